This is an optimization exercise on Yosys and OpenROAD, whose aim is small area, a short achievable clock period and few clock cycles per item, not a production implementation. Where RTL was checked, it was by simulation tests only, not by an equivalence proof against the original. The runs stand in the order in which they began. Some may have run side by side, so a run need not build on the results above it, and the first need not be the original design. The series may have gaps, and a smaller design here may also do less where the tests do not look. Only the layout flow was run in runs 2 to 8, 17, 24 and 28 to 30; the RTL was not checked for function there. Power figures rest on the tool's default switching activity, not on a simulated workload.

**flow/run.sh**
```bash
#!/bin/bash
# synth_recipe.tcl (not shown) runs the flow's synth.tcl, then flattens the netlist and writes it again
# the make line also repeats each setting of config.mk as NAME=value (left out here)
make -C /OpenROAD-flow-scripts/flow DESIGN_CONFIG=/design/flow/config.mk WORK_HOME=/design/flow/orfs CLKGATE_MAP_FILE= SYNTH_SCRIPT=/design/flow/synth_recipe.tcl finish
```
**flow/config.mk**
```make
export PLATFORM = sky130hd
export DESIGN_NAME = bmem_bridge
export DESIGN_NICKNAME = bmem_bridge
export VERILOG_FILES = /design/flow/design.v
export SDC_FILE = /design/flow/constraint.sdc
export NUM_CORES = 4
export LEC_CHECK = 0
export CAP_MARGIN = 20
export CORE_AREA = 5 5 355 355
export DIE_AREA = 0 0 360 360
export SLEW_MARGIN = 20
```
**flow/constraint.sdc**
```tcl
create_clock -name core_clock -period 5.0 [get_ports {clk}]
set_input_delay 1.0000 -clock core_clock [delete_from_list [all_inputs] [get_ports {clk}]]
set_output_delay 1.0000 -clock core_clock [all_outputs]
set_load 0.01 [all_outputs]
```
**flow/design.v**
```verilog
`default_nettype none
package bmem_pkg;
    localparam int WORD_BITS = 32;
    localparam int BEAT_BITS = 64;
    localparam int LINE_BITS = 256;
    localparam int BEATS_PER_LINE = LINE_BITS / BEAT_BITS;
    localparam int WORDS_PER_LINE = LINE_BITS / WORD_BITS;
    localparam int OFFSET_BITS = $clog2(LINE_BITS / 8);
    typedef union packed {
        logic [BEATS_PER_LINE-1:0][BEAT_BITS-1:0] beats;
        logic [WORDS_PER_LINE-1:0][WORD_BITS-1:0] words;
    } line_t;
endpackage
`default_nettype wire
`default_nettype none
module beat_counter
(
    input  wire logic       clk,
    input  wire logic       rst,
    input  wire logic       clear_i,
    input  wire logic       count_en_i,
    output logic      [1:0] beat_idx_o,
    output logic            last_beat_o
);
    logic [1:0] count_q;
    always_ff @(posedge clk) begin
        if (rst) begin
            count_q <= 2'd0;
        end else if (clear_i) begin
            count_q <= 2'd0;
        end else if (count_en_i) begin
            count_q <= count_q + 2'd1;
        end
    end
    assign beat_idx_o = count_q;
    assign last_beat_o = (count_q == 2'(bmem_pkg::BEATS_PER_LINE - 1));
endmodule
`default_nettype wire
`default_nettype none
module line_beat_buffer
(
    input  wire logic                 clk,
    input  wire logic                 rst,
    input  bmem_pkg::line_t                     wdata_i,
    input  wire logic                 load_wdata_i,
    input  wire logic                 capture_i,
    input  wire logic [1:0]           beat_idx_i,
    input  wire logic [bmem_pkg::BEAT_BITS-1:0] beat_i,
    output bmem_pkg::line_t                     line_o,
    output logic      [bmem_pkg::BEAT_BITS-1:0] beat_o
);
    bmem_pkg::line_t line_q;
    always_ff @(posedge clk) begin
        if (rst) begin
            line_q <= '0;
        end else if (load_wdata_i) begin
            line_q <= wdata_i;
        end else if (capture_i) begin
            line_q.beats[beat_idx_i] <= beat_i;
        end
    end
    assign beat_o = line_q.beats[beat_idx_i];
    assign line_o = line_q;
endmodule
`default_nettype wire
`default_nettype none
module inst_line_buffer
#(
    parameter int ADDR_W = 32
) (
    input  wire logic              clk,
    input  wire logic              rst,
    input  wire logic [ADDR_W-1:0] fetch_addr_i,
    output logic                   hit_o,
    output logic [bmem_pkg::WORD_BITS-1:0]   word_o,
    input  wire logic              fill_i,
    input  bmem_pkg::line_t                  fill_line_i,
    input  wire logic [ADDR_W-1:0] fill_addr_i,
    input  wire logic              inval_i,
    input  wire logic [ADDR_W-1:0] inval_addr_i
);
    localparam int TAG_W = ADDR_W - bmem_pkg::OFFSET_BITS;
    logic             valid_q;
    logic [TAG_W-1:0] tag_q;
    bmem_pkg::line_t            line_q;
    logic             inval_match;
    assign inval_match = (inval_addr_i[ADDR_W-1:bmem_pkg::OFFSET_BITS] == tag_q);
    always_ff @(posedge clk) begin
        if (rst) begin
            valid_q <= 1'b0;
        end else if (fill_i) begin
            valid_q <= 1'b1;
        end else if (inval_i && inval_match) begin
            valid_q <= 1'b0;
        end
    end
    always_ff @(posedge clk) begin
        if (fill_i) begin
            tag_q  <= fill_addr_i[ADDR_W-1:bmem_pkg::OFFSET_BITS];
            line_q <= fill_line_i;
        end
    end
    assign hit_o = valid_q && (tag_q == fetch_addr_i[ADDR_W-1:bmem_pkg::OFFSET_BITS]);
    assign word_o = line_q.words[fetch_addr_i[bmem_pkg::OFFSET_BITS-1:2]];
endmodule
`default_nettype wire
`default_nettype none
module bridge_fsm
#(
    parameter int ADDR_W = 32
) (
    input  wire logic              clk,
    input  wire logic              rst,
    input  wire logic              fetch_req_i,
    input  wire logic [ADDR_W-1:0] fetch_addr_i,
    input  wire logic              fetch_hit_i,
    output logic                   fetch_resp_o,
    input  wire logic              dline_read_i,
    input  wire logic              dline_write_i,
    input  wire logic [ADDR_W-1:0] dline_addr_i,
    output logic                   dline_resp_o,
    input  wire logic              bmem_ready_i,
    input  wire logic              bmem_rvalid_i,
    output logic                   bmem_read_o,
    output logic                   bmem_write_o,
    output logic [ADDR_W-1:0]      bmem_addr_o,
    input  wire logic              last_beat_i,
    output logic                   beat_count_en_o,
    output logic                   beat_clear_o,
    output logic                   capture_o,
    output logic                   load_wdata_o,
    output logic                   fill_done_o
);
    localparam logic [2:0] S_IDLE     = 3'd0;
    localparam logic [2:0] S_RD_ISSUE = 3'd1;
    localparam logic [2:0] S_RD_WAIT  = 3'd2;
    localparam logic [2:0] S_WR_BEATS = 3'd3;
    localparam logic [2:0] S_RESPOND  = 3'd4;
    logic [2:0]        state_q;
    logic              serve_data_q;
    logic [ADDR_W-1:0] addr_q;
    logic              data_pending;
    logic              rd_beat;
    logic              wr_beat;
    assign data_pending = dline_read_i || dline_write_i;
    assign rd_beat      = (state_q == S_RD_WAIT) && bmem_rvalid_i;
    assign wr_beat      = (state_q == S_WR_BEATS) && bmem_ready_i;
    always_ff @(posedge clk) begin
        if (rst) begin
            state_q      <= S_IDLE;
            serve_data_q <= 1'b0;
        end else begin
            case (state_q)
                S_IDLE: begin
                    if (data_pending) begin
                        serve_data_q <= 1'b1;
                        state_q      <= dline_write_i ? S_WR_BEATS : S_RD_ISSUE;
                    end else if (fetch_req_i) begin
                        serve_data_q <= 1'b0;
                        state_q      <= fetch_hit_i ? S_RESPOND : S_RD_ISSUE;
                    end
                end
                S_RD_ISSUE: begin
                    if (bmem_ready_i) begin
                        state_q <= S_RD_WAIT;
                    end
                end
                S_RD_WAIT: begin
                    if (rd_beat && last_beat_i) begin
                        state_q <= S_RESPOND;
                    end
                end
                S_WR_BEATS: begin
                    if (wr_beat && last_beat_i) begin
                        state_q <= S_RESPOND;
                    end
                end
                default: begin
                    state_q <= S_IDLE;
                end
            endcase
        end
    end
    always_ff @(posedge clk) begin
        if (state_q == S_IDLE) begin
            if (data_pending) begin
                addr_q <= {dline_addr_i[ADDR_W-1:bmem_pkg::OFFSET_BITS], {bmem_pkg::OFFSET_BITS{1'b0}}};
            end else if (fetch_req_i) begin
                addr_q <= {fetch_addr_i[ADDR_W-1:bmem_pkg::OFFSET_BITS], {bmem_pkg::OFFSET_BITS{1'b0}}};
            end
        end
    end
    assign bmem_read_o  = (state_q == S_RD_ISSUE);
    assign bmem_write_o = (state_q == S_WR_BEATS);
    assign bmem_addr_o  = addr_q;
    assign beat_clear_o    = (state_q == S_IDLE);
    assign beat_count_en_o = rd_beat || wr_beat;
    assign capture_o       = rd_beat;
    assign load_wdata_o = (state_q == S_IDLE) && dline_write_i;
    assign fill_done_o = rd_beat && last_beat_i && !serve_data_q;
    assign fetch_resp_o = (state_q == S_RESPOND) && !serve_data_q;
    assign dline_resp_o = (state_q == S_RESPOND) && serve_data_q;
endmodule
`default_nettype wire
`default_nettype none
module bmem_bridge
#(
    parameter int ADDR_W = 32
) (
    input  wire logic                 clk,
    input  wire logic                 rst,
    input  wire logic                 fetch_req_i,
    input  wire logic [ADDR_W-1:0]    fetch_addr_i,
    output logic                      fetch_resp_o,
    output logic      [bmem_pkg::WORD_BITS-1:0] fetch_word_o,
    input  wire logic                 dline_read_i,
    input  wire logic                 dline_write_i,
    input  wire logic [ADDR_W-1:0]    dline_addr_i,
    input  wire logic [bmem_pkg::LINE_BITS-1:0] dline_wdata_i,
    output logic                      dline_resp_o,
    output logic      [bmem_pkg::LINE_BITS-1:0] dline_rdata_o,
    output logic      [ADDR_W-1:0]    bmem_addr_o,
    output logic                      bmem_read_o,
    output logic                      bmem_write_o,
    output logic      [bmem_pkg::BEAT_BITS-1:0] bmem_wdata_o,
    input  wire logic                 bmem_ready_i,
    input  wire logic [bmem_pkg::BEAT_BITS-1:0] bmem_rdata_i,
    input  wire logic                 bmem_rvalid_i
);
    logic       fetch_hit;
    logic       beat_count_en;
    logic       beat_clear;
    logic       capture;
    logic       load_wdata;
    logic       fill_done;
    logic [1:0] beat_idx;
    logic       last_beat;
    logic       inval;
    bmem_pkg::line_t      buf_line;
    bmem_pkg::line_t      fill_line;
    bridge_fsm #(
        .ADDR_W          (ADDR_W)
    ) bridge_fsm_i (
        .clk             (clk),
        .rst             (rst),
        .fetch_req_i     (fetch_req_i),
        .fetch_addr_i    (fetch_addr_i),
        .fetch_hit_i     (fetch_hit),
        .fetch_resp_o    (fetch_resp_o),
        .dline_read_i    (dline_read_i),
        .dline_write_i   (dline_write_i),
        .dline_addr_i    (dline_addr_i),
        .dline_resp_o    (dline_resp_o),
        .bmem_ready_i    (bmem_ready_i),
        .bmem_rvalid_i   (bmem_rvalid_i),
        .bmem_read_o     (bmem_read_o),
        .bmem_write_o    (bmem_write_o),
        .bmem_addr_o     (bmem_addr_o),
        .last_beat_i     (last_beat),
        .beat_count_en_o (beat_count_en),
        .beat_clear_o    (beat_clear),
        .capture_o       (capture),
        .load_wdata_o    (load_wdata),
        .fill_done_o     (fill_done)
    );
    beat_counter beat_counter_i (
        .clk         (clk),
        .rst         (rst),
        .clear_i     (beat_clear),
        .count_en_i  (beat_count_en),
        .beat_idx_o  (beat_idx),
        .last_beat_o (last_beat)
    );
    line_beat_buffer line_beat_buffer_i (
        .clk          (clk),
        .rst          (rst),
        .wdata_i      (dline_wdata_i),
        .load_wdata_i (load_wdata),
        .capture_i    (capture),
        .beat_idx_i   (beat_idx),
        .beat_i       (bmem_rdata_i),
        .line_o       (buf_line),
        .beat_o       (bmem_wdata_o)
    );
    assign dline_rdata_o = buf_line;
    assign fill_line = bmem_pkg::line_t'({bmem_rdata_i, buf_line.beats[bmem_pkg::BEATS_PER_LINE-2:0]});
    assign inval = dline_resp_o && dline_write_i;
    inst_line_buffer #(
        .ADDR_W       (ADDR_W)
    ) inst_line_buffer_i (
        .clk          (clk),
        .rst          (rst),
        .fetch_addr_i (fetch_addr_i),
        .hit_o        (fetch_hit),
        .word_o       (fetch_word_o),
        .fill_i       (fill_done),
        .fill_line_i  (fill_line),
        .fill_addr_i  (bmem_addr_o),
        .inval_i      (inval),
        .inval_addr_i (dline_addr_i)
    );
endmodule
`default_nettype wire
```
==> results of run 1 <==
## cells by family (layout without fill, tap and decap cells)
kind of cell,count (synthesis),after routing
buffers and inverters,167,942
flip-flops,573,573
adder cells (fa/ha/maj),4,4
other,1,13
AO/OA/AOI/OAI,278,278
XOR/XNOR,55,55
multiplexers,189,189
AND/OR/NAND/NOR,451,451
## report_power, final
group          internal, mW  switching (mW)  total [mW]
logic                  2.58            2.67        5.25
clock network          3.24            2.15        5.39
registers              5.70           0.780        6.48
## cell usage after synthesis (all sizes together)
cell type	number
a21oi	76
a222oi	185
a22o	1
a22oi	8
and2	8
and2b	1
and3	4
buf	94
clkbuf	67
conb	1
dfxtp	263
edfxtp	310
ha	4
inv	6
mux2	59
mux2i	2
mux4	128
nand2	16
nand2b	1
nand3	2
nand3b	2
nand4	6
nor2	322
nor2b	2
nor3	7
nor3b	2
nor4	75
o211ai	1
o21ai	5
o311a	1
o41ai	1
or2	2
or4	1
xnor2	10
xor2	45
## stage by stage
step,setup WS [ns],cell area (um^2)
floorplan,-1.07,24000
global placement,0.747,33300
detailed placement,0.706,33300
CTS,0.703,35800
global route,0.639,35800
finish,0.775,35800
## worst max path at each step
stage                                             endpoint  slack (ns)  cells past startpoint
floorplan           inst_line_buffer_i.line_q[0]$_DFFE_PP_       -1.07                      5
global placement                          fetch_word_o[19]        0.75                      5
detailed placement                        fetch_word_o[19]        0.71                      5
CTS                                       fetch_word_o[19]        0.70                      5
global route                              fetch_word_o[19]        0.64                      5
finish                                    fetch_word_o[19]        0.77                      5
## flip-flops by register name, indices dropped and copies added (netlist names)
signal,count
inst_line_buffer_i.line_q,256
line_beat_buffer_i.line_q,256
bridge_fsm_i.addr_q,27
inst_line_buffer_i.tag_q,27
bridge_fsm_i.state_q,3
beat_counter_i.count_q,2
bridge_fsm_i.serve_data_q,1
inst_line_buffer_i.valid_q,1
## routing by layer
metal	part of all wire, %	vias to the layer above	global-route usage [%]
li1	-	8372	-
met1	40	9821	20.0
met2	48	1164	26.4
met3	8.4	199	3.72
met4	3.5	10	5.88
met5	0.073	-	0
## layout make-up
cell class | count | area [um^2] | share of cell area [%]
Clock buffer | 95 | 2020 | 5.65
Inverter | 6 | 26.3 | 0.0734
Antenna cell | 8 | 20.0 | 0.0560
Timing Repair Buffer | 807 | 8110 | 22.7
Tap cell | 1625 | 2030 | 5.68
Clock inverter | 34 | 432 | 1.21
Multi-Input combinational cell | 982 | 8550 | 23.9
Sequential cell | 573 | 14600 | 40.8
## worst reg2reg max path, delay by kind of cell, from the launching register on
family	cells	cell delay, ns
and+or+nand+nor	3	1.89
DFF	1	0.35
adders and majority gates	1	0.40
buffers and inverters	2	0.39
AOI/OAI and AO/OA	1	0.33
==> results.json, run 1 <==
{
  "synth_xor_area_share_pct": 2.01,
  "place_congestion": 0.838,
  "ys_top_cells_by_area": "edfxtp_1 (39%), dfxtp_1 (22%), mux4_2 (12%)",
  "die_area_um2": 130000,
  "die_h_um": 360,
  "first_global_vias": 19983,
  "routed_wl_um": 108000,
  "final_common_cell": "clkdlybuf4s50_1",
  "r2r_slack_ns": 1.56,
  "worst-r2r-cell-count": 7,
  "initial_core_util_pct": 19.7,
  "tightest_slew_ns": 1.16,
  "remaining_drc_errors": 0,
  "finalSetupTns_ns": 0,
  "grt-ovfl-total": 0,
  "synth_mux_area_share_pct": 14.9,
  "cp-end-kind": "output pin",
  "die_x_um": 360,
  "core_area_um2": 122000,
  "cp-startpoint": "fetch_addr_i[2]",
  "irDropWorstVdd_v": 0.000294,
  "place_inst": 3993,
  "cts_tree": "done",
  "post-route-period-util_pct": 84.5,
  "cp_slowest_cell": "mux4_2",
  "synthCells": 1718,
  "post-route-util_pct": 29.4,
  "path_cells": "buf_6 -> buf_4 -> mux4_2 -> mux2_2 -> clkdlybuf4s50_1",
  "drt_iter0_markers": 2637,
  "synth_warnings": 4,
  "first_pass_iters": 8,
  "final_cell_mix": "clkdlybuf4s50_1 (762), nor2_1 (320), edfxtp_1 (310), dfxtp_1 (261), a222oi_1 (185)",
  "synth_top_area_share_pct": 38.9,
  "hold_class": "flop to flop",
  "worst_path_largest_cell_delay_ns": 0.58,
  "avgSynthCellArea_um2": 13.9,
  "setup_viol": 0,
  "crit_path_start_kind": "input port",
  "drive_gt1_share_pct": 14.8,
  "rows": 128,
  "cp.arrival_ns": 3.23,
  "worst_ep_required_time_ns": 4.00,
  "cts_buffers": 70,
  "holdPathStages": 0,
  "dp_hpwl_um": 77400,
  "area_delta_synth_final_pct": 49.4,
  "critPathBufInv": 3,
  "hold_viol_final": 0,
  "rr_endpoint": "line_beat_buffer_i.line_q[236]$_SDFFE_PP0P_",
  "synth_compound_area_share_pct": 9.88,
  "ctsHoldBuffers": 0,
  "hold_end": "inst_line_buffer_i.tag_q[2]$_DFFE_PP_",
  "worst_hold_slack_ns": 0.451,
  "maxCapViolCount": 0,
  "clkLatencyLatePin_ns": 0.62,
  "instances_no_fill": 4130,
  "ant_nets": 0,
  "io_pins": 779,
  "drv_slew": 0,
  "postCtsSetupBuffers": 0,
  "grt_antenna_before_repair": 16,
  "synth_area_leader_cell": "edfxtp_1",
  "fin_nets": 2835,
  "synth-simple-area-share_pct": 8.39,
  "status": "timing/DRC/antenna clean",
  "num_vias": 19566,
  "clk_pin_slew_worst_paths_ns": 0.06,
  "relSlewSlack_pct": 22.9,
  "path_class": "input port to output pin",
  "synth-adder-area-share_pct": 0.209,
  "track_usage_pct": 15.8,
  "root_buffer": "clkbuf_16",
  "fmax_ghz": 0.237,
  "synth_cell_types": 48,
  "clock_path_buffers": 3,
  "nFillCells": 12350,
  "synth_comb_area_leader": "multiplexers",
  "power.density_nw_per_um2": 479,
  "htree_num_levels": 3,
  "skew_ns": 0.0236,
  "synth_area_um2": 24000,
  "io_buffers": 766,
  "drt-vias-per-instance": 4.74,
  "rsz0062_at_grt": "false",
  "path_delay_family": "buffers and inverters",
  "cp_max_fo": 21,
  "ys_seq_area_share_pct": 60.8,
  "power.leakage_nw": 12.0,
  "hp-start": "bridge_fsm_i.addr_q[7]$_DFFE_PP_",
  "cts_resized": 0,
  "wire_per_inst_um": 26.0,
  "p_total_mw": 17.1,
  "grt_pass1_wl_um": 151000,
  "grt_max_degree": 107,
  "reg2reg_from": "beat_counter_i.count_q[0]$_SDFFE_PP0P_",
  "clock_sinks": 573,
  "ys_ff_latch": 573,
  "fin_crit_ns": 4.23
}
Testbench counts, summed over its fixed seeds: cycles 10,540, items 2,640.
==> run 2: changes to the inputs <==
==> flow/design.v (replaced) <==
`default_nettype none
package bmem_pkg;
    localparam int WORD_BITS = 32;
    localparam int BEAT_BITS = 64;
    localparam int LINE_BITS = 256;
    localparam int BEATS_PER_LINE = LINE_BITS / BEAT_BITS;
    localparam int WORDS_PER_LINE = LINE_BITS / WORD_BITS;
    localparam int OFFSET_BITS = $clog2(LINE_BITS / 8);
    typedef union packed {
        logic [BEATS_PER_LINE-1:0][BEAT_BITS-1:0] beats;
        logic [WORDS_PER_LINE-1:0][WORD_BITS-1:0] words;
    } line_t;
endpackage
`default_nettype wire
`default_nettype none
module bmem_bridge
#(
    parameter int ADDR_W = 32
) (
    input  wire logic                 clk,
    input  wire logic                 rst,
    input  wire logic                 fetch_req_i,
    input  wire logic [ADDR_W-1:0]    fetch_addr_i,
    output logic                      fetch_resp_o,
    output logic      [bmem_pkg::WORD_BITS-1:0] fetch_word_o,
    input  wire logic                 dline_read_i,
    input  wire logic                 dline_write_i,
    input  wire logic [ADDR_W-1:0]    dline_addr_i,
    input  wire logic [bmem_pkg::LINE_BITS-1:0] dline_wdata_i,
    output logic                      dline_resp_o,
    output logic      [bmem_pkg::LINE_BITS-1:0] dline_rdata_o,
    output logic      [ADDR_W-1:0]    bmem_addr_o,
    output logic                      bmem_read_o,
    output logic                      bmem_write_o,
    output logic      [bmem_pkg::BEAT_BITS-1:0] bmem_wdata_o,
    input  wire logic                 bmem_ready_i,
    input  wire logic [bmem_pkg::BEAT_BITS-1:0] bmem_rdata_i,
    input  wire logic                 bmem_rvalid_i
);
    localparam int OFF   = bmem_pkg::OFFSET_BITS;
    localparam int TAG_W = ADDR_W - OFF;
    logic [3:0][63:0]   buf_q;
    logic [TAG_W-1:0]   tag_q;
    logic               iv_q;        
    logic               rd_busy_q;
    logic               rd_data_q;   
    logic [1:0]         bcnt_q;      
    logic               wr_act_q;
    logic [1:0]         wcnt_q;
    logic               rlock_q;
    logic               rlock_data_q;
    logic               f_match;
    logic [1:0]         f_beat;
    logic               f_stored;
    logic               f_arrive;
    logic [63:0]        f_beat_data;
    assign f_match  = iv_q && (tag_q == fetch_addr_i[ADDR_W-1:OFF]);
    assign f_beat   = fetch_addr_i[4:3];
    assign f_stored = !rd_busy_q || (f_beat < bcnt_q);
    assign f_arrive = rd_busy_q && bmem_rvalid_i && (bcnt_q == f_beat);
    assign fetch_resp_o = fetch_req_i && f_match && (f_stored || f_arrive);
    assign f_beat_data  = f_stored ? buf_q[f_beat] : bmem_rdata_i;
    assign fetch_word_o = fetch_addr_i[2] ? f_beat_data[63:32] : f_beat_data[31:0];
    logic               f_miss;
    logic               d_pend;
    logic               g_fetch;
    logic               g_dread;
    logic               g_write;
    logic               a_data;
    assign f_miss  = fetch_req_i && !f_match;
    assign d_pend  = dline_read_i || dline_write_i;
    assign g_write = !rd_busy_q && (wr_act_q || (!rlock_q && dline_write_i));
    assign g_dread = !rd_busy_q && !wr_act_q && (rlock_q ? rlock_data_q : dline_read_i);
    assign g_fetch = !rd_busy_q && !wr_act_q && (rlock_q ? !rlock_data_q : (!d_pend && f_miss));
    assign a_data  = wr_act_q || (rlock_q ? rlock_data_q : d_pend);
    assign bmem_read_o  = g_fetch || g_dread;
    assign bmem_write_o = g_write;
    assign bmem_addr_o  = {(a_data ? dline_addr_i[ADDR_W-1:OFF] : fetch_addr_i[ADDR_W-1:OFF]), {OFF{1'b0}}};
    assign bmem_wdata_o = dline_wdata_i[64*wcnt_q +: 64];
    logic               last_rbeat;
    logic               last_wbeat;
    assign last_rbeat = rd_busy_q && bmem_rvalid_i && (bcnt_q == 2'd3);
    assign last_wbeat = g_write && bmem_ready_i && (wcnt_q == 2'd3);
    assign dline_resp_o  = (last_rbeat && rd_data_q) || last_wbeat;
    assign dline_rdata_o = {bmem_rdata_i, buf_q[2], buf_q[1], buf_q[0]};
    always_ff @(posedge clk) begin
        if (rst) begin
            iv_q      <= 1'b0;
            rd_busy_q <= 1'b0;
            rd_data_q <= 1'b0;
            bcnt_q    <= 2'd0;
            wr_act_q  <= 1'b0;
            wcnt_q    <= 2'd0;
            rlock_q   <= 1'b0;
            rlock_data_q <= 1'b0;
        end else begin
            if (bmem_read_o) begin
                rlock_q      <= !bmem_ready_i;
                rlock_data_q <= g_dread;
                if (bmem_ready_i) begin
                    rd_busy_q <= 1'b1;
                    rd_data_q <= g_dread;
                    bcnt_q    <= 2'd0;
                    iv_q      <= 1'b1;
                end
            end
            if (rd_busy_q && bmem_rvalid_i) begin
                bcnt_q <= bcnt_q + 2'd1;
                if (bcnt_q == 2'd3) begin
                    rd_busy_q <= 1'b0;
                end
            end
            if (g_write) begin
                wr_act_q <= !last_wbeat;
                if (bmem_ready_i) begin
                    wcnt_q <= wcnt_q + 2'd1;
                end
                if (tag_q == dline_addr_i[ADDR_W-1:OFF]) begin
                    iv_q <= 1'b0;
                end
            end
        end
    end
    always_ff @(posedge clk) begin
        if (bmem_read_o && bmem_ready_i) begin
            tag_q <= bmem_addr_o[ADDR_W-1:OFF];
        end
        if (rd_busy_q && bmem_rvalid_i) begin
            buf_q[bcnt_q] <= bmem_rdata_i;
        end
    end
endmodule
`default_nettype wire
--- a/flow/config.mk
+++ b/flow/config.mk
@@ -9,3 +9,4 @@
 export CORE_AREA = 5 5 355 355
 export DIE_AREA = 0 0 360 360
+export SETUP_SLACK_MARGIN = 2.0
 export SLEW_MARGIN = 20
==> run 2 against run 1 <==
  * Setup slack gained 0.42 ns
  * Clock-buffer cell count shrank 45
  * Die area is the same
  * Combinational power shrank 47%
  * Largest power group unchanged
==> results.json, run 2 <==
{
  "status": "timing/DRC/antenna clean",
  "relSlewSlack_pct": 27.5,
  "grt_max_degree": 146,
  "rows": 128,
  "ys_top_cells_by_area": "edfxtp_1 (44%), mux4_2 (19%), buf_4 (10%)",
  "intPower_mw": 5.97,
  "synth_cell_types": 45,
  "hp-start": "iv_q$_SDFF_PP0_",
  "comb_power_share_pct": 32.5,
  "drt_iter0_markers": 1659,
  "skew_ns": 0.0275,
  "crit_cells": 10,
  "cp-startpoint": "fetch_addr_i[4]",
  "io_buffers": 766,
  "first_global_vias": 15912,
  "hold_class": "flop to flop",
  "synthArstFlopShare_pct": 0,
  "pre_cts_ws_ns": 0.604,
  "place_inst": 3846,
  "grt_antenna_before_repair": 34,
  "synthFlopType": "edfxtp_1",
  "p_total_mw": 8.54,
  "dp_hpwl_um": 76600,
  "num_vias": 16156,
  "final_common_cell": "clkdlybuf4s50_1",
  "busiest_layer": "met2",
  "setup_viol": 0,
  "path_cells": "buf_8 -> ha_4 -> nor2b_4 -> o21ai_4 -> buf_12 -> buf_12 -> buf_12 -> buf_12 -> mux4_2 -> buf_6",
  "cp-end-kind": "output pin",
  "fmax_ghz": 0.263,
  "cp_slowest_cell": "mux4_2",
  "synth_area_um2": 19400,
  "path_delay_family": "buffers and inverters",
  "netSwitchingFraction_pct": 30.2,
  "critPathBufInv": 6,
  "clk_pin_slew_worst_paths_ns": 0.06,
  "die_h_um": 360,
  "clkPwrFrac_pct": 32.1,
  "clock_path_buffers": 3,
  "avgSynthCellArea_um2": 11.0,
  "cts_tree": "done",
  "ant_nets": 0,
  "hold_viol_final": 0,
  "initial_core_util_pct": 15.9,
  "synth_edf_count": 283,
  "ys_ff_latch": 293,
  "track_usage_pct": 15.2,
  "first_pass_iters": 5,
  "htree_num_levels": 2,
  "grt-ovfl-total": 0,
  "worst_path_largest_cell_delay_ns": 0.55,
  "rsz0062_at_grt": "true",
  "reg2reg_from": "tag_q[21]$_DFFE_PP_",
  "fin_nets": 2785,
  "grt_use_met1_pct": 20.4,
  "instances_no_fill": 4052,
  "grt_pass1_wl_um": 139000,
  "p_seq_share_pct": 35.4,
  "use_met2_pct": 24.0,
  "ctsHoldBuffers": 0,
  "post-synth-top-count-cell": "edfxtp_1",
  "drv_slew": 0,
  "finalSetupTns_ns": 0,
  "die_area_um2": 130000,
  "die_x_um": 360,
  "fin_ws_ns": 1.19,
  "drive_gt1_share_pct": 26.5,
  "tightest_slew_ns": 1.09,
  "ys_seq_area_share_pct": 44.9,
  "io_pins": 779,
  "cp_max_fo": 5,
  "grtUsageMet3_pct": 5.15,
  "clock_sinks": 293,
  "largest_reg_flops": 256,
  "area_delta_synth_final_pct": 57.2,
  "crit_path_start_kind": "input port",
  "post-route-period-util_pct": 76.2,
  "fin_crit_ns": 3.81,
  "synth_area_leader_cell": "edfxtp_1",
  "synth_top_area_share_pct": 43.9,
  "cts_buffers": 39,
  "wire_per_inst_um": 25.9,
  "root_buffer": "clkbuf_16",
  "reg_top3": "buf_q: 256 flops, tag_q: 27 flops",
  "cp.arrival_ns": 2.81,
  "worst_ep_required_time_ns": 4.00,
  "power.leakage_nw": 11.7,
  "final_cell_mix": "clkdlybuf4s50_1 (377), edfxtp_1 (283), nand2_1 (261), inv_1 (259), o21ai_0 (252)",
  "holdPathStages": 1,
  "worst-r2r-cell-count": 16,
  "clkLatencyLatePin_ns": 0.58,
  "crit_top_cell": "buf_12",
  "synthCells": 1768,
  "p_sw_mw": 2.58,
  "routed_wl_um": 105000,
  "place_congestion": 0.966,
  "remaining_drc_errors": 0,
  "core_area_um2": 122000,
  "power.density_nw_per_um2": 281,
  "drt-vias-per-instance": 3.99,
  "regMostFlops": "buf_q",
  "irDropWorstVdd_v": 0.000197,
  "synth_commonest_cells": "edfxtp_1 (283), inv_1 (263), nand2_1 (263), buf_4 (261), o21ai_0 (252)",
  "maxCapViolCount": 0,
  "path_class": "input port to output pin",
  "synth_warnings": 1
}
-- run 2: changes by cell type after synthesis, moves of 185 or more --
cell	change
nor2_1	-316
a222oi_1	-185
dfxtp_1	-253
nand2_1	+247
buf_4	+256
o21ai_0	+249
inv_1	+258
-- run 2: kinds of logic after synthesis --
| group | Yosys count | share of synthesized area [%] |
|---|---|---|
| mux | 188 | 20.2 |
| flops | 293 | 44.9 |
| other cells | 1 | 0.0194 |
| simple gates | 334 | 7.29 |
| fa+ha+maj | 8 | 0.517 |
| xor+xnor | 47 | 2.13 |
| compound gates | 278 | 7.50 |
| buf+inv | 619 | 17.4 |
-- run 2: path summary, 6_finish.rpt --
check                       end  slack (ns)
max reg2reg  tag_q[8]$_DFFE_PP_        2.09
min             iv_q$_SDFF_PP0_        0.52
max             fetch_word_o[1]        1.19
min reg2reg     iv_q$_SDFF_PP0_        0.52
-- run 2: what timing repair did --
action | 4_1_cts | 5_1_grt
endpoints found under the hold margin | 0 | 0
setup buffers | 75 | 40
cloned | 8 | 1
gates resized for setup | 1133 | 183
pin swaps | 34 | 22
setup endpoints to repair | 265 | 208
-- run 2: worst register-to-register path, cell delays in order, from the launching register on --
cell and delay (ns):
edfxtp_1 0.45, nand2b_1 0.20, buf_4 0.14, buf_4 0.12
buf_4 0.12, buf_4 0.12, buf_4 0.13, buf_4 0.12
buf_4 0.12, buf_4 0.12, buf_4 0.12, buf_4 0.12
nand4_1 0.09, nor4_2 0.07, nand4_1 0.09, and2_4 0.25
buf_8 0.22
-- run 2: area by class of cell --
class | count | area (um^2)
Antenna cell | 13 | 32.5
Clock buffer | 50 | 1030
Clock inverter | 19 | 171
Fill cell | 12891 | 91300
Inverter | 263 | 990
Multi-Input combinational cell | 860 | 7820
Sequential cell | 293 | 8720
Tap cell | 1625 | 2030
Timing Repair Buffer | 929 | 9660
-- run 2: stage by stage --
step	hold WS (ns)	utilization (%)	instance area, um^2
2_1_floorplan	0.462	-	19500
5_1_grt	0.538	25.0	30400
3_3_place_gp	0.477	22.4	27200
3_5_place_dp	0.498	22.4	27200
6_report	0.518	25.0	30500
4_1_cts	0.517	24.2	29500
-- run 2: layer usage --
metal	wire (um)	part of all wire [%]
met5	88	0.084
met2	47900	46
met4	1710	1.6
met1	44700	43
met3	10500	10
-- run 2: power by group through the flow --
stage / logic, mW / clock network [mW] / registers (mW)
global placement: 2.29 / 0 / 3.08
global route: 2.93 / 2.93 / 3.04
CTS: 2.56 / 2.83 / 3.02
floorplan: 1.12 / 0 / 3.02
detailed placement: 2.30 / 0 / 3.08
finish: 2.78 / 2.74 / 3.03
==> run 3: changes to the inputs <==
--- a/flow/design.v
+++ b/flow/design.v
@@ -46,4 +46,6 @@
     logic               rd_data_q;   
     logic [1:0]         bcnt_q;      
+    logic [3:0]         st_q;
+    logic [3:0]         arr_q;
     logic               wr_act_q;
     logic [1:0]         wcnt_q;
@@ -51,15 +53,15 @@
     logic               rlock_data_q;
     logic               f_match;
-    logic [1:0]         f_beat;
-    logic               f_stored;
-    logic               f_arrive;
-    logic [63:0]        f_beat_data;
-    assign f_match  = iv_q && (tag_q == fetch_addr_i[ADDR_W-1:OFF]);
-    assign f_beat   = fetch_addr_i[4:3];
-    assign f_stored = !rd_busy_q || (f_beat < bcnt_q);
-    assign f_arrive = rd_busy_q && bmem_rvalid_i && (bcnt_q == f_beat);
-    assign fetch_resp_o = fetch_req_i && f_match && (f_stored || f_arrive);
-    assign f_beat_data  = f_stored ? buf_q[f_beat] : bmem_rdata_i;
-    assign fetch_word_o = fetch_addr_i[2] ? f_beat_data[63:32] : f_beat_data[31:0];
+    logic [3:0]         f_ok;
+    logic [63:0]        f_beat;
+    logic [31:0]        f_buf_word;
+    logic [31:0]        f_bus_word;
+    assign f_match = iv_q && (tag_q == fetch_addr_i[ADDR_W-1:OFF]);
+    assign f_ok    = st_q | (arr_q & {4{bmem_rvalid_i}});
+    assign f_beat     = buf_q[fetch_addr_i[4:3]];
+    assign f_buf_word = fetch_addr_i[2] ? f_beat[63:32] : f_beat[31:0];
+    assign f_bus_word = fetch_addr_i[2] ? bmem_rdata_i[63:32] : bmem_rdata_i[31:0];
+    assign fetch_resp_o = fetch_req_i && f_match && f_ok[fetch_addr_i[4:3]];
+    assign fetch_word_o = st_q[fetch_addr_i[4:3]] ? f_buf_word : f_bus_word;
     logic               f_miss;
     logic               d_pend;
@@ -94,4 +96,6 @@
             rlock_q   <= 1'b0;
             rlock_data_q <= 1'b0;
+            st_q      <= 4'd0;
+            arr_q     <= 4'd0;
         end else begin
             if (bmem_read_o) begin
@@ -103,8 +107,12 @@
                     bcnt_q    <= 2'd0;
                     iv_q      <= 1'b1;
+                    st_q      <= 4'd0;
+                    arr_q     <= 4'd1;
                 end
             end
             if (rd_busy_q && bmem_rvalid_i) begin
                 bcnt_q <= bcnt_q + 2'd1;
+                st_q   <= st_q | arr_q;
+                arr_q  <= {arr_q[2:0], 1'b0};
                 if (bcnt_q == 2'd3) begin
                     rd_busy_q <= 1'b0;
==> flow/flow/run.sh (new file) <==
#!/bin/bash
# Standard layout, with the smallest buffer on every input and output port.
set -euo pipefail
export BUFFER_PORTS_ARGS="-buffer_cell sky130_fd_sc_hd__buf_1"
bash standard.sh > standard_flow.log 2>&1
==> flow/standard.sh (new file) <==
#!/bin/bash
# synth_recipe.tcl (not shown) runs the flow's synth.tcl, then flattens the netlist and writes it again
# the make line also repeats each setting of config.mk as NAME=value (left out here)
make -C /OpenROAD-flow-scripts/flow DESIGN_CONFIG=/design/flow/config.mk WORK_HOME=/design/flow/orfs CLKGATE_MAP_FILE= SYNTH_SCRIPT=/design/flow/synth_recipe.tcl "${@:-finish}"
--- a/flow/config.mk
+++ b/flow/config.mk
@@ -9,4 +9,4 @@
 export CORE_AREA = 5 5 355 355
 export DIE_AREA = 0 0 360 360
-export SETUP_SLACK_MARGIN = 2.0
+export SETUP_SLACK_MARGIN = 2.5
 export SLEW_MARGIN = 20
removed: flow/run.sh
==> run 3 against run 2 <==
  * First-iteration DRC count up 15%
  * Highest routed layer unchanged
  * Maximum frequency down 0.75%
  * Critical path depth down 4
  * Clock-buffer cell count down 7
  * Sequential share of layout area up 5.6 points
  * Total power down 3.9%
  * Largest power group is now the clock network
  * Largest cell class is now registers
==> results.json, run 3 <==
{
  "fmax_ghz": 0.261,
  "hold_class": "flop to flop",
  "synth_area_leader_cell": "edfxtp_1",
  "area_delta_synth_final_pct": 32.1,
  "drv_slew": 0,
  "placed_cell_area_um2": 22800,
  "post-synth-top-count-cell": "edfxtp_1",
  "cp-end-kind": "output pin",
  "die_h_um": 360,
  "irDropWorstVdd_v": 0.000217,
  "wire_per_inst_um": 26.9,
  "drive_gt1_share_pct": 22.8,
  "cp_slowest_cell": "mux4_4",
  "ys_seq_area_share_pct": 45.1,
  "grt_antenna_before_repair": 49,
  "synthCells": 1793,
  "intPower_mw": 5.68,
  "finalSetupTns_ns": 0,
  "first_pass_iters": 5,
  "avgSynthCellArea_um2": 11.0,
  "die_x_um": 360,
  "skew_ns": 0.0128,
  "dp_hpwl_um": 79500,
  "power.density_nw_per_um2": 316,
  "remaining_drc_errors": 0,
  "post-route-period-util_pct": 76.7,
  "num_vias": 16507,
  "stdcell_area_um2": 25900,
  "cp_max_fo": 7,
  "io_pins": 779,
  "instances_no_fill": 3999,
  "io_buffers": 766,
  "largest_reg_flops": 256,
  "fin_nets": 2729,
  "fin_crit_ns": 3.84,
  "place_inst": 3864,
  "p_total_mw": 8.21,
  "relSlewSlack_pct": 23.6,
  "initial_core_util_pct": 16.1,
  "nFillCells": 13250,
  "synth_top_area_share_pct": 43.3,
  "worst_ep_required_time_ns": 4.00,
  "synth_cell_types": 43,
  "die_area_um2": 130000,
  "synthArstFlopShare_pct": 0,
  "grt_pass1_wl_um": 142000,
  "netSwitchingFraction_pct": 30.8,
  "clkLatencyLatePin_ns": 0.59,
  "power.leakage_nw": 9.14,
  "ys_ff_latch": 301,
  "grt_max_degree": 65,
  "clk_pin_slew_worst_paths_ns": 0.06,
  "ys_top_cells_by_area": "edfxtp_1 (43%), mux4_2 (18%), buf_4 (10%)",
  "first_global_vias": 16167,
  "status": "timing/DRC/antenna clean",
  "clock_path_buffers": 3,
  "p_sw_mw": 2.52,
  "clock_sinks": 301,
  "track_usage_pct": 15.7,
  "clkPwrFrac_pct": 37.6,
  "htree_num_levels": 2,
  "final_cell_mix": "buf_1 (611), edfxtp_1 (283), inv_1 (265), nand2_1 (262), o21ai_0 (260)",
  "routed_wl_um": 108000,
  "drt_iter0_markers": 1911,
  "path_cells": "clkbuf_16 -> mux4_4 -> buf_12 -> buf_16 -> mux4_2 -> clkbuf_2",
  "hold_viol_final": 0,
  "setup_viol": 0,
  "cts_tree": "done",
  "path_delay_family": "multiplexers",
  "critPathBufInv": 4,
  "crit_path_start_kind": "input port",
  "worst_path_largest_cell_delay_ns": 0.77,
  "synth_edf_count": 283,
  "drt-vias-per-instance": 4.13,
  "regMostFlops": "buf_q",
  "synthFlopType": "edfxtp_1",
  "cp.arrival_ns": 2.84,
  "reg_top3": "buf_q: 256 flops, tag_q: 27 flops",
  "path_class": "input port to output pin",
  "rows": 128,
  "ant_nets": 0,
  "core_area_um2": 122000,
  "synth_warnings": 1,
  "final_common_cell": "buf_1",
  "rsz0062_at_grt": "true",
  "comb_power_share_pct": 24.9,
  "p_seq_share_pct": 37.5,
  "synth_area_um2": 19600,
  "root_buffer": "clkbuf_16",
  "place_congestion": 0.980,
  "cts_buffers": 41,
  "tightest_slew_ns": 1.15,
  "maxCapViolCount": 0,
  "grt-ovfl-total": 0,
  "synth_commonest_cells": "edfxtp_1 (283), inv_1 (265), nand2_1 (264), buf_4 (263), o21ai_0 (261)"
}
[run 3: cell types whose count changed after synthesis, sizes merged, moves of 4 or more]
cell	change
xor2	+27
xnor2	-18
nand2b	-15
nor4	+13
nand4	-12
a21oi	+8
clkbuf	+8
dfxtp	+8
a211oi	+4
buf	-4
nand3	-4
[run 3: cell type report]
cell class | count | area, um^2 | share of cell area (%)
flip-flops and latches | 301 | 8870 | 34.2
multi-input cells | 873 | 7810 | 30.1
repair buffers | 850 | 4820 | 18.6
well taps | 1625 | 2030 | 7.84
clock buffers | 43 | 1050 | 4.07
inverters | 265 | 995 | 3.84
clock inverters | 31 | 323 | 1.24
diodes | 11 | 27.5 | 0.106
[run 3: metal layers]
layer	vias up	routed length [um]	part of all wire, %	GRT usage, %
met5	-	134	0.12	0
met4	24	2370	2.2	3.61
met3	141	10400	9.6	4.63
met2	932	47200	44	23.8
met1	8306	47400	44	22.1
li1	7104	-	-	-
[run 3: worst paths after layout]
kind         depth (start not counted)            endpoint              startpoint  slack [ns]
min reg2reg                          1     iv_q$_SDFF_PP0_         iv_q$_SDFF_PP0_        0.47
max reg2reg                          8  buf_q[3]$_DFFE_PP_  bcnt_q[0]$_SDFFE_PP0P_        2.62
min                                  1     iv_q$_SDFF_PP0_         iv_q$_SDFF_PP0_        0.47
max                                  6    fetch_word_o[26]         fetch_addr_i[3]        1.16
[run 3: kinds of logic (layout without fill, tap and decap cells)]
kind of cell	count (synthesis)	in the layout	synth area share, %
buffers and inverters	625	1189	17.2
and+or+nand+nor	319	321	6.75
DFF	301	301	45.1
AOI/OAI and AO/OA	295	295	7.88
muxes	190	190	20.1
xor gates and xnor gates	56	56	2.50
adders and majority gates	6	6	0.382
other	1	16	0.0191
[run 3: power by group through the flow]
stage | combinational (mW) | sequential, mW | clock (mW)
2_1_floorplan | 1.03 | 3.07 | 0
3_3_place_gp | 1.58 | 3.15 | 0
3_5_place_dp | 1.60 | 3.15 | 0
4_1_cts | 1.98 | 3.07 | 3.20
5_1_grt | 2.16 | 3.09 | 3.29
6_report | 2.05 | 3.08 | 3.09
[run 3: per-stage QoR]
| stage | utilization (%) | setup slack, ns | hold WS [ns] |
|---|---|---|---|
| final | 21.3 | 1.16 | 0.468 |
| after global routing | 21.3 | 1.12 | 0.488 |
| after CTS | 21.0 | 1.13 | 0.467 |
| after detailed placement | 18.7 | 0.879 | 0.453 |
| after global placement | 18.7 | 0.902 | 0.454 |
| after floorplan | - | 1.68 | 0.441 |
[run 3: timing repair]
item,4_1_cts,5_1_grt
hold endpoints to repair,0,0
pin swaps,16,12
resized for setup,257,108
gates cloned,13,3
hold buffers,0,0
setup endpoints to repair,288,210
setup buffers,30,4
[run 3: worst register-to-register path: stages (launching register included)]
cell     delay [ns]
dfxtp_1        0.29
buf_4          0.18
inv_1          0.34
ha_4           0.26
buf_4          0.13
nor3b_2        0.17
buf_4          0.54
nand2_1        0.20
o21ai_0        0.11
==> run 4: changes to the inputs <==
==> flow/run.sh (new file) <==
#!/bin/bash
# synth_recipe.tcl (not shown) runs the flow's synth.tcl, then flattens the netlist and writes it again
# the make line also repeats each setting of config.mk as NAME=value (left out here)
make -C /OpenROAD-flow-scripts/flow DESIGN_CONFIG=/design/flow/config.mk WORK_HOME=/design/flow/orfs CLKGATE_MAP_FILE= SYNTH_SCRIPT=/design/flow/synth_recipe.tcl finish
removed: flow/flow/run.sh
removed: flow/standard.sh
==> run 4 against run 3 <==
  * Hold slack gained 0.040 ns
  * Clock power fell by 5%
  * Sequential share of layout area down 5.4 points
  * Area after synthesis stayed put
  * Sequential cell count did not move
  * Setup slack got worse by 0.077 ns
  * Highest routed layer unchanged
  * First-iteration DRC count shrank 19%
  * Final cell count rose by 2.4%
==> results.json, run 4 <==
{
  "status": "timing/DRC/antenna clean",
  "remaining_drc_errors": 0,
  "wire_per_inst_um": 27.1,
  "regMostFlops": "buf_q",
  "first_global_vias": 16451,
  "die_h_um": 360,
  "power.leakage_nw": 12.1,
  "first_pass_iters": 8,
  "irDropWorstVdd_v": 0.000202,
  "worst_hold_slack_ns": 0.509,
  "pre_cts_ws_ns": 0.584,
  "synth_mux_area_share_pct": 20.1,
  "worst-r2r-cell-count": 6,
  "relSlewSlack_pct": 27.3,
  "core_area_um2": 122000,
  "place_inst": 3871,
  "skew_ns": 0.0212,
  "finalSetupTns_ns": 0,
  "r2r_slack_ns": 2.63,
  "holdPathStages": 1,
  "clkLatencyLatePin_ns": 0.57,
  "fin_nets": 2828,
  "rsz0062_at_grt": "true",
  "synth_xor_area_share_pct": 2.50,
  "avgSynthCellArea_um2": 11.0,
  "ys_top_cells_by_area": "edfxtp_1 (43%), mux4_2 (18%), buf_4 (10%)",
  "post-route-util_pct": 25.3,
  "root_buffer": "clkbuf_16",
  "track_usage_pct": 16.2,
  "crit_path_start_kind": "input port",
  "final_cell_mix": "dlygate4sd2_1 (366), edfxtp_1 (283), inv_1 (265), nand2_1 (262), o21ai_0 (259)",
  "cp-startpoint": "fetch_addr_i[3]",
  "cts_buffers": 41,
  "cts_tree": "done",
  "synth_cell_types": 43,
  "synthCells": 1793,
  "drive_gt1_share_pct": 31.2,
  "area_delta_synth_final_pct": 56.6,
  "synth_commonest_cells": "edfxtp_1 (283), inv_1 (265), nand2_1 (264), buf_4 (263), o21ai_0 (261)",
  "fin_crit_ns": 3.91,
  "crit_end": "fetch_word_o[0]",
  "synth_comb_area_leader": "multiplexers",
  "maxCapViolCount": 0,
  "final_common_cell": "dlygate4sd2_1",
  "clock_path_buffers": 3,
  "ys_ff_latch": 301,
  "post-synth-top-count-cell": "edfxtp_1",
  "post-route-period-util_pct": 78.3,
  "cp-end-kind": "output pin",
  "crit_cells": 7,
  "fin_ws_ns": 1.09,
  "path_class": "input port to output pin",
  "routed_wl_um": 111000,
  "crit_top_cell": "buf_12",
  "num_vias": 16655,
  "instances_no_fill": 4095,
  "rr_endpoint": "buf_q[71]$_DFFE_PP_",
  "place_congestion": 0.941,
  "synth_compound_area_share_pct": 7.88,
  "synth_area_um2": 19600,
  "cp_max_fo": 6,
  "power.density_nw_per_um2": 276,
  "synth-simple-area-share_pct": 6.75,
  "setup_viol": 0,
  "reg2reg_from": "bcnt_q[0]$_SDFFE_PP0P_",
  "io_buffers": 766,
  "grt_pass1_wl_um": 147000,
  "grt_antenna_before_repair": 41,
  "clock_sinks": 301,
  "cp.arrival_ns": 2.91,
  "path_cells": "buf_12 -> mux4_4 -> buf_4 -> buf_12 -> buf_16 -> mux4_2 -> buf_6",
  "dp_hpwl_um": 81200,
  "synth_area_leader_cell": "edfxtp_1",
  "synth_edf_count": 283,
  "path_delay_family": "multiplexers",
  "synth_warnings": 1,
  "ys_seq_area_share_pct": 45.1,
  "cp_slowest_cell": "mux4_4",
  "grt-ovfl-total": 0,
  "nFillCells": 12974,
  "die_x_um": 360,
  "reg_top3": "buf_q: 256 flops, tag_q: 27 flops",
  "synth-adder-area-share_pct": 0.382,
  "drt_iter0_markers": 1540,
  "worst_path_largest_cell_delay_ns": 0.71,
  "drv_slew": 0,
  "rows": 128,
  "largest_reg_flops": 256,
  "tightest_slew_ns": 1.09,
  "synthFlopType": "edfxtp_1",
  "die_area_um2": 130000,
  "io_pins": 779,
  "synthArstFlopShare_pct": 0,
  "htree_num_levels": 2,
  "initial_core_util_pct": 16.1,
  "grt_max_degree": 154,
  "fmax_ghz": 0.256,
  "clk_pin_slew_worst_paths_ns": 0.06,
  "drt-vias-per-instance": 4.07,
  "worst_ep_required_time_ns": 4.00,
  "hold_class": "flop to flop",
  "ant_nets": 0,
  "hold_viol_final": 0,
  "critPathBufInv": 5,
  "synth_top_area_share_pct": 43.3
}
==> run 4: logic make-up after synthesis <==
family | count (synthesis)
buffers and inverters | 625
and+or+nand+nor | 319
DFF | 301
AOI/OAI and AO/OA | 295
muxes | 190
xor gates and xnor gates | 56
adders and majority gates | 6
other | 1
==> run 4: worst min path at each step <==
stage / startpoint / endpoint / slack, ns
finish: iv_q$_SDFF_PP0_ / iv_q$_SDFF_PP0_ / 0.51
global route: iv_q$_SDFF_PP0_ / iv_q$_SDFF_PP0_ / 0.53
CTS: iv_q$_SDFF_PP0_ / iv_q$_SDFF_PP0_ / 0.48
detailed placement: iv_q$_SDFF_PP0_ / iv_q$_SDFF_PP0_ / 0.47
global placement: iv_q$_SDFF_PP0_ / iv_q$_SDFF_PP0_ / 0.45
floorplan: iv_q$_SDFF_PP0_ / iv_q$_SDFF_PP0_ / 0.44
==> run 4: cell type report <==
type	count	area, um^2	area share, %
sequential	301	8870	28.8
clock inverter	27	234	0.761
timing repair buffer	950	9630	31.3
tap	1625	2030	6.61
multi-input combinational	872	7910	25.7
clock buffer	47	1070	3.48
inverter	265	995	3.23
antenna	8	20.0	0.0651
==> run 4: metal layers <==
layer | part of all wire (%) | GRT usage [%] | vias up
met1 | 45 | 22.6 | 8503
met4 | 1.2 | 2.36 | 16
li1 | - | - | 7291
met3 | 7.0 | 3.78 | 85
met2 | 47 | 26.2 | 760
met5 | 0.092 | 0 | -
==> run 4: what timing repair did <==
action                     in CTS  in global routing
gates cloned                   14                  3
pin swaps                      33                 11
hold endpoints to repair        0                  0
resized for setup            1794                125
setup buffers                  93                 32
hold buffers                    0                  0
setup endpoints to repair     803                280
==> run 4: metrics by stage <==
stage,area (um^2),power [mW]
after global routing,30700,8.86
after detailed placement,27600,5.29
after CTS,30100,8.50
final,30800,8.50
after floorplan,19900,4.10
after global placement,27600,5.28
==> run 4: power by group <==
part           switching, mW  internal [mW]  total [mW]
Combinational           1.18           1.31        2.49
Sequential             0.114           2.96        3.07
Clock                   1.24           1.70        2.93
==> run 5: changes to the inputs <==
==> flow/flow/run.sh (new file) <==
#!/bin/bash
# Standard layout, with the smallest buffer on every input and output port.
set -euo pipefail
export BUFFER_PORTS_ARGS="-buffer_cell sky130_fd_sc_hd__buf_1"
bash standard.sh > standard_flow.log 2>&1
==> flow/standard.sh (new file) <==
#!/bin/bash
# synth_recipe.tcl (not shown) runs the flow's synth.tcl, then flattens the netlist and writes it again
# the make line also repeats each setting of config.mk as NAME=value (left out here)
make -C /OpenROAD-flow-scripts/flow DESIGN_CONFIG=/design/flow/config.mk WORK_HOME=/design/flow/orfs CLKGATE_MAP_FILE= SYNTH_SCRIPT=/design/flow/synth_recipe.tcl "${@:-finish}"
--- a/flow/config.mk
+++ b/flow/config.mk
@@ -7,6 +7,6 @@
 export LEC_CHECK = 0
 export CAP_MARGIN = 20
-export CORE_AREA = 5 5 355 355
-export DIE_AREA = 0 0 360 360
+export CORE_AREA = 5 5 215 215
+export DIE_AREA = 0 0 220 220
 export SETUP_SLACK_MARGIN = 2.5
 export SLEW_MARGIN = 20
removed: flow/run.sh
==> run 5 against run 4 <==
  * Critical path depth fell by 2
  * Final cell count fell by 26%
  * Total power fell by 11%
  * Clock-buffer cell count fell by 5
  * Design area fell by 20%
  * Non-clock buffer count fell by 96
  * Highest routed layer unchanged
==> results.json, run 5 <==
{
  "clock_path_buffers": 3,
  "num_vias": 17276,
  "worst_path_largest_cell_delay_ns": 0.68,
  "nFillCells": 3962,
  "synth-simple-area-share_pct": 6.75,
  "drt_iter0_markers": 2619,
  "die_x_um": 220,
  "drive_gt1_share_pct": 22.2,
  "first_pass_iters": 5,
  "fin_nets": 2729,
  "comb_power_share_pct": 26.3,
  "place_inst": 2816,
  "synth_comb_area_leader": "multiplexers",
  "finalSetupTns_ns": 0,
  "p_seq_share_pct": 40.6,
  "regMostFlops": "buf_q",
  "synth_top_area_share_pct": 43.3,
  "ys_top_cells_by_area": "edfxtp_1 (43%), mux4_2 (18%), buf_4 (10%)",
  "ant_nets": 0,
  "setup_viol": 0,
  "root_buffer": "clkbuf_16",
  "reg2reg_from": "bcnt_q[0]$_SDFFE_PP0P_",
  "instances_no_fill": 3022,
  "power.leakage_nw": 9.14,
  "dp_hpwl_um": 76100,
  "final_common_cell": "buf_1",
  "core_area_um2": 43900,
  "track_usage_pct": 40.3,
  "synth_xor_area_share_pct": 2.50,
  "fmax_ghz": 0.272,
  "cp.arrival_ns": 2.67,
  "crit_top_cell": "buf_12",
  "hold_viol_final": 0,
  "clk_pin_slew_worst_paths_ns": 0.05,
  "post-route-period-util_pct": 73.4,
  "r2r_slack_ns": 2.59,
  "relSlewSlack_pct": 35.4,
  "io_buffers": 766,
  "rr_endpoint": "buf_q[100]$_DFFE_PP_",
  "rsz0062_at_grt": "true",
  "synthArstFlopShare_pct": 0,
  "initial_core_util_pct": 44.7,
  "grt_antenna_before_repair": 117,
  "grt-ovfl-total": 0,
  "ys_ff_latch": 301,
  "path_class": "input port to output pin",
  "ys_seq_area_share_pct": 45.1,
  "area_delta_synth_final_pct": 26.0,
  "p_sw_mw": 2.28,
  "synth_warnings": 1,
  "cts_tree": "done",
  "remaining_drc_errors": 0,
  "ctsHoldBuffers": 0,
  "synth_commonest_cells": "edfxtp_1 (283), inv_1 (265), nand2_1 (264), buf_4 (263), o21ai_0 (261)",
  "fin_crit_ns": 3.67,
  "reg_top3": "buf_q: 256 flops, tag_q: 27 flops",
  "irDropWorstVdd_v": 0.000229,
  "drv_slew": 0,
  "worst-r2r-cell-count": 3,
  "intPower_mw": 5.30,
  "wire_per_inst_um": 33.8,
  "synth_area_leader_cell": "edfxtp_1",
  "tightest_slew_ns": 0.970,
  "drt-vias-per-instance": 5.72,
  "hp-start": "iv_q$_SDFF_PP0_",
  "holdPathStages": 1,
  "synth_compound_area_share_pct": 7.88,
  "rows": 77,
  "power.density_nw_per_um2": 306,
  "clock_sinks": 301,
  "cp_slowest_cell": "mux4_4",
  "status": "timing/DRC/antenna clean",
  "hold_class": "flop to flop",
  "synthCells": 1793,
  "p_total_mw": 7.57,
  "io_pins": 779,
  "crit_path_start_kind": "input port",
  "hold_end": "iv_q$_SDFF_PP0_",
  "synthFlopType": "edfxtp_1",
  "path_cells": "clkbuf_16 -> mux4_4 -> buf_12 -> mux4_2 -> buf_12",
  "stdcell_area_um2": 24700,
  "first_global_vias": 16116,
  "synth-adder-area-share_pct": 0.382,
  "place_congestion": 0.991,
  "die_h_um": 220,
  "routed_wl_um": 102000,
  "htree_num_levels": 2,
  "critPathBufInv": 3,
  "path_delay_family": "multiplexers",
  "skew_ns": 0.0201,
  "synth_edf_count": 283,
  "worst_ep_required_time_ns": 4.00,
  "cp_max_fo": 11,
  "synth_cell_types": 43,
  "placed_cell_area_um2": 21300,
  "avgSynthCellArea_um2": 11.0,
  "cp-end-kind": "output pin",
  "grt_max_degree": 137,
  "final_cell_mix": "buf_1 (599), edfxtp_1 (283), inv_1 (265), nand2_1 (262), o21ai_0 (259)",
  "largest_reg_flops": 256,
  "grt_pass1_wl_um": 133000,
  "clkLatencyLatePin_ns": 0.55,
  "netSwitchingFraction_pct": 30.1,
  "maxCapViolCount": 0,
  "die_area_um2": 48400,
  "clkPwrFrac_pct": 33.1,
  "post-synth-top-count-cell": "edfxtp_1",
  "synth_area_um2": 19600,
  "cts_buffers": 37,
  "synth_mux_area_share_pct": 20.1
}
==> run 5: cell types whose count changed in the layout (fill, tap and decap cells not counted), sizes merged <==
cell           before  now
clkinvlp            4    1
dlygate4sd2       366    0
inv               266  267
buf               391  798
clkdlybuf4s15      81    0
clkinv             19   18
clkbuf             61   98
diode               8   73
clkdlybuf4s50      97    0
bufbuf              1    0
bufinv              3    1
mux4              161  162
==> run 5: power groups by stage <==
stage | Clock [mW] | Sequential [mW] | Combinational [mW]
2_1_floorplan | 0 | 3.07 | 1.03
3_3_place_gp | 0 | 3.15 | 1.47
3_5_place_dp | 0 | 3.16 | 1.50
4_1_cts | 2.51 | 3.07 | 1.89
5_1_grt | 2.61 | 3.09 | 2.08
6_report | 2.50 | 3.08 | 1.99
==> run 5: layer usage <==
| layer | share of wire (%) | vias to the layer above | track usage (%) |
|---|---|---|---|
| met5 | 0.21 | - | 2.08 |
| met4 | 7.4 | 32 | 28.7 |
| li1 | - | 7204 | - |
| met2 | 47 | 1350 | 62.6 |
| met1 | 32 | 8404 | 44.2 |
| met3 | 14 | 286 | 17.3 |
==> run 5: layout make-up <==
cell class / count / area [um^2] / share of cell area, %
timing repair buffer: 854 / 5100 / 20.6
sequential: 301 / 8870 / 35.8
tap: 592 / 741 / 2.99
multi-input combinational: 873 / 7780 / 31.5
inverter: 265 / 995 / 4.02
antenna: 73 / 183 / 0.739
clock buffer: 42 / 945 / 3.82
clock inverter: 22 / 126 / 0.511
==> run 5: worst max path at each step <==
stage / from / to / slack [ns] / depth (start not counted)
2_1_floorplan: fetch_addr_i[3] / fetch_word_o[10] / 1.68 / 4
3_3_place_gp: fetch_addr_i[3] / fetch_word_o[18] / 0.93 / 4
3_5_place_dp: fetch_addr_i[3] / fetch_word_o[18] / 0.94 / 4
4_1_cts: fetch_addr_i[3] / fetch_word_o[20] / 1.31 / 5
5_1_grt: fetch_addr_i[3] / fetch_word_o[21] / 1.30 / 5
6_report: fetch_addr_i[3] / fetch_word_o[20] / 1.33 / 5
==> run 5: metrics by stage <==
| step | util [%] | setup WS, ns | hold slack (ns) |
|---|---|---|---|
| 2_1_floorplan | - | 1.68 | 0.441 |
| 5_1_grt | 56.2 | 1.30 | 0.489 |
| 3_5_place_dp | 48.6 | 0.943 | 0.461 |
| 3_3_place_gp | 48.6 | 0.934 | 0.449 |
| 4_1_cts | 54.8 | 1.31 | 0.482 |
| 6_report | 56.3 | 1.33 | 0.499 |
==> run 5: logic make-up after synthesis <==
| logic type | Yosys count |
|---|---|
| AND/OR/NAND/NOR | 319 |
| XOR/XNOR | 56 |
| other | 1 |
| buffers and inverters | 625 |
| multiplexers | 190 |
| flip-flops | 301 |
| adder cells (fa/ha/maj) | 6 |
| AO/OA/AOI/OAI | 295 |
==> run 5: timing repair <==
item	4_1_cts	5_1_grt
setup buffers	39	6
pin swaps	13	16
endpoints found under the setup margin	367	202
gates resized for setup	255	124
gates cloned	19	5
==> run 6: changes to the inputs <==
--- a/flow/design.v
+++ b/flow/design.v
@@ -134,6 +134,8 @@
             tag_q <= bmem_addr_o[ADDR_W-1:OFF];
         end
-        if (rd_busy_q && bmem_rvalid_i) begin
-            buf_q[bcnt_q] <= bmem_rdata_i;
+        for (int k = 0; k < 4; k++) begin
+            if (bmem_rvalid_i && arr_q[k]) begin
+                buf_q[k] <= bmem_rdata_i;
+            end
         end
     end
--- a/flow/config.mk
+++ b/flow/config.mk
@@ -7,6 +7,6 @@
 export LEC_CHECK = 0
 export CAP_MARGIN = 20
-export CORE_AREA = 5 5 215 215
-export DIE_AREA = 0 0 220 220
-export SETUP_SLACK_MARGIN = 2.5
+export CORE_AREA = 5 5 195 195
+export DIE_AREA = 0 0 200 200
+export SETUP_SLACK_MARGIN = 2.0
 export SLEW_MARGIN = 20
==> run 6 against run 5 <==
  * The flow now stops in I/O pin placement
  * Synthesized cell count shrank 47%
  * Area after synthesis shrank 18%
==> results.json, run 6 <==
{
  "synth_area_leader_cell": "edfxtp_1",
  "die_x_um": 200,
  "synthArstFlopShare_pct": 0,
  "stop_error": "[ERROR PPL-0024] Number of IO pins (779) exceeds maximum number of available positions (718). Increase the die perimeter from 800.00um to 1059.44um.",
  "synth_area_um2": 16200,
  "status": "stopped before the end",
  "ys_ff_latch": 301,
  "haltStage": "I/O pin placement",
  "synthFlopType": "edfxtp_1",
  "rows": 69,
  "synth_cell_types": 45,
  "post-synth-top-count-cell": "edfxtp_1",
  "synth_commonest_cells": "edfxtp_1 (283), buf_4 (263), mux4_2 (162), xnor2_1 (44), mux2_1 (27)",
  "ys_top_cells_by_area": "edfxtp_1 (52%), mux4_2 (23%), buf_4 (12%)",
  "initial_core_util_pct": 45.5,
  "synthCells": 956,
  "avgSynthCellArea_um2": 16.9,
  "synth_warnings": 1,
  "synth_edf_count": 283,
  "die_h_um": 200,
  "ys_seq_area_share_pct": 54.7,
  "synth_top_area_share_pct": 52.5
}
-- run 6: changes by cell type after synthesis, sizes merged, moves of 8 or more --
cell,delta
clkbuf,-49
nor4,-12
xnor2,+23
o21ai,-259
nand2,-253
inv,-263
xor2,-23
buf,-8
-- run 6: cell families after synthesis --
| logic type | after synthesis | synth area share (%) |
|---|---|---|
| AO/OA/AOI/OAI | 30 | 1.34 |
| XOR/XNOR | 56 | 3.03 |
| adder cells (fa/ha/maj) | 2 | 0.154 |
| buffers and inverters | 305 | 13.6 |
| flip-flops | 301 | 54.7 |
| multiplexers | 189 | 24.4 |
| other | 1 | 0.0232 |
| AND/OR/NAND/NOR | 72 | 2.71 |
==> run 7: changes to the inputs <==
--- a/flow/design.v
+++ b/flow/design.v
@@ -58,10 +58,10 @@
     logic [31:0]        f_bus_word;
     assign f_match = iv_q && (tag_q == fetch_addr_i[ADDR_W-1:OFF]);
-    assign f_ok    = st_q | (arr_q & {4{bmem_rvalid_i}});
+    assign f_ok    = st_q;
     assign f_beat     = buf_q[fetch_addr_i[4:3]];
     assign f_buf_word = fetch_addr_i[2] ? f_beat[63:32] : f_beat[31:0];
     assign f_bus_word = fetch_addr_i[2] ? bmem_rdata_i[63:32] : bmem_rdata_i[31:0];
     assign fetch_resp_o = fetch_req_i && f_match && f_ok[fetch_addr_i[4:3]];
-    assign fetch_word_o = st_q[fetch_addr_i[4:3]] ? f_buf_word : f_bus_word;
+    assign fetch_word_o = f_buf_word;
     logic               f_miss;
     logic               d_pend;
==> run 7 against run 6 <==
  * The flow again stops in I/O pin placement
  * Synthesized cell count down 1.7%
  * Area after synthesis is 2.8% lower
==> results.json, run 7 <==
{
  "synth_area_um2": 15700,
  "ys_seq_area_share_pct": 56.3,
  "rows": 69,
  "status": "stopped before the end",
  "synth_cell_types": 44,
  "synth_area_leader_cell": "edfxtp_1",
  "synthCells": 940,
  "synth_warnings": 1,
  "ys_ff_latch": 301,
  "initial_core_util_pct": 44.3,
  "avgSynthCellArea_um2": 16.7,
  "synth_top_area_share_pct": 54.0,
  "synthArstFlopShare_pct": 0,
  "die_x_um": 200,
  "stop_error": "[ERROR PPL-0024] Number of IO pins (779) exceeds maximum number of available positions (718). Increase the die perimeter from 800.00um to 1059.44um.",
  "synth_commonest_cells": "edfxtp_1 (283), buf_4 (261), mux4_2 (125), mux2_2 (60), xnor2_1 (36)",
  "ys_top_cells_by_area": "edfxtp_1 (54%), mux4_2 (18%), buf_4 (12%)",
  "synth_edf_count": 283,
  "post-synth-top-count-cell": "edfxtp_1",
  "synthFlopType": "edfxtp_1",
  "haltStage": "I/O pin placement",
  "die_h_um": 200
}
[run 7: changes by cell type after synthesis, sizes merged, moves of 3 or more]
| cell | change |
|---|---|
| nor3b | -3 |
| xnor2 | -8 |
| xor2 | +8 |
| nand3 | -3 |
| mux4 | -33 |
| nor3 | +4 |
| a211oi | -5 |
| mux2 | +33 |
| clkbuf | -5 |
| a32oi | -3 |
| nand2 | -4 |
| nor2 | -6 |
[run 7: cells by family after synthesis]
group	Yosys count	synth area share (%)
buffers and inverters	302	13.9
XOR/XNOR	56	3.12
other	1	0.0238
AO/OA/AOI/OAI	27	1.26
flip-flops	301	56.3
multiplexers	189	22.8
AND/OR/NAND/NOR	62	2.41
adder cells (fa/ha/maj)	2	0.159
==> run 8: changes to the inputs <==
--- a/flow/design.v
+++ b/flow/design.v
@@ -43,11 +43,10 @@
     logic [TAG_W-1:0]   tag_q;
     logic               iv_q;        
-    logic               rd_busy_q;
+    logic               rd_busy;
     logic               rd_data_q;   
-    logic [1:0]         bcnt_q;      
-    logic [3:0]         st_q;
+    logic [3:0]         st_q;        
     logic [3:0]         arr_q;
     logic               wr_act_q;
-    logic [1:0]         wcnt_q;
+    logic [3:0]         wsel_q;
     logic               rlock_q;
     logic               rlock_data_q;
@@ -57,4 +56,5 @@
     logic [31:0]        f_buf_word;
     logic [31:0]        f_bus_word;
+    assign rd_busy = |arr_q;
     assign f_match = iv_q && (tag_q == fetch_addr_i[ADDR_W-1:OFF]);
     assign f_ok    = st_q;
@@ -72,16 +72,21 @@
     assign f_miss  = fetch_req_i && !f_match;
     assign d_pend  = dline_read_i || dline_write_i;
-    assign g_write = !rd_busy_q && (wr_act_q || (!rlock_q && dline_write_i));
-    assign g_dread = !rd_busy_q && !wr_act_q && (rlock_q ? rlock_data_q : dline_read_i);
-    assign g_fetch = !rd_busy_q && !wr_act_q && (rlock_q ? !rlock_data_q : (!d_pend && f_miss));
-    assign a_data  = wr_act_q || (rlock_q ? rlock_data_q : d_pend);
+    assign g_write = !rd_busy && (wr_act_q || (!rlock_q && dline_write_i));
+    assign g_dread = !rd_busy && !wr_act_q && (rlock_q ? rlock_data_q : dline_read_i);
+    assign g_fetch = !rd_busy && !wr_act_q && (rlock_q ? !rlock_data_q : (!d_pend && f_miss));
+    assign a_data  = d_pend && !(rlock_q && !rlock_data_q);
     assign bmem_read_o  = g_fetch || g_dread;
     assign bmem_write_o = g_write;
     assign bmem_addr_o  = {(a_data ? dline_addr_i[ADDR_W-1:OFF] : fetch_addr_i[ADDR_W-1:OFF]), {OFF{1'b0}}};
-    assign bmem_wdata_o = dline_wdata_i[64*wcnt_q +: 64];
+    always_comb begin
+        bmem_wdata_o = '0;
+        for (int k = 0; k < 4; k++) begin
+            bmem_wdata_o = bmem_wdata_o | (dline_wdata_i[64*k +: 64] & {64{wsel_q[k]}});
+        end
+    end
     logic               last_rbeat;
     logic               last_wbeat;
-    assign last_rbeat = rd_busy_q && bmem_rvalid_i && (bcnt_q == 2'd3);
-    assign last_wbeat = g_write && bmem_ready_i && (wcnt_q == 2'd3);
+    assign last_rbeat = arr_q[3] && bmem_rvalid_i;
+    assign last_wbeat = wsel_q[3] && bmem_ready_i;
     assign dline_resp_o  = (last_rbeat && rd_data_q) || last_wbeat;
     assign dline_rdata_o = {bmem_rdata_i, buf_q[2], buf_q[1], buf_q[0]};
@@ -89,9 +94,7 @@
         if (rst) begin
             iv_q      <= 1'b0;
-            rd_busy_q <= 1'b0;
             rd_data_q <= 1'b0;
-            bcnt_q    <= 2'd0;
             wr_act_q  <= 1'b0;
-            wcnt_q    <= 2'd0;
+            wsel_q    <= 4'd1;
             rlock_q   <= 1'b0;
             rlock_data_q <= 1'b0;
@@ -103,7 +106,5 @@
                 rlock_data_q <= g_dread;
                 if (bmem_ready_i) begin
-                    rd_busy_q <= 1'b1;
                     rd_data_q <= g_dread;
-                    bcnt_q    <= 2'd0;
                     iv_q      <= 1'b1;
                     st_q      <= 4'd0;
@@ -111,16 +112,12 @@
                 end
             end
-            if (rd_busy_q && bmem_rvalid_i) begin
-                bcnt_q <= bcnt_q + 2'd1;
+            if (bmem_rvalid_i) begin
                 st_q   <= st_q | arr_q;
                 arr_q  <= {arr_q[2:0], 1'b0};
-                if (bcnt_q == 2'd3) begin
-                    rd_busy_q <= 1'b0;
-                end
             end
             if (g_write) begin
                 wr_act_q <= !last_wbeat;
                 if (bmem_ready_i) begin
-                    wcnt_q <= wcnt_q + 2'd1;
+                    wsel_q <= {wsel_q[2:0], wsel_q[3]};
                 end
                 if (tag_q == dline_addr_i[ADDR_W-1:OFF]) begin
--- a/flow/config.mk
+++ b/flow/config.mk
@@ -7,6 +7,6 @@
 export LEC_CHECK = 0
 export CAP_MARGIN = 20
-export CORE_AREA = 5 5 195 195
-export DIE_AREA = 0 0 200 200
+export CORE_AREA = 5 5 225 225
+export DIE_AREA = 0 0 230 230
 export SETUP_SLACK_MARGIN = 2.0
 export SLEW_MARGIN = 20
==> run 8 against run 7 <==
  * The run now finishes clean
  * Area after synthesis shrank 2.9%
  * Synthesized cell count grew 13%
==> results.json, run 8 <==
{
  "cp.arrival_ns": 2.54,
  "synthCells": 1065,
  "p_sw_mw": 1.59,
  "power.density_nw_per_um2": 317,
  "irDropWorstVdd_v": 0.000280,
  "clk_pin_slew_worst_paths_ns": 0.05,
  "clkLatencyLatePin_ns": 0.53,
  "seq_area_um2": 8850,
  "synthFlopType": "edfxtp_1",
  "place_congestion": 0.982,
  "drv_slew": 0,
  "avgSynthCellArea_um2": 14.4,
  "dp_hpwl_um": 52000,
  "area_delta_synth_final_pct": 29.5,
  "post-synth-top-count-cell": "edfxtp_1",
  "clkPwrFrac_pct": 37.5,
  "comb_power_share_pct": 17.4,
  "stdcell_area_um2": 19800,
  "multi_input_area_um2": 4700,
  "synth_warnings": 1,
  "power.leakage_nw": 6.78,
  "placed_cell_area_um2": 17100,
  "ys_ff_latch": 300,
  "final_cell_mix": "buf_1 (682), edfxtp_1 (283), a22oi_1 (123), buf_6 (73), nand2_1 (70)",
  "crit_path_start_kind": "input port",
  "grt_max_degree": 56,
  "remaining_drc_errors": 0,
  "reg_top3": "buf_q: 256 flops, tag_q: 27 flops",
  "ant_nets": 0,
  "fin_nets": 2011,
  "instances_no_fill": 2281,
  "first_global_vias": 11663,
  "drive_gt1_share_pct": 21.2,
  "post-route-period-util_pct": 70.9,
  "first_pass_iters": 5,
  "grt_antenna_before_repair": 49,
  "largest_reg_flops": 256,
  "cts_tree": "done",
  "cp_slowest_cell": "or4_4",
  "ys_seq_area_share_pct": 57.8,
  "grt_pass1_wl_um": 89600,
  "fin_crit_ns": 3.54,
  "place_inst": 2157,
  "die_x_um": 230,
  "rows": 80,
  "p_seq_share_pct": 45.2,
  "synth_area_um2": 15300,
  "tightest_slew_ns": 0.937,
  "synth_commonest_cells": "edfxtp_1 (283), buf_4 (261), a22oi_1 (128), nand2_1 (71), mux4_2 (65)",
  "cp_max_fo": 2,
  "io_pins": 779,
  "synth_edf_count": 283,
  "path_class": "input port to output pin",
  "io_buffers": 766,
  "p_total_mw": 6.27,
  "post-route-util_pct": 41.4,
  "hold_class": "flop to flop",
  "grt-ovfl-total": 0,
  "regMostFlops": "buf_q",
  "synthArstFlopShare_pct": 0,
  "die_h_um": 230,
  "clock_path_buffers": 3,
  "die_area_um2": 52900,
  "skew_ns": 0.0288,
  "hold_viol_final": 0,
  "cp-end-kind": "output pin",
  "drt_iter0_markers": 946,
  "clock_sinks": 300,
  "synth_top_area_share_pct": 55.6,
  "setup_viol": 0,
  "path_cells": "buf_2 -> xnor2_2 -> nand4_1 -> or4_4 -> o211ai_4 -> and2_4 -> nor2_4 -> buf_6",
  "status": "timing/DRC/antenna clean",
  "routed_wl_um": 67400,
  "rsz0062_at_grt": "true",
  "fmax_ghz": 0.282,
  "synth_cell_types": 36,
  "nFillCells": 4485,
  "htree_num_levels": 2,
  "core_area_um2": 47800,
  "netSwitchingFraction_pct": 25.4,
  "intPower_mw": 4.68,
  "root_buffer": "clkbuf_16",
  "worst_ep_required_time_ns": 4.00,
  "ys_top_cells_by_area": "edfxtp_1 (56%), buf_4 (13%), mux4_2 (9.6%)",
  "final_common_cell": "buf_1",
  "drt-vias-per-instance": 5.10,
  "cts_buffers": 34,
  "relSlewSlack_pct": 37.5,
  "synth_area_leader_cell": "edfxtp_1",
  "worst_path_largest_cell_delay_ns": 0.54,
  "num_vias": 11623,
  "initial_core_util_pct": 31.9,
  "wire_per_inst_um": 29.6,
  "track_usage_pct": 23.9,
  "maxCapViolCount": 0,
  "finalSetupTns_ns": 0
}
[run 8: changes by cell type after synthesis, sizes merged, moves of 8 or more]
cell	previous run	this run
nand2	7	71
buf	287	276
nor2	6	14
a22oi	0	128
clkbuf	12	35
mux4	129	65
xnor2	36	15
xor2	20	39
[run 8: stage by stage]
step / hold WS (ns) / setup slack (ns)
global placement: 0.476 / 1.06
finish: 0.499 / 1.46
global route: 0.522 / 1.41
floorplan: 0.463 / 1.78
detailed placement: 0.484 / 1.06
CTS: 0.495 / 1.52
[run 8: area by class of cell]
class                      count  share of cell area [%]
timing repair buffer         826                    22.0
clock inverter                12                   0.588
inverter                       5                  0.0948
clock buffer                  47                    4.65
sequential                   300                    44.7
tap                          615                    3.89
antenna                       23                   0.291
multi-input combinational    453                    23.7
[run 8: metal layers]
| metal | global-route usage, % | part of all wire, % |
|---|---|---|
| met1 | 26.6 | 35 |
| met2 | 40.3 | 50 |
| met3 | 8.81 | 11 |
| met4 | 12.1 | 5.0 |
| met5 | 0 | 0.17 |
[run 8: worst paths after layout]
kind / startpoint / to / depth (start not counted) / slack (ns)
hold reg to reg: st_q[2]$_SDFFE_PP0P_ / st_q[2]$_SDFFE_PP0P_ / 2 / 0.50
hold / removal: st_q[2]$_SDFFE_PP0P_ / st_q[2]$_SDFFE_PP0P_ / 2 / 0.50
setup reg to reg: tag_q[1]$_DFFE_PP_ / iv_q$_SDFF_PP0_ / 8 / 2.50
setup / recovery: fetch_addr_i[14] / bmem_read_o / 8 / 1.46
[run 8: worst max-delay path, delay by kind of cell]
family,cells,cell delay [ns]
AOI/OAI and AO/OA,1,0.20
xor gates and xnor gates,1,0.20
buffers and inverters,2,0.26
and+or+nand+nor,4,0.88
[run 8: power groups by stage]
| stage | combinational [mW] | clock, mW | sequential, mW |
|---|---|---|---|
| 6_report | 1.09 | 2.35 | 2.83 |
| 5_1_grt | 1.15 | 2.49 | 2.83 |
| 4_1_cts | 1.06 | 2.38 | 2.83 |
| 3_5_place_dp | 0.846 | 0 | 2.90 |
| 3_3_place_gp | 0.840 | 0 | 2.90 |
| 2_1_floorplan | 0.505 | 0 | 2.87 |
[run 8: timing repair]
item,CTS,global route
hold buffers,0,0
resized for setup,227,62
endpoints found under the setup margin,127,68
pin swaps,16,6
setup buffers,25,4
gates cloned,13,0
[run 8: logic make-up (layout without fill, tap and decap cells)]
| logic type | after synthesis | after routing | synth area share [%] |
|---|---|---|---|
| compound gates | 147 | 147 | 7.29 |
| xor+xnor | 54 | 54 | 3.09 |
| buf+inv | 316 | 890 | 14.2 |
| flops | 300 | 300 | 57.8 |
| mux | 125 | 125 | 14.0 |
| other cells | 1 | 28 | 0.0245 |
| simple gates | 122 | 122 | 3.54 |
==> run 9: changes to the inputs <==
--- a/flow/design.v
+++ b/flow/design.v
@@ -58,10 +58,10 @@
     assign rd_busy = |arr_q;
     assign f_match = iv_q && (tag_q == fetch_addr_i[ADDR_W-1:OFF]);
-    assign f_ok    = st_q;
+    assign f_ok    = st_q | (arr_q & {4{bmem_rvalid_i}});
     assign f_beat     = buf_q[fetch_addr_i[4:3]];
     assign f_buf_word = fetch_addr_i[2] ? f_beat[63:32] : f_beat[31:0];
     assign f_bus_word = fetch_addr_i[2] ? bmem_rdata_i[63:32] : bmem_rdata_i[31:0];
     assign fetch_resp_o = fetch_req_i && f_match && f_ok[fetch_addr_i[4:3]];
-    assign fetch_word_o = f_buf_word;
+    assign fetch_word_o = st_q[fetch_addr_i[4:3]] ? f_buf_word : f_bus_word;
     logic               f_miss;
     logic               d_pend;
--- a/flow/config.mk
+++ b/flow/config.mk
@@ -6,4 +6,5 @@
 export NUM_CORES = 4
 export LEC_CHECK = 0
+export ABC_CLOCK_PERIOD_IN_PS = 2000
 export CAP_MARGIN = 20
 export CORE_AREA = 5 5 225 225
==> run 9 against run 8 <==
  * Critical endpoint is now fetch_word_o[23]
  * Register-to-register slack better by 0.09 ns
  * Clock skew is 0.0087 ns higher
  * Sequential cell count stayed put
  * Still clean on timing, DRC and antenna
  * Routed wire length is 23% higher
  * Clock-buffer cell count is 1 higher
  * Final cell count is 2.1% higher
  * Largest power group unchanged
==> results.json, run 9 <==
{
  "status": "timing/DRC/antenna clean",
  "crit_path_start_kind": "input port",
  "final_common_cell": "buf_1",
  "drive_gt1_share_pct": 20.9,
  "initial_core_util_pct": 33.2,
  "post-route-period-util_pct": 71.5,
  "pre_cts_ws_ns": 0.835,
  "grtUsageMet3_pct": 9.08,
  "dp_hpwl_um": 62600,
  "cp.arrival_ns": 2.57,
  "multi_input_area_um2": 5180,
  "power.density_nw_per_um2": 316,
  "use_met2_pct": 46.4,
  "synth_cell_types": 49,
  "grt_max_degree": 65,
  "worst_ep_required_time_ns": 4.00,
  "worst_path_largest_cell_delay_ns": 0.50,
  "fmax_ghz": 0.280,
  "die_x_um": 230,
  "skew_ns": 0.0375,
  "path_cells": "clkbuf_16 -> buf_12 -> clkbuf_16 -> mux4_2 -> mux4_2 -> buf_6",
  "cp-startpoint": "fetch_addr_i[3]",
  "largest_reg_flops": 256,
  "ys_top_cells_by_area": "edfxtp_1 (54%), mux4_2 (14%), buf_4 (12%)",
  "power.leakage_nw": 6.77,
  "hp-start": "wr_act_q$_SDFFE_PP0P_",
  "htree_num_levels": 2,
  "final_cell_mix": "buf_1 (697), edfxtp_1 (283), a22oi_1 (125), mux4_2 (98), nand2_1 (73)",
  "synthFlopType": "edfxtp_1",
  "critPathBufInv": 4,
  "fin_nets": 2050,
  "wire_per_inst_um": 35.7,
  "io_pins": 779,
  "die_area_um2": 52900,
  "place_congestion": 1.12,
  "irDropWorstVdd_v": 0.000219,
  "fin_ws_ns": 1.43,
  "synth_area_leader_cell": "edfxtp_1",
  "track_usage_pct": 29.6,
  "busiest_layer": "met2",
  "fin_crit_ns": 3.57,
  "synth_warnings": 1,
  "tightest_slew_ns": 1.09,
  "hold_class": "flop to flop",
  "cts_buffers": 34,
  "first_pass_iters": 5,
  "grt_antenna_before_repair": 67,
  "synth_commonest_cells": "edfxtp_1 (283), buf_4 (262), a22oi_1 (128), mux4_2 (98), nand2_1 (73)",
  "ys_ff_latch": 300,
  "ys_seq_area_share_pct": 55.7,
  "reg_top3": "buf_q: 256 flops, tag_q: 27 flops",
  "relSlewSlack_pct": 27.1,
  "rows": 80,
  "post-synth-top-count-cell": "edfxtp_1",
  "routed_wl_um": 83000,
  "io_buffers": 766,
  "clkLatencyLatePin_ns": 0.55,
  "nFillCells": 4566,
  "cp-end-kind": "output pin",
  "drt-vias-per-instance": 5.45,
  "path_class": "input port to output pin",
  "area_delta_synth_final_pct": 28.2,
  "rsz0062_at_grt": "true",
  "synth_area_um2": 15900,
  "num_vias": 12693,
  "avgSynthCellArea_um2": 14.5,
  "die_h_um": 230,
  "cp_slowest_cell": "mux4_2",
  "synthCells": 1092,
  "drt_iter0_markers": 1369,
  "maxCapViolCount": 0,
  "ctsHoldBuffers": 0,
  "reg2reg_from": "tag_q[13]$_DFFE_PP_",
  "seq_area_um2": 8860,
  "synthArstFlopShare_pct": 0,
  "cp_max_fo": 6,
  "remaining_drc_errors": 0,
  "core_area_um2": 47800,
  "clk_pin_slew_worst_paths_ns": 0.06,
  "grt-ovfl-total": 0,
  "setup_viol": 0,
  "clock_sinks": 300,
  "cts_tree": "done",
  "drv_slew": 0,
  "placed_cell_area_um2": 17600,
  "hold_viol_final": 0,
  "r2r_slack_ns": 2.59,
  "p_total_mw": 6.43,
  "synth_edf_count": 283,
  "finalSetupTns_ns": 0,
  "clock_path_buffers": 3,
  "path_delay_family": "multiplexers",
  "stdcell_area_um2": 20300,
  "synth_top_area_share_pct": 53.6,
  "regMostFlops": "buf_q",
  "first_global_vias": 12381,
  "grt_pass1_wl_um": 107000,
  "grt_use_met1_pct": 37.4,
  "ant_nets": 0,
  "root_buffer": "clkbuf_16"
}
==> run 9: cell count changes after synthesis, moves of 3 or more <==
cell      before  now
a211o_1        0    4
clkbuf_1      35   38
mux2_2        59   27
mux4_2        65   98
nor3_1         9    3
nor4_1         9   13
o31ai_1        0    4
==> run 9: final timing paths <==
kind                            cells past startpoint               endpoint
worst min-delay path                                2  wr_act_q$_SDFFE_PP0P_
worst min register to register                      2  wr_act_q$_SDFFE_PP0P_
worst max-delay path                                6       fetch_word_o[23]
worst max register to register                      6    tag_q[23]$_DFFE_PP_
==> run 9: worst register-to-register path, cell delays in order (launching register included) <==
cell	delay, ns
edfxtp_1	0.47
xor2_2	0.21
or4b_4	0.55
nor4_4	0.31
and3_2	0.28
nor2_2	0.04
buf_4	0.25
==> run 9: what timing repair did <==
item                                    4_1_cts  5_1_grt
cloned                                       16        3
endpoints found under the setup margin      126       65
gates resized for setup                     151       92
pin swaps                                    13        6
setup buffers                                21       17
==> run 9: through the flow <==
stage	utilization, %	instances	hold slack, ns
6_report	42.5	2328	0.561
5_1_grt	42.4	2317	0.578
4_1_cts	41.4	2276	0.548
3_5_place_dp	36.8	2181	0.490
3_3_place_gp	36.8	2181	0.481
2_1_floorplan	-	1096	0.456
==> run 9: power by group <==
group	total, mW	leakage (nW)	switching (mW)	internal, mW
Clock	2.38	0.508	1.02	1.37
Combinational	1.20	3.56	0.668	0.528
Sequential	2.85	2.70	0.0495	2.81
Total	6.43	6.77	1.73	4.70
==> run 9: logic make-up (layout without fill, tap and decap cells) <==
group | count (synthesis) | in the layout | share of synthesized area [%]
simple gates | 138 | 140 | 4.27
other cells | 1 | 37 | 0.0236
xor+xnor | 54 | 54 | 2.98
mux | 126 | 127 | 15.9
compound gates | 155 | 155 | 7.31
flops | 300 | 300 | 55.7
buf+inv | 318 | 900 | 13.8
==> run 9: area by class of cell <==
cell class	count	area share, %
diodes	32	0.394
clock buffers	48	4.59
clock inverters	10	0.560
inverters	3	0.0554
multi-input cells	481	25.5
flip-flops and latches	300	43.6
well taps	615	3.78
repair buffers	839	21.6
==> run 9: metal layers <==
| metal | vias to the layer above | wire (um) |
|---|---|---|
| met5 | - | 82 |
| met4 | 14 | 4290 |
| met3 | 166 | 8970 |
| met2 | 933 | 38800 |
| met1 | 6427 | 30900 |
| li1 | 5153 | - |
Testbench counts for the RTL of run 9, summed over its fixed seeds: cycles 6,209, items 2,640.
==> run 10: changes to the inputs <==
--- a/flow/config.mk
+++ b/flow/config.mk
@@ -6,5 +6,5 @@
 export NUM_CORES = 4
 export LEC_CHECK = 0
-export ABC_CLOCK_PERIOD_IN_PS = 2000
+export ABC_CLOCK_PERIOD_IN_PS = 1000
 export CAP_MARGIN = 20
 export CORE_AREA = 5 5 225 225
==> run 10 against run 9 <==
  * Still clean
  * Area after synthesis did not move
  * Via count did not move
  * Non-clock buffer count did not move
  * Combinational power barely moved
  * Routed wire length did not move
  * Sequential cell count did not move
  * Clock skew did not move
  * Utilization did not move
  * Setup slack did not move
  * Sequential share of layout area did not move
  * Critical path depth did not move
  * Design area did not move
  * Critical endpoint unchanged
==> results.json, run 10 <==
{
  "power.leakage_nw": 6.77,
  "first_pass_iters": 5,
  "initial_core_util_pct": 33.2,
  "final_common_cell": "buf_1",
  "met2WireLength_um": 38800,
  "reg_top3": "buf_q: 256 flops, tag_q: 27 flops",
  "ctsHoldBuffers": 0,
  "synth_top_area_share_pct": 53.6,
  "synth_commonest_cells": "edfxtp_1 (283), buf_4 (262), a22oi_1 (128), mux4_2 (98), nand2_1 (73)",
  "io_buffers": 766,
  "core_area_um2": 47800,
  "avgSynthCellArea_um2": 14.5,
  "cp_max_fo": 6,
  "wire_per_inst_um": 35.7,
  "drt-met1-wl_um": 30900,
  "ys_top_cells_by_area": "edfxtp_1 (54%), mux4_2 (14%), buf_4 (12%)",
  "fmax_ghz": 0.280,
  "synthFlopType": "edfxtp_1",
  "root_buffer": "clkbuf_16",
  "io_pins": 779,
  "synth_cell_types": 49,
  "routed_wl_um": 83000,
  "largest_reg_flops": 256,
  "synthCells": 1092,
  "power.density_nw_per_um2": 316,
  "path_class": "input port to output pin",
  "cts_tree": "done",
  "num_vias": 12693,
  "grt_antenna_before_repair": 67,
  "htree_num_levels": 2,
  "worst_ep_required_time_ns": 4.00,
  "skew_ns": 0.0375,
  "place_congestion": 1.12,
  "cp.arrival_ns": 2.57,
  "holdPathStages": 2,
  "hp-start": "wr_act_q$_SDFFE_PP0P_",
  "cp-startpoint": "fetch_addr_i[3]",
  "area_delta_synth_final_pct": 28.2,
  "synthArstFlopShare_pct": 0,
  "first_global_vias": 12381,
  "die_h_um": 230,
  "drv_slew": 0,
  "clk_pin_slew_worst_paths_ns": 0.06,
  "synth_warnings": 1,
  "wl_met3_um": 8970,
  "die_x_um": 230,
  "grt_pass1_wl_um": 107000,
  "remaining_drc_errors": 0,
  "hold_viol_final": 0,
  "maxCapViolCount": 0,
  "rsz0062_at_grt": "true",
  "die_area_um2": 52900,
  "post-route-period-util_pct": 71.5,
  "post-route-util_pct": 42.5,
  "grt_max_degree": 65,
  "grt-ovfl-total": 0,
  "rows": 80,
  "finalSetupTns_ns": 0,
  "status": "timing/DRC/antenna clean",
  "clock_sinks": 300,
  "crit_path_start_kind": "input port",
  "final_cell_mix": "buf_1 (697), edfxtp_1 (283), a22oi_1 (125), mux4_2 (98), nand2_1 (73)",
  "relSlewSlack_pct": 27.1,
  "top_layer": "met5",
  "dp_hpwl_um": 62600,
  "clock_path_buffers": 3,
  "setup_viol": 0,
  "post-synth-top-count-cell": "edfxtp_1",
  "irDropWorstVdd_v": 0.000219,
  "synth_area_leader_cell": "edfxtp_1",
  "tightest_slew_ns": 1.09,
  "p_total_mw": 6.43,
  "drt_iter0_markers": 1369,
  "regMostFlops": "buf_q",
  "synth_edf_count": 283,
  "reg2reg_from": "tag_q[13]$_DFFE_PP_",
  "fin_crit_ns": 3.57,
  "track_usage_pct": 29.6,
  "drt-vias-per-instance": 5.45,
  "ant_nets": 0,
  "worst-r2r-cell-count": 6,
  "clkLatencyLatePin_ns": 0.55,
  "drive_gt1_share_pct": 20.9,
  "ys_seq_area_share_pct": 55.7,
  "ys_ff_latch": 300,
  "cts_buffers": 34,
  "cp-end-kind": "output pin",
  "fin_nets": 2050,
  "hold_class": "flop to flop",
  "synth_area_um2": 15900
}
[run 10: per-stage QoR]
step | hold WS [ns] | instance area (um^2) | std cells | setup WS (ns)
after CTS | 0.548 | 19800 | 2276 | 1.41
after floorplan | 0.456 | 16100 | 1096 | 1.62
after global placement | 0.481 | 17600 | 2181 | 0.797
after global routing | 0.578 | 20300 | 2317 | 1.39
after detailed placement | 0.490 | 17600 | 2181 | 0.835
final | 0.561 | 20300 | 2328 | 1.43
[run 10: routing by layer]
metal | GRT usage [%] | vias up
li1 | - | 5153
met4 | 14.3 | 14
met5 | 0 | -
met2 | 46.4 | 933
met3 | 9.08 | 166
met1 | 37.4 | 6427
[run 10: kinds of logic (layout without fill, tap and decap cells)]
kind of cell | after synthesis | count (layout) | synth area share, %
xor gates and xnor gates | 54 | 54 | 2.98
muxes | 126 | 127 | 15.9
other | 1 | 37 | 0.0236
DFF | 300 | 300 | 55.7
buffers and inverters | 318 | 900 | 13.8
AOI/OAI and AO/OA | 155 | 155 | 7.31
and+or+nand+nor | 138 | 140 | 4.27
[run 10: final cells by class]
class,instances,area [um^2]
diodes,32,80.1
multi-input cells,481,5180
inverters,3,11.3
clock inverters,10,114
clock buffers,48,933
fillers,4566,27500
well taps,615,769
repair buffers,839,4380
flip-flops and latches,300,8860
[run 10: report_power, final]
part	switching [mW]	internal [mW]	total (mW)
combinational	0.668	0.528	1.20
sequential	0.0495	2.81	2.85
clock	1.02	1.37	2.38
total	1.73	4.70	6.43
[run 10: what timing repair did]
action	4_1_cts	5_1_grt
setup endpoints to repair	126	65
pin swaps	13	6
cloned	16	3
resized for setup	151	92
setup buffers	21	17
[run 10: worst paths after layout]
path                                end  slack (ns)
setup reg to reg    tag_q[23]$_DFFE_PP_        2.59
setup / recovery       fetch_word_o[23]        1.43
hold reg to reg   wr_act_q$_SDFFE_PP0P_        0.56
hold / removal    wr_act_q$_SDFFE_PP0P_        0.56
[run 10: worst max-delay path: stages]
cell and delay [ns]:
clkbuf_16 0.15, buf_12 0.13, clkbuf_16 0.16, mux4_2 0.50, mux4_2 0.48, buf_6 0.14
==> run 11: changes to the inputs <==
--- a/flow/config.mk
+++ b/flow/config.mk
@@ -6,5 +6,4 @@
 export NUM_CORES = 4
 export LEC_CHECK = 0
-export ABC_CLOCK_PERIOD_IN_PS = 1000
 export CAP_MARGIN = 20
 export CORE_AREA = 5 5 225 225
==> run 11 against run 10 <==
  * Synthesized cell count stayed put
  * First-iteration DRC count stayed put
  * Routed wire length stayed put
  * Die area stayed put
  * Clock-buffer cell count stayed put
  * Total power stayed put
  * Maximum frequency stayed put
  * Final cell count stayed put
  * Area after synthesis stayed put
  * Combinational power hardly changed
  * Critical endpoint unchanged
==> results.json, run 11 <==
{
  "seq_area_um2": 8860,
  "final_common_cell": "buf_1",
  "place_congestion": 1.12,
  "fin_nets": 2050,
  "power.density_nw_per_um2": 316,
  "crit_end": "fetch_word_o[23]",
  "power.leakage_nw": 6.77,
  "synth_top_area_share_pct": 53.6,
  "setup_viol": 0,
  "worst_path_largest_cell_delay_ns": 0.50,
  "core_area_um2": 47800,
  "wire_per_inst_um": 35.7,
  "hold_class": "flop to flop",
  "pre_cts_ws_ns": 0.835,
  "reg_top3": "buf_q: 256 flops, tag_q: 27 flops",
  "htree_num_levels": 2,
  "synth_area_leader_cell": "edfxtp_1",
  "clock_path_buffers": 3,
  "initial_core_util_pct": 33.2,
  "post-route-period-util_pct": 71.5,
  "synthFlopType": "edfxtp_1",
  "status": "timing/DRC/antenna clean",
  "cp_max_fo": 6,
  "finalSetupTns_ns": 0,
  "final_cell_mix": "buf_1 (697), edfxtp_1 (283), a22oi_1 (125), mux4_2 (98), nand2_1 (73)",
  "fin_crit_ns": 3.57,
  "cp-startpoint": "fetch_addr_i[3]",
  "track_usage_pct": 29.6,
  "num_vias": 12693,
  "drt_iter0_markers": 1369,
  "cp_slowest_cell": "mux4_2",
  "regMostFlops": "buf_q",
  "reg2reg_from": "tag_q[13]$_DFFE_PP_",
  "drv_slew": 0,
  "synth_commonest_cells": "edfxtp_1 (283), buf_4 (262), a22oi_1 (128), mux4_2 (98), nand2_1 (73)",
  "clk_pin_slew_worst_paths_ns": 0.06,
  "grt-ovfl-total": 0,
  "rr_endpoint": "tag_q[23]$_DFFE_PP_",
  "die_area_um2": 52900,
  "p_total_mw": 6.43,
  "grt_antenna_before_repair": 67,
  "routed_wl_um": 83000,
  "cts_buffers": 34,
  "path_class": "input port to output pin",
  "ys_seq_area_share_pct": 55.7,
  "cp-end-kind": "output pin",
  "worst_hold_slack_ns": 0.561,
  "ys_top_cells_by_area": "edfxtp_1 (54%), mux4_2 (14%), buf_4 (12%)",
  "grt_max_degree": 65,
  "synth_edf_count": 283,
  "area_delta_synth_final_pct": 28.2,
  "dp_hpwl_um": 62600,
  "ys_ff_latch": 300,
  "die_h_um": 230,
  "fmax_ghz": 0.280,
  "first_pass_iters": 5,
  "root_buffer": "clkbuf_16",
  "first_global_vias": 12381,
  "rows": 80,
  "irDropWorstVdd_v": 0.000219,
  "place_inst": 2181,
  "synth_cell_types": 49,
  "synthCells": 1092,
  "r2r_slack_ns": 2.59,
  "cp.arrival_ns": 2.57,
  "path_cells": "clkbuf_16 -> buf_12 -> clkbuf_16 -> mux4_2 -> mux4_2 -> buf_6",
  "largest_reg_flops": 256,
  "clock_sinks": 300,
  "instances_no_fill": 2328,
  "post-synth-top-count-cell": "edfxtp_1",
  "fin_ws_ns": 1.43,
  "nFillCells": 4566,
  "synth_area_um2": 15900,
  "skew_ns": 0.0375,
  "io_buffers": 766,
  "ctsHoldBuffers": 0,
  "maxCapViolCount": 0,
  "cts_tree": "done",
  "clkLatencyLatePin_ns": 0.55,
  "synthArstFlopShare_pct": 0,
  "grt_pass1_wl_um": 107000,
  "io_pins": 779,
  "multi_input_area_um2": 5180,
  "tightest_slew_ns": 1.09,
  "avgSynthCellArea_um2": 14.5,
  "ant_nets": 0,
  "worst-r2r-cell-count": 6,
  "drt-vias-per-instance": 5.45,
  "die_x_um": 230,
  "hold_viol_final": 0,
  "relSlewSlack_pct": 27.1,
  "rsz0062_at_grt": "true",
  "drive_gt1_share_pct": 20.9,
  "crit_path_start_kind": "input port",
  "remaining_drc_errors": 0,
  "synth_warnings": 1,
  "worst_ep_required_time_ns": 4.00
}
==> run 11: cell counts after synthesis <==
No cell type changed its count.
==> run 11: area by class of cell <==
cell class,count,share of cell area [%]
antenna,32,0.394
clock buffer,48,4.59
clock inverter,10,0.560
inverter,3,0.0554
multi-input combinational,481,25.5
sequential,300,43.6
tap,615,3.78
timing repair buffer,839,21.6
==> run 11: kinds of logic after synthesis <==
logic type | after synthesis | synth area share (%)
and+or+nand+nor | 138 | 4.27
DFF | 300 | 55.7
buffers and inverters | 318 | 13.8
muxes | 126 | 15.9
other | 1 | 0.0236
AOI/OAI and AO/OA | 155 | 7.31
xor gates and xnor gates | 54 | 2.98
==> run 11: power by group <==
part | switching [mW] | internal [mW]
clock network | 1.02 | 1.37
logic | 0.668 | 0.528
registers | 0.0495 | 2.81
==> run 11: layer usage <==
layer / routed length [um] / GRT usage [%] / up-vias
met5: 82 / 0 / -
met4: 4290 / 14.3 / 14
met3: 8970 / 9.08 / 166
met2: 38800 / 46.4 / 933
met1: 30900 / 37.4 / 6427
li1: - / - / 5153
==> run 11: worst min path at each step <==
stage / slack (ns) / startpoint / endpoint / cells past startpoint
floorplan: 0.46 / arr_q[0]$_SDFFE_PP0P_ / arr_q[0]$_SDFFE_PP0P_ / 2
global placement: 0.48 / arr_q[0]$_SDFFE_PP0P_ / arr_q[0]$_SDFFE_PP0P_ / 2
detailed placement: 0.49 / arr_q[0]$_SDFFE_PP0P_ / arr_q[0]$_SDFFE_PP0P_ / 2
CTS: 0.55 / wr_act_q$_SDFFE_PP0P_ / wr_act_q$_SDFFE_PP0P_ / 2
global route: 0.58 / wr_act_q$_SDFFE_PP0P_ / wr_act_q$_SDFFE_PP0P_ / 2
finish: 0.56 / wr_act_q$_SDFFE_PP0P_ / wr_act_q$_SDFFE_PP0P_ / 2
==> run 11: what timing repair did <==
action,CTS,global route
setup buffers,21,17
cloned,16,3
endpoints found under the setup margin,126,65
pin swaps,13,6
resized for setup,151,92
==> run 11: worst max-delay path: cells and delay by family <==
kind	cells	cell delay, ns
multiplexers	2	0.98
buffers and inverters	4	0.58
==> run 11: per-stage QoR <==
stage	area [um^2]	util (%)
final	20300	42.5
after global routing	20300	42.4
after detailed placement	17600	36.8
after floorplan	16100	-
after CTS	19800	41.4
after global placement	17600	36.8
==> run 12: changes to the inputs <==
--- a/flow/config.mk
+++ b/flow/config.mk
@@ -6,4 +6,5 @@
 export NUM_CORES = 4
 export LEC_CHECK = 0
+export ABC_AREA = 1
 export CAP_MARGIN = 20
 export CORE_AREA = 5 5 225 225
==> run 12 against run 11 <==
  * Routed wire length up 3.9%
  * Non-clock buffer count rose by 12
  * Critical path depth up 1
  * Die area did not move
  * Sequential share of layout area shrank 2.3 points
==> results.json, run 12 <==
{
  "stdcell_area_um2": 21400,
  "synthArstFlopShare_pct": 0,
  "remaining_drc_errors": 0,
  "ant_nets": 0,
  "maxCapViolCount": 0,
  "avgSynthCellArea_um2": 9.18,
  "grt_pass1_wl_um": 116000,
  "largest_reg_flops": 256,
  "clk_pin_slew_worst_paths_ns": 0.05,
  "routed_wl_um": 86300,
  "die_area_um2": 52900,
  "drive_gt1_share_pct": 16.7,
  "final_common_cell": "buf_1",
  "hold_class": "flop to flop",
  "root_buffer": "clkbuf_16",
  "clock_sinks": 300,
  "placed_cell_area_um2": 18600,
  "initial_core_util_pct": 34.5,
  "cts_buffers": 35,
  "skew_ns": 0.0154,
  "io_pins": 779,
  "clkLatencyLatePin_ns": 0.54,
  "irDropWorstVdd_v": 0.000252,
  "ys_ff_latch": 300,
  "wire_per_inst_um": 28.7,
  "power.leakage_nw": 7.51,
  "place_congestion": 1.02,
  "num_vias": 16052,
  "drt-vias-per-instance": 5.35,
  "synth_cell_types": 40,
  "cp-end-kind": "output pin",
  "fin_nets": 2729,
  "rsz0062_at_grt": "true",
  "cp.arrival_ns": 2.41,
  "synthFlopType": "edfxtp_1",
  "drt_iter0_markers": 1423,
  "setup_viol": 0,
  "power.density_nw_per_um2": 325,
  "htree_num_levels": 2,
  "drv_slew": 0,
  "post-synth-top-count-cell": "nand2_1",
  "grt_antenna_before_repair": 64,
  "ys_seq_area_share_pct": 53.5,
  "track_usage_pct": 30.4,
  "first_global_vias": 15404,
  "finalSetupTns_ns": 0,
  "die_h_um": 230,
  "synthCells": 1799,
  "rows": 80,
  "crit_path_start_kind": "input port",
  "regMostFlops": "buf_q",
  "first_pass_iters": 5,
  "clock_path_buffers": 3,
  "reg_top3": "buf_q: 256 flops, tag_q: 27 flops",
  "hold_viol_final": 0,
  "synth_warnings": 1,
  "synth_area_leader_cell": "edfxtp_1",
  "ys_top_cells_by_area": "edfxtp_1 (51%), buf_4 (12%), nand2_1 (9.6%)",
  "status": "timing/DRC/antenna clean",
  "fin_crit_ns": 3.41,
  "final_cell_mix": "buf_1 (686), nand2_1 (398), edfxtp_1 (283), nor2_1 (203), o21ai_0 (130)",
  "path_class": "input port to output pin",
  "grt-ovfl-total": 0,
  "tightest_slew_ns": 1.19,
  "cts_tree": "done",
  "seq_area_um2": 8850,
  "relSlewSlack_pct": 20.5,
  "nFillCells": 4762,
  "dp_hpwl_um": 63500,
  "synth_area_um2": 16500,
  "cp_max_fo": 7,
  "synth_edf_count": 283,
  "grt_max_degree": 65,
  "synth_top_area_share_pct": 51.4,
  "worst_ep_required_time_ns": 4.00,
  "die_x_um": 230,
  "core_area_um2": 47800,
  "post-route-period-util_pct": 68.3,
  "io_buffers": 766,
  "multi_input_area_um2": 5920,
  "fmax_ghz": 0.293,
  "synth_commonest_cells": "nand2_1 (422), edfxtp_1 (283), buf_4 (263), nor2_1 (218), o21ai_0 (149)",
  "area_delta_synth_final_pct": 29.8
}
==> run 12: routing by layer <==
layer | GRT usage [%] | part of all wire, %
met4 | 14.4 | 4.9
met1 | 38.0 | 38
met5 | 0 | 0.19
met3 | 8.29 | 9.4
met2 | 49.1 | 47
==> run 12: what timing repair did <==
item                                   4_1_cts  5_1_grt
setup endpoints to repair                  121       64
endpoints found under the hold margin        0        0
pin swaps                                   18       32
gates resized for setup                    182      120
hold buffers                                 0        0
gates cloned                                14        3
setup buffers                               33       16
==> run 12: where the power goes <==
part | internal [mW] | total, mW | switching, mW | leakage (nW)
registers | 2.84 | 2.93 | 0.0906 | 2.70
logic | 0.647 | 1.71 | 1.06 | 4.32
clock network | 1.30 | 2.33 | 1.04 | 0.502
==> run 12: worst max-delay path: stages <==
cell       delay [ns]
clkbuf_16        0.15
mux2i_2          0.26
o21ai_4          0.13
buf_6            0.15
bufbuf_16        0.28
o32ai_2          0.23
buf_4            0.18
==> run 12: cells by family after synthesis <==
family	Yosys count	share of synthesized area, %
XOR/XNOR	21	1.11
multiplexers	3	0.197
AND/OR/NAND/NOR	731	18.0
buffers and inverters	434	16.0
flip-flops	300	53.5
other	1	0.0227
AO/OA/AOI/OAI	309	11.2
==> run 12: stage by stage <==
stage               instances  total power [mW]  worst slack [ns]  util (%)  hold WS (ns)
floorplan                1803              3.74              1.42         -         0.431
global placement         2850              4.32             0.814      39.0         0.454
detailed placement       2850              4.33             0.797      39.0         0.457
CTS                      2961              6.86              1.58      43.6         0.472
global route             3002              7.24              1.54      44.8         0.499
finish                   3003              6.97              1.59      44.8         0.470
==> run 12: worst paths after layout <==
kind	start	end	slack, ns	depth (start not counted)
max	fetch_addr_i[3]	fetch_word_o[3]	1.59	7
min	rd_data_q$_SDFFE_PP0P_	rd_data_q$_SDFFE_PP0P_	0.47	2
max reg2reg	arr_q[1]$_SDFFE_PP0P_	tag_q[11]$_DFFE_PP_	2.66	8
min reg2reg	rd_data_q$_SDFFE_PP0P_	rd_data_q$_SDFFE_PP0P_	0.47	2
==> run 12: area by class of cell <==
class                      instances  share of cell area [%]
antenna                           23                   0.268
clock buffer                      44                    4.24
clock inverter                    20                   0.484
inverter                          78                    1.62
multi-input combinational       1070                    27.6
sequential                       300                    41.3
tap                              615                    3.59
timing repair buffer             851                    20.8
timing repair inverter             2                  0.0700
==> run 13: changes to the inputs <==
==> flow/flow/run.sh (replaced) <==
#!/bin/bash
# Standard layout, with the smallest buffer on every input and output port,
# and without the slow wide OR/NOR cells in synthesis and repair.
set -euo pipefail
export BUFFER_PORTS_ARGS="-buffer_cell sky130_fd_sc_hd__buf_1"
export DONT_USE_CELLS="sky130_fd_sc_hd__or3_1 sky130_fd_sc_hd__or3_2 sky130_fd_sc_hd__or3_4 sky130_fd_sc_hd__or3b_1 sky130_fd_sc_hd__or3b_2 sky130_fd_sc_hd__or3b_4 sky130_fd_sc_hd__or4_1 sky130_fd_sc_hd__or4_2 sky130_fd_sc_hd__or4_4 sky130_fd_sc_hd__or4b_1 sky130_fd_sc_hd__or4b_2 sky130_fd_sc_hd__or4b_4 sky130_fd_sc_hd__or4bb_1 sky130_fd_sc_hd__or4bb_2 sky130_fd_sc_hd__or4bb_4 sky130_fd_sc_hd__nor4_1 sky130_fd_sc_hd__nor4_2 sky130_fd_sc_hd__nor4_4 sky130_fd_sc_hd__nor4b_1 sky130_fd_sc_hd__nor4b_2 sky130_fd_sc_hd__nor4b_4 sky130_fd_sc_hd__nor4bb_1 sky130_fd_sc_hd__nor4bb_2 sky130_fd_sc_hd__nor4bb_4"
bash standard.sh > standard_flow.log 2>&1
--- a/flow/config.mk
+++ b/flow/config.mk
@@ -6,5 +6,4 @@
 export NUM_CORES = 4
 export LEC_CHECK = 0
-export ABC_AREA = 1
 export CAP_MARGIN = 20
 export CORE_AREA = 5 5 225 225
==> run 13 against run 12 <==
  * Sequential share of layout area up 2.3 points
  * Utilization down 2.3 points
  * Critical path depth down 1
  * Die area is the same
  * Clock skew rose by 0.022 ns
  * Register-to-register slack worse by 0.07 ns
  * Non-clock buffer count decreased by 12
  * Design area is 5.2% lower
  * Final cell count shrank 22%
  * Sequential cell count unchanged
  * Routed wire length fell by 3.8%
  * Global-route usage decreased by 0.84 points
  * Critical endpoint is now fetch_word_o[23]
  * Highest routed layer unchanged
==> results.json, run 13 <==
{
  "status": "timing/DRC/antenna clean",
  "ys_ff_latch": 300,
  "r2r_slack_ns": 2.59,
  "grt_antenna_before_repair": 67,
  "wl_met3_um": 8970,
  "die_area_um2": 52900,
  "cp-end-kind": "output pin",
  "setup_viol": 0,
  "post-route-util_pct": 42.5,
  "final_common_cell": "buf_1",
  "first_pass_iters": 5,
  "regMostFlops": "buf_q",
  "hold_class": "flop to flop",
  "hold_end": "wr_act_q$_SDFFE_PP0P_",
  "fin_nets": 2050,
  "worst-r2r-cell-count": 6,
  "post-route-period-util_pct": 71.5,
  "cts_buffers": 34,
  "fin_ws_ns": 1.43,
  "drt-vias-per-instance": 5.45,
  "cts_tree": "done",
  "holdPathStages": 2,
  "drv_slew": 0,
  "drt-met1-wl_um": 30900,
  "synthCells": 1092,
  "rr_endpoint": "tag_q[23]$_DFFE_PP_",
  "hp-start": "wr_act_q$_SDFFE_PP0P_",
  "clkLatencyLatePin_ns": 0.55,
  "grt_pass1_wl_um": 107000,
  "tightest_slew_ns": 1.09,
  "multi_input_area_um2": 5180,
  "post-synth-top-count-cell": "edfxtp_1",
  "rsz0062_at_grt": "true",
  "ys_top_cells_by_area": "edfxtp_1 (54%), mux4_2 (14%), buf_4 (12%)",
  "synth_area_um2": 15900,
  "dp_hpwl_um": 62600,
  "fin_crit_ns": 3.57,
  "drt_iter0_markers": 1369,
  "synth_area_leader_cell": "edfxtp_1",
  "io_buffers": 766,
  "clock_path_buffers": 3,
  "pre_cts_ws_ns": 0.835,
  "nFillCells": 4566,
  "reg2reg_from": "tag_q[13]$_DFFE_PP_",
  "synthFlopType": "edfxtp_1",
  "core_area_um2": 47800,
  "root_buffer": "clkbuf_16",
  "top_layer": "met5",
  "synth_cell_types": 49,
  "cp.arrival_ns": 2.57,
  "hold_viol_final": 0,
  "worst_ep_required_time_ns": 4.00,
  "ant_nets": 0,
  "relSlewSlack_pct": 27.1,
  "grt_max_degree": 65,
  "num_vias": 12693,
  "drive_gt1_share_pct": 20.9,
  "cp_max_fo": 6,
  "fmax_ghz": 0.280,
  "power.density_nw_per_um2": 316,
  "path_class": "input port to output pin",
  "power.leakage_nw": 6.77,
  "wire_per_inst_um": 35.7,
  "clk_pin_slew_worst_paths_ns": 0.06,
  "die_h_um": 230,
  "routed_wl_um": 83000,
  "die_x_um": 230,
  "reg_top3": "buf_q: 256 flops, tag_q: 27 flops",
  "io_pins": 779,
  "remaining_drc_errors": 0,
  "ys_seq_area_share_pct": 55.7,
  "finalSetupTns_ns": 0,
  "crit_path_start_kind": "input port",
  "first_global_vias": 12381,
  "area_delta_synth_final_pct": 28.2,
  "grt-ovfl-total": 0,
  "synth_edf_count": 283,
  "largest_reg_flops": 256,
  "place_congestion": 1.12,
  "skew_ns": 0.0375,
  "synth_commonest_cells": "edfxtp_1 (283), buf_4 (262), a22oi_1 (128), mux4_2 (98), nand2_1 (73)",
  "seq_area_um2": 8860,
  "met2WireLength_um": 38800,
  "synth_warnings": 1,
  "rows": 80,
  "avgSynthCellArea_um2": 14.5,
  "irDropWorstVdd_v": 0.000219,
  "clock_sinks": 300,
  "synthArstFlopShare_pct": 0,
  "htree_num_levels": 2,
  "final_cell_mix": "buf_1 (697), edfxtp_1 (283), a22oi_1 (125), mux4_2 (98), nand2_1 (73)",
  "maxCapViolCount": 0,
  "track_usage_pct": 29.6,
  "ctsHoldBuffers": 0,
  "initial_core_util_pct": 33.2,
  "synth_top_area_share_pct": 53.6
}
==> run 13: cell count changes after synthesis, moves of 50 or more <==
cell / before / now
mux4_2: 0 / 98
nand2_1: 422 / 73
nand4_1: 65 / 5
o21ai_0: 149 / 1
o22ai_1: 50 / 0
a22oi_1: 0 / 128
nor2_1: 218 / 14
inv_1: 73 / 3
==> run 13: kinds of logic after synthesis <==
| kind of cell | share of synthesized area (%) |
|---|---|
| other | 0.0236 |
| multiplexers | 15.9 |
| AO/OA/AOI/OAI | 7.31 |
| flip-flops | 55.7 |
| AND/OR/NAND/NOR | 4.27 |
| buffers and inverters | 13.8 |
| XOR/XNOR | 2.98 |
==> run 13: layout make-up <==
class                   instances  share of cell area (%)
inverters                       3                  0.0554
multi-input cells             481                    25.5
clock buffers                  48                    4.59
well taps                     615                    3.78
diodes                         32                   0.394
clock inverters                10                   0.560
flip-flops and latches        300                    43.6
repair buffers                839                    21.6
==> run 13: critical path: stages <==
cell and delay (ns):
clkbuf_16 0.15, buf_12 0.13, clkbuf_16 0.16, mux4_2 0.50
mux4_2 0.48, buf_6 0.14
==> run 13: power by group <==
part | leakage (nW) | internal, mW | switching (mW)
clock | 0.508 | 1.37 | 1.02
combinational | 3.56 | 0.528 | 0.668
sequential | 2.70 | 2.81 | 0.0495
==> run 13: worst max path at each step <==
stage	startpoint	end	cells past startpoint
floorplan	bmem_rvalid_i	fetch_resp_o	4
global placement	fetch_addr_i[3]	fetch_word_o[2]	4
detailed placement	fetch_addr_i[3]	fetch_word_o[2]	5
CTS	fetch_addr_i[3]	fetch_word_o[6]	6
global route	fetch_addr_i[3]	fetch_word_o[4]	6
finish	fetch_addr_i[3]	fetch_word_o[23]	6
==> run 13: layer usage <==
layer  vias up  GRT usage, %
met5         -             0
met4        14          14.3
met3       166          9.08
met2       933          46.4
met1      6427          37.4
li1       5153             -
==> run 13: what timing repair did <==
item                                    in CTS  in global routing
setup buffers                               21                 17
pin swaps                                   13                  6
cloned                                      16                  3
gates resized for setup                    151                 92
endpoints found under the setup margin     126                 65
==> run 13: stage by stage <==
stage          std cells  cell area [um^2]  power (mW)  hold WS (ns)
5_1_grt             2317             20300        6.64         0.578
2_1_floorplan       1096             16100        3.44         0.456
3_5_place_dp        2181             17600        3.85         0.490
4_1_cts             2276             19800        6.39         0.548
3_3_place_gp        2181             17600        3.85         0.481
6_report            2328             20300        6.43         0.561
==> run 14: changes to the inputs <==
==> flow/flow/run.sh (replaced) <==
#!/bin/bash
# Standard layout, with the smallest buffer on every input and output port,
# and without the slow wide OR/NOR cells (on top of the platform's don't-use
# list) in synthesis and repair.
set -euo pipefail
export BUFFER_PORTS_ARGS="-buffer_cell sky130_fd_sc_hd__buf_1"
PLATFORM_DONT_USE="sky130_fd_sc_hd__probe_p_8 sky130_fd_sc_hd__probec_p_8 sky130_fd_sc_hd__lpflow_bleeder_1 sky130_fd_sc_hd__lpflow_clkbufkapwr_1 sky130_fd_sc_hd__lpflow_clkbufkapwr_16 sky130_fd_sc_hd__lpflow_clkbufkapwr_2 sky130_fd_sc_hd__lpflow_clkbufkapwr_4 sky130_fd_sc_hd__lpflow_clkbufkapwr_8 sky130_fd_sc_hd__lpflow_clkinvkapwr_1 sky130_fd_sc_hd__lpflow_clkinvkapwr_16 sky130_fd_sc_hd__lpflow_clkinvkapwr_2 sky130_fd_sc_hd__lpflow_clkinvkapwr_4 sky130_fd_sc_hd__lpflow_clkinvkapwr_8 sky130_fd_sc_hd__lpflow_decapkapwr_12 sky130_fd_sc_hd__lpflow_decapkapwr_3 sky130_fd_sc_hd__lpflow_decapkapwr_4 sky130_fd_sc_hd__lpflow_decapkapwr_6 sky130_fd_sc_hd__lpflow_decapkapwr_8 sky130_fd_sc_hd__lpflow_inputiso0n_1 sky130_fd_sc_hd__lpflow_inputiso0p_1 sky130_fd_sc_hd__lpflow_inputiso1n_1 sky130_fd_sc_hd__lpflow_inputiso1p_1 sky130_fd_sc_hd__lpflow_inputisolatch_1 sky130_fd_sc_hd__lpflow_isobufsrc_1 sky130_fd_sc_hd__lpflow_isobufsrc_16 sky130_fd_sc_hd__lpflow_isobufsrc_2 sky130_fd_sc_hd__lpflow_isobufsrc_4 sky130_fd_sc_hd__lpflow_isobufsrc_8 sky130_fd_sc_hd__lpflow_isobufsrckapwr_16 sky130_fd_sc_hd__lpflow_lsbuf_lh_hl_isowell_tap_1 sky130_fd_sc_hd__lpflow_lsbuf_lh_hl_isowell_tap_2 sky130_fd_sc_hd__lpflow_lsbuf_lh_hl_isowell_tap_4 sky130_fd_sc_hd__lpflow_lsbuf_lh_isowell_4 sky130_fd_sc_hd__lpflow_lsbuf_lh_isowell_tap_1 sky130_fd_sc_hd__lpflow_lsbuf_lh_isowell_tap_2 sky130_fd_sc_hd__lpflow_lsbuf_lh_isowell_tap_4 sky130_fd_sc_hd__fill_1 sky130_fd_sc_hd__fill_2 sky130_fd_sc_hd__fill_4 sky130_fd_sc_hd__fill_8 "
SLOW="sky130_fd_sc_hd__or3_1 sky130_fd_sc_hd__or3_2 sky130_fd_sc_hd__or3_4 sky130_fd_sc_hd__or3b_1 sky130_fd_sc_hd__or3b_2 sky130_fd_sc_hd__or3b_4 sky130_fd_sc_hd__or4_1 sky130_fd_sc_hd__or4_2 sky130_fd_sc_hd__or4_4 sky130_fd_sc_hd__or4b_1 sky130_fd_sc_hd__or4b_2 sky130_fd_sc_hd__or4b_4 sky130_fd_sc_hd__or4bb_1 sky130_fd_sc_hd__or4bb_2 sky130_fd_sc_hd__or4bb_4 sky130_fd_sc_hd__nor4_1 sky130_fd_sc_hd__nor4_2 sky130_fd_sc_hd__nor4_4 sky130_fd_sc_hd__nor4b_1 sky130_fd_sc_hd__nor4b_2 sky130_fd_sc_hd__nor4b_4 sky130_fd_sc_hd__nor4bb_1 sky130_fd_sc_hd__nor4bb_2 sky130_fd_sc_hd__nor4bb_4"
bash standard.sh "DONT_USE_CELLS=$PLATFORM_DONT_USE $SLOW" finish > standard_flow.log 2>&1
==> run 14 against run 13 <==
  * Via count is 1.7% lower
  * Final cell count decreased by 0.21%
  * Sequential share of layout area increased by 0.24 points
  * Total power down 0.11%
  * Largest cell class unchanged
  * Hold slack got worse by 0.057 ns
==> results.json, run 14 <==
{
  "crit_path_start_kind": "input port",
  "fin_crit_ns": 3.55,
  "die_h_um": 230,
  "final_cell_mix": "buf_1 (699), edfxtp_1 (283), a22oi_1 (127), mux4_2 (98), nand2_1 (70)",
  "area_delta_synth_final_pct": 26.9,
  "worst_ep_required_time_ns": 4.00,
  "skew_ns": 0.0195,
  "grt-ovfl-total": 0,
  "status": "timing/DRC/antenna clean",
  "final_common_cell": "buf_1",
  "avgSynthCellArea_um2": 14.5,
  "clock_path_buffers": 3,
  "synth_top_area_share_pct": 53.4,
  "place_inst": 2182,
  "first_global_vias": 12356,
  "post-route-util_pct": 42.3,
  "io_pins": 779,
  "synthArstFlopShare_pct": 0,
  "clk_pin_slew_worst_paths_ns": 0.06,
  "place_congestion": 1.01,
  "synthCells": 1098,
  "hold_class": "flop to flop",
  "htree_num_levels": 2,
  "num_vias": 12479,
  "die_area_um2": 52900,
  "rows": 80,
  "clkLatencyLatePin_ns": 0.54,
  "drive_gt1_share_pct": 20.4,
  "fmax_ghz": 0.282,
  "grt_antenna_before_repair": 55,
  "synthFlopType": "edfxtp_1",
  "fin_nets": 2046,
  "intPower_mw": 4.67,
  "cp.arrival_ns": 2.55,
  "nFillCells": 4489,
  "root_buffer": "clkbuf_16",
  "track_usage_pct": 27.1,
  "instances_no_fill": 2323,
  "largest_reg_flops": 256,
  "io_buffers": 766,
  "drt_iter0_markers": 1097,
  "path_class": "input port to output pin",
  "holdPathStages": 2,
  "post-route-period-util_pct": 70.9,
  "first_pass_iters": 5,
  "post-synth-top-count-cell": "edfxtp_1",
  "synth_area_leader_cell": "edfxtp_1",
  "setup_viol": 0,
  "ys_top_cells_by_area": "edfxtp_1 (53%), mux4_2 (14%), buf_4 (12%)",
  "cp-end-kind": "output pin",
  "initial_core_util_pct": 33.3,
  "routed_wl_um": 77100,
  "comb_power_share_pct": 18.2,
  "synth_cell_types": 45,
  "die_x_um": 230,
  "grt_max_degree": 59,
  "grt_pass1_wl_um": 100000,
  "netSwitchingFraction_pct": 27.3,
  "worst_hold_slack_ns": 0.504,
  "cts_tree": "done",
  "relSlewSlack_pct": 41.4,
  "pre_cts_ws_ns": 0.930,
  "core_area_um2": 47800,
  "hold_viol_final": 0,
  "power.leakage_nw": 6.65,
  "synth_area_um2": 15900,
  "worst-r2r-cell-count": 6,
  "cts_buffers": 35,
  "clkPwrFrac_pct": 37.3,
  "reg_top3": "buf_q: 256 flops, tag_q: 27 flops",
  "tightest_slew_ns": 0.879,
  "regMostFlops": "buf_q",
  "cp_max_fo": 5,
  "p_sw_mw": 1.76,
  "synth_warnings": 1,
  "irDropWorstVdd_v": 0.000284,
  "synth_edf_count": 283,
  "maxCapViolCount": 0,
  "p_seq_share_pct": 44.6,
  "rsz0062_at_grt": "true",
  "power.density_nw_per_um2": 318,
  "dp_hpwl_um": 58300,
  "ys_ff_latch": 300,
  "synth_commonest_cells": "edfxtp_1 (283), buf_4 (261), a22oi_1 (128), mux4_2 (98), nand2_1 (70)",
  "ys_seq_area_share_pct": 55.5,
  "fin_ws_ns": 1.45,
  "remaining_drc_errors": 0,
  "drt-vias-per-instance": 5.37,
  "finalSetupTns_ns": 0,
  "wire_per_inst_um": 33.2,
  "ant_nets": 0,
  "drv_slew": 0,
  "clock_sinks": 300
}
run 14: final cells by class:
type                            instances  area, um^2  share of cell area [%]
Sequential cell                       300        8850                    43.8
Tap cell                              615         769                    3.81
Antenna cell                           29        72.6                   0.359
Clock buffer                           40         895                    4.42
Timing Repair Buffer                  828        4160                    20.6
Clock inverter                         21         169                   0.835
Multi-Input combinational cell        487        5290                    26.2
Inverter                                3        11.3                  0.0557
run 14: stage by stage:
step                      total power [mW]  instance area, um^2
after floorplan                       3.44                16000
after global placement                3.85                17600
after detailed placement              3.86                17600
after CTS                             6.44                19900
after global routing                  6.65                20200
final                                 6.43                20200
run 14: worst paths after layout:
check,start,to,slack [ns]
worst max-delay path,fetch_addr_i[3],fetch_word_o[10],1.45
worst min-delay path,rd_data_q$_SDFFE_PP0P_,rd_data_q$_SDFFE_PP0P_,0.50
worst max register to register,tag_q[10]$_DFFE_PP_,tag_q[21]$_DFFE_PP_,2.79
worst min register to register,rd_data_q$_SDFFE_PP0P_,rd_data_q$_SDFFE_PP0P_,0.50
run 14: power by group through the flow:
stage / clock [mW] / sequential (mW) / combinational [mW]
2_1_floorplan: 0 / 2.88 / 0.559
3_3_place_gp: 0 / 2.91 / 0.940
3_5_place_dp: 0 / 2.91 / 0.945
4_1_cts: 2.45 / 2.86 / 1.13
5_1_grt: 2.56 / 2.87 / 1.23
6_report: 2.39 / 2.86 / 1.17
run 14: critical path: stages:
cell and delay, ns:
clkbuf_16 0.15, buf_12 0.15, mux4_2 0.51, mux4_2 0.56, buf_1 0.16
run 14: repair_timing:
action,in CTS,in global routing
resized for setup,178,42
setup buffers,31,1
pin swaps,26,1
gates cloned,13,6
endpoints found under the setup margin,127,60
hold buffers,0,0
run 14: kinds of logic (layout without fill, tap and decap cells):
family                 Yosys count  after routing  share of synthesized area [%]
multiplexers                   125            125                           15.8
buffers and inverters          320            892                           14.1
AO/OA/AOI/OAI                  159            160                           7.46
XOR/XNOR                        54             54                           2.97
AND/OR/NAND/NOR                139            143                           4.16
flip-flops                     300            300                           55.5
other                            1             34                         0.0235
run 14: metal layers:
layer / wire [um] / track usage [%] / vias to the layer above
met1: 28300 / 33.3 / 6313
met4: 3550 / 14.0 / 4
met2: 37600 / 44.1 / 857
li1: - / - / 5171
met3: 7520 / 7.34 / 134
met5: 26 / 0 / -
==> run 15: changes to the inputs <==
--- a/flow/design.v
+++ b/flow/design.v
@@ -58,5 +58,5 @@
     assign rd_busy = |arr_q;
     assign f_match = iv_q && (tag_q == fetch_addr_i[ADDR_W-1:OFF]);
-    assign f_ok    = st_q | (arr_q & {4{bmem_rvalid_i}});
+    assign f_ok    = st_q | (arr_q & {4{bmem_rvalid_i && !rd_data_q}});
     assign f_beat     = buf_q[fetch_addr_i[4:3]];
     assign f_buf_word = fetch_addr_i[2] ? f_beat[63:32] : f_beat[31:0];
@@ -70,10 +70,14 @@
     logic               g_write;
     logic               a_data;
-    assign f_miss  = fetch_req_i && !f_match;
+    logic               fmiss_q;
+    logic [5:0]         dwait_q;
+    logic               d_rd_ok;
+    assign f_miss  = fetch_req_i && !(f_match && st_q[fetch_addr_i[4:3]]);
+    assign d_rd_ok = !fetch_req_i || f_miss || (fetch_addr_i[4:3] == 2'd3) || (dwait_q == 6'h3f);
     assign d_pend  = dline_read_i || dline_write_i;
-    assign g_write = !rd_busy && (wr_act_q || (!rlock_q && dline_write_i));
-    assign g_dread = !rd_busy && !wr_act_q && (rlock_q ? rlock_data_q : dline_read_i);
-    assign g_fetch = !rd_busy && !wr_act_q && (rlock_q ? !rlock_data_q : (!d_pend && f_miss));
-    assign a_data  = d_pend && !(rlock_q && !rlock_data_q);
+    assign g_fetch = !rd_busy && !wr_act_q && (rlock_q ? !rlock_data_q : (f_miss && (fmiss_q || !d_pend)));
+    assign g_write = !rd_busy && (wr_act_q || (!rlock_q && dline_write_i && !fmiss_q));
+    assign g_dread = !rd_busy && !wr_act_q && (rlock_q ? rlock_data_q : (dline_read_i && !fmiss_q && d_rd_ok));
+    assign a_data  = (d_pend && !fmiss_q && !rlock_q) || wr_act_q || (rlock_q && rlock_data_q);
     assign bmem_read_o  = g_fetch || g_dread;
     assign bmem_write_o = g_write;
@@ -101,5 +105,14 @@
             st_q      <= 4'd0;
             arr_q     <= 4'd0;
+            fmiss_q   <= 1'b0;
+            dwait_q   <= 6'd0;
         end else begin
+            fmiss_q   <= (f_miss && !fetch_resp_o && !(g_fetch && bmem_ready_i)) ||
+                         (fetch_resp_o && fetch_addr_i[4:3] == 2'd3);
+            if (!dline_read_i || g_dread) begin
+                dwait_q <= 6'd0;
+            end else if (dwait_q != 6'h3f) begin
+                dwait_q <= dwait_q + 6'd1;
+            end
             if (bmem_read_o) begin
                 rlock_q      <= !bmem_ready_i;
@@ -107,11 +120,11 @@
                 if (bmem_ready_i) begin
                     rd_data_q <= g_dread;
-                    iv_q      <= 1'b1;
-                    st_q      <= 4'd0;
+                    iv_q      <= g_dread ? iv_q : 1'b1;
+                    st_q      <= g_dread ? (st_q & 4'b1000) : 4'd0;
                     arr_q     <= 4'd1;
                 end
             end
             if (bmem_rvalid_i) begin
-                st_q   <= st_q | arr_q;
+                st_q   <= rd_data_q ? st_q : (st_q | arr_q);
                 arr_q  <= {arr_q[2:0], 1'b0};
             end
@@ -128,9 +141,9 @@
     end
     always_ff @(posedge clk) begin
-        if (bmem_read_o && bmem_ready_i) begin
+        if (g_fetch && bmem_ready_i) begin
             tag_q <= bmem_addr_o[ADDR_W-1:OFF];
         end
         for (int k = 0; k < 4; k++) begin
-            if (bmem_rvalid_i && arr_q[k]) begin
+            if (bmem_rvalid_i && arr_q[k] && !(rd_data_q && k == 3)) begin
                 buf_q[k] <= bmem_rdata_i;
             end
==> flow/flow/run.sh (replaced) <==
#!/bin/bash
# Standard layout, with the smallest buffer on every input and output port.
set -euo pipefail
export BUFFER_PORTS_ARGS="-buffer_cell sky130_fd_sc_hd__buf_1"
bash standard.sh > standard_flow.log 2>&1
==> run 15 against run 14 <==
  * Sequential share of layout area is 0.79 points higher
  * Register-to-register slack worse by 0.47 ns
  * Via count up 1.1%
  * Design area down 0.22%
  * Sequential power grew 2%
  * Largest power group unchanged
==> results.json, run 15 <==
{
  "ys_top_cells_by_area": "edfxtp_1 (52%), mux4_2 (14%), buf_4 (12%)",
  "regMostFlops": "buf_q",
  "grt_use_met1_pct": 29.9,
  "area_delta_synth_final_pct": 24.2,
  "synth_warnings": 1,
  "clock_path_buffers": 3,
  "hp-start": "st_q[0]$_SDFFE_PP0P_",
  "final_cell_mix": "buf_1 (692), edfxtp_1 (283), a22oi_1 (122), mux4_2 (98), nand2_1 (71)",
  "io_buffers": 766,
  "hold_end": "st_q[0]$_SDFFE_PP0P_",
  "rr_endpoint": "tag_q[26]$_DFFE_PN_",
  "clkLatencyLatePin_ns": 0.54,
  "worst_ep_required_time_ns": 4.00,
  "die_h_um": 230,
  "post-synth-top-count-cell": "edfxtp_1",
  "p_total_mw": 6.53,
  "synth_xor_area_share_pct": 3.02,
  "path_class": "input port to output pin",
  "drt_iter0_markers": 1241,
  "synthFlopType": "edfxtp_1",
  "synth_comb_area_leader": "multiplexers",
  "synthArstFlopShare_pct": 0,
  "clock_sinks": 307,
  "grt_pass1_wl_um": 97700,
  "relSlewSlack_pct": 30.4,
  "track_usage_pct": 26.0,
  "ys_ff_latch": 307,
  "crit_path_start_kind": "input port",
  "netSwitchingFraction_pct": 27.9,
  "busiest_layer": "met2",
  "path_delay_family": "simple AND/OR/NAND/NOR gates",
  "initial_core_util_pct": 33.9,
  "use_met2_pct": 43.8,
  "path_cells": "buf_4 -> xnor2_4 -> nand4_1 -> nor4_4 -> buf_4 -> nand3_4 -> o41ai_4 -> nand2b_4 -> buf_6",
  "routed_wl_um": 73800,
  "die_area_um2": 52900,
  "reg_top3": "buf_q: 256 flops, tag_q: 27 flops, dwait_q: 6 flops",
  "hold_class": "flop to flop",
  "worst-r2r-cell-count": 5,
  "post-route-period-util_pct": 72.2,
  "intPower_mw": 4.71,
  "synth_top_area_share_pct": 52.3,
  "largest_reg_flops": 256,
  "synth_compound_area_share_pct": 7.82,
  "cts_tree": "done",
  "power.leakage_nw": 6.59,
  "irDropWorstVdd_v": 0.000241,
  "crit_top_cell": "buf_4",
  "core_area_um2": 47800,
  "place_congestion": 0.999,
  "post-route-util_pct": 42.2,
  "synth_mux_area_share_pct": 15.5,
  "rows": 80,
  "setup_viol": 0,
  "status": "timing/DRC/antenna clean",
  "power.density_nw_per_um2": 324,
  "avgSynthCellArea_um2": 14.4,
  "wire_per_inst_um": 31.6,
  "synthCells": 1131,
  "rsz0062_at_grt": "true",
  "synth_area_um2": 16200,
  "remaining_drc_errors": 0,
  "fmax_ghz": 0.277,
  "grtUsageMet3_pct": 8.82,
  "cp-startpoint": "fetch_addr_i[25]",
  "maxCapViolCount": 0,
  "holdPathStages": 2,
  "drive_gt1_share_pct": 19.7,
  "clkPwrFrac_pct": 34.7,
  "finalSetupTns_ns": 0,
  "p_sw_mw": 1.82,
  "fin_nets": 2060,
  "synth_edf_count": 283,
  "drt-vias-per-instance": 5.39,
  "synth-simple-area-share_pct": 4.52,
  "synth_commonest_cells": "edfxtp_1 (283), buf_4 (262), a22oi_1 (129), mux4_2 (98), nand2_1 (71)",
  "grt-ovfl-total": 0,
  "first_pass_iters": 7,
  "ys_seq_area_share_pct": 55.3,
  "skew_ns": 0.0158,
  "critPathBufInv": 3,
  "dp_hpwl_um": 58100,
  "cp-end-kind": "output pin",
  "cp_max_fo": 3,
  "io_pins": 779,
  "synth_area_leader_cell": "edfxtp_1",
  "worst_path_largest_cell_delay_ns": 0.30,
  "drv_slew": 0,
  "clk_pin_slew_worst_paths_ns": 0.05,
  "grt_max_degree": 65,
  "first_global_vias": 12454,
  "nFillCells": 4514,
  "p_seq_share_pct": 44.8,
  "cp.arrival_ns": 2.61,
  "cts_buffers": 34,
  "hold_viol_final": 0,
  "comb_power_share_pct": 20.5,
  "die_x_um": 230,
  "cp_slowest_cell": "o41ai_4",
  "ctsHoldBuffers": 0,
  "root_buffer": "clkbuf_16",
  "final_common_cell": "buf_1",
  "num_vias": 12618,
  "htree_num_levels": 2,
  "tightest_slew_ns": 1.04,
  "ant_nets": 0,
  "reg2reg_from": "arr_q[1]$_SDFFE_PP0P_",
  "fin_crit_ns": 3.61,
  "r2r_slack_ns": 2.32,
  "synth_cell_types": 54,
  "grt_antenna_before_repair": 45,
  "synth-adder-area-share_pct": 0.0770
}
[run 15: changes by cell type after synthesis, sizes merged, moves of 5 or more]
| cell | previous run | this run |
|---|---|---|
| dfxtp | 17 | 24 |
| xnor2 | 52 | 47 |
| a21oi | 10 | 17 |
| xor2 | 2 | 9 |
| nor4 | 0 | 7 |
| nor2 | 20 | 15 |
[run 15: power groups by stage]
stage / logic, mW / clock network [mW] / registers (mW)
floorplan: 0.639 / 0 / 2.95
detailed placement: 1.08 / 0 / 2.98
finish: 1.34 / 2.26 / 2.92
global route: 1.40 / 2.43 / 2.93
CTS: 1.28 / 2.30 / 2.92
global placement: 1.07 / 0 / 2.98
[run 15: logic make-up (layout without fill, tap and decap cells)]
logic type,after synthesis,after routing
AO/OA/AOI/OAI,170,170
multiplexers,126,126
AND/OR/NAND/NOR,143,143
other,1,37
adder cells (fa/ha/maj),1,1
flip-flops,307,307
buffers and inverters,327,884
XOR/XNOR,56,56
[run 15: layout make-up]
cell class | instances | area (um^2) | area share, %
multi-input combinational | 501 | 5320 | 26.4
timing repair buffer | 817 | 4000 | 19.8
clock inverter | 17 | 96.3 | 0.478
sequential | 307 | 8990 | 44.6
inverter | 7 | 28.8 | 0.143
clock buffer | 43 | 885 | 4.38
antenna | 32 | 80.1 | 0.397
tap | 615 | 769 | 3.81
[run 15: worst max path at each step]
stage                             to  slack (ns)  cells after the start
finish                   bmem_read_o        1.39                      9
global route             bmem_read_o        1.33                      8
CTS                      bmem_read_o        1.43                      9
detailed placement  fetch_word_o[18]        0.96                      5
global placement    fetch_word_o[18]        0.98                      5
floorplan               fetch_resp_o        1.59                      5
[run 15: worst reg2reg max path: stages (launching register included)]
cell     delay, ns
dfxtp_1       0.34
or4_4         0.61
or3_1         0.37
a21oi_4       0.14
buf_4         0.18
o21a_2        0.64
[run 15: repair_timing]
item,CTS,global route
resized for setup,170,73
gates cloned,8,2
setup buffers,15,6
pin swaps,7,5
setup endpoints to repair,124,68
[run 15: metrics by stage]
step / setup WS [ns] / std cells / instance area [um^2] / hold WS (ns)
final: 1.39 / 2339 / 20200 / 0.552
after global routing: 1.33 / 2331 / 20200 / 0.588
after CTS: 1.43 / 2299 / 19800 / 0.516
after detailed placement: 0.964 / 2216 / 17900 / 0.509
after global placement: 0.976 / 2216 / 17900 / 0.511
after floorplan: 1.59 / 1135 / 16400 / 0.477
[run 15: routing by layer]
metal | vias up | share of wire, %
met4 | 20 | 4.5
li1 | 5252 | -
met3 | 120 | 10
met1 | 6400 | 35
met2 | 826 | 50
met5 | - | 0.16
Testbench counts for the RTL of run 15, summed over its fixed seeds: cycles 5,809, items 2,640.
==> run 16: changes to the inputs <==
==> flow/flow/run.sh (replaced) <==
#!/bin/bash
# Standard layout, with the smallest buffer on every input and output port,
# and without the slow wide OR/NOR cells (on top of the platform's don't-use
# list) in synthesis and repair.
set -euo pipefail
export BUFFER_PORTS_ARGS="-buffer_cell sky130_fd_sc_hd__buf_1"
PLATFORM_DONT_USE="sky130_fd_sc_hd__probe_p_8 sky130_fd_sc_hd__probec_p_8 sky130_fd_sc_hd__lpflow_bleeder_1 sky130_fd_sc_hd__lpflow_clkbufkapwr_1 sky130_fd_sc_hd__lpflow_clkbufkapwr_16 sky130_fd_sc_hd__lpflow_clkbufkapwr_2 sky130_fd_sc_hd__lpflow_clkbufkapwr_4 sky130_fd_sc_hd__lpflow_clkbufkapwr_8 sky130_fd_sc_hd__lpflow_clkinvkapwr_1 sky130_fd_sc_hd__lpflow_clkinvkapwr_16 sky130_fd_sc_hd__lpflow_clkinvkapwr_2 sky130_fd_sc_hd__lpflow_clkinvkapwr_4 sky130_fd_sc_hd__lpflow_clkinvkapwr_8 sky130_fd_sc_hd__lpflow_decapkapwr_12 sky130_fd_sc_hd__lpflow_decapkapwr_3 sky130_fd_sc_hd__lpflow_decapkapwr_4 sky130_fd_sc_hd__lpflow_decapkapwr_6 sky130_fd_sc_hd__lpflow_decapkapwr_8 sky130_fd_sc_hd__lpflow_inputiso0n_1 sky130_fd_sc_hd__lpflow_inputiso0p_1 sky130_fd_sc_hd__lpflow_inputiso1n_1 sky130_fd_sc_hd__lpflow_inputiso1p_1 sky130_fd_sc_hd__lpflow_inputisolatch_1 sky130_fd_sc_hd__lpflow_isobufsrc_1 sky130_fd_sc_hd__lpflow_isobufsrc_16 sky130_fd_sc_hd__lpflow_isobufsrc_2 sky130_fd_sc_hd__lpflow_isobufsrc_4 sky130_fd_sc_hd__lpflow_isobufsrc_8 sky130_fd_sc_hd__lpflow_isobufsrckapwr_16 sky130_fd_sc_hd__lpflow_lsbuf_lh_hl_isowell_tap_1 sky130_fd_sc_hd__lpflow_lsbuf_lh_hl_isowell_tap_2 sky130_fd_sc_hd__lpflow_lsbuf_lh_hl_isowell_tap_4 sky130_fd_sc_hd__lpflow_lsbuf_lh_isowell_4 sky130_fd_sc_hd__lpflow_lsbuf_lh_isowell_tap_1 sky130_fd_sc_hd__lpflow_lsbuf_lh_isowell_tap_2 sky130_fd_sc_hd__lpflow_lsbuf_lh_isowell_tap_4 sky130_fd_sc_hd__fill_1 sky130_fd_sc_hd__fill_2 sky130_fd_sc_hd__fill_4 sky130_fd_sc_hd__fill_8 "
SLOW="sky130_fd_sc_hd__mux4_1 sky130_fd_sc_hd__mux4_2 sky130_fd_sc_hd__mux4_4 sky130_fd_sc_hd__or3_1 sky130_fd_sc_hd__or3_2 sky130_fd_sc_hd__or3_4 sky130_fd_sc_hd__or3b_1 sky130_fd_sc_hd__or3b_2 sky130_fd_sc_hd__or3b_4 sky130_fd_sc_hd__or4_1 sky130_fd_sc_hd__or4_2 sky130_fd_sc_hd__or4_4 sky130_fd_sc_hd__or4b_1 sky130_fd_sc_hd__or4b_2 sky130_fd_sc_hd__or4b_4 sky130_fd_sc_hd__or4bb_1 sky130_fd_sc_hd__or4bb_2 sky130_fd_sc_hd__or4bb_4 sky130_fd_sc_hd__nor4_1 sky130_fd_sc_hd__nor4_2 sky130_fd_sc_hd__nor4_4 sky130_fd_sc_hd__nor4b_1 sky130_fd_sc_hd__nor4b_2 sky130_fd_sc_hd__nor4b_4 sky130_fd_sc_hd__nor4bb_1 sky130_fd_sc_hd__nor4bb_2 sky130_fd_sc_hd__nor4bb_4"
bash standard.sh "DONT_USE_CELLS=$PLATFORM_DONT_USE $SLOW" finish > standard_flow.log 2>&1
==> run 16 against run 15 <==
  * Setup slack gained 0.026 ns
  * Clock skew rose by 0.0083 ns
  * Sequential cell count did not move
  * Register-to-register slack improved by 0.10 ns
  * Hold slack lost 0.044 ns
  * Combinational power up 11%
  * Total power is 9.0% higher
  * Critical endpoint is now fetch_word_o[31]
  * Largest power group unchanged
==> results.json, run 16 <==
{
  "area_delta_synth_final_pct": 32.9,
  "grt_max_degree": 66,
  "final_cell_mix": "buf_1 (684), edfxtp_1 (283), a22oi_1 (127), a211oi_2 (92), nand2_1 (76)",
  "regMostFlops": "buf_q",
  "synth_area_leader_cell": "edfxtp_1",
  "synth_warnings": 1,
  "hold_class": "flop to flop",
  "stdcell_area_um2": 22300,
  "avgSynthCellArea_um2": 11.8,
  "synth_area_um2": 16800,
  "cts_buffers": 37,
  "path_class": "input port to output pin",
  "post-route-util_pct": 46.6,
  "final_common_cell": "buf_1",
  "dp_hpwl_um": 71700,
  "largest_reg_flops": 256,
  "crit_path_start_kind": "input port",
  "place_congestion": 1.08,
  "cp_slowest_cell": "mux2_4",
  "path_cells": "clkbuf_16 -> mux2i_4 -> mux2_4 -> buf_16 -> a211oi_2 -> a211oi_2 -> a21oi_2 -> buf_2",
  "ant_nets": 0,
  "nFillCells": 4540,
  "clk_pin_slew_worst_paths_ns": 0.05,
  "initial_core_util_pct": 35.1,
  "htree_num_levels": 2,
  "io_pins": 779,
  "finalSetupTns_ns": 0,
  "first_pass_iters": 7,
  "setup_viol": 0,
  "io_buffers": 766,
  "status": "timing/DRC/antenna clean",
  "maxCapViolCount": 0,
  "cp.arrival_ns": 2.58,
  "clkLatencyLatePin_ns": 0.56,
  "cp-end-kind": "output pin",
  "die_area_um2": 52900,
  "num_vias": 15089,
  "tightest_slew_ns": 0.919,
  "grt_antenna_before_repair": 72,
  "power.leakage_nw": 7.42,
  "synth_cell_types": 52,
  "routed_wl_um": 95900,
  "place_inst": 2480,
  "wire_per_inst_um": 36.4,
  "hold_viol_final": 0,
  "relSlewSlack_pct": 38.7,
  "core_area_um2": 47800,
  "drt_iter0_markers": 1558,
  "worst_path_largest_cell_delay_ns": 0.39,
  "grt-ovfl-total": 0,
  "synth_edf_count": 283,
  "drv_slew": 0,
  "cp_max_fo": 7,
  "grt_pass1_wl_um": 125000,
  "fin_crit_ns": 3.58,
  "power.density_nw_per_um2": 320,
  "fin_ws_ns": 1.42,
  "post-route-period-util_pct": 71.6,
  "fmax_ghz": 0.279,
  "irDropWorstVdd_v": 0.000323,
  "worst_ep_required_time_ns": 4.00,
  "post-synth-top-count-cell": "edfxtp_1",
  "synth_commonest_cells": "edfxtp_1 (283), buf_4 (266), a211oi_1 (162), a22oi_1 (128), a21oi_1 (84)",
  "critPathBufInv": 3,
  "reg_top3": "buf_q: 256 flops, tag_q: 27 flops, dwait_q: 6 flops",
  "synthFlopType": "edfxtp_1",
  "root_buffer": "clkbuf_16",
  "skew_ns": 0.0241,
  "ys_top_cells_by_area": "edfxtp_1 (51%), buf_4 (12%), a211oi_1 (7.3%)",
  "ys_seq_area_share_pct": 53.5,
  "top_layer": "met5",
  "drive_gt1_share_pct": 22.5,
  "cts_tree": "done",
  "ys_ff_latch": 307,
  "synth_top_area_share_pct": 50.7,
  "clock_sinks": 307,
  "crit_top_cell": "a211oi_2",
  "drt-met1-wl_um": 36900,
  "path_delay_family": "multiplexers",
  "synthCells": 1424,
  "fin_nets": 2352,
  "pre_cts_ws_ns": 0.837,
  "drt-vias-per-instance": 5.73,
  "synthArstFlopShare_pct": 0,
  "clock_path_buffers": 3,
  "wl_met3_um": 9190,
  "rsz0062_at_grt": "true",
  "track_usage_pct": 34.2,
  "instances_no_fill": 2634,
  "met2WireLength_um": 44700,
  "die_x_um": 230,
  "die_h_um": 230,
  "rows": 80,
  "remaining_drc_errors": 0,
  "first_global_vias": 14508,
  "placed_cell_area_um2": 18600,
  "ctsHoldBuffers": 0
}
[run 16: changes by cell type in the layout (fill, tap and decap cells not counted), sizes merged, moves of 13 or more]
cell	change
mux4	-98
buf	+37
nor2b	+65
a21oi	+69
mux2i	+68
a211oi	+162
clkbuf	-13
[run 16: cell families (layout without fill, tap and decap cells)]
group / count (synthesis) / count (layout) / synth area share (%)
AO/OA/AOI/OAI: 397 / 398 / 16.9
AND/OR/NAND/NOR: 209 / 209 / 6.54
XOR/XNOR: 56 / 56 / 2.92
multiplexers: 96 / 100 / 5.94
buffers and inverters: 357 / 912 / 14.1
adder cells (fa/ha/maj): 1 / 1 / 0.0746
flip-flops: 307 / 307 / 53.5
other: 1 / 36 / 0.0224
[run 16: tightest hold or removal path, cell delays in order (launching register included)]
cell and delay (ns):
dfxtp_1 0.33, nand2_1 0.07, a21oi_1 0.06
[run 16: cell type report]
type	instances	area (um^2)	area share, %
Multi-Input combinational cell	769	6750	30.3
Timing Repair Buffer	841	4490	20.1
Clock inverter	21	234	1.05
Tap cell	615	769	3.45
Inverter	4	15.0	0.0674
Antenna cell	31	77.6	0.348
Sequential cell	307	8990	40.4
Clock buffer	46	960	4.31
[run 16: timing repair]
| action | 4_1_cts | 5_1_grt |
|---|---|---|
| gates cloned | 22 | 3 |
| setup endpoints to repair | 153 | 62 |
| pin swaps | 24 | 29 |
| resized for setup | 319 | 58 |
| setup buffers | 21 | 10 |
[run 16: power breakdown]
| part | internal (mW) | switching [mW] | total, mW |
|---|---|---|---|
| clock | 1.58 | 1.11 | 2.69 |
| sequential | 2.87 | 0.0655 | 2.93 |
| combinational | 0.611 | 0.882 | 1.49 |
| total | 5.06 | 2.06 | 7.12 |
[run 16: metrics by stage]
step	power (mW)	hold slack, ns
global route	7.32	0.509
CTS	7.09	0.495
finish	7.12	0.508
floorplan	3.61	0.450
detailed placement	4.11	0.473
global placement	4.10	0.466
[run 16: layer usage]
metal | vias to the layer above | track usage (%)
met2 | 1025 | 54.0
met5 | - | 0
li1 | 6270 | -
met3 | 233 | 8.88
met4 | 22 | 16.4
met1 | 7539 | 43.9
[run 16: worst paths after layout]
check,end,slack [ns],depth (start not counted),startpoint
setup reg to reg,tag_q[1]$_DFFE_PN_,2.42,7,tag_q[5]$_DFFE_PN_
hold reg to reg,rlock_data_q$_SDFFE_PP0P_,0.51,2,rlock_data_q$_SDFFE_PP0P_
setup / recovery,fetch_word_o[31],1.42,8,fetch_addr_i[4]
hold / removal,rlock_data_q$_SDFFE_PP0P_,0.51,2,rlock_data_q$_SDFFE_PP0P_
==> run 17: changes to the inputs <==
--- a/flow/design.v
+++ b/flow/design.v
@@ -58,10 +58,10 @@
     assign rd_busy = |arr_q;
     assign f_match = iv_q && (tag_q == fetch_addr_i[ADDR_W-1:OFF]);
-    assign f_ok    = st_q | (arr_q & {4{bmem_rvalid_i && !rd_data_q}});
+    assign f_ok    = st_q;
     assign f_beat     = buf_q[fetch_addr_i[4:3]];
     assign f_buf_word = fetch_addr_i[2] ? f_beat[63:32] : f_beat[31:0];
     assign f_bus_word = fetch_addr_i[2] ? bmem_rdata_i[63:32] : bmem_rdata_i[31:0];
     assign fetch_resp_o = fetch_req_i && f_match && f_ok[fetch_addr_i[4:3]];
-    assign fetch_word_o = st_q[fetch_addr_i[4:3]] ? f_buf_word : f_bus_word;
+    assign fetch_word_o = f_buf_word;
     logic               f_miss;
     logic               d_pend;
==> flow/flow/run.sh: back to that of run 14 <==
==> run 17 against run 16 <==
  * Still clean
  * Design area down 8.4%
  * Sequential share of layout area up 3.7 points
  * Register-to-register slack worse by 0.38 ns
  * Synthesized cell count down 18%
  * Sequential cell count unchanged
  * Routed wire length down 14%
  * Final cell count down 8.1%
  * Maximum frequency up 2.4%
  * Non-clock buffer count unchanged
  * Die area unchanged
  * Critical path depth up 1
  * Setup slack better by 0.084 ns
  * Critical path type unchanged
==> results.json, run 17 <==
{
  "clock_sinks": 307,
  "die_x_um": 230,
  "clkPwrFrac_pct": 34.3,
  "synthArstFlopShare_pct": 0,
  "irDropWorstVdd_v": 0.000217,
  "final_cell_mix": "buf_1 (693), edfxtp_1 (283), a22oi_1 (128), nand2_1 (105), mux4_2 (65)",
  "synth_mux_area_share_pct": 11.8,
  "synth-adder-area-share_pct": 0.0799,
  "tightest_slew_ns": 0.978,
  "num_vias": 13000,
  "fmax_ghz": 0.286,
  "skew_ns": 0.0270,
  "p_sw_mw": 2.06,
  "wire_per_inst_um": 34.1,
  "synth_edf_count": 283,
  "maxCapViolCount": 0,
  "drive_gt1_share_pct": 21.3,
  "path_class": "input port to output pin",
  "ys_seq_area_share_pct": 57.3,
  "setup_viol": 0,
  "path_cells": "buf_1 -> xnor2_1 -> nand4_1 -> nor2_1 -> and4b_4 -> a31oi_4 -> nor2_1 -> inv_1 -> buf_6",
  "synth_commonest_cells": "edfxtp_1 (283), buf_4 (261), nand2_1 (158), a22oi_1 (128), mux4_2 (65)",
  "synth_area_leader_cell": "edfxtp_1",
  "synthCells": 1173,
  "cp_slowest_cell": "buf_1",
  "first_pass_iters": 5,
  "io_buffers": 766,
  "routed_wl_um": 82600,
  "htree_num_levels": 2,
  "power.leakage_nw": 7.00,
  "reg_top3": "buf_q: 256 flops, tag_q: 27 flops, dwait_q: 6 flops",
  "clock_path_buffers": 3,
  "grt_antenna_before_repair": 98,
  "critPathBufInv": 3,
  "die_h_um": 230,
  "crit_path_start_kind": "input port",
  "grt-ovfl-total": 0,
  "cp_max_fo": 6,
  "busiest_layer": "met2",
  "hp-start": "iv_q$_SDFF_PP0_",
  "crit_top_cell": "nor2_1",
  "synth_warnings": 1,
  "netSwitchingFraction_pct": 29.3,
  "hold_viol_final": 0,
  "rows": 80,
  "worst_ep_required_time_ns": 4.00,
  "post-synth-top-count-cell": "edfxtp_1",
  "dp_hpwl_um": 65000,
  "core_area_um2": 47800,
  "cp-end-kind": "output pin",
  "synth_cell_types": 40,
  "synth_compound_area_share_pct": 7.54,
  "drt-vias-per-instance": 5.37,
  "stdcell_area_um2": 20400,
  "post-route-period-util_pct": 70.0,
  "ys_top_cells_by_area": "edfxtp_1 (54%), buf_4 (13%), mux4_2 (9.3%)",
  "intPower_mw": 4.97,
  "root_buffer": "clkbuf_16",
  "relSlewSlack_pct": 34.8,
  "finalSetupTns_ns": 0,
  "grt_pass1_wl_um": 107000,
  "path_delay_family": "simple AND/OR/NAND/NOR gates",
  "first_global_vias": 12526,
  "power.density_nw_per_um2": 345,
  "drv_slew": 0,
  "clk_pin_slew_worst_paths_ns": 0.06,
  "cp.arrival_ns": 2.50,
  "synth_comb_area_leader": "buffers and inverters",
  "status": "timing/DRC/antenna clean",
  "largest_reg_flops": 256,
  "cp-startpoint": "fetch_addr_i[22]",
  "area_delta_synth_final_pct": 30.3,
  "ys_ff_latch": 307,
  "grt_use_met1_pct": 34.9,
  "rsz0062_at_grt": "true",
  "clkLatencyLatePin_ns": 0.53,
  "grtUsageMet3_pct": 7.97,
  "ant_nets": 0,
  "place_congestion": 1.03,
  "cts_tree": "done",
  "io_pins": 779,
  "drt_iter0_markers": 1234,
  "synthFlopType": "edfxtp_1",
  "p_seq_share_pct": 42.1,
  "reg2reg_from": "rlock_q$_SDFFE_PP0P_",
  "initial_core_util_pct": 32.7,
  "track_usage_pct": 29.5,
  "avgSynthCellArea_um2": 13.4,
  "worst_path_largest_cell_delay_ns": 0.35,
  "grt_max_degree": 54,
  "die_area_um2": 52900,
  "synth_top_area_share_pct": 54.3,
  "placed_cell_area_um2": 17500,
  "synth-simple-area-share_pct": 6.04,
  "final_common_cell": "buf_1",
  "remaining_drc_errors": 0,
  "regMostFlops": "buf_q",
  "hold_class": "flop to flop",
  "use_met2_pct": 49.0,
  "cts_buffers": 36,
  "synth_area_um2": 15700,
  "comb_power_share_pct": 23.6,
  "fin_crit_ns": 3.50,
  "synth_xor_area_share_pct": 3.19,
  "fin_nets": 2132
}
-- run 17: changes by cell type after synthesis, moves of 65 or more --
cell and change:
mux4_2 +65, nand2_1 +82, a21oi_1 -69, a211oi_1 -162, mux2i_1 -66, nor2b_1 -66
-- run 17: per-layer routing --
metal / vias to the layer above / part of all wire (%)
met4: 20 / 5.4
li1: 5327 / -
met3: 222 / 9.3
met2: 943 / 49
met5: - / 0.15
met1: 6488 / 36
-- run 17: metrics by stage --
step	util (%)	hold WS, ns	power (mW)	setup slack, ns	instances
6_report	42.7	0.479	7.03	1.50	2421
5_1_grt	42.6	0.495	7.27	1.48	2406
4_1_cts	41.3	0.479	6.89	1.49	2367
3_5_place_dp	36.5	0.463	4.19	1.12	2257
3_3_place_gp	36.5	0.458	4.18	1.12	2257
2_1_floorplan	-	0.440	3.67	1.86	1177
-- run 17: area by class of cell --
cell class / count / area, um^2
Sequential cell: 307 / 8990
Multi-Input combinational cell: 548 / 5070
Clock inverter: 20 / 120
Fill cell: 4618 / 27400
Clock buffer: 42 / 943
Tap cell: 615 / 769
Inverter: 6 / 22.5
Timing Repair Buffer: 841 / 4390
Antenna cell: 42 / 105
-- run 17: cell families after synthesis --
family | Yosys count
AO/OA/AOI/OAI | 162
XOR/XNOR | 57
adder cells (fa/ha/maj) | 1
buffers and inverters | 322
flip-flops | 307
multiplexers | 99
other | 1
AND/OR/NAND/NOR | 224
-- run 17: what timing repair did --
item,4_1_cts,5_1_grt
setup endpoints to repair,126,72
gates resized for setup,177,147
setup buffers,38,12
pin swaps,16,31
hold buffers,0,0
gates cloned,10,0
-- run 17: path summary, 6_finish.rpt --
kind              depth (start not counted)            endpoint  slack, ns
setup / recovery                          9         bmem_read_o       1.50
setup reg to reg                         19  tag_q[7]$_DFFE_PN_       2.04
hold / removal                            1     iv_q$_SDFF_PP0_       0.48
hold reg to reg                           1     iv_q$_SDFF_PP0_       0.48
-- run 17: worst reg2reg max path, cell delays in order, from the launching register on --
cell and delay (ns):
dfxtp_2 0.35, nor2_4 0.14, o21ai_2 0.07, and3b_2 0.27, buf_12 0.15, buf_16 0.15
nand2_4 0.08, nand2_4 0.06, buf_6 0.12, buf_4 0.12, buf_4 0.12, buf_4 0.12
buf_4 0.12, buf_4 0.13, buf_4 0.13, buf_4 0.12, buf_4 0.12, buf_4 0.12
buf_4 0.12, buf_4 0.11
-- run 17: power by group through the flow --
| stage | Sequential, mW | Combinational (mW) | Clock [mW] |
|---|---|---|---|
| CTS | 2.96 | 1.48 | 2.44 |
| floorplan | 2.98 | 0.695 | 0 |
| finish | 2.96 | 1.66 | 2.41 |
| global route | 2.97 | 1.73 | 2.56 |
| detailed placement | 3.02 | 1.16 | 0 |
| global placement | 3.02 | 1.16 | 0 |
==> run 18: changes to the inputs <==
--- a/flow/design.v
+++ b/flow/design.v
@@ -58,10 +58,10 @@
     assign rd_busy = |arr_q;
     assign f_match = iv_q && (tag_q == fetch_addr_i[ADDR_W-1:OFF]);
-    assign f_ok    = st_q;
+    assign f_ok    = st_q | (arr_q & {4{bmem_rvalid_i && !rd_data_q}});
     assign f_beat     = buf_q[fetch_addr_i[4:3]];
     assign f_buf_word = fetch_addr_i[2] ? f_beat[63:32] : f_beat[31:0];
     assign f_bus_word = fetch_addr_i[2] ? bmem_rdata_i[63:32] : bmem_rdata_i[31:0];
     assign fetch_resp_o = fetch_req_i && f_match && f_ok[fetch_addr_i[4:3]];
-    assign fetch_word_o = f_buf_word;
+    assign fetch_word_o = st_q[fetch_addr_i[4:3]] ? f_buf_word : f_bus_word;
     logic               f_miss;
     logic               d_pend;
==> run 18 against run 17 <==
  * Still clean
  * Total power fell by 8.1%
  * Utilization fell by 0.95 points
  * Final cell count fell by 3.7%
  * Clock skew fell by 0.017 ns
  * Area after synthesis rose by 3.0%
  * Via count fell by 4.5%
  * First-iteration DRC count fell by 8.1%
  * Combinational power fell by 23%
  * Largest cell class unchanged
==> results.json, run 18 <==
{
  "status": "timing/DRC/antenna clean",
  "cp-end-kind": "output pin",
  "synthArstFlopShare_pct": 0,
  "grt-ovfl-total": 0,
  "seq_area_um2": 9000,
  "netSwitchingFraction_pct": 26.8,
  "drv_slew": 0,
  "instances_no_fill": 2331,
  "comb_power_share_pct": 19.6,
  "power.density_nw_per_um2": 324,
  "ant_nets": 0,
  "routed_wl_um": 67700,
  "rows": 80,
  "tightest_slew_ns": 1.03,
  "power.leakage_nw": 6.46,
  "nFillCells": 4497,
  "drive_gt1_share_pct": 17.8,
  "clkLatencyLatePin_ns": 0.51,
  "dp_hpwl_um": 52000,
  "fmax_ghz": 0.280,
  "crit_end": "fetch_word_o[31]",
  "intPower_mw": 4.74,
  "rr_endpoint": "tag_q[26]$_DFFE_PN_",
  "setup_viol": 0,
  "cp-startpoint": "fetch_addr_i[3]",
  "relSlewSlack_pct": 31.3,
  "cp_slowest_cell": "mux4_2",
  "post-synth-top-count-cell": "edfxtp_1",
  "place_inst": 2210,
  "fin_nets": 2057,
  "stdcell_area_um2": 20000,
  "hold_class": "flop to flop",
  "worst_path_largest_cell_delay_ns": 0.56,
  "r2r_slack_ns": 2.32,
  "crit_top_cell": "mux4_2",
  "cp.arrival_ns": 2.58,
  "pre_cts_ws_ns": 0.932,
  "largest_reg_flops": 256,
  "worst_ep_required_time_ns": 4.00,
  "num_vias": 12412,
  "synth_cell_types": 48,
  "regMostFlops": "buf_q",
  "place_congestion": 0.956,
  "clkPwrFrac_pct": 35.2,
  "path_cells": "clkbuf_16 -> mux4_2 -> buf_4 -> buf_12 -> mux4_2 -> buf_1",
  "io_pins": 779,
  "synth_area_um2": 16100,
  "fin_ws_ns": 1.42,
  "remaining_drc_errors": 0,
  "hold_viol_final": 0,
  "drt_iter0_markers": 1134,
  "grt_max_degree": 63,
  "initial_core_util_pct": 33.7,
  "reg_top3": "buf_q: 256 flops, tag_q: 27 flops, dwait_q: 6 flops",
  "synth_commonest_cells": "edfxtp_1 (283), buf_4 (262), a22oi_1 (128), mux4_2 (98), nand2_1 (79)",
  "crit_path_start_kind": "input port",
  "cp_max_fo": 16,
  "p_sw_mw": 1.73,
  "avgSynthCellArea_um2": 14.3,
  "reg2reg_from": "st_q[3]$_SDFFE_PP0P_",
  "ys_top_cells_by_area": "edfxtp_1 (53%), mux4_2 (14%), buf_4 (12%)",
  "track_usage_pct": 23.8,
  "die_h_um": 230,
  "synth_area_leader_cell": "edfxtp_1",
  "p_total_mw": 6.47,
  "grt_pass1_wl_um": 91700,
  "fin_crit_ns": 3.58,
  "io_buffers": 766,
  "area_delta_synth_final_pct": 23.7,
  "wire_per_inst_um": 29.0,
  "rsz0062_at_grt": "true",
  "skew_ns": 0.0104,
  "drt-vias-per-instance": 5.32,
  "synth_edf_count": 283,
  "clk_pin_slew_worst_paths_ns": 0.06,
  "placed_cell_area_um2": 17800,
  "first_pass_iters": 5,
  "synth_top_area_share_pct": 52.7,
  "core_area_um2": 47800,
  "final_common_cell": "buf_1",
  "root_buffer": "clkbuf_16",
  "cts_tree": "done",
  "post-route-period-util_pct": 71.5,
  "p_seq_share_pct": 45.2,
  "path_class": "input port to output pin",
  "cts_buffers": 35,
  "multi_input_area_um2": 5190,
  "die_area_um2": 52900,
  "irDropWorstVdd_v": 0.000268,
  "synth_warnings": 1,
  "ys_ff_latch": 307,
  "final_cell_mix": "buf_1 (715), edfxtp_1 (283), a22oi_1 (125), mux4_2 (98), nand2_1 (79)",
  "synthCells": 1125,
  "synthFlopType": "edfxtp_1",
  "die_x_um": 230,
  "clock_path_buffers": 3,
  "first_global_vias": 12201,
  "ys_seq_area_share_pct": 55.7,
  "finalSetupTns_ns": 0,
  "grt_antenna_before_repair": 41,
  "htree_num_levels": 2,
  "clock_sinks": 307,
  "worst-r2r-cell-count": 5,
  "maxCapViolCount": 0
}
## run 18: changes by cell type after synthesis, moves of 3 or more
cell,before,now
and4_1,0,7
a21oi_1,15,19
o21ai_0,5,2
clkbuf_1,38,35
nand2_1,158,79
mux2_2,32,27
nor3_1,8,2
mux4_2,65,98
## run 18: per-stage QoR
stage          utilization [%]  hold slack (ns)
5_1_grt                   41.7            0.547
6_report                  41.7            0.511
3_5_place_dp              37.2            0.497
3_3_place_gp              37.2            0.479
2_1_floorplan                -            0.450
4_1_cts                   41.2            0.504
## run 18: power by group through the flow
stage                     clock network (mW)  registers [mW]  logic, mW
final                                   2.27            2.93       1.27
after detailed placement                   0            2.98       1.02
after global placement                     0            2.98       1.01
after floorplan                            0            2.95      0.629
after global routing                    2.44            2.93       1.33
after CTS                               2.32            2.92       1.24
## run 18: cell families after synthesis
| kind of cell | after synthesis | share of synthesized area (%) |
|---|---|---|
| fa+ha+maj | 1 | 0.0776 |
| flops | 307 | 55.7 |
| simple gates | 143 | 4.14 |
| xor+xnor | 56 | 3.04 |
| compound gates | 170 | 7.77 |
| buf+inv | 321 | 13.6 |
| mux | 126 | 15.6 |
| other cells | 1 | 0.0233 |
## run 18: routing by layer
layer / up-vias / global-route usage, % / wire, um / part of all wire (%)
li1: 5212 / - / - / -
met1: 6295 / 27.6 / 23700 / 35
met2: 769 / 41.2 / 34200 / 51
met3: 120 / 7.08 / 6610 / 9.8
met4: 16 / 10.2 / 3020 / 4.5
met5: - / 0 / 103 / 0.15
## run 18: area by class of cell
type	count	share of cell area, %
Timing Repair Buffer	815	19.6
Clock inverter	12	0.320
Clock buffer	49	4.65
Tap cell	615	3.86
Multi-Input combinational cell	501	26.0
Antenna cell	27	0.339
Sequential cell	307	45.1
Inverter	5	0.0940
## run 18: what timing repair did
action                                  4_1_cts  5_1_grt
gates resized for setup                     174       17
hold buffers                                  0        0
pin swaps                                     7        2
endpoints found under the setup margin      147       68
setup buffers                                14        8
cloned                                        9        2
## run 18: how the worst min path moves through the flow
stage                               from                   endpoint  slack [ns]  cells after the start
2_1_floorplan  rlock_data_q$_SDFFE_PP0P_  rlock_data_q$_SDFFE_PP0P_        0.45                      2
3_3_place_gp   rlock_data_q$_SDFFE_PP0P_  rlock_data_q$_SDFFE_PP0P_        0.48                      2
3_5_place_dp   rlock_data_q$_SDFFE_PP0P_  rlock_data_q$_SDFFE_PP0P_        0.50                      2
6_report       rlock_data_q$_SDFFE_PP0P_  rlock_data_q$_SDFFE_PP0P_        0.51                      2
4_1_cts        rlock_data_q$_SDFFE_PP0P_  rlock_data_q$_SDFFE_PP0P_        0.50                      2
5_1_grt             st_q[2]$_SDFFE_PP0P_       st_q[2]$_SDFFE_PP0P_        0.55                      2
## run 18: worst max-delay path: cells and delay by family
family	cells	cell delay, ns
multiplexers	2	0.90
buffers and inverters	4	0.64
Testbench counts for the RTL of run 18, summed over its fixed seeds: cycles 5,809, items 2,640.
==> run 19: changes to the inputs <==
--- a/flow/config.mk
+++ b/flow/config.mk
@@ -9,4 +9,4 @@
 export CORE_AREA = 5 5 225 225
 export DIE_AREA = 0 0 230 230
-export SETUP_SLACK_MARGIN = 2.0
+export SETUP_SLACK_MARGIN = 1.0
 export SLEW_MARGIN = 20
==> run 19 against run 18 <==
  * Register-to-register slack better by 0.25 ns
  * Clock skew is 0.0076 ns higher
  * Setup slack worse by 0.24 ns
  * Die area stayed put
  * Critical path depth is 1 lower
  * Largest power group unchanged
  * Highest routed layer unchanged
==> results.json, run 19 <==
{
  "num_vias": 12086,
  "synthFlopType": "edfxtp_1",
  "synth_area_leader_cell": "edfxtp_1",
  "core_area_um2": 47800,
  "reg2reg_from": "st_q[3]$_SDFFE_PP0P_",
  "clk_pin_slew_worst_paths_ns": 0.06,
  "clock_sinks": 307,
  "grt_pass1_wl_um": 91800,
  "die_h_um": 230,
  "io_buffers": 766,
  "drt_iter0_markers": 1141,
  "area_delta_synth_final_pct": 17.6,
  "dp_hpwl_um": 54100,
  "initial_core_util_pct": 33.7,
  "place_congestion": 1.03,
  "synth_edf_count": 283,
  "fmax_ghz": 0.262,
  "first_global_vias": 11957,
  "hp-start": "rlock_data_q$_SDFFE_PP0P_",
  "fin_ws_ns": 1.18,
  "irDropWorstVdd_v": 0.000226,
  "maxCapViolCount": 0,
  "relSlewSlack_pct": 40.2,
  "pre_cts_ws_ns": 0.927,
  "fin_crit_ns": 3.82,
  "fin_nets": 2027,
  "largest_reg_flops": 256,
  "post-route-period-util_pct": 76.4,
  "routed_wl_um": 67800,
  "first_pass_iters": 5,
  "drive_gt1_share_pct": 12.9,
  "cp.arrival_ns": 2.82,
  "track_usage_pct": 24.2,
  "clock_path_buffers": 3,
  "post-synth-top-count-cell": "edfxtp_1",
  "path_class": "input port to output pin",
  "synthArstFlopShare_pct": 0,
  "power.density_nw_per_um2": 334,
  "die_area_um2": 52900,
  "ys_seq_area_share_pct": 55.7,
  "synth_area_um2": 16100,
  "grt-ovfl-total": 0,
  "hold_class": "flop to flop",
  "setup_viol": 0,
  "remaining_drc_errors": 0,
  "postCtsSetupBuffers": 0,
  "ant_nets": 0,
  "cp-end-kind": "output pin",
  "rsz0062_at_grt": "false",
  "die_x_um": 230,
  "finalSetupTns_ns": 0,
  "regMostFlops": "buf_q",
  "crit_path_start_kind": "input port",
  "synth_warnings": 1,
  "rows": 80,
  "cts_tree": "done",
  "hold_viol_final": 0,
  "cp-startpoint": "fetch_addr_i[3]",
  "ys_top_cells_by_area": "edfxtp_1 (53%), mux4_2 (14%), buf_4 (12%)",
  "io_pins": 779,
  "grt_antenna_before_repair": 33,
  "tightest_slew_ns": 0.896,
  "cp_max_fo": 25,
  "synth_top_area_share_pct": 52.7,
  "skew_ns": 0.0180,
  "avgSynthCellArea_um2": 14.3,
  "power.leakage_nw": 5.86,
  "final_cell_mix": "buf_1 (763), edfxtp_1 (283), a22oi_1 (128), mux4_2 (98), nand2_1 (79)",
  "wire_per_inst_um": 29.5,
  "synthCells": 1125,
  "htree_num_levels": 2,
  "ys_ff_latch": 307,
  "clkLatencyLatePin_ns": 0.53,
  "synth_commonest_cells": "edfxtp_1 (283), buf_4 (262), a22oi_1 (128), mux4_2 (98), nand2_1 (79)",
  "grt_max_degree": 69,
  "drv_slew": 0,
  "reg_top3": "buf_q: 256 flops, tag_q: 27 flops, dwait_q: 6 flops",
  "p_total_mw": 6.33,
  "status": "timing/DRC/antenna clean",
  "cts_buffers": 34,
  "synth_cell_types": 48,
  "final_common_cell": "buf_1",
  "worst_ep_required_time_ns": 4.00,
  "drt-vias-per-instance": 5.26,
  "root_buffer": "clkbuf_16"
}
run 19: timing repair:
action	in CTS	in global routing
cloned	1	0
resized for setup	2	2
hold buffers	0	0
endpoints found under the setup margin	13	17
run 19: area by class of cell:
| class | instances | area, um^2 |
|---|---|---|
| multi-input cells | 501 | 4980 |
| inverters | 5 | 18.8 |
| repair buffers | 786 | 3120 |
| clock buffers | 42 | 881 |
| diodes | 22 | 55.1 |
| clock inverters | 19 | 146 |
| fillers | 4691 | 28900 |
| well taps | 615 | 769 |
| flip-flops and latches | 307 | 8980 |
run 19: path summary, 6_finish.rpt:
| kind | endpoint | slack (ns) | cells past startpoint |
|---|---|---|---|
| worst max-delay path | fetch_word_o[27] | 1.18 | 5 |
| worst min-delay path | rlock_data_q$_SDFFE_PP0P_ | 0.49 | 2 |
| worst max register to register | tag_q[16]$_DFFE_PN_ | 2.57 | 6 |
| worst min register to register | rlock_data_q$_SDFFE_PP0P_ | 0.49 | 2 |
run 19: worst max-delay path, cell delays in order:
cell and delay (ns):
buf_6 0.20, bufbuf_16 0.42, mux4_2 0.53, mux4_2 0.50, buf_1 0.15
run 19: stage by stage:
| stage | cell area (um^2) | cells | utilization [%] | hold slack (ns) |
|---|---|---|---|---|
| after floorplan | 16100 | 1129 | - | 0.450 |
| after global placement | 17800 | 2213 | 37.3 | 0.474 |
| after detailed placement | 17800 | 2213 | 37.3 | 0.475 |
| after CTS | 18900 | 2275 | 39.5 | 0.483 |
| after global routing | 18900 | 2289 | 39.6 | 0.536 |
| final | 19000 | 2297 | 39.6 | 0.493 |
run 19: power by group:
group | total [mW] | internal, mW | leakage [nW] | switching [mW]
Combinational | 1.05 | 0.401 | 2.61 | 0.650
Sequential | 2.92 | 2.87 | 2.75 | 0.0539
Clock | 2.36 | 1.32 | 0.499 | 1.04
run 19: cell families after synthesis:
kind of cell,synth area share [%]
adder cells (fa/ha/maj),0.0776
AO/OA/AOI/OAI,7.77
flip-flops,55.7
buffers and inverters,13.6
XOR/XNOR,3.04
AND/OR/NAND/NOR,4.14
multiplexers,15.6
other,0.0233
run 19: metal layers:
metal	track usage [%]	share of wire, %
met5	0	0.12
met4	9.51	3.4
met3	8.18	9.6
met2	38.3	48
met1	30.8	39
==> run 20: changes to the inputs <==
--- a/flow/design.v
+++ b/flow/design.v
@@ -73,11 +73,15 @@
     logic [5:0]         dwait_q;
     logic               d_rd_ok;
+    logic               d_late;
+    logic               f_first;
     assign f_miss  = fetch_req_i && !(f_match && st_q[fetch_addr_i[4:3]]);
-    assign d_rd_ok = !fetch_req_i || f_miss || (fetch_addr_i[4:3] == 2'd3) || (dwait_q == 6'h3f);
+    assign d_late  = (dwait_q == 6'h3f);
+    assign f_first = fmiss_q && !d_late;
+    assign d_rd_ok = !fetch_req_i || f_miss || (fetch_addr_i[4:3] == 2'd3) || d_late;
     assign d_pend  = dline_read_i || dline_write_i;
-    assign g_fetch = !rd_busy && !wr_act_q && (rlock_q ? !rlock_data_q : (f_miss && (fmiss_q || !d_pend)));
-    assign g_write = !rd_busy && (wr_act_q || (!rlock_q && dline_write_i && !fmiss_q));
-    assign g_dread = !rd_busy && !wr_act_q && (rlock_q ? rlock_data_q : (dline_read_i && !fmiss_q && d_rd_ok));
-    assign a_data  = (d_pend && !fmiss_q && !rlock_q) || wr_act_q || (rlock_q && rlock_data_q);
+    assign g_fetch = !rd_busy && !wr_act_q && (rlock_q ? !rlock_data_q : (f_miss && (f_first || !d_pend)));
+    assign g_write = !rd_busy && (wr_act_q || (!rlock_q && dline_write_i && !f_first));
+    assign g_dread = !rd_busy && !wr_act_q && (rlock_q ? rlock_data_q : (dline_read_i && !f_first && d_rd_ok));
+    assign a_data  = (d_pend && !f_first && !rlock_q) || wr_act_q || (rlock_q && rlock_data_q);
     assign bmem_read_o  = g_fetch || g_dread;
     assign bmem_write_o = g_write;
@@ -110,5 +114,5 @@
             fmiss_q   <= (f_miss && !fetch_resp_o && !(g_fetch && bmem_ready_i)) ||
                          (fetch_resp_o && fetch_addr_i[4:3] == 2'd3);
-            if (!dline_read_i || g_dread) begin
+            if (!d_pend || g_dread || g_write) begin
                 dwait_q <= 6'd0;
             end else if (dwait_q != 6'h3f) begin
--- a/flow/config.mk
+++ b/flow/config.mk
@@ -9,4 +9,4 @@
 export CORE_AREA = 5 5 225 225
 export DIE_AREA = 0 0 230 230
-export SETUP_SLACK_MARGIN = 1.0
+export SETUP_SLACK_MARGIN = 3.0
 export SLEW_MARGIN = 20
==> run 20 against run 19 <==
  * Still clean on timing, DRC and antenna
  * Via count increased by 10%
  * Utilization increased by 11 points
  * Register-to-register slack about the same
  * Sequential power about the same
  * Design area increased by 28%
  * Combinational power increased by 93%
  * Total power increased by 21%
  * Clock skew decreased by 0.00087 ns
  * Clock power increased by 15%
  * Critical endpoint is now fetch_word_o[15]
  * Largest cell class unchanged
==> results.json, run 20 <==
{
  "status": "timing/DRC/antenna clean",
  "post-synth-top-count-cell": "edfxtp_1",
  "irDropWorstVdd_v": 0.000279,
  "cts_tree": "done",
  "netSwitchingFraction_pct": 27.3,
  "num_vias": 13345,
  "power.density_nw_per_um2": 318,
  "synth_commonest_cells": "edfxtp_1 (283), buf_4 (261), a22oi_1 (128), mux4_2 (98), nand2_1 (75)",
  "drv_slew": 0,
  "synth_area_um2": 16100,
  "grt_pass1_wl_um": 113000,
  "pre_cts_ws_ns": 0.857,
  "clock_path_buffers": 3,
  "cp_slowest_cell": "mux4_2",
  "ys_seq_area_share_pct": 55.7,
  "drive_gt1_share_pct": 50.1,
  "io_pins": 779,
  "power.leakage_nw": 8.77,
  "synth_warnings": 1,
  "clkLatencyLatePin_ns": 0.54,
  "ys_ff_latch": 307,
  "htree_num_levels": 2,
  "p_seq_share_pct": 38.4,
  "crit_path_start_kind": "input port",
  "finalSetupTns_ns": 0,
  "avgSynthCellArea_um2": 14.4,
  "clock_sinks": 307,
  "die_area_um2": 52900,
  "regMostFlops": "buf_q",
  "synth_edf_count": 283,
  "first_pass_iters": 5,
  "tightest_slew_ns": 0.994,
  "ys_top_cells_by_area": "edfxtp_1 (53%), mux4_2 (14%), buf_4 (12%)",
  "skew_ns": 0.0171,
  "track_usage_pct": 31.2,
  "grt_max_degree": 42,
  "clkPwrFrac_pct": 35.2,
  "intPower_mw": 5.59,
  "worst_path_largest_cell_delay_ns": 0.51,
  "hold_viol_final": 0,
  "comb_power_share_pct": 26.4,
  "place_congestion": 1.14,
  "grt_antenna_before_repair": 78,
  "root_buffer": "clkbuf_16",
  "core_area_um2": 47800,
  "cts_buffers": 36,
  "remaining_drc_errors": 0,
  "largest_reg_flops": 256,
  "synth_area_leader_cell": "edfxtp_1",
  "rsz0062_at_grt": "true",
  "cp-end-kind": "output pin",
  "crit_top_cell": "mux4_2",
  "fin_nets": 2121,
  "final_common_cell": "buf_1",
  "p_sw_mw": 2.10,
  "hold_class": "flop to flop",
  "post-route-period-util_pct": 72.4,
  "fmax_ghz": 0.276,
  "cp.arrival_ns": 2.62,
  "relSlewSlack_pct": 33.7,
  "maxCapViolCount": 0,
  "synthArstFlopShare_pct": 0,
  "synth_cell_types": 49,
  "reg_top3": "buf_q: 256 flops, tag_q: 27 flops, dwait_q: 6 flops",
  "critPathBufInv": 4,
  "dp_hpwl_um": 63200,
  "clk_pin_slew_worst_paths_ns": 0.06,
  "grt-ovfl-total": 0,
  "initial_core_util_pct": 33.7,
  "path_delay_family": "multiplexers",
  "worst_ep_required_time_ns": 4.00,
  "ctsHoldBuffers": 0,
  "path_cells": "clkbuf_16 -> buf_12 -> buf_16 -> mux4_2 -> mux4_2 -> clkbuf_2",
  "final_cell_mix": "buf_1 (376), edfxtp_1 (283), buf_6 (160), a22oi_2 (128), buf_2 (107)",
  "synthCells": 1121,
  "rows": 80,
  "fin_crit_ns": 3.62,
  "wire_per_inst_um": 36.2,
  "place_inst": 2203,
  "nFillCells": 4076,
  "ant_nets": 0,
  "first_global_vias": 13272,
  "setup_viol": 0,
  "fin_ws_ns": 1.38,
  "synthFlopType": "edfxtp_1",
  "drt_iter0_markers": 1273,
  "synth_top_area_share_pct": 52.7,
  "io_buffers": 766,
  "p_total_mw": 7.69,
  "area_delta_synth_final_pct": 50.0,
  "instances_no_fill": 2407,
  "post-route-util_pct": 50.5,
  "path_class": "input port to output pin",
  "die_h_um": 230,
  "cp_max_fo": 7,
  "die_x_um": 230,
  "drt-vias-per-instance": 5.54,
  "routed_wl_um": 87100
}
## run 20: cell count changes in the layout (fill, tap and decap cells not counted), sizes merged, moves of 4 or more
cell	previous run	this run
a21oi	20	11
and2	4	8
buf	783	814
clkbuf	44	112
diode	22	37
nand2	79	75
nand3	10	6
nor3	2	9
## run 20: metal layers
metal	GRT usage, %	share of wire [%]	vias to the layer above	routed length [um]
met3	10.4	10	226	8740
met1	37.0	36	6775	31500
met5	0	0.15	-	133
li1	-	-	5375	-
met2	49.3	47	949	40800
met4	18.7	6.8	20	5950
## run 20: per-stage QoR
stage | hold slack (ns) | area [um^2]
2_1_floorplan | 0.434 | 17500
3_3_place_gp | 0.446 | 18700
3_5_place_dp | 0.455 | 18700
4_1_cts | 0.469 | 23500
5_1_grt | 0.518 | 24100
6_report | 0.476 | 24200
## run 20: final timing paths
path | start | endpoint | slack (ns) | depth (start not counted)
worst min register to register | iv_q$_SDFF_PP0_ | iv_q$_SDFF_PP0_ | 0.48 | 1
worst max-delay path | fetch_addr_i[3] | fetch_word_o[15] | 1.38 | 6
worst min-delay path | iv_q$_SDFF_PP0_ | iv_q$_SDFF_PP0_ | 0.48 | 1
worst max register to register | dwait_q[1]$_SDFFE_PP0N_ | tag_q[6]$_DFFE_PN_ | 2.58 | 11
## run 20: timing repair
item,CTS,global route
pin swaps,130,33
cloned,26,1
setup endpoints to repair,564,482
setup buffers,58,18
gates resized for setup,801,157
## run 20: area by class of cell
type	instances	area [um^2]	share of cell area, %
clock inverters	17	169	0.699
well taps	615	769	3.18
flip-flops and latches	307	9000	37.2
multi-input cells	502	6150	25.4
clock buffers	47	1050	4.34
diodes	37	92.6	0.383
repair buffers	880	6940	28.7
inverters	2	7.51	0.0310
## run 20: power groups by stage
stage	Combinational, mW	Clock (mW)	Sequential [mW]
global placement	1.21	0	3.07
floorplan	0.851	0	2.98
global route	2.10	2.87	2.96
detailed placement	1.22	0	3.07
finish	2.03	2.71	2.95
CTS	1.91	2.76	2.95
## run 20: cell families (layout without fill, tap and decap cells)
kind of cell,after synthesis,in the layout,synth area share [%]
XOR/XNOR,56,56,3.04
AND/OR/NAND/NOR,145,149,4.26
flip-flops,307,307,55.7
adder cells (fa/ha/maj),1,1,0.0776
AO/OA/AOI/OAI,161,161,7.37
multiplexers,130,130,15.9
buffers and inverters,320,946,13.6
other,1,42,0.0233
Testbench counts for the RTL of run 20, summed over its fixed seeds: cycles 5,809, items 2,640.
==> run 21: changes to the inputs <==
--- a/flow/config.mk
+++ b/flow/config.mk
@@ -8,5 +8,7 @@
 export CAP_MARGIN = 20
 export CORE_AREA = 5 5 225 225
+export CTS_CLUSTER_DIAMETER = 60
+export CTS_CLUSTER_SIZE = 20
 export DIE_AREA = 0 0 230 230
-export SETUP_SLACK_MARGIN = 3.0
+export SETUP_SLACK_MARGIN = 2.0
 export SLEW_MARGIN = 20
==> run 21 against run 20 <==
  * Die area did not move
  * Maximum frequency rose by 0.90%
  * Highest routed layer unchanged
  * Clock skew rose by 0.035 ns
  * Synthesized cell count did not move
  * Design area fell by 17%
  * Clock power fell by 33%
==> results.json, run 21 <==
{
  "status": "timing/DRC/antenna clean",
  "root_buffer": "clkbuf_16",
  "synth_top_area_share_pct": 52.7,
  "comb_power_share_pct": 24.3,
  "synthArstFlopShare_pct": 0,
  "p_total_mw": 6.30,
  "initial_core_util_pct": 33.7,
  "power.density_nw_per_um2": 314,
  "busiest_layer": "met2",
  "grt_antenna_before_repair": 61,
  "intPower_mw": 4.46,
  "ctsHoldBuffers": 0,
  "r2r_slack_ns": 2.11,
  "ys_top_cells_by_area": "edfxtp_1 (53%), mux4_2 (14%), buf_4 (12%)",
  "track_usage_pct": 26.9,
  "irDropWorstVdd_v": 0.000170,
  "synth_warnings": 1,
  "io_pins": 779,
  "netSwitchingFraction_pct": 29.1,
  "tightest_slew_ns": 1.13,
  "dp_hpwl_um": 59200,
  "hold_class": "flop to flop",
  "p_sw_mw": 1.83,
  "clkLatencyLatePin_ns": 0.56,
  "core_area_um2": 47800,
  "reg_top3": "buf_q: 256 flops, tag_q: 27 flops, dwait_q: 6 flops",
  "drt_iter0_markers": 993,
  "ys_ff_latch": 307,
  "cp_max_fo": 7,
  "htree_num_levels": 1,
  "synth_area_um2": 16100,
  "regMostFlops": "buf_q",
  "avgSynthCellArea_um2": 14.4,
  "synth-simple-area-share_pct": 4.26,
  "synth_commonest_cells": "edfxtp_1 (283), buf_4 (261), a22oi_1 (128), mux4_2 (98), nand2_1 (75)",
  "synth_cell_types": 49,
  "setup_viol": 0,
  "critPathBufInv": 4,
  "grt-ovfl-total": 0,
  "routed_wl_um": 76800,
  "use_met2_pct": 44.7,
  "cts_buffers": 22,
  "maxCapViolCount": 0,
  "worst_ep_required_time_ns": 4.00,
  "power.leakage_nw": 6.51,
  "place_congestion": 1.02,
  "synth_compound_area_share_pct": 7.37,
  "largest_reg_flops": 256,
  "synth_xor_area_share_pct": 3.04,
  "grt_use_met1_pct": 31.7,
  "hold_viol_final": 0,
  "worst_path_largest_cell_delay_ns": 0.61,
  "crit_end": "fetch_word_o[11]",
  "grt_pass1_wl_um": 101000,
  "rr_endpoint": "tag_q[6]$_DFFE_PN_",
  "path_cells": "clkbuf_16 -> mux4_2 -> buf_12 -> clkbuf_16 -> mux4_2 -> buf_6",
  "cp-end-kind": "output pin",
  "grt_max_degree": 66,
  "final_cell_mix": "buf_1 (698), edfxtp_1 (283), a22oi_1 (126), mux4_2 (98), nand2_1 (73)",
  "die_h_um": 230,
  "wire_per_inst_um": 33.1,
  "io_buffers": 766,
  "clock_sinks": 307,
  "die_x_um": 230,
  "rsz0062_at_grt": "true",
  "clock_path_buffers": 3,
  "synth_area_leader_cell": "edfxtp_1",
  "fin_nets": 2056,
  "final_common_cell": "buf_1",
  "area_delta_synth_final_pct": 24.3,
  "crit_cells": 6,
  "post-route-period-util_pct": 71.8,
  "num_vias": 12622,
  "synth-adder-area-share_pct": 0.0776,
  "rows": 80,
  "drt-vias-per-instance": 5.44,
  "clk_pin_slew_worst_paths_ns": 0.08,
  "synth_mux_area_share_pct": 15.9,
  "fmax_ghz": 0.279,
  "fin_crit_ns": 3.59,
  "remaining_drc_errors": 0,
  "cp.arrival_ns": 2.59,
  "p_seq_share_pct": 46.9,
  "first_pass_iters": 6,
  "crit_path_start_kind": "input port",
  "reg2reg_from": "arr_q[1]$_SDFFE_PP0P_",
  "ant_nets": 0,
  "worst-r2r-cell-count": 8,
  "ys_seq_area_share_pct": 55.7,
  "drv_slew": 0,
  "synth_comb_area_leader": "multiplexers",
  "path_delay_family": "multiplexers",
  "finalSetupTns_ns": 0,
  "synth_edf_count": 283,
  "synthFlopType": "edfxtp_1",
  "path_class": "input port to output pin",
  "clkPwrFrac_pct": 28.9,
  "post-synth-top-count-cell": "edfxtp_1",
  "skew_ns": 0.0522,
  "drive_gt1_share_pct": 19.8,
  "relSlewSlack_pct": 24.5,
  "die_area_um2": 52900,
  "synthCells": 1121,
  "grtUsageMet3_pct": 7.76,
  "first_global_vias": 12456,
  "cts_tree": "done",
  "cp_slowest_cell": "mux4_2",
  "cp-startpoint": "fetch_addr_i[3]"
}
==> run 21: what timing repair did <==
action,CTS,global route
setup buffers,27,13
pin swaps,5,12
resized for setup,141,103
cloned,8,5
endpoints found under the setup margin,155,63
==> run 21: kinds of logic (layout without fill, tap and decap cells) <==
logic type,count (synthesis),in the layout
flip-flops,307,307
buffers and inverters,320,870
XOR/XNOR,56,56
other,1,36
AND/OR/NAND/NOR,145,145
adder cells (fa/ha/maj),1,1
multiplexers,130,130
AO/OA/AOI/OAI,161,161
==> run 21: area by class of cell <==
cell class,instances,area [um^2]
sequential,307,9000
multi-input combinational,498,5240
fill,4590,27800
antenna,31,77.6
timing repair buffer,833,4250
clock buffer,22,551
clock inverter,13,143
inverter,2,7.51
tap,615,769
==> run 21: power groups by stage <==
stage / Combinational, mW / Clock [mW] / Sequential (mW)
3_5_place_dp: 1.14 / 0 / 3.02
5_1_grt: 1.60 / 1.95 / 2.96
6_report: 1.53 / 1.82 / 2.95
4_1_cts: 1.41 / 1.84 / 2.95
2_1_floorplan: 0.717 / 0 / 2.98
3_3_place_gp: 1.14 / 0 / 3.02
==> run 21: worst min-delay path by stage <==
stage	from	endpoint	slack, ns	cells after the start
finish	iv_q$_SDFF_PP0_	iv_q$_SDFF_PP0_	0.48	1
floorplan	iv_q$_SDFF_PP0_	iv_q$_SDFF_PP0_	0.43	1
global placement	iv_q$_SDFF_PP0_	iv_q$_SDFF_PP0_	0.45	1
detailed placement	iv_q$_SDFF_PP0_	iv_q$_SDFF_PP0_	0.47	1
CTS	iv_q$_SDFF_PP0_	iv_q$_SDFF_PP0_	0.48	1
global route	iv_q$_SDFF_PP0_	iv_q$_SDFF_PP0_	0.50	1
==> run 21: layer usage <==
metal  vias to the layer above  wire length, um
li1                       5203                -
met1                      6371            27100
met2                       862            37900
met3                       164             7630
met4                        22             3900
met5                         -              149
==> run 21: metrics by stage <==
step | cell area (um^2) | utilization (%) | hold slack (ns) | std cells | setup WS (ns)
CTS | 19400 | 40.5 | 0.484 | 2270 | 1.40
global placement | 17800 | 37.1 | 0.450 | 2200 | 0.889
finish | 20000 | 41.9 | 0.481 | 2321 | 1.41
floorplan | 16300 | - | 0.433 | 1125 | 1.41
detailed placement | 17800 | 37.1 | 0.465 | 2200 | 0.889
global route | 20000 | 41.8 | 0.505 | 2314 | 1.36
==> run 22: changes to the inputs <==
--- a/flow/config.mk
+++ b/flow/config.mk
@@ -8,4 +8,5 @@
 export CAP_MARGIN = 20
 export CORE_AREA = 5 5 225 225
+export CTS_BUF_LIST = sky130_fd_sc_hd__clkbuf_4 sky130_fd_sc_hd__clkbuf_8
 export CTS_CLUSTER_DIAMETER = 60
 export CTS_CLUSTER_SIZE = 20
==> run 22 against run 21 <==
  * Global-route usage is 0.39 points higher
  * Setup slack got worse by 0.011 ns
  * Clock-buffer cell count unchanged
  * Critical path depth did not move
  * Largest cell class unchanged
  * Synthesized cell count unchanged
  * Hold slack better by 0.0062 ns
  * Combinational power about the same
  * Maximum frequency is 0.32% lower
  * First-iteration DRC count rose by 10%
  * Non-clock buffer count increased by 17
  * Critical endpoint is now fetch_word_o[17]
  * Utilization decreased by 0.078 points
  * Clock skew is 0.016 ns lower
==> results.json, run 22 <==
{
  "post-route-period-util_pct": 72.0,
  "power.density_nw_per_um2": 294,
  "regMostFlops": "buf_q",
  "reg2reg_from": "dwait_q[1]$_SDFFE_PP0N_",
  "status": "timing/DRC/antenna clean",
  "ant_nets": 0,
  "reg_top3": "buf_q: 256 flops, tag_q: 27 flops, dwait_q: 6 flops",
  "final_cell_mix": "buf_1 (700), edfxtp_1 (283), a22oi_1 (125), mux4_2 (98), nand2_1 (73)",
  "first_global_vias": 12487,
  "path_delay_family": "multiplexers",
  "drv_slew": 0,
  "finalSetupTns_ns": 0,
  "critPathBufInv": 4,
  "synth_warnings": 1,
  "root_buffer": "clkbuf_8",
  "power.leakage_nw": 6.50,
  "rows": 80,
  "worst_path_largest_cell_delay_ns": 0.50,
  "fin_crit_ns": 3.60,
  "track_usage_pct": 27.3,
  "rr_endpoint": "tag_q[3]$_DFFE_PN_",
  "clock_path_buffers": 3,
  "cp_slowest_cell": "mux4_2",
  "r2r_slack_ns": 2.18,
  "post-synth-top-count-cell": "edfxtp_1",
  "io_pins": 779,
  "die_h_um": 230,
  "num_vias": 12621,
  "core_area_um2": 47800,
  "clock_sinks": 307,
  "hp-start": "iv_q$_SDFF_PP0_",
  "synthArstFlopShare_pct": 0,
  "maxCapViolCount": 0,
  "drive_gt1_share_pct": 20.5,
  "fin_nets": 2073,
  "routed_wl_um": 77200,
  "largest_reg_flops": 256,
  "relSlewSlack_pct": 23.4,
  "path_cells": "clkbuf_16 -> buf_12 -> clkbuf_16 -> mux4_2 -> mux4_2 -> clkbuf_2",
  "die_x_um": 230,
  "die_area_um2": 52900,
  "first_pass_iters": 5,
  "dp_hpwl_um": 59200,
  "remaining_drc_errors": 0,
  "fmax_ghz": 0.278,
  "synth_area_um2": 16100,
  "hold_end": "iv_q$_SDFF_PP0_",
  "area_delta_synth_final_pct": 24.0,
  "synth_edf_count": 283,
  "htree_num_levels": 1,
  "cp_max_fo": 7,
  "worst-r2r-cell-count": 9,
  "grt_pass1_wl_um": 103000,
  "cp-end-kind": "output pin",
  "grt_max_degree": 66,
  "io_buffers": 766,
  "wire_per_inst_um": 33.1,
  "avgSynthCellArea_um2": 14.4,
  "initial_core_util_pct": 33.7,
  "hold_viol_final": 0,
  "ys_ff_latch": 307,
  "ys_seq_area_share_pct": 55.7,
  "post-route-util_pct": 41.8,
  "place_congestion": 1.02,
  "ys_top_cells_by_area": "edfxtp_1 (53%), mux4_2 (14%), buf_4 (12%)",
  "grt_antenna_before_repair": 62,
  "clkLatencyLatePin_ns": 0.59,
  "synthCells": 1121,
  "worst_ep_required_time_ns": 4.00,
  "irDropWorstVdd_v": 0.000118,
  "grt-ovfl-total": 0,
  "drt_iter0_markers": 1093,
  "synth_top_area_share_pct": 52.7,
  "tightest_slew_ns": 1.15,
  "hold_class": "flop to flop",
  "synthFlopType": "edfxtp_1",
  "holdPathStages": 1,
  "skew_ns": 0.0366,
  "clk_pin_slew_worst_paths_ns": 0.12,
  "synth_area_leader_cell": "edfxtp_1",
  "setup_viol": 0,
  "cts_tree": "done",
  "cp.arrival_ns": 2.60,
  "crit_path_start_kind": "input port",
  "synth_cell_types": 49,
  "rsz0062_at_grt": "true",
  "path_class": "input port to output pin",
  "cts_buffers": 22,
  "final_common_cell": "buf_1",
  "synth_commonest_cells": "edfxtp_1 (283), buf_4 (261), a22oi_1 (128), mux4_2 (98), nand2_1 (75)",
  "drt-vias-per-instance": 5.41
}
[run 22: cell count changes in the layout (fill, tap and decap cells not counted), moves of 3 or more]
cell,previous run,this run
clkbuf_8,1,22
buf_6,52,58
clkbuf_2,19,14
buf_12,7,11
buf_4,31,36
diode_2,31,27
buf_8,4,7
clkbuf_16,27,2
[run 22: layer usage]
layer  track usage, %  share of wire [%]  up-vias
met4             13.3                5.3       20
met1             32.6                 36     6349
met2             45.8                 49      861
met3             7.41                9.5      170
li1                 -                  -     5221
met5                0               0.19        -
[run 22: cell type report]
cell class,count,area (um^2)
clock buffer,22,303
tap,615,769
antenna,27,67.6
sequential,307,9000
multi-input combinational,498,5240
clock inverter,13,135
inverter,2,7.51
fill,4601,27900
timing repair buffer,850,4470
[run 22: timing repair]
item,in CTS,in global routing
endpoints found under the setup margin,156,79
gates cloned,13,1
pin swaps,7,14
hold buffers,0,0
setup buffers,31,26
gates resized for setup,189,63
[run 22: kinds of logic (layout without fill, tap and decap cells)]
group	after synthesis	count (layout)	synth area share, %
buffers and inverters	320	887	13.6
DFF	307	307	55.7
AOI/OAI and AO/OA	161	161	7.37
and+or+nand+nor	145	145	4.26
muxes	130	130	15.9
xor gates and xnor gates	56	56	3.04
adders and majority gates	1	1	0.0776
other	1	32	0.0233
[run 22: worst max path at each step]
stage                            start                to  slack [ns]  cells after the start
finish                 fetch_addr_i[3]  fetch_word_o[17]        1.40                      6
global route        tag_q[6]$_DFFE_PN_       bmem_read_o        1.31                      7
CTS                    fetch_addr_i[8]       bmem_read_o        1.37                      8
detailed placement     fetch_addr_i[3]       bmem_read_o        0.89                      7
global placement       fetch_addr_i[3]       bmem_read_o        0.89                      7
floorplan                bmem_rvalid_i      fetch_resp_o        1.41                      5
[run 22: metrics by stage]
step                total power [mW]  hold slack [ns]  cells  cell area, um^2  setup slack (ns)
floorplan                       3.69            0.433   1125            16300              1.41
global placement                4.15            0.450   2200            17800             0.889
detailed placement              4.16            0.465   2200            17800             0.889
CTS                             5.78            0.493   2279            19500              1.37
global route                    6.10            0.514   2329            20000              1.31
finish                          5.88            0.487   2334            20000              1.40
[run 22: power by group]
part,total (mW),internal (mW),switching [mW]
sequential,2.95,2.89,0.0616
combinational,1.56,0.715,0.848
clock,1.37,0.496,0.872
[run 22: worst register-to-register path: cells and delay by family, from the launching register on]
family / cells / cell delay [ns]
compound gates: 4 / 0.87
fa+ha+maj: 1 / 0.16
buf+inv: 2 / 0.27
flops: 1 / 0.36
simple gates: 2 / 0.77
==> run 23: changes to the inputs <==
==> flow/config.mk (replaced) <==
export PLATFORM = sky130hd
export DESIGN_NAME = bmem_bridge
export DESIGN_NICKNAME = bmem_bridge
export VERILOG_FILES = /design/flow/design.v
export SDC_FILE = /design/flow/constraint.sdc
export NUM_CORES = 4
export LEC_CHECK = 0
export CAP_MARGIN = 20
export CORE_AREA = 5 5 215 215
export DIE_AREA = 0 0 220 220
export PLACE_DENSITY = 0.8
export SETUP_SLACK_MARGIN = 2.0
export SLEW_MARGIN = 20
==> run 23 against run 22 <==
  * Final cell count is 0.94% lower
  * Die area is 8.5% lower
  * Largest power group unchanged
  * Critical path type unchanged
  * Via count is 4.5% higher
  * Non-clock buffer count is 19 lower
  * Setup slack worse by 0.074 ns
  * Area after synthesis stayed put
==> results.json, run 23 <==
{
  "worst_ep_required_time_ns": 4.00,
  "fin_ws_ns": 1.33,
  "crit_top_cell": "mux4_2",
  "status": "timing/DRC/antenna clean",
  "hold_viol_final": 0,
  "clk_pin_slew_worst_paths_ns": 0.06,
  "skew_ns": 0.0371,
  "clock_sinks": 307,
  "synth_top_area_share_pct": 52.7,
  "num_vias": 13191,
  "cp_max_fo": 8,
  "irDropWorstVdd_v": 0.000229,
  "crit_path_start_kind": "input port",
  "wire_per_inst_um": 33.7,
  "area_delta_synth_final_pct": 25.5,
  "rows": 77,
  "grt-ovfl-total": 0,
  "maxCapViolCount": 0,
  "drive_gt1_share_pct": 20.3,
  "grt_max_degree": 66,
  "fmax_ghz": 0.272,
  "die_area_um2": 48400,
  "fin_crit_ns": 3.67,
  "worst-r2r-cell-count": 8,
  "largest_reg_flops": 256,
  "htree_num_levels": 1,
  "cp-end-kind": "output pin",
  "grt_pass1_wl_um": 101000,
  "tightest_slew_ns": 1.15,
  "post-route-period-util_pct": 73.5,
  "busiest_layer": "met2",
  "cts_buffers": 31,
  "setup_viol": 0,
  "holdPathStages": 2,
  "worst_path_largest_cell_delay_ns": 0.53,
  "critPathBufInv": 4,
  "cp.arrival_ns": 2.67,
  "synthCells": 1121,
  "ant_nets": 0,
  "hold_class": "flop to flop",
  "synth_edf_count": 283,
  "place_inst": 2179,
  "final_cell_mix": "buf_1 (703), edfxtp_1 (283), a22oi_1 (120), mux4_2 (98), nand2_1 (70)",
  "io_pins": 779,
  "synth_area_um2": 16100,
  "core_area_um2": 43900,
  "post-synth-top-count-cell": "edfxtp_1",
  "pre_cts_ws_ns": 0.499,
  "track_usage_pct": 29.9,
  "ys_top_cells_by_area": "edfxtp_1 (53%), mux4_2 (14%), buf_4 (12%)",
  "grt_use_met1_pct": 35.8,
  "grt_antenna_before_repair": 46,
  "cp_slowest_cell": "mux4_2",
  "reg2reg_from": "dwait_q[0]$_SDFFE_PP0N_",
  "use_met2_pct": 49.1,
  "routed_wl_um": 78000,
  "finalSetupTns_ns": 0,
  "first_pass_iters": 5,
  "avgSynthCellArea_um2": 14.4,
  "regMostFlops": "buf_q",
  "grtUsageMet3_pct": 7.75,
  "path_class": "input port to output pin",
  "root_buffer": "clkbuf_16",
  "drv_slew": 0,
  "clock_path_buffers": 3,
  "final_common_cell": "buf_1",
  "ys_ff_latch": 307,
  "remaining_drc_errors": 0,
  "cts_tree": "done",
  "relSlewSlack_pct": 23.5,
  "die_h_um": 220,
  "clkLatencyLatePin_ns": 0.58,
  "rsz0062_at_grt": "true",
  "place_congestion": 1.01,
  "ys_seq_area_share_pct": 55.7,
  "synth_commonest_cells": "edfxtp_1 (283), buf_4 (261), a22oi_1 (128), mux4_2 (98), nand2_1 (75)",
  "synthFlopType": "edfxtp_1",
  "dp_hpwl_um": 58700,
  "synthArstFlopShare_pct": 0,
  "synth_cell_types": 49,
  "io_buffers": 766,
  "reg_top3": "buf_q: 256 flops, tag_q: 27 flops, dwait_q: 6 flops",
  "rr_endpoint": "tag_q[8]$_DFFE_PN_",
  "path_delay_family": "multiplexers",
  "die_x_um": 220,
  "instances_no_fill": 2312,
  "power.leakage_nw": 6.56,
  "fin_nets": 2064,
  "drt_iter0_markers": 1772,
  "hp-start": "rlock_data_q$_SDFFE_PP0P_",
  "synth_area_leader_cell": "edfxtp_1",
  "synth_warnings": 1,
  "first_global_vias": 12713,
  "r2r_slack_ns": 2.10,
  "hold_end": "rlock_data_q$_SDFFE_PP0P_",
  "power.density_nw_per_um2": 334,
  "initial_core_util_pct": 36.7,
  "drt-vias-per-instance": 5.71,
  "path_cells": "clkbuf_16 -> buf_16 -> buf_12 -> mux4_2 -> mux4_2 -> buf_6"
}
[run 23: worst max path at each step]
stage                             from               end  slack [ns]  cells after the start
2_1_floorplan            bmem_rvalid_i      fetch_resp_o        1.41                      5
3_3_place_gp           fetch_addr_i[3]       bmem_read_o        0.51                      7
3_5_place_dp           fetch_addr_i[3]       bmem_read_o        0.50                      7
4_1_cts                fetch_addr_i[3]   fetch_word_o[2]        1.32                      6
5_1_grt        dwait_q[0]$_SDFFE_PP0N_       bmem_read_o        1.25                      9
6_report               fetch_addr_i[3]  fetch_word_o[17]        1.33                      6
[run 23: worst register-to-register path, cell delays in order (launching register included)]
cell,delay (ns)
dfxtp_4,0.35
ha_4,0.17
nand2_4,0.08
o21ai_4,0.07
buf_4,0.14
a2111oi_0,0.53
o211ai_1,0.24
o41a_2,0.23
nor2_4,0.70
[run 23: layout make-up]
| cell class | instances | area, um^2 |
|---|---|---|
| sequential | 307 | 9000 |
| clock buffer | 33 | 783 |
| antenna | 25 | 62.6 |
| multi-input combinational | 499 | 5230 |
| clock inverter | 23 | 185 |
| inverter | 2 | 7.51 |
| timing repair buffer | 831 | 4210 |
| fill | 3988 | 23700 |
| tap | 592 | 741 |
[run 23: repair_timing]
item,CTS,global route
hold buffers,0,0
setup buffers,27,14
endpoints found under the setup margin,153,79
gates cloned,9,0
pin swaps,10,8
gates resized for setup,206,47
[run 23: routing by layer]
| metal | vias up | part of all wire, % |
|---|---|---|
| li1 | 5212 | - |
| met1 | 6608 | 34 |
| met2 | 1145 | 48 |
| met3 | 218 | 11 |
| met4 | 8 | 6.7 |
| met5 | - | 0.059 |
[run 23: power breakdown]
group	internal (mW)	switching, mW	total [mW]	leakage [nW]
combinational	0.681	0.879	1.56	3.35
clock	1.24	1.01	2.25	0.460
sequential	2.89	0.0567	2.95	2.75
[run 23: logic make-up after synthesis]
group / Yosys count / synth area share (%)
simple gates: 145 / 4.26
compound gates: 161 / 7.37
flops: 307 / 55.7
mux: 130 / 15.9
fa+ha+maj: 1 / 0.0776
xor+xnor: 56 / 3.04
buf+inv: 320 / 13.6
other cells: 1 / 0.0233
[run 23: through the flow]
step,cell area [um^2],power [mW],hold WS [ns],util [%]
2_1_floorplan,16300,3.69,0.433,-
3_3_place_gp,17800,4.18,0.466,40.4
3_5_place_dp,17800,4.20,0.468,40.4
4_1_cts,19900,6.67,0.479,45.2
5_1_grt,20200,6.96,0.521,46.0
6_report,20200,6.75,0.490,46.0
==> run 24: changes to the inputs <==
--- a/flow/design.v
+++ b/flow/design.v
@@ -52,5 +52,7 @@
     logic               rlock_data_q;
     logic               f_match;
-    logic [3:0]         f_ok;
+    logic               f_fill;
+    logic [3:0]         f_arr;
+    logic               byp_q;
     logic [63:0]        f_beat;
     logic [31:0]        f_buf_word;
@@ -58,10 +60,12 @@
     assign rd_busy = |arr_q;
     assign f_match = iv_q && (tag_q == fetch_addr_i[ADDR_W-1:OFF]);
-    assign f_ok    = st_q | (arr_q & {4{bmem_rvalid_i && !rd_data_q}});
+    assign f_fill  = rd_busy && !rd_data_q;
+    assign f_arr   = arr_q & {4{f_fill}};
     assign f_beat     = buf_q[fetch_addr_i[4:3]];
     assign f_buf_word = fetch_addr_i[2] ? f_beat[63:32] : f_beat[31:0];
     assign f_bus_word = fetch_addr_i[2] ? bmem_rdata_i[63:32] : bmem_rdata_i[31:0];
-    assign fetch_resp_o = fetch_req_i && f_match && f_ok[fetch_addr_i[4:3]];
-    assign fetch_word_o = st_q[fetch_addr_i[4:3]] ? f_buf_word : f_bus_word;
+    assign fetch_resp_o = fetch_req_i && f_match &&
+                          (byp_q ? (f_arr[fetch_addr_i[4:3]] && bmem_rvalid_i) : st_q[fetch_addr_i[4:3]]);
+    assign fetch_word_o = byp_q ? f_bus_word : f_buf_word;
     logic               f_miss;
     logic               d_pend;
@@ -75,5 +79,5 @@
     logic               d_late;
     logic               f_first;
-    assign f_miss  = fetch_req_i && !(f_match && st_q[fetch_addr_i[4:3]]);
+    assign f_miss  = fetch_req_i && !(f_match && ((&st_q) || (st_q[3] && fetch_addr_i[4:3] == 2'd3)));
     assign d_late  = (dwait_q == 6'h3f);
     assign f_first = fmiss_q && !d_late;
@@ -93,4 +97,12 @@
         end
     end
+    logic               fill_nx;
+    logic [3:0]         st_nx;
+    logic [2:0]         f_next_word;
+    logic [1:0]         f_tgt_beat;
+    assign fill_nx     = (g_fetch && bmem_ready_i) || (f_fill && !(arr_q[3] && bmem_rvalid_i));
+    assign st_nx       = (g_fetch && bmem_ready_i) ? 4'd0 : (st_q | (arr_q & {4{bmem_rvalid_i}}));
+    assign f_next_word = fetch_addr_i[4:2] + 3'd1;
+    assign f_tgt_beat  = fetch_resp_o ? f_next_word[2:1] : fetch_addr_i[4:3];
     logic               last_rbeat;
     logic               last_wbeat;
@@ -111,5 +123,7 @@
             fmiss_q   <= 1'b0;
             dwait_q   <= 6'd0;
+            byp_q     <= 1'b0;
         end else begin
+            byp_q     <= fill_nx && !st_nx[f_tgt_beat];
             fmiss_q   <= (f_miss && !fetch_resp_o && !(g_fetch && bmem_ready_i)) ||
                          (fetch_resp_o && fetch_addr_i[4:3] == 2'd3);
--- a/flow/config.mk
+++ b/flow/config.mk
@@ -7,7 +7,6 @@
 export LEC_CHECK = 0
 export CAP_MARGIN = 20
-export CORE_AREA = 5 5 215 215
-export DIE_AREA = 0 0 220 220
-export PLACE_DENSITY = 0.8
+export CORE_AREA = 5 5 225 225
+export DIE_AREA = 0 0 230 230
 export SETUP_SLACK_MARGIN = 2.0
 export SLEW_MARGIN = 20
==> run 24 against run 23 <==
  * Routed wire length rose by 3.2%
  * Via count down 2.0%
  * Synthesized cell count grew 3.4%
  * Maximum frequency up 2.1%
  * Largest cell class unchanged
  * Setup slack better by 0.077 ns
  * Combinational power shrank 6%
  * Clock skew down 0.013 ns
  * First-iteration DRC count decreased by 39%
  * Still clean
  * Highest routed layer unchanged
  * Largest power group unchanged
==> results.json, run 24 <==
{
  "routed_wl_um": 80500,
  "cp-end-kind": "output pin",
  "synth_warnings": 1,
  "synth_edf_count": 283,
  "clk_pin_slew_worst_paths_ns": 0.05,
  "rr_endpoint": "st_q[3]$_SDFFE_PP0P_",
  "worst_hold_slack_ns": 0.485,
  "synth_commonest_cells": "edfxtp_1 (283), buf_4 (261), a22oi_1 (128), mux4_2 (98), nand2_1 (78)",
  "tightest_slew_ns": 1.07,
  "synthFlopType": "edfxtp_1",
  "rsz0062_at_grt": "true",
  "wl_met3_um": 9520,
  "grt_antenna_before_repair": 48,
  "path_class": "input port to output pin",
  "irDropWorstVdd_v": 0.000187,
  "synth_area_um2": 16400,
  "power.leakage_nw": 6.95,
  "die_h_um": 230,
  "p_total_mw": 7.14,
  "drv_slew": 0,
  "met2WireLength_um": 38600,
  "drt-met1-wl_um": 29300,
  "grt-ovfl-total": 0,
  "synth_cell_types": 54,
  "cp.arrival_ns": 2.60,
  "ctsHoldBuffers": 0,
  "finalSetupTns_ns": 0,
  "drive_gt1_share_pct": 21.2,
  "final_common_cell": "buf_1",
  "skew_ns": 0.0240,
  "die_x_um": 230,
  "final_cell_mix": "buf_1 (701), edfxtp_1 (283), a22oi_1 (126), mux4_2 (98), nand2_1 (76)",
  "synth_mux_area_share_pct": 15.7,
  "cts_buffers": 36,
  "maxCapViolCount": 0,
  "top_layer": "met5",
  "synthArstFlopShare_pct": 0,
  "first_pass_iters": 5,
  "hold_end": "rlock_data_q$_SDFFE_PP0P_",
  "hold_class": "flop to flop",
  "worst_ep_required_time_ns": 4.00,
  "synthCells": 1159,
  "synth_xor_area_share_pct": 2.89,
  "ys_ff_latch": 308,
  "track_usage_pct": 28.7,
  "rows": 80,
  "hold_viol_final": 0,
  "power.density_nw_per_um2": 342,
  "post-synth-top-count-cell": "edfxtp_1",
  "largest_reg_flops": 256,
  "avgSynthCellArea_um2": 14.1,
  "first_global_vias": 12747,
  "core_area_um2": 47800,
  "place_congestion": 1.08,
  "num_vias": 12925,
  "reg_top3": "buf_q: 256 flops, tag_q: 27 flops, dwait_q: 6 flops",
  "worst-r2r-cell-count": 7,
  "fin_ws_ns": 1.40,
  "crit_path_start_kind": "input port",
  "setup_viol": 0,
  "synth_compound_area_share_pct": 8.07,
  "grt_max_degree": 65,
  "ys_top_cells_by_area": "edfxtp_1 (52%), mux4_2 (13%), buf_4 (12%)",
  "htree_num_levels": 2,
  "io_pins": 779,
  "cts_tree": "done",
  "synth_area_leader_cell": "edfxtp_1",
  "post-route-period-util_pct": 72.0,
  "r2r_slack_ns": 2.43,
  "io_buffers": 766,
  "wire_per_inst_um": 33.6,
  "area_delta_synth_final_pct": 27.4,
  "drt-vias-per-instance": 5.40,
  "hp-start": "rlock_data_q$_SDFFE_PP0P_",
  "clock_sinks": 308,
  "pre_cts_ws_ns": 0.956,
  "grt_pass1_wl_um": 106000,
  "regMostFlops": "buf_q",
  "clkLatencyLatePin_ns": 0.54,
  "drt_iter0_markers": 1076,
  "ys_seq_area_share_pct": 55.0,
  "reg2reg_from": "tag_q[5]$_DFFE_PN_",
  "fin_nets": 2124,
  "nFillCells": 4549,
  "holdPathStages": 2,
  "synth_comb_area_leader": "multiplexers",
  "fmax_ghz": 0.278,
  "die_area_um2": 52900,
  "relSlewSlack_pct": 28.8,
  "fin_crit_ns": 3.60,
  "clock_path_buffers": 3,
  "remaining_drc_errors": 0,
  "status": "timing/DRC/antenna clean",
  "synth_top_area_share_pct": 51.9,
  "synth-adder-area-share_pct": 0.153,
  "ant_nets": 0,
  "dp_hpwl_um": 62700,
  "root_buffer": "clkbuf_16",
  "cp_max_fo": 8,
  "synth-simple-area-share_pct": 4.48,
  "initial_core_util_pct": 34.2
}
==> run 24: repair_timing <==
item / CTS / global route
setup buffers: 30 / 22
hold endpoints to repair: 0 / 0
cloned: 11 / 2
pin swaps: 6 / 15
resized for setup: 103 / 125
endpoints found under the setup margin: 155 / 62
==> run 24: cell families after synthesis <==
group | Yosys count
DFF | 308
AOI/OAI and AO/OA | 174
muxes | 131
adders and majority gates | 2
other | 1
buffers and inverters | 331
xor gates and xnor gates | 54
and+or+nand+nor | 158
==> run 24: area by class of cell <==
cell class | instances | area [um^2] | share of cell area, %
multi-input cells | 524 | 5380 | 25.8
clock inverters | 20 | 245 | 1.18
clock buffers | 44 | 973 | 4.67
repair buffers | 853 | 4380 | 21.0
well taps | 615 | 769 | 3.69
flip-flops and latches | 308 | 9020 | 43.3
diodes | 22 | 55.1 | 0.264
inverters | 8 | 33.8 | 0.162
==> run 24: per-layer routing <==
layer | vias to the layer above | global-route usage [%]
li1 | 5380 | -
met5 | - | 0
met3 | 141 | 11.7
met1 | 6555 | 34.8
met4 | 22 | 10.5
met2 | 827 | 46.3
==> run 24: stage by stage <==
step                util, %  instance area, um^2  std cells
floorplan                 -                16600       1163
global placement       37.8                18100       2243
detailed placement     37.8                18100       2243
CTS                    42.3                20200       2348
global route           43.5                20800       2382
finish                 43.6                20900       2394
==> run 24: how the worst max path moves through the flow <==
stage	from	end	slack, ns
detailed placement	fetch_addr_i[3]	bmem_read_o	0.96
finish	fetch_addr_i[3]	fetch_word_o[16]	1.40
floorplan	fetch_addr_i[3]	fetch_word_o[10]	1.64
global placement	fetch_addr_i[3]	bmem_read_o	0.99
CTS	fetch_addr_i[3]	fetch_word_o[10]	1.39
global route	fetch_addr_i[27]	bmem_read_o	1.33
==> run 24: power by group <==
group          internal, mW  switching [mW]  total (mW)  leakage, nW
sequential             2.89          0.0760        2.96         2.76
clock                  1.65            1.07        2.72        0.596
combinational         0.667           0.792        1.46         3.59
==> run 24: worst max-delay path: stages <==
cell and delay, ns:
clkbuf_16 0.15, buf_12 0.13, clkbuf_16 0.18, mux4_2 0.49, mux4_2 0.48, clkbuf_2 0.15
==> run 25: changes to the inputs <==
==> flow/design.v: back to that of run 20 <==
==> run 25 against run 24 <==
  * Still clean on timing, DRC and antenna
  * Utilization shrank 1.2 points
  * Combinational power increased by 3%
  * First-iteration DRC count shrank 2.9%
  * Critical path type unchanged
  * Highest routed layer unchanged
==> results.json, run 25 <==
{
  "relSlewSlack_pct": 25.9,
  "ys_ff_latch": 307,
  "maxCapViolCount": 0,
  "post-route-util_pct": 42.4,
  "hp-start": "iv_q$_SDFF_PP0_",
  "worst_ep_required_time_ns": 4.00,
  "drive_gt1_share_pct": 20.2,
  "root_buffer": "clkbuf_16",
  "clock_sinks": 307,
  "synth_area_leader_cell": "edfxtp_1",
  "cp.arrival_ns": 2.59,
  "power.leakage_nw": 6.64,
  "fin_ws_ns": 1.41,
  "p_total_mw": 6.84,
  "grt_max_degree": 66,
  "crit_path_start_kind": "input port",
  "power.density_nw_per_um2": 337,
  "core_area_um2": 47800,
  "instances_no_fill": 2344,
  "die_h_um": 230,
  "final_common_cell": "buf_1",
  "synthCells": 1121,
  "hold_viol_final": 0,
  "track_usage_pct": 27.0,
  "routed_wl_um": 76400,
  "clock_path_buffers": 3,
  "io_pins": 779,
  "synth_cell_types": 49,
  "ant_nets": 0,
  "place_inst": 2200,
  "reg2reg_from": "dwait_q[1]$_SDFFE_PP0N_",
  "synth_top_area_share_pct": 52.7,
  "hold_end": "iv_q$_SDFF_PP0_",
  "path_class": "input port to output pin",
  "rows": 80,
  "fmax_ghz": 0.278,
  "area_delta_synth_final_pct": 25.9,
  "htree_num_levels": 1,
  "pre_cts_ws_ns": 0.889,
  "io_buffers": 766,
  "worst-r2r-cell-count": 8,
  "r2r_slack_ns": 2.26,
  "reg_top3": "buf_q: 256 flops, tag_q: 27 flops, dwait_q: 6 flops",
  "hold_class": "flop to flop",
  "first_global_vias": 12522,
  "clkLatencyLatePin_ns": 0.57,
  "holdPathStages": 1,
  "synth_commonest_cells": "edfxtp_1 (283), buf_4 (261), a22oi_1 (128), mux4_2 (98), nand2_1 (75)",
  "crit_top_cell": "mux4_2",
  "seq_area_um2": 9000,
  "die_area_um2": 52900,
  "grt_antenna_before_repair": 64,
  "synthFlopType": "edfxtp_1",
  "first_pass_iters": 5,
  "initial_core_util_pct": 33.7,
  "grt_pass1_wl_um": 102000,
  "largest_reg_flops": 256,
  "cp_slowest_cell": "mux4_2",
  "status": "timing/DRC/antenna clean",
  "die_x_um": 230,
  "regMostFlops": "buf_q",
  "skew_ns": 0.0240,
  "cts_tree": "done",
  "ys_top_cells_by_area": "edfxtp_1 (53%), mux4_2 (14%), buf_4 (12%)",
  "setup_viol": 0,
  "dp_hpwl_um": 59200,
  "cts_buffers": 30,
  "remaining_drc_errors": 0,
  "grt-ovfl-total": 0,
  "post-synth-top-count-cell": "edfxtp_1",
  "fin_crit_ns": 3.59,
  "cp-end-kind": "output pin",
  "multi_input_area_um2": 5230,
  "path_cells": "clkbuf_16 -> mux4_2 -> buf_12 -> buf_16 -> mux4_2 -> clkbuf_2",
  "placed_cell_area_um2": 17800,
  "num_vias": 12671,
  "rsz0062_at_grt": "true",
  "rr_endpoint": "tag_q[3]$_DFFE_PN_",
  "synth_area_um2": 16100,
  "synth_warnings": 1,
  "finalSetupTns_ns": 0,
  "post-route-period-util_pct": 71.8,
  "worst_hold_slack_ns": 0.477,
  "wire_per_inst_um": 32.6,
  "tightest_slew_ns": 1.11,
  "avgSynthCellArea_um2": 14.4,
  "drt_iter0_markers": 1045,
  "ys_seq_area_share_pct": 55.7,
  "clk_pin_slew_worst_paths_ns": 0.07,
  "final_cell_mix": "buf_1 (698), edfxtp_1 (283), a22oi_1 (126), mux4_2 (98), nand2_1 (73)",
  "ctsHoldBuffers": 0,
  "stdcell_area_um2": 20300,
  "worst_path_largest_cell_delay_ns": 0.61,
  "place_congestion": 1.02,
  "drv_slew": 0,
  "drt-vias-per-instance": 5.41,
  "nFillCells": 4576,
  "cp_max_fo": 6,
  "irDropWorstVdd_v": 0.000199,
  "fin_nets": 2062,
  "synthArstFlopShare_pct": 0,
  "synth_edf_count": 283
}
[run 25: worst max path at each step]
| stage | startpoint | endpoint |
|---|---|---|
| 6_report | fetch_addr_i[3] | fetch_word_o[4] |
| 5_1_grt | fetch_addr_i[11] | bmem_read_o |
| 4_1_cts | fetch_addr_i[3] | bmem_read_o |
| 3_5_place_dp | fetch_addr_i[3] | bmem_read_o |
| 3_3_place_gp | fetch_addr_i[3] | bmem_read_o |
| 2_1_floorplan | bmem_rvalid_i | fetch_resp_o |
[run 25: repair_timing]
action / in CTS / in global routing
gates resized for setup: 171 / 61
pin swaps: 6 / 10
endpoints found under the setup margin: 155 / 68
gates cloned: 8 / 3
setup buffers: 29 / 11
[run 25: cell families after synthesis]
group                    Yosys count  synth area share [%]
AO/OA/AOI/OAI                    161                  7.37
XOR/XNOR                          56                  3.04
buffers and inverters            320                  13.6
AND/OR/NAND/NOR                  145                  4.26
other                              1                0.0233
adder cells (fa/ha/maj)            1                0.0776
flip-flops                       307                  55.7
multiplexers                     130                  15.9
[run 25: per-layer routing]
layer | share of wire (%) | track usage, % | routed length, um
met1 | 36 | 32.1 | 27600
met4 | 5.1 | 14.2 | 3870
met5 | 0.17 | 0 | 128
met3 | 9.4 | 7.16 | 7180
met2 | 49 | 45.0 | 37600
[run 25: final cells by class]
cell class,count,area share [%]
Antenna cell,35,0.432
Sequential cell,307,44.3
Clock inverter,22,1.31
Timing Repair Buffer,831,20.6
Clock buffer,34,3.77
Inverter,2,0.0370
Tap cell,615,3.79
Multi-Input combinational cell,498,25.7
[run 25: where the power goes]
| part | switching, mW | total (mW) | internal, mW |
|---|---|---|---|
| clock | 0.978 | 2.38 | 1.41 |
| combinational | 0.821 | 1.50 | 0.680 |
| sequential | 0.0654 | 2.96 | 2.89 |
| total | 1.87 | 6.84 | 4.98 |
[run 25: worst max-delay path: cells and delay by family]
family	cells	cell delay [ns]
mux	2	0.91
buf+inv	4	0.67
Testbench counts for the RTL of run 25, summed over its fixed seeds: cycles 5,809, items 2,640.
==> run 26: changes to the inputs <==
--- a/flow/config.mk
+++ b/flow/config.mk
@@ -9,4 +9,4 @@
 export CORE_AREA = 5 5 225 225
 export DIE_AREA = 0 0 230 230
-export SETUP_SLACK_MARGIN = 2.0
+export SETUP_SLACK_MARGIN = 2.4
 export SLEW_MARGIN = 20
==> run 26 against run 25 <==
  * Still clean
  * Largest cell class unchanged
  * Clock power rose by 8.8%
  * Largest power group unchanged
  * Sequential share of layout area fell by 3.1 points
  * Routed wire length rose by 4.4%
  * Highest routed layer unchanged
==> results.json, run 26 <==
{
  "crit_path_start_kind": "input port",
  "fin_nets": 2118,
  "synth_edf_count": 283,
  "power.leakage_nw": 7.34,
  "synth_cell_types": 49,
  "placed_cell_area_um2": 17800,
  "worst_ep_required_time_ns": 4.00,
  "synth_area_leader_cell": "edfxtp_1",
  "num_vias": 13006,
  "ctsHoldBuffers": 0,
  "first_pass_iters": 5,
  "cts_tree": "done",
  "drt-met1-wl_um": 27900,
  "path_class": "input port to output pin",
  "synth_top_area_share_pct": 52.7,
  "io_pins": 779,
  "hold_class": "flop to flop",
  "track_usage_pct": 27.8,
  "cp-end-kind": "output pin",
  "remaining_drc_errors": 0,
  "stdcell_area_um2": 21800,
  "drive_gt1_share_pct": 29.5,
  "finalSetupTns_ns": 0,
  "drt-vias-per-instance": 5.44,
  "die_area_um2": 52900,
  "status": "timing/DRC/antenna clean",
  "drv_slew": 0,
  "htree_num_levels": 2,
  "hold_viol_final": 0,
  "clock_path_buffers": 3,
  "area_delta_synth_final_pct": 35.3,
  "synth_area_um2": 16100,
  "grt-ovfl-total": 0,
  "clock_sinks": 307,
  "maxCapViolCount": 0,
  "clkLatencyLatePin_ns": 0.53,
  "final_common_cell": "buf_1",
  "synth_warnings": 1,
  "tightest_slew_ns": 1.14,
  "first_global_vias": 12749,
  "routed_wl_um": 79800,
  "final_cell_mix": "buf_1 (647), edfxtp_1 (283), mux4_2 (98), buf_6 (80)",
  "wl_met3_um": 7930,
  "avgSynthCellArea_um2": 14.4,
  "initial_core_util_pct": 33.7,
  "fmax_ghz": 0.286,
  "die_x_um": 230,
  "ys_top_cells_by_area": "edfxtp_1 (53%), mux4_2 (14%), buf_4 (12%)",
  "place_congestion": 1.01,
  "post-route-period-util_pct": 69.9,
  "rsz0062_at_grt": "true",
  "ant_nets": 0,
  "synth_commonest_cells": "edfxtp_1 (283), buf_4 (261), a22oi_1 (128), mux4_2 (98), nand2_1 (75)",
  "synthCells": 1121,
  "ys_ff_latch": 307,
  "fin_ws_ns": 1.50,
  "reg_top3": "buf_q: 256 flops, tag_q: 27 flops, dwait_q: 6 flops",
  "drt_iter0_markers": 1239,
  "root_buffer": "clkbuf_16",
  "irDropWorstVdd_v": 0.000257,
  "cp.arrival_ns": 2.50,
  "wire_per_inst_um": 33.3,
  "nFillCells": 4356,
  "setup_viol": 0,
  "largest_reg_flops": 256,
  "grt_pass1_wl_um": 104000,
  "instances_no_fill": 2392,
  "post-synth-top-count-cell": "edfxtp_1",
  "grt_antenna_before_repair": 49,
  "synthFlopType": "edfxtp_1",
  "pre_cts_ws_ns": 1.07,
  "power.density_nw_per_um2": 341,
  "grt_max_degree": 66,
  "clk_pin_slew_worst_paths_ns": 0.06,
  "synthArstFlopShare_pct": 0,
  "dp_hpwl_um": 57700,
  "met2WireLength_um": 38900,
  "rows": 80,
  "die_h_um": 230,
  "fin_crit_ns": 3.50,
  "cp_max_fo": 5,
  "core_area_um2": 47800,
  "p_total_mw": 7.43,
  "relSlewSlack_pct": 24.0,
  "place_inst": 2201,
  "ys_seq_area_share_pct": 55.7,
  "top_layer": "met5",
  "skew_ns": 0.0255,
  "cts_buffers": 35,
  "regMostFlops": "buf_q",
  "io_buffers": 766
}
-- run 26: cell types whose count changed in the layout (fill, tap and decap cells not counted), sizes merged --
cell and change:
buf +40, clkbuf +19, diode -8, clkinv -4, bufinv -2, clkinvlp +1, inv +1, nor2 +1
-- run 26: stage by stage --
| step | hold WS, ns | utilization (%) |
|---|---|---|
| 5_1_grt | 0.480 | 45.6 |
| 3_5_place_dp | 0.445 | 37.2 |
| 4_1_cts | 0.460 | 43.8 |
| 3_3_place_gp | 0.448 | 37.2 |
| 2_1_floorplan | 0.433 | - |
| 6_report | 0.473 | 45.6 |
-- run 26: kinds of logic (layout without fill, tap and decap cells) --
group | Yosys count | after routing | synth area share (%)
other cells | 1 | 32 | 0.0233
xor+xnor | 56 | 56 | 3.04
compound gates | 161 | 161 | 7.37
simple gates | 145 | 146 | 4.26
flops | 307 | 307 | 55.7
buf+inv | 320 | 944 | 13.6
fa+ha+maj | 1 | 1 | 0.0776
mux | 130 | 130 | 15.9
-- run 26: routing by layer --
metal / GRT usage, % / vias to the layer above
met3: 7.49 / 196
met4: 14.6 / 10
met1: 33.7 / 6524
met2: 45.7 / 953
li1: - / 5323
met5: 0 / -
-- run 26: final timing paths --
path / startpoint / endpoint / slack [ns] / cells after the start
worst max-delay path: fetch_addr_i[3] / fetch_word_o[19] / 1.50 / 5
worst min-delay path: iv_q$_SDFF_PP0_ / iv_q$_SDFF_PP0_ / 0.47 / 1
worst max register to register: dwait_q[0]$_SDFFE_PP0N_ / tag_q[6]$_DFFE_PN_ / 2.59 / 10
worst min register to register: iv_q$_SDFF_PP0_ / iv_q$_SDFF_PP0_ / 0.47 / 1
-- run 26: final cells by class --
| class | count | area [um^2] | area share [%] |
|---|---|---|---|
| antenna | 27 | 67.6 | 0.310 |
| timing repair buffer | 881 | 5270 | 24.1 |
| multi-input combinational | 499 | 5560 | 25.5 |
| clock inverter | 18 | 195 | 0.895 |
| inverter | 2 | 7.51 | 0.0344 |
| sequential | 307 | 9000 | 41.3 |
| tap | 615 | 769 | 3.53 |
| clock buffer | 43 | 948 | 4.35 |
-- run 26: where the power goes --
part	leakage, nW	switching (mW)	internal [mW]
sequential	2.75	0.0492	2.89
clock	0.552	1.03	1.56
combinational	4.04	0.981	0.922
-- run 26: worst max-delay path, cell delays in order --
cell	delay, ns
clkbuf_16	0.15
buf_16	0.15
mux4_2	0.57
mux4_2	0.47
buf_1	0.14
-- run 26: timing repair --
item / CTS / global route
gates cloned: 19 / 8
setup endpoints to repair: 159 / 156
setup buffers: 48 / 27
resized for setup: 318 / 123
pin swaps: 38 / 43
==> run 27: changes to the inputs <==
--- a/flow/config.mk
+++ b/flow/config.mk
@@ -9,4 +9,4 @@
 export CORE_AREA = 5 5 225 225
 export DIE_AREA = 0 0 230 230
-export SETUP_SLACK_MARGIN = 2.4
+export SETUP_SLACK_MARGIN = 1.6
 export SLEW_MARGIN = 20
==> run 27 against run 26 <==
  * Combinational power shrank 28%
  * Sequential power about the same
  * Routed wire length shrank 6.5%
  * Synthesized cell count is the same
  * Area after synthesis unchanged
  * Non-clock buffer count is 61 lower
  * Hold slack better by 0.010 ns
  * Via count shrank 4.0%
  * Largest power group unchanged
  * First-iteration DRC count shrank 11%
  * Final cell count decreased by 2.7%
  * Still clean on timing, DRC and antenna
  * Utilization decreased by 3.9 points
==> results.json, run 27 <==
{
  "power.leakage_nw": 6.45,
  "rsz0062_at_grt": "true",
  "initial_core_util_pct": 33.7,
  "synthFlopType": "edfxtp_1",
  "grt_max_degree": 66,
  "status": "timing/DRC/antenna clean",
  "core_area_um2": 47800,
  "finalSetupTns_ns": 0,
  "ys_ff_latch": 307,
  "synth_area_um2": 16100,
  "nFillCells": 4589,
  "tightest_slew_ns": 1.14,
  "post-route-period-util_pct": 71.5,
  "synth_commonest_cells": "edfxtp_1 (283), buf_4 (261), a22oi_1 (128), mux4_2 (98), nand2_1 (75)",
  "drt-vias-per-instance": 5.36,
  "dp_hpwl_um": 57800,
  "avgSynthCellArea_um2": 14.4,
  "irDropWorstVdd_v": 0.000182,
  "wire_per_inst_um": 32.0,
  "io_pins": 779,
  "ctsHoldBuffers": 0,
  "grt-ovfl-total": 0,
  "final_common_cell": "buf_1",
  "multi_input_area_um2": 5090,
  "seq_area_um2": 8990,
  "synth_cell_types": 49,
  "synth_warnings": 1,
  "cts_tree": "done",
  "io_buffers": 766,
  "synth_edf_count": 283,
  "synthArstFlopShare_pct": 0,
  "grt_antenna_before_repair": 49,
  "clk_pin_slew_worst_paths_ns": 0.06,
  "ant_nets": 0,
  "worst_ep_required_time_ns": 4.00,
  "fin_ws_ns": 1.42,
  "die_area_um2": 52900,
  "ys_seq_area_share_pct": 55.7,
  "cts_buffers": 35,
  "cp-end-kind": "output pin",
  "grt_pass1_wl_um": 99000,
  "clock_sinks": 307,
  "cp_max_fo": 12,
  "remaining_drc_errors": 0,
  "synth_area_leader_cell": "edfxtp_1",
  "num_vias": 12481,
  "die_h_um": 230,
  "clock_path_buffers": 3,
  "htree_num_levels": 2,
  "clkLatencyLatePin_ns": 0.52,
  "first_global_vias": 12419,
  "instances_no_fill": 2328,
  "cp.arrival_ns": 2.58,
  "first_pass_iters": 7,
  "placed_cell_area_um2": 17800,
  "setup_viol": 0,
  "power.density_nw_per_um2": 342,
  "place_congestion": 1.07,
  "drv_slew": 0,
  "routed_wl_um": 74500,
  "rows": 80,
  "maxCapViolCount": 0,
  "largest_reg_flops": 256,
  "post-synth-top-count-cell": "edfxtp_1",
  "place_inst": 2210,
  "die_x_um": 230,
  "regMostFlops": "buf_q",
  "reg_top3": "buf_q: 256 flops, tag_q: 27 flops, dwait_q: 6 flops",
  "crit_path_start_kind": "input port",
  "synthCells": 1121,
  "root_buffer": "clkbuf_16",
  "hold_viol_final": 0,
  "area_delta_synth_final_pct": 23.8,
  "drive_gt1_share_pct": 18.4,
  "stdcell_area_um2": 20000,
  "final_cell_mix": "buf_1 (712), edfxtp_1 (283), a22oi_1 (127), mux4_2 (98), nand2_1 (74)",
  "track_usage_pct": 26.6,
  "fmax_ghz": 0.280,
  "pre_cts_ws_ns": 1.15,
  "skew_ns": 0.0196,
  "ys_top_cells_by_area": "edfxtp_1 (53%), mux4_2 (14%), buf_4 (12%)",
  "fin_crit_ns": 3.58,
  "synth_top_area_share_pct": 52.7,
  "relSlewSlack_pct": 23.9,
  "fin_nets": 2056,
  "hold_class": "flop to flop",
  "drt_iter0_markers": 1098,
  "path_class": "input port to output pin"
}
[run 27: cell counts after synthesis]
Identical to the previous run, type by type.
[run 27: worst max-delay path, cell delays in order]
cell,delay (ns)
clkbuf_16,0.15
buf_16,0.17
mux4_2,0.53
mux4_2,0.54
buf_1,0.16
[run 27: kinds of logic after synthesis]
group,share of synthesized area [%]
adder cells (fa/ha/maj),0.0776
XOR/XNOR,3.04
buffers and inverters,13.6
AND/OR/NAND/NOR,4.26
AO/OA/AOI/OAI,7.37
other,0.0233
flip-flops,55.7
multiplexers,15.9
[run 27: final timing paths]
| kind | start | slack [ns] | end | cells past startpoint |
|---|---|---|---|---|
| worst min register to register | rlock_data_q$_SDFFE_PP0P_ | 0.48 | rlock_data_q$_SDFFE_PP0P_ | 2 |
| worst max register to register | dwait_q[0]$_SDFFE_PP0N_ | 2.43 | tag_q[12]$_DFFE_PN_ | 10 |
| worst min-delay path | rlock_data_q$_SDFFE_PP0P_ | 0.48 | rlock_data_q$_SDFFE_PP0P_ | 2 |
| worst max-delay path | fetch_addr_i[3] | 1.42 | fetch_word_o[3] | 5 |
[run 27: layout make-up]
cell class | count | area share (%)
Multi-Input combinational cell | 498 | 25.5
Clock inverter | 21 | 1.02
Timing Repair Buffer | 820 | 19.7
Antenna cell | 23 | 0.288
Sequential cell | 307 | 45.1
Clock buffer | 42 | 4.52
Tap cell | 615 | 3.86
Inverter | 2 | 0.0376
[run 27: timing repair]
item / in CTS / in global routing
gates cloned: 13 / 1
setup buffers: 14 / 4
setup endpoints to repair: 65 / 60
pin swaps: 8 / 5
resized for setup: 71 / 77
[run 27: per-layer routing]
layer / part of all wire (%) / GRT usage, % / up-vias
met5: 0.063 / 0 / -
met3: 9.8 / 7.81 / 152
met1: 35 / 30.9 / 6261
li1: - / - / 5195
met4: 5.2 / 12.4 / 6
met2: 50 / 45.5 / 867
[run 27: where the power goes]
part / switching [mW] / internal, mW
Combinational: 0.788 / 0.583
Sequential: 0.0805 / 2.89
Clock: 1.03 / 1.46
[run 27: through the flow]
step,utilization (%),power (mW),hold slack [ns]
final,41.7,6.83,0.484
after global routing,41.7,7.08,0.511
after CTS,41.1,6.81,0.480
after detailed placement,37.3,4.18,0.471
after global placement,37.3,4.18,0.462
after floorplan,-,3.68,0.433
==> run 28: changes to the inputs <==
--- a/flow/design.v
+++ b/flow/design.v
@@ -12,4 +12,20 @@
     } line_t;
 endpackage
+`default_nettype wire
+`default_nettype none
+module inst_line_buffer
+(
+    input  wire logic [9:0]   sel_i,
+    input  wire logic [255:0] line_i,
+    input  wire logic [63:0]  beat_i,
+    output logic      [31:0]  word_o
+);
+    always_comb begin
+        word_o = (beat_i[31:0] & {32{sel_i[8]}}) | (beat_i[63:32] & {32{sel_i[9]}});
+        for (int k = 0; k < 8; k++) begin
+            word_o = word_o | (line_i[32*k +: 32] & {32{sel_i[k]}});
+        end
+    end
+endmodule
 `default_nettype wire
 `default_nettype none
@@ -53,15 +69,22 @@
     logic               f_match;
     logic [3:0]         f_ok;
-    logic [63:0]        f_beat;
-    logic [31:0]        f_buf_word;
-    logic [31:0]        f_bus_word;
+    logic [9:0]         f_sel;
     assign rd_busy = |arr_q;
     assign f_match = iv_q && (tag_q == fetch_addr_i[ADDR_W-1:OFF]);
     assign f_ok    = st_q | (arr_q & {4{bmem_rvalid_i && !rd_data_q}});
-    assign f_beat     = buf_q[fetch_addr_i[4:3]];
-    assign f_buf_word = fetch_addr_i[2] ? f_beat[63:32] : f_beat[31:0];
-    assign f_bus_word = fetch_addr_i[2] ? bmem_rdata_i[63:32] : bmem_rdata_i[31:0];
+    always_comb begin
+        for (int k = 0; k < 8; k++) begin
+            f_sel[k] = (fetch_addr_i[4:2] == 3'(k)) && st_q[k/2];
+        end
+        f_sel[8] = !fetch_addr_i[2] && !st_q[fetch_addr_i[4:3]];
+        f_sel[9] = fetch_addr_i[2] && !st_q[fetch_addr_i[4:3]];
+    end
+    inst_line_buffer word_sel_i (
+        .sel_i  (f_sel),
+        .line_i (buf_q),
+        .beat_i (bmem_rdata_i),
+        .word_o (fetch_word_o)
+    );
     assign fetch_resp_o = fetch_req_i && f_match && f_ok[fetch_addr_i[4:3]];
-    assign fetch_word_o = st_q[fetch_addr_i[4:3]] ? f_buf_word : f_bus_word;
     logic               f_miss;
     logic               d_pend;
@@ -75,5 +98,5 @@
     logic               d_late;
     logic               f_first;
-    assign f_miss  = fetch_req_i && !(f_match && st_q[fetch_addr_i[4:3]]);
+    assign f_miss  = fetch_req_i && !(f_match && ((&st_q) || (st_q[3] && fetch_addr_i[4:3] == 2'd3)));
     assign d_late  = (dwait_q == 6'h3f);
     assign f_first = fmiss_q && !d_late;
--- a/flow/config.mk
+++ b/flow/config.mk
@@ -9,4 +9,5 @@
 export CORE_AREA = 5 5 225 225
 export DIE_AREA = 0 0 230 230
-export SETUP_SLACK_MARGIN = 1.6
+export SETUP_SLACK_MARGIN = 2.0
 export SLEW_MARGIN = 20
+export SYNTH_HIERARCHICAL = 1
==> run 28 against run 27 <==
  * Clock skew grew 0.0024 ns
  * Die area is the same
  * Clock-buffer cell count grew 4
  * First-iteration DRC count grew 50%
  * Utilization grew 1.6 points
  * Hold slack gained 0.019 ns
  * Routed wire length grew 17%
  * Sequential cell count is the same
  * Via count grew 12%
  * Final cell count grew 7.1%
  * Area after synthesis shrank 1.8%
  * Synthesized cell count grew 11%
  * Critical path type unchanged
  * Largest cell class unchanged
  * Largest power group unchanged
  * Highest routed layer unchanged
==> results.json, run 28 <==
{
  "path_class": "input port to output pin",
  "track_usage_pct": 31.2,
  "rows": 80,
  "hold_class": "flop to flop",
  "cts_tree": "done",
  "post-route-util_pct": 43.3,
  "worst_ep_required_time_ns": 4.00,
  "first_pass_iters": 5,
  "post-synth-top-count-cell": "edfxtp_1",
  "drive_gt1_share_pct": 20.2,
  "fin_crit_ns": 3.53,
  "post-route-period-util_pct": 70.7,
  "p_sw_mw": 1.96,
  "relSlewSlack_pct": 23.1,
  "grt_pass1_wl_um": 115000,
  "ctsHoldBuffers": 0,
  "synth_edf_count": 283,
  "synth_area_um2": 15800,
  "synth_warnings": 8,
  "instances_no_fill": 2494,
  "remaining_drc_errors": 0,
  "clkLatencyLatePin_ns": 0.54,
  "synth_commonest_cells": "edfxtp_1 (283), buf_4 (262), a22oi_1 (225), nand2_1 (76), xnor2_1 (53)",
  "clock_path_buffers": 3,
  "netSwitchingFraction_pct": 28.2,
  "cp-end-kind": "output pin",
  "io_pins": 779,
  "grt_antenna_before_repair": 82,
  "largest_reg_flops": 256,
  "dp_hpwl_um": 66800,
  "tightest_slew_ns": 1.15,
  "status": "timing/DRC/antenna clean",
  "synthArstFlopShare_pct": 0,
  "p_total_mw": 6.96,
  "synth_top_area_share_pct": 53.7,
  "clkPwrFrac_pct": 36.0,
  "grt-ovfl-total": 0,
  "final_cell_mix": "buf_1 (685), edfxtp_1 (283), a22oi_1 (210), nand2_1 (70), buf_6 (61)",
  "area_delta_synth_final_pct": 31.0,
  "ys_top_cells_by_area": "edfxtp_1 (54%), buf_4 (12%), a22oi_1 (11%)",
  "routed_wl_um": 87400,
  "regMostFlops": "buf_q",
  "ant_nets": 0,
  "fin_nets": 2206,
  "reg_top3": "buf_q: 256 flops, tag_q: 27 flops, dwait_q: 6 flops",
  "synthCells": 1243,
  "power.density_nw_per_um2": 336,
  "path_cells": "buf_12 -> nand2b_4 -> nand2_2 -> nor2_2 -> a21oi_2 -> buf_4 -> nor2_4 -> buf_12 -> a221oi_2 -> nand4_1 -> buf_6",
  "p_seq_share_pct": 42.6,
  "clock_sinks": 307,
  "fmax_ghz": 0.283,
  "cp_slowest_cell": "a221oi_2",
  "synthFlopType": "edfxtp_1",
  "power.leakage_nw": 6.90,
  "worst_hold_slack_ns": 0.503,
  "die_area_um2": 52900,
  "drv_slew": 0,
  "critPathBufInv": 4,
  "avgSynthCellArea_um2": 12.7,
  "drt-met1-wl_um": 31300,
  "clk_pin_slew_worst_paths_ns": 0.06,
  "worst_path_largest_cell_delay_ns": 0.24,
  "num_vias": 13980,
  "hold_viol_final": 0,
  "cts_buffers": 35,
  "die_h_um": 230,
  "met2WireLength_um": 41400,
  "setup_viol": 0,
  "crit_path_start_kind": "input port",
  "intPower_mw": 5.00,
  "synth_area_leader_cell": "edfxtp_1",
  "comb_power_share_pct": 21.4,
  "final_common_cell": "buf_1",
  "first_global_vias": 13601,
  "place_inst": 2324,
  "io_buffers": 766,
  "ys_seq_area_share_pct": 56.7,
  "drt_iter0_markers": 1646,
  "synth_cell_types": 54,
  "skew_ns": 0.0219,
  "top_layer": "met5",
  "die_x_um": 230,
  "maxCapViolCount": 0,
  "crit_top_cell": "buf_12",
  "irDropWorstVdd_v": 0.000232,
  "cp.arrival_ns": 2.53,
  "initial_core_util_pct": 33.1,
  "core_area_um2": 47800,
  "ys_ff_latch": 307,
  "htree_num_levels": 2,
  "wire_per_inst_um": 35.0,
  "root_buffer": "clkbuf_16",
  "grt_max_degree": 66,
  "drt-vias-per-instance": 5.61,
  "finalSetupTns_ns": 0,
  "rsz0062_at_grt": "true",
  "cp_max_fo": 12,
  "place_congestion": 1.03,
  "path_delay_family": "buffers and inverters",
  "wl_met3_um": 9300
}
run 28: cell types whose count changed after synthesis, sizes merged, moves of 3 or more:
cell / previous run / this run
a22oi: 128 / 225
mux4: 98 / 1
a221oi: 0 / 32
a22o: 0 / 32
nand4: 13 / 41
nor2: 20 / 29
clkbuf: 33 / 40
nor3: 9 / 14
buf: 285 / 289
nand3: 6 / 3
o21ai: 5 / 2
run 28: cell families (layout without fill, tap and decap cells):
logic type / count (synthesis) / after routing / synth area share, %
other: 1 / 44 / 0.0237
AND/OR/NAND/NOR: 189 / 189 / 5.94
XOR/XNOR: 56 / 56 / 3.10
AO/OA/AOI/OAI: 322 / 322 / 17.0
adder cells (fa/ha/maj): 1 / 1 / 0.0791
buffers and inverters: 333 / 926 / 14.7
multiplexers: 34 / 34 / 2.44
flip-flops: 307 / 307 / 56.7
run 28: power by group through the flow:
stage | registers [mW] | clock network, mW | logic, mW
6_report | 2.96 | 2.50 | 1.49
2_1_floorplan | 2.97 | 0 | 0.664
4_1_cts | 2.98 | 2.53 | 1.40
5_1_grt | 2.97 | 2.66 | 1.56
3_3_place_gp | 3.05 | 0 | 1.08
3_5_place_dp | 3.06 | 0 | 1.08
run 28: per-stage QoR:
stage / area, um^2 / setup slack (ns)
detailed placement: 17800 / 0.756
CTS: 20400 / 1.48
finish: 20700 / 1.47
global placement: 17800 / 0.768
floorplan: 16200 / 1.04
global route: 20700 / 1.38
run 28: final timing paths:
kind / start / endpoint / slack, ns / depth (start not counted)
setup / recovery: fetch_addr_i[3] / fetch_word_o[22] / 1.47 / 11
hold / removal: iv_q$_SDFF_PP0_ / iv_q$_SDFF_PP0_ / 0.50 / 1
setup reg to reg: tag_q[17]$_DFFE_PN_ / tag_q[17]$_DFFE_PN_ / 2.27 / 9
hold reg to reg: iv_q$_SDFF_PP0_ / iv_q$_SDFF_PP0_ / 0.50 / 1
run 28: layout make-up:
| cell class | instances | area [um^2] |
|---|---|---|
| Inverter | 4 | 15.0 |
| Antenna cell | 39 | 97.6 |
| Timing Repair Buffer | 859 | 4560 |
| Tap cell | 615 | 769 |
| Clock buffer | 46 | 981 |
| Clock inverter | 17 | 125 |
| Sequential cell | 307 | 9000 |
| Fill cell | 4598 | 27100 |
| Multi-Input combinational cell | 607 | 5170 |
run 28: modules after synthesis, one instance, submodules excluded:
module | cells inside | flip-flops and latches | area (um^2)
bmem_bridge | 1021 | 307 | 14000
inst_line_buffer | 222 | 0 | 1860
run 28: metal layers:
metal	GRT usage, %	up-vias
li1	-	5755
met1	37.4	6933
met2	50.6	1054
met3	9.08	220
met4	17.4	18
met5	0	-
run 28: what timing repair did:
item,4_1_cts,5_1_grt
cloned,8,0
setup buffers,49,11
gates resized for setup,222,51
pin swaps,45,29
setup endpoints to repair,126,64
==> run 29: changes to the inputs <==
--- a/flow/config.mk
+++ b/flow/config.mk
@@ -11,3 +11,2 @@
 export SETUP_SLACK_MARGIN = 2.0
 export SLEW_MARGIN = 20
-export SYNTH_HIERARCHICAL = 1
==> run 29 against run 28 <==
  * Routed wire length up 2.9%
  * Sequential cell count unchanged
  * Die area unchanged
  * Combinational power fell by 12%
  * Utilization up 0.12 points
  * Sequential share of layout area down 0.15 points
  * Synthesized cell count rose by 2.6%
  * Global-route usage up 0.80 points
  * Largest cell class unchanged
==> results.json, run 29 <==
{
  "grt-ovfl-total": 0,
  "die_h_um": 230,
  "hp-start": "rlock_data_q$_SDFFE_PP0P_",
  "regMostFlops": "buf_q",
  "rr_endpoint": "iv_q$_SDFF_PP0_",
  "hold_class": "flop to flop",
  "synthFlopType": "edfxtp_1",
  "status": "timing/DRC/antenna clean",
  "cts_buffers": 34,
  "finalSetupTns_ns": 0,
  "post-route-period-util_pct": 70.9,
  "multi_input_area_um2": 5290,
  "routed_wl_um": 89900,
  "place_congestion": 1.04,
  "post-route-util_pct": 43.4,
  "clkLatencyLatePin_ns": 0.53,
  "post-synth-top-count-cell": "edfxtp_1",
  "path_delay_family": "simple AND/OR/NAND/NOR gates",
  "reg2reg_from": "dwait_q[1]$_SDFFE_PP0N_",
  "fin_nets": 2225,
  "synth_top_area_share_pct": 53.6,
  "remaining_drc_errors": 0,
  "tightest_slew_ns": 1.04,
  "cp.arrival_ns": 2.55,
  "wire_per_inst_um": 35.8,
  "first_pass_iters": 6,
  "synth_edf_count": 283,
  "initial_core_util_pct": 33.1,
  "grt_max_degree": 66,
  "path_cells": "buf_12 -> nor2b_4 -> and2_4 -> nor2_4 -> mux4_2 -> and4b_2 -> and2_4 -> buf_6",
  "fmax_ghz": 0.282,
  "worst_path_largest_cell_delay_ns": 0.50,
  "nFillCells": 4656,
  "ys_ff_latch": 307,
  "ys_seq_area_share_pct": 56.7,
  "power.leakage_nw": 6.82,
  "hold_end": "rlock_data_q$_SDFFE_PP0P_",
  "ctsHoldBuffers": 0,
  "first_global_vias": 13682,
  "final_cell_mix": "buf_1 (682), edfxtp_1 (283), a22oi_1 (176), nand2_1 (75), buf_6 (52)",
  "avgSynthCellArea_um2": 12.4,
  "die_area_um2": 52900,
  "clock_path_buffers": 3,
  "maxCapViolCount": 0,
  "drt_iter0_markers": 1323,
  "io_buffers": 766,
  "largest_reg_flops": 256,
  "clock_sinks": 307,
  "io_pins": 779,
  "reg_top3": "buf_q: 256 flops, tag_q: 27 flops, dwait_q: 6 flops",
  "synth_area_leader_cell": "edfxtp_1",
  "cp-end-kind": "output pin",
  "rows": 80,
  "core_area_um2": 47800,
  "grt_pass1_wl_um": 117000,
  "rsz0062_at_grt": "true",
  "cts_tree": "done",
  "synth_commonest_cells": "edfxtp_1 (283), buf_4 (261), a22oi_1 (192), nand2_1 (77), nor2_1 (63)",
  "relSlewSlack_pct": 30.3,
  "synth_area_um2": 15800,
  "num_vias": 13892,
  "ant_nets": 0,
  "drt-vias-per-instance": 5.54,
  "cp_max_fo": 3,
  "irDropWorstVdd_v": 0.000182,
  "crit_path_start_kind": "input port",
  "htree_num_levels": 2,
  "worst_ep_required_time_ns": 4.00,
  "final_common_cell": "buf_1",
  "placed_cell_area_um2": 17600,
  "synth_cell_types": 50,
  "holdPathStages": 2,
  "critPathBufInv": 2,
  "grt_antenna_before_repair": 94,
  "crit_top_cell": "and2_4",
  "ys_top_cells_by_area": "edfxtp_1 (54%), buf_4 (12%), a22oi_1 (9.1%)",
  "drive_gt1_share_pct": 19.1,
  "synthArstFlopShare_pct": 0,
  "power.density_nw_per_um2": 323,
  "area_delta_synth_final_pct": 31.2,
  "instances_no_fill": 2509,
  "dp_hpwl_um": 69400,
  "r2r_slack_ns": 2.32,
  "setup_viol": 0,
  "drv_slew": 0,
  "fin_crit_ns": 3.55,
  "path_class": "input port to output pin",
  "clk_pin_slew_worst_paths_ns": 0.05,
  "synth_warnings": 2,
  "track_usage_pct": 32.0,
  "worst-r2r-cell-count": 9,
  "seq_area_um2": 9000,
  "stdcell_area_um2": 20800,
  "hold_viol_final": 0,
  "place_inst": 2347,
  "die_x_um": 230,
  "cp_slowest_cell": "mux4_2",
  "root_buffer": "clkbuf_16",
  "synthCells": 1275,
  "skew_ns": 0.0172
}
[run 29: changes by cell type after synthesis, moves of 32 or more]
cell / delta
a22oi_1: -33
nand4b_1: +33
nor2_1: +35
nand4_1: -32
[run 29: worst max-delay path by stage]
stage               startpoint                to  depth (start not counted)
2_1_floorplan    bmem_rvalid_i      fetch_resp_o                          7
3_3_place_gp   fetch_addr_i[4]   fetch_word_o[1]                          8
3_5_place_dp   fetch_addr_i[4]  fetch_word_o[15]                          8
4_1_cts          bmem_rvalid_i      fetch_resp_o                          8
5_1_grt          bmem_rvalid_i      fetch_resp_o                          8
6_report         bmem_rvalid_i      fetch_resp_o                          8
[run 29: routing by layer]
layer / GRT usage, % / up-vias / wire length, um
li1: - / 5804 / -
met4: 15.5 / 30 / 3990
met1: 38.3 / 6954 / 32900
met3: 10.3 / 187 / 9390
met2: 52.4 / 917 / 43500
met5: 0 / - / 194
[run 29: through the flow]
step / setup slack (ns) / power [mW] / hold slack [ns]
3_3_place_gp: 0.905 / 4.03 / 0.459
3_5_place_dp: 0.873 / 4.04 / 0.463
4_1_cts: 1.45 / 6.68 / 0.470
6_report: 1.45 / 6.71 / 0.468
2_1_floorplan: 1.20 / 3.56 / 0.445
5_1_grt: 1.41 / 6.92 / 0.517
[run 29: where the power goes]
group / total (mW) / switching [mW] / leakage (nW) / internal [mW]
Clock: 2.46 / 1.01 / 0.507 / 1.45
Combinational: 1.31 / 0.762 / 3.56 / 0.549
Sequential: 2.94 / 0.0634 / 2.75 / 2.88
Total: 6.71 / 1.84 / 6.81 / 4.88
[run 29: repair_timing]
item | in CTS | in global routing
gates cloned | 10 | 1
gates resized for setup | 269 | 66
setup buffers | 43 | 9
pin swaps | 49 | 26
hold endpoints to repair | 0 | 0
endpoints found under the setup margin | 119 | 70
[run 29: layout make-up]
class | instances | area share [%]
clock buffer | 45 | 4.44
clock inverter | 12 | 0.638
inverter | 6 | 0.169
sequential | 307 | 43.3
antenna | 40 | 0.482
tap | 615 | 3.70
timing repair buffer | 847 | 21.8
multi-input combinational | 637 | 25.4
[run 29: logic make-up after synthesis]
kind of cell	after synthesis	synth area share [%]
AND/OR/NAND/NOR	223	7.23
multiplexers	65	4.48
buffers and inverters	336	14.4
other	1	0.0237
flip-flops	307	56.7
adder cells (fa/ha/maj)	1	0.0789
AO/OA/AOI/OAI	286	14.1
XOR/XNOR	56	3.10
[run 29: worst min-delay path, stage by stage (launching register included)]
cell	delay [ns]
dfxtp_1	0.31
nand2_1	0.05
a21oi_1	0.05
==> run 30: changes to the inputs <==
--- a/flow/design.v
+++ b/flow/design.v
@@ -68,15 +68,18 @@
     logic               rlock_data_q;
     logic               f_match;
-    logic [3:0]         f_ok;
+    logic               f_fill;
+    logic [3:0]         f_arr;
+    logic               byp_q;
     logic [9:0]         f_sel;
     assign rd_busy = |arr_q;
     assign f_match = iv_q && (tag_q == fetch_addr_i[ADDR_W-1:OFF]);
-    assign f_ok    = st_q | (arr_q & {4{bmem_rvalid_i && !rd_data_q}});
+    assign f_fill  = rd_busy && !rd_data_q;
+    assign f_arr   = arr_q & {4{f_fill}};
     always_comb begin
         for (int k = 0; k < 8; k++) begin
-            f_sel[k] = (fetch_addr_i[4:2] == 3'(k)) && st_q[k/2];
+            f_sel[k] = (fetch_addr_i[4:2] == 3'(k)) && !byp_q;
         end
-        f_sel[8] = !fetch_addr_i[2] && !st_q[fetch_addr_i[4:3]];
-        f_sel[9] = fetch_addr_i[2] && !st_q[fetch_addr_i[4:3]];
+        f_sel[8] = !fetch_addr_i[2] && byp_q;
+        f_sel[9] = fetch_addr_i[2] && byp_q;
     end
     inst_line_buffer word_sel_i (
@@ -86,5 +89,6 @@
         .word_o (fetch_word_o)
     );
-    assign fetch_resp_o = fetch_req_i && f_match && f_ok[fetch_addr_i[4:3]];
+    assign fetch_resp_o = fetch_req_i && f_match &&
+                          (byp_q ? (f_arr[fetch_addr_i[4:3]] && bmem_rvalid_i) : st_q[fetch_addr_i[4:3]]);
     logic               f_miss;
     logic               d_pend;
@@ -116,4 +120,12 @@
         end
     end
+    logic               fill_nx;
+    logic [3:0]         st_nx;
+    logic [2:0]         f_next_word;
+    logic [1:0]         f_tgt_beat;
+    assign fill_nx     = (g_fetch && bmem_ready_i) || (f_fill && !(arr_q[3] && bmem_rvalid_i));
+    assign st_nx       = (g_fetch && bmem_ready_i) ? 4'd0 : (st_q | (arr_q & {4{bmem_rvalid_i}}));
+    assign f_next_word = fetch_addr_i[4:2] + 3'd1;
+    assign f_tgt_beat  = fetch_resp_o ? f_next_word[2:1] : fetch_addr_i[4:3];
     logic               last_rbeat;
     logic               last_wbeat;
@@ -134,5 +146,7 @@
             fmiss_q   <= 1'b0;
             dwait_q   <= 6'd0;
+            byp_q     <= 1'b0;
         end else begin
+            byp_q     <= fill_nx && !st_nx[f_tgt_beat];
             fmiss_q   <= (f_miss && !fetch_resp_o && !(g_fetch && bmem_ready_i)) ||
                          (fetch_resp_o && fetch_addr_i[4:3] == 2'd3);
--- a/flow/config.mk
+++ b/flow/config.mk
@@ -11,2 +11,3 @@
 export SETUP_SLACK_MARGIN = 2.0
 export SLEW_MARGIN = 20
+export SYNTH_HIERARCHICAL = 1
==> run 30 against run 29 <==
  * Combinational power increased by 5%
  * Setup slack improved by 0.038 ns
  * Design area increased by 1.6%
  * Clock skew increased by 0.0014 ns
  * Via count increased by 3.2%
  * First-iteration DRC count increased by 16%
  * Maximum frequency increased by 1.1%
  * Sequential share of layout area decreased by 0.55 points
==> results.json, run 30 <==
{
  "maxCapViolCount": 0,
  "fin_crit_ns": 3.51,
  "synthCells": 1285,
  "clock_sinks": 308,
  "die_x_um": 230,
  "clock_path_buffers": 3,
  "ys_ff_latch": 308,
  "relSlewSlack_pct": 28.3,
  "grt_max_degree": 67,
  "rr_endpoint": "tag_q[4]$_DFFE_PN_",
  "die_h_um": 230,
  "die_area_um2": 52900,
  "synth_warnings": 8,
  "drt-met1-wl_um": 31800,
  "tightest_slew_ns": 1.08,
  "netSwitchingFraction_pct": 28.1,
  "r2r_slack_ns": 2.50,
  "clkPwrFrac_pct": 36.8,
  "synth_area_leader_cell": "edfxtp_1",
  "cts_buffers": 34,
  "routed_wl_um": 86100,
  "rows": 80,
  "reg_top3": "buf_q: 256 flops, tag_q: 27 flops, dwait_q: 6 flops",
  "final_common_cell": "buf_1",
  "met2WireLength_um": 41400,
  "io_pins": 779,
  "skew_ns": 0.0185,
  "p_seq_share_pct": 42.9,
  "grt-ovfl-total": 0,
  "cp-end-kind": "output pin",
  "post-synth-top-count-cell": "edfxtp_1",
  "hold_viol_final": 0,
  "synth_commonest_cells": "edfxtp_1 (283), buf_4 (261), a22oi_1 (224), nand2_1 (78), xnor2_1 (54)",
  "drv_slew": 0,
  "root_buffer": "clkbuf_16",
  "num_vias": 14343,
  "largest_reg_flops": 256,
  "power.density_nw_per_um2": 321,
  "cp_max_fo": 2,
  "cp.arrival_ns": 2.51,
  "top_layer": "met5",
  "fin_ws_ns": 1.49,
  "ys_top_cells_by_area": "edfxtp_1 (52%), buf_4 (12%), a22oi_1 (10%)",
  "fin_nets": 2260,
  "htree_num_levels": 2,
  "synthArstFlopShare_pct": 0,
  "synth_top_area_share_pct": 52.0,
  "p_sw_mw": 1.91,
  "rsz0062_at_grt": "true",
  "setup_viol": 0,
  "comb_power_share_pct": 20.3,
  "synth_cell_types": 65,
  "synth_edf_count": 283,
  "post-route-period-util_pct": 70.2,
  "dp_hpwl_um": 64900,
  "first_pass_iters": 5,
  "irDropWorstVdd_v": 0.000194,
  "remaining_drc_errors": 0,
  "avgSynthCellArea_um2": 12.7,
  "holdPathStages": 2,
  "grt_pass1_wl_um": 114000,
  "worst-r2r-cell-count": 10,
  "reg2reg_from": "dwait_q[0]$_SDFFE_PP0N_",
  "clk_pin_slew_worst_paths_ns": 0.06,
  "area_delta_synth_final_pct": 29.1,
  "intPower_mw": 4.87,
  "place_congestion": 1.05,
  "drt-vias-per-instance": 5.66,
  "status": "timing/DRC/antenna clean",
  "hold_class": "flop to flop",
  "path_class": "input port to output pin",
  "first_global_vias": 13880,
  "pre_cts_ws_ns": 0.830,
  "ctsHoldBuffers": 0,
  "cts_tree": "done",
  "worst_ep_required_time_ns": 4.00,
  "initial_core_util_pct": 34.2,
  "synthFlopType": "edfxtp_1",
  "finalSetupTns_ns": 0,
  "ys_seq_area_share_pct": 55.0,
  "io_buffers": 766,
  "drt_iter0_markers": 1534,
  "clkLatencyLatePin_ns": 0.52,
  "regMostFlops": "buf_q",
  "final_cell_mix": "buf_1 (687), edfxtp_1 (283), a22oi_1 (203), nand2_1 (76), buf_6 (51)",
  "core_area_um2": 47800,
  "fmax_ghz": 0.285,
  "post-route-util_pct": 44.1,
  "grt_antenna_before_repair": 63,
  "wl_met3_um": 8870,
  "hold_end": "rlock_data_q$_SDFFE_PP0P_",
  "synth_area_um2": 16400,
  "worst_hold_slack_ns": 0.514,
  "power.leakage_nw": 7.09,
  "drive_gt1_share_pct": 21.3,
  "hp-start": "rlock_data_q$_SDFFE_PP0P_",
  "track_usage_pct": 30.7,
  "wire_per_inst_um": 34.0,
  "ant_nets": 0,
  "crit_path_start_kind": "input port"
}
run 30: Yosys stat by module, one instance, submodules excluded:
module | times used | cells inside
inst_line_buffer | 1 | 222
bmem_bridge | 1 | 1063
run 30: layer usage:
| layer | GRT usage [%] | up-vias |
|---|---|---|
| li1 | - | 5927 |
| met1 | 37.6 | 7148 |
| met2 | 50.4 | 1051 |
| met3 | 9.19 | 197 |
| met4 | 13.7 | 20 |
| met5 | 0 | - |
run 30: how the worst max path moves through the flow:
| stage | slack [ns] | end | start |
|---|---|---|---|
| 2_1_floorplan | 1.85 | byp_q$_SDFF_PP0_ | bmem_rvalid_i |
| 3_3_place_gp | 0.89 | fetch_word_o[8] | fetch_addr_i[3] |
| 3_5_place_dp | 0.83 | fetch_word_o[21] | fetch_addr_i[3] |
| 4_1_cts | 1.51 | fetch_word_o[1] | fetch_addr_i[3] |
| 5_1_grt | 1.44 | fetch_word_o[1] | fetch_addr_i[3] |
| 6_report | 1.49 | bmem_read_o | fetch_addr_i[27] |
run 30: critical path, cell delays in order:
cell and delay, ns:
clkbuf_2 0.12, xnor2_2 0.28, and4_4 0.30, nand4_1 0.19
o21ai_2 0.21, and3_4 0.23, nor2_4 0.05, buf_6 0.12
run 30: final cells by class:
type	count	area, um^2
fill	4569	26700
timing repair buffer	860	4530
clock inverter	17	168
inverter	9	46.3
tap	615	769
antenna	30	75.1
clock buffer	44	910
multi-input combinational	649	5590
sequential	308	9020
run 30: repair_timing:
item | 4_1_cts | 5_1_grt
setup endpoints to repair | 127 | 76
pin swaps | 55 | 39
gates resized for setup | 220 | 58
setup buffers | 61 | 10
cloned | 12 | 0
run 30: cells by family (layout without fill, tap and decap cells):
group	after synthesis	in the layout	synth area share, %
adder cells (fa/ha/maj)	7	7	0.536
AO/OA/AOI/OAI	332	332	17.1
buffers and inverters	337	930	14.4
flip-flops	308	308	55.0
AND/OR/NAND/NOR	208	213	6.79
other	1	35	0.0229
multiplexers	36	36	3.10
XOR/XNOR	56	56	3.00
run 30: power groups by stage:
stage | registers [mW] | clock network (mW) | logic (mW)
2_1_floorplan | 2.94 | 0 | 0.614
3_3_place_gp | 2.96 | 0 | 1.10
3_5_place_dp | 2.96 | 0 | 1.10
4_1_cts | 2.90 | 2.52 | 1.34
5_1_grt | 2.91 | 2.64 | 1.44
6_report | 2.91 | 2.49 | 1.38
run 30: per-stage QoR:
stage	power, mW	cell area (um^2)	std cells
floorplan	3.55	16600	1289
global placement	4.06	18100	2358
detailed placement	4.07	18100	2358
CTS	6.77	20800	2492
global route	6.99	21100	2521
finish	6.78	21100	2532
==> run 31: changes to the inputs <==
==> flow/design.v: back to that of run 20 <==
--- a/flow/config.mk
+++ b/flow/config.mk
@@ -8,6 +8,6 @@
 export CAP_MARGIN = 20
 export CORE_AREA = 5 5 225 225
+export CTS_BUF_LIST = sky130_fd_sc_hd__clkbuf_8
 export DIE_AREA = 0 0 230 230
-export SETUP_SLACK_MARGIN = 2.0
+export SETUP_SLACK_MARGIN = 1.6
 export SLEW_MARGIN = 20
-export SYNTH_HIERARCHICAL = 1
==> run 31 against run 30 <==
  * Clock-buffer cell count grew 6
  * Sequential share of layout area rose by 2.1 points
  * Non-clock buffer count decreased by 33
  * Clock skew is 0.010 ns higher
  * Clock power shrank 11%
  * Sequential power up 2%
  * Setup slack got worse by 0.042 ns
  * Largest cell class unchanged
  * Largest power group unchanged
==> results.json, run 31 <==
{
  "cp_slowest_cell": "mux4_2",
  "worst_path_largest_cell_delay_ns": 0.52,
  "power.density_nw_per_um2": 332,
  "drv_slew": 0,
  "post-route-period-util_pct": 71.0,
  "ctsHoldBuffers": 0,
  "post-synth-top-count-cell": "edfxtp_1",
  "grt_pass1_wl_um": 99300,
  "fmax_ghz": 0.282,
  "avgSynthCellArea_um2": 14.4,
  "first_pass_iters": 5,
  "ant_nets": 0,
  "synth_area_leader_cell": "edfxtp_1",
  "remaining_drc_errors": 0,
  "num_vias": 12677,
  "fin_nets": 2078,
  "synthFlopType": "edfxtp_1",
  "first_global_vias": 12581,
  "largest_reg_flops": 256,
  "synthArstFlopShare_pct": 0,
  "clkLatencyLatePin_ns": 0.60,
  "cts_buffers": 50,
  "die_h_um": 230,
  "finalSetupTns_ns": 0,
  "synth_top_area_share_pct": 52.7,
  "hold_class": "flop to flop",
  "hold_viol_final": 0,
  "routed_wl_um": 75300,
  "cts_tree": "done",
  "clock_path_buffers": 3,
  "reg2reg_from": "dwait_q[0]$_SDFFE_PP0N_",
  "path_cells": "clkbuf_16 -> mux4_2 -> buf_4 -> clkbuf_16 -> mux4_2 -> buf_1",
  "rows": 80,
  "setup_viol": 0,
  "regMostFlops": "buf_q",
  "synth_area_um2": 16100,
  "instances_no_fill": 2361,
  "clkPwrFrac_pct": 33.4,
  "ys_seq_area_share_pct": 55.7,
  "final_cell_mix": "buf_1 (722), edfxtp_1 (283), a22oi_1 (125), mux4_2 (98), nand2_1 (73)",
  "tightest_slew_ns": 1.10,
  "drt_iter0_markers": 1162,
  "cp.arrival_ns": 2.55,
  "maxCapViolCount": 0,
  "grt-ovfl-total": 0,
  "status": "timing/DRC/antenna clean",
  "path_class": "input port to output pin",
  "fin_crit_ns": 3.55,
  "synthCells": 1121,
  "place_congestion": 1.07,
  "area_delta_synth_final_pct": 24.4,
  "p_seq_share_pct": 44.6,
  "wire_per_inst_um": 31.9,
  "comb_power_share_pct": 22.0,
  "die_x_um": 230,
  "netSwitchingFraction_pct": 28.8,
  "synth_cell_types": 49,
  "grt_antenna_before_repair": 47,
  "synth_commonest_cells": "edfxtp_1 (283), buf_4 (261), a22oi_1 (128), mux4_2 (98), nand2_1 (75)",
  "hp-start": "rlock_data_q$_SDFFE_PP0P_",
  "critPathBufInv": 4,
  "initial_core_util_pct": 33.7,
  "irDropWorstVdd_v": 0.000183,
  "p_sw_mw": 1.92,
  "core_area_um2": 47800,
  "die_area_um2": 52900,
  "synth_edf_count": 283,
  "relSlewSlack_pct": 26.6,
  "cp-startpoint": "fetch_addr_i[3]",
  "track_usage_pct": 26.6,
  "intPower_mw": 4.74,
  "ys_top_cells_by_area": "edfxtp_1 (53%), mux4_2 (14%), buf_4 (12%)",
  "final_common_cell": "buf_1",
  "dp_hpwl_um": 57800,
  "ys_ff_latch": 307,
  "cp-end-kind": "output pin",
  "synth_warnings": 1,
  "worst_ep_required_time_ns": 4.00,
  "crit_path_start_kind": "input port",
  "rsz0062_at_grt": "true",
  "power.leakage_nw": 6.54,
  "root_buffer": "clkbuf_8",
  "place_inst": 2210,
  "htree_num_levels": 2,
  "cp_max_fo": 16,
  "reg_top3": "buf_q: 256 flops, tag_q: 27 flops, dwait_q: 6 flops",
  "worst_hold_slack_ns": 0.489,
  "drt-vias-per-instance": 5.37,
  "io_buffers": 766,
  "clk_pin_slew_worst_paths_ns": 0.06,
  "path_delay_family": "multiplexers",
  "grt_max_degree": 66,
  "clock_sinks": 307,
  "drive_gt1_share_pct": 19.0,
  "skew_ns": 0.0285,
  "io_pins": 779
}
==> run 31: repair_timing <==
action	CTS	global route
cloned	11	3
resized for setup	103	86
pin swaps	11	6
endpoints found under the setup margin	77	69
setup buffers	13	12
==> run 31: power by group through the flow <==
stage	registers (mW)	clock network, mW	logic (mW)
after detailed placement	3.02	0	1.16
after floorplan	2.98	0	0.699
final	2.97	2.22	1.46
after global routing	2.98	2.39	1.54
after global placement	3.02	0	1.16
after CTS	2.97	2.27	1.35
==> run 31: area by class of cell <==
type,count,area [um^2]
fillers,4622,27800
well taps,615,769
clock inverters,41,309
repair buffers,827,4060
flip-flops and latches,307,8990
clock buffers,50,688
inverters,2,7.51
diodes,21,52.6
multi-input cells,498,5170
==> run 31: worst min-delay path, stage by stage, from the launching register on <==
cell     delay (ns)
dfxtp_1        0.32
nand2_1        0.06
a21oi_1        0.06
==> run 31: worst paths after layout <==
kind	endpoint	slack (ns)	cells past startpoint
max	fetch_word_o[24]	1.45	6
min	rlock_data_q$_SDFFE_PP0P_	0.49	2
max reg2reg	tag_q[15]$_DFFE_PN_	2.38	10
min reg2reg	rlock_data_q$_SDFFE_PP0P_	0.49	2
==> run 31: through the flow <==
step | power (mW) | setup WS (ns) | utilization, % | area, um^2
2_1_floorplan | 3.68 | 1.36 | - | 16200
3_3_place_gp | 4.18 | 1.16 | 37.3 | 17800
3_5_place_dp | 4.18 | 1.15 | 37.3 | 17800
4_1_cts | 6.58 | 1.43 | 40.9 | 19600
5_1_grt | 6.90 | 1.41 | 41.9 | 20000
6_report | 6.66 | 1.45 | 41.9 | 20000
==> run 31: kinds of logic after synthesis <==
family,Yosys count,synth area share (%)
xor gates and xnor gates,56,3.04
muxes,130,15.9
other,1,0.0233
DFF,307,55.7
adders and majority gates,1,0.0776
and+or+nand+nor,145,4.26
buffers and inverters,320,13.6
AOI/OAI and AO/OA,161,7.37
==> run 31: metal layers <==
metal / track usage, % / share of wire (%)
met2: 45.3 / 50
met4: 13.2 / 5.3
met5: 0 / 0.085
met3: 8.13 / 9.9
met1: 30.4 / 35
Testbench counts for the RTL of run 31, summed over its fixed seeds: cycles 5,809, items 2,640.
==> run 32: changes to the inputs <==
--- a/flow/design.v
+++ b/flow/design.v
@@ -40,4 +40,5 @@
     localparam int OFF   = bmem_pkg::OFFSET_BITS;
     localparam int TAG_W = ADDR_W - OFF;
+    localparam int SNOOP_W = 12;
     logic [3:0][63:0]   buf_q;
     logic [TAG_W-1:0]   tag_q;
@@ -138,5 +139,5 @@
                     wsel_q <= {wsel_q[2:0], wsel_q[3]};
                 end
-                if (tag_q == dline_addr_i[ADDR_W-1:OFF]) begin
+                if (tag_q[SNOOP_W-1:0] == dline_addr_i[OFF+SNOOP_W-1:OFF]) begin
                     iv_q <= 1'b0;
                 end
--- a/flow/config.mk
+++ b/flow/config.mk
@@ -8,5 +8,4 @@
 export CAP_MARGIN = 20
 export CORE_AREA = 5 5 225 225
-export CTS_BUF_LIST = sky130_fd_sc_hd__clkbuf_8
 export DIE_AREA = 0 0 230 230
 export SETUP_SLACK_MARGIN = 1.6
==> run 32 against run 31 <==
  * Clock-buffer cell count shrank 5
  * Non-clock buffer count decreased by 19
  * Design area down 2.1%
  * Sequential power fell by 1%
  * Final cell count is 3.1% lower
  * Clock power up 9%
  * First-iteration DRC count rose by 3.6%
  * Maximum frequency is 1.9% lower
  * Combinational power shrank 16%
  * Sequential cell count did not move
  * Critical endpoint is now fetch_word_o[10]
  * Largest cell class unchanged
  * Largest power group unchanged
==> results.json, run 32 <==
{
  "status": "timing/DRC/antenna clean",
  "ctsHoldBuffers": 0,
  "wire_per_inst_um": 31.6,
  "track_usage_pct": 25.7,
  "clkLatencyLatePin_ns": 0.53,
  "grt-ovfl-total": 0,
  "drv_slew": 0,
  "htree_num_levels": 2,
  "power.leakage_nw": 6.39,
  "post-route-period-util_pct": 72.4,
  "power.density_nw_per_um2": 335,
  "synth_area_um2": 15900,
  "fin_crit_ns": 3.62,
  "synthArstFlopShare_pct": 0,
  "cp_max_fo": 7,
  "ys_ff_latch": 307,
  "crit_top_cell": "mux4_2",
  "post-synth-top-count-cell": "edfxtp_1",
  "die_h_um": 230,
  "reg2reg_from": "tag_q[8]$_DFFE_PN_",
  "num_vias": 12194,
  "first_global_vias": 12014,
  "clock_path_buffers": 3,
  "relSlewSlack_pct": 27.3,
  "finalSetupTns_ns": 0,
  "core_area_um2": 47800,
  "ant_nets": 0,
  "crit_path_start_kind": "input port",
  "io_pins": 779,
  "drive_gt1_share_pct": 19.8,
  "cp_slowest_cell": "mux4_2",
  "worst_path_largest_cell_delay_ns": 0.52,
  "holdPathStages": 2,
  "multi_input_area_um2": 4990,
  "skew_ns": 0.0224,
  "rows": 80,
  "setup_viol": 0,
  "path_cells": "clkbuf_16 -> buf_12 -> buf_16 -> mux4_2 -> mux4_2 -> clkbuf_2",
  "critPathBufInv": 4,
  "area_delta_synth_final_pct": 23.7,
  "stdcell_area_um2": 19600,
  "dp_hpwl_um": 56700,
  "hold_class": "flop to flop",
  "instances_no_fill": 2287,
  "seq_area_um2": 8990,
  "worst-r2r-cell-count": 7,
  "clock_sinks": 307,
  "fmax_ghz": 0.276,
  "cp.arrival_ns": 2.62,
  "synth_warnings": 1,
  "drt_iter0_markers": 1204,
  "worst_ep_required_time_ns": 4.00,
  "cts_tree": "done",
  "place_congestion": 1.06,
  "remaining_drc_errors": 0,
  "nFillCells": 4587,
  "synth_edf_count": 283,
  "clk_pin_slew_worst_paths_ns": 0.06,
  "grt_max_degree": 66,
  "first_pass_iters": 5,
  "hold_viol_final": 0,
  "r2r_slack_ns": 2.08,
  "synthFlopType": "edfxtp_1",
  "tightest_slew_ns": 1.09,
  "hp-start": "rlock_data_q$_SDFFE_PP0P_",
  "rsz0062_at_grt": "true",
  "synthCells": 1101,
  "die_area_um2": 52900,
  "ys_seq_area_share_pct": 56.6,
  "initial_core_util_pct": 33.2,
  "synth_top_area_share_pct": 53.5,
  "io_buffers": 766,
  "fin_nets": 2024,
  "maxCapViolCount": 0,
  "largest_reg_flops": 256,
  "die_x_um": 230,
  "final_cell_mix": "buf_1 (699), edfxtp_1 (283), a22oi_1 (115), mux4_2 (98), nand2_1 (74)",
  "cts_buffers": 34,
  "cp-end-kind": "output pin",
  "placed_cell_area_um2": 17600,
  "synth_commonest_cells": "edfxtp_1 (283), buf_4 (261), a22oi_1 (128), mux4_2 (98), nand2_1 (77)",
  "hold_end": "rlock_data_q$_SDFFE_PP0P_",
  "routed_wl_um": 72200,
  "grt_antenna_before_repair": 44,
  "reg_top3": "buf_q: 256 flops, tag_q: 27 flops, dwait_q: 6 flops",
  "synth_cell_types": 44,
  "regMostFlops": "buf_q",
  "avgSynthCellArea_um2": 14.4,
  "drt-vias-per-instance": 5.33,
  "final_common_cell": "buf_1",
  "path_class": "input port to output pin",
  "synth_area_leader_cell": "edfxtp_1",
  "place_inst": 2186,
  "grt_pass1_wl_um": 95500,
  "path_delay_family": "multiplexers",
  "rr_endpoint": "tag_q[21]$_DFFE_PN_",
  "ys_top_cells_by_area": "edfxtp_1 (54%), mux4_2 (14%), buf_4 (12%)",
  "irDropWorstVdd_v": 0.000186,
  "root_buffer": "clkbuf_16"
}
==> run 32: changes by cell type after synthesis, moves of 2 or more <==
cell	change
clkbuf_1	+8
nand2b_1	+3
xnor2_1	-23
nand2_1	+2
inv_1	+8
or2_2	-2
o2111ai_1	+2
buf_1	-2
nand4_1	-6
buf_2	-7
and4_1	-4
nor2_1	+2
==> run 32: report_power, final <==
group / switching [mW] / leakage, nW / total (mW) / internal, mW
registers: 0.0648 / 2.75 / 2.93 / 2.87
logic: 0.708 / 3.10 / 1.22 / 0.510
clock network: 1.01 / 0.534 / 2.42 / 1.42
total: 1.78 / 6.39 / 6.58 / 4.80
==> run 32: kinds of logic (layout without fill, tap and decap cells) <==
kind of cell	count (synthesis)	in the layout	share of synthesized area, %
flip-flops	307	307	56.6
XOR/XNOR	34	34	1.88
AND/OR/NAND/NOR	138	138	3.81
other	1	22	0.0236
adder cells (fa/ha/maj)	1	1	0.0788
buffers and inverters	327	877	13.9
multiplexers	129	129	16.1
AO/OA/AOI/OAI	164	164	7.65
==> run 32: worst max-delay path by stage <==
stage / start / end / slack [ns] / cells past startpoint
2_1_floorplan: bmem_rvalid_i / fetch_resp_o / 1.39 / 5
3_3_place_gp: fetch_addr_i[3] / bmem_read_o / 0.98 / 7
3_5_place_dp: fetch_addr_i[3] / bmem_read_o / 0.95 / 7
4_1_cts: fetch_addr_i[3] / bmem_read_o / 1.36 / 6
5_1_grt: fetch_addr_i[3] / bmem_read_o / 1.34 / 7
6_report: fetch_addr_i[3] / fetch_word_o[10] / 1.38 / 6
==> run 32: cell type report <==
class | count | area share, %
clock buffers | 45 | 4.92
flip-flops and latches | 307 | 45.8
repair buffers | 808 | 19.0
clock inverters | 14 | 0.529
well taps | 615 | 3.92
inverters | 10 | 0.191
diodes | 17 | 0.217
multi-input cells | 471 | 25.4
==> run 32: layer usage <==
layer	up-vias	global-route usage [%]	share of wire, %
met1	6184	32.6	38
met5	-	0	0.029
li1	5081	-	-
met2	811	41.8	48
met3	114	8.08	10
met4	4	8.89	3.4
==> run 32: what timing repair did <==
| action | 4_1_cts | 5_1_grt |
|---|---|---|
| setup buffers | 8 | 6 |
| cloned | 6 | 3 |
| setup endpoints to repair | 67 | 91 |
| gates resized for setup | 54 | 134 |
| pin swaps | 6 | 21 |
==> run 32: worst min-delay path, cell delays in order, from the launching register on <==
cell and delay [ns]:
dfxtp_1 0.31, nand2_1 0.05, a21oi_1 0.05
==> run 32: stage by stage <==
| step | total power [mW] | setup slack (ns) | hold slack [ns] | utilization, % |
|---|---|---|---|---|
| 2_1_floorplan | 3.56 | 1.39 | 0.434 | - |
| 3_3_place_gp | 4.02 | 0.979 | 0.446 | 36.8 |
| 3_5_place_dp | 4.02 | 0.954 | 0.449 | 36.8 |
| 4_1_cts | 6.52 | 1.36 | 0.462 | 39.9 |
| 5_1_grt | 6.81 | 1.34 | 0.484 | 41.0 |
| 6_report | 6.58 | 1.38 | 0.464 | 41.0 |
Testbench counts for the RTL of run 32, summed over its fixed seeds: cycles 5,809, items 2,640.
==> run 33: changes to the inputs <==
--- a/flow/config.mk
+++ b/flow/config.mk
@@ -8,4 +8,5 @@
 export CAP_MARGIN = 20
 export CORE_AREA = 5 5 225 225
+export CTS_BUF_LIST = sky130_fd_sc_hd__clkbuf_8
 export DIE_AREA = 0 0 230 230
 export SETUP_SLACK_MARGIN = 1.6
==> run 33 against run 32 <==
  * Still clean
  * Register-to-register slack gained 0.05 ns
  * Total power shrank 3.7%
  * Area after synthesis is the same
  * Sequential cell count is the same
  * Sequential power is essentially flat
  * Final cell count grew 2.1%
  * Clock skew grew 0.011 ns
  * Clock power shrank 11%
  * Via count grew 0.87%
  * Sequential share of layout area grew 0.14 points
  * Die area is the same
  * Hold slack is essentially flat
  * Critical endpoint is now fetch_word_o[5]
==> results.json, run 33 <==
{
  "cp-startpoint": "fetch_addr_i[3]",
  "grt_max_degree": 66,
  "first_global_vias": 12143,
  "finalSetupTns_ns": 0,
  "placed_cell_area_um2": 17600,
  "status": "timing/DRC/antenna clean",
  "die_x_um": 230,
  "power.leakage_nw": 6.34,
  "initial_core_util_pct": 33.2,
  "ys_ff_latch": 307,
  "synth_area_um2": 15900,
  "ys_top_cells_by_area": "edfxtp_1 (54%), mux4_2 (14%), buf_4 (12%)",
  "critPathBufInv": 4,
  "regMostFlops": "buf_q",
  "fin_nets": 2051,
  "multi_input_area_um2": 4930,
  "synthCells": 1101,
  "clkLatencyLatePin_ns": 0.61,
  "worst-r2r-cell-count": 7,
  "num_vias": 12300,
  "io_pins": 779,
  "synthArstFlopShare_pct": 0,
  "clock_sinks": 307,
  "cts_tree": "done",
  "htree_num_levels": 2,
  "cp_max_fo": 7,
  "hold_class": "flop to flop",
  "final_cell_mix": "buf_1 (716), edfxtp_1 (283), a22oi_1 (115), mux4_2 (98), nand2_1 (74)",
  "synth_top_area_share_pct": 53.5,
  "ys_seq_area_share_pct": 56.6,
  "synth_area_leader_cell": "edfxtp_1",
  "pre_cts_ws_ns": 0.954,
  "path_delay_family": "multiplexers",
  "p_total_mw": 6.33,
  "ctsHoldBuffers": 0,
  "fmax_ghz": 0.276,
  "worst_path_largest_cell_delay_ns": 0.53,
  "place_congestion": 1.06,
  "dp_hpwl_um": 56700,
  "largest_reg_flops": 256,
  "grt-ovfl-total": 0,
  "tightest_slew_ns": 1.10,
  "cp.arrival_ns": 2.62,
  "clock_path_buffers": 3,
  "drt_iter0_markers": 1056,
  "track_usage_pct": 25.8,
  "crit_path_start_kind": "input port",
  "ant_nets": 0,
  "drt-vias-per-instance": 5.27,
  "crit_cells": 6,
  "setup_viol": 0,
  "rsz0062_at_grt": "true",
  "cp-end-kind": "output pin",
  "seq_area_um2": 9000,
  "drive_gt1_share_pct": 19.8,
  "final_common_cell": "buf_1",
  "hp-start": "rlock_data_q$_SDFFE_PP0P_",
  "wire_per_inst_um": 31.1,
  "reg_top3": "buf_q: 256 flops, tag_q: 27 flops, dwait_q: 6 flops",
  "rows": 80,
  "die_area_um2": 52900,
  "path_class": "input port to output pin",
  "post-synth-top-count-cell": "edfxtp_1",
  "synthFlopType": "edfxtp_1",
  "avgSynthCellArea_um2": 14.4,
  "grt_pass1_wl_um": 96300,
  "synth_cell_types": 44,
  "synth_edf_count": 283,
  "drv_slew": 0,
  "cp_slowest_cell": "mux4_2",
  "area_delta_synth_final_pct": 23.4,
  "relSlewSlack_pct": 26.7,
  "synth_commonest_cells": "edfxtp_1 (283), buf_4 (261), a22oi_1 (128), mux4_2 (98), nand2_1 (77)",
  "maxCapViolCount": 0,
  "remaining_drc_errors": 0,
  "stdcell_area_um2": 19600,
  "skew_ns": 0.0331,
  "io_buffers": 766,
  "irDropWorstVdd_v": 0.000161,
  "worst_ep_required_time_ns": 4.00,
  "clk_pin_slew_worst_paths_ns": 0.06,
  "hold_viol_final": 0,
  "reg2reg_from": "tag_q[5]$_DFFE_PN_",
  "cts_buffers": 52,
  "holdPathStages": 2,
  "post-route-period-util_pct": 72.4,
  "first_pass_iters": 5,
  "routed_wl_um": 72700,
  "root_buffer": "clkbuf_8",
  "fin_crit_ns": 3.62,
  "die_h_um": 230,
  "synth_warnings": 1,
  "nFillCells": 4608,
  "power.density_nw_per_um2": 323,
  "grt_antenna_before_repair": 46,
  "fin_ws_ns": 1.38,
  "path_cells": "clkbuf_16 -> buf_6 -> buf_16 -> mux4_2 -> mux4_2 -> buf_6",
  "core_area_um2": 47800
}
-- run 33: cells by family after synthesis --
kind of cell               synth area share (%)
DFF                                        56.6
adders and majority gates                0.0788
AOI/OAI and AO/OA                          7.65
buffers and inverters                      13.9
xor gates and xnor gates                   1.88
other                                    0.0236
and+or+nand+nor                            3.81
muxes                                      16.1
-- run 33: power breakdown --
group / switching, mW / internal, mW
Combinational: 0.711 / 0.524
Clock: 1.03 / 1.13
Sequential: 0.0638 / 2.87
-- run 33: worst paths after layout --
kind	to	slack, ns
setup / recovery	fetch_word_o[5]	1.38
hold / removal	rlock_data_q$_SDFFE_PP0P_	0.46
setup reg to reg	tag_q[17]$_DFFE_PN_	2.13
hold reg to reg	rlock_data_q$_SDFFE_PP0P_	0.46
-- run 33: area by class of cell --
class | count | share of cell area [%]
Sequential cell | 307 | 45.9
Inverter | 10 | 0.192
Tap cell | 615 | 3.93
Clock inverter | 43 | 1.37
Clock buffer | 52 | 3.65
Multi-Input combinational cell | 471 | 25.1
Timing Repair Buffer | 817 | 19.5
Antenna cell | 19 | 0.243
-- run 33: layer usage --
metal | GRT usage (%) | up-vias | share of wire (%)
met4 | 9.08 | 6 | 3.3
li1 | - | 5154 | -
met3 | 8.25 | 125 | 11
met2 | 42.0 | 805 | 48
met5 | 0 | - | 0.054
met1 | 32.7 | 6210 | 38
-- run 33: what timing repair did --
action	in CTS	in global routing
setup buffers	11	12
endpoints found under the setup margin	92	60
gates resized for setup	81	81
cloned	7	2
pin swaps	9	15
-- run 33: stage by stage --
stage,hold WS [ns],utilization [%],cells
after floorplan,0.434,-,1105
after global placement,0.446,36.8,2186
after detailed placement,0.449,36.8,2186
after CTS,0.463,40.0,2299
after global routing,0.484,40.9,2329
final,0.463,40.9,2334
-- run 33: tightest hold or removal path: cells and delay by family (launching register included) --
| family | cells | cell delay [ns] |
|---|---|---|
| compound gates | 1 | 0.05 |
| simple gates | 1 | 0.05 |
| flops | 1 | 0.31 |

==> afterwards: timing with drivers on the ports <==
Ports are ideal in the flow. The routed layouts listed here were re-timed in OpenROAD. Step 1 assumes that a clkbuf_16 drives the clock port and a buf_2 every other input. Step 2, shift: input delay + t, output delay - t, t = (earliest + latest rising clock arrival at the registers) / 2. This alone moves slack from input paths to output paths. Slacks: ideal / step 1 / step 2; pairs: ideal / step 1.
run	shift t [ns]	setup slack, ns	clock arrival spread, ns	worst register clock-pin slew, ns	worst data-port slew with drivers (ns)
run 1	0.676	0.775 / 0.633 / 0.633	0.028 / 0.029	0.06 / 0.06	0.16
run 2	0.619	1.192 / 1.103 / 1.103	0.035 / 0.035	0.06 / 0.06	0.35
run 3	0.637	1.163 / 1.100 / 1.100	0.021 / 0.021	0.07 / 0.07	0.31
run 4	0.633	1.086 / 0.964 / 0.964	0.037 / 0.037	0.07 / 0.07	0.32
run 5	0.599	1.328 / 1.181 / 1.181	0.028 / 0.027	0.06 / 0.06	0.31
run 8	0.567	1.456 / 1.372 / 1.372	0.030 / 0.029	0.06 / 0.06	0.29
run 9	0.591	1.426 / 1.318 / 1.318	0.039 / 0.039	0.06 / 0.06	0.31
run 10	0.591	1.426 / 1.318 / 1.318	0.039 / 0.039	0.06 / 0.06	0.31
run 11	0.591	1.426 / 1.318 / 1.318	0.039 / 0.039	0.06 / 0.06	0.31
run 12	0.589	1.586 / 1.446 / 1.446	0.024 / 0.025	0.06 / 0.06	0.21
run 13	0.591	1.426 / 1.318 / 1.318	0.039 / 0.039	0.06 / 0.06	0.31
run 14	0.588	1.455 / 1.248 / 1.248	0.020 / 0.020	0.06 / 0.06	0.25
run 15	0.583	1.392 / 1.273 / 1.273	0.021 / 0.021	0.07 / 0.07	0.20
run 16	0.593	1.418 / 1.305 / 1.305	0.029 / 0.029	0.06 / 0.06	0.30
run 17	0.579	1.502 / 1.445 / 1.284	0.033 / 0.034	0.06 / 0.06	0.25
run 18	0.560	1.423 / 1.250 / 1.250	0.013 / 0.012	0.06 / 0.06	0.28
run 19	0.575	1.182 / 1.137 / 1.137	0.025 / 0.025	0.06 / 0.06	0.22
run 20	0.591	1.379 / 1.317 / 1.317	0.027 / 0.027	0.06 / 0.06	0.30
run 21	0.589	1.411 / 1.307 / 1.307	0.053 / 0.053	0.09 / 0.09	0.20
run 22	0.627	1.400 / 1.326 / 1.326	0.037 / 0.037	0.12 / 0.12	0.22
run 23	0.625	1.326 / 1.186 / 1.186	0.044 / 0.044	0.07 / 0.07	0.23
run 24	0.588	1.402 / 1.266 / 1.266	0.028 / 0.028	0.07 / 0.07	0.32
run 25	0.617	1.409 / 1.301 / 1.301	0.029 / 0.029	0.07 / 0.07	0.20
run 26	0.568	1.503 / 1.261 / 1.261	0.027 / 0.026	0.06 / 0.06	0.24
run 27	0.567	1.425 / 1.261 / 1.261	0.023 / 0.023	0.06 / 0.06	0.21
run 28	0.587	1.466 / 1.370 / 1.370	0.022 / 0.022	0.07 / 0.07	0.25
run 29	0.581	1.454 / 1.267 / 1.267	0.019 / 0.019	0.06 / 0.06	0.23
run 30	0.579	1.492 / 1.367 / 1.367	0.024 / 0.024	0.06 / 0.06	0.22
run 31	0.643	1.450 / 1.252 / 1.252	0.042 / 0.042	0.07 / 0.07	0.21
run 32	0.569	1.382 / 1.318 / 1.318	0.023 / 0.023	0.06 / 0.06	0.26
run 33	0.649	1.378 / 1.313 / 1.313	0.037 / 0.037	0.07 / 0.07	0.24
After both steps setup and hold are still met in every run listed. For run 26, which loses most, drivers alone change the setup slack by -0.242 ns; drivers and shift together by -0.242 ns.
